Context: an optimization exercise on an open-source flow, tuned for small area, a short achievable clock period and few clock cycles per item. The choices shown serve that exercise and are no tape-out recipe. Where RTL was checked, it was by simulation tests only, not by an equivalence proof against the original. The runs stand in the order in which they began. Some may have run side by side, so a run need not build on the results above it, and the first need not be the original design. Not every run is shown, and edits may drop behaviour that the tests do not exercise. Function not checked in runs 6 to 11 and 30: the RTL went through the layout flow alone. No driver is modelled on the clock port, so clocking that relies on it looks cheaper here than on a real chip. No activity file was given, so power comes from the tool's default toggle rates.

--- flow/design.v ---
`default_nettype none
package sp_pkg;
	localparam int ELEM_W = 9;
	localparam int LEN    = 6;
	localparam int WIDE_W = 2 * ELEM_W;
	localparam logic [ELEM_W-1:0] MODULUS = 9'd509;
	localparam logic [ELEM_W-1:0] INV_EXP = 9'd507;
	typedef logic [ELEM_W-1:0] elem_t;
	typedef logic [WIDE_W-1:0] wide_t;
	typedef elem_t [LEN-1:0] series_t;
	typedef struct packed {
		logic sort_en;
		logic inv_en;
	} mode_t;
	typedef enum logic [2:0] {
		IDLE,
		LOAD,
		INV,
		SORT,
		SUM,
		OUT
	} ctrl_state_e;
endpackage
`default_nettype wire
`default_nettype none
module mod_reduce (
	input  wire logic          clk,
	input  wire logic          rst_n,
	input  wire logic          start,
	input  wire sp_pkg::wide_t operand,
	output logic               done,
	output sp_pkg::elem_t      residue
);
	localparam int ACC_W = 11;
	typedef enum logic [1:0] {
		RED_IDLE,
		RED_CALC,
		RED_DONE
	} red_state_e;
	red_state_e       state;
	logic [ACC_W-1:0] acc;
	logic [ACC_W-1:0] fold;
	logic [ACC_W-1:0] trimmed;
	assign fold = ACC_W'(operand[8:0]) + ACC_W'(operand[17:9]) * ACC_W'(3);
	assign trimmed = (acc >= ACC_W'(sp_pkg::MODULUS)) ?
		acc - ACC_W'(sp_pkg::MODULUS) : acc;
	always_ff @(posedge clk) begin
		if (state == RED_IDLE && start) begin
			acc <= fold;
		end else if (state == RED_CALC) begin
			acc <= trimmed;
		end
	end
	always_ff @(posedge clk or negedge rst_n) begin
		if (!rst_n) begin
			state <= RED_IDLE;
		end else begin
			case (state)
				RED_IDLE: begin
					if (start) begin
						state <= RED_CALC;
					end
				end
				RED_CALC: begin
					if (trimmed < ACC_W'(sp_pkg::MODULUS)) begin
						state <= RED_DONE;
					end
				end
				default: state <= RED_IDLE;
			endcase
		end
	end
	assign done    = (state == RED_DONE);
	assign residue = acc[8:0];
endmodule
`default_nettype wire
`default_nettype none
module mod_inverse (
	input  wire logic          clk,
	input  wire logic          rst_n,
	input  wire logic          start,
	input  wire sp_pkg::elem_t value,
	output logic               done,
	output sp_pkg::elem_t      result
);
	localparam logic [3:0] LAST_BIT = 4'(sp_pkg::ELEM_W - 1);
	typedef enum logic [1:0] {
		INV_IDLE,
		INV_ISSUE,
		INV_WAIT,
		INV_DONE
	} inv_state_e;
	inv_state_e    state;
	logic [3:0]    bit_idx;
	logic          got_acc;
	logic          got_base;
	sp_pkg::elem_t acc;
	sp_pkg::elem_t base;
	logic          red_start;
	sp_pkg::wide_t acc_operand;
	sp_pkg::wide_t base_operand;
	logic          acc_done;
	logic          base_done;
	sp_pkg::elem_t acc_residue;
	sp_pkg::elem_t base_residue;
	assign acc_operand = sp_pkg::INV_EXP[bit_idx] ?
		sp_pkg::wide_t'(acc) * sp_pkg::wide_t'(base) : sp_pkg::wide_t'(acc);
	assign base_operand = sp_pkg::wide_t'(base) * sp_pkg::wide_t'(base);
	assign red_start    = (state == INV_ISSUE);
	mod_reduce u_red_acc (
		.clk     (clk),
		.rst_n   (rst_n),
		.start   (red_start),
		.operand (acc_operand),
		.done    (acc_done),
		.residue (acc_residue)
	);
	mod_reduce u_red_base (
		.clk     (clk),
		.rst_n   (rst_n),
		.start   (red_start),
		.operand (base_operand),
		.done    (base_done),
		.residue (base_residue)
	);
	always_ff @(posedge clk) begin
		if (state == INV_IDLE && start) begin
			acc  <= sp_pkg::elem_t'(1);
			base <= value;
		end else begin
			if (acc_done) begin
				acc <= acc_residue;
			end
			if (base_done) begin
				base <= base_residue;
			end
		end
	end
	always_ff @(posedge clk or negedge rst_n) begin
		if (!rst_n) begin
			state    <= INV_IDLE;
			bit_idx  <= '0;
			got_acc  <= 1'b0;
			got_base <= 1'b0;
		end else begin
			case (state)
				INV_IDLE: begin
					if (start) begin
						bit_idx <= '0;
						state   <= INV_ISSUE;
					end
				end
				INV_ISSUE: begin
					got_acc  <= 1'b0;
					got_base <= 1'b0;
					state    <= INV_WAIT;
				end
				INV_WAIT: begin
					if (acc_done) begin
						got_acc <= 1'b1;
					end
					if (base_done) begin
						got_base <= 1'b1;
					end
					if (got_acc && got_base) begin
						if (bit_idx == LAST_BIT) begin
							state <= INV_DONE;
						end else begin
							bit_idx <= bit_idx + 4'd1;
							state   <= INV_ISSUE;
						end
					end
				end
				default: state <= INV_IDLE;
			endcase
		end
	end
	assign done   = (state == INV_DONE);
	assign result = acc;
endmodule
`default_nettype wire
`default_nettype none
module sort6_net (
	input  wire logic            clk,
	input  wire logic            rst_n,
	input  wire logic [sp_pkg::LEN-1:0][sp_pkg::ELEM_W-1:0] values,
	output logic [sp_pkg::LEN-1:0][sp_pkg::ELEM_W-1:0]      sorted
);
	logic [2:0][sp_pkg::ELEM_W-1:0] low_half;
	logic [2:0][sp_pkg::ELEM_W-1:0] high_half;
	logic [sp_pkg::LEN-1:0][sp_pkg::ELEM_W-1:0] merge_q;
	sp_pkg::elem_t   mid_lo;
	sp_pkg::elem_t   mid_hi;
	function automatic logic [3*sp_pkg::ELEM_W-1:0] sort3(input sp_pkg::elem_t x0, input sp_pkg::elem_t x1,
			input sp_pkg::elem_t x2);
		sp_pkg::elem_t lo;
		sp_pkg::elem_t hi;
		sp_pkg::elem_t mid;
		logic [2:0][sp_pkg::ELEM_W-1:0] res;
		lo     = (x0 < x1) ? x0 : x1;
		hi     = (x0 < x1) ? x1 : x0;
		mid    = (hi < x2) ? hi : x2;
		res[2] = (hi < x2) ? x2 : hi;
		res[0] = (lo < mid) ? lo : mid;
		res[1] = (lo < mid) ? mid : lo;
		sort3 = res;
	endfunction
	assign low_half  = sort3(values[0], values[1], values[2]);
	assign high_half = sort3(values[3], values[4], values[5]);
	always_ff @(posedge clk or negedge rst_n) begin
		if (!rst_n) begin
			merge_q <= '0;
		end else begin
			for (int k = 0; k < 3; k++) begin
				merge_q[2*k]   <= (low_half[k] < high_half[k]) ? low_half[k] : high_half[k];
				merge_q[2*k+1] <= (low_half[k] < high_half[k]) ? high_half[k] : low_half[k];
			end
		end
	end
	assign sorted[0] = merge_q[0];
	assign sorted[5] = merge_q[5];
	assign sorted[1] = (merge_q[1] < merge_q[2]) ? merge_q[1] : merge_q[2];
	assign mid_lo    = (merge_q[1] < merge_q[2]) ? merge_q[2] : merge_q[1];
	assign mid_hi    = (merge_q[3] < merge_q[4]) ? merge_q[3] : merge_q[4];
	assign sorted[4] = (merge_q[3] < merge_q[4]) ? merge_q[4] : merge_q[3];
	assign sorted[2] = (mid_lo < mid_hi) ? mid_lo : mid_hi;
	assign sorted[3] = (mid_lo < mid_hi) ? mid_hi : mid_lo;
endmodule
`default_nettype wire
`default_nettype none
module series_sum (
	input  wire logic            clk,
	input  wire logic            rst_n,
	input  wire logic            start,
	input  wire logic [sp_pkg::LEN-1:0][sp_pkg::ELEM_W-1:0] raw,
	input  wire logic [sp_pkg::LEN-1:0][sp_pkg::ELEM_W-1:0] inv,
	input  wire logic [sp_pkg::LEN-1:0][sp_pkg::ELEM_W-1:0] srt,
	output logic                 done,
	output logic [sp_pkg::LEN-1:0][sp_pkg::ELEM_W-1:0]      result
);
	typedef enum logic [1:0] {
		SUM_IDLE,
		SUM_ISSUE,
		SUM_WAIT,
		SUM_DONE
	} sum_state_e;
	sum_state_e    state;
	logic [2:0]    idx;
	logic          red_start;
	sp_pkg::wide_t red_operand;
	logic          red_done;
	sp_pkg::elem_t red_residue;
	assign red_operand = sp_pkg::wide_t'(raw[idx]) + (sp_pkg::wide_t'(inv[idx]) << 1)
		+ sp_pkg::wide_t'(srt[idx]);
	assign red_start = (state == SUM_ISSUE);
	mod_reduce u_red (
		.clk     (clk),
		.rst_n   (rst_n),
		.start   (red_start),
		.operand (red_operand),
		.done    (red_done),
		.residue (red_residue)
	);
	always_ff @(posedge clk) begin
		if (state == SUM_WAIT && red_done) begin
			result[idx] <= red_residue;
		end
	end
	always_ff @(posedge clk or negedge rst_n) begin
		if (!rst_n) begin
			state <= SUM_IDLE;
			idx   <= '0;
		end else begin
			case (state)
				SUM_IDLE: begin
					if (start) begin
						idx   <= '0;
						state <= SUM_ISSUE;
					end
				end
				SUM_ISSUE: state <= SUM_WAIT;
				SUM_WAIT: begin
					if (red_done) begin
						if (idx == 3'd5) begin
							state <= SUM_DONE;
						end else begin
							idx   <= idx + 3'd1;
							state <= SUM_ISSUE;
						end
					end
				end
				default: state <= SUM_IDLE;
			endcase
		end
	end
	assign done = (state == SUM_DONE);
endmodule
`default_nettype wire
`default_nettype none
module sp_ctrl (
	input  wire logic            clk,
	input  wire logic            rst_n,
	input  wire logic            in_valid,
	input  wire sp_pkg::elem_t   in_data,
	input  wire sp_pkg::mode_t   in_mode,
	output logic                 inv_start,
	output sp_pkg::elem_t        inv_in,
	input  wire logic            inv_done,
	input  wire sp_pkg::elem_t   inv_out,
	output logic [sp_pkg::LEN-1:0][sp_pkg::ELEM_W-1:0]      b_series,
	input  wire logic [sp_pkg::LEN-1:0][sp_pkg::ELEM_W-1:0] d_sorted,
	output logic                 sum_start,
	output logic [sp_pkg::LEN-1:0][sp_pkg::ELEM_W-1:0]      raw_series,
	output logic [sp_pkg::LEN-1:0][sp_pkg::ELEM_W-1:0]      d_series,
	input  wire logic            sum_done,
	input  wire logic [sp_pkg::LEN-1:0][sp_pkg::ELEM_W-1:0] sum_result,
	output logic                 out_valid,
	output sp_pkg::elem_t        out_data
);
	sp_pkg::ctrl_state_e state;
	sp_pkg::ctrl_state_e state_next;
	sp_pkg::mode_t       mode;
	logic [2:0]          cnt;
	logic                step;
	logic                inv_wait;
	logic                sum_wait;
	logic                sort_phase;
	logic [sp_pkg::LEN-1:0][sp_pkg::ELEM_W-1:0]     d_reg;
	always_comb begin
		state_next = state;
		case (state)
			sp_pkg::IDLE: begin
				if (in_valid) begin
					state_next = sp_pkg::LOAD;
				end
			end
			sp_pkg::LOAD: begin
				if (in_valid && cnt == 3'd5) begin
					state_next = mode.inv_en ? sp_pkg::INV :
						(mode.sort_en ? sp_pkg::SORT : sp_pkg::SUM);
				end
			end
			sp_pkg::INV: begin
				if (inv_done && cnt == 3'd5) begin
					state_next = mode.sort_en ? sp_pkg::SORT : sp_pkg::SUM;
				end
			end
			sp_pkg::SORT: begin
				if (sort_phase) begin
					state_next = sp_pkg::SUM;
				end
			end
			sp_pkg::SUM: begin
				if (sum_done) begin
					state_next = sp_pkg::OUT;
				end
			end
			sp_pkg::OUT: begin
				if (cnt == 3'd5) begin
					state_next = sp_pkg::IDLE;
				end
			end
			default: state_next = sp_pkg::IDLE;
		endcase
	end
	assign step = in_valid || (state == sp_pkg::INV && inv_done) || (state == sp_pkg::OUT);
	always_ff @(posedge clk or negedge rst_n) begin
		if (!rst_n) begin
			state      <= sp_pkg::IDLE;
			mode       <= '0;
			cnt        <= '0;
			inv_wait   <= 1'b0;
			sum_wait   <= 1'b0;
			sort_phase <= 1'b0;
			out_valid  <= 1'b0;
			out_data   <= '0;
		end else begin
			state <= state_next;
			if (state == sp_pkg::IDLE && in_valid) begin
				mode <= in_mode;
			end
			if (step) begin
				cnt <= (cnt == 3'd5) ? 3'd0 : cnt + 3'd1;
			end
			if (inv_start) begin
				inv_wait <= 1'b1;
			end else if (inv_done) begin
				inv_wait <= 1'b0;
			end
			if (sum_start) begin
				sum_wait <= 1'b1;
			end else if (sum_done) begin
				sum_wait <= 1'b0;
			end
			sort_phase <= (state == sp_pkg::SORT) && !sort_phase;
			out_valid <= (state == sp_pkg::OUT);
			out_data  <= (state == sp_pkg::OUT) ? sum_result[cnt] : '0;
		end
	end
	always_ff @(posedge clk) begin
		if (in_valid) begin
			raw_series <= {in_data, raw_series[5:1]};
			b_series   <= {in_data, b_series[5:1]};
		end else if (state == sp_pkg::INV && inv_done) begin
			b_series <= {inv_out, b_series[5:1]};
		end
		if (state == sp_pkg::SORT && sort_phase) begin
			d_reg <= d_sorted;
		end
	end
	assign inv_start = (state == sp_pkg::INV) && !inv_wait;
	assign inv_in    = b_series[0];
	assign sum_start = (state == sp_pkg::SUM) && !sum_wait;
	assign d_series  = mode.sort_en ? d_reg : b_series;
endmodule
`default_nettype wire
`default_nettype none
module sp_top (
	input  wire logic          clk,
	input  wire logic          rst_n,
	input  wire logic          in_valid,
	input  wire sp_pkg::elem_t in_data,
	input  wire sp_pkg::mode_t in_mode,
	output logic               out_valid,
	output sp_pkg::elem_t      out_data
);
	logic            inv_start;
	sp_pkg::elem_t   inv_in;
	logic            inv_done;
	sp_pkg::elem_t   inv_out;
	logic [sp_pkg::LEN-1:0][sp_pkg::ELEM_W-1:0] b_series;
	logic [sp_pkg::LEN-1:0][sp_pkg::ELEM_W-1:0] d_sorted;
	logic            sum_start;
	logic [sp_pkg::LEN-1:0][sp_pkg::ELEM_W-1:0] raw_series;
	logic [sp_pkg::LEN-1:0][sp_pkg::ELEM_W-1:0] d_series;
	logic            sum_done;
	logic [sp_pkg::LEN-1:0][sp_pkg::ELEM_W-1:0] sum_result;
	sp_ctrl u_ctrl (
		.clk        (clk),
		.rst_n      (rst_n),
		.in_valid   (in_valid),
		.in_data    (in_data),
		.in_mode    (in_mode),
		.inv_start  (inv_start),
		.inv_in     (inv_in),
		.inv_done   (inv_done),
		.inv_out    (inv_out),
		.b_series   (b_series),
		.d_sorted   (d_sorted),
		.sum_start  (sum_start),
		.raw_series (raw_series),
		.d_series   (d_series),
		.sum_done   (sum_done),
		.sum_result (sum_result),
		.out_valid  (out_valid),
		.out_data   (out_data)
	);
	mod_inverse u_inv (
		.clk    (clk),
		.rst_n  (rst_n),
		.start  (inv_start),
		.value  (inv_in),
		.done   (inv_done),
		.result (inv_out)
	);
	sort6_net u_sort (
		.clk    (clk),
		.rst_n  (rst_n),
		.values (b_series),
		.sorted (d_sorted)
	);
	series_sum u_sum (
		.clk    (clk),
		.rst_n  (rst_n),
		.start  (sum_start),
		.raw    (raw_series),
		.inv    (b_series),
		.srt    (d_series),
		.done   (sum_done),
		.result (sum_result)
	);
endmodule
`default_nettype wire
--- flow/run.sh ---
#!/bin/bash
# synth_recipe.tcl (not shown) runs the flow's synth.tcl, then flattens the netlist and writes it again
# the make line also repeats each setting of config.mk as NAME=value (left out here)
make -C /OpenROAD-flow-scripts/flow DESIGN_CONFIG=/design/flow/config.mk WORK_HOME=/design/flow/orfs CLKGATE_MAP_FILE= SYNTH_SCRIPT=/design/flow/synth_recipe.tcl finish
--- flow/config.mk ---
export PLATFORM = sky130hd
export DESIGN_NAME = sp_top
export DESIGN_NICKNAME = sp_top
export VERILOG_FILES = /design/flow/design.v
export SDC_FILE = /design/flow/constraint.sdc
export NUM_CORES = 4
export LEC_CHECK = 0
export CAP_MARGIN = 20
export CORE_MARGIN = 2
export CORE_UTILIZATION = 40
export SLEW_MARGIN = 20
--- flow/constraint.sdc ---
create_clock -name core_clock -period 10.0 [get_ports {clk}]
set_input_delay 2.0000 -clock core_clock [delete_from_list [all_inputs] [get_ports {clk}]]
set_output_delay 2.0000 -clock core_clock [all_outputs]
set_load 0.01 [all_outputs]
==> results of run 1 <==
## through the flow
step | cells | hold slack (ns) | area, µm² | setup slack (ns)
global placement | 3340 | 0.403 | 27700 | 0.661
detailed placement | 3340 | 0.404 | 27700 | 0.500
CTS | 3419 | 0.418 | 29200 | 0.486
floorplan | 2538 | 0.401 | 26600 | 0.722
finish | 3421 | 0.414 | 29300 | 0.722
global route | 3421 | 0.423 | 29300 | 0.0232
## placed cells by master (no fill, tap or decap), types with 10 or more instances in the layout
cell type / Yosys / layout
sky130_fd_sc_hd__o21bai_1: 21 / 20
sky130_fd_sc_hd__nand2b_1: 31 / 31
sky130_fd_sc_hd__mux2i_1: 138 / 138
sky130_fd_sc_hd__nor2b_1: 26 / 26
sky130_fd_sc_hd__edfxtp_1: 258 / 258
sky130_fd_sc_hd__and2_1: 63 / 63
sky130_fd_sc_hd__o211ai_1: 16 / 16
sky130_fd_sc_hd__clkbuf_16: 0 / 46
sky130_fd_sc_hd__buf_4: 1 / 29
sky130_fd_sc_hd__nand2_1: 257 / 256
sky130_fd_sc_hd__inv_1: 260 / 260
sky130_fd_sc_hd__nand3_1: 30 / 29
sky130_fd_sc_hd__a21oi_1: 142 / 139
sky130_fd_sc_hd__clkdlybuf4s50_1: 0 / 21
sky130_fd_sc_hd__nor2_1: 124 / 123
sky130_fd_sc_hd__nand4_1: 20 / 20
sky130_fd_sc_hd__ha_1: 223 / 223
sky130_fd_sc_hd__a22o_1: 39 / 39
sky130_fd_sc_hd__xor2_1: 33 / 33
sky130_fd_sc_hd__o21ai_1: 6 / 11
sky130_fd_sc_hd__and3_1: 11 / 10
sky130_fd_sc_hd__o21ai_0: 150 / 145
sky130_fd_sc_hd__mux4_2: 35 / 35
sky130_fd_sc_hd__mux2_2: 65 / 65
sky130_fd_sc_hd__dfrtp_1: 94 / 93
sky130_fd_sc_hd__fa_1: 106 / 106
sky130_fd_sc_hd__nor3_1: 26 / 21
sky130_fd_sc_hd__a22oi_1: 11 / 11
sky130_fd_sc_hd__a21o_1: 39 / 39
sky130_fd_sc_hd__xnor2_1: 53 / 53
## cell type report
cell class                      count  area [µm²]
Fill cell                        6129       36500
Clock inverter                     23         275
Timing Repair Buffer               52         444
Tap cell                          864        1080
Inverter                          261         980
Multi-Input combinational cell   1804       15000
Sequential cell                   361       10300
Clock buffer                       56        1230
## logic make-up after synthesis
family          synth area share [%]
buf+inv                         5.37
mux                             11.0
simple gates                    11.2
flops                           38.6
compound gates                  12.5
xor+xnor                        2.83
fa+ha+maj                       18.5
## worst register-to-register path, delay by kind of cell (launching register included)
kind / cells / cell delay [ns]
adders and majority gates: 4 / 1.27
muxes: 3 / 0.75
and+or+nand+nor: 11 / 2.02
buffers and inverters: 6 / 1.26
DFF: 1 / 0.57
AOI/OAI and AO/OA: 14 / 3.37
## timing repair
item                                   4_1_cts  5_1_grt
setup buffers                                0        0
endpoints found under the hold margin        0        0
setup endpoints to repair                    0       28
resized for setup                            0        8
## layer usage
layer	GRT usage (%)	vias to the layer above
li1	-	8948
met1	28.1	9315
met2	31.8	514
met3	3.66	118
met4	6.14	2
met5	0	-
## worst paths after layout
check                                                to  cells past startpoint
max in group asynchronous      u_sum.idx[0]$_DFFE_PN0P_                      2
max                         u_sort.merge_q[2]$_DFF_PN0_                     38
min                          u_ctrl.d_reg[46]$_DFFE_PP_                      0
max reg2reg                 u_sort.merge_q[2]$_DFF_PN0_                     38
min reg2reg                  u_ctrl.d_reg[46]$_DFFE_PP_                      0
min in group asynchronous  u_sort.merge_q[11]$_DFF_PN0_                      1
==> results.txt, run 1 <==
# TYPE chip_impl_metric gauge
chip_impl_metric{name="detail_route.first_pass.iterations",unit=""} 6
chip_impl_info{name="synth.top_cells.by_area",value="sky130_fd_sc_hd__edfxtp_1 29%, sky130_fd_sc_hd__ha_1 10%, sky130_fd_sc_hd__dfrtp_1 8.8%"} 1
chip_impl_metric{name="final.setup.tns",unit="ns"} 0
chip_impl_metric{name="yosysSeqAreaShare",unit="%"} 38.6
chip_impl_metric{name="timing.final.crit_period",unit="ns"} 9.28
chip_impl_metric{name="ctsHoldBuffers",unit=""} 0
chip_impl_info{name="crit_path_top_delay_cell",value="sky130_fd_sc_hd__or4_1"} 1
chip_impl_metric{name="wl_per_cell",unit="µm"} 19.7
chip_impl_metric{name="cts_h_tree_lvls",unit=""} 2
chip_impl_metric{name="ys_seq_elements",unit=""} 361
chip_impl_metric{name="asyncSetResetFlopFracSynth",unit="%"} 26.0
chip_impl_metric{name="worstPathMaxFanout",unit=""} 29
chip_impl_metric{name="finalHoldViolations",unit=""} 0
chip_impl_metric{name="insertion_delay",unit="ns"} 0.58
chip_impl_info{name="tritoncts",value="done"} 1
chip_impl_info{name="clock_tree.root_cell",value="sky130_fd_sc_hd__clkbuf_16"} 1
chip_impl_metric{name="areaGrowthSynthToFinish",unit="%"} 10.2
chip_impl_metric{name="wl_met2",unit="mm"} 30.5
chip_impl_metric{name="postLayoutCoreUtil",unit="%"} 44.5
chip_impl_info{name="outcome",value="finished clean"} 1
chip_impl_metric{name="synth-warning-count",unit=""} 5
chip_impl_metric{name="timing.critical_path.slowest_cell_delay",unit="ns"} 0.63
chip_impl_metric{name="fp.dieW",unit="µm"} 262
chip_impl_metric{name="period_share",unit="%"} 92.8
chip_impl_metric{name="globalRouteTotalUtil",unit="%"} 20.1
chip_impl_info{name="worst_r2r_start",value="u_ctrl.b_series[11]$_DFFE_PP_"} 1
chip_impl_metric{name="grt_max_degree",unit=""} 66
chip_impl_metric{name="post_route_ant_nets",unit=""} 0
chip_impl_info{name="holdCritPathClass",value="flop to flop"} 1
chip_impl_metric{name="slew-limit-headroom",unit="%"} 33.7
chip_impl_metric{name="yosys.area.top_type_share",unit="%"} 29.1
chip_impl_metric{name="clock_path_buffers",unit=""} 3
chip_impl_metric{name="setup_viol",unit=""} 0
chip_impl_metric{name="placement_rows",unit=""} 94
chip_impl_info{name="endpoint_kind",value="flop"} 1
chip_impl_metric{name="die_y",unit="µm"} 262
chip_impl_metric{name="synthesis.instances",unit=""} 2538
chip_impl_metric{name="detail_route.wirelength.met1",unit="mm"} 30.6
chip_impl_info{name="critical_path_class",value="flop to flop"} 1
chip_impl_info{name="synth_ff_type",value="sky130_fd_sc_hd__edfxtp_1"} 1
chip_impl_metric{name="core_area",unit="µm²"} 65900
chip_impl_info{name="top_layer_used",value="met5"} 1
chip_impl_metric{name="drt_iter0_drc",unit=""} 1450
chip_impl_metric{name="crit_required",unit="ns"} 10.49
chip_impl_metric{name="clock_sink_total",unit=""} 361
chip_impl_info{name="crit_family",value="compound AO/OA/AOI/OAI gates"} 1
chip_impl_metric{name="post_drt_via_cell_ratio",unit=""} 5.52
chip_impl_info{name="worst_setup_path_startpoint",value="u_ctrl.b_series[11]$_DFFE_PP_"} 1
chip_impl_metric{name="layout-drive-gt1-share",unit="%"} 9.58
chip_impl_metric{name="clkSlewWorstSetupHoldPaths",unit="ns"} 0.06
chip_impl_metric{name="last_weighted_congestion_value_of_the_routability_driven_placer",unit=""} 0.896
chip_impl_metric{name="worst-slew-pin-transition",unit="ns"} 0.989
chip_impl_metric{name="synth_enable_flop_cells",unit=""} 258
chip_impl_info{name="synth_largest_area_cell",value="sky130_fd_sc_hd__edfxtp_1"} 1
chip_impl_metric{name="vias",unit=""} 18897
chip_impl_metric{name="met3_wl_post_dr",unit="mm"} 4.16
chip_impl_metric{name="grt_first_pass_wirelength",unit="mm"} 107
chip_impl_metric{name="final_wl",unit="mm"} 67.3
chip_impl_info{name="yosysMostFrequentCell",value="sky130_fd_sc_hd__inv_1"} 1
chip_impl_metric{name="global_route.overflow_total",unit=""} 0
chip_impl_metric{name="clock_skew",unit="ns"} 0.0327
chip_impl_metric{name="io_pins",unit=""} 24
chip_impl_metric{name="synth_area_per_cell",unit="µm²"} 10.5
chip_impl_metric{name="port-buffer-count",unit=""} 23
chip_impl_metric{name="mappedNetlistArea",unit="µm²"} 26600
chip_impl_metric{name="cp.buffers_inverters",unit=""} 6
chip_impl_metric{name="vias_in_the_first_global_route",unit=""} 19137
chip_impl_metric{name="r2r_slack",unit="ns"} 0.72
chip_impl_metric{name="placed_wire_length_estimate_after_detailed_placement",unit="mm"} 50.0
chip_impl_metric{name="max_freq",unit="GHz"} 0.108
chip_impl_metric{name="cap_violations",unit=""} 0
chip_impl_metric{name="initial_core_utilization",unit="%"} 40.4
chip_impl_info{name="crit_path_start_kind",value="flop"} 1
chip_impl_metric{name="arrival",unit="ns"} 9.76
chip_impl_metric{name="timing.final.max_slew_violations",unit=""} 0
chip_impl_metric{name="num-nets-final",unit=""} 2866
chip_impl_info{name="netlist_top_cells_count",value="260 x sky130_fd_sc_hd__inv_1, 258 x sky130_fd_sc_hd__edfxtp_1, 257 x sky130_fd_sc_hd__nand2_1, 223 x sky130_fd_sc_hd__ha_1, 150 x sky130_fd_sc_hd__o21ai_0"} 1
chip_impl_metric{name="diodes",unit=""} 0
chip_impl_metric{name="yosys.cell_types.count",unit=""} 81
chip_impl_metric{name="cts_made_buffers",unit=""} 43
chip_impl_metric{name="die_area",unit="µm²"} 68600
chip_impl_info{name="min-delay-start",value="u_sort.merge_q[46]$_DFF_PN0_"} 1
chip_impl_info{name="grt_setup_unrepaired",value="no"} 1
chip_impl_metric{name="drt_drc_violations_left",unit=""} 0
chip_impl_metric{name="postSynthNetCount",unit=""} 2881
chip_impl_metric{name="grt_antenna_before_repair",unit=""} 2
Testbench counts, summed over its fixed seeds: cycles 28,842, jobs 192.
Power of run 1 is not shown: default switching activity piles up to over one toggle a cycle in this logic, so the estimate is an artifact.
==> run 2: changes to the inputs <==
==> flow/design.v (replaced) <==
`default_nettype none
package sp_pkg;
	localparam int ELEM_W = 9;
	localparam int LEN    = 6;
	localparam int WIDE_W = 2 * ELEM_W;
	localparam logic [ELEM_W-1:0] MODULUS = 9'd509;
	localparam logic [ELEM_W-1:0] INV_EXP = 9'd507;
	typedef logic [ELEM_W-1:0] elem_t;
	typedef logic [WIDE_W-1:0] wide_t;
	typedef elem_t [LEN-1:0] series_t;
	typedef struct packed {
		logic sort_en;
		logic inv_en;
	} mode_t;
	typedef enum logic [2:0] {
		IDLE,
		LOAD,
		INV,
		SORT,
		SUM,
		OUT
	} ctrl_state_e;
endpackage
`default_nettype wire
module inv_half_rom (
	input  wire [7:0] x,
	output reg  [8:0] y
);
	always @* begin
		case (x)
			8'd0: y = 9'd0;
			8'd1: y = 9'd1;
			8'd2: y = 9'd255;
			8'd3: y = 9'd170;
			8'd4: y = 9'd382;
			8'd5: y = 9'd102;
			8'd6: y = 9'd85;
			8'd7: y = 9'd291;
			8'd8: y = 9'd191;
			8'd9: y = 9'd396;
			8'd10: y = 9'd51;
			8'd11: y = 9'd324;
			8'd12: y = 9'd297;
			8'd13: y = 9'd235;
			8'd14: y = 9'd400;
			8'd15: y = 9'd34;
			8'd16: y = 9'd350;
			8'd17: y = 9'd30;
			8'd18: y = 9'd198;
			8'd19: y = 9'd134;
			8'd20: y = 9'd280;
			8'd21: y = 9'd97;
			8'd22: y = 9'd162;
			8'd23: y = 9'd332;
			8'd24: y = 9'd403;
			8'd25: y = 9'd224;
			8'd26: y = 9'd372;
			8'd27: y = 9'd132;
			8'd28: y = 9'd200;
			8'd29: y = 9'd158;
			8'd30: y = 9'd17;
			8'd31: y = 9'd312;
			8'd32: y = 9'd175;
			8'd33: y = 9'd108;
			8'd34: y = 9'd15;
			8'd35: y = 9'd160;
			8'd36: y = 9'd99;
			8'd37: y = 9'd454;
			8'd38: y = 9'd67;
			8'd39: y = 9'd248;
			8'd40: y = 9'd140;
			8'd41: y = 9'd149;
			8'd42: y = 9'd303;
			8'd43: y = 9'd438;
			8'd44: y = 9'd81;
			8'd45: y = 9'd181;
			8'd46: y = 9'd166;
			8'd47: y = 9'd65;
			8'd48: y = 9'd456;
			8'd49: y = 9'd187;
			8'd50: y = 9'd112;
			8'd51: y = 9'd10;
			8'd52: y = 9'd186;
			8'd53: y = 9'd461;
			8'd54: y = 9'd66;
			8'd55: y = 9'd472;
			8'd56: y = 9'd100;
			8'd57: y = 9'd384;
			8'd58: y = 9'd79;
			8'd59: y = 9'd440;
			8'd60: y = 9'd263;
			8'd61: y = 9'd242;
			8'd62: y = 9'd156;
			8'd63: y = 9'd202;
			8'd64: y = 9'd342;
			8'd65: y = 9'd47;
			8'd66: y = 9'd54;
			8'd67: y = 9'd38;
			8'd68: y = 9'd262;
			8'd69: y = 9'd450;
			8'd70: y = 9'd80;
			8'd71: y = 9'd466;
			8'd72: y = 9'd304;
			8'd73: y = 9'd258;
			8'd74: y = 9'd227;
			8'd75: y = 9'd414;
			8'd76: y = 9'd288;
			8'd77: y = 9'd119;
			8'd78: y = 9'd124;
			8'd79: y = 9'd58;
			8'd80: y = 9'd70;
			8'd81: y = 9'd44;
			8'd82: y = 9'd329;
			8'd83: y = 9'd92;
			8'd84: y = 9'd406;
			8'd85: y = 9'd6;
			8'd86: y = 9'd219;
			8'd87: y = 9'd392;
			8'd88: y = 9'd295;
			8'd89: y = 9'd326;
			8'd90: y = 9'd345;
			8'd91: y = 9'd179;
			8'd92: y = 9'd83;
			8'd93: y = 9'd104;
			8'd94: y = 9'd287;
			8'd95: y = 9'd434;
			8'd96: y = 9'd228;
			8'd97: y = 9'd21;
			8'd98: y = 9'd348;
			8'd99: y = 9'd36;
			8'd100: y = 9'd56;
			8'd101: y = 9'd126;
			8'd102: y = 9'd5;
			8'd103: y = 9'd425;
			8'd104: y = 9'd93;
			8'd105: y = 9'd223;
			8'd106: y = 9'd485;
			8'd107: y = 9'd333;
			8'd108: y = 9'd33;
			8'd109: y = 9'd495;
			8'd110: y = 9'd236;
			8'd111: y = 9'd321;
			8'd112: y = 9'd50;
			8'd113: y = 9'd500;
			8'd114: y = 9'd192;
			8'd115: y = 9'd270;
			8'd116: y = 9'd294;
			8'd117: y = 9'd422;
			8'd118: y = 9'd220;
			8'd119: y = 9'd77;
			8'd120: y = 9'd386;
			8'd121: y = 9'd122;
			8'd122: y = 9'd121;
			8'd123: y = 9'd389;
			8'd124: y = 9'd78;
			8'd125: y = 9'd452;
			8'd126: y = 9'd101;
			8'd127: y = 9'd505;
			8'd128: y = 9'd171;
			8'd129: y = 9'd146;
			8'd130: y = 9'd278;
			8'd131: y = 9'd136;
			8'd132: y = 9'd27;
			8'd133: y = 9'd310;
			8'd134: y = 9'd19;
			8'd135: y = 9'd230;
			8'd136: y = 9'd131;
			8'd137: y = 9'd483;
			8'd138: y = 9'd225;
			8'd139: y = 9'd260;
			8'd140: y = 9'd40;
			8'd141: y = 9'd361;
			8'd142: y = 9'd233;
			8'd143: y = 9'd299;
			8'd144: y = 9'd152;
			8'd145: y = 9'd337;
			8'd146: y = 9'd129;
			8'd147: y = 9'd232;
			8'd148: y = 9'd368;
			8'd149: y = 9'd41;
			8'd150: y = 9'd207;
			8'd151: y = 9'd209;
			8'd152: y = 9'd144;
			8'd153: y = 9'd173;
			8'd154: y = 9'd314;
			8'd155: y = 9'd266;
			8'd156: y = 9'd62;
			8'd157: y = 9'd308;
			8'd158: y = 9'd29;
			8'd159: y = 9'd493;
			8'd160: y = 9'd35;
			8'd161: y = 9'd411;
			8'd162: y = 9'd22;
			8'd163: y = 9'd178;
			8'd164: y = 9'd419;
			8'd165: y = 9'd327;
			8'd166: y = 9'd46;
			8'd167: y = 9'd445;
			8'd168: y = 9'd203;
			8'd169: y = 9'd253;
			8'd170: y = 9'd3;
			8'd171: y = 9'd128;
			8'd172: y = 9'd364;
			8'd173: y = 9'd153;
			8'd174: y = 9'd196;
			8'd175: y = 9'd32;
			8'd176: y = 9'd402;
			8'd177: y = 9'd486;
			8'd178: y = 9'd163;
			8'd179: y = 9'd91;
			8'd180: y = 9'd427;
			8'd181: y = 9'd45;
			8'd182: y = 9'd344;
			8'd183: y = 9'd420;
			8'd184: y = 9'd296;
			8'd185: y = 9'd498;
			8'd186: y = 9'd52;
			8'd187: y = 9'd49;
			8'd188: y = 9'd398;
			8'd189: y = 9'd237;
			8'd190: y = 9'd217;
			8'd191: y = 9'd8;
			8'd192: y = 9'd114;
			8'd193: y = 9'd240;
			8'd194: y = 9'd265;
			8'd195: y = 9'd355;
			8'd196: y = 9'd174;
			8'd197: y = 9'd478;
			8'd198: y = 9'd18;
			8'd199: y = 9'd376;
			8'd200: y = 9'd28;
			8'd201: y = 9'd352;
			8'd202: y = 9'd63;
			8'd203: y = 9'd168;
			8'd204: y = 9'd257;
			8'd205: y = 9'd437;
			8'd206: y = 9'd467;
			8'd207: y = 9'd150;
			8'd208: y = 9'd301;
			8'd209: y = 9'd151;
			8'd210: y = 9'd366;
			8'd211: y = 9'd234;
			8'd212: y = 9'd497;
			8'd213: y = 9'd325;
			8'd214: y = 9'd421;
			8'd215: y = 9'd393;
			8'd216: y = 9'd271;
			8'd217: y = 9'd190;
			8'd218: y = 9'd502;
			8'd219: y = 9'd86;
			8'd220: y = 9'd118;
			8'd221: y = 9'd433;
			8'd222: y = 9'd415;
			8'd223: y = 9'd105;
			8'd224: y = 9'd25;
			8'd225: y = 9'd138;
			8'd226: y = 9'd250;
			8'd227: y = 9'd74;
			8'd228: y = 9'd96;
			8'd229: y = 9'd489;
			8'd230: y = 9'd135;
			8'd231: y = 9'd379;
			8'd232: y = 9'd147;
			8'd233: y = 9'd142;
			8'd234: y = 9'd211;
			8'd235: y = 9'd13;
			8'd236: y = 9'd110;
			8'd237: y = 9'd189;
			8'd238: y = 9'd293;
			8'd239: y = 9'd394;
			8'd240: y = 9'd193;
			8'd241: y = 9'd245;
			8'd242: y = 9'd61;
			8'd243: y = 9'd354;
			8'd244: y = 9'd315;
			8'd245: y = 9'd241;
			8'd246: y = 9'd449;
			8'd247: y = 9'd441;
			8'd248: y = 9'd39;
			8'd249: y = 9'd370;
			8'd250: y = 9'd226;
			8'd251: y = 9'd436;
			8'd252: y = 9'd305;
			8'd253: y = 9'd169;
			8'd254: y = 9'd507;
			default: y = 9'd0;
		endcase
	end
endmodule
`default_nettype none
module sp_top (
	input  wire logic       clk,
	input  wire logic       rst_n,
	input  wire logic       in_valid,
	input  wire logic [8:0] in_data,
	input  wire logic [1:0] in_mode,
	output logic            out_valid,
	output logic [8:0]      out_data
);
	logic [2:0] cnt;
	logic       inv_en;
	logic       sort_en;
	always_ff @(posedge clk or negedge rst_n) begin
		if (!rst_n) begin
			cnt <= 3'd0;
		end else if (in_valid) begin
			cnt <= (cnt == 3'd5) ? 3'd0 : cnt + 3'd1;
		end
	end
	always_ff @(posedge clk) begin
		if (in_valid && cnt == 3'd0) begin
			inv_en  <= in_mode[0];
			sort_en <= in_mode[1];
		end
	end
	logic       va;
	logic       first_a;
	logic       last_a;
	logic [8:0] xa;
	always_ff @(posedge clk or negedge rst_n) begin
		if (!rst_n) begin
			va <= 1'b0;
		end else begin
			va <= in_valid;
		end
	end
	always_ff @(posedge clk) begin
		if (in_valid) begin
			xa      <= in_data;
			first_a <= (cnt == 3'd0);
			last_a  <= (cnt == 3'd5);
		end
	end
	logic       fold;
	logic [8:0] xf;
	logic [8:0] hf;
	logic [8:0] inv_x;
	logic       vb;
	logic       first_b;
	logic       last_b;
	logic [8:0] ab;
	logic [8:0] bb;
	assign fold = (xa > 9'd254);
	assign xf   = fold ? (~xa - 9'd2) : xa;
	inv_half_rom u_rom (
		.x (xf[7:0]),
		.y (hf)
	);
	assign inv_x = fold ? (~hf - 9'd2) : hf;
	always_ff @(posedge clk or negedge rst_n) begin
		if (!rst_n) begin
			vb <= 1'b0;
		end else begin
			vb <= va;
		end
	end
	always_ff @(posedge clk) begin
		if (va) begin
			first_b <= first_a;
			last_b  <= last_a;
			ab      <= xa;
			bb      <= inv_en ? inv_x : xa;
		end
	end
	logic [5:0][8:0] list;
	logic [5:0]      occ;
	logic [5:0][8:0] s_sr;
	logic [5:0]      moves;
	logic            out_active;
	logic [2:0]      ocnt;
	logic [10:0]     t3;
	logic [9:0]      u3;
	logic [9:0]      w3;
	logic [8:0]      s_new;
	always_comb begin
		for (int p = 0; p < 6; p++) begin
			moves[p] = out_active || first_b || !sort_en || !occ[p] || (list[p] <= bb);
		end
	end
	always_ff @(posedge clk) begin
		for (int p = 0; p < 6; p++) begin
			if (out_active || (vb && moves[p])) begin
				if (p < 5) begin
					list[p] <= moves[p+1] ? list[p+1] : bb;
				end else begin
					list[p] <= bb;
				end
			end
		end
		if (vb) begin
			occ <= first_b ? 6'b100000 : {1'b1, occ[5:1]};
		end
	end
	assign t3    = {2'b00, ab} + {1'b0, bb, 1'b0};
	assign u3    = {1'b0, t3[8:0]} + 10'(3 * t3[10:9]);
	assign w3    = u3 + 10'd3;
	assign s_new = w3[9] ? w3[8:0] : u3[8:0];
	always_ff @(posedge clk) begin
		if (vb || out_active) begin
			s_sr <= {s_new, s_sr[5:1]};
		end
	end
	logic [9:0] sum;
	logic [9:0] sum3;
	logic [8:0] e;
	assign sum  = {1'b0, s_sr[0]} + {1'b0, list[0]};
	assign sum3 = sum + 10'd3;
	assign e    = sum3[9] ? sum3[8:0] : sum[8:0];
	always_ff @(posedge clk or negedge rst_n) begin
		if (!rst_n) begin
			out_active <= 1'b0;
			ocnt       <= 3'd0;
			out_valid  <= 1'b0;
			out_data   <= 9'd0;
		end else begin
			if (vb && last_b) begin
				out_active <= 1'b1;
				ocnt       <= 3'd0;
			end else if (out_active) begin
				if (ocnt == 3'd5) begin
					out_active <= 1'b0;
				end
				ocnt <= ocnt + 3'd1;
			end
			out_valid <= out_active;
			out_data  <= out_active ? e : 9'd0;
		end
	end
endmodule
`default_nettype wire
==> run 2 against run 1 <==
  * Core utilization fell by 0.56 points
  * Clock skew fell by 0.024 ns
  * Largest cell class unchanged
  * Worst hold slack improved by 0.0051 ns
  * Non-clock buffer count fell by 12
  * Clock-buffer cell count fell by 39
  * Design area fell by 54%
==> results.txt, run 2 <==
# TYPE chip_impl_metric gauge
chip_impl_info{name="outcome",value="finished clean"} 1
chip_impl_metric{name="vias_in_the_first_global_route",unit=""} 10255
chip_impl_metric{name="die_area",unit="µm²"} 32600
chip_impl_info{name="worst_setup_path_startpoint",value="bb[0]$_DFFE_PP_"} 1
chip_impl_metric{name="placement_rows",unit=""} 64
chip_impl_metric{name="cts_h_tree_lvls",unit=""} 4
chip_impl_metric{name="asyncSetResetFlopFracSynth",unit="%"} 11.5
chip_impl_metric{name="core_area",unit="µm²"} 30600
chip_impl_metric{name="cap_violations",unit=""} 0
chip_impl_metric{name="globalRouteTotalUtil",unit="%"} 23.7
chip_impl_metric{name="arrival",unit="ns"} 6.18
chip_impl_metric{name="timing.final.max_slew_violations",unit=""} 0
chip_impl_info{name="tritoncts",value="done"} 1
chip_impl_metric{name="leakage",unit="nW"} 4.95
chip_impl_metric{name="last_weighted_congestion_value_of_the_routability_driven_placer",unit=""} 1.03
chip_impl_info{name="grt_setup_unrepaired",value="no"} 1
chip_impl_metric{name="yosys.area.top_type_share",unit="%"} 35.2
chip_impl_info{name="worst_r2r_start",value="bb[0]$_DFFE_PP_"} 1
chip_impl_metric{name="clock_path_buffers",unit=""} 2
chip_impl_info{name="endpoint_kind",value="flop"} 1
chip_impl_metric{name="yosysSeqAreaShare",unit="%"} 39.0
chip_impl_metric{name="vias",unit=""} 10815
chip_impl_metric{name="grt_antenna_before_repair",unit=""} 0
chip_impl_metric{name="clkSlewWorstSetupHoldPaths",unit="ns"} 0.06
chip_impl_metric{name="ys_seq_elements",unit=""} 165
chip_impl_metric{name="period_share",unit="%"} 60.1
chip_impl_info{name="final_common_cell",value="sky130_fd_sc_hd__edfxtp_1"} 1
chip_impl_info{name="min-delay-start",value="s_sr[44]$_DFFE_PP_"} 1
chip_impl_metric{name="power.density_cell_area",unit="nW/µm²"} 278
chip_impl_metric{name="non_filler_cells_in_the_finished_layout",unit=""} 1654
chip_impl_metric{name="diodes",unit=""} 0
chip_impl_metric{name="cts_resized",unit=""} 0
chip_impl_metric{name="mappedNetlistArea",unit="µm²"} 12400
chip_impl_metric{name="finalHoldViolations",unit=""} 0
chip_impl_metric{name="final.setup.tns",unit="ns"} 0
chip_impl_metric{name="synthesis.instances",unit=""} 1274
chip_impl_metric{name="pre_cts_ws",unit="ns"} 4.01
chip_impl_metric{name="num-nets-final",unit=""} 1353
chip_impl_metric{name="post_route_ant_nets",unit=""} 0
chip_impl_metric{name="die_y",unit="µm"} 180
chip_impl_metric{name="place_area",unit="µm²"} 12900
chip_impl_metric{name="fin_ws",unit="ns"} 3.99
chip_impl_metric{name="crit_required",unit="ns"} 10.17
chip_impl_metric{name="finalInstanceArea",unit="µm²"} 13400
chip_impl_metric{name="drt_iter0_drc",unit=""} 1619
chip_impl_metric{name="worstPathMaxFanout",unit=""} 13
chip_impl_metric{name="final_wl",unit="mm"} 39.6
chip_impl_metric{name="fillers",unit=""} 2914
chip_impl_info{name="synth_ff_type",value="sky130_fd_sc_hd__edfxtp_1"} 1
chip_impl_info{name="most-common-layout-cells",value="146 x sky130_fd_sc_hd__edfxtp_1, 96 x sky130_fd_sc_hd__nor2_1, 94 x sky130_fd_sc_hd__a21oi_1"} 1
chip_impl_info{name="synth_largest_area_cell",value="sky130_fd_sc_hd__edfxtp_1"} 1
chip_impl_metric{name="drt_drc_violations_left",unit=""} 0
chip_impl_metric{name="layout-drive-gt1-share",unit="%"} 10.5
chip_impl_metric{name="dpl.cell_count",unit=""} 1622
chip_impl_metric{name="yosys.cell_types.count",unit=""} 95
chip_impl_info{name="critical_path.reg2reg.endpoint",value="s_sr[51]$_DFFE_PP_"} 1
chip_impl_metric{name="max_freq",unit="GHz"} 0.166
chip_impl_metric{name="synth_enable_flop_cells",unit=""} 146
chip_impl_metric{name="clock_sink_total",unit=""} 165
chip_impl_info{name="critical_path_class",value="flop to flop"} 1
chip_impl_metric{name="max-vdd-ir-drop",unit="V"} 0.000149
chip_impl_info{name="clock_tree.root_cell",value="sky130_fd_sc_hd__clkbuf_16"} 1
chip_impl_metric{name="worst-slew-pin-transition",unit="ns"} 1.24
chip_impl_metric{name="ctsHoldBuffers",unit=""} 0
chip_impl_info{name="layout_top_registers",value="list (54), s_sr (54)"} 1
chip_impl_info{name="crit_path_start_kind",value="flop"} 1
chip_impl_metric{name="detail_route.first_pass.iterations",unit=""} 6
chip_impl_metric{name="grt_max_degree",unit=""} 68
chip_impl_info{name="yosysMostFrequentCell",value="sky130_fd_sc_hd__edfxtp_1"} 1
chip_impl_metric{name="cts_made_buffers",unit=""} 17
chip_impl_metric{name="global_route.overflow_total",unit=""} 0
chip_impl_metric{name="synth-warning-count",unit=""} 2
chip_impl_metric{name="areaGrowthSynthToFinish",unit="%"} 7.98
chip_impl_metric{name="grt_first_pass_wirelength",unit="mm"} 60.3
chip_impl_metric{name="insertion_delay",unit="ns"} 0.43
chip_impl_metric{name="post_drt_via_cell_ratio",unit=""} 6.54
chip_impl_metric{name="io_pins",unit=""} 24
chip_impl_metric{name="setup_viol",unit=""} 0
chip_impl_metric{name="port-buffer-count",unit=""} 23
chip_impl_metric{name="slew-limit-headroom",unit="%"} 17.4
chip_impl_metric{name="r2r_slack",unit="ns"} 3.99
chip_impl_metric{name="initial_core_utilization",unit="%"} 40.7
chip_impl_info{name="netlist_top_cells_count",value="146 x sky130_fd_sc_hd__edfxtp_1, 98 x sky130_fd_sc_hd__nor2_1, 94 x sky130_fd_sc_hd__a21oi_1, 93 x sky130_fd_sc_hd__nand2_1, 89 x sky130_fd_sc_hd__ha_1"} 1
chip_impl_metric{name="wl_per_cell",unit="µm"} 23.9
chip_impl_metric{name="postCtsSetupBuffers",unit=""} 0
chip_impl_metric{name="fp.dieW",unit="µm"} 180
chip_impl_metric{name="design_power_total",unit="mW"} 3.74
chip_impl_info{name="holdCritPathClass",value="flop to flop"} 1
chip_impl_info{name="critical_path.endpoint",value="s_sr[51]$_DFFE_PP_"} 1
chip_impl_metric{name="clock_skew",unit="ns"} 0.00841
chip_impl_metric{name="timing.final.crit_period",unit="ns"} 6.01
chip_impl_metric{name="r2r_cells",unit=""} 24
chip_impl_metric{name="postSynthNetCount",unit=""} 1381
chip_impl_metric{name="synth_area_per_cell",unit="µm²"} 9.77
chip_impl_info{name="synth.top_cells.by_area",value="sky130_fd_sc_hd__edfxtp_1 35%, sky130_fd_sc_hd__ha_1 8.9%, sky130_fd_sc_hd__mux2_2 4.3%"} 1
chip_impl_metric{name="placed_wire_length_estimate_after_detailed_placement",unit="mm"} 27.1
run 2: area by class of cell:
class | count | area [µm²] | share of cell area [%]
well taps | 396 | 495 | 3.69
inverters | 47 | 183 | 1.36
flip-flops and latches | 165 | 4860 | 36.2
repair buffers | 40 | 355 | 2.64
clock inverters | 14 | 126 | 0.940
multi-input cells | 975 | 7000 | 52.1
clock buffers | 17 | 425 | 3.16
run 2: worst min path at each step:
stage	slack, ns	to	depth (start not counted)
after floorplan	0.35	out_valid$_DFF_PN0_	0
after global placement	0.40	s_sr[0]$_DFFE_PP_	0
after detailed placement	0.40	s_sr[12]$_DFFE_PP_	0
after CTS	0.42	s_sr[12]$_DFFE_PP_	0
after global routing	0.42	s_sr[43]$_DFFE_PP_	0
final	0.42	s_sr[35]$_DFFE_PP_	0
run 2: cells by family (layout without fill, tap and decap cells):
family / after synthesis / after routing / share of synthesized area, %
buffers and inverters: 134 / 118 / 4.95
xor gates and xnor gates: 41 / 41 / 3.01
muxes: 52 / 52 / 4.65
adders and majority gates: 95 / 95 / 9.75
and+or+nand+nor: 344 / 344 / 13.4
AOI/OAI and AO/OA: 443 / 443 / 25.2
DFF: 165 / 165 / 39.0
run 2: worst max-delay path: stages (launching register included):
cell and delay (ns):
sky130_fd_sc_hd__edfxtp_1 0.59, sky130_fd_sc_hd__ha_1 0.29, sky130_fd_sc_hd__inv_1 0.08, sky130_fd_sc_hd__fa_1 0.22, sky130_fd_sc_hd__nor2b_1 0.06, sky130_fd_sc_hd__o21ai_0 0.26, sky130_fd_sc_hd__a21boi_0 0.16, sky130_fd_sc_hd__o21ai_0 0.17
sky130_fd_sc_hd__nand2b_1 0.11, sky130_fd_sc_hd__a21o_1 0.18, sky130_fd_sc_hd__a21o_1 0.18, sky130_fd_sc_hd__xnor2_1 0.19, sky130_fd_sc_hd__inv_1 0.09, sky130_fd_sc_hd__fa_1 0.51, sky130_fd_sc_hd__inv_1 0.04, sky130_fd_sc_hd__ha_1 0.21
sky130_fd_sc_hd__fa_1 0.40, sky130_fd_sc_hd__a21oi_1 0.21, sky130_fd_sc_hd__nor2b_1 0.08, sky130_fd_sc_hd__xnor2_1 0.14, sky130_fd_sc_hd__or4b_2 0.66, sky130_fd_sc_hd__nor3_1 0.27, sky130_fd_sc_hd__a21oi_1 0.19, sky130_fd_sc_hd__nor4_1 0.39
sky130_fd_sc_hd__nor2_1 0.09
run 2: through the flow:
step,util (%),hold slack (ns)
after floorplan,-,0.352
after global placement,42.1,0.401
after detailed placement,42.1,0.405
after CTS,43.9,0.421
after global routing,43.9,0.423
final,43.9,0.419
run 2: power breakdown:
part	total [mW]	internal, mW	leakage (nW)	switching [mW]
sequential	1.32	1.14	1.72	0.173
clock	0.616	0.344	0.272	0.272
combinational	1.81	0.731	2.96	1.08
total	3.74	2.22	4.95	1.52
run 2: layer usage:
metal  track usage, %  vias up  routed length [µm]
li1                 -     4878                   -
met1             29.2     5214               15700
met2             39.6      588               18800
met3             4.39      135                3130
met4             11.8        0                2000
met5                0        -                   0
Testbench counts for the RTL of run 2, summed over its fixed seeds: cycles 2,696, jobs 192.
==> run 3: changes to the inputs <==
==> flow/design.v (replaced) <==
`default_nettype none
package sp_pkg;
	localparam int ELEM_W = 9;
	localparam int LEN    = 6;
	localparam int WIDE_W = 2 * ELEM_W;
	localparam logic [ELEM_W-1:0] MODULUS = 9'd509;
	localparam logic [ELEM_W-1:0] INV_EXP = 9'd507;
	typedef logic [ELEM_W-1:0] elem_t;
	typedef logic [WIDE_W-1:0] wide_t;
	typedef elem_t [LEN-1:0] series_t;
	typedef struct packed {
		logic sort_en;
		logic inv_en;
	} mode_t;
	typedef enum logic [2:0] {
		IDLE,
		LOAD,
		INV,
		SORT,
		SUM,
		OUT
	} ctrl_state_e;
endpackage
`default_nettype wire
`default_nettype none
module inv_rom (
	input  wire logic [7:0] t,
	output logic      [8:0] y
);
	localparam logic [255:0] M0 = 256'h63ac0482aa6d4428402422ba43fd01338ae76743cde43c16302ecf8787b6ef8e;
	localparam logic [255:0] M1 = 256'h3da5f284ae325a2dfd758edb04449cc8efc10238fea0f8489e2370fa73e918e3;
	localparam logic [255:0] M2 = 256'h2ed0f134e4f604aaf816dcc2f6f65f1e2510024f274a452c0ca5e6fa025e6090;
	localparam logic [255:0] M3 = 256'h38ccc90de1a0dd33401373262dd61369980f967b43cc1e8f2db0b1c3f55d2906;
	localparam logic [255:0] M4 = 256'h2aa2c8a7015c6916a3971a3b6cc0c2616e00c9ae71449272c7a7487ea1a46d5a;
	localparam logic [255:0] M5 = 256'h3dad0661d936689470af40959d2ecc63856f1c6d9b496df4d974ba6d2d0e7dfe;
	localparam logic [255:0] M6 = 256'h2e14a5684f09a7a58726b26ca4f7636f01665b0104ca5246d5423c393d28d662;
	localparam logic [255:0] M7 = 256'h30c632dc95d6cd5705300b1181666695d1e2b3c159d6e94e4c175b6666e5c736;
	localparam logic [255:0] M8 = 256'h095a89a1043085588dd829e321355c95245548354d08cbc8354eafa605031b5a;
	assign y[0] = M0[t];
	assign y[1] = M1[t];
	assign y[2] = M2[t];
	assign y[3] = M3[t];
	assign y[4] = M4[t];
	assign y[5] = M5[t];
	assign y[6] = M6[t];
	assign y[7] = M7[t];
	assign y[8] = M8[t];
endmodule
`default_nettype wire
`default_nettype none
module sp_top (
	input  wire logic       clk,
	input  wire logic       rst_n,
	input  wire logic       in_valid,
	input  wire logic [8:0] in_data,
	input  wire logic [1:0] in_mode,
	output logic            out_valid,
	output logic [8:0]      out_data
);
	logic [2:0] cnt;
	logic       inv_en;
	logic       sort_en;
	always_ff @(posedge clk or negedge rst_n) begin
		if (!rst_n) begin
			cnt <= 3'd0;
		end else if (in_valid) begin
			cnt <= (cnt == 3'd5) ? 3'd0 : cnt + 3'd1;
		end
	end
	always_ff @(posedge clk) begin
		if (in_valid && cnt == 3'd0) begin
			inv_en  <= in_mode[0];
			sort_en <= in_mode[1];
		end
	end
	logic       va;
	logic [2:0] idx_a;
	logic       fold_a;
	logic [7:0] t_a;
	logic [6:0] in_inc;
	assign in_inc = in_data[7:1] + 7'd1;
	always_ff @(posedge clk or negedge rst_n) begin
		if (!rst_n) begin
			va <= 1'b0;
		end else begin
			va <= in_valid;
		end
	end
	always_ff @(posedge clk) begin
		idx_a  <= cnt;
		fold_a <= in_data[8];
		t_a    <= in_data[8] ? {in_inc, in_data[0]} : ~in_data[7:0];
	end
	logic [8:0] a_b;
	logic [6:0] t_dec;
	logic [8:0] h;
	logic [7:0] h_inc;
	logic [8:0] inv_x;
	logic       vb;
	logic [2:0] idx_b;
	logic [8:0] ab;
	logic [8:0] bb;
	assign t_dec = t_a[7:1] - 7'd1;
	assign a_b   = fold_a ? {1'b1, t_dec, t_a[0]} : {1'b0, ~t_a};
	inv_rom u_rom (
		.t (t_a),
		.y (h)
	);
	assign h_inc = h[8:1] + 8'd1;
	assign inv_x = fold_a ? ~{h_inc, h[0]} : h;
	always_ff @(posedge clk or negedge rst_n) begin
		if (!rst_n) begin
			vb <= 1'b0;
		end else begin
			vb <= va;
		end
	end
	always_ff @(posedge clk) begin
		idx_b <= idx_a;
		ab    <= a_b;
		bb    <= inv_en ? inv_x : a_b;
	end
	logic [5:0][8:0] list;
	logic [5:0][8:0] s_sr;
	logic [5:0]      moves;
	logic            out_active;
	logic [2:0]      ocnt;
	logic [8:0]      dbl;
	logic [8:0]      s_new;
	function automatic logic le9(input logic [8:0] x, input logic [8:0] y);
		logic r;
		r = 1'b1;
		for (int i = 0; i < 9; i++) begin
			r = (~x[i] & y[i]) | (~(x[i] & ~y[i]) & r);
		end
		le9 = r;
	endfunction
	function automatic logic [8:0] add509(input logic [8:0] x, input logic [8:0] y);
		logic [9:0] sum;
		logic [9:0] sum3;
		sum    = {1'b0, x} + {1'b0, y};
		sum3   = {1'b0, x} + {1'b0, y} + 10'd3;
		add509 = sum3[9] ? sum3[8:0] : sum[8:0];
	endfunction
	always_comb begin
		for (int p = 0; p < 6; p++) begin
			moves[p] = out_active || !sort_en || (32'(idx_b) <= 5 - p) || le9(list[p], bb);
		end
	end
	always_ff @(posedge clk) begin
		for (int p = 0; p < 6; p++) begin
			if (out_active || (vb && moves[p])) begin
				if (p < 5) begin
					list[p] <= moves[p+1] ? list[p+1] : bb;
				end else begin
					list[p] <= bb;
				end
			end
		end
	end
	assign dbl   = (bb[8] || (&bb[7:0])) ? {bb[7:0] + 8'd1, 1'b1} : {bb[7:0], 1'b0};
	assign s_new = add509(ab, dbl);
	always_ff @(posedge clk) begin
		if (vb || out_active) begin
			s_sr <= {s_new, s_sr[5:1]};
		end
	end
	logic       last_ins;
	logic [8:0] e_list;
	logic [8:0] e_new;
	assign last_ins = vb && (idx_b == 3'd5);
	assign e_list   = add509(s_sr[1], list[1]);
	assign e_new    = add509(s_sr[1], bb);
	always_ff @(posedge clk or negedge rst_n) begin
		if (!rst_n) begin
			out_active <= 1'b0;
			ocnt       <= 3'd0;
			out_valid  <= 1'b0;
			out_data   <= 9'd0;
		end else begin
			if (last_ins) begin
				out_active <= 1'b1;
				ocnt       <= 3'd0;
			end else if (out_active) begin
				if (ocnt == 3'd4) begin
					out_active <= 1'b0;
				end
				ocnt <= ocnt + 3'd1;
			end
			out_valid <= last_ins || out_active;
			if (last_ins) begin
				out_data <= moves[1] ? e_list : e_new;
			end else if (out_active) begin
				out_data <= e_list;
			end else begin
				out_data <= 9'd0;
			end
		end
	end
endmodule
`default_nettype wire
==> flow/flow/run.sh (new file) <==
#!/bin/bash
# Layout flow: the standard synthesis, its combinational logic re-mapped by ABC
# (registers untouched), then the standard flow from floorplan to finish.
set -euo pipefail
WORK=$(pwd)
R=$WORK/orfs/results/$FLOW_PLATFORM/sp_top/base
ABC_SCRIPT=${ABC_SCRIPT:-area.abc}
ABC_D=${ABC_D:-3000}
MARGIN=${MARGIN:-7}
bash standard.sh $R/1_2_yosys.v > $WORK/log_synth.txt 2>&1
cp $R/1_2_yosys.v $WORK/std_netlist.v
LIB=$FLOW_HOME/platforms/$FLOW_PLATFORM/lib/sky130_fd_sc_hd__tt_025C_1v80.lib \
  IN_V=$WORK/std_netlist.v OUT_V=$WORK/resyn_netlist.v ABC_SCRIPT=$WORK/flow/$ABC_SCRIPT ABC_D=$ABC_D \
  yosys -c $WORK/flow/resyn.tcl > $WORK/log_resyn.txt 2>&1
cp $WORK/resyn_netlist.v $R/1_2_yosys.v
touch $R/1_2_yosys.v
bash standard.sh SETUP_SLACK_MARGIN=$MARGIN finish > $WORK/log_finish.txt 2>&1
==> flow/flow/area.abc (new file) <==
strash
dch -f
map -a
topo
stime -p
==> flow/flow/delay.abc (new file) <==
strash
dch -f
map {D}
buffer -p
upsize {D}
dnsize {D}
topo
stime -p
==> flow/flow/resyn.tcl (new file) <==
# Re-maps the combinational logic of the standard synthesis netlist with ABC.
# Registers stay the instances the standard synthesis made (same names and cells).
# env: IN_V, OUT_V, LIB, ABC_SCRIPT, ABC_D
yosys -import
set lib $::env(LIB)
read_liberty -ignore_miss_func $lib
read_verilog -defer $::env(IN_V)
hierarchy -top $::env(FLOW_TOP)
setattr -mod -set keep_hierarchy 1 sky130_fd_sc_hd__df* sky130_fd_sc_hd__edf* sky130_fd_sc_hd__dl* sky130_fd_sc_hd__sdf*
flatten
opt_clean -purge
tee -o $::env(OUT_V).pre.stat stat
abc -liberty $lib -dont_use sky130_fd_sc_hd__probe_p_8 -dont_use sky130_fd_sc_hd__probec_p_8 -dont_use sky130_fd_sc_hd__lpflow_* -script $::env(ABC_SCRIPT) -D $::env(ABC_D)
opt_clean -purge
setundef -zero
splitnets
opt_clean -purge
hilomap -singleton -hicell sky130_fd_sc_hd__conb_1 HI -locell sky130_fd_sc_hd__conb_1 LO
insbuf -buf sky130_fd_sc_hd__buf_4 A X
tee -o $::env(OUT_V).stat stat -liberty $lib
select $::env(FLOW_TOP)
write_verilog -noattr -nohex -nodec -selected $::env(OUT_V)
==> flow/standard.sh (new file) <==
#!/bin/bash
# synth_recipe.tcl (not shown) runs the flow's synth.tcl, then flattens the netlist and writes it again
# the make line also repeats each setting of config.mk as NAME=value (left out here)
make -C /OpenROAD-flow-scripts/flow DESIGN_CONFIG=/design/flow/config.mk WORK_HOME=/design/flow/orfs CLKGATE_MAP_FILE= SYNTH_SCRIPT=/design/flow/synth_recipe.tcl "${@:-finish}"
removed: flow/run.sh
==> run 3 against run 2 <==
  * Still clean
  * Core utilization increased by 13 points
  * Clock-buffer cell count unchanged
  * Clock power increased by 3.9%
  * Maximum frequency increased by 51%
  * Final cell count increased by 11%
  * Global-route usage increased by 9.2 points
  * Critical path depth increased by 5
  * Setup slack improved by 2.0 ns
  * Synthesized cell count increased by 3.5%
  * Non-clock buffer count increased by 117
  * Sequential cell count decreased by 21
  * Critical path type unchanged
  * Largest power group unchanged
==> results.txt, run 3 <==
# TYPE chip_impl_metric gauge
chip_impl_metric{name="worstPathMaxFanout",unit=""} 4
chip_impl_metric{name="pre_cts_ws",unit="ns"} 5.46
chip_impl_metric{name="cap_violations",unit=""} 0
chip_impl_info{name="min-delay-start",value="idx_a[1]$_DFF_P_"} 1
chip_impl_info{name="most-common-layout-cells",value="222 x sky130_fd_sc_hd__nor2_1, 133 x sky130_fd_sc_hd__nand2_1, 113 x sky130_fd_sc_hd__buf_4"} 1
chip_impl_metric{name="whs",unit="ns"} 0.332
chip_impl_metric{name="clock_skew",unit="ns"} 0.0221
chip_impl_metric{name="max_freq",unit="GHz"} 0.252
chip_impl_metric{name="timing.final.max_slew_violations",unit=""} 0
chip_impl_metric{name="num-nets-final",unit=""} 1512
chip_impl_metric{name="clock_path_buffers",unit=""} 2
chip_impl_metric{name="post_route_ant_nets",unit=""} 0
chip_impl_metric{name="final_wl",unit="mm"} 43.9
chip_impl_metric{name="non_filler_cells_in_the_finished_layout",unit=""} 1831
chip_impl_metric{name="worst-slew-pin-transition",unit="ns"} 1.17
chip_impl_metric{name="setup_viol",unit=""} 0
chip_impl_metric{name="cp.buffers_inverters",unit=""} 7
chip_impl_info{name="timing.critical_path.mode_cell",value="sky130_fd_sc_hd__nor2_4"} 1
chip_impl_metric{name="final.setup.tns",unit="ns"} 0
chip_impl_metric{name="grt_antenna_before_repair",unit=""} 2
chip_impl_metric{name="post_drt_via_cell_ratio",unit=""} 6.37
chip_impl_metric{name="port-buffer-count",unit=""} 23
chip_impl_metric{name="areaGrowthSynthToFinish",unit="%"} 39.3
chip_impl_metric{name="finalHoldViolations",unit=""} 0
chip_impl_info{name="final_common_cell",value="sky130_fd_sc_hd__nor2_1"} 1
chip_impl_metric{name="drt_iter0_drc",unit=""} 1896
chip_impl_info{name="outcome",value="finished clean"} 1
chip_impl_metric{name="global_route.overflow_total",unit=""} 0
chip_impl_metric{name="fillers",unit=""} 2178
chip_impl_info{name="tritoncts",value="done"} 1
chip_impl_metric{name="postLayoutCoreUtil",unit="%"} 57.1
chip_impl_metric{name="initial_core_utilization",unit="%"} 41.0
chip_impl_metric{name="period_share",unit="%"} 39.7
chip_impl_metric{name="insertion_delay",unit="ns"} 0.44
chip_impl_info{name="holdCritPathClass",value="flop to flop"} 1
chip_impl_metric{name="cts_made_buffers",unit=""} 17
chip_impl_metric{name="synthesis.instances",unit=""} 1319
chip_impl_metric{name="wl_per_cell",unit="µm"} 24.0
chip_impl_metric{name="finalInstanceArea",unit="µm²"} 13400
chip_impl_metric{name="vias",unit=""} 11655
chip_impl_metric{name="cts_h_tree_lvls",unit=""} 4
chip_impl_metric{name="placement_rows",unit=""} 56
chip_impl_metric{name="synth_area_per_cell",unit="µm²"} 7.31
chip_impl_metric{name="r2r_slack",unit="ns"} 6.03
chip_impl_metric{name="timing.final.crit_period",unit="ns"} 3.97
chip_impl_metric{name="multi_input_comb_area",unit="µm²"} 6210
chip_impl_info{name="grt_setup_unrepaired",value="yes"} 1
chip_impl_metric{name="die_area",unit="µm²"} 25400
chip_impl_metric{name="io_pins",unit=""} 24
chip_impl_metric{name="core_area",unit="µm²"} 23500
chip_impl_info{name="worst_r2r_start",value="bb[1]$_DFF_P_"} 1
chip_impl_metric{name="max-vdd-ir-drop",unit="V"} 0.000177
chip_impl_metric{name="detail_route.first_pass.iterations",unit=""} 9
chip_impl_metric{name="timing.critical_path.slowest_cell_delay",unit="ns"} 0.39
chip_impl_metric{name="fp.dieW",unit="µm"} 159
chip_impl_metric{name="power.density_cell_area",unit="nW/µm²"} 322
chip_impl_metric{name="mappedNetlistArea",unit="µm²"} 9640
chip_impl_info{name="layout_top_registers",value="list (45), s_sr (45)"} 1
chip_impl_info{name="critical_path.endpoint",value="s_sr[51]$_DFFE_PP_"} 1
chip_impl_info{name="crit_family",value="simple AND/OR/NAND/NOR gates"} 1
chip_impl_info{name="clock_tree.root_cell",value="sky130_fd_sc_hd__clkbuf_16"} 1
chip_impl_metric{name="drt_drc_violations_left",unit=""} 0
chip_impl_info{name="crit_path_start_kind",value="flop"} 1
chip_impl_metric{name="postSynthNetCount",unit=""} 1333
chip_impl_info{name="critical_path_class",value="flop to flop"} 1
chip_impl_metric{name="grt_first_pass_wirelength",unit="mm"} 63.1
chip_impl_metric{name="grt_max_degree",unit=""} 51
chip_impl_metric{name="die_y",unit="µm"} 159
chip_impl_metric{name="hold-path-cell-count",unit=""} 0
chip_impl_metric{name="crit_required",unit="ns"} 10.18
chip_impl_metric{name="register_area",unit="µm²"} 3940
chip_impl_metric{name="clock_sink_total",unit=""} 144
chip_impl_metric{name="design_power_total",unit="mW"} 4.32
chip_impl_metric{name="synth-warning-count",unit=""} 1
chip_impl_metric{name="dpl.cell_count",unit=""} 1675
chip_impl_metric{name="arrival",unit="ns"} 4.15
chip_impl_metric{name="last_weighted_congestion_value_of_the_routability_driven_placer",unit=""} 1.15
chip_impl_metric{name="r2r_cells",unit=""} 29
chip_impl_info{name="crit_path_top_delay_cell",value="sky130_fd_sc_hd__dfxtp_4"} 1
chip_impl_metric{name="placed_wire_length_estimate_after_detailed_placement",unit="mm"} 29.1
chip_impl_metric{name="clkSlewWorstSetupHoldPaths",unit="ns"} 0.07
chip_impl_metric{name="ctsHoldBuffers",unit=""} 0
chip_impl_metric{name="critical_path_depth",unit=""} 29
chip_impl_info{name="endpoint_kind",value="flop"} 1
chip_impl_metric{name="fin_ws",unit="ns"} 6.03
chip_impl_metric{name="leakage",unit="nW"} 4.99
chip_impl_metric{name="slew-limit-headroom",unit="%"} 21.8
chip_impl_metric{name="place_area",unit="µm²"} 10600
chip_impl_metric{name="globalRouteTotalUtil",unit="%"} 32.8
chip_impl_info{name="worst_setup_path_startpoint",value="bb[1]$_DFF_P_"} 1
chip_impl_info{name="critical_path.reg2reg.endpoint",value="s_sr[51]$_DFFE_PP_"} 1
chip_impl_metric{name="layout-drive-gt1-share",unit="%"} 30.9
chip_impl_metric{name="vias_in_the_first_global_route",unit=""} 10321
## run 3: power breakdown
group | internal (mW) | switching, mW
Combinational | 0.923 | 1.54
Clock | 0.340 | 0.300
Sequential | 1.00 | 0.208
Total | 2.27 | 2.05
## run 3: how the worst min path moves through the flow
stage / to / slack [ns]
after detailed placement: idx_b[1]$_DFF_P_ / 0.32
final: idx_b[1]$_DFF_P_ / 0.33
after global routing: idx_b[1]$_DFF_P_ / 0.35
after global placement: idx_b[0]$_DFF_P_ / 0.31
after floorplan: idx_b[0]$_DFF_P_ / 0.31
after CTS: idx_b[1]$_DFF_P_ / 0.34
## run 3: metal layers
| metal | wire (µm) | track usage [%] |
|---|---|---|
| met1 | 17200 | 44.6 |
| met2 | 17400 | 44.7 |
| met3 | 6350 | 13.1 |
| met4 | 2920 | 16.7 |
| met5 | 15 | 0 |
## run 3: final cells by class
cell class / instances / area share, %
tap: 319 / 2.97
timing repair buffer: 157 / 9.97
inverter: 177 / 6.66
clock buffer: 17 / 3.17
multi-input combinational: 998 / 46.3
timing repair inverter: 3 / 0.233
antenna: 1 / 0.0186
clock inverter: 15 / 1.41
sequential: 144 / 29.3
## run 3: timing repair
| item | 4_1_cts | 5_1_grt |
|---|---|---|
| resized for setup | 215 | 216 |
| setup buffers | 56 | 64 |
| pin swaps | 40 | 81 |
| gates cloned | 1 | 2 |
| endpoints found under the setup margin | 93 | 70 |
Testbench counts for the RTL of run 3, summed over its fixed seeds: cycles 2,504, jobs 192.
==> run 4: changes to the inputs <==
--- a/flow/flow/run.sh
+++ b/flow/flow/run.sh
@@ -4,8 +4,8 @@
 set -euo pipefail
 WORK=$(pwd)
 R=$WORK/orfs/results/$FLOW_PLATFORM/sp_top/base
-ABC_SCRIPT=${ABC_SCRIPT:-area.abc}
-ABC_D=${ABC_D:-3000}
+ABC_SCRIPT=${ABC_SCRIPT:-delay.abc}
+ABC_D=${ABC_D:-2500}
 MARGIN=${MARGIN:-7}
 bash standard.sh $R/1_2_yosys.v > $WORK/log_synth.txt 2>&1
 cp $R/1_2_yosys.v $WORK/std_netlist.v
--- a/flow/config.mk
+++ b/flow/config.mk
@@ -8,4 +8,5 @@
 export CAP_MARGIN = 20
 export CORE_MARGIN = 2
 export CORE_UTILIZATION = 40
+export CTS_BUF_LIST = sky130_fd_sc_hd__clkbuf_4 sky130_fd_sc_hd__clkbuf_8
 export SLEW_MARGIN = 20
==> run 4 against run 3 <==
  * Still clean on timing, DRC and antenna
  * Clock power is 19% lower
  * Sequential power about the same
  * Register-to-register slack improved by 0.84 ns
  * Synthesized area rose by 10%
  * Final cell count grew 2.9%
  * Core utilization is 7.2 points lower
  * Worst hold slack worse by 0.0098 ns
  * Wire length up 1.2%
  * Via count is 4.2% higher
  * Critical path type unchanged
  * Critical endpoint is now bb[4]$_DFF_P_
==> results.txt, run 4 <==
# TYPE chip_impl_metric gauge
chip_impl_info{name="worst_r2r_start",value="t_a[0]$_DFF_P_"} 1
chip_impl_metric{name="cts_h_tree_lvls",unit=""} 4
chip_impl_info{name="final_common_cell",value="sky130_fd_sc_hd__nand2_1"} 1
chip_impl_metric{name="globalRouteTotalUtil",unit="%"} 30.5
chip_impl_info{name="clock_tree.root_cell",value="sky130_fd_sc_hd__clkbuf_8"} 1
chip_impl_metric{name="clkSlewWorstSetupHoldPaths",unit="ns"} 0.08
chip_impl_metric{name="post_drt_via_cell_ratio",unit=""} 6.44
chip_impl_metric{name="use_met3",unit="%"} 8.22
chip_impl_metric{name="design_power_total",unit="mW"} 3.94
chip_impl_info{name="grt_setup_unrepaired",value="yes"} 1
chip_impl_metric{name="io_pins",unit=""} 24
chip_impl_metric{name="finalHoldViolations",unit=""} 0
chip_impl_metric{name="ctsHoldBuffers",unit=""} 0
chip_impl_metric{name="crit_required",unit="ns"} 10.34
chip_impl_info{name="top_usage_layer",value="met2"} 1
chip_impl_metric{name="clock_path_buffers",unit=""} 2
chip_impl_metric{name="cts_made_buffers",unit=""} 17
chip_impl_info{name="outcome",value="finished clean"} 1
chip_impl_metric{name="register_area",unit="µm²"} 3950
chip_impl_metric{name="r2r_slack",unit="ns"} 6.87
chip_impl_metric{name="hold-path-cell-count",unit=""} 0
chip_impl_metric{name="grt_use_met2",unit="%"} 43.9
chip_impl_metric{name="grt_first_pass_wirelength",unit="mm"} 66.0
chip_impl_metric{name="synth-warning-count",unit=""} 1
chip_impl_metric{name="placed_wire_length_estimate_after_detailed_placement",unit="mm"} 31.4
chip_impl_metric{name="post_route_ant_nets",unit=""} 0
chip_impl_metric{name="vias",unit=""} 12146
chip_impl_metric{name="placement_rows",unit=""} 59
chip_impl_info{name="crit_path_cell_trace",value="buf_12 -> nor2_2 -> nor2_1 -> nand2_1 -> o32ai_1 -> o21ai_0 -> o221ai_2 -> a211oi_4 -> buf_4 -> and3_1 -> o31ai_1"} 1
chip_impl_info{name="most-common-layout-cells",value="260 x sky130_fd_sc_hd__nand2_1, 144 x sky130_fd_sc_hd__nor2_1, 133 x sky130_fd_sc_hd__inv_1"} 1
chip_impl_metric{name="setup_viol",unit=""} 0
chip_impl_info{name="endpoint_kind",value="flop"} 1
chip_impl_metric{name="timing.critical_path.slowest_cell_delay",unit="ns"} 0.53
chip_impl_metric{name="clock_skew",unit="ns"} 0.0183
chip_impl_metric{name="grt_max_degree",unit=""} 46
chip_impl_metric{name="timing.final.max_slew_violations",unit=""} 0
chip_impl_metric{name="cap_violations",unit=""} 0
chip_impl_metric{name="grtUsageMet1",unit="%"} 41.9
chip_impl_info{name="layout_top_registers",value="list (45), s_sr (45)"} 1
chip_impl_info{name="holdCritPathClass",value="flop to flop"} 1
chip_impl_metric{name="clock_sink_total",unit=""} 144
chip_impl_metric{name="slew-limit-headroom",unit="%"} 40.9
chip_impl_metric{name="die_area",unit="µm²"} 27900
chip_impl_info{name="crit_path_start_kind",value="flop"} 1
chip_impl_metric{name="fp.dieW",unit="µm"} 167
chip_impl_metric{name="areaGrowthSynthToFinish",unit="%"} 22.3
chip_impl_metric{name="postSynthNetCount",unit=""} 1461
chip_impl_metric{name="max_freq",unit="GHz"} 0.319
chip_impl_metric{name="multi_input_comb_area",unit="µm²"} 6520
chip_impl_metric{name="mappedNetlistArea",unit="µm²"} 10600
chip_impl_metric{name="synth_area_per_cell",unit="µm²"} 7.35
chip_impl_info{name="tritoncts",value="done"} 1
chip_impl_info{name="critical_path.reg2reg.endpoint",value="bb[4]$_DFF_P_"} 1
chip_impl_metric{name="max-vdd-ir-drop",unit="V"} 0.000199
chip_impl_metric{name="final.setup.tns",unit="ns"} 0
chip_impl_metric{name="arrival",unit="ns"} 3.48
chip_impl_metric{name="leakage",unit="nW"} 5.47
chip_impl_metric{name="global_route.overflow_total",unit=""} 0
chip_impl_info{name="crit_path_top_delay_cell",value="sky130_fd_sc_hd__nor2_1"} 1
chip_impl_metric{name="timing.final.crit_period",unit="ns"} 3.13
chip_impl_metric{name="initial_core_utilization",unit="%"} 40.8
chip_impl_metric{name="power.density_cell_area",unit="nW/µm²"} 303
chip_impl_metric{name="last_weighted_congestion_value_of_the_routability_driven_placer",unit=""} 1.08
chip_impl_metric{name="final_wl",unit="mm"} 44.4
chip_impl_info{name="timing.hold.worst_endpoint",value="idx_b[2]$_DFF_P_"} 1
chip_impl_metric{name="detail_route.first_pass.iterations",unit=""} 10
chip_impl_metric{name="core_area",unit="µm²"} 26100
chip_impl_metric{name="vias_in_the_first_global_route",unit=""} 11134
chip_impl_info{name="min-delay-start",value="idx_a[2]$_DFF_P_"} 1
chip_impl_metric{name="worst-slew-pin-transition",unit="ns"} 0.884
chip_impl_metric{name="whs",unit="ns"} 0.322
chip_impl_metric{name="layout-drive-gt1-share",unit="%"} 19.0
chip_impl_metric{name="insertion_delay",unit="ns"} 0.45
chip_impl_metric{name="worstPathMaxFanout",unit=""} 19
chip_impl_metric{name="period_share",unit="%"} 31.3
chip_impl_metric{name="num-nets-final",unit=""} 1551
chip_impl_metric{name="r2r_cells",unit=""} 11
chip_impl_metric{name="drt_iter0_drc",unit=""} 1835
chip_impl_metric{name="die_y",unit="µm"} 167
chip_impl_metric{name="port-buffer-count",unit=""} 23
chip_impl_info{name="critical_path_class",value="flop to flop"} 1
chip_impl_metric{name="synthesis.instances",unit=""} 1447
chip_impl_metric{name="grt_antenna_before_repair",unit=""} 0
chip_impl_metric{name="fillers",unit=""} 2541
chip_impl_metric{name="drt_drc_violations_left",unit=""} 0
chip_impl_metric{name="postLayoutCoreUtil",unit="%"} 49.9
chip_impl_metric{name="wl_per_cell",unit="µm"} 23.6
chip_impl_metric{name="diodes",unit=""} 0
run 4: worst max path at each step:
stage | from | to | cells after the start
floorplan | t_a[3]$_DFF_P_ | bb[7]$_DFF_P_ | 11
global placement | t_a[1]$_DFF_P_ | bb[7]$_DFF_P_ | 11
detailed placement | t_a[4]$_DFF_P_ | bb[7]$_DFF_P_ | 13
CTS | t_a[0]$_DFF_P_ | bb[7]$_DFF_P_ | 13
global route | bb[0]$_DFF_P_ | s_sr[46]$_DFFE_PP_ | 17
finish | t_a[0]$_DFF_P_ | bb[4]$_DFF_P_ | 11
run 4: power breakdown:
group	internal (mW)	switching (mW)
clock network	0.287	0.230
logic	0.771	1.42
registers	0.999	0.225
run 4: layer usage:
layer  share of wire, %  wire, µm
met1                 41     18300
met2                 41     18400
met3                 12      5300
met4                5.5      2430
met5                  0         0
run 4: critical path, delay by kind of cell (launching register included):
family	cells	cell delay, ns
AO/OA/AOI/OAI	5	1.21
AND/OR/NAND/NOR	4	1.08
flip-flops	1	0.36
buffers and inverters	2	0.39
run 4: stage by stage:
step / cells / area (µm²) / setup slack (ns)
6_report: 1885 / 13000 / 6.87
5_1_grt: 1885 / 13000 / 6.83
4_1_cts: 1832 / 12100 / 6.99
3_5_place_dp: 1780 / 11200 / 6.25
3_3_place_gp: 1780 / 11200 / 6.20
2_1_floorplan: 1447 / 10600 / 7.02
run 4: timing repair:
item | CTS | global route
gates cloned | 2 | 3
setup buffers | 18 | 50
gates resized for setup | 122 | 108
setup endpoints to repair | 80 | 69
pin swaps | 5 | 16
run 4: final cells by class:
cell class / count / share of cell area (%)
inverter: 152 / 4.74
timing repair buffer: 109 / 8.09
clock inverter: 11 / 1.38
tap: 335 / 3.22
multi-input combinational: 1113 / 50.2
clock buffer: 21 / 2.03
sequential: 144 / 30.4
==> run 5: changes to the inputs <==
--- a/flow/config.mk
+++ b/flow/config.mk
@@ -8,5 +8,5 @@
 export CAP_MARGIN = 20
 export CORE_MARGIN = 2
 export CORE_UTILIZATION = 40
-export CTS_BUF_LIST = sky130_fd_sc_hd__clkbuf_4 sky130_fd_sc_hd__clkbuf_8
+export CTS_BUF_LIST = sky130_fd_sc_hd__clkbuf_8
 export SLEW_MARGIN = 20
==> run 5 against run 4 <==
  * Sequential share of layout area fell by 0.44 points
  * Combinational power rose by 3%
  * Clock-buffer cell count fell by 4
  * Register-to-register slack improved by 0.04 ns
  * First-iteration DRC count rose by 5.8%
  * Maximum frequency rose by 1.2%
  * Via count barely moved
  * Core utilization rose by 0.73 points
  * Setup slack improved by 0.038 ns
  * Clock power fell by 3%
  * Highest routed layer unchanged
  * Sequential power barely moved
  * Still clean on timing, DRC and antenna
==> results.txt, run 5 <==
# TYPE chip_impl_metric gauge
chip_impl_info{name="outcome",value="finished clean"} 1
chip_impl_metric{name="netSwitchingPower",unit="mW"} 1.90
chip_impl_metric{name="power_switching_share",unit="%"} 47.8
chip_impl_metric{name="cell_internal_pwr",unit="mW"} 2.08
chip_impl_metric{name="layout-drive-gt1-share",unit="%"} 20.1
chip_impl_info{name="worst_r2r_start",value="t_a[0]$_DFF_P_"} 1
chip_impl_metric{name="worst-slew-pin-transition",unit="ns"} 0.890
chip_impl_metric{name="period_share",unit="%"} 30.9
chip_impl_info{name="crit_path_cell_trace",value="buf_12 -> nor2_2 -> nor2_1 -> nand2_1 -> o32ai_1 -> o21ai_0 -> o221ai_2 -> a211oi_4 -> buf_4 -> and3_1 -> o31ai_1"} 1
chip_impl_metric{name="mappedNetlistArea",unit="µm²"} 10600
chip_impl_info{name="holdCritPathClass",value="flop to flop"} 1
chip_impl_metric{name="synth-warning-count",unit=""} 1
chip_impl_metric{name="final_wl",unit="mm"} 44.7
chip_impl_metric{name="slew-limit-headroom",unit="%"} 40.5
chip_impl_metric{name="r2r_slack",unit="ns"} 6.91
chip_impl_metric{name="pwr-share-seq",unit="%"} 30.7
chip_impl_metric{name="cts_h_tree_lvls",unit=""} 4
chip_impl_metric{name="die_y",unit="µm"} 167
chip_impl_metric{name="postSynthNetCount",unit=""} 1461
chip_impl_metric{name="power.density_cell_area",unit="nW/µm²"} 302
chip_impl_metric{name="pre_cts_ws",unit="ns"} 6.25
chip_impl_metric{name="max_freq",unit="GHz"} 0.323
chip_impl_metric{name="synthesis.instances",unit=""} 1447
chip_impl_metric{name="grt_max_degree",unit=""} 46
chip_impl_metric{name="finalHoldViolations",unit=""} 0
chip_impl_metric{name="core_area",unit="µm²"} 26100
chip_impl_metric{name="placement_rows",unit=""} 59
chip_impl_metric{name="detail_route.first_pass.iterations",unit=""} 7
chip_impl_metric{name="num-nets-final",unit=""} 1567
chip_impl_metric{name="drt_drc_violations_left",unit=""} 0
chip_impl_metric{name="timing.critical_path.slowest_cell_delay",unit="ns"} 0.51
chip_impl_metric{name="clock_path_buffers",unit=""} 2
chip_impl_metric{name="setup_viol",unit=""} 0
chip_impl_metric{name="wl_per_cell",unit="µm"} 23.5
chip_impl_metric{name="globalRouteTotalUtil",unit="%"} 30.6
chip_impl_info{name="critical_path.reg2reg.endpoint",value="bb[4]$_DFF_P_"} 1
chip_impl_metric{name="postLayoutCoreUtil",unit="%"} 50.6
chip_impl_metric{name="final.setup.tns",unit="ns"} 0
chip_impl_metric{name="post_route_ant_nets",unit=""} 0
chip_impl_metric{name="worstPathMaxFanout",unit=""} 19
chip_impl_metric{name="design_power_total",unit="mW"} 3.98
chip_impl_info{name="grt_setup_unrepaired",value="yes"} 1
chip_impl_metric{name="dpl.cell_count",unit=""} 1780
chip_impl_metric{name="grt_first_pass_wirelength",unit="mm"} 66.1
chip_impl_metric{name="finalInstanceArea",unit="µm²"} 13200
chip_impl_metric{name="r2r_cells",unit=""} 11
chip_impl_metric{name="post_drt_via_cell_ratio",unit=""} 6.39
chip_impl_metric{name="io_pins",unit=""} 24
chip_impl_metric{name="vias_in_the_first_global_route",unit=""} 11180
chip_impl_metric{name="placed_wire_length_estimate_after_detailed_placement",unit="mm"} 31.4
chip_impl_info{name="crit_path_start_kind",value="flop"} 1
chip_impl_metric{name="cap_violations",unit=""} 0
chip_impl_info{name="final_common_cell",value="sky130_fd_sc_hd__nand2_1"} 1
chip_impl_metric{name="global_route.overflow_total",unit=""} 0
chip_impl_metric{name="crit_required",unit="ns"} 10.35
chip_impl_metric{name="leakage",unit="nW"} 5.58
chip_impl_metric{name="initial_core_utilization",unit="%"} 40.8
chip_impl_metric{name="fin_ws",unit="ns"} 6.91
chip_impl_info{name="layout_top_registers",value="list (45), s_sr (45)"} 1
chip_impl_info{name="tritoncts",value="done"} 1
chip_impl_metric{name="fp.dieW",unit="µm"} 167
chip_impl_metric{name="whs",unit="ns"} 0.321
chip_impl_info{name="critical_path.endpoint",value="bb[4]$_DFF_P_"} 1
chip_impl_metric{name="non_filler_cells_in_the_finished_layout",unit=""} 1901
chip_impl_metric{name="vias",unit=""} 12148
chip_impl_metric{name="arrival",unit="ns"} 3.44
chip_impl_metric{name="cts_made_buffers",unit=""} 17
chip_impl_metric{name="combinationalPowerShare",unit="%"} 56.6
chip_impl_info{name="critical_path_class",value="flop to flop"} 1
chip_impl_metric{name="port-buffer-count",unit=""} 23
chip_impl_metric{name="clkSlewWorstSetupHoldPaths",unit="ns"} 0.09
chip_impl_metric{name="drt_iter0_drc",unit=""} 1942
chip_impl_metric{name="die_area",unit="µm²"} 27900
chip_impl_metric{name="place_area",unit="µm²"} 11200
chip_impl_metric{name="timing.final.max_slew_violations",unit=""} 0
chip_impl_metric{name="timing.final.crit_period",unit="ns"} 3.09
chip_impl_info{name="worst_setup_path_startpoint",value="t_a[0]$_DFF_P_"} 1
chip_impl_metric{name="areaGrowthSynthToFinish",unit="%"} 24.1
chip_impl_info{name="endpoint_kind",value="flop"} 1
chip_impl_metric{name="clock_sink_total",unit=""} 144
chip_impl_info{name="crit_path_top_delay_cell",value="sky130_fd_sc_hd__nor2_1"} 1
chip_impl_metric{name="max-vdd-ir-drop",unit="V"} 0.000200
chip_impl_metric{name="clockPowerShare",unit="%"} 12.7
chip_impl_metric{name="grt_antenna_before_repair",unit=""} 0
chip_impl_info{name="clock_tree.root_cell",value="sky130_fd_sc_hd__clkbuf_8"} 1
chip_impl_metric{name="synth_area_per_cell",unit="µm²"} 7.35
chip_impl_metric{name="diodes",unit=""} 0
chip_impl_metric{name="last_weighted_congestion_value_of_the_routability_driven_placer",unit=""} 1.08
chip_impl_metric{name="insertion_delay",unit="ns"} 0.45
chip_impl_metric{name="clock_skew",unit="ns"} 0.0158
chip_impl_info{name="most-common-layout-cells",value="255 x sky130_fd_sc_hd__nand2_1, 144 x sky130_fd_sc_hd__nor2_1, 137 x sky130_fd_sc_hd__inv_1"} 1
run 5: power by group through the flow:
stage | Sequential (mW) | Combinational (mW) | Clock, mW
after CTS | 1.22 | 1.95 | 0.514
after floorplan | 1.15 | 1.39 | 0
final | 1.22 | 2.26 | 0.504
after global routing | 1.26 | 2.47 | 0.540
after detailed placement | 1.22 | 1.88 | 0
after global placement | 1.22 | 1.88 | 0
run 5: worst min-delay path by stage:
stage,from,end,slack [ns],depth (start not counted)
floorplan,idx_a[0]$_DFF_P_,idx_b[0]$_DFF_P_,0.31,0
global placement,idx_a[0]$_DFF_P_,idx_b[0]$_DFF_P_,0.31,0
detailed placement,idx_a[1]$_DFF_P_,idx_b[1]$_DFF_P_,0.31,0
CTS,idx_a[2]$_DFF_P_,idx_b[2]$_DFF_P_,0.32,0
global route,idx_a[2]$_DFF_P_,idx_b[2]$_DFF_P_,0.33,0
finish,idx_a[2]$_DFF_P_,idx_b[2]$_DFF_P_,0.32,0
run 5: timing repair:
item	CTS	global route
gates resized for setup	123	129
gates cloned	2	3
endpoints found under the setup margin	80	78
hold buffers	0	0
endpoints found under the hold margin	0	0
setup buffers	21	63
pin swaps	6	33
run 5: critical path, delay by kind of cell, from the launching register on:
family / cells / cell delay, ns
AO/OA/AOI/OAI: 5 / 1.18
AND/OR/NAND/NOR: 4 / 1.05
buffers and inverters: 2 / 0.40
flip-flops: 1 / 0.36
run 5: layout make-up:
| class | count | area [µm²] |
|---|---|---|
| Clock inverter | 15 | 194 |
| Timing Repair Buffer | 125 | 1190 |
| Clock buffer | 17 | 234 |
| Sequential cell | 144 | 3950 |
| Fill cell | 2526 | 12900 |
| Multi-Input combinational cell | 1113 | 6590 |
| Tap cell | 335 | 419 |
| Inverter | 152 | 616 |
run 5: per-layer routing:
metal	vias up	global-route usage (%)	wire length, µm
li1	5465	-	-
met1	5654	42.1	18200
met2	816	43.8	18300
met3	213	8.22	5530
met4	0	15.7	2620
met5	-	0	0
==> run 6: changes to the inputs <==
--- a/flow/design.v
+++ b/flow/design.v
@@ -143,7 +143,8 @@
 		add509 = sum3[9] ? sum3[8:0] : sum[8:0];
 	endfunction
 	always_comb begin
-		for (int p = 0; p < 6; p++) begin
+		moves[0] = 1'b1;
+		for (int p = 1; p < 6; p++) begin
 			moves[p] = out_active || !sort_en || (32'(idx_b) <= 5 - p) || le9(list[p], bb);
 		end
 	end
--- a/flow/config.mk
+++ b/flow/config.mk
@@ -8,5 +8,5 @@
 export CAP_MARGIN = 20
 export CORE_MARGIN = 2
 export CORE_UTILIZATION = 40
-export CTS_BUF_LIST = sky130_fd_sc_hd__clkbuf_8
 export SLEW_MARGIN = 20
+export TNS_END_PERCENT = 0
==> run 6 against run 5 <==
  * Still clean
  * Global-route usage rose by 2.2 points
  * Critical path type unchanged
  * Core utilization down 0.71 points
  * Register-to-register slack got worse by 0.02 ns
  * Synthesized cell count increased by 0.69%
  * Synthesized area shrank 0.49%
  * Largest power group unchanged
  * Highest routed layer unchanged
  * Final cell count up 0.32%
  * Critical endpoint is now bb[6]$_DFF_P_
  * Largest cell class unchanged
  * First-iteration DRC count fell by 11%
  * Clock power rose by 32%
==> results.txt, run 6 <==
# TYPE chip_impl_metric gauge
chip_impl_metric{name="setup_viol",unit=""} 0
chip_impl_metric{name="netSwitchingPower",unit="mW"} 1.95
chip_impl_metric{name="cap_violations",unit=""} 0
chip_impl_metric{name="clock_skew",unit="ns"} 0.0167
chip_impl_info{name="clock_tree.root_cell",value="sky130_fd_sc_hd__clkbuf_16"} 1
chip_impl_metric{name="mappedNetlistArea",unit="µm²"} 10600
chip_impl_metric{name="dpl.cell_count",unit=""} 1805
chip_impl_info{name="holdCritPathClass",value="flop to flop"} 1
chip_impl_metric{name="slew-limit-headroom",unit="%"} 32.9
chip_impl_metric{name="met3_wl_post_dr",unit="mm"} 6.21
chip_impl_metric{name="grt_max_degree",unit=""} 50
chip_impl_info{name="tritoncts",value="done"} 1
chip_impl_metric{name="detail_route.wirelength.met1",unit="mm"} 19.8
chip_impl_metric{name="clock_sink_total",unit=""} 144
chip_impl_metric{name="timing.final.crit_period",unit="ns"} 3.11
chip_impl_metric{name="vias",unit=""} 12258
chip_impl_metric{name="hold-path-cell-count",unit=""} 0
chip_impl_info{name="worst_r2r_start",value="t_a[0]$_DFF_P_"} 1
chip_impl_metric{name="grt_first_pass_wirelength",unit="mm"} 69.3
chip_impl_metric{name="fillers",unit=""} 2608
chip_impl_metric{name="port-buffer-count",unit=""} 23
chip_impl_info{name="critical_path.reg2reg.endpoint",value="bb[6]$_DFF_P_"} 1
chip_impl_metric{name="vias_in_the_first_global_route",unit=""} 11323
chip_impl_metric{name="post_route_ant_nets",unit=""} 0
chip_impl_metric{name="insertion_delay",unit="ns"} 0.44
chip_impl_metric{name="timing.final.max_slew_violations",unit=""} 0
chip_impl_metric{name="fp.dieW",unit="µm"} 167
chip_impl_metric{name="combinationalPowerShare",unit="%"} 54.8
chip_impl_metric{name="cts_made_buffers",unit=""} 17
chip_impl_metric{name="final_wl",unit="mm"} 46.5
chip_impl_metric{name="detail_route.first_pass.iterations",unit=""} 6
chip_impl_metric{name="postLayoutCoreUtil",unit="%"} 49.9
chip_impl_metric{name="leakage",unit="nW"} 5.49
chip_impl_metric{name="r2r_cells",unit=""} 16
chip_impl_metric{name="place_area",unit="µm²"} 11300
chip_impl_metric{name="placement_rows",unit=""} 59
chip_impl_metric{name="worstPathMaxFanout",unit=""} 16
chip_impl_info{name="grt_setup_unrepaired",value="yes"} 1
chip_impl_metric{name="period_share",unit="%"} 31.1
chip_impl_metric{name="clock_path_buffers",unit=""} 2
chip_impl_metric{name="power.density_cell_area",unit="nW/µm²"} 315
chip_impl_metric{name="layout-drive-gt1-share",unit="%"} 17.2
chip_impl_metric{name="diodes",unit=""} 0
chip_impl_metric{name="synth_area_per_cell",unit="µm²"} 7.26
chip_impl_metric{name="r2r_slack",unit="ns"} 6.89
chip_impl_metric{name="postSynthNetCount",unit=""} 1471
chip_impl_metric{name="wl_per_cell",unit="µm"} 24.4
chip_impl_metric{name="drt_drc_violations_left",unit=""} 0
chip_impl_info{name="crit_path_start_kind",value="flop"} 1
chip_impl_metric{name="finalInstanceArea",unit="µm²"} 13000
chip_impl_metric{name="io_pins",unit=""} 24
chip_impl_metric{name="global_route.overflow_total",unit=""} 0
chip_impl_metric{name="arrival",unit="ns"} 3.44
chip_impl_metric{name="power_switching_share",unit="%"} 47.8
chip_impl_info{name="most-common-layout-cells",value="289 x sky130_fd_sc_hd__nand2_1, 150 x sky130_fd_sc_hd__nor2_1, 138 x sky130_fd_sc_hd__inv_1"} 1
chip_impl_metric{name="clockPowerShare",unit="%"} 16.3
chip_impl_metric{name="cell_internal_pwr",unit="mW"} 2.13
chip_impl_metric{name="drt_iter0_drc",unit=""} 1719
chip_impl_info{name="min-delay-start",value="idx_a[2]$_DFF_P_"} 1
chip_impl_metric{name="die_y",unit="µm"} 167
chip_impl_metric{name="pwr-share-seq",unit="%"} 28.9
chip_impl_info{name="final_common_cell",value="sky130_fd_sc_hd__nand2_1"} 1
chip_impl_info{name="timing.hold.worst_endpoint",value="idx_b[2]$_DFF_P_"} 1
chip_impl_metric{name="die_area",unit="µm²"} 27800
chip_impl_metric{name="clkSlewWorstSetupHoldPaths",unit="ns"} 0.07
chip_impl_metric{name="globalRouteTotalUtil",unit="%"} 32.8
chip_impl_info{name="endpoint_kind",value="flop"} 1
chip_impl_metric{name="placed_wire_length_estimate_after_detailed_placement",unit="mm"} 33.4
chip_impl_info{name="top_layer_used",value="met4"} 1
chip_impl_info{name="layout_top_registers",value="list (45), s_sr (45)"} 1
chip_impl_metric{name="finalHoldViolations",unit=""} 0
chip_impl_metric{name="crit_required",unit="ns"} 10.32
chip_impl_metric{name="worst-slew-pin-transition",unit="ns"} 1.00
chip_impl_metric{name="core_area",unit="µm²"} 26000
chip_impl_metric{name="grt_antenna_before_repair",unit=""} 0
chip_impl_metric{name="num-nets-final",unit=""} 1573
chip_impl_metric{name="cts_h_tree_lvls",unit=""} 4
chip_impl_metric{name="initial_core_utilization",unit="%"} 40.7
chip_impl_metric{name="max_freq",unit="GHz"} 0.321
chip_impl_metric{name="final.setup.tns",unit="ns"} 0
chip_impl_metric{name="max-vdd-ir-drop",unit="V"} 0.000217
chip_impl_info{name="critical_path_class",value="flop to flop"} 1
chip_impl_metric{name="synthesis.instances",unit=""} 1457
chip_impl_metric{name="non_filler_cells_in_the_finished_layout",unit=""} 1907
chip_impl_info{name="outcome",value="finished clean"} 1
chip_impl_metric{name="wl_met2",unit="mm"} 18.5
chip_impl_metric{name="last_weighted_congestion_value_of_the_routability_driven_placer",unit=""} 1.05
chip_impl_metric{name="synth-warning-count",unit=""} 1
chip_impl_metric{name="areaGrowthSynthToFinish",unit="%"} 22.6
chip_impl_metric{name="post_drt_via_cell_ratio",unit=""} 6.43
-- run 6: metal layers --
layer	vias to the layer above	track usage, %
met5	-	0
met4	0	11.9
met3	176	11.5
met2	831	46.0
met1	5782	46.4
li1	5469	-
-- run 6: how the worst max path moves through the flow --
stage                          startpoint                  to  slack, ns  cells after the start
detailed placement          bb[3]$_DFF_P_  list[25]$_DFFE_PP_       6.10                     10
floorplan                      in_data[2]      t_a[7]$_DFF_P_       7.08                      8
finish                     t_a[0]$_DFF_P_       bb[6]$_DFF_P_       6.89                     16
global placement            bb[3]$_DFF_P_  list[44]$_DFFE_PP_       6.15                     10
global route               t_a[4]$_DFF_P_       bb[4]$_DFF_P_       6.83                     14
CTS                 out_data[6]$_DFF_PN0_         out_data[6]       6.91                      1
-- run 6: repair_timing --
item	in CTS	in global routing
setup endpoints to repair	97	76
pin swaps	6	20
gates cloned	1	0
setup buffers	29	40
hold buffers	0	0
gates resized for setup	86	92
-- run 6: critical path, cell delays in order (launching register included) --
cell and delay [ns]:
sky130_fd_sc_hd__dfxtp_1 0.33, sky130_fd_sc_hd__buf_6 0.23, sky130_fd_sc_hd__clkinvlp_4 0.22, sky130_fd_sc_hd__buf_4 0.20, sky130_fd_sc_hd__nand2_4 0.15, sky130_fd_sc_hd__nand2_1 0.21, sky130_fd_sc_hd__nand2_2 0.22, sky130_fd_sc_hd__nor2_1 0.12
sky130_fd_sc_hd__o21ai_0 0.19, sky130_fd_sc_hd__nand4_1 0.22, sky130_fd_sc_hd__nand3_1 0.19, sky130_fd_sc_hd__o31ai_2 0.11, sky130_fd_sc_hd__nand2_1 0.14, sky130_fd_sc_hd__nand2_1 0.09, sky130_fd_sc_hd__a31o_2 0.26, sky130_fd_sc_hd__nand3_1 0.06
sky130_fd_sc_hd__nand2_1 0.05
-- run 6: per-stage QoR --
step	hold WS (ns)	setup slack [ns]	power, mW
floorplan	0.310	7.08	2.50
global placement	0.317	6.15	3.09
detailed placement	0.326	6.10	3.10
CTS	0.339	6.91	3.85
global route	0.356	6.83	4.37
finish	0.334	6.89	4.08
-- run 6: power by group through the flow --
| stage | registers, mW | logic, mW | clock network [mW] |
|---|---|---|---|
| global placement | 1.20 | 1.89 | 0 |
| CTS | 1.19 | 1.98 | 0.675 |
| detailed placement | 1.21 | 1.89 | 0 |
| floorplan | 1.14 | 1.36 | 0 |
| finish | 1.18 | 2.24 | 0.667 |
| global route | 1.21 | 2.46 | 0.701 |
-- run 6: final cells by class --
type / instances / area [µm²] / area share, %
inverters: 159 / 644 / 4.97
clock buffers: 17 / 425 / 3.28
well taps: 335 / 419 / 3.23
flip-flops and latches: 144 / 3930 / 30.3
repair buffers: 112 / 940 / 7.24
multi-input cells: 1125 / 6420 / 49.5
clock inverters: 15 / 188 / 1.45
==> run 7: changes to the inputs <==
--- a/flow/config.mk
+++ b/flow/config.mk
@@ -8,5 +8,7 @@
 export CAP_MARGIN = 20
 export CORE_MARGIN = 2
 export CORE_UTILIZATION = 40
+export CTS_BUF_LIST = sky130_fd_sc_hd__clkbuf_8
+export CTS_CLUSTER_SIZE = 30
 export SLEW_MARGIN = 20
 export TNS_END_PERCENT = 0
==> run 7 against run 6 <==
  * Still clean on timing, DRC and antenna
  * Clock power fell by 25%
  * Design area increased by 1.1%
  * Wire length up 1.3%
  * First-iteration DRC count up 15%
  * Sequential share of layout area down 0.33 points
  * Sequential cell count stayed put
  * Setup slack lost 0.0043 ns
  * Clock skew rose by 0.0060 ns
==> results.txt, run 7 <==
# TYPE chip_impl_metric gauge
chip_impl_metric{name="power.density_cell_area",unit="nW/µm²"} 304
chip_impl_metric{name="r2r_cells",unit=""} 15
chip_impl_metric{name="cell_internal_pwr",unit="mW"} 2.02
chip_impl_metric{name="areaGrowthSynthToFinish",unit="%"} 24.0
chip_impl_metric{name="post_drt_via_cell_ratio",unit=""} 6.39
chip_impl_metric{name="diodes",unit=""} 0
chip_impl_metric{name="layout-drive-gt1-share",unit="%"} 19.7
chip_impl_metric{name="finalHoldViolations",unit=""} 0
chip_impl_metric{name="final_wl",unit="mm"} 47.1
chip_impl_metric{name="non_filler_cells_in_the_finished_layout",unit=""} 1926
chip_impl_metric{name="grt_first_pass_wirelength",unit="mm"} 69.2
chip_impl_info{name="timing.critical_path.mode_cell",value="sky130_fd_sc_hd__nand2_1"} 1
chip_impl_info{name="holdCritPathClass",value="flop to flop"} 1
chip_impl_info{name="crit_path_start_kind",value="flop"} 1
chip_impl_metric{name="fin_ws",unit="ns"} 6.88
chip_impl_metric{name="netSwitchingPower",unit="mW"} 1.97
chip_impl_metric{name="max-vdd-ir-drop",unit="V"} 0.000217
chip_impl_metric{name="worst-slew-pin-transition",unit="ns"} 1.07
chip_impl_metric{name="detail_route.first_pass.iterations",unit=""} 9
chip_impl_metric{name="clock_sink_total",unit=""} 144
chip_impl_metric{name="slew-limit-headroom",unit="%"} 28.4
chip_impl_metric{name="pwr-share-seq",unit="%"} 29.5
chip_impl_metric{name="grt_max_degree",unit=""} 50
chip_impl_metric{name="clockPowerShare",unit="%"} 12.5
chip_impl_info{name="final_common_cell",value="sky130_fd_sc_hd__nand2_1"} 1
chip_impl_metric{name="initial_core_utilization",unit="%"} 40.7
chip_impl_metric{name="detail_route.wirelength.met1",unit="mm"} 19.9
chip_impl_metric{name="synthesis.instances",unit=""} 1457
chip_impl_metric{name="clock_path_buffers",unit=""} 2
chip_impl_metric{name="final.setup.tns",unit="ns"} 0
chip_impl_info{name="most-common-layout-cells",value="283 x sky130_fd_sc_hd__nand2_1, 149 x sky130_fd_sc_hd__nor2_1, 137 x sky130_fd_sc_hd__inv_1"} 1
chip_impl_metric{name="power_switching_share",unit="%"} 49.3
chip_impl_metric{name="synth_area_per_cell",unit="µm²"} 7.26
chip_impl_info{name="worst_setup_path_startpoint",value="t_a[2]$_DFF_P_"} 1
chip_impl_metric{name="pre_cts_ws",unit="ns"} 6.10
chip_impl_info{name="crit_path_top_delay_cell",value="sky130_fd_sc_hd__a221oi_1"} 1
chip_impl_metric{name="synth-warning-count",unit=""} 1
chip_impl_info{name="critical_path.endpoint",value="bb[6]$_DFF_P_"} 1
chip_impl_info{name="grt_setup_unrepaired",value="yes"} 1
chip_impl_metric{name="wl_met2",unit="mm"} 19.0
chip_impl_metric{name="timing.critical_path.slowest_cell_delay",unit="ns"} 0.43
chip_impl_metric{name="die_y",unit="µm"} 167
chip_impl_metric{name="grt_antenna_before_repair",unit=""} 0
chip_impl_info{name="critical_path.reg2reg.endpoint",value="bb[6]$_DFF_P_"} 1
chip_impl_metric{name="multi_input_comb_area",unit="µm²"} 6560
chip_impl_metric{name="design_power_total",unit="mW"} 3.99
chip_impl_metric{name="vias",unit=""} 12306
chip_impl_metric{name="globalRouteTotalUtil",unit="%"} 32.7
chip_impl_info{name="outcome",value="finished clean"} 1
chip_impl_metric{name="cts_made_buffers",unit=""} 17
chip_impl_info{name="layout_top_registers",value="list (45), s_sr (45)"} 1
chip_impl_metric{name="leakage",unit="nW"} 5.50
chip_impl_metric{name="placed_wire_length_estimate_after_detailed_placement",unit="mm"} 33.4
chip_impl_metric{name="timing.final.crit_period",unit="ns"} 3.12
chip_impl_info{name="top_layer_used",value="met4"} 1
chip_impl_metric{name="register_area",unit="µm²"} 3940
chip_impl_metric{name="max_freq",unit="GHz"} 0.321
chip_impl_metric{name="vias_in_the_first_global_route",unit=""} 11276
chip_impl_metric{name="global_route.overflow_total",unit=""} 0
chip_impl_info{name="endpoint_kind",value="flop"} 1
chip_impl_metric{name="cap_violations",unit=""} 0
chip_impl_metric{name="fillers",unit=""} 2598
chip_impl_metric{name="clkSlewWorstSetupHoldPaths",unit="ns"} 0.09
chip_impl_metric{name="drt_drc_violations_left",unit=""} 0
chip_impl_info{name="tritoncts",value="done"} 1
chip_impl_metric{name="met3_wl_post_dr",unit="mm"} 6.37
chip_impl_metric{name="core_area",unit="µm²"} 26000
chip_impl_metric{name="placement_rows",unit=""} 59
chip_impl_metric{name="crit_required",unit="ns"} 10.36
chip_impl_metric{name="arrival",unit="ns"} 3.47
chip_impl_metric{name="post_route_ant_nets",unit=""} 0
chip_impl_metric{name="worstPathMaxFanout",unit=""} 13
chip_impl_metric{name="setup_viol",unit=""} 0
chip_impl_metric{name="num-nets-final",unit=""} 1592
chip_impl_metric{name="mappedNetlistArea",unit="µm²"} 10600
chip_impl_metric{name="wl_per_cell",unit="µm"} 24.4
chip_impl_info{name="worst_r2r_start",value="t_a[2]$_DFF_P_"} 1
chip_impl_metric{name="fp.dieW",unit="µm"} 167
chip_impl_info{name="crit_path_cell_trace",value="buf_12 -> clkinvlp_4 -> nand2_4 -> buf_12 -> nand2_1 -> inv_1 -> a221oi_1 -> nand3_1 -> nand2_1 -> a31oi_1 -> a21oi_2 -> o21ai_4 -> a31o_2 -> nand3_1 -> nand2_1"} 1
chip_impl_metric{name="io_pins",unit=""} 24
chip_impl_metric{name="insertion_delay",unit="ns"} 0.47
chip_impl_metric{name="last_weighted_congestion_value_of_the_routability_driven_placer",unit=""} 1.05
chip_impl_metric{name="dpl.cell_count",unit=""} 1805
chip_impl_metric{name="port-buffer-count",unit=""} 23
chip_impl_metric{name="r2r_slack",unit="ns"} 6.88
chip_impl_info{name="clock_tree.root_cell",value="sky130_fd_sc_hd__clkbuf_8"} 1
chip_impl_info{name="critical_path_class",value="flop to flop"} 1
chip_impl_metric{name="die_area",unit="µm²"} 27800
chip_impl_info{name="min-delay-start",value="idx_a[2]$_DFF_P_"} 1
chip_impl_metric{name="cts_h_tree_lvls",unit=""} 4
chip_impl_metric{name="combinationalPowerShare",unit="%"} 57.9
chip_impl_metric{name="postSynthNetCount",unit=""} 1471
chip_impl_metric{name="period_share",unit="%"} 31.2
chip_impl_metric{name="timing.final.max_slew_violations",unit=""} 0
chip_impl_metric{name="drt_iter0_drc",unit=""} 1985
chip_impl_metric{name="clock_skew",unit="ns"} 0.0228
-- run 7: power groups by stage --
stage	Clock, mW	Combinational (mW)	Sequential [mW]
2_1_floorplan	0	1.36	1.14
3_3_place_gp	0	1.89	1.20
3_5_place_dp	0	1.89	1.21
4_1_cts	0.510	1.98	1.20
5_1_grt	0.533	2.53	1.21
6_report	0.500	2.31	1.18
-- run 7: area by class of cell --
type	instances	area share [%]
clock buffer	17	1.78
clock inverter	15	1.43
inverter	159	4.99
multi-input combinational	1126	50.0
sequential	144	30.0
tap	335	3.20
timing repair buffer	129	8.51
timing repair inverter	1	0.0572
-- run 7: critical path: cells and delay by family (launching register included) --
family / cells / cell delay [ns]
AND/OR/NAND/NOR: 6 / 0.70
buffers and inverters: 4 / 0.71
AO/OA/AOI/OAI: 5 / 1.20
flip-flops: 1 / 0.38
-- run 7: how the worst min path moves through the flow --
stage,cells after the start,slack [ns],endpoint
floorplan,0,0.31,idx_b[0]$_DFF_P_
global placement,0,0.32,idx_b[1]$_DFF_P_
detailed placement,0,0.33,idx_b[2]$_DFF_P_
CTS,0,0.35,idx_b[2]$_DFF_P_
global route,0,0.36,idx_b[2]$_DFF_P_
finish,0,0.34,idx_b[2]$_DFF_P_
-- run 7: repair_timing --
item / CTS / global route
resized for setup: 96 / 135
cloned: 1 / 3
hold endpoints to repair: 0 / 0
setup buffers: 27 / 58
setup endpoints to repair: 97 / 75
hold buffers: 0 / 0
pin swaps: 5 / 24
-- run 7: metrics by stage --
stage,area (µm²),util (%),hold WS [ns]
finish,13100,50.5,0.340
global route,13100,50.5,0.360
CTS,12100,46.7,0.345
detailed placement,11300,43.3,0.326
global placement,11300,43.3,0.317
floorplan,10600,-,0.310
-- run 7: layer usage --
metal / GRT usage [%] / vias up
met4: 12.4 / 0
li1: - / 5494
met5: 0 / -
met1: 46.9 / 5773
met2: 45.7 / 859
met3: 10.5 / 180
==> run 8: changes to the inputs <==
--- a/flow/design.v
+++ b/flow/design.v
@@ -151,7 +151,9 @@
 	always_ff @(posedge clk) begin
 		for (int p = 0; p < 6; p++) begin
 			if (out_active || (vb && moves[p])) begin
-				if (p < 5) begin
+				if (p == 0) begin
+					list[p] <= d_next;
+				end else if (p < 5) begin
 					list[p] <= moves[p+1] ? list[p+1] : bb;
 				end else begin
 					list[p] <= bb;
@@ -167,11 +169,11 @@
 		end
 	end
 	logic       last_ins;
-	logic [8:0] e_list;
-	logic [8:0] e_new;
+	logic [8:0] d_next;
+	logic [8:0] e_next;
 	assign last_ins = vb && (idx_b == 3'd5);
-	assign e_list   = add509(s_sr[1], list[1]);
-	assign e_new    = add509(s_sr[1], bb);
+	assign d_next   = moves[1] ? list[1] : bb;
+	assign e_next   = add509(s_sr[1], d_next);
 	always_ff @(posedge clk or negedge rst_n) begin
 		if (!rst_n) begin
 			out_active <= 1'b0;
@@ -189,13 +191,7 @@
 				ocnt <= ocnt + 3'd1;
 			end
 			out_valid <= last_ins || out_active;
-			if (last_ins) begin
-				out_data <= moves[1] ? e_list : e_new;
-			end else if (out_active) begin
-				out_data <= e_list;
-			end else begin
-				out_data <= 9'd0;
-			end
+			out_data <= (last_ins || out_active) ? e_next : 9'd0;
 		end
 	end
 endmodule
--- a/flow/config.mk
+++ b/flow/config.mk
@@ -8,7 +8,5 @@
 export CAP_MARGIN = 20
 export CORE_MARGIN = 2
 export CORE_UTILIZATION = 40
-export CTS_BUF_LIST = sky130_fd_sc_hd__clkbuf_8
-export CTS_CLUSTER_SIZE = 30
 export SLEW_MARGIN = 20
 export TNS_END_PERCENT = 0
==> run 8 against run 7 <==
  * Still clean
  * Register-to-register slack worse by 0.29 ns
  * Design area rose by 0.11%
  * First-iteration DRC count is 20% lower
  * Worst hold slack worse by 0.013 ns
  * Largest cell class unchanged
  * Highest routed layer unchanged
==> results.txt, run 8 <==
# TYPE chip_impl_metric gauge
chip_impl_info{name="outcome",value="finished clean"} 1
chip_impl_metric{name="die_area",unit="µm²"} 28000
chip_impl_info{name="grt_setup_unrepaired",value="yes"} 1
chip_impl_metric{name="placement_rows",unit=""} 59
chip_impl_metric{name="initial_core_utilization",unit="%"} 40.8
chip_impl_metric{name="grt_first_pass_wirelength",unit="mm"} 69.1
chip_impl_metric{name="period_share",unit="%"} 34.1
chip_impl_metric{name="placed_wire_length_estimate_after_detailed_placement",unit="mm"} 33.8
chip_impl_metric{name="synthesis.instances",unit=""} 1433
chip_impl_metric{name="postLayoutCoreUtil",unit="%"} 50.2
chip_impl_metric{name="vias",unit=""} 12197
chip_impl_metric{name="grt_antenna_before_repair",unit=""} 0
chip_impl_metric{name="clock_path_buffers",unit=""} 2
chip_impl_info{name="most-common-layout-cells",value="247 x sky130_fd_sc_hd__nand2_1, 163 x sky130_fd_sc_hd__nor2_1, 139 x sky130_fd_sc_hd__inv_1"} 1
chip_impl_metric{name="die_y",unit="µm"} 167
chip_impl_info{name="layout_top_registers",value="list (45), s_sr (45)"} 1
chip_impl_metric{name="worstPathMaxFanout",unit=""} 9
chip_impl_metric{name="cts_h_tree_lvls",unit=""} 4
chip_impl_metric{name="cap_violations",unit=""} 0
chip_impl_metric{name="max_freq",unit="GHz"} 0.293
chip_impl_metric{name="r2r_cells",unit=""} 9
chip_impl_metric{name="met3_wl_post_dr",unit="mm"} 4.74
chip_impl_metric{name="detail_route.first_pass.iterations",unit=""} 24
chip_impl_info{name="critical_path.reg2reg.endpoint",value="bb[0]$_DFF_P_"} 1
chip_impl_metric{name="finalHoldViolations",unit=""} 0
chip_impl_metric{name="crit_required",unit="ns"} 10.30
chip_impl_metric{name="postSynthNetCount",unit=""} 1447
chip_impl_metric{name="arrival",unit="ns"} 3.71
chip_impl_metric{name="worst-slew-pin-transition",unit="ns"} 0.945
chip_impl_metric{name="synth_area_per_cell",unit="µm²"} 7.44
chip_impl_metric{name="fp.dieW",unit="µm"} 167
chip_impl_info{name="tritoncts",value="done"} 1
chip_impl_info{name="critical_path_class",value="flop to flop"} 1
chip_impl_metric{name="port-buffer-count",unit=""} 23
chip_impl_metric{name="vias_in_the_first_global_route",unit=""} 11339
chip_impl_metric{name="post_route_ant_nets",unit=""} 0
chip_impl_info{name="crit_path_start_kind",value="flop"} 1
chip_impl_metric{name="layout-drive-gt1-share",unit="%"} 18.6
chip_impl_metric{name="mappedNetlistArea",unit="µm²"} 10700
chip_impl_metric{name="post_drt_via_cell_ratio",unit=""} 6.47
chip_impl_metric{name="grt_max_degree",unit=""} 46
chip_impl_info{name="top_layer_used",value="met4"} 1
chip_impl_metric{name="insertion_delay",unit="ns"} 0.43
chip_impl_metric{name="r2r_slack",unit="ns"} 6.59
chip_impl_metric{name="detail_route.wirelength.met1",unit="mm"} 18.2
chip_impl_metric{name="global_route.overflow_total",unit=""} 0
chip_impl_metric{name="wl_met2",unit="mm"} 20.6
chip_impl_info{name="worst_r2r_start",value="t_a[7]$_DFF_P_"} 1
chip_impl_info{name="final_common_cell",value="sky130_fd_sc_hd__nand2_1"} 1
chip_impl_metric{name="last_weighted_congestion_value_of_the_routability_driven_placer",unit=""} 1.14
chip_impl_metric{name="non_filler_cells_in_the_finished_layout",unit=""} 1885
chip_impl_metric{name="drt_drc_violations_left",unit=""} 0
chip_impl_metric{name="clock_skew",unit="ns"} 0.0156
chip_impl_metric{name="core_area",unit="µm²"} 26100
chip_impl_metric{name="wl_per_cell",unit="µm"} 24.9
chip_impl_metric{name="cts_made_buffers",unit=""} 17
chip_impl_metric{name="final.setup.tns",unit="ns"} 0
chip_impl_metric{name="globalRouteTotalUtil",unit="%"} 32.8
chip_impl_info{name="clock_tree.root_cell",value="sky130_fd_sc_hd__clkbuf_16"} 1
chip_impl_info{name="timing.hold.worst_endpoint",value="idx_b[1]$_DFF_P_"} 1
chip_impl_info{name="min-delay-start",value="idx_a[1]$_DFF_P_"} 1
chip_impl_metric{name="areaGrowthSynthToFinish",unit="%"} 23.1
chip_impl_metric{name="setup_viol",unit=""} 0
chip_impl_metric{name="hold-path-cell-count",unit=""} 0
chip_impl_metric{name="slew-limit-headroom",unit="%"} 36.6
chip_impl_info{name="endpoint_kind",value="flop"} 1
chip_impl_metric{name="timing.final.max_slew_violations",unit=""} 0
chip_impl_metric{name="timing.final.crit_period",unit="ns"} 3.41
chip_impl_metric{name="num-nets-final",unit=""} 1551
chip_impl_metric{name="final_wl",unit="mm"} 46.9
chip_impl_metric{name="diodes",unit=""} 0
chip_impl_metric{name="leakage",unit="nW"} 5.43
chip_impl_metric{name="clkSlewWorstSetupHoldPaths",unit="ns"} 0.07
chip_impl_metric{name="power.density_cell_area",unit="nW/µm²"} 327
chip_impl_metric{name="drt_iter0_drc",unit=""} 1595
chip_impl_metric{name="max-vdd-ir-drop",unit="V"} 0.000169
chip_impl_info{name="holdCritPathClass",value="flop to flop"} 1
chip_impl_metric{name="io_pins",unit=""} 24
chip_impl_metric{name="clock_sink_total",unit=""} 144
chip_impl_metric{name="dpl.cell_count",unit=""} 1777
chip_impl_metric{name="synth-warning-count",unit=""} 1
[run 8: timing repair]
item / in CTS / in global routing
pin swaps: 15 / 43
setup buffers: 30 / 43
setup endpoints to repair: 75 / 67
hold buffers: 0 / 0
gates resized for setup: 108 / 69
cloned: 2 / 1
[run 8: routing by layer]
metal,vias to the layer above,GRT usage (%)
li1,5403,-
met2,808,51.6
met1,5756,41.9
met4,0,19.0
met5,-,0
met3,230,6.78
[run 8: worst max-delay path, cell delays in order (launching register included)]
cell	delay [ns]
sky130_fd_sc_hd__dfxtp_1	0.31
sky130_fd_sc_hd__buf_4	0.21
sky130_fd_sc_hd__inv_1	0.29
sky130_fd_sc_hd__nor2_1	0.64
sky130_fd_sc_hd__inv_1	0.28
sky130_fd_sc_hd__a2111oi_0	0.82
sky130_fd_sc_hd__nor2_1	0.17
sky130_fd_sc_hd__o2111ai_1	0.19
sky130_fd_sc_hd__o21ai_0	0.18
sky130_fd_sc_hd__xor2_1	0.17
[run 8: area by class of cell]
| type | count | area, µm² |
|---|---|---|
| fillers | 2556 | 13000 |
| multi-input cells | 1092 | 6370 |
| flip-flops and latches | 144 | 3940 |
| repair buffers | 112 | 973 |
| inverters | 170 | 792 |
| clock buffers | 19 | 433 |
| well taps | 335 | 419 |
| clock inverters | 13 | 203 |
[run 8: power by group]
part | switching, mW | internal [mW]
sequential | 0.203 | 1.00
combinational | 1.55 | 0.841
clock | 0.278 | 0.425
total | 2.03 | 2.27
[run 8: worst max-delay path by stage]
stage	from	to	slack, ns	depth (start not counted)
floorplan	bb[2]$_DFF_P_	s_sr[48]$_DFFE_PP_	7.06	16
global placement	t_a[3]$_DFF_P_	bb[8]$_DFF_P_	5.19	15
detailed placement	t_a[3]$_DFF_P_	bb[8]$_DFF_P_	5.44	15
CTS	bb[7]$_DFF_P_	out_data[0]$_DFF_PN0_	6.79	19
global route	list[13]$_DFFE_PP_	out_data[3]$_DFF_PN0_	6.48	18
finish	t_a[7]$_DFF_P_	bb[0]$_DFF_P_	6.59	9
[run 8: per-stage QoR]
stage	hold slack [ns]	area (µm²)	setup WS, ns	total power [mW]
finish	0.327	13100	6.59	4.29
global route	0.332	13100	6.48	4.57
CTS	0.326	12500	6.79	3.99
detailed placement	0.314	11300	5.44	3.15
global placement	0.314	11300	5.19	3.14
floorplan	0.310	10700	7.06	2.59
==> run 9: changes to the inputs <==
--- a/flow/flow/run.sh
+++ b/flow/flow/run.sh
@@ -4,7 +4,7 @@
 set -euo pipefail
 WORK=$(pwd)
 R=$WORK/orfs/results/$FLOW_PLATFORM/sp_top/base
-ABC_SCRIPT=${ABC_SCRIPT:-delay.abc}
+ABC_SCRIPT=${ABC_SCRIPT:-deepsyn.abc}
 ABC_D=${ABC_D:-2500}
 MARGIN=${MARGIN:-7}
 bash standard.sh $R/1_2_yosys.v > $WORK/log_synth.txt 2>&1
==> flow/flow/deepsyn.abc (new file) <==
strash
&get -n
&deepsyn -T 120
&put
dch -f
map {D}
buffer -p
upsize {D}
dnsize {D}
topo
stime -p
removed: flow/flow/area.abc
==> run 9 against run 8 <==
  * Still clean
  * Synthesized cell count is 15% lower
  * Critical path depth is 9 higher
  * Global-route usage hardly changed
  * Critical path type unchanged
  * Largest cell class unchanged
==> results.txt, run 9 <==
# TYPE chip_impl_metric gauge
chip_impl_metric{name="pwr-share-seq",unit="%"} 33.1
chip_impl_metric{name="leakage",unit="nW"} 4.65
chip_impl_metric{name="vias",unit=""} 10046
chip_impl_metric{name="areaGrowthSynthToFinish",unit="%"} 23.2
chip_impl_metric{name="whs",unit="ns"} 0.329
chip_impl_metric{name="design_power_total",unit="mW"} 3.46
chip_impl_metric{name="num-nets-final",unit=""} 1307
chip_impl_metric{name="postSynthNetCount",unit=""} 1228
chip_impl_metric{name="placement_rows",unit=""} 56
chip_impl_metric{name="cap_violations",unit=""} 0
chip_impl_metric{name="drt_drc_violations_left",unit=""} 0
chip_impl_metric{name="grt_max_degree",unit=""} 46
chip_impl_metric{name="die_y",unit="µm"} 157
chip_impl_info{name="critical_path_class",value="flop to flop"} 1
chip_impl_metric{name="arrival",unit="ns"} 3.93
chip_impl_metric{name="crit_required",unit="ns"} 10.34
chip_impl_info{name="clock_tree.root_cell",value="sky130_fd_sc_hd__clkbuf_16"} 1
chip_impl_metric{name="max_freq",unit="GHz"} 0.278
chip_impl_metric{name="clockPowerShare",unit="%"} 17.5
chip_impl_metric{name="fin_ws",unit="ns"} 6.41
chip_impl_metric{name="port-buffer-count",unit=""} 23
chip_impl_info{name="grt_setup_unrepaired",value="yes"} 1
chip_impl_metric{name="global_route.overflow_total",unit=""} 0
chip_impl_info{name="layout_top_registers",value="list (45), s_sr (45)"} 1
chip_impl_metric{name="cell_internal_pwr",unit="mW"} 1.90
chip_impl_metric{name="die_area",unit="µm²"} 24700
chip_impl_metric{name="drt_iter0_drc",unit=""} 1281
chip_impl_info{name="final_common_cell",value="sky130_fd_sc_hd__nor2_1"} 1
chip_impl_metric{name="post_route_ant_nets",unit=""} 0
chip_impl_metric{name="wl_per_cell",unit="µm"} 24.7
chip_impl_metric{name="pre_cts_ws",unit="ns"} 5.95
chip_impl_metric{name="timing.final.max_slew_violations",unit=""} 0
chip_impl_metric{name="vias_in_the_first_global_route",unit=""} 9543
chip_impl_metric{name="finalHoldViolations",unit=""} 0
chip_impl_metric{name="layout-drive-gt1-share",unit="%"} 18.0
chip_impl_metric{name="io_pins",unit=""} 24
chip_impl_metric{name="clock_skew",unit="ns"} 0.0121
chip_impl_metric{name="max-vdd-ir-drop",unit="V"} 0.000147
chip_impl_metric{name="synth-warning-count",unit=""} 1
chip_impl_metric{name="grt_first_pass_wirelength",unit="mm"} 59.3
chip_impl_info{name="holdCritPathClass",value="flop to flop"} 1
chip_impl_info{name="endpoint_kind",value="flop"} 1
chip_impl_metric{name="r2r_slack",unit="ns"} 6.41
chip_impl_metric{name="combinationalPowerShare",unit="%"} 49.4
chip_impl_metric{name="insertion_delay",unit="ns"} 0.43
chip_impl_metric{name="place_area",unit="µm²"} 10100
chip_impl_metric{name="period_share",unit="%"} 35.9
chip_impl_metric{name="cts_h_tree_lvls",unit=""} 4
chip_impl_metric{name="final.setup.tns",unit="ns"} 0
chip_impl_metric{name="detail_route.first_pass.iterations",unit=""} 6
chip_impl_metric{name="clock_path_buffers",unit=""} 2
chip_impl_metric{name="netSwitchingPower",unit="mW"} 1.56
chip_impl_metric{name="timing.final.crit_period",unit="ns"} 3.59
chip_impl_metric{name="last_weighted_congestion_value_of_the_routability_driven_placer",unit=""} 1.07
chip_impl_metric{name="clock_sink_total",unit=""} 144
chip_impl_metric{name="power.density_cell_area",unit="nW/µm²"} 299
chip_impl_metric{name="synth_area_per_cell",unit="µm²"} 7.73
chip_impl_info{name="crit_path_start_kind",value="flop"} 1
chip_impl_info{name="outcome",value="finished clean"} 1
chip_impl_metric{name="post_drt_via_cell_ratio",unit=""} 6.18
chip_impl_metric{name="power_switching_share",unit="%"} 45.0
chip_impl_metric{name="core_area",unit="µm²"} 23300
chip_impl_metric{name="setup_viol",unit=""} 0
chip_impl_metric{name="final_wl",unit="mm"} 40.2
chip_impl_info{name="most-common-layout-cells",value="163 x sky130_fd_sc_hd__nor2_1, 150 x sky130_fd_sc_hd__nand2_1, 139 x sky130_fd_sc_hd__inv_1"} 1
chip_impl_metric{name="placed_wire_length_estimate_after_detailed_placement",unit="mm"} 29.0
chip_impl_metric{name="mappedNetlistArea",unit="µm²"} 9390
chip_impl_metric{name="clkSlewWorstSetupHoldPaths",unit="ns"} 0.07
chip_impl_metric{name="ctsHoldBuffers",unit=""} 0
chip_impl_info{name="tritoncts",value="done"} 1
chip_impl_metric{name="worstPathMaxFanout",unit=""} 14
chip_impl_metric{name="grt_antenna_before_repair",unit=""} 0
chip_impl_metric{name="slew-limit-headroom",unit="%"} 42.2
chip_impl_metric{name="initial_core_utilization",unit="%"} 40.4
chip_impl_metric{name="cts_made_buffers",unit=""} 17
chip_impl_metric{name="finalInstanceArea",unit="µm²"} 11600
chip_impl_metric{name="globalRouteTotalUtil",unit="%"} 32.8
chip_impl_metric{name="diodes",unit=""} 0
chip_impl_metric{name="synthesis.instances",unit=""} 1214
chip_impl_metric{name="fp.dieW",unit="µm"} 157
chip_impl_metric{name="worst-slew-pin-transition",unit="ns"} 0.854
==> run 9: layer usage <==
layer / wire length, µm / global-route usage (%) / up-vias
met5: 0 / 0 / -
met4: 2610 / 17.4 / 0
met3: 3710 / 8.09 / 197
met2: 18700 / 54.6 / 641
met1: 15200 / 39.1 / 4716
li1: - / - / 4492
==> run 9: power groups by stage <==
stage                     Sequential (mW)  Combinational [mW]  Clock (mW)
after floorplan                      1.11                1.02           0
after global placement               1.16                1.42           0
after detailed placement             1.16                1.40           0
after CTS                            1.15                1.60       0.613
after global routing                 1.17                1.85       0.640
final                                1.14                1.71       0.605
==> run 9: layout make-up <==
cell class	count	area (µm²)
well taps	319	399
clock buffers	18	429
multi-input cells	884	5310
inverters	165	667
fillers	2296	11700
flip-flops and latches	144	3930
clock inverters	14	121
repair buffers	81	712
==> run 9: critical path: stages (launching register included) <==
cell and delay (ns):
sky130_fd_sc_hd__dfxtp_1 0.31, sky130_fd_sc_hd__buf_4 0.25, sky130_fd_sc_hd__clkinv_2 0.27, sky130_fd_sc_hd__nor2_1 0.19, sky130_fd_sc_hd__buf_6 0.18, sky130_fd_sc_hd__clkinvlp_4 0.17
sky130_fd_sc_hd__nor2_4 0.16, sky130_fd_sc_hd__nor2_1 0.08, sky130_fd_sc_hd__a21oi_1 0.17, sky130_fd_sc_hd__o22ai_1 0.14, sky130_fd_sc_hd__o31ai_4 0.46, sky130_fd_sc_hd__nand3_2 0.16
sky130_fd_sc_hd__nor3b_2 0.20, sky130_fd_sc_hd__nand2_1 0.12, sky130_fd_sc_hd__nor2_1 0.08, sky130_fd_sc_hd__nand3_1 0.15, sky130_fd_sc_hd__o21a_1 0.16, sky130_fd_sc_hd__o22ai_1 0.07
sky130_fd_sc_hd__a31oi_1 0.15
==> run 9: worst paths after layout <==
check	cells after the start	from	endpoint
max	18	t_a[2]$_DFF_P_	bb[7]$_DFF_P_
min	0	idx_a[2]$_DFF_P_	idx_b[2]$_DFF_P_
max reg2reg	18	t_a[2]$_DFF_P_	bb[7]$_DFF_P_
min reg2reg	0	idx_a[2]$_DFF_P_	idx_b[2]$_DFF_P_
max in group asynchronous	1	rst_n	out_active$_DFF_PN0_
min in group asynchronous	1	rst_n	out_data[3]$_DFF_PN0_
==> run 9: through the flow <==
step / util, % / std cells
after global placement: 43.5 / 1547
after CTS: 49.1 / 1618
after detailed placement: 43.5 / 1547
final: 49.7 / 1625
after global routing: 49.7 / 1625
after floorplan: - / 1214
==> run 9: timing repair <==
item,CTS,global route
endpoints found under the setup margin,38,38
resized for setup,123,24
setup buffers,34,7
pin swaps,36,25
cloned,5,0
==> run 10: changes to the inputs <==
--- a/flow/design.v
+++ b/flow/design.v
@@ -151,9 +151,7 @@
 	always_ff @(posedge clk) begin
 		for (int p = 0; p < 6; p++) begin
 			if (out_active || (vb && moves[p])) begin
-				if (p == 0) begin
-					list[p] <= d_next;
-				end else if (p < 5) begin
+				if (p < 5) begin
 					list[p] <= moves[p+1] ? list[p+1] : bb;
 				end else begin
 					list[p] <= bb;
@@ -169,11 +167,11 @@
 		end
 	end
 	logic       last_ins;
-	logic [8:0] d_next;
-	logic [8:0] e_next;
+	logic [8:0] e_list;
+	logic [8:0] e_new;
 	assign last_ins = vb && (idx_b == 3'd5);
-	assign d_next   = moves[1] ? list[1] : bb;
-	assign e_next   = add509(s_sr[1], d_next);
+	assign e_list   = add509(s_sr[1], list[1]);
+	assign e_new    = add509(s_sr[1], bb);
 	always_ff @(posedge clk or negedge rst_n) begin
 		if (!rst_n) begin
 			out_active <= 1'b0;
@@ -191,7 +189,13 @@
 				ocnt <= ocnt + 3'd1;
 			end
 			out_valid <= last_ins || out_active;
-			out_data <= (last_ins || out_active) ? e_next : 9'd0;
+			if (last_ins) begin
+				out_data <= moves[1] ? e_list : e_new;
+			end else if (out_active) begin
+				out_data <= e_list;
+			end else begin
+				out_data <= 9'd0;
+			end
 		end
 	end
 endmodule
--- a/flow/flow/run.sh
+++ b/flow/flow/run.sh
@@ -5,7 +5,7 @@
 WORK=$(pwd)
 R=$WORK/orfs/results/$FLOW_PLATFORM/sp_top/base
 ABC_SCRIPT=${ABC_SCRIPT:-deepsyn.abc}
-ABC_D=${ABC_D:-2500}
+ABC_D=${ABC_D:-2200}
 MARGIN=${MARGIN:-7}
 bash standard.sh $R/1_2_yosys.v > $WORK/log_synth.txt 2>&1
 cp $R/1_2_yosys.v $WORK/std_netlist.v
--- a/flow/config.mk
+++ b/flow/config.mk
@@ -9,4 +9,3 @@
 export CORE_MARGIN = 2
 export CORE_UTILIZATION = 40
 export SLEW_MARGIN = 20
-export TNS_END_PERCENT = 0
==> run 10 against run 9 <==
  * Still clean on timing, DRC and antenna
  * Maximum frequency rose by 8.2%
  * Sequential power about the same
  * Synthesized cell count up 8.4%
  * Sequential share of layout area is 4.6 points lower
  * Critical path type unchanged
==> results.txt, run 10 <==
# TYPE chip_impl_metric gauge
chip_impl_info{name="outcome",value="finished clean"} 1
chip_impl_metric{name="cts_made_buffers",unit=""} 17
chip_impl_metric{name="grt_use_met2",unit="%"} 50.3
chip_impl_metric{name="vias",unit=""} 11341
chip_impl_metric{name="pre_cts_ws",unit="ns"} 6.09
chip_impl_metric{name="grt_antenna_before_repair",unit=""} 1
chip_impl_metric{name="synth-warning-count",unit=""} 1
chip_impl_info{name="final_common_cell",value="sky130_fd_sc_hd__nand2_1"} 1
chip_impl_metric{name="setup_viol",unit=""} 0
chip_impl_metric{name="use_met3",unit="%"} 12.1
chip_impl_metric{name="leakage",unit="nW"} 5.68
chip_impl_metric{name="drt_iter0_drc",unit=""} 1564
chip_impl_info{name="worst_r2r_start",value="bb[0]$_DFF_P_"} 1
chip_impl_info{name="critical_path.reg2reg.endpoint",value="s_sr[51]$_DFFE_PP_"} 1
chip_impl_metric{name="fp.dieW",unit="µm"} 160
chip_impl_metric{name="insertion_delay",unit="ns"} 0.43
chip_impl_metric{name="placed_wire_length_estimate_after_detailed_placement",unit="mm"} 32.0
chip_impl_metric{name="power.density_cell_area",unit="nW/µm²"} 294
chip_impl_metric{name="synthesis.instances",unit=""} 1316
chip_impl_metric{name="r2r_slack",unit="ns"} 6.68
chip_impl_metric{name="final_wl",unit="mm"} 46.1
chip_impl_metric{name="clkSlewWorstSetupHoldPaths",unit="ns"} 0.07
chip_impl_metric{name="global_route.overflow_total",unit=""} 0
chip_impl_metric{name="placement_rows",unit=""} 57
chip_impl_metric{name="wl_per_cell",unit="µm"} 25.1
chip_impl_metric{name="ctsHoldBuffers",unit=""} 0
chip_impl_info{name="timing.hold.worst_endpoint",value="idx_b[2]$_DFF_P_"} 1
chip_impl_info{name="layout_top_registers",value="list (45), s_sr (45)"} 1
chip_impl_metric{name="clock_path_buffers",unit=""} 2
chip_impl_metric{name="clock_sink_total",unit=""} 144
chip_impl_info{name="crit_path_start_kind",value="flop"} 1
chip_impl_metric{name="timing.final.max_slew_violations",unit=""} 0
chip_impl_info{name="clock_tree.root_cell",value="sky130_fd_sc_hd__clkbuf_16"} 1
chip_impl_metric{name="initial_core_utilization",unit="%"} 40.4
chip_impl_info{name="most-common-layout-cells",value="199 x sky130_fd_sc_hd__nand2_1, 161 x sky130_fd_sc_hd__nor2_1, 145 x sky130_fd_sc_hd__inv_1"} 1
chip_impl_metric{name="io_pins",unit=""} 24
chip_impl_metric{name="detail_route.first_pass.iterations",unit=""} 6
chip_impl_metric{name="die_y",unit="µm"} 160
chip_impl_metric{name="globalRouteTotalUtil",unit="%"} 34.4
chip_impl_metric{name="post_route_ant_nets",unit=""} 0
chip_impl_metric{name="diodes",unit=""} 0
chip_impl_metric{name="port-buffer-count",unit=""} 23
chip_impl_metric{name="timing.final.crit_period",unit="ns"} 3.32
chip_impl_metric{name="hold-path-cell-count",unit=""} 0
chip_impl_metric{name="mappedNetlistArea",unit="µm²"} 9730
chip_impl_info{name="tritoncts",value="done"} 1
chip_impl_metric{name="fillers",unit=""} 2284
chip_impl_metric{name="r2r_cells",unit=""} 16
chip_impl_metric{name="max-vdd-ir-drop",unit="V"} 0.000173
chip_impl_metric{name="finalHoldViolations",unit=""} 0
chip_impl_metric{name="last_weighted_congestion_value_of_the_routability_driven_placer",unit=""} 1.05
chip_impl_metric{name="period_share",unit="%"} 33.2
chip_impl_metric{name="grt_first_pass_wirelength",unit="mm"} 65.3
chip_impl_metric{name="slew-limit-headroom",unit="%"} 25.4
chip_impl_metric{name="grtUsageMet1",unit="%"} 46.0
chip_impl_metric{name="drt_drc_violations_left",unit=""} 0
chip_impl_metric{name="arrival",unit="ns"} 3.58
chip_impl_metric{name="areaGrowthSynthToFinish",unit="%"} 37.7
chip_impl_metric{name="crit_required",unit="ns"} 10.26
chip_impl_metric{name="num-nets-final",unit=""} 1510
chip_impl_info{name="top_usage_layer",value="met2"} 1
chip_impl_metric{name="die_area",unit="µm²"} 25600
chip_impl_metric{name="clock_skew",unit="ns"} 0.0205
chip_impl_metric{name="vias_in_the_first_global_route",unit=""} 10505
chip_impl_info{name="critical_path_class",value="flop to flop"} 1
chip_impl_metric{name="cap_violations",unit=""} 0
chip_impl_info{name="holdCritPathClass",value="flop to flop"} 1
chip_impl_metric{name="final.setup.tns",unit="ns"} 0
chip_impl_metric{name="worstPathMaxFanout",unit=""} 7
chip_impl_info{name="min-delay-start",value="idx_a[2]$_DFF_P_"} 1
chip_impl_info{name="endpoint_kind",value="flop"} 1
chip_impl_metric{name="layout-drive-gt1-share",unit="%"} 27.9
chip_impl_metric{name="grt_max_degree",unit=""} 46
chip_impl_metric{name="post_drt_via_cell_ratio",unit=""} 6.19
chip_impl_metric{name="fin_ws",unit="ns"} 6.68
chip_impl_metric{name="core_area",unit="µm²"} 24100
chip_impl_metric{name="synth_area_per_cell",unit="µm²"} 7.40
chip_impl_metric{name="max_freq",unit="GHz"} 0.301
chip_impl_metric{name="worst-slew-pin-transition",unit="ns"} 1.11
chip_impl_info{name="grt_setup_unrepaired",value="yes"} 1
chip_impl_metric{name="postSynthNetCount",unit=""} 1330
chip_impl_metric{name="cts_h_tree_lvls",unit=""} 4
==> run 10: cell count changes in the layout (fill, tap and decap cells not counted), sizes merged, moves of 7 or more <==
cell,previous run,this run
buf,58,163
nand2,170,240
o21ai,95,118
clkinvlp,4,17
nand3,51,64
clkdlybuf4s50,23,11
xor2,14,24
a32oi,3,11
o311ai,12,4
o2111ai,13,6
==> run 10: how the worst max path moves through the flow <==
stage                        start            endpoint  slack (ns)  cells after the start
detailed placement  t_a[3]$_DFF_P_       bb[7]$_DFF_P_        6.09                     17
CTS                  bb[0]$_DFF_P_  s_sr[52]$_DFFE_PP_        6.86                     18
finish               bb[0]$_DFF_P_  s_sr[51]$_DFFE_PP_        6.68                     16
global placement    t_a[3]$_DFF_P_       bb[7]$_DFF_P_        5.96                     14
global route         bb[0]$_DFF_P_  s_sr[51]$_DFFE_PP_        6.48                     16
floorplan            bb[0]$_DFF_P_  s_sr[47]$_DFFE_PP_        7.01                     16
==> run 10: timing repair <==
item	CTS	global route
cloned	4	2
setup endpoints to repair	75	70
setup buffers	83	50
gates resized for setup	245	126
pin swaps	49	73
==> run 10: area by class of cell <==
cell class              count  area (µm²)  share of cell area, %
multi-input cells         979        6080                   45.4
inverters                 172         711                   5.30
repair buffers            181        1640                   12.3
clock buffers              17         425                   3.17
well taps                 324         405                   3.02
repair inverters            1        5.00                 0.0373
flip-flops and latches    144        3940                   29.4
clock inverters            15         190                   1.42
==> run 10: worst max-delay path: stages, from the launching register on <==
cell and delay [ns]:
sky130_fd_sc_hd__dfxtp_4 0.39, sky130_fd_sc_hd__nand4_4 0.12, sky130_fd_sc_hd__o21ai_4 0.26, sky130_fd_sc_hd__nand4_4 0.19, sky130_fd_sc_hd__nor2_4 0.15, sky130_fd_sc_hd__nand2_2 0.15, sky130_fd_sc_hd__nor2_4 0.14, sky130_fd_sc_hd__nand2_1 0.13
sky130_fd_sc_hd__nand2_1 0.13, sky130_fd_sc_hd__nand2_1 0.14, sky130_fd_sc_hd__and2_1 0.21, sky130_fd_sc_hd__o211a_1 0.17, sky130_fd_sc_hd__nor2_4 0.16, sky130_fd_sc_hd__nand4_4 0.12, sky130_fd_sc_hd__o21ai_4 0.26, sky130_fd_sc_hd__nand4_1 0.18
sky130_fd_sc_hd__a32oi_1 0.24
==> run 10: routing by layer <==
layer | vias to the layer above | wire length (µm)
li1 | 5000 | -
met1 | 5409 | 18400
met2 | 729 | 19600
met3 | 203 | 5870
met4 | 0 | 2300
met5 | - | 0
==> run 10: metrics by stage <==
stage	std cells	area (µm²)	util, %	total power [mW]	hold WS [ns]
2_1_floorplan	1316	9740	-	2.27	0.310
3_3_place_gp	1662	10400	43.3	2.78	0.314
3_5_place_dp	1662	10400	43.3	2.79	0.316
4_1_cts	1781	12500	51.7	3.67	0.332
5_1_grt	1833	13400	55.6	4.18	0.337
6_report	1833	13400	55.6	3.94	0.329
==> run 10: report_power, final <==
group	leakage [nW]	switching [mW]	internal, mW
clock	0.293	0.298	0.360
sequential	1.45	0.171	0.988
combinational	3.93	1.36	0.762
==> run 11: changes to the inputs <==
--- a/flow/flow/run.sh
+++ b/flow/flow/run.sh
@@ -5,7 +5,7 @@
 WORK=$(pwd)
 R=$WORK/orfs/results/$FLOW_PLATFORM/sp_top/base
 ABC_SCRIPT=${ABC_SCRIPT:-deepsyn.abc}
-ABC_D=${ABC_D:-2200}
+ABC_D=${ABC_D:-2500}
 MARGIN=${MARGIN:-7}
 bash standard.sh $R/1_2_yosys.v > $WORK/log_synth.txt 2>&1
 cp $R/1_2_yosys.v $WORK/std_netlist.v
==> run 11 against run 10 <==
  * Synthesized area unchanged
  * Critical path depth unchanged
  * Clock power hardly changed
  * Clock skew unchanged
  * Combinational power about the same
  * Critical path type unchanged
  * Critical endpoint unchanged
==> results.txt, run 11 <==
# TYPE chip_impl_metric gauge
chip_impl_info{name="final_common_cell",value="sky130_fd_sc_hd__nand2_1"} 1
chip_impl_info{name="layout_top_registers",value="list (45), s_sr (45)"} 1
chip_impl_metric{name="synth-warning-count",unit=""} 1
chip_impl_metric{name="drt_drc_violations_left",unit=""} 0
chip_impl_metric{name="port-buffer-count",unit=""} 23
chip_impl_metric{name="insertion_delay",unit="ns"} 0.43
chip_impl_metric{name="hold-path-cell-count",unit=""} 0
chip_impl_metric{name="worstPathMaxFanout",unit=""} 7
chip_impl_metric{name="vias",unit=""} 11341
chip_impl_metric{name="final.setup.tns",unit="ns"} 0
chip_impl_metric{name="areaGrowthSynthToFinish",unit="%"} 37.7
chip_impl_metric{name="fin_ws",unit="ns"} 6.68
chip_impl_metric{name="timing.final.max_slew_violations",unit=""} 0
chip_impl_metric{name="io_pins",unit=""} 24
chip_impl_metric{name="grt_max_degree",unit=""} 46
chip_impl_metric{name="clock_sink_total",unit=""} 144
chip_impl_metric{name="detail_route.first_pass.iterations",unit=""} 6
chip_impl_info{name="grt_setup_unrepaired",value="yes"} 1
chip_impl_metric{name="clock_path_buffers",unit=""} 2
chip_impl_metric{name="timing.critical_path.slowest_cell_delay",unit="ns"} 0.39
chip_impl_metric{name="fillers",unit=""} 2284
chip_impl_metric{name="power.density_cell_area",unit="nW/µm²"} 294
chip_impl_info{name="critical_path_class",value="flop to flop"} 1
chip_impl_metric{name="placed_wire_length_estimate_after_detailed_placement",unit="mm"} 32.0
chip_impl_metric{name="num-nets-final",unit=""} 1510
chip_impl_metric{name="grt_antenna_before_repair",unit=""} 1
chip_impl_metric{name="post_drt_via_cell_ratio",unit=""} 6.19
chip_impl_metric{name="cap_violations",unit=""} 0
chip_impl_metric{name="setup_viol",unit=""} 0
chip_impl_info{name="endpoint_kind",value="flop"} 1
chip_impl_info{name="tritoncts",value="done"} 1
chip_impl_metric{name="drt_iter0_drc",unit=""} 1564
chip_impl_metric{name="die_y",unit="µm"} 160
chip_impl_metric{name="placement_rows",unit=""} 57
chip_impl_metric{name="cts_made_buffers",unit=""} 17
chip_impl_metric{name="initial_core_utilization",unit="%"} 40.4
chip_impl_metric{name="post_route_ant_nets",unit=""} 0
chip_impl_info{name="crit_path_cell_trace",value="nand4_4 -> o21ai_4 -> nand4_4 -> nor2_4 -> nand2_2 -> nor2_4 -> nand2_1 -> nand2_1 -> nand2_1 -> and2_1 -> o211a_1 -> nor2_4 -> nand4_4 -> o21ai_4 -> nand4_1 -> a32oi_1"} 1
chip_impl_metric{name="core_area",unit="µm²"} 24100
chip_impl_metric{name="finalHoldViolations",unit=""} 0
chip_impl_metric{name="grt_first_pass_wirelength",unit="mm"} 65.3
chip_impl_info{name="crit_path_start_kind",value="flop"} 1
chip_impl_metric{name="final_wl",unit="mm"} 46.1
chip_impl_metric{name="leakage",unit="nW"} 5.68
chip_impl_metric{name="arrival",unit="ns"} 3.58
chip_impl_metric{name="slew-limit-headroom",unit="%"} 25.4
chip_impl_metric{name="mappedNetlistArea",unit="µm²"} 9730
chip_impl_metric{name="postLayoutCoreUtil",unit="%"} 55.6
chip_impl_metric{name="synthesis.instances",unit=""} 1316
chip_impl_metric{name="worst-slew-pin-transition",unit="ns"} 1.11
chip_impl_metric{name="ctsHoldBuffers",unit=""} 0
chip_impl_metric{name="layout-drive-gt1-share",unit="%"} 27.9
chip_impl_metric{name="r2r_cells",unit=""} 16
chip_impl_info{name="crit_path_top_delay_cell",value="sky130_fd_sc_hd__dfxtp_4"} 1
chip_impl_info{name="holdCritPathClass",value="flop to flop"} 1
chip_impl_metric{name="design_power_total",unit="mW"} 3.94
chip_impl_metric{name="diodes",unit=""} 0
chip_impl_metric{name="max-vdd-ir-drop",unit="V"} 0.000173
chip_impl_metric{name="clock_skew",unit="ns"} 0.0205
chip_impl_info{name="clock_tree.root_cell",value="sky130_fd_sc_hd__clkbuf_16"} 1
chip_impl_metric{name="whs",unit="ns"} 0.329
chip_impl_metric{name="die_area",unit="µm²"} 25600
chip_impl_metric{name="crit_required",unit="ns"} 10.26
chip_impl_metric{name="timing.final.crit_period",unit="ns"} 3.32
chip_impl_info{name="most-common-layout-cells",value="199 x sky130_fd_sc_hd__nand2_1, 161 x sky130_fd_sc_hd__nor2_1, 145 x sky130_fd_sc_hd__inv_1"} 1
chip_impl_info{name="outcome",value="finished clean"} 1
chip_impl_metric{name="global_route.overflow_total",unit=""} 0
chip_impl_metric{name="globalRouteTotalUtil",unit="%"} 34.4
chip_impl_metric{name="pre_cts_ws",unit="ns"} 6.09
chip_impl_metric{name="clkSlewWorstSetupHoldPaths",unit="ns"} 0.07
chip_impl_metric{name="postSynthNetCount",unit=""} 1330
chip_impl_metric{name="cts_h_tree_lvls",unit=""} 4
chip_impl_metric{name="period_share",unit="%"} 33.2
chip_impl_metric{name="fp.dieW",unit="µm"} 160
chip_impl_metric{name="synth_area_per_cell",unit="µm²"} 7.40
chip_impl_metric{name="max_freq",unit="GHz"} 0.301
chip_impl_metric{name="wl_per_cell",unit="µm"} 25.1
chip_impl_metric{name="last_weighted_congestion_value_of_the_routability_driven_placer",unit=""} 1.05
chip_impl_metric{name="vias_in_the_first_global_route",unit=""} 10505
run 11: cell counts in the layout (fill, tap and decap cells not counted):
Identical to the previous run, type by type.
run 11: cell type report:
type                       instances  area, µm²  share of cell area, %
clock inverter                    15        190                   1.42
tap                              324        405                   3.02
sequential                       144       3940                   29.4
timing repair buffer             181       1640                   12.3
clock buffer                      17        425                   3.17
inverter                         172        711                   5.30
timing repair inverter             1       5.00                 0.0373
multi-input combinational        979       6080                   45.4
run 11: path summary, 6_finish.rpt:
kind / slack [ns] / startpoint / to
max: 6.68 / bb[0]$_DFF_P_ / s_sr[51]$_DFFE_PP_
min: 0.33 / idx_a[2]$_DFF_P_ / idx_b[2]$_DFF_P_
max reg2reg: 6.68 / bb[0]$_DFF_P_ / s_sr[51]$_DFFE_PP_
min reg2reg: 0.33 / idx_a[2]$_DFF_P_ / idx_b[2]$_DFF_P_
max in group asynchronous: 7.39 / rst_n / cnt[1]$_DFFE_PN0P_
min in group asynchronous: 2.07 / rst_n / out_active$_DFF_PN0_
run 11: stage by stage:
stage / cell area [µm²] / cells
finish: 13400 / 1833
global placement: 10400 / 1662
CTS: 12500 / 1781
floorplan: 9740 / 1316
detailed placement: 10400 / 1662
global route: 13400 / 1833
run 11: power by group:
part	internal [mW]	leakage, nW	switching [mW]
clock	0.360	0.293	0.298
combinational	0.762	3.93	1.36
sequential	0.988	1.45	0.171
run 11: what timing repair did:
action | CTS | global route
pin swaps | 49 | 73
setup endpoints to repair | 75 | 70
gates cloned | 4 | 2
resized for setup | 245 | 126
setup buffers | 83 | 50
run 11: metal layers:
layer | GRT usage [%] | up-vias | part of all wire (%) | routed length (µm)
met1 | 46.0 | 5409 | 40 | 18400
li1 | - | 5000 | - | -
met2 | 50.3 | 729 | 42 | 19600
met4 | 15.6 | 0 | 5.0 | 2300
met5 | 0 | - | 0 | 0
met3 | 12.1 | 203 | 13 | 5870
run 11: critical path: cells and delay by family, from the launching register on:
kind,cells,cell delay (ns)
and+or+nand+nor,12,1.82
AOI/OAI and AO/OA,4,0.93
DFF,1,0.39
==> run 12: changes to the inputs <==
--- a/flow/design.v
+++ b/flow/design.v
@@ -143,8 +143,7 @@
 		add509 = sum3[9] ? sum3[8:0] : sum[8:0];
 	endfunction
 	always_comb begin
-		moves[0] = 1'b1;
-		for (int p = 1; p < 6; p++) begin
+		for (int p = 0; p < 6; p++) begin
 			moves[p] = out_active || !sort_en || (32'(idx_b) <= 5 - p) || le9(list[p], bb);
 		end
 	end
--- a/flow/flow/run.sh
+++ b/flow/flow/run.sh
@@ -4,7 +4,7 @@
 set -euo pipefail
 WORK=$(pwd)
 R=$WORK/orfs/results/$FLOW_PLATFORM/sp_top/base
-ABC_SCRIPT=${ABC_SCRIPT:-deepsyn.abc}
+ABC_SCRIPT=${ABC_SCRIPT:-delay.abc}
 ABC_D=${ABC_D:-2500}
 MARGIN=${MARGIN:-7}
 bash standard.sh $R/1_2_yosys.v > $WORK/log_synth.txt 2>&1
==> flow/flow/area.abc (new file) <==
strash
dch -f
map -a
topo
stime -p
removed: flow/flow/deepsyn.abc
==> run 12 against run 11 <==
  * Final cell count increased by 3.2%
  * Die area increased by 9.0%
  * Critical endpoint is now bb[7]$_DFF_P_
  * Still clean
  * Setup slack improved by 0.31 ns
  * Core utilization decreased by 5.1 points
  * Combinational power increased by 2%
  * Clock power decreased by 2%
  * Non-clock buffer count decreased by 66
==> results.txt, run 12 <==
# TYPE chip_impl_metric gauge
chip_impl_metric{name="mappedNetlistArea",unit="µm²"} 10600
chip_impl_metric{name="hold-path-cell-count",unit=""} 0
chip_impl_metric{name="vias_in_the_first_global_route",unit=""} 11150
chip_impl_metric{name="synth-warning-count",unit=""} 1
chip_impl_metric{name="multi_input_comb_area",unit="µm²"} 6440
chip_impl_metric{name="timing.final.max_slew_violations",unit=""} 0
chip_impl_metric{name="num-nets-final",unit=""} 1557
chip_impl_info{name="tritoncts",value="done"} 1
chip_impl_metric{name="finalHoldViolations",unit=""} 0
chip_impl_metric{name="final_wl",unit="mm"} 44.7
chip_impl_info{name="grt_setup_unrepaired",value="yes"} 1
chip_impl_metric{name="die_y",unit="µm"} 167
chip_impl_info{name="most-common-layout-cells",value="263 x sky130_fd_sc_hd__nand2_1, 143 x sky130_fd_sc_hd__nor2_1, 133 x sky130_fd_sc_hd__inv_1"} 1
chip_impl_metric{name="synthesis.instances",unit=""} 1447
chip_impl_info{name="endpoint_kind",value="flop"} 1
chip_impl_metric{name="clock_path_buffers",unit=""} 2
chip_impl_metric{name="period_share",unit="%"} 30.1
chip_impl_metric{name="vias",unit=""} 12268
chip_impl_metric{name="cts_h_tree_lvls",unit=""} 4
chip_impl_metric{name="postSynthNetCount",unit=""} 1461
chip_impl_metric{name="timing.final.crit_period",unit="ns"} 3.01
chip_impl_metric{name="setup_viol",unit=""} 0
chip_impl_metric{name="power.density_cell_area",unit="nW/µm²"} 307
chip_impl_info{name="crit_path_start_kind",value="flop"} 1
chip_impl_metric{name="arrival",unit="ns"} 3.31
chip_impl_metric{name="drt_iter0_drc",unit=""} 1862
chip_impl_metric{name="layout-drive-gt1-share",unit="%"} 18.4
chip_impl_metric{name="wl_per_cell",unit="µm"} 23.6
chip_impl_metric{name="max_freq",unit="GHz"} 0.333
chip_impl_metric{name="grt_antenna_before_repair",unit=""} 1
chip_impl_metric{name="global_route.overflow_total",unit=""} 0
chip_impl_metric{name="placed_wire_length_estimate_after_detailed_placement",unit="mm"} 31.4
chip_impl_metric{name="worst-slew-pin-transition",unit="ns"} 0.899
chip_impl_metric{name="globalRouteTotalUtil",unit="%"} 30.6
chip_impl_info{name="critical_path.reg2reg.endpoint",value="bb[7]$_DFF_P_"} 1
chip_impl_metric{name="max-vdd-ir-drop",unit="V"} 0.000206
chip_impl_metric{name="io_pins",unit=""} 24
chip_impl_metric{name="r2r_cells",unit=""} 13
chip_impl_metric{name="drt_drc_violations_left",unit=""} 0
chip_impl_metric{name="diodes",unit=""} 0
chip_impl_metric{name="detail_route.first_pass.iterations",unit=""} 8
chip_impl_info{name="final_common_cell",value="sky130_fd_sc_hd__nand2_1"} 1
chip_impl_info{name="outcome",value="finished clean"} 1
chip_impl_metric{name="register_area",unit="µm²"} 3950
chip_impl_metric{name="whs",unit="ns"} 0.325
chip_impl_metric{name="synth_area_per_cell",unit="µm²"} 7.35
chip_impl_metric{name="clkSlewWorstSetupHoldPaths",unit="ns"} 0.06
chip_impl_metric{name="core_area",unit="µm²"} 26100
chip_impl_info{name="holdCritPathClass",value="flop to flop"} 1
chip_impl_metric{name="insertion_delay",unit="ns"} 0.42
chip_impl_metric{name="fp.dieW",unit="µm"} 167
chip_impl_metric{name="clock_skew",unit="ns"} 0.0122
chip_impl_metric{name="worstPathMaxFanout",unit=""} 16
chip_impl_info{name="timing.hold.worst_endpoint",value="idx_b[2]$_DFF_P_"} 1
chip_impl_metric{name="die_area",unit="µm²"} 27900
chip_impl_metric{name="initial_core_utilization",unit="%"} 40.8
chip_impl_metric{name="clock_sink_total",unit=""} 144
chip_impl_metric{name="ctsHoldBuffers",unit=""} 0
chip_impl_metric{name="placement_rows",unit=""} 59
chip_impl_info{name="clock_tree.root_cell",value="sky130_fd_sc_hd__clkbuf_16"} 1
chip_impl_metric{name="areaGrowthSynthToFinish",unit="%"} 23.8
chip_impl_metric{name="fillers",unit=""} 2508
chip_impl_metric{name="last_weighted_congestion_value_of_the_routability_driven_placer",unit=""} 1.08
chip_impl_metric{name="grt_first_pass_wirelength",unit="mm"} 66.0
chip_impl_metric{name="slew-limit-headroom",unit="%"} 39.7
chip_impl_metric{name="port-buffer-count",unit=""} 23
chip_impl_metric{name="final.setup.tns",unit="ns"} 0
chip_impl_info{name="worst_r2r_start",value="t_a[0]$_DFF_P_"} 1
chip_impl_metric{name="crit_required",unit="ns"} 10.30
chip_impl_metric{name="cap_violations",unit=""} 0
chip_impl_info{name="layout_top_registers",value="list (45), s_sr (45)"} 1
chip_impl_metric{name="grt_max_degree",unit=""} 46
chip_impl_info{name="min-delay-start",value="idx_a[2]$_DFF_P_"} 1
chip_impl_metric{name="leakage",unit="nW"} 5.58
chip_impl_metric{name="r2r_slack",unit="ns"} 6.99
chip_impl_metric{name="cts_made_buffers",unit=""} 17
chip_impl_metric{name="postLayoutCoreUtil",unit="%"} 50.5
chip_impl_metric{name="post_route_ant_nets",unit=""} 0
chip_impl_info{name="critical_path_class",value="flop to flop"} 1
chip_impl_metric{name="post_drt_via_cell_ratio",unit=""} 6.49
chip_impl_metric{name="design_power_total",unit="mW"} 4.04
-- run 12: cell count changes in the layout (fill, tap and decap cells not counted), moves of 15 or more --
cell,delta
sky130_fd_sc_hd__nand2_1,+64
sky130_fd_sc_hd__buf_4,-59
sky130_fd_sc_hd__nand3_1,+38
sky130_fd_sc_hd__nor2_4,-26
sky130_fd_sc_hd__nand4_1,+19
sky130_fd_sc_hd__nor2_1,-18
sky130_fd_sc_hd__o2111ai_1,+16
sky130_fd_sc_hd__o21ai_0,+16
sky130_fd_sc_hd__a21oi_1,+15
-- run 12: where the power goes --
group	switching [mW]	total [mW]	internal (mW)
Clock	0.252	0.644	0.392
Combinational	1.41	2.17	0.761
Sequential	0.222	1.22	1.00
Total	1.88	4.04	2.15
-- run 12: per-layer routing --
metal | share of wire, % | GRT usage, % | vias up
met1 | 41 | 41.7 | 5733
met4 | 5.9 | 15.4 | 0
met5 | 0 | 0 | -
met2 | 41 | 44.0 | 853
met3 | 12 | 8.82 | 229
li1 | - | - | 5453
-- run 12: final cells by class --
cell class,instances,share of cell area [%]
Inverter,152,4.65
Timing Repair Buffer,115,8.60
Clock inverter,8,0.675
Multi-Input combinational cell,1113,48.9
Tap cell,335,3.19
Clock buffer,24,3.92
Sequential cell,144,30.0
-- run 12: what timing repair did --
action / in CTS / in global routing
resized for setup: 121 / 95
pin swaps: 5 / 21
cloned: 2 / 4
endpoints found under the hold margin: 0 / 0
setup buffers: 17 / 56
endpoints found under the setup margin: 80 / 63
-- run 12: worst max-delay path, cell delays in order (launching register included) --
cell and delay, ns:
sky130_fd_sc_hd__dfxtp_1 0.36, sky130_fd_sc_hd__buf_12 0.21, sky130_fd_sc_hd__nand2_8 0.14, sky130_fd_sc_hd__nand2_4 0.15
sky130_fd_sc_hd__nand2_1 0.13, sky130_fd_sc_hd__nand2_2 0.15, sky130_fd_sc_hd__inv_1 0.16, sky130_fd_sc_hd__o21ai_0 0.14
sky130_fd_sc_hd__o311ai_0 0.17, sky130_fd_sc_hd__o311a_1 0.35, sky130_fd_sc_hd__a211oi_4 0.30, sky130_fd_sc_hd__nand4_1 0.25
sky130_fd_sc_hd__o2111ai_1 0.28, sky130_fd_sc_hd__nand2_1 0.08
-- run 12: how the worst max path moves through the flow --
stage	start	to	slack [ns]	cells after the start
3_5_place_dp	t_a[4]$_DFF_P_	bb[7]$_DFF_P_	6.25	13
3_3_place_gp	t_a[1]$_DFF_P_	bb[7]$_DFF_P_	6.20	11
4_1_cts	t_a[4]$_DFF_P_	bb[7]$_DFF_P_	7.00	14
6_report	t_a[0]$_DFF_P_	bb[7]$_DFF_P_	6.99	13
5_1_grt	bb[0]$_DFF_P_	s_sr[49]$_DFFE_PP_	6.88	14
2_1_floorplan	t_a[3]$_DFF_P_	bb[7]$_DFF_P_	7.02	11
-- run 12: stage by stage --
stage                     worst slack [ns]  cells  area (µm²)
after global placement                6.20   1780       11200
after global routing                  6.88   1891       13200
after floorplan                       7.02   1447       10600
final                                 6.99   1891       13200
after CTS                             7.00   1831       12200
after detailed placement              6.25   1780       11200
Testbench counts for the RTL of run 12, summed over its fixed seeds: cycles 2,504, jobs 192.
==> run 13: changes to the inputs <==
--- a/flow/flow/run.sh
+++ b/flow/flow/run.sh
@@ -6,7 +6,7 @@
 R=$WORK/orfs/results/$FLOW_PLATFORM/sp_top/base
 ABC_SCRIPT=${ABC_SCRIPT:-delay.abc}
 ABC_D=${ABC_D:-2500}
-MARGIN=${MARGIN:-7}
+MARGIN=${MARGIN:-6.5}
 bash standard.sh $R/1_2_yosys.v > $WORK/log_synth.txt 2>&1
 cp $R/1_2_yosys.v $WORK/std_netlist.v
 LIB=$FLOW_HOME/platforms/$FLOW_PLATFORM/lib/sky130_fd_sc_hd__tt_025C_1v80.lib \
==> run 13 against run 12 <==
  * First-iteration DRC count rose by 8.3%
  * Register-to-register slack got worse by 0.48 ns
  * Wire length down 5.4%
  * Clock skew up 0.0013 ns
  * Synthesized area is the same
  * Final cell count fell by 3.9%
  * Core utilization decreased by 4.4 points
  * Total power fell by 5.4%
  * Critical path type unchanged
  * Largest cell class unchanged
==> results.txt, run 13 <==
# TYPE chip_impl_metric gauge
chip_impl_metric{name="last_weighted_congestion_value_of_the_routability_driven_placer",unit=""} 1.08
chip_impl_metric{name="post_drt_via_cell_ratio",unit=""} 6.44
chip_impl_metric{name="combinationalPowerShare",unit="%"} 51.2
chip_impl_metric{name="fp.dieW",unit="µm"} 167
chip_impl_metric{name="layout-drive-gt1-share",unit="%"} 9.24
chip_impl_metric{name="final_wl",unit="mm"} 42.3
chip_impl_metric{name="global_route.overflow_total",unit=""} 0
chip_impl_metric{name="cts_h_tree_lvls",unit=""} 4
chip_impl_metric{name="num-nets-final",unit=""} 1484
chip_impl_metric{name="hold-path-cell-count",unit=""} 0
chip_impl_metric{name="grt_first_pass_wirelength",unit="mm"} 64.8
chip_impl_info{name="grt_setup_unrepaired",value="no"} 1
chip_impl_metric{name="initial_core_utilization",unit="%"} 40.8
chip_impl_metric{name="cts_made_buffers",unit=""} 17
chip_impl_metric{name="setup_viol",unit=""} 0
chip_impl_metric{name="cell_internal_pwr",unit="mW"} 2.04
chip_impl_metric{name="r2r_cells",unit=""} 13
chip_impl_metric{name="die_area",unit="µm²"} 27900
chip_impl_metric{name="slew-limit-headroom",unit="%"} 31.1
chip_impl_metric{name="mappedNetlistArea",unit="µm²"} 10600
chip_impl_metric{name="arrival",unit="ns"} 3.79
chip_impl_metric{name="die_y",unit="µm"} 167
chip_impl_info{name="critical_path_class",value="flop to flop"} 1
chip_impl_metric{name="leakage",unit="nW"} 5.03
chip_impl_info{name="tritoncts",value="done"} 1
chip_impl_metric{name="pwr-share-seq",unit="%"} 31.9
chip_impl_metric{name="multi_input_comb_area",unit="µm²"} 6070
chip_impl_metric{name="core_area",unit="µm²"} 26100
chip_impl_metric{name="cap_violations",unit=""} 0
chip_impl_metric{name="timing.final.crit_period",unit="ns"} 3.49
chip_impl_metric{name="crit_required",unit="ns"} 10.30
chip_impl_metric{name="placement_rows",unit=""} 59
chip_impl_metric{name="design_power_total",unit="mW"} 3.82
chip_impl_metric{name="clock_skew",unit="ns"} 0.0135
chip_impl_metric{name="drt_iter0_drc",unit=""} 2017
chip_impl_metric{name="synth-warning-count",unit=""} 1
chip_impl_metric{name="final.setup.tns",unit="ns"} 0
chip_impl_metric{name="clock_sink_total",unit=""} 144
chip_impl_metric{name="synthesis.instances",unit=""} 1447
chip_impl_metric{name="globalRouteTotalUtil",unit="%"} 30.0
chip_impl_metric{name="port-buffer-count",unit=""} 23
chip_impl_metric{name="fillers",unit=""} 2612
chip_impl_metric{name="insertion_delay",unit="ns"} 0.42
chip_impl_info{name="crit_path_start_kind",value="flop"} 1
chip_impl_metric{name="period_share",unit="%"} 34.9
chip_impl_metric{name="finalHoldViolations",unit=""} 0
chip_impl_metric{name="vias",unit=""} 11700
chip_impl_metric{name="max-vdd-ir-drop",unit="V"} 0.000218
chip_impl_metric{name="worstPathMaxFanout",unit=""} 19
chip_impl_metric{name="areaGrowthSynthToFinish",unit="%"} 12.9
chip_impl_info{name="layout_top_registers",value="list (45), s_sr (45)"} 1
chip_impl_info{name="outcome",value="finished clean"} 1
chip_impl_metric{name="power.density_cell_area",unit="nW/µm²"} 318
chip_impl_metric{name="power_switching_share",unit="%"} 46.7
chip_impl_metric{name="whs",unit="ns"} 0.325
chip_impl_metric{name="clkSlewWorstSetupHoldPaths",unit="ns"} 0.06
chip_impl_info{name="most-common-layout-cells",value="279 x sky130_fd_sc_hd__nand2_1, 167 x sky130_fd_sc_hd__nor2_1, 143 x sky130_fd_sc_hd__inv_1"} 1
chip_impl_metric{name="io_pins",unit=""} 24
chip_impl_metric{name="vias_in_the_first_global_route",unit=""} 10940
chip_impl_metric{name="placed_wire_length_estimate_after_detailed_placement",unit="mm"} 31.4
chip_impl_metric{name="synth_area_per_cell",unit="µm²"} 7.35
chip_impl_info{name="holdCritPathClass",value="flop to flop"} 1
chip_impl_metric{name="clockPowerShare",unit="%"} 16.8
chip_impl_metric{name="diodes",unit=""} 0
chip_impl_metric{name="register_area",unit="µm²"} 3920
chip_impl_metric{name="postSynthNetCount",unit=""} 1461
chip_impl_metric{name="detail_route.first_pass.iterations",unit=""} 8
chip_impl_info{name="final_common_cell",value="sky130_fd_sc_hd__nand2_1"} 1
chip_impl_metric{name="post_route_ant_nets",unit=""} 0
chip_impl_metric{name="netSwitchingPower",unit="mW"} 1.78
chip_impl_metric{name="drt_drc_violations_left",unit=""} 0
chip_impl_metric{name="clock_path_buffers",unit=""} 2
chip_impl_metric{name="timing.final.max_slew_violations",unit=""} 0
chip_impl_metric{name="max_freq",unit="GHz"} 0.287
chip_impl_metric{name="wl_per_cell",unit="µm"} 23.3
chip_impl_metric{name="grt_antenna_before_repair",unit=""} 0
chip_impl_info{name="clock_tree.root_cell",value="sky130_fd_sc_hd__clkbuf_16"} 1
chip_impl_metric{name="grt_max_degree",unit=""} 59
chip_impl_info{name="endpoint_kind",value="flop"} 1
chip_impl_metric{name="postLayoutCoreUtil",unit="%"} 46.1
chip_impl_metric{name="worst-slew-pin-transition",unit="ns"} 1.02
run 13: path summary, 6_finish.rpt:
path	from	to	slack (ns)
min in group asynchronous	rst_n	vb$_DFF_PN0_	2.08
max	t_a[0]$_DFF_P_	bb[7]$_DFF_P_	6.51
min	idx_a[2]$_DFF_P_	idx_b[2]$_DFF_P_	0.32
min reg2reg	idx_a[2]$_DFF_P_	idx_b[2]$_DFF_P_	0.32
max reg2reg	t_a[0]$_DFF_P_	bb[7]$_DFF_P_	6.51
max in group asynchronous	rst_n	out_valid$_DFF_PN0_	7.37
run 13: per-layer routing:
metal  vias to the layer above  track usage [%]  part of all wire [%]
met5                         -                0                     0
met4                         0             13.8                   4.8
met3                       164             8.67                    11
met2                       721             43.3                    42
met1                      5531             41.3                    43
li1                       5284                -                     -
run 13: what timing repair did:
item	4_1_cts	5_1_grt
hold buffers	0	0
pin swaps	0	1
resized for setup	8	38
setup buffers	0	6
setup endpoints to repair	6	40
run 13: power by group through the flow:
stage          logic (mW)  registers [mW]  clock network, mW
2_1_floorplan        1.39            1.15                  0
3_3_place_gp         1.88            1.22                  0
3_5_place_dp         1.88            1.22                  0
4_1_cts              1.89            1.21              0.655
5_1_grt              2.17            1.25              0.682
6_report             1.96            1.22              0.642
run 13: cell type report:
cell class | count | share of cell area [%]
Clock buffer | 24 | 4.29
Inverter | 152 | 4.88
Tap cell | 335 | 3.49
Multi-Input combinational cell | 1112 | 50.6
Clock inverter | 8 | 0.740
Sequential cell | 144 | 32.6
Timing Repair Buffer | 43 | 3.36
run 13: metrics by stage:
stage / cell area (µm²) / std cells / setup WS [ns]
6_report: 12000 / 1818 / 6.51
5_1_grt: 12000 / 1818 / 6.50
4_1_cts: 11800 / 1812 / 6.52
3_5_place_dp: 11200 / 1780 / 6.25
3_3_place_gp: 11200 / 1780 / 6.20
2_1_floorplan: 10600 / 1447 / 7.02
run 13: critical path, cell delays in order (launching register included):
cell	delay [ns]
sky130_fd_sc_hd__dfxtp_1	0.30
sky130_fd_sc_hd__buf_4	0.24
sky130_fd_sc_hd__nor2_1	0.54
sky130_fd_sc_hd__nand2_1	0.29
sky130_fd_sc_hd__inv_1	0.22
sky130_fd_sc_hd__nor2_1	0.10
sky130_fd_sc_hd__nand2_1	0.08
sky130_fd_sc_hd__a32oi_1	0.08
sky130_fd_sc_hd__o211ai_1	0.35
sky130_fd_sc_hd__o41ai_1	0.19
sky130_fd_sc_hd__a211oi_2	0.36
sky130_fd_sc_hd__nand4_1	0.26
sky130_fd_sc_hd__o2111ai_1	0.27
sky130_fd_sc_hd__nand2_1	0.08
==> run 14: changes to the inputs <==
--- a/flow/design.v
+++ b/flow/design.v
@@ -125,7 +125,6 @@
 	logic [5:0]      moves;
 	logic            out_active;
 	logic [2:0]      ocnt;
-	logic [8:0]      dbl;
 	logic [8:0]      s_new;
 	function automatic logic le9(input logic [8:0] x, input logic [8:0] y);
 		logic r;
@@ -143,7 +142,8 @@
 		add509 = sum3[9] ? sum3[8:0] : sum[8:0];
 	endfunction
 	always_comb begin
-		for (int p = 0; p < 6; p++) begin
+		moves[0] = 1'b1;
+		for (int p = 1; p < 6; p++) begin
 			moves[p] = out_active || !sort_en || (32'(idx_b) <= 5 - p) || le9(list[p], bb);
 		end
 	end
@@ -158,8 +158,13 @@
 			end
 		end
 	end
-	assign dbl   = (bb[8] || (&bb[7:0])) ? {bb[7:0] + 8'd1, 1'b1} : {bb[7:0], 1'b0};
-	assign s_new = add509(ab, dbl);
+	logic [10:0] s_t0;
+	logic [11:0] s_t1;
+	logic [11:0] s_t2;
+	assign s_t0  = {2'b00, ab} + {1'b0, bb, 1'b0};
+	assign s_t1  = {3'b000, ab} + {2'b00, bb, 1'b0} - 12'd509;
+	assign s_t2  = {3'b000, ab} + {2'b00, bb, 1'b0} - 12'd1018;
+	assign s_new = !s_t2[11] ? s_t2[8:0] : (!s_t1[11] ? s_t1[8:0] : s_t0[8:0]);
 	always_ff @(posedge clk) begin
 		if (vb || out_active) begin
 			s_sr <= {s_new, s_sr[5:1]};
--- a/flow/flow/run.sh
+++ b/flow/flow/run.sh
@@ -6,7 +6,7 @@
 R=$WORK/orfs/results/$FLOW_PLATFORM/sp_top/base
 ABC_SCRIPT=${ABC_SCRIPT:-delay.abc}
 ABC_D=${ABC_D:-2500}
-MARGIN=${MARGIN:-6.5}
+MARGIN=${MARGIN:-7}
 bash standard.sh $R/1_2_yosys.v > $WORK/log_synth.txt 2>&1
 cp $R/1_2_yosys.v $WORK/std_netlist.v
 LIB=$FLOW_HOME/platforms/$FLOW_PLATFORM/lib/sky130_fd_sc_hd__tt_025C_1v80.lib \
removed: flow/flow/area.abc
==> run 14 against run 13 <==
  * Sequential power about the same
  * Global-route usage up 2.5 points
  * Synthesized area up 4.4%
  * Combinational power up 9.7%
  * Clock skew up 0.0091 ns
  * Synthesized cell count up 3.7%
  * Largest power group unchanged
  * Clock-buffer cell count down 6
  * Still clean on timing, DRC and antenna
==> results.txt, run 14 <==
# TYPE chip_impl_metric gauge
chip_impl_metric{name="worstPathMaxFanout",unit=""} 31
chip_impl_metric{name="drt_iter0_drc",unit=""} 1693
chip_impl_info{name="tritoncts",value="done"} 1
chip_impl_metric{name="max-vdd-ir-drop",unit="V"} 0.000109
chip_impl_metric{name="die_y",unit="µm"} 171
chip_impl_metric{name="drt_drc_violations_left",unit=""} 0
chip_impl_metric{name="finalHoldViolations",unit=""} 0
chip_impl_metric{name="cts_made_buffers",unit=""} 17
chip_impl_metric{name="postSynthNetCount",unit=""} 1515
chip_impl_metric{name="synth_area_per_cell",unit="µm²"} 7.40
chip_impl_metric{name="final.setup.tns",unit="ns"} 0
chip_impl_metric{name="port-buffer-count",unit=""} 23
chip_impl_metric{name="cap_violations",unit=""} 0
chip_impl_metric{name="post_route_ant_nets",unit=""} 0
chip_impl_metric{name="postLayoutCoreUtil",unit="%"} 46.8
chip_impl_metric{name="period_share",unit="%"} 29.7
chip_impl_info{name="crit_family",value="simple AND/OR/NAND/NOR gates"} 1
chip_impl_metric{name="initial_core_utilization",unit="%"} 41.0
chip_impl_metric{name="wl_per_cell",unit="µm"} 24.5
chip_impl_metric{name="setup_viol",unit=""} 0
chip_impl_metric{name="die_area",unit="µm²"} 29100
chip_impl_metric{name="finalInstanceArea",unit="µm²"} 12700
chip_impl_metric{name="last_weighted_congestion_value_of_the_routability_driven_placer",unit=""} 1.10
chip_impl_metric{name="whs",unit="ns"} 0.332
chip_impl_metric{name="synthesis.instances",unit=""} 1501
chip_impl_info{name="endpoint_kind",value="flop"} 1
chip_impl_info{name="final_common_cell",value="sky130_fd_sc_hd__nand2_1"} 1
chip_impl_info{name="crit_path_top_delay_cell",value="sky130_fd_sc_hd__dfxtp_4"} 1
chip_impl_metric{name="grt_max_degree",unit=""} 46
chip_impl_metric{name="grt_antenna_before_repair",unit=""} 0
chip_impl_metric{name="cts_h_tree_lvls",unit=""} 4
chip_impl_metric{name="final_wl",unit="mm"} 47.4
chip_impl_metric{name="slew-limit-headroom",unit="%"} 31.4
chip_impl_metric{name="cp.buffers_inverters",unit=""} 1
chip_impl_metric{name="num-nets-final",unit=""} 1559
chip_impl_metric{name="place_area",unit="µm²"} 11800
chip_impl_metric{name="dpl.cell_count",unit=""} 1878
chip_impl_metric{name="grt_first_pass_wirelength",unit="mm"} 70.7
chip_impl_metric{name="timing.final.max_slew_violations",unit=""} 0
chip_impl_metric{name="clock_sink_total",unit=""} 144
chip_impl_info{name="crit_path_cell_trace",value="buf_6 -> nand2b_2 -> nand2_1 -> o21ai_1 -> a22oi_1 -> nand3_1 -> o2bb2ai_1 -> nand3_1 -> o311ai_1 -> nand2_1"} 1
chip_impl_info{name="grt_setup_unrepaired",value="no"} 1
chip_impl_metric{name="core_area",unit="µm²"} 27100
chip_impl_metric{name="globalRouteTotalUtil",unit="%"} 32.4
chip_impl_metric{name="clock_skew",unit="ns"} 0.0226
chip_impl_metric{name="layout-drive-gt1-share",unit="%"} 13.0
chip_impl_info{name="outcome",value="finished clean"} 1
chip_impl_metric{name="worst-slew-pin-transition",unit="ns"} 1.02
chip_impl_metric{name="vias",unit=""} 12524
chip_impl_metric{name="max_freq",unit="GHz"} 0.337
chip_impl_info{name="crit_path_start_kind",value="flop"} 1
chip_impl_metric{name="non_filler_cells_in_the_finished_layout",unit=""} 1930
chip_impl_metric{name="post_drt_via_cell_ratio",unit=""} 6.49
chip_impl_info{name="most-common-layout-cells",value="300 x sky130_fd_sc_hd__nand2_1, 173 x sky130_fd_sc_hd__nand3_1, 114 x sky130_fd_sc_hd__nor2_1"} 1
chip_impl_metric{name="global_route.overflow_total",unit=""} 0
chip_impl_metric{name="placed_wire_length_estimate_after_detailed_placement",unit="mm"} 34.1
chip_impl_metric{name="io_pins",unit=""} 24
chip_impl_metric{name="clock_path_buffers",unit=""} 2
chip_impl_metric{name="mappedNetlistArea",unit="µm²"} 11100
chip_impl_info{name="holdCritPathClass",value="flop to flop"} 1
chip_impl_info{name="critical_path_class",value="flop to flop"} 1
chip_impl_metric{name="synth-warning-count",unit=""} 1
chip_impl_metric{name="timing.critical_path.slowest_cell_delay",unit="ns"} 0.53
chip_impl_metric{name="insertion_delay",unit="ns"} 0.44
chip_impl_info{name="layout_top_registers",value="list (45), s_sr (45)"} 1
chip_impl_metric{name="leakage",unit="nW"} 5.21
chip_impl_metric{name="fp.dieW",unit="µm"} 171
chip_impl_metric{name="vias_in_the_first_global_route",unit=""} 11726
chip_impl_metric{name="diodes",unit=""} 0
chip_impl_metric{name="clkSlewWorstSetupHoldPaths",unit="ns"} 0.08
chip_impl_metric{name="power.density_cell_area",unit="nW/µm²"} 321
chip_impl_metric{name="arrival",unit="ns"} 3.29
chip_impl_metric{name="crit_required",unit="ns"} 10.32
chip_impl_metric{name="areaGrowthSynthToFinish",unit="%"} 14.3
chip_impl_info{name="clock_tree.root_cell",value="sky130_fd_sc_hd__clkbuf_16"} 1
chip_impl_metric{name="timing.final.crit_period",unit="ns"} 2.97
chip_impl_metric{name="placement_rows",unit=""} 60
chip_impl_metric{name="detail_route.first_pass.iterations",unit=""} 8
==> run 14: worst register-to-register path, cell delays in order (launching register included) <==
cell                        delay (ns)
sky130_fd_sc_hd__dfxtp_4          0.53
sky130_fd_sc_hd__buf_6            0.33
sky130_fd_sc_hd__nand2b_2         0.36
sky130_fd_sc_hd__nand2_1          0.19
sky130_fd_sc_hd__o21ai_1          0.36
sky130_fd_sc_hd__a22oi_1          0.12
sky130_fd_sc_hd__nand3_1          0.17
sky130_fd_sc_hd__o2bb2ai_1        0.19
sky130_fd_sc_hd__nand3_1          0.21
sky130_fd_sc_hd__o311ai_1         0.31
sky130_fd_sc_hd__nand2_1          0.08
==> run 14: path summary, 6_finish.rpt <==
path,cells past startpoint,startpoint,slack [ns],to
max,10,t_a[3]$_DFF_P_,7.03,bb[8]$_DFF_P_
min,0,idx_a[0]$_DFF_P_,0.33,idx_b[0]$_DFF_P_
min reg2reg,0,idx_a[0]$_DFF_P_,0.33,idx_b[0]$_DFF_P_
min in group asynchronous,1,rst_n,2.10,out_valid$_DFF_PN0_
max in group asynchronous,1,rst_n,7.31,out_data[1]$_DFF_PN0_
max reg2reg,10,t_a[3]$_DFF_P_,7.03,bb[8]$_DFF_P_
==> run 14: report_power, final <==
group	total (mW)	switching, mW	internal, mW	leakage (nW)
Clock	0.678	0.313	0.364	0.297
Combinational	2.15	1.45	0.709	3.48
Sequential	1.24	0.242	1.00	1.44
Total	4.08	2.00	2.08	5.21
==> run 14: cell type report <==
cell class | count | area, µm²
Clock buffer | 18 | 439
Clock inverter | 14 | 161
Fill cell | 2708 | 14400
Inverter | 127 | 495
Multi-Input combinational cell | 1195 | 6710
Sequential cell | 144 | 3920
Tap cell | 372 | 465
Timing Repair Buffer | 60 | 503
==> run 14: what timing repair did <==
action / in CTS / in global routing
setup buffers: 0 / 20
endpoints found under the setup margin: 52 / 66
hold buffers: 0 / 0
pin swaps: 0 / 1
cloned: 0 / 0
resized for setup: 69 / 44
==> run 14: routing by layer <==
metal	GRT usage (%)	wire length [µm]
met1	40.9	18500
met2	49.5	20500
met3	8.14	5040
met4	20.5	3290
met5	0	0
==> run 14: per-stage QoR <==
step,power [mW],worst slack (ns)
detailed placement,3.32,6.33
global route,4.38,7.00
global placement,3.32,6.27
floorplan,2.72,7.12
CTS,4.01,6.98
finish,4.08,7.03
Testbench counts for the RTL of run 14, summed over its fixed seeds: cycles 2,504, jobs 192.
==> run 15: changes to the inputs <==
--- a/flow/config.mk
+++ b/flow/config.mk
@@ -7,5 +7,5 @@
 export LEC_CHECK = 0
 export CAP_MARGIN = 20
 export CORE_MARGIN = 2
-export CORE_UTILIZATION = 40
+export CORE_UTILIZATION = 55
 export SLEW_MARGIN = 20
==> run 15 against run 14 <==
  * Still clean
  * Non-clock buffer count decreased by 23
  * Maximum frequency down 2.4%
  * Die area fell by 27%
  * Design area shrank 2.7%
  * Setup slack worse by 0.074 ns
  * Sequential power about the same
  * Clock power fell by 6.9%
  * Worst hold slack worse by 0.0032 ns
  * Critical path depth rose by 2
  * First-iteration DRC count increased by 25%
  * Final cell count down 6.7%
  * Sequential share of layout area rose by 0.76 points
  * Critical path type unchanged
  * Largest cell class unchanged
  * Highest routed layer is now met5
==> results.txt, run 15 <==
# TYPE chip_impl_metric gauge
chip_impl_info{name="outcome",value="finished clean"} 1
chip_impl_info{name="final_common_cell",value="sky130_fd_sc_hd__nand2_1"} 1
chip_impl_info{name="worst_r2r_start",value="t_a[3]$_DFF_P_"} 1
chip_impl_info{name="worst_setup_path_startpoint",value="t_a[3]$_DFF_P_"} 1
chip_impl_metric{name="fin_ws",unit="ns"} 6.96
chip_impl_metric{name="slew-limit-headroom",unit="%"} 34.4
chip_impl_info{name="endpoint_kind",value="flop"} 1
chip_impl_metric{name="fp.dieW",unit="µm"} 146
chip_impl_metric{name="worstPathMaxFanout",unit=""} 60
chip_impl_metric{name="areaGrowthSynthToFinish",unit="%"} 11.3
chip_impl_metric{name="grt_max_degree",unit=""} 61
chip_impl_metric{name="clock_path_buffers",unit=""} 2
chip_impl_info{name="top_usage_layer",value="met2"} 1
chip_impl_metric{name="placement_rows",unit=""} 51
chip_impl_metric{name="power.density_cell_area",unit="nW/µm²"} 328
chip_impl_metric{name="post_route_ant_nets",unit=""} 0
chip_impl_metric{name="vias",unit=""} 13071
chip_impl_info{name="clock_tree.root_cell",value="sky130_fd_sc_hd__clkbuf_16"} 1
chip_impl_metric{name="mappedNetlistArea",unit="µm²"} 11100
chip_impl_metric{name="die_area",unit="µm²"} 21300
chip_impl_metric{name="grt_first_pass_wirelength",unit="mm"} 69.6
chip_impl_info{name="tritoncts",value="done"} 1
chip_impl_info{name="crit_path_start_kind",value="flop"} 1
chip_impl_metric{name="post_drt_via_cell_ratio",unit=""} 7.26
chip_impl_metric{name="num-nets-final",unit=""} 1536
chip_impl_metric{name="last_weighted_congestion_value_of_the_routability_driven_placer",unit=""} 1.11
chip_impl_info{name="holdCritPathClass",value="flop to flop"} 1
chip_impl_metric{name="max-vdd-ir-drop",unit="V"} 0.000159
chip_impl_metric{name="place_area",unit="µm²"} 11600
chip_impl_metric{name="finalHoldViolations",unit=""} 0
chip_impl_metric{name="wl_per_cell",unit="µm"} 25.2
chip_impl_metric{name="final.setup.tns",unit="ns"} 0
chip_impl_metric{name="cap_violations",unit=""} 0
chip_impl_metric{name="placed_wire_length_estimate_after_detailed_placement",unit="mm"} 31.3
chip_impl_metric{name="synthesis.instances",unit=""} 1501
chip_impl_metric{name="grt_use_met2",unit="%"} 65.1
chip_impl_metric{name="diodes",unit=""} 0
chip_impl_metric{name="insertion_delay",unit="ns"} 0.44
chip_impl_metric{name="globalRouteTotalUtil",unit="%"} 42.0
chip_impl_metric{name="worst-slew-pin-transition",unit="ns"} 0.978
chip_impl_metric{name="io_pins",unit=""} 24
chip_impl_info{name="crit_family",value="simple AND/OR/NAND/NOR gates"} 1
chip_impl_metric{name="timing.final.crit_period",unit="ns"} 3.04
chip_impl_metric{name="arrival",unit="ns"} 3.39
chip_impl_metric{name="setup_viol",unit=""} 0
chip_impl_metric{name="layout-drive-gt1-share",unit="%"} 11.1
chip_impl_metric{name="drt_iter0_drc",unit=""} 2109
chip_impl_metric{name="postSynthNetCount",unit=""} 1515
chip_impl_metric{name="cts_h_tree_lvls",unit=""} 4
chip_impl_metric{name="crit_required",unit="ns"} 10.34
chip_impl_metric{name="synth-warning-count",unit=""} 1
chip_impl_metric{name="clkSlewWorstSetupHoldPaths",unit="ns"} 0.07
chip_impl_metric{name="timing.critical_path.slowest_cell_delay",unit="ns"} 0.34
chip_impl_metric{name="global_route.overflow_total",unit=""} 0
chip_impl_metric{name="grtUsageMet1",unit="%"} 52.0
chip_impl_metric{name="vias_in_the_first_global_route",unit=""} 12282
chip_impl_metric{name="max_freq",unit="GHz"} 0.328
chip_impl_metric{name="core_area",unit="µm²"} 19700
chip_impl_metric{name="finalInstanceArea",unit="µm²"} 12400
chip_impl_info{name="crit_path_cell_trace",value="buf_12 -> inv_6 -> nand2_2 -> nand2_1 -> o21ai_1 -> a22oi_1 -> nand3_1 -> o2bb2ai_1 -> nand3_1 -> nand2_1 -> o2111ai_1 -> a31oi_1"} 1
chip_impl_metric{name="synth_area_per_cell",unit="µm²"} 7.40
chip_impl_metric{name="leakage",unit="nW"} 5.11
chip_impl_metric{name="final_wl",unit="mm"} 45.3
chip_impl_metric{name="pre_cts_ws",unit="ns"} 6.46
chip_impl_metric{name="initial_core_utilization",unit="%"} 56.5
chip_impl_metric{name="grt_antenna_before_repair",unit=""} 0
chip_impl_info{name="crit_path_top_delay_cell",value="sky130_fd_sc_hd__dfxtp_2"} 1
chip_impl_metric{name="clock_sink_total",unit=""} 144
chip_impl_info{name="layout_top_registers",value="list (45), s_sr (45)"} 1
chip_impl_metric{name="clock_skew",unit="ns"} 0.0175
chip_impl_metric{name="die_y",unit="µm"} 146
chip_impl_info{name="most-common-layout-cells",value="301 x sky130_fd_sc_hd__nand2_1, 175 x sky130_fd_sc_hd__nand3_1, 117 x sky130_fd_sc_hd__nor2_1"} 1
chip_impl_metric{name="cts_made_buffers",unit=""} 17
chip_impl_info{name="grt_setup_unrepaired",value="yes"} 1
chip_impl_metric{name="use_met3",unit="%"} 13.5
chip_impl_metric{name="cp.buffers_inverters",unit=""} 2
chip_impl_info{name="critical_path_class",value="flop to flop"} 1
chip_impl_metric{name="drt_drc_violations_left",unit=""} 0
chip_impl_metric{name="detail_route.first_pass.iterations",unit=""} 14
chip_impl_metric{name="timing.final.max_slew_violations",unit=""} 0
chip_impl_metric{name="port-buffer-count",unit=""} 23
chip_impl_info{name="min-delay-start",value="idx_a[2]$_DFF_P_"} 1
chip_impl_metric{name="period_share",unit="%"} 30.4
[run 15: path summary, 6_finish.rpt]
kind / to / slack [ns] / cells past startpoint
setup / recovery: bb[5]$_DFF_P_ / 6.96 / 12
hold / removal: idx_b[2]$_DFF_P_ / 0.33 / 0
setup reg to reg: bb[5]$_DFF_P_ / 6.96 / 12
hold reg to reg: idx_b[2]$_DFF_P_ / 0.33 / 0
max in group asynchronous: out_data[1]$_DFF_PN0_ / 7.29 / 1
min in group asynchronous: ocnt[0]$_DFFE_PN0P_ / 2.10 / 1
[run 15: cell type report]
class,count,area [µm²]
Inverter,127,497
Tap cell,265,332
Sequential cell,144,3910
Clock inverter,14,139
Clock buffer,18,439
Multi-Input combinational cell,1195,6700
Fill cell,1685,7300
Timing Repair Buffer,37,342
[run 15: metal layers]
| layer | wire (µm) | part of all wire [%] | up-vias |
|---|---|---|---|
| met5 | 34 | 0.075 | - |
| met4 | 3440 | 7.6 | 2 |
| met3 | 6300 | 14 | 315 |
| met2 | 19600 | 43 | 1200 |
| met1 | 15900 | 35 | 5933 |
| li1 | - | - | 5621 |
[run 15: repair_timing]
item                       in CTS  in global routing
hold buffers                    0                  0
setup endpoints to repair      42                 56
cloned                          0                  0
resized for setup              61                 50
pin swaps                       0                  0
setup buffers                   1                  1
[run 15: power breakdown]
group          leakage [nW]  internal (mW)  switching [mW]
logic                  3.39          0.689            1.48
registers              1.44           1.00           0.243
clock network         0.284          0.339           0.293
[run 15: worst reg2reg max path: cells and delay by family (launching register included)]
family	cells	cell delay, ns
AO/OA/AOI/OAI	5	1.01
flip-flops	1	0.34
buffers and inverters	2	0.55
AND/OR/NAND/NOR	5	1.04
[run 15: stage by stage]
| step | utilization, % | std cells | hold slack [ns] | total power [mW] |
|---|---|---|---|---|
| after detailed placement | 59.0 | 1765 | 0.313 | 3.29 |
| final | 62.9 | 1800 | 0.329 | 4.05 |
| after global placement | 59.0 | 1765 | 0.313 | 3.22 |
| after global routing | 62.9 | 1800 | 0.334 | 4.29 |
| after floorplan | - | 1501 | 0.310 | 2.72 |
| after CTS | 62.1 | 1798 | 0.329 | 3.94 |
==> run 16: changes to the inputs <==
--- a/flow/flow/resyn.tcl
+++ b/flow/flow/resyn.tcl
@@ -10,7 +10,11 @@
 flatten
 opt_clean -purge
 tee -o $::env(OUT_V).pre.stat stat
-abc -liberty $lib -dont_use sky130_fd_sc_hd__probe_p_8 -dont_use sky130_fd_sc_hd__probec_p_8 -dont_use sky130_fd_sc_hd__lpflow_* -script $::env(ABC_SCRIPT) -D $::env(ABC_D)
+set cf [open $::env(OUT_V).constr w]
+puts $cf "set_driving_cell sky130_fd_sc_hd__buf_1"
+puts $cf "set_load 5"
+close $cf
+abc -constr $::env(OUT_V).constr -liberty $lib -dont_use sky130_fd_sc_hd__probe_p_8 -dont_use sky130_fd_sc_hd__probec_p_8 -dont_use sky130_fd_sc_hd__lpflow_* -script $::env(ABC_SCRIPT) -D $::env(ABC_D)
 opt_clean -purge
 setundef -zero
 splitnets
--- a/flow/config.mk
+++ b/flow/config.mk
@@ -7,5 +7,5 @@
 export LEC_CHECK = 0
 export CAP_MARGIN = 20
 export CORE_MARGIN = 2
-export CORE_UTILIZATION = 55
+export CORE_UTILIZATION = 40
 export SLEW_MARGIN = 20
==> run 16 against run 15 <==
  * Sequential share of layout area down 0.67 points
  * Critical path depth down 2
  * Synthesized area up 2.0%
  * Global-route usage down 9.7 points
  * Highest routed layer unchanged
==> results.txt, run 16 <==
# TYPE chip_impl_metric gauge
chip_impl_info{name="layout_top_registers",value="list (45), s_sr (45)"} 1
chip_impl_metric{name="cap_violations",unit=""} 0
chip_impl_metric{name="timing.final.crit_period",unit="ns"} 2.95
chip_impl_metric{name="grt_antenna_before_repair",unit=""} 1
chip_impl_metric{name="cp.buffers_inverters",unit=""} 1
chip_impl_metric{name="fillers",unit=""} 2792
chip_impl_metric{name="placed_wire_length_estimate_after_detailed_placement",unit="mm"} 33.3
chip_impl_metric{name="clkSlewWorstSetupHoldPaths",unit="ns"} 0.07
chip_impl_metric{name="core_area",unit="µm²"} 27900
chip_impl_metric{name="grt_max_degree",unit=""} 49
chip_impl_metric{name="timing.final.max_slew_violations",unit=""} 0
chip_impl_info{name="crit_family",value="simple AND/OR/NAND/NOR gates"} 1
chip_impl_metric{name="clock_path_buffers",unit=""} 2
chip_impl_metric{name="drt_iter0_drc",unit=""} 1508
chip_impl_metric{name="diodes",unit=""} 0
chip_impl_metric{name="global_route.overflow_total",unit=""} 0
chip_impl_metric{name="postSynthNetCount",unit=""} 1555
chip_impl_metric{name="globalRouteTotalUtil",unit="%"} 32.3
chip_impl_metric{name="max-vdd-ir-drop",unit="V"} 0.000131
chip_impl_metric{name="layout-drive-gt1-share",unit="%"} 11.8
chip_impl_metric{name="slew-limit-headroom",unit="%"} 33.6
chip_impl_metric{name="areaGrowthSynthToFinish",unit="%"} 11.7
chip_impl_metric{name="period_share",unit="%"} 29.5
chip_impl_info{name="most-common-layout-cells",value="301 x sky130_fd_sc_hd__nand2_1, 171 x sky130_fd_sc_hd__nand3_1, 117 x sky130_fd_sc_hd__nor2_1"} 1
chip_impl_metric{name="synthesis.instances",unit=""} 1541
chip_impl_metric{name="timing.critical_path.slowest_cell_delay",unit="ns"} 0.34
chip_impl_metric{name="drt_drc_violations_left",unit=""} 0
chip_impl_metric{name="last_weighted_congestion_value_of_the_routability_driven_placer",unit=""} 1.10
chip_impl_info{name="grt_setup_unrepaired",value="yes"} 1
chip_impl_metric{name="vias_in_the_first_global_route",unit=""} 11740
chip_impl_metric{name="insertion_delay",unit="ns"} 0.43
chip_impl_metric{name="clock_sink_total",unit=""} 144
chip_impl_metric{name="die_y",unit="µm"} 172
chip_impl_metric{name="worstPathMaxFanout",unit=""} 48
chip_impl_info{name="crit_path_start_kind",value="flop"} 1
chip_impl_metric{name="placement_rows",unit=""} 61
chip_impl_metric{name="synth_area_per_cell",unit="µm²"} 7.35
chip_impl_metric{name="finalHoldViolations",unit=""} 0
chip_impl_metric{name="arrival",unit="ns"} 3.30
chip_impl_metric{name="synth-warning-count",unit=""} 1
chip_impl_metric{name="port-buffer-count",unit=""} 23
chip_impl_info{name="endpoint_kind",value="flop"} 1
chip_impl_metric{name="grt_first_pass_wirelength",unit="mm"} 71.3
chip_impl_metric{name="vias",unit=""} 12574
chip_impl_metric{name="mappedNetlistArea",unit="µm²"} 11300
chip_impl_info{name="tritoncts",value="done"} 1
chip_impl_metric{name="detail_route.first_pass.iterations",unit=""} 6
chip_impl_info{name="critical_path_class",value="flop to flop"} 1
chip_impl_metric{name="leakage",unit="nW"} 5.17
chip_impl_metric{name="die_area",unit="µm²"} 29700
chip_impl_info{name="crit_path_cell_trace",value="buf_12 -> nand2_2 -> nor2_1 -> nand2_1 -> a32oi_1 -> a31oi_1 -> o21ai_2 -> and3_1 -> nand4_1 -> o211ai_2"} 1
chip_impl_info{name="outcome",value="finished clean"} 1
chip_impl_info{name="clock_tree.root_cell",value="sky130_fd_sc_hd__clkbuf_16"} 1
chip_impl_metric{name="crit_required",unit="ns"} 10.35
chip_impl_info{name="crit_path_top_delay_cell",value="sky130_fd_sc_hd__dfxtp_2"} 1
chip_impl_info{name="holdCritPathClass",value="flop to flop"} 1
chip_impl_metric{name="initial_core_utilization",unit="%"} 40.6
chip_impl_metric{name="wl_per_cell",unit="µm"} 24.6
chip_impl_metric{name="design_power_total",unit="mW"} 4.04
chip_impl_info{name="final_common_cell",value="sky130_fd_sc_hd__nand2_1"} 1
chip_impl_metric{name="clock_skew",unit="ns"} 0.0147
chip_impl_metric{name="setup_viol",unit=""} 0
chip_impl_metric{name="num-nets-final",unit=""} 1545
chip_impl_metric{name="final_wl",unit="mm"} 47.3
chip_impl_metric{name="post_drt_via_cell_ratio",unit=""} 6.54
chip_impl_metric{name="max_freq",unit="GHz"} 0.339
chip_impl_metric{name="cts_h_tree_lvls",unit=""} 4
chip_impl_metric{name="io_pins",unit=""} 24
chip_impl_metric{name="power.density_cell_area",unit="nW/µm²"} 320
chip_impl_metric{name="fp.dieW",unit="µm"} 172
chip_impl_metric{name="cts_made_buffers",unit=""} 17
chip_impl_metric{name="post_route_ant_nets",unit=""} 0
chip_impl_metric{name="final.setup.tns",unit="ns"} 0
chip_impl_metric{name="worst-slew-pin-transition",unit="ns"} 0.993
[run 16: final timing paths]
| check | start | end | slack (ns) | cells past startpoint |
|---|---|---|---|---|
| worst min register to register | idx_a[0]$_DFF_P_ | idx_b[0]$_DFF_P_ | 0.33 | 0 |
| max in group asynchronous | rst_n | out_data[2]$_DFF_PN0_ | 8.13 | 1 |
| worst min-delay path | idx_a[0]$_DFF_P_ | idx_b[0]$_DFF_P_ | 0.33 | 0 |
| worst max register to register | t_a[2]$_DFF_P_ | bb[7]$_DFF_P_ | 7.05 | 10 |
| min in group asynchronous | rst_n | out_active$_DFF_PN0_ | 1.53 | 1 |
| worst max-delay path | t_a[2]$_DFF_P_ | bb[7]$_DFF_P_ | 7.05 | 10 |
[run 16: power breakdown]
group	switching, mW	leakage (nW)	total (mW)	internal, mW
combinational	1.46	3.44	2.16	0.703
clock	0.304	0.293	0.651	0.347
sequential	0.224	1.44	1.23	1.00
[run 16: metal layers]
layer / vias to the layer above / GRT usage [%] / part of all wire (%)
met5: - / 0 / 0.021
met4: 2 / 15.3 / 5.3
met3: 187 / 8.35 / 11
met2: 798 / 51.3 / 44
met1: 5956 / 40.9 / 40
li1: 5631 / - / -
[run 16: area by class of cell]
class	count	area, µm²	area share (%)
clock buffer	18	450	3.56
inverter	127	502	3.97
sequential	144	3920	31.0
timing repair buffer	46	417	3.29
multi-input combinational	1195	6750	53.4
tap	378	473	3.74
clock inverter	14	141	1.12
[run 16: repair_timing]
action                     4_1_cts  5_1_grt
resized for setup               74       63
setup buffers                    4        2
hold buffers                     0        0
pin swaps                        0        0
setup endpoints to repair       71       74
[run 16: per-stage QoR]
step	setup slack, ns	util (%)	hold slack (ns)	instance area (µm²)	std cells
floorplan	7.24	-	0.310	11300	1541
global placement	6.07	42.2	0.313	11800	1884
detailed placement	6.19	42.2	0.313	11800	1884
CTS	6.98	44.6	0.330	12400	1920
global route	7.00	45.4	0.335	12600	1922
finish	7.05	45.4	0.330	12600	1922
[run 16: worst reg2reg max path, delay by kind of cell, from the launching register on]
| kind | cells | cell delay [ns] |
|---|---|---|
| compound gates | 4 | 0.99 |
| flops | 1 | 0.34 |
| simple gates | 5 | 1.28 |
| buf+inv | 1 | 0.26 |
==> run 17: changes to the inputs <==
--- a/flow/flow/run.sh
+++ b/flow/flow/run.sh
@@ -4,7 +4,7 @@
 set -euo pipefail
 WORK=$(pwd)
 R=$WORK/orfs/results/$FLOW_PLATFORM/sp_top/base
-ABC_SCRIPT=${ABC_SCRIPT:-delay.abc}
+ABC_SCRIPT=${ABC_SCRIPT:-deepsyn.abc}
 ABC_D=${ABC_D:-2500}
 MARGIN=${MARGIN:-7}
 bash standard.sh $R/1_2_yosys.v > $WORK/log_synth.txt 2>&1
==> flow/flow/deepsyn.abc (new file) <==
strash
&get -n
&deepsyn -T 120
&put
dch -f
map {D}
buffer -p
upsize {D}
dnsize {D}
topo
stime -p
--- a/flow/flow/resyn.tcl
+++ b/flow/flow/resyn.tcl
@@ -10,11 +10,7 @@
 flatten
 opt_clean -purge
 tee -o $::env(OUT_V).pre.stat stat
-set cf [open $::env(OUT_V).constr w]
-puts $cf "set_driving_cell sky130_fd_sc_hd__buf_1"
-puts $cf "set_load 5"
-close $cf
-abc -constr $::env(OUT_V).constr -liberty $lib -dont_use sky130_fd_sc_hd__probe_p_8 -dont_use sky130_fd_sc_hd__probec_p_8 -dont_use sky130_fd_sc_hd__lpflow_* -script $::env(ABC_SCRIPT) -D $::env(ABC_D)
+abc -liberty $lib -dont_use sky130_fd_sc_hd__probe_p_8 -dont_use sky130_fd_sc_hd__probec_p_8 -dont_use sky130_fd_sc_hd__lpflow_* -script $::env(ABC_SCRIPT) -D $::env(ABC_D)
 opt_clean -purge
 setundef -zero
 splitnets
==> run 17 against run 16 <==
  * Die area is 14% lower
  * Wire length is 13% lower
  * Worst hold slack worse by 0.0031 ns
  * Via count is 15% lower
  * Total power is 8.2% lower
  * Synthesized area is 14% lower
  * Clock-buffer cell count stayed put
  * Setup slack worse by 0.12 ns
  * Critical endpoint is now bb[8]$_DFF_P_
==> results.txt, run 17 <==
# TYPE chip_impl_metric gauge
chip_impl_info{name="min-delay-start",value="idx_a[1]$_DFF_P_"} 1
chip_impl_metric{name="drt_iter0_drc",unit=""} 1614
chip_impl_metric{name="final_wl",unit="mm"} 41.2
chip_impl_metric{name="power.density_cell_area",unit="nW/µm²"} 306
chip_impl_metric{name="clkSlewWorstSetupHoldPaths",unit="ns"} 0.06
chip_impl_metric{name="clock_skew",unit="ns"} 0.0263
chip_impl_metric{name="diodes",unit=""} 0
chip_impl_metric{name="grt_max_degree",unit=""} 46
chip_impl_info{name="crit_path_cell_trace",value="buf_12 -> inv_8 -> nor2_4 -> clkinvlp_4 -> nand2_2 -> nand2_1 -> a22oi_1 -> o211ai_1 -> nand3_1 -> a311oi_4 -> buf_4 -> nor3_2 -> nand4_1 -> nand3b_1 -> nand2_1"} 1
chip_impl_metric{name="core_area",unit="µm²"} 24100
chip_impl_metric{name="timing.critical_path.slowest_cell_delay",unit="ns"} 0.41
chip_impl_info{name="layout_top_registers",value="list (45), s_sr (45)"} 1
chip_impl_metric{name="drt_drc_violations_left",unit=""} 0
chip_impl_metric{name="fp.dieW",unit="µm"} 160
chip_impl_metric{name="place_area",unit="µm²"} 10400
chip_impl_metric{name="postLayoutCoreUtil",unit="%"} 50.2
chip_impl_metric{name="placed_wire_length_estimate_after_detailed_placement",unit="mm"} 29.8
chip_impl_metric{name="mappedNetlistArea",unit="µm²"} 9730
chip_impl_info{name="worst_r2r_start",value="t_a[0]$_DFF_P_"} 1
chip_impl_metric{name="detail_route.wirelength.met1",unit="mm"} 16.7
chip_impl_metric{name="fillers",unit=""} 2420
chip_impl_metric{name="placement_rows",unit=""} 57
chip_impl_metric{name="timing.final.crit_period",unit="ns"} 3.07
chip_impl_metric{name="cts_h_tree_lvls",unit=""} 4
chip_impl_metric{name="synth-warning-count",unit=""} 1
chip_impl_metric{name="die_y",unit="µm"} 160
chip_impl_metric{name="worst-slew-pin-transition",unit="ns"} 1.06
chip_impl_metric{name="setup_viol",unit=""} 0
chip_impl_metric{name="die_area",unit="µm²"} 25600
chip_impl_info{name="most-common-layout-cells",value="215 x sky130_fd_sc_hd__nand2_1, 152 x sky130_fd_sc_hd__nor2_1, 140 x sky130_fd_sc_hd__inv_1"} 1
chip_impl_info{name="critical_path_class",value="flop to flop"} 1
chip_impl_info{name="holdCritPathClass",value="flop to flop"} 1
chip_impl_metric{name="r2r_cells",unit=""} 15
chip_impl_metric{name="slew-limit-headroom",unit="%"} 28.9
chip_impl_info{name="worst_setup_path_startpoint",value="t_a[0]$_DFF_P_"} 1
chip_impl_metric{name="global_route.overflow_total",unit=""} 0
chip_impl_info{name="crit_path_start_kind",value="flop"} 1
chip_impl_metric{name="final.setup.tns",unit="ns"} 0
chip_impl_metric{name="worstPathMaxFanout",unit=""} 7
chip_impl_metric{name="wl_per_cell",unit="µm"} 24.1
chip_impl_info{name="crit_path_top_delay_cell",value="sky130_fd_sc_hd__dfxtp_4"} 1
chip_impl_info{name="endpoint_kind",value="flop"} 1
chip_impl_metric{name="critical_path_depth",unit=""} 15
chip_impl_info{name="final_common_cell",value="sky130_fd_sc_hd__nand2_1"} 1
chip_impl_info{name="crit_family",value="simple AND/OR/NAND/NOR gates"} 1
chip_impl_info{name="grt_setup_unrepaired",value="yes"} 1
chip_impl_metric{name="initial_core_utilization",unit="%"} 40.3
chip_impl_metric{name="leakage",unit="nW"} 5.06
chip_impl_metric{name="last_weighted_congestion_value_of_the_routability_driven_placer",unit=""} 1.18
chip_impl_info{name="clock_tree.root_cell",value="sky130_fd_sc_hd__clkbuf_16"} 1
chip_impl_metric{name="detail_route.first_pass.iterations",unit=""} 7
chip_impl_metric{name="ctsHoldBuffers",unit=""} 0
chip_impl_metric{name="clock_path_buffers",unit=""} 2
chip_impl_metric{name="dpl.cell_count",unit=""} 1630
chip_impl_metric{name="vias_in_the_first_global_route",unit=""} 9834
chip_impl_metric{name="vias",unit=""} 10627
chip_impl_metric{name="layout-drive-gt1-share",unit="%"} 19.8
chip_impl_metric{name="met3_wl_post_dr",unit="mm"} 5.45
chip_impl_metric{name="finalInstanceArea",unit="µm²"} 12100
chip_impl_metric{name="grt_antenna_before_repair",unit=""} 0
chip_impl_metric{name="post_drt_via_cell_ratio",unit=""} 6.21
chip_impl_metric{name="finalHoldViolations",unit=""} 0
chip_impl_metric{name="period_share",unit="%"} 30.7
chip_impl_metric{name="port-buffer-count",unit=""} 23
chip_impl_info{name="outcome",value="finished clean"} 1
chip_impl_metric{name="grt_first_pass_wirelength",unit="mm"} 59.5
chip_impl_metric{name="hold-path-cell-count",unit=""} 0
chip_impl_metric{name="synth_area_per_cell",unit="µm²"} 7.56
chip_impl_info{name="timing.critical_path.mode_cell",value="sky130_fd_sc_hd__nand2_1"} 1
chip_impl_info{name="tritoncts",value="done"} 1
chip_impl_metric{name="num-nets-final",unit=""} 1388
chip_impl_metric{name="non_filler_cells_in_the_finished_layout",unit=""} 1711
chip_impl_metric{name="clock_sink_total",unit=""} 144
chip_impl_metric{name="cts_made_buffers",unit=""} 17
chip_impl_metric{name="io_pins",unit=""} 24
chip_impl_metric{name="postSynthNetCount",unit=""} 1301
chip_impl_metric{name="crit_required",unit="ns"} 10.31
chip_impl_metric{name="wl_met2",unit="mm"} 16.5
chip_impl_metric{name="whs",unit="ns"} 0.327
chip_impl_metric{name="arrival",unit="ns"} 3.39
chip_impl_metric{name="globalRouteTotalUtil",unit="%"} 30.8
chip_impl_metric{name="areaGrowthSynthToFinish",unit="%"} 24.5
chip_impl_metric{name="cp.buffers_inverters",unit=""} 4
chip_impl_metric{name="synthesis.instances",unit=""} 1287
chip_impl_info{name="top_layer_used",value="met4"} 1
chip_impl_metric{name="cap_violations",unit=""} 0
chip_impl_metric{name="insertion_delay",unit="ns"} 0.44
chip_impl_metric{name="post_route_ant_nets",unit=""} 0
chip_impl_metric{name="max-vdd-ir-drop",unit="V"} 0.000133
chip_impl_metric{name="max_freq",unit="GHz"} 0.325
chip_impl_metric{name="timing.final.max_slew_violations",unit=""} 0
## run 17: metrics by stage
step           setup WS, ns  power [mW]
2_1_floorplan          7.13        2.35
3_3_place_gp           5.83        2.85
3_5_place_dp           6.09        2.85
4_1_cts                6.97        3.54
5_1_grt                6.80        3.95
6_report               6.93        3.71
## run 17: what timing repair did
action	in CTS	in global routing
gates cloned	0	5
setup endpoints to repair	68	78
resized for setup	116	129
pin swaps	9	25
endpoints found under the hold margin	0	0
setup buffers	16	27
## run 17: metal layers
metal,vias up,GRT usage (%)
met5,-,0
met2,723,43.0
li1,4738,-
met4,0,16.7
met3,220,11.9
met1,4946,41.0
## run 17: worst reg2reg max path, stage by stage (launching register included)
cell and delay, ns:
sky130_fd_sc_hd__dfxtp_4 0.41, sky130_fd_sc_hd__buf_12 0.17, sky130_fd_sc_hd__inv_8 0.07, sky130_fd_sc_hd__nor2_4 0.17, sky130_fd_sc_hd__clkinvlp_4 0.27, sky130_fd_sc_hd__nand2_2 0.28, sky130_fd_sc_hd__nand2_1 0.19, sky130_fd_sc_hd__a22oi_1 0.26
sky130_fd_sc_hd__o211ai_1 0.13, sky130_fd_sc_hd__nand3_1 0.14, sky130_fd_sc_hd__a311oi_4 0.10, sky130_fd_sc_hd__buf_4 0.19, sky130_fd_sc_hd__nor3_2 0.20, sky130_fd_sc_hd__nand4_1 0.18, sky130_fd_sc_hd__nand3b_1 0.15, sky130_fd_sc_hd__nand2_1 0.06
## run 17: final cells by class
| cell class | count | area (µm²) | area share, % |
|---|---|---|---|
| well taps | 324 | 405 | 3.35 |
| flip-flops and latches | 144 | 3930 | 32.5 |
| multi-input cells | 964 | 5700 | 47.1 |
| repair buffers | 84 | 820 | 6.77 |
| inverters | 163 | 663 | 5.48 |
| clock buffers | 18 | 439 | 3.63 |
| clock inverters | 14 | 148 | 1.22 |
## run 17: path summary, 6_finish.rpt
check	to	slack [ns]
min reg2reg	idx_b[1]$_DFF_P_	0.33
max	bb[8]$_DFF_P_	6.93
max reg2reg	bb[8]$_DFF_P_	6.93
min in group asynchronous	cnt[0]$_DFFE_PN0P_	2.10
min	idx_b[1]$_DFF_P_	0.33
max in group asynchronous	out_data[3]$_DFF_PN0_	7.34
## run 17: where the power goes
group          switching, mW  internal, mW  total [mW]  leakage [nW]
clock network          0.286         0.359       0.646         0.287
registers              0.212         0.992        1.20          1.46
logic                   1.21         0.647        1.86          3.31
==> run 18: changes to the inputs <==
--- a/flow/flow/run.sh
+++ b/flow/flow/run.sh
@@ -4,7 +4,7 @@
 set -euo pipefail
 WORK=$(pwd)
 R=$WORK/orfs/results/$FLOW_PLATFORM/sp_top/base
-ABC_SCRIPT=${ABC_SCRIPT:-deepsyn.abc}
+ABC_SCRIPT=${ABC_SCRIPT:-delay.abc}
 ABC_D=${ABC_D:-2500}
 MARGIN=${MARGIN:-7}
 bash standard.sh $R/1_2_yosys.v > $WORK/log_synth.txt 2>&1
@@ -14,4 +14,5 @@
   yosys -c $WORK/flow/resyn.tcl > $WORK/log_resyn.txt 2>&1
 cp $WORK/resyn_netlist.v $R/1_2_yosys.v
 touch $R/1_2_yosys.v
-bash standard.sh SETUP_SLACK_MARGIN=$MARGIN finish > $WORK/log_finish.txt 2>&1
+CTS="-sink_clustering_enable -repair_clock_nets -dont_use_dummy_load -buf_list sky130_fd_sc_hd__clkbuf_8"
+bash standard.sh SETUP_SLACK_MARGIN=$MARGIN "CTS_ARGS=$CTS" finish > $WORK/log_finish.txt 2>&1
removed: flow/flow/deepsyn.abc
==> run 18 against run 17 <==
  * Still clean on timing, DRC and antenna
  * Clock power decreased by 43%
  * Via count increased by 18%
  * Wire length increased by 15%
  * Critical path depth decreased by 4
  * Design area increased by 1.9%
  * Sequential cell count unchanged
  * Clock skew increased by 0.013 ns
  * Die area increased by 14%
  * Largest cell class unchanged
==> results.txt, run 18 <==
# TYPE chip_impl_metric gauge
chip_impl_info{name="holdCritPathClass",value="flop to flop"} 1
chip_impl_metric{name="pre_cts_ws",unit="ns"} 6.33
chip_impl_metric{name="post_route_ant_nets",unit=""} 0
chip_impl_metric{name="crit_required",unit="ns"} 10.38
chip_impl_metric{name="arrival",unit="ns"} 3.38
chip_impl_metric{name="cts_made_buffers",unit=""} 17
chip_impl_metric{name="synthesis.instances",unit=""} 1501
chip_impl_metric{name="power.density_cell_area",unit="nW/µm²"} 306
chip_impl_metric{name="detail_route.first_pass.iterations",unit=""} 6
chip_impl_metric{name="port-buffer-count",unit=""} 23
chip_impl_metric{name="global_route.overflow_total",unit=""} 0
chip_impl_metric{name="grt_antenna_before_repair",unit=""} 0
chip_impl_metric{name="fp.dieW",unit="µm"} 171
chip_impl_metric{name="die_area",unit="µm²"} 29100
chip_impl_metric{name="fin_ws",unit="ns"} 7.00
chip_impl_info{name="crit_path_start_kind",value="flop"} 1
chip_impl_metric{name="setup_viol",unit=""} 0
chip_impl_metric{name="num-nets-final",unit=""} 1561
chip_impl_info{name="endpoint_kind",value="flop"} 1
chip_impl_metric{name="timing.final.crit_period",unit="ns"} 3.00
chip_impl_info{name="outcome",value="finished clean"} 1
chip_impl_metric{name="placed_wire_length_estimate_after_detailed_placement",unit="mm"} 34.1
chip_impl_info{name="layout_top_registers",value="list (45), s_sr (45)"} 1
chip_impl_metric{name="grt_first_pass_wirelength",unit="mm"} 70.4
chip_impl_metric{name="max-vdd-ir-drop",unit="V"} 0.0000932
chip_impl_metric{name="core_area",unit="µm²"} 27100
chip_impl_info{name="grt_setup_unrepaired",value="yes"} 1
chip_impl_metric{name="vias_in_the_first_global_route",unit=""} 11666
chip_impl_metric{name="initial_core_utilization",unit="%"} 41.0
chip_impl_metric{name="die_y",unit="µm"} 171
chip_impl_metric{name="final.setup.tns",unit="ns"} 0
chip_impl_metric{name="placement_rows",unit=""} 60
chip_impl_metric{name="leakage",unit="nW"} 5.03
chip_impl_metric{name="grt_max_degree",unit=""} 46
chip_impl_metric{name="globalRouteTotalUtil",unit="%"} 32.4
chip_impl_metric{name="io_pins",unit=""} 24
chip_impl_metric{name="clkSlewWorstSetupHoldPaths",unit="ns"} 0.10
chip_impl_metric{name="synth-warning-count",unit=""} 1
chip_impl_metric{name="worst-slew-pin-transition",unit="ns"} 1.07
chip_impl_metric{name="postSynthNetCount",unit=""} 1515
chip_impl_metric{name="clock_path_buffers",unit=""} 2
chip_impl_metric{name="finalHoldViolations",unit=""} 0
chip_impl_info{name="final_common_cell",value="sky130_fd_sc_hd__nand2_1"} 1
chip_impl_info{name="most-common-layout-cells",value="299 x sky130_fd_sc_hd__nand2_1, 173 x sky130_fd_sc_hd__nand3_1, 115 x sky130_fd_sc_hd__nor2_1"} 1
chip_impl_metric{name="drt_iter0_drc",unit=""} 1717
chip_impl_metric{name="insertion_delay",unit="ns"} 0.46
chip_impl_metric{name="slew-limit-headroom",unit="%"} 28.4
chip_impl_metric{name="post_drt_via_cell_ratio",unit=""} 6.54
chip_impl_metric{name="max_freq",unit="GHz"} 0.333
chip_impl_info{name="tritoncts",value="done"} 1
chip_impl_metric{name="mappedNetlistArea",unit="µm²"} 11100
chip_impl_metric{name="timing.final.max_slew_violations",unit=""} 0
chip_impl_metric{name="wl_per_cell",unit="µm"} 24.7
chip_impl_info{name="clock_tree.root_cell",value="sky130_fd_sc_hd__clkbuf_8"} 1
chip_impl_metric{name="clock_sink_total",unit=""} 144
chip_impl_metric{name="final_wl",unit="mm"} 47.3
chip_impl_metric{name="period_share",unit="%"} 30.0
chip_impl_metric{name="drt_drc_violations_left",unit=""} 0
chip_impl_metric{name="cap_violations",unit=""} 0
chip_impl_metric{name="ctsHoldBuffers",unit=""} 0
chip_impl_info{name="critical_path_class",value="flop to flop"} 1
chip_impl_metric{name="layout-drive-gt1-share",unit="%"} 12.4
chip_impl_metric{name="vias",unit=""} 12545
chip_impl_metric{name="clock_skew",unit="ns"} 0.0394
chip_impl_metric{name="last_weighted_congestion_value_of_the_routability_driven_placer",unit=""} 1.10
chip_impl_metric{name="areaGrowthSynthToFinish",unit="%"} 11.1
chip_impl_metric{name="synth_area_per_cell",unit="µm²"} 7.40
chip_impl_metric{name="cts_h_tree_lvls",unit=""} 4
chip_impl_metric{name="worstPathMaxFanout",unit=""} 12
[run 18: repair_timing]
action | in CTS | in global routing
setup buffers | 1 | 21
pin swaps | 0 | 1
endpoints found under the setup margin | 50 | 66
cloned | 0 | 0
gates resized for setup | 64 | 50
[run 18: per-stage QoR]
step / hold WS [ns] / area (µm²) / util (%) / total power, mW / std cells
2_1_floorplan: 0.310 / 11100 / - / 2.72 / 1501
3_3_place_gp: 0.316 / 11800 / 43.4 / 3.32 / 1878
3_5_place_dp: 0.316 / 11800 / 43.4 / 3.32 / 1878
4_1_cts: 0.339 / 12000 / 44.4 / 3.70 / 1896
5_1_grt: 0.341 / 12300 / 45.5 / 4.07 / 1917
6_report: 0.334 / 12300 / 45.5 / 3.77 / 1919
[run 18: metal layers]
| metal | share of wire, % | GRT usage [%] |
|---|---|---|
| met5 | 0 | 0 |
| met4 | 6.4 | 19.7 |
| met3 | 10 | 8.26 |
| met2 | 44 | 50.0 |
| met1 | 40 | 40.6 |
[run 18: path summary, 6_finish.rpt]
path                            cells after the start             start  slack (ns)             endpoint
worst max-delay path                               11    t_a[5]$_DFF_P_        7.00        bb[7]$_DFF_P_
worst min-delay path                                0  idx_a[2]$_DFF_P_        0.33     idx_b[2]$_DFF_P_
worst max register to register                     11    t_a[5]$_DFF_P_        7.00        bb[7]$_DFF_P_
worst min register to register                      0  idx_a[2]$_DFF_P_        0.33     idx_b[2]$_DFF_P_
max in group asynchronous                           1             rst_n        7.32  ocnt[2]$_DFFE_PN0P_
min in group asynchronous                           1             rst_n        2.06  out_valid$_DFF_PN0_
[run 18: power by group]
part / internal (mW) / leakage (nW) / switching (mW) / total, mW
clock: 0.150 / 0.122 / 0.220 / 0.371
combinational: 0.715 / 3.47 / 1.45 / 2.16
sequential: 1.00 / 1.44 / 0.239 / 1.24
[run 18: final cells by class]
cell class | instances | area, µm²
well taps | 372 | 465
fillers | 2769 | 14800
clock buffers | 17 | 234
repair buffers | 62 | 517
flip-flops and latches | 144 | 3920
inverters | 127 | 493
diodes | 2 | 5.00
multi-input cells | 1195 | 6710
[run 18: worst max-delay path: stages, from the launching register on]
cell and delay, ns:
sky130_fd_sc_hd__dfxtp_2 0.44, sky130_fd_sc_hd__buf_4 0.25, sky130_fd_sc_hd__inv_1 0.37, sky130_fd_sc_hd__nand2_1 0.21
sky130_fd_sc_hd__inv_1 0.32, sky130_fd_sc_hd__a31oi_1 0.13, sky130_fd_sc_hd__nand2_1 0.20, sky130_fd_sc_hd__nand2_1 0.13
sky130_fd_sc_hd__o21ai_2 0.29, sky130_fd_sc_hd__and3_1 0.26, sky130_fd_sc_hd__nand4_1 0.13, sky130_fd_sc_hd__o211ai_1 0.20
==> run 19: changes to the inputs <==
==> flow/flow/delay.abc (replaced) <==
strash
dch -f
map -D 2000
buffer -p
upsize -D 2000
dnsize -D 2000
topo
stime -p
--- a/flow/flow/resyn.tcl
+++ b/flow/flow/resyn.tcl
@@ -10,7 +10,11 @@
 flatten
 opt_clean -purge
 tee -o $::env(OUT_V).pre.stat stat
-abc -liberty $lib -dont_use sky130_fd_sc_hd__probe_p_8 -dont_use sky130_fd_sc_hd__probec_p_8 -dont_use sky130_fd_sc_hd__lpflow_* -script $::env(ABC_SCRIPT) -D $::env(ABC_D)
+set cf [open $::env(OUT_V).constr w]
+puts $cf "set_driving_cell sky130_fd_sc_hd__buf_1"
+puts $cf "set_load 5"
+close $cf
+abc -constr $::env(OUT_V).constr -liberty $lib -dont_use sky130_fd_sc_hd__probe_p_8 -dont_use sky130_fd_sc_hd__probec_p_8 -dont_use sky130_fd_sc_hd__lpflow_* -script $::env(ABC_SCRIPT) -D $::env(ABC_D)
 opt_clean -purge
 setundef -zero
 splitnets
==> run 19 against run 18 <==
  * Clock skew up 0.0035 ns
  * Setup slack got worse by 0.15 ns
  * Highest routed layer unchanged
  * Synthesized area decreased by 12%
  * Synthesized cell count is 12% lower
  * Final cell count fell by 8.7%
  * Combinational power is 2% higher
  * Sequential share of layout area is 0.22 points lower
  * Via count decreased by 13%
  * Global-route usage is 0.77 points higher
  * Worst hold slack is essentially flat
  * Critical endpoint unchanged
  * Die area decreased by 12%
==> results.txt, run 19 <==
# TYPE chip_impl_metric gauge
chip_impl_metric{name="ctsHoldBuffers",unit=""} 0
chip_impl_metric{name="use_met3",unit="%"} 10.5
chip_impl_metric{name="clock_path_buffers",unit=""} 2
chip_impl_metric{name="die_y",unit="µm"} 160
chip_impl_metric{name="areaGrowthSynthToFinish",unit="%"} 27.6
chip_impl_metric{name="finalInstanceArea",unit="µm²"} 12500
chip_impl_metric{name="synth_area_per_cell",unit="µm²"} 7.41
chip_impl_metric{name="insertion_delay",unit="ns"} 0.47
chip_impl_metric{name="num-nets-final",unit=""} 1445
chip_impl_metric{name="timing.final.crit_period",unit="ns"} 3.15
chip_impl_info{name="timing.hold.worst_endpoint",value="idx_b[2]$_DFF_P_"} 1
chip_impl_metric{name="post_route_ant_nets",unit=""} 0
chip_impl_metric{name="finalHoldViolations",unit=""} 0
chip_impl_metric{name="vias",unit=""} 10976
chip_impl_metric{name="drt_drc_violations_left",unit=""} 0
chip_impl_info{name="clock_tree.root_cell",value="sky130_fd_sc_hd__clkbuf_8"} 1
chip_impl_metric{name="post_drt_via_cell_ratio",unit=""} 6.26
chip_impl_metric{name="die_area",unit="µm²"} 25700
chip_impl_metric{name="placement_rows",unit=""} 57
chip_impl_metric{name="timing.final.max_slew_violations",unit=""} 0
chip_impl_info{name="final_common_cell",value="sky130_fd_sc_hd__nand2_1"} 1
chip_impl_metric{name="design_power_total",unit="mW"} 3.75
chip_impl_metric{name="final.setup.tns",unit="ns"} 0
chip_impl_info{name="most-common-layout-cells",value="196 x sky130_fd_sc_hd__nand2_1, 160 x sky130_fd_sc_hd__nor2_1, 115 x sky130_fd_sc_hd__inv_1"} 1
chip_impl_metric{name="worst-slew-pin-transition",unit="ns"} 1.00
chip_impl_metric{name="drt_iter0_drc",unit=""} 1613
chip_impl_metric{name="r2r_cells",unit=""} 11
chip_impl_metric{name="clkSlewWorstSetupHoldPaths",unit="ns"} 0.08
chip_impl_info{name="layout_top_registers",value="list (45), s_sr (45)"} 1
chip_impl_metric{name="cell_internal_pwr",unit="mW"} 1.99
chip_impl_metric{name="slew-limit-headroom",unit="%"} 32.9
chip_impl_metric{name="grt_use_met2",unit="%"} 48.3
chip_impl_metric{name="max-vdd-ir-drop",unit="V"} 0.000254
chip_impl_info{name="worst_setup_path_startpoint",value="t_a[1]$_DFF_P_"} 1
chip_impl_metric{name="fp.dieW",unit="µm"} 160
chip_impl_metric{name="grt_antenna_before_repair",unit=""} 0
chip_impl_metric{name="combinationalPowerShare",unit="%"} 58.9
chip_impl_metric{name="whs",unit="ns"} 0.334
chip_impl_metric{name="wl_per_cell",unit="µm"} 25.3
chip_impl_metric{name="crit_required",unit="ns"} 10.35
chip_impl_metric{name="core_area",unit="µm²"} 24100
chip_impl_metric{name="layout-drive-gt1-share",unit="%"} 25.8
chip_impl_info{name="grt_setup_unrepaired",value="yes"} 1
chip_impl_metric{name="power.density_cell_area",unit="nW/µm²"} 301
chip_impl_metric{name="global_route.overflow_total",unit=""} 0
chip_impl_metric{name="fin_ws",unit="ns"} 6.85
chip_impl_metric{name="vias_in_the_first_global_route",unit=""} 10223
chip_impl_info{name="endpoint_kind",value="flop"} 1
chip_impl_info{name="critical_path_class",value="flop to flop"} 1
chip_impl_metric{name="place_area",unit="µm²"} 10300
chip_impl_metric{name="period_share",unit="%"} 31.5
chip_impl_metric{name="arrival",unit="ns"} 3.50
chip_impl_info{name="tritoncts",value="done"} 1
chip_impl_metric{name="port-buffer-count",unit=""} 23
chip_impl_metric{name="mappedNetlistArea",unit="µm²"} 9760
chip_impl_metric{name="r2r_slack",unit="ns"} 6.85
chip_impl_metric{name="grt_max_degree",unit=""} 46
chip_impl_metric{name="synthesis.instances",unit=""} 1317
chip_impl_metric{name="hold-path-cell-count",unit=""} 0
chip_impl_metric{name="max_freq",unit="GHz"} 0.318
chip_impl_metric{name="globalRouteTotalUtil",unit="%"} 33.1
chip_impl_metric{name="placed_wire_length_estimate_after_detailed_placement",unit="mm"} 31.6
chip_impl_info{name="holdCritPathClass",value="flop to flop"} 1
chip_impl_info{name="outcome",value="finished clean"} 1
chip_impl_metric{name="pwr-share-seq",unit="%"} 31.9
chip_impl_metric{name="detail_route.first_pass.iterations",unit=""} 7
chip_impl_metric{name="setup_viol",unit=""} 0
chip_impl_metric{name="grt_first_pass_wirelength",unit="mm"} 63.3
chip_impl_metric{name="worstPathMaxFanout",unit=""} 7
chip_impl_info{name="worst_r2r_start",value="t_a[1]$_DFF_P_"} 1
chip_impl_metric{name="io_pins",unit=""} 24
chip_impl_metric{name="cts_made_buffers",unit=""} 17
chip_impl_metric{name="grtUsageMet1",unit="%"} 44.5
chip_impl_metric{name="pre_cts_ws",unit="ns"} 6.02
chip_impl_metric{name="power_switching_share",unit="%"} 46.9
chip_impl_metric{name="netSwitchingPower",unit="mW"} 1.76
chip_impl_metric{name="clockPowerShare",unit="%"} 9.2
chip_impl_info{name="critical_path.reg2reg.endpoint",value="bb[7]$_DFF_P_"} 1
chip_impl_info{name="crit_path_start_kind",value="flop"} 1
chip_impl_metric{name="diodes",unit=""} 0
chip_impl_metric{name="clock_sink_total",unit=""} 144
chip_impl_metric{name="cts_h_tree_lvls",unit=""} 4
chip_impl_metric{name="final_wl",unit="mm"} 44.3
chip_impl_metric{name="postSynthNetCount",unit=""} 1331
chip_impl_metric{name="synth-warning-count",unit=""} 1
chip_impl_info{name="top_usage_layer",value="met2"} 1
chip_impl_metric{name="clock_skew",unit="ns"} 0.0429
chip_impl_metric{name="cap_violations",unit=""} 0
chip_impl_info{name="min-delay-start",value="idx_a[2]$_DFF_P_"} 1
chip_impl_metric{name="leakage",unit="nW"} 5.06
chip_impl_metric{name="initial_core_utilization",unit="%"} 40.5
chip_impl_metric{name="last_weighted_congestion_value_of_the_routability_driven_placer",unit=""} 1.11
-- run 19: cell count changes in the layout (fill, tap and decap cells not counted), sizes merged, moves of 16 or more --
cell,before,now
nand3,181,62
nand2,324,224
nor2,131,224
buf,49,123
nand4,76,12
inv,124,149
o211ai,35,15
a31oi,34,18
-- run 19: cell type report --
class / count / area [µm²]
repair buffers: 140 / 1280
fillers: 2416 / 11700
clock buffers: 17 / 234
well taps: 324 / 405
multi-input cells: 967 / 5930
inverters: 161 / 682
flip-flops and latches: 144 / 3930
-- run 19: critical path: stages, from the launching register on --
cell and delay [ns]:
sky130_fd_sc_hd__dfxtp_4 0.45, sky130_fd_sc_hd__buf_4 0.23, sky130_fd_sc_hd__nor2_1 0.11, sky130_fd_sc_hd__inv_1 0.20
sky130_fd_sc_hd__nand2_2 0.18, sky130_fd_sc_hd__nand2_1 0.22, sky130_fd_sc_hd__a21oi_1 0.10, sky130_fd_sc_hd__o311ai_1 0.66
sky130_fd_sc_hd__nand3_1 0.46, sky130_fd_sc_hd__nor3_1 0.24, sky130_fd_sc_hd__a21oi_1 0.06, sky130_fd_sc_hd__o211ai_1 0.11
-- run 19: repair_timing --
item                       in CTS  in global routing
pin swaps                      20                 57
setup endpoints to repair      78                 71
gates resized for setup       148                187
gates cloned                    0                  4
setup buffers                  38                 60
hold endpoints to repair        0                  0
-- run 19: stage by stage --
step,instances,utilization (%)
floorplan,1317,-
global placement,1633,42.8
detailed placement,1633,42.8
CTS,1688,46.6
global route,1753,51.7
finish,1753,51.7
-- run 19: per-layer routing --
metal  up-vias  part of all wire [%]
met5         -                     0
met1      5176                    41
met3       207                    12
met2       750                    41
met4         0                   5.7
li1       4843                     -
-- run 19: worst max path at each step --
stage	end	slack, ns	depth (start not counted)
after floorplan	s_sr[51]$_DFFE_PP_	7.19	14
after global placement	bb[8]$_DFF_P_	5.83	12
after detailed placement	bb[8]$_DFF_P_	6.02	15
after CTS	bb[8]$_DFF_P_	6.91	16
after global routing	out_data[6]$_DFF_PN0_	6.81	20
final	bb[7]$_DFF_P_	6.85	11
-- run 19: power by group through the flow --
stage / Combinational (mW) / Sequential [mW] / Clock [mW]
finish: 2.21 / 1.20 / 0.344
global route: 2.39 / 1.23 / 0.370
CTS: 1.68 / 1.18 / 0.350
detailed placement: 1.59 / 1.19 / 0
global placement: 1.59 / 1.18 / 0
floorplan: 1.15 / 1.12 / 0
==> run 20: changes to the inputs <==
==> flow/flow/delay.abc (replaced) <==
strash
dch -f
map -D 1400
buffer -p
upsize -D 1400
dnsize -D 1400
topo
stime -p
==> run 20 against run 19 <==
  * Non-clock buffer count down 73
  * Clock power about the same
  * Design area down 5.5%
  * Synthesized cell count up 6.8%
  * Final cell count up 1.3%
  * Critical path depth up 1
  * Sequential cell count unchanged
  * Synthesized area up 5.4%
  * Setup slack better by 0.14 ns
  * Die area up 5.3%
  * Highest routed layer unchanged
  * Global-route usage down 0.85 points
  * Clock skew down 0.0016 ns
==> results.txt, run 20 <==
# TYPE chip_impl_metric gauge
chip_impl_info{name="outcome",value="finished clean"} 1
chip_impl_metric{name="last_weighted_congestion_value_of_the_routability_driven_placer",unit=""} 1.12
chip_impl_metric{name="postLayoutCoreUtil",unit="%"} 46.7
chip_impl_info{name="most-common-layout-cells",value="281 x sky130_fd_sc_hd__nand2_1, 154 x sky130_fd_sc_hd__nor2_1, 140 x sky130_fd_sc_hd__inv_1"} 1
chip_impl_metric{name="synthesis.instances",unit=""} 1407
chip_impl_metric{name="combinationalPowerShare",unit="%"} 55.5
chip_impl_info{name="clock_tree.root_cell",value="sky130_fd_sc_hd__clkbuf_8"} 1
chip_impl_info{name="critical_path_class",value="flop to flop"} 1
chip_impl_metric{name="placement_rows",unit=""} 58
chip_impl_metric{name="cell_internal_pwr",unit="mW"} 1.77
chip_impl_metric{name="io_pins",unit=""} 24
chip_impl_metric{name="whs",unit="ns"} 0.337
chip_impl_metric{name="num-nets-final",unit=""} 1462
chip_impl_metric{name="detail_route.first_pass.iterations",unit=""} 6
chip_impl_metric{name="die_area",unit="µm²"} 27000
chip_impl_metric{name="timing.final.crit_period",unit="ns"} 3.01
chip_impl_metric{name="grt_max_degree",unit=""} 52
chip_impl_metric{name="fin_ws",unit="ns"} 6.99
chip_impl_metric{name="postSynthNetCount",unit=""} 1421
chip_impl_metric{name="areaGrowthSynthToFinish",unit="%"} 14.4
chip_impl_metric{name="fillers",unit=""} 2615
chip_impl_metric{name="period_share",unit="%"} 30.1
chip_impl_metric{name="global_route.overflow_total",unit=""} 0
chip_impl_info{name="worst_setup_path_startpoint",value="t_a[0]$_DFF_P_"} 1
chip_impl_metric{name="wl_per_cell",unit="µm"} 24.9
chip_impl_metric{name="mappedNetlistArea",unit="µm²"} 10300
chip_impl_metric{name="clock_sink_total",unit=""} 144
chip_impl_info{name="min-delay-start",value="idx_a[0]$_DFF_P_"} 1
chip_impl_metric{name="dpl.cell_count",unit=""} 1729
chip_impl_metric{name="cts_h_tree_lvls",unit=""} 4
chip_impl_metric{name="power_switching_share",unit="%"} 48.7
chip_impl_metric{name="fp.dieW",unit="µm"} 164
chip_impl_metric{name="pwr-share-seq",unit="%"} 34.4
chip_impl_metric{name="cap_violations",unit=""} 0
chip_impl_info{name="worst_r2r_start",value="t_a[0]$_DFF_P_"} 1
chip_impl_info{name="tritoncts",value="done"} 1
chip_impl_metric{name="max-vdd-ir-drop",unit="V"} 0.000177
chip_impl_metric{name="pre_cts_ws",unit="ns"} 6.09
chip_impl_metric{name="final_wl",unit="mm"} 44.3
chip_impl_metric{name="drt_iter0_drc",unit=""} 1554
chip_impl_info{name="final_common_cell",value="sky130_fd_sc_hd__nand2_1"} 1
chip_impl_metric{name="netSwitchingPower",unit="mW"} 1.68
chip_impl_metric{name="post_route_ant_nets",unit=""} 0
chip_impl_metric{name="final.setup.tns",unit="ns"} 0
chip_impl_metric{name="register_area",unit="µm²"} 3920
chip_impl_metric{name="die_y",unit="µm"} 164
chip_impl_metric{name="leakage",unit="nW"} 5.02
chip_impl_metric{name="globalRouteTotalUtil",unit="%"} 32.3
chip_impl_metric{name="clock_skew",unit="ns"} 0.0413
chip_impl_metric{name="core_area",unit="µm²"} 25200
chip_impl_metric{name="max_freq",unit="GHz"} 0.333
chip_impl_metric{name="initial_core_utilization",unit="%"} 40.9
chip_impl_metric{name="drt_drc_violations_left",unit=""} 0
chip_impl_metric{name="clockPowerShare",unit="%"} 10.1
chip_impl_metric{name="synth-warning-count",unit=""} 1
chip_impl_info{name="grt_setup_unrepaired",value="yes"} 1
chip_impl_metric{name="ctsHoldBuffers",unit=""} 0
chip_impl_info{name="holdCritPathClass",value="flop to flop"} 1
chip_impl_metric{name="port-buffer-count",unit=""} 23
chip_impl_metric{name="diodes",unit=""} 0
chip_impl_metric{name="slew-limit-headroom",unit="%"} 25.5
chip_impl_metric{name="power.density_cell_area",unit="nW/µm²"} 293
chip_impl_metric{name="post_drt_via_cell_ratio",unit=""} 6.43
chip_impl_info{name="layout_top_registers",value="list (45), s_sr (45)"} 1
chip_impl_metric{name="arrival",unit="ns"} 3.32
chip_impl_metric{name="layout-drive-gt1-share",unit="%"} 13.0
chip_impl_metric{name="clkSlewWorstSetupHoldPaths",unit="ns"} 0.07
chip_impl_metric{name="vias",unit=""} 11420
chip_impl_metric{name="timing.final.max_slew_violations",unit=""} 0
chip_impl_metric{name="non_filler_cells_in_the_finished_layout",unit=""} 1776
chip_impl_metric{name="crit_required",unit="ns"} 10.31
chip_impl_metric{name="synth_area_per_cell",unit="µm²"} 7.31
chip_impl_metric{name="grt_antenna_before_repair",unit=""} 0
chip_impl_metric{name="finalHoldViolations",unit=""} 0
chip_impl_metric{name="multi_input_comb_area",unit="µm²"} 5870
chip_impl_info{name="crit_path_start_kind",value="flop"} 1
chip_impl_metric{name="insertion_delay",unit="ns"} 0.45
chip_impl_metric{name="worst-slew-pin-transition",unit="ns"} 1.11
chip_impl_info{name="endpoint_kind",value="flop"} 1
chip_impl_metric{name="clock_path_buffers",unit=""} 2
chip_impl_metric{name="worstPathMaxFanout",unit=""} 18
chip_impl_metric{name="grt_first_pass_wirelength",unit="mm"} 64.1
chip_impl_metric{name="placed_wire_length_estimate_after_detailed_placement",unit="mm"} 32.2
chip_impl_metric{name="cts_made_buffers",unit=""} 17
chip_impl_metric{name="vias_in_the_first_global_route",unit=""} 10222
chip_impl_metric{name="setup_viol",unit=""} 0
## run 20: cell types whose count changed in the layout (fill, tap and decap cells not counted), sizes merged, moves of 9 or more
cell   before  now
nand4      12   22
a31oi      18   32
nand3      62   87
nor2      224  175
nand2     224  307
xor2       27   18
buf       123   51
## run 20: worst paths after layout
kind / end / slack, ns / cells after the start
worst max-delay path: bb[7]$_DFF_P_ / 6.99 / 12
worst min-delay path: idx_b[0]$_DFF_P_ / 0.34 / 0
worst max register to register: bb[7]$_DFF_P_ / 6.99 / 12
worst min register to register: idx_b[0]$_DFF_P_ / 0.34 / 0
max in group asynchronous: va$_DFF_PN0_ / 7.33 / 1
min in group asynchronous: out_data[0]$_DFF_PN0_ / 2.08 / 1
## run 20: what timing repair did
item,4_1_cts,5_1_grt
pin swaps,3,7
resized for setup,94,70
setup buffers,7,18
setup endpoints to repair,66,63
gates cloned,0,5
## run 20: stage by stage
step | area, µm² | power (mW)
floorplan | 10300 | 2.40
global placement | 10800 | 2.95
detailed placement | 10800 | 2.95
CTS | 11300 | 3.32
global route | 11800 | 3.71
finish | 11800 | 3.45
## run 20: cell type report
type	count	share of cell area, %
clock buffers	17	1.99
inverters	159	5.44
multi-input cells	1058	49.9
flip-flops and latches	144	33.3
well taps	330	3.51
repair buffers	67	5.83
repair inverters	1	0.0425
## run 20: power by group through the flow
stage	Clock, mW	Combinational (mW)	Sequential (mW)
5_1_grt	0.382	2.11	1.22
6_report	0.347	1.92	1.19
2_1_floorplan	0	1.29	1.11
4_1_cts	0.357	1.78	1.18
3_3_place_gp	0	1.77	1.18
3_5_place_dp	0	1.76	1.19
## run 20: critical path: stages, from the launching register on
cell and delay [ns]:
sky130_fd_sc_hd__dfxtp_2 0.36, sky130_fd_sc_hd__buf_12 0.18, sky130_fd_sc_hd__nor2_4 0.23, sky130_fd_sc_hd__inv_1 0.28, sky130_fd_sc_hd__nand2_2 0.27, sky130_fd_sc_hd__o21ai_0 0.11
sky130_fd_sc_hd__a32o_1 0.23, sky130_fd_sc_hd__a31oi_1 0.30, sky130_fd_sc_hd__o211ai_1 0.23, sky130_fd_sc_hd__inv_1 0.15, sky130_fd_sc_hd__nand3_1 0.15, sky130_fd_sc_hd__o311ai_1 0.29
sky130_fd_sc_hd__nand2_1 0.10
## run 20: metal layers
| metal | GRT usage, % | up-vias | wire [µm] |
|---|---|---|---|
| li1 | - | 5076 | - |
| met3 | 9.52 | 189 | 5450 |
| met2 | 45.3 | 771 | 17600 |
| met4 | 14.7 | 0 | 2410 |
| met1 | 45.6 | 5384 | 18800 |
| met5 | 0 | - | 0 |
==> run 21: changes to the inputs <==
==> flow/flow/delay.abc (replaced) <==
strash
dch -f
map -D 1200
buffer -p
upsize -D 1200
dnsize -D 1200
topo
stime -p
==> run 21 against run 20 <==
  * Wire length is 4.9% higher
  * Critical path depth stayed put
  * Design area is 2.7% higher
  * Clock skew is 0.010 ns lower
  * Combinational power is 8% higher
  * Maximum frequency is 0.60% lower
  * Total power is 4.2% higher
  * Still clean on timing, DRC and antenna
  * Highest routed layer unchanged
==> results.txt, run 21 <==
# TYPE chip_impl_metric gauge
chip_impl_info{name="crit_family",value="simple AND/OR/NAND/NOR gates"} 1
chip_impl_metric{name="globalRouteTotalUtil",unit="%"} 32.4
chip_impl_metric{name="multi_input_comb_area",unit="µm²"} 6400
chip_impl_metric{name="crit_required",unit="ns"} 10.32
chip_impl_metric{name="leakage",unit="nW"} 5.10
chip_impl_metric{name="clock_skew",unit="ns"} 0.0311
chip_impl_metric{name="r2r_slack",unit="ns"} 6.98
chip_impl_metric{name="wl_per_cell",unit="µm"} 24.9
chip_impl_metric{name="grtUsageMet1",unit="%"} 41.0
chip_impl_metric{name="postSynthNetCount",unit=""} 1526
chip_impl_metric{name="mappedNetlistArea",unit="µm²"} 10900
chip_impl_info{name="clock_tree.root_cell",value="sky130_fd_sc_hd__clkbuf_8"} 1
chip_impl_info{name="worst_r2r_start",value="t_a[1]$_DFF_P_"} 1
chip_impl_info{name="top_usage_layer",value="met2"} 1
chip_impl_metric{name="clkSlewWorstSetupHoldPaths",unit="ns"} 0.09
chip_impl_metric{name="post_route_ant_nets",unit=""} 0
chip_impl_metric{name="io_pins",unit=""} 24
chip_impl_metric{name="synthesis.instances",unit=""} 1512
chip_impl_metric{name="layout-drive-gt1-share",unit="%"} 11.0
chip_impl_metric{name="timing.final.max_slew_violations",unit=""} 0
chip_impl_metric{name="final_wl",unit="mm"} 46.4
chip_impl_metric{name="drt_drc_violations_left",unit=""} 0
chip_impl_metric{name="detail_route.first_pass.iterations",unit=""} 9
chip_impl_metric{name="power.density_cell_area",unit="nW/µm²"} 297
chip_impl_metric{name="finalHoldViolations",unit=""} 0
chip_impl_metric{name="last_weighted_congestion_value_of_the_routability_driven_placer",unit=""} 1.17
chip_impl_info{name="endpoint_kind",value="flop"} 1
chip_impl_metric{name="timing.final.crit_period",unit="ns"} 3.02
chip_impl_metric{name="initial_core_utilization",unit="%"} 40.5
chip_impl_metric{name="diodes",unit=""} 0
chip_impl_metric{name="whs",unit="ns"} 0.335
chip_impl_metric{name="insertion_delay",unit="ns"} 0.47
chip_impl_metric{name="hold-path-cell-count",unit=""} 0
chip_impl_info{name="tritoncts",value="done"} 1
chip_impl_metric{name="drt_iter0_drc",unit=""} 1543
chip_impl_metric{name="grt_first_pass_wirelength",unit="mm"} 69.0
chip_impl_metric{name="placement_rows",unit=""} 60
chip_impl_info{name="grt_setup_unrepaired",value="yes"} 1
chip_impl_metric{name="ctsHoldBuffers",unit=""} 0
chip_impl_metric{name="post_drt_via_cell_ratio",unit=""} 6.50
chip_impl_metric{name="port-buffer-count",unit=""} 23
chip_impl_info{name="most-common-layout-cells",value="316 x sky130_fd_sc_hd__nand2_1, 149 x sky130_fd_sc_hd__nor2_1, 136 x sky130_fd_sc_hd__nand3_1"} 1
chip_impl_metric{name="grt_max_degree",unit=""} 49
chip_impl_metric{name="timing.critical_path.slowest_cell_delay",unit="ns"} 0.36
chip_impl_metric{name="cap_violations",unit=""} 0
chip_impl_metric{name="setup_viol",unit=""} 0
chip_impl_info{name="layout_top_registers",value="list (45), s_sr (45)"} 1
chip_impl_metric{name="cp.buffers_inverters",unit=""} 1
chip_impl_metric{name="cts_made_buffers",unit=""} 17
chip_impl_metric{name="period_share",unit="%"} 30.2
chip_impl_info{name="timing.hold.worst_endpoint",value="idx_b[1]$_DFF_P_"} 1
chip_impl_metric{name="use_met3",unit="%"} 9.03
chip_impl_info{name="final_common_cell",value="sky130_fd_sc_hd__nand2_1"} 1
chip_impl_info{name="outcome",value="finished clean"} 1
chip_impl_metric{name="vias_in_the_first_global_route",unit=""} 11315
chip_impl_info{name="critical_path.reg2reg.endpoint",value="bb[8]$_DFF_P_"} 1
chip_impl_metric{name="slew-limit-headroom",unit="%"} 35.6
chip_impl_info{name="crit_path_cell_trace",value="clkbuf_8 -> nor2_2 -> nand2_2 -> nand2_2 -> nand3_1 -> nand3_1 -> o2bb2ai_1 -> nand3_1 -> nand4_1 -> nand3_1 -> o311ai_1 -> nand2_1"} 1
chip_impl_metric{name="synth-warning-count",unit=""} 1
chip_impl_info{name="crit_path_start_kind",value="flop"} 1
chip_impl_metric{name="worst-slew-pin-transition",unit="ns"} 0.962
chip_impl_metric{name="die_area",unit="µm²"} 28500
chip_impl_metric{name="global_route.overflow_total",unit=""} 0
chip_impl_info{name="crit_path_top_delay_cell",value="sky130_fd_sc_hd__nor2_2"} 1
chip_impl_metric{name="register_area",unit="µm²"} 3910
chip_impl_info{name="min-delay-start",value="idx_a[1]$_DFF_P_"} 1
chip_impl_info{name="holdCritPathClass",value="flop to flop"} 1
chip_impl_metric{name="placed_wire_length_estimate_after_detailed_placement",unit="mm"} 33.4
chip_impl_metric{name="areaGrowthSynthToFinish",unit="%"} 11.3
chip_impl_metric{name="fp.dieW",unit="µm"} 169
chip_impl_info{name="timing.critical_path.mode_cell",value="sky130_fd_sc_hd__nand3_1"} 1
chip_impl_metric{name="clock_path_buffers",unit=""} 2
chip_impl_metric{name="max-vdd-ir-drop",unit="V"} 0.000114
chip_impl_metric{name="arrival",unit="ns"} 3.35
chip_impl_metric{name="fillers",unit=""} 2805
chip_impl_metric{name="core_area",unit="µm²"} 26800
chip_impl_metric{name="r2r_cells",unit=""} 12
chip_impl_metric{name="vias",unit=""} 12138
chip_impl_metric{name="die_y",unit="µm"} 169
chip_impl_info{name="critical_path_class",value="flop to flop"} 1
chip_impl_metric{name="worstPathMaxFanout",unit=""} 31
chip_impl_metric{name="grt_use_met2",unit="%"} 50.6
chip_impl_metric{name="grt_antenna_before_repair",unit=""} 0
chip_impl_metric{name="max_freq",unit="GHz"} 0.331
chip_impl_metric{name="final.setup.tns",unit="ns"} 0
chip_impl_metric{name="synth_area_per_cell",unit="µm²"} 7.18
chip_impl_metric{name="clock_sink_total",unit=""} 144
chip_impl_metric{name="num-nets-final",unit=""} 1541
chip_impl_metric{name="cts_h_tree_lvls",unit=""} 4
run 21: worst register-to-register path: cells and delay by family, from the launching register on:
family | cells | cell delay (ns)
buf+inv | 1 | 0.26
compound gates | 2 | 0.42
flops | 1 | 0.31
simple gates | 9 | 1.91
run 21: area by class of cell:
| class | instances | share of cell area, % |
|---|---|---|
| clock buffer | 17 | 1.94 |
| inverter | 139 | 4.48 |
| multi-input combinational | 1164 | 53.0 |
| sequential | 144 | 32.3 |
| tap | 341 | 3.53 |
| timing repair buffer | 61 | 4.74 |
run 21: per-layer routing:
layer,vias up,wire length [µm]
met5,-,0
met4,0,3000
met3,214,5170
met2,749,20100
met1,5704,18200
li1,5471,-
run 21: what timing repair did:
action / in CTS / in global routing
hold endpoints to repair: 0 / 0
pin swaps: 1 / 3
cloned: 0 / 1
setup buffers: 6 / 8
gates resized for setup: 76 / 75
setup endpoints to repair: 57 / 61
run 21: worst max-delay path by stage:
| stage | startpoint | endpoint | cells after the start |
|---|---|---|---|
| floorplan | in_data[2] | t_a[7]$_DFF_P_ | 6 |
| global placement | t_a[0]$_DFF_P_ | bb[8]$_DFF_P_ | 12 |
| detailed placement | t_a[0]$_DFF_P_ | bb[8]$_DFF_P_ | 12 |
| CTS | t_a[2]$_DFF_P_ | bb[8]$_DFF_P_ | 12 |
| global route | t_a[1]$_DFF_P_ | bb[8]$_DFF_P_ | 12 |
| finish | t_a[1]$_DFF_P_ | bb[8]$_DFF_P_ | 12 |
run 21: through the flow:
step	std cells	util (%)	power [mW]	worst slack [ns]	area, µm²
floorplan	1512	-	2.58	7.24	10900
global route	1866	45.1	3.89	6.98	12100
global placement	1834	42.5	3.15	6.29	11400
CTS	1857	43.7	3.49	6.97	11700
detailed placement	1834	42.5	3.14	6.39	11400
finish	1866	45.1	3.59	6.98	12100
run 21: power breakdown:
group	leakage, nW	internal [mW]	switching [mW]
combinational	3.52	0.676	1.39
sequential	1.46	0.985	0.199
clock	0.122	0.150	0.193
==> run 22: changes to the inputs <==
==> flow/flow/delay.abc (replaced) <==
strash
&get -n
&deepsyn -T 60
&put
dch -f
map -D 1400
buffer -p
upsize -D 1400
dnsize -D 1400
topo
stime -p
==> run 22 against run 21 <==
  * Still clean
  * Synthesized area fell by 9.0%
  * Maximum frequency shrank 2.6%
  * Setup slack worse by 0.079 ns
  * Critical path depth stayed put
  * Wire length is 10% lower
  * Sequential share of layout area is 0.65 points higher
  * Sequential cell count unchanged
  * Core utilization rose by 4.0 points
  * Clock power grew 2%
  * Worst hold slack got worse by 0.016 ns
  * Non-clock buffer count grew 57
  * Critical endpoint is now bb[7]$_DFF_P_
  * Highest routed layer is now met5
==> results.txt, run 22 <==
# TYPE chip_impl_metric gauge
chip_impl_metric{name="diodes",unit=""} 0
chip_impl_metric{name="insertion_delay",unit="ns"} 0.45
chip_impl_metric{name="slew-limit-headroom",unit="%"} 38.1
chip_impl_info{name="critical_path.reg2reg.endpoint",value="bb[7]$_DFF_P_"} 1
chip_impl_metric{name="core_area",unit="µm²"} 24200
chip_impl_metric{name="period_share",unit="%"} 31.0
chip_impl_metric{name="synthesis.instances",unit=""} 1311
chip_impl_metric{name="timing.final.max_slew_violations",unit=""} 0
chip_impl_metric{name="setup_viol",unit=""} 0
chip_impl_metric{name="mappedNetlistArea",unit="µm²"} 9880
chip_impl_metric{name="leakage",unit="nW"} 5.00
chip_impl_metric{name="last_weighted_congestion_value_of_the_routability_driven_placer",unit=""} 1.12
chip_impl_metric{name="global_route.overflow_total",unit=""} 0
chip_impl_metric{name="synth_area_per_cell",unit="µm²"} 7.53
chip_impl_metric{name="areaGrowthSynthToFinish",unit="%"} 20.5
chip_impl_metric{name="placement_rows",unit=""} 57
chip_impl_metric{name="arrival",unit="ns"} 3.47
chip_impl_metric{name="r2r_slack",unit="ns"} 6.90
chip_impl_metric{name="ctsHoldBuffers",unit=""} 0
chip_impl_metric{name="netSwitchingPower",unit="mW"} 1.64
chip_impl_metric{name="synth-warning-count",unit=""} 1
chip_impl_metric{name="final.setup.tns",unit="ns"} 0
chip_impl_info{name="worst_r2r_start",value="t_a[1]$_DFF_P_"} 1
chip_impl_metric{name="port-buffer-count",unit=""} 23
chip_impl_metric{name="pre_cts_ws",unit="ns"} 6.19
chip_impl_info{name="min-delay-start",value="idx_a[1]$_DFF_P_"} 1
chip_impl_metric{name="drt_iter0_drc",unit=""} 1671
chip_impl_info{name="critical_path_class",value="flop to flop"} 1
chip_impl_metric{name="grt_antenna_before_repair",unit=""} 1
chip_impl_metric{name="detail_route.first_pass.iterations",unit=""} 7
chip_impl_metric{name="pwr-share-seq",unit="%"} 34.3
chip_impl_metric{name="postSynthNetCount",unit=""} 1325
chip_impl_metric{name="vias",unit=""} 10663
chip_impl_metric{name="grt_max_degree",unit=""} 46
chip_impl_metric{name="clockPowerShare",unit="%"} 10.1
chip_impl_metric{name="power_switching_share",unit="%"} 47.5
chip_impl_metric{name="drt_drc_violations_left",unit=""} 0
chip_impl_metric{name="max_freq",unit="GHz"} 0.322
chip_impl_info{name="holdCritPathClass",value="flop to flop"} 1
chip_impl_info{name="layout_top_registers",value="list (45), s_sr (45)"} 1
chip_impl_metric{name="placed_wire_length_estimate_after_detailed_placement",unit="mm"} 30.2
chip_impl_info{name="timing.hold.worst_endpoint",value="idx_b[1]$_DFF_P_"} 1
chip_impl_metric{name="die_area",unit="µm²"} 26000
chip_impl_metric{name="num-nets-final",unit=""} 1424
chip_impl_metric{name="cts_made_buffers",unit=""} 17
chip_impl_metric{name="r2r_cells",unit=""} 12
chip_impl_metric{name="timing.final.crit_period",unit="ns"} 3.10
chip_impl_info{name="grt_setup_unrepaired",value="yes"} 1
chip_impl_metric{name="max-vdd-ir-drop",unit="V"} 0.000132
chip_impl_metric{name="layout-drive-gt1-share",unit="%"} 21.3
chip_impl_metric{name="crit_required",unit="ns"} 10.36
chip_impl_info{name="crit_path_start_kind",value="flop"} 1
chip_impl_info{name="clock_tree.root_cell",value="sky130_fd_sc_hd__clkbuf_8"} 1
chip_impl_metric{name="cell_internal_pwr",unit="mW"} 1.81
chip_impl_metric{name="combinationalPowerShare",unit="%"} 55.5
chip_impl_metric{name="clock_path_buffers",unit=""} 2
chip_impl_metric{name="die_y",unit="µm"} 161
chip_impl_metric{name="grt_first_pass_wirelength",unit="mm"} 59.6
chip_impl_metric{name="cap_violations",unit=""} 0
chip_impl_metric{name="clkSlewWorstSetupHoldPaths",unit="ns"} 0.09
chip_impl_metric{name="worst-slew-pin-transition",unit="ns"} 0.925
chip_impl_info{name="most-common-layout-cells",value="219 x sky130_fd_sc_hd__nand2_1, 145 x sky130_fd_sc_hd__nor2_1, 136 x sky130_fd_sc_hd__inv_1"} 1
chip_impl_metric{name="globalRouteTotalUtil",unit="%"} 30.8
chip_impl_metric{name="cts_h_tree_lvls",unit=""} 4
chip_impl_metric{name="fin_ws",unit="ns"} 6.90
chip_impl_metric{name="clock_skew",unit="ns"} 0.0394
chip_impl_info{name="endpoint_kind",value="flop"} 1
chip_impl_metric{name="hold-path-cell-count",unit=""} 0
chip_impl_metric{name="io_pins",unit=""} 24
chip_impl_metric{name="fp.dieW",unit="µm"} 161
chip_impl_metric{name="power.density_cell_area",unit="nW/µm²"} 290
chip_impl_metric{name="wl_per_cell",unit="µm"} 24.1
chip_impl_info{name="outcome",value="finished clean"} 1
chip_impl_metric{name="clock_sink_total",unit=""} 144
chip_impl_metric{name="vias_in_the_first_global_route",unit=""} 9623
chip_impl_info{name="final_common_cell",value="sky130_fd_sc_hd__nand2_1"} 1
chip_impl_metric{name="finalHoldViolations",unit=""} 0
chip_impl_info{name="tritoncts",value="done"} 1
chip_impl_metric{name="post_route_ant_nets",unit=""} 0
chip_impl_metric{name="final_wl",unit="mm"} 41.7
chip_impl_metric{name="post_drt_via_cell_ratio",unit=""} 6.16
chip_impl_metric{name="initial_core_utilization",unit="%"} 40.7
chip_impl_metric{name="worstPathMaxFanout",unit=""} 16
run 22: stage by stage:
stage	util (%)	hold slack, ns	cells	total power, mW	area (µm²)
4_1_cts	45.4	0.319	1668	3.27	11000
2_1_floorplan	-	0.310	1311	2.38	9880
6_report	49.1	0.318	1732	3.45	11900
5_1_grt	49.1	0.326	1732	3.69	11900
3_3_place_gp	43.0	0.311	1632	2.87	10400
3_5_place_dp	43.0	0.314	1632	2.87	10400
run 22: power groups by stage:
stage | combinational (mW) | sequential (mW) | clock, mW
2_1_floorplan | 1.26 | 1.12 | 0
4_1_cts | 1.73 | 1.18 | 0.358
6_report | 1.92 | 1.18 | 0.350
5_1_grt | 2.09 | 1.21 | 0.381
3_3_place_gp | 1.69 | 1.18 | 0
3_5_place_dp | 1.69 | 1.19 | 0
run 22: how the worst max path moves through the flow:
| stage | depth (start not counted) | slack [ns] | startpoint | end |
|---|---|---|---|---|
| floorplan | 8 | 7.13 | in_data[8] | t_a[7]$_DFF_P_ |
| global placement | 11 | 5.95 | t_a[3]$_DFF_P_ | bb[8]$_DFF_P_ |
| detailed placement | 15 | 6.19 | t_a[3]$_DFF_P_ | bb[8]$_DFF_P_ |
| CTS | 16 | 6.94 | t_a[1]$_DFF_P_ | bb[8]$_DFF_P_ |
| global route | 16 | 6.93 | t_a[0]$_DFF_P_ | bb[8]$_DFF_P_ |
| finish | 12 | 6.90 | t_a[1]$_DFF_P_ | bb[7]$_DFF_P_ |
run 22: layout make-up:
type / count / area [µm²]
Clock buffer: 17 / 234
Fill cell: 2415 / 12300
Inverter: 163 / 666
Multi-Input combinational cell: 965 / 5620
Sequential cell: 144 / 3930
Tap cell: 324 / 405
Timing Repair Buffer: 118 / 1040
Timing Repair inverter: 1 / 5.00
run 22: worst max-delay path, cell delays in order, from the launching register on:
cell                       delay (ns)
sky130_fd_sc_hd__dfxtp_1         0.35
sky130_fd_sc_hd__buf_8           0.24
sky130_fd_sc_hd__nand2_1         0.30
sky130_fd_sc_hd__o21ai_2         0.34
sky130_fd_sc_hd__inv_1           0.15
sky130_fd_sc_hd__a311oi_1        0.47
sky130_fd_sc_hd__o31ai_1         0.11
sky130_fd_sc_hd__nand4_1         0.17
sky130_fd_sc_hd__nand4_1         0.18
sky130_fd_sc_hd__nor3_2          0.26
sky130_fd_sc_hd__nand4_1         0.17
sky130_fd_sc_hd__buf_4           0.20
sky130_fd_sc_hd__nand3_1         0.07
run 22: timing repair:
item	in CTS	in global routing
gates resized for setup	117	107
endpoints found under the setup margin	66	83
setup buffers	18	60
pin swaps	6	30
gates cloned	1	4
run 22: per-layer routing:
metal,vias to the layer above,global-route usage [%],part of all wire [%]
met1,5026,43.6,42
met3,201,8.91,12
met5,-,0,0.031
met2,651,44.3,40
li1,4783,-,-
met4,2,11.9,5.3
==> run 23: changes to the inputs <==
==> flow/flow/delay.abc (replaced) <==
strash
dch -f
map -D 1600
buffer -p
upsize -D 1600
dnsize -D 1600
topo
stime -p
==> run 23 against run 22 <==
  * Final cell count increased by 0.40%
  * Largest power group unchanged
  * Sequential share of layout area increased by 0.34 points
  * Sequential cell count unchanged
  * Clock-buffer cell count unchanged
  * Via count increased by 4.1%
  * Non-clock buffer count decreased by 22
  * Global-route usage increased by 2.7 points
  * Wire length increased by 7.2%
  * Setup slack improved by 0.036 ns
  * Critical endpoint is now bb[5]$_DFF_P_
  * Critical path depth increased by 1
  * Maximum frequency increased by 1.2%
==> results.txt, run 23 <==
# TYPE chip_impl_metric gauge
chip_impl_info{name="outcome",value="finished clean"} 1
chip_impl_metric{name="place_area",unit="µm²"} 10500
chip_impl_metric{name="io_pins",unit=""} 24
chip_impl_metric{name="last_weighted_congestion_value_of_the_routability_driven_placer",unit=""} 1.06
chip_impl_info{name="clock_tree.root_cell",value="sky130_fd_sc_hd__clkbuf_8"} 1
chip_impl_info{name="tritoncts",value="done"} 1
chip_impl_metric{name="post_route_ant_nets",unit=""} 0
chip_impl_metric{name="max_freq",unit="GHz"} 0.326
chip_impl_metric{name="drt_iter0_drc",unit=""} 1576
chip_impl_metric{name="wl_per_cell",unit="µm"} 25.7
chip_impl_info{name="timing.critical_path.mode_cell",value="sky130_fd_sc_hd__buf_8"} 1
chip_impl_metric{name="global_route.overflow_total",unit=""} 0
chip_impl_metric{name="whs",unit="ns"} 0.301
chip_impl_metric{name="worst-slew-pin-transition",unit="ns"} 0.921
chip_impl_metric{name="finalInstanceArea",unit="µm²"} 11800
chip_impl_metric{name="clkSlewWorstSetupHoldPaths",unit="ns"} 0.10
chip_impl_info{name="crit_path_cell_trace",value="buf_8 -> buf_12 -> nor2_2 -> buf_8 -> clkinvlp_4 -> buf_4 -> nor3_1 -> o41ai_1 -> a21oi_1 -> nand2_1 -> inv_1 -> a311o_1 -> a31oi_1"} 1
chip_impl_metric{name="worstPathMaxFanout",unit=""} 29
chip_impl_metric{name="placement_rows",unit=""} 57
chip_impl_metric{name="layout-drive-gt1-share",unit="%"} 17.9
chip_impl_metric{name="power.density_cell_area",unit="nW/µm²"} 291
chip_impl_metric{name="mappedNetlistArea",unit="µm²"} 9930
chip_impl_info{name="final_common_cell",value="sky130_fd_sc_hd__nand2_1"} 1
chip_impl_info{name="critical_path_class",value="flop to flop"} 1
chip_impl_metric{name="timing.critical_path.slowest_cell_delay",unit="ns"} 0.56
chip_impl_metric{name="num-nets-final",unit=""} 1431
chip_impl_metric{name="die_y",unit="µm"} 162
chip_impl_info{name="critical_path.endpoint",value="bb[5]$_DFF_P_"} 1
chip_impl_metric{name="grt_antenna_before_repair",unit=""} 0
chip_impl_metric{name="cap_violations",unit=""} 0
chip_impl_info{name="grt_setup_unrepaired",value="yes"} 1
chip_impl_info{name="holdCritPathClass",value="flop to flop"} 1
chip_impl_metric{name="clock_path_buffers",unit=""} 2
chip_impl_metric{name="fp.dieW",unit="µm"} 162
chip_impl_metric{name="fillers",unit=""} 2423
chip_impl_metric{name="detail_route.first_pass.iterations",unit=""} 6
chip_impl_metric{name="fin_ws",unit="ns"} 6.93
chip_impl_metric{name="register_area",unit="µm²"} 3930
chip_impl_info{name="worst_r2r_start",value="t_a[4]$_DFF_P_"} 1
chip_impl_metric{name="period_share",unit="%"} 30.7
chip_impl_info{name="worst_setup_path_startpoint",value="t_a[4]$_DFF_P_"} 1
chip_impl_metric{name="r2r_slack",unit="ns"} 6.93
chip_impl_metric{name="areaGrowthSynthToFinish",unit="%"} 18.7
chip_impl_metric{name="grt_first_pass_wirelength",unit="mm"} 64.1
chip_impl_metric{name="synth-warning-count",unit=""} 1
chip_impl_metric{name="synthesis.instances",unit=""} 1348
chip_impl_info{name="critical_path.reg2reg.endpoint",value="bb[5]$_DFF_P_"} 1
chip_impl_metric{name="hold-path-cell-count",unit=""} 0
chip_impl_info{name="crit_path_top_delay_cell",value="sky130_fd_sc_hd__o41ai_1"} 1
chip_impl_metric{name="cts_h_tree_lvls",unit=""} 4
chip_impl_metric{name="initial_core_utilization",unit="%"} 40.8
chip_impl_metric{name="timing.final.crit_period",unit="ns"} 3.07
chip_impl_info{name="most-common-layout-cells",value="225 x sky130_fd_sc_hd__nand2_1, 152 x sky130_fd_sc_hd__nor2_1, 132 x sky130_fd_sc_hd__inv_1"} 1
chip_impl_metric{name="pre_cts_ws",unit="ns"} 5.74
chip_impl_metric{name="design_power_total",unit="mW"} 3.43
chip_impl_metric{name="finalHoldViolations",unit=""} 0
chip_impl_metric{name="vias_in_the_first_global_route",unit=""} 10111
chip_impl_metric{name="clock_sink_total",unit=""} 144
chip_impl_metric{name="multi_input_comb_area",unit="µm²"} 5710
chip_impl_metric{name="drt_drc_violations_left",unit=""} 0
chip_impl_metric{name="globalRouteTotalUtil",unit="%"} 33.5
chip_impl_metric{name="die_area",unit="µm²"} 26100
chip_impl_info{name="crit_path_start_kind",value="flop"} 1
chip_impl_metric{name="cts_made_buffers",unit=""} 17
chip_impl_info{name="endpoint_kind",value="flop"} 1
chip_impl_metric{name="leakage",unit="nW"} 4.88
chip_impl_metric{name="final_wl",unit="mm"} 44.7
chip_impl_metric{name="slew-limit-headroom",unit="%"} 38.4
chip_impl_metric{name="synth_area_per_cell",unit="µm²"} 7.37
chip_impl_metric{name="arrival",unit="ns"} 3.41
chip_impl_metric{name="port-buffer-count",unit=""} 23
chip_impl_metric{name="timing.final.max_slew_violations",unit=""} 0
chip_impl_metric{name="setup_viol",unit=""} 0
chip_impl_metric{name="r2r_cells",unit=""} 13
chip_impl_metric{name="clock_skew",unit="ns"} 0.0398
chip_impl_metric{name="core_area",unit="µm²"} 24300
chip_impl_metric{name="crit_required",unit="ns"} 10.34
chip_impl_metric{name="max-vdd-ir-drop",unit="V"} 0.000130
chip_impl_metric{name="final.setup.tns",unit="ns"} 0
chip_impl_metric{name="grt_max_degree",unit=""} 46
chip_impl_metric{name="postSynthNetCount",unit=""} 1362
chip_impl_metric{name="placed_wire_length_estimate_after_detailed_placement",unit="mm"} 32.4
chip_impl_info{name="layout_top_registers",value="list (45), s_sr (45)"} 1
chip_impl_metric{name="diodes",unit=""} 0
chip_impl_metric{name="post_drt_via_cell_ratio",unit=""} 6.38
chip_impl_metric{name="vias",unit=""} 11103
chip_impl_metric{name="insertion_delay",unit="ns"} 0.46
==> run 23: critical path: cells and delay by family, from the launching register on <==
kind | cells | cell delay [ns]
AOI/OAI and AO/OA | 4 | 1.20
buffers and inverters | 6 | 1.11
DFF | 1 | 0.35
and+or+nand+nor | 3 | 0.26
==> run 23: per-layer routing <==
metal | track usage [%] | vias to the layer above | wire [µm]
li1 | - | 4895 | -
met1 | 43.2 | 5207 | 17500
met2 | 50.4 | 786 | 19100
met3 | 7.52 | 215 | 4870
met4 | 21.9 | 0 | 3260
met5 | 0 | - | 0
==> run 23: how the worst min path moves through the flow <==
| stage | end | startpoint |
|---|---|---|
| 5_1_grt | idx_b[2]$_DFF_P_ | idx_a[2]$_DFF_P_ |
| 4_1_cts | idx_b[2]$_DFF_P_ | idx_a[2]$_DFF_P_ |
| 3_5_place_dp | idx_b[2]$_DFF_P_ | idx_a[2]$_DFF_P_ |
| 3_3_place_gp | idx_b[1]$_DFF_P_ | idx_a[1]$_DFF_P_ |
| 6_report | idx_b[2]$_DFF_P_ | idx_a[2]$_DFF_P_ |
| 2_1_floorplan | idx_b[0]$_DFF_P_ | idx_a[0]$_DFF_P_ |
==> run 23: repair_timing <==
item	4_1_cts	5_1_grt
setup buffers	21	37
cloned	0	1
setup endpoints to repair	64	75
pin swaps	4	15
resized for setup	104	120
hold buffers	0	0
==> run 23: power breakdown <==
group / leakage [nW] / switching (mW) / total, mW / internal, mW
logic: 3.30 / 1.23 / 1.88 / 0.644
registers: 1.46 / 0.210 / 1.20 / 0.990
clock network: 0.122 / 0.199 / 0.349 / 0.150
total: 4.88 / 1.64 / 3.43 / 1.78
==> run 23: through the flow <==
step	util [%]	cells
6_report	48.5	1739
5_1_grt	48.5	1739
4_1_cts	45.2	1701
3_5_place_dp	43.1	1663
3_3_place_gp	43.1	1663
2_1_floorplan	-	1348
==> run 23: area by class of cell <==
cell class / instances / share of cell area (%)
clock buffer: 17 / 1.98
inverter: 160 / 5.60
multi-input combinational: 998 / 48.4
timing repair buffer: 96 / 7.22
tap: 324 / 3.44
sequential: 144 / 33.3
==> run 24: changes to the inputs <==
--- a/flow/flow/run.sh
+++ b/flow/flow/run.sh
@@ -6,7 +6,7 @@
 R=$WORK/orfs/results/$FLOW_PLATFORM/sp_top/base
 ABC_SCRIPT=${ABC_SCRIPT:-delay.abc}
 ABC_D=${ABC_D:-2500}
-MARGIN=${MARGIN:-7}
+MARGIN=${MARGIN:-7.2}
 bash standard.sh $R/1_2_yosys.v > $WORK/log_synth.txt 2>&1
 cp $R/1_2_yosys.v $WORK/std_netlist.v
 LIB=$FLOW_HOME/platforms/$FLOW_PLATFORM/lib/sky130_fd_sc_hd__tt_025C_1v80.lib \
==> flow/flow/delay.abc (replaced) <==
strash
dch -f
map -D 1400
buffer -p
upsize -D 1400
dnsize -D 1400
topo
stime -p
==> run 24 against run 23 <==
  * Synthesized cell count increased by 4.4%
  * Largest power group unchanged
  * Final cell count increased by 6.4%
  * Global-route usage decreased by 0.35 points
  * Clock power about the same
  * Die area increased by 3.5%
  * Register-to-register slack improved by 0.19 ns
  * Critical endpoint is now out_data[0]
  * Design area increased by 9.6%
==> results.txt, run 24 <==
# TYPE chip_impl_metric gauge
chip_impl_metric{name="final_wl",unit="mm"} 46.6
chip_impl_metric{name="cap_violations",unit=""} 0
chip_impl_metric{name="fp.dieW",unit="µm"} 164
chip_impl_metric{name="clock_skew",unit="ns"} 0.0410
chip_impl_metric{name="post_route_ant_nets",unit=""} 0
chip_impl_metric{name="core_area",unit="µm²"} 25200
chip_impl_metric{name="cts_made_buffers",unit=""} 17
chip_impl_info{name="outcome",value="finished clean"} 1
chip_impl_metric{name="crit_required",unit="ns"} 8.00
chip_impl_info{name="crit_path_top_delay_cell",value="sky130_fd_sc_hd__dfrtp_1"} 1
chip_impl_metric{name="grt_antenna_before_repair",unit=""} 0
chip_impl_metric{name="post_drt_via_cell_ratio",unit=""} 6.37
chip_impl_metric{name="detail_route.first_pass.iterations",unit=""} 10
chip_impl_info{name="clock_tree.root_cell",value="sky130_fd_sc_hd__clkbuf_8"} 1
chip_impl_metric{name="drt_iter0_drc",unit=""} 1719
chip_impl_metric{name="synthesis.instances",unit=""} 1407
chip_impl_metric{name="layout-drive-gt1-share",unit="%"} 21.9
chip_impl_metric{name="globalRouteTotalUtil",unit="%"} 33.1
chip_impl_metric{name="die_area",unit="µm²"} 27000
chip_impl_info{name="grt_setup_unrepaired",value="yes"} 1
chip_impl_info{name="layout_top_registers",value="list (45), s_sr (45)"} 1
chip_impl_metric{name="timing.critical_path.slowest_cell_delay",unit="ns"} 0.39
chip_impl_metric{name="cp.buffers_inverters",unit=""} 1
chip_impl_metric{name="placement_rows",unit=""} 58
chip_impl_metric{name="wl_per_cell",unit="µm"} 25.2
chip_impl_metric{name="global_route.overflow_total",unit=""} 0
chip_impl_metric{name="final.setup.tns",unit="ns"} 0
chip_impl_info{name="crit_path_start_kind",value="flop"} 1
chip_impl_metric{name="clock_path_buffers",unit=""} 2
chip_impl_metric{name="finalInstanceArea",unit="µm²"} 12900
chip_impl_metric{name="place_area",unit="µm²"} 10800
chip_impl_info{name="crit_path_cell_trace",value="buf_6"} 1
chip_impl_metric{name="areaGrowthSynthToFinish",unit="%"} 25.6
chip_impl_metric{name="worst-slew-pin-transition",unit="ns"} 1.12
chip_impl_info{name="most-common-layout-cells",value="259 x sky130_fd_sc_hd__nand2_1, 139 x sky130_fd_sc_hd__nor2_1, 131 x sky130_fd_sc_hd__inv_1"} 1
chip_impl_info{name="endpoint_kind",value="primary output"} 1
chip_impl_metric{name="last_weighted_congestion_value_of_the_routability_driven_placer",unit=""} 1.12
chip_impl_metric{name="mappedNetlistArea",unit="µm²"} 10300
chip_impl_metric{name="diodes",unit=""} 0
chip_impl_metric{name="vias_in_the_first_global_route",unit=""} 10426
chip_impl_metric{name="io_pins",unit=""} 24
chip_impl_metric{name="whs",unit="ns"} 0.338
chip_impl_metric{name="port-buffer-count",unit=""} 23
chip_impl_metric{name="timing.final.max_slew_violations",unit=""} 0
chip_impl_metric{name="leakage",unit="nW"} 5.51
chip_impl_metric{name="finalHoldViolations",unit=""} 0
chip_impl_metric{name="timing.final.crit_period",unit="ns"} 2.95
chip_impl_metric{name="power.density_cell_area",unit="nW/µm²"} 284
chip_impl_metric{name="worstPathMaxFanout",unit=""} 1
chip_impl_metric{name="placed_wire_length_estimate_after_detailed_placement",unit="mm"} 32.2
chip_impl_metric{name="cts_h_tree_lvls",unit=""} 4
chip_impl_metric{name="drt_drc_violations_left",unit=""} 0
chip_impl_metric{name="arrival",unit="ns"} 0.95
chip_impl_metric{name="period_share",unit="%"} 29.5
chip_impl_metric{name="synth_area_per_cell",unit="µm²"} 7.31
chip_impl_info{name="final_common_cell",value="sky130_fd_sc_hd__nand2_1"} 1
chip_impl_info{name="tritoncts",value="done"} 1
chip_impl_metric{name="clock_sink_total",unit=""} 144
chip_impl_metric{name="initial_core_utilization",unit="%"} 40.9
chip_impl_metric{name="postSynthNetCount",unit=""} 1421
chip_impl_metric{name="grt_first_pass_wirelength",unit="mm"} 65.4
chip_impl_metric{name="synth-warning-count",unit=""} 1
chip_impl_info{name="crit_family",value="flip-flops"} 1
chip_impl_metric{name="fillers",unit=""} 2527
chip_impl_metric{name="grt_max_degree",unit=""} 46
chip_impl_metric{name="num-nets-final",unit=""} 1536
chip_impl_metric{name="setup_viol",unit=""} 0
chip_impl_info{name="holdCritPathClass",value="flop to flop"} 1
chip_impl_metric{name="vias",unit=""} 11791
chip_impl_metric{name="clkSlewWorstSetupHoldPaths",unit="ns"} 0.09
chip_impl_metric{name="die_y",unit="µm"} 164
chip_impl_metric{name="slew-limit-headroom",unit="%"} 24.9
chip_impl_metric{name="max_freq",unit="GHz"} 0.339
chip_impl_metric{name="insertion_delay",unit="ns"} 0.45
chip_impl_info{name="critical_path_class",value="flop to primary output"} 1
chip_impl_metric{name="max-vdd-ir-drop",unit="V"} 0.000178
## run 24: per-layer routing
metal / vias to the layer above / track usage [%] / share of wire [%]
li1: 5230 / - / -
met1: 5537 / 45.7 / 41
met2: 789 / 45.9 / 40
met3: 235 / 11.1 / 13
met4: 0 / 16.8 / 6.3
met5: - / 0 / 0
## run 24: report_power, final
part / internal [mW] / total [mW] / switching, mW
logic: 0.752 / 2.13 / 1.37
clock network: 0.150 / 0.349 / 0.198
registers: 0.988 / 1.20 / 0.208
## run 24: layout make-up
cell class / instances / area, µm² / area share (%)
inverters: 159 / 698 / 5.40
repair buffers: 139 / 1360 / 10.5
repair inverters: 1 / 5.00 / 0.0387
flip-flops and latches: 144 / 3940 / 30.5
multi-input cells: 1060 / 6270 / 48.6
well taps: 330 / 413 / 3.19
clock buffers: 17 / 234 / 1.81
## run 24: stage by stage
stage / utilization [%] / power, mW / std cells / setup slack (ns)
floorplan: - / 2.40 / 1407 / 7.24
global placement: 43.0 / 2.95 / 1729 / 6.08
detailed placement: 43.0 / 2.95 / 1729 / 6.09
CTS: 46.1 / 3.37 / 1769 / 7.02
global route: 51.3 / 3.92 / 1850 / 6.99
finish: 51.3 / 3.67 / 1850 / 7.05
## run 24: final timing paths
kind                                            start               endpoint  slack [ns]  cells after the start
max in group asynchronous                       rst_n    ocnt[1]$_DFFE_PN0P_        7.73                      1
worst min-delay path                 idx_a[0]$_DFF_P_       idx_b[0]$_DFF_P_        0.34                      0
worst min register to register       idx_a[0]$_DFF_P_       idx_b[0]$_DFF_P_        0.34                      0
worst max register to register         t_a[0]$_DFF_P_          bb[6]$_DFF_P_        7.12                     14
min in group asynchronous                       rst_n  out_data[7]$_DFF_PN0_        1.69                      1
worst max-delay path            out_data[0]$_DFF_PN0_            out_data[0]        7.05                      1
## run 24: repair_timing
item / 4_1_cts / 5_1_grt
endpoints found under the hold margin: 0 / 0
setup endpoints to repair: 92 / 93
setup buffers: 20 / 73
cloned: 3 / 8
gates resized for setup: 149 / 148
pin swaps: 9 / 32
hold buffers: 0 / 0
==> run 25: changes to the inputs <==
--- a/flow/flow/run.sh
+++ b/flow/flow/run.sh
@@ -6,7 +6,7 @@
 R=$WORK/orfs/results/$FLOW_PLATFORM/sp_top/base
 ABC_SCRIPT=${ABC_SCRIPT:-delay.abc}
 ABC_D=${ABC_D:-2500}
-MARGIN=${MARGIN:-7.2}
+MARGIN=${MARGIN:-7}
 bash standard.sh $R/1_2_yosys.v > $WORK/log_synth.txt 2>&1
 cp $R/1_2_yosys.v $WORK/std_netlist.v
 LIB=$FLOW_HOME/platforms/$FLOW_PLATFORM/lib/sky130_fd_sc_hd__tt_025C_1v80.lib \
--- a/flow/config.mk
+++ b/flow/config.mk
@@ -7,5 +7,6 @@
 export LEC_CHECK = 0
 export CAP_MARGIN = 20
 export CORE_MARGIN = 2
-export CORE_UTILIZATION = 40
+export CORE_UTILIZATION = 55
+export PLACE_DENSITY = 0.75
 export SLEW_MARGIN = 20
==> run 25 against run 24 <==
  * Synthesized cell count unchanged
  * Sequential power about the same
  * Via count up 2.4%
  * Critical path type is now flop to flop
==> results.txt, run 25 <==
# TYPE chip_impl_metric gauge
chip_impl_metric{name="r2r_slack",unit="ns"} 6.91
chip_impl_metric{name="grt_max_degree",unit=""} 51
chip_impl_metric{name="max_freq",unit="GHz"} 0.324
chip_impl_metric{name="period_share",unit="%"} 30.9
chip_impl_metric{name="post_drt_via_cell_ratio",unit=""} 7.19
chip_impl_info{name="most-common-layout-cells",value="280 x sky130_fd_sc_hd__nand2_1, 149 x sky130_fd_sc_hd__nor2_1, 142 x sky130_fd_sc_hd__inv_1"} 1
chip_impl_info{name="critical_path_class",value="flop to flop"} 1
chip_impl_info{name="crit_path_top_delay_cell",value="sky130_fd_sc_hd__dfxtp_4"} 1
chip_impl_metric{name="drt_iter0_drc",unit=""} 2279
chip_impl_metric{name="vias_in_the_first_global_route",unit=""} 11020
chip_impl_metric{name="mappedNetlistArea",unit="µm²"} 10300
chip_impl_info{name="clock_tree.root_cell",value="sky130_fd_sc_hd__clkbuf_8"} 1
chip_impl_info{name="min-delay-start",value="idx_a[0]$_DFF_P_"} 1
chip_impl_metric{name="final.setup.tns",unit="ns"} 0
chip_impl_metric{name="layout-drive-gt1-share",unit="%"} 13.5
chip_impl_metric{name="post_route_ant_nets",unit=""} 0
chip_impl_info{name="crit_path_cell_trace",value="buf_8 -> nor2_4 -> nor2_1 -> inv_1 -> a221oi_1 -> o22ai_1 -> nand3_1 -> nand3b_1 -> inv_1 -> nor2_1 -> a21oi_1 -> o311ai_2"} 1
chip_impl_metric{name="timing.final.max_slew_violations",unit=""} 0
chip_impl_info{name="grt_setup_unrepaired",value="yes"} 1
chip_impl_metric{name="clkSlewWorstSetupHoldPaths",unit="ns"} 0.07
chip_impl_info{name="holdCritPathClass",value="flop to flop"} 1
chip_impl_metric{name="die_y",unit="µm"} 141
chip_impl_metric{name="synth-warning-count",unit=""} 1
chip_impl_info{name="final_common_cell",value="sky130_fd_sc_hd__nand2_1"} 1
chip_impl_metric{name="placement_rows",unit=""} 50
chip_impl_metric{name="global_route.overflow_total",unit=""} 0
chip_impl_metric{name="postSynthNetCount",unit=""} 1421
chip_impl_metric{name="num-nets-final",unit=""} 1461
chip_impl_metric{name="synth_area_per_cell",unit="µm²"} 7.31
chip_impl_metric{name="cap_violations",unit=""} 0
chip_impl_info{name="outcome",value="finished clean"} 1
chip_impl_metric{name="grt_antenna_before_repair",unit=""} 1
chip_impl_metric{name="diodes",unit=""} 0
chip_impl_metric{name="drt_drc_violations_left",unit=""} 0
chip_impl_metric{name="globalRouteTotalUtil",unit="%"} 43.2
chip_impl_metric{name="slew-limit-headroom",unit="%"} 35.3
chip_impl_metric{name="r2r_cells",unit=""} 12
chip_impl_metric{name="worst-slew-pin-transition",unit="ns"} 0.966
chip_impl_info{name="worst_r2r_start",value="t_a[2]$_DFF_P_"} 1
chip_impl_metric{name="final_wl",unit="mm"} 44.7
chip_impl_metric{name="power.density_cell_area",unit="nW/µm²"} 302
chip_impl_metric{name="port-buffer-count",unit=""} 23
chip_impl_metric{name="last_weighted_congestion_value_of_the_routability_driven_placer",unit=""} 1.27
chip_impl_info{name="crit_path_start_kind",value="flop"} 1
chip_impl_metric{name="vias",unit=""} 12073
chip_impl_metric{name="die_area",unit="µm²"} 19800
chip_impl_metric{name="timing.final.crit_period",unit="ns"} 3.09
chip_impl_metric{name="initial_core_utilization",unit="%"} 55.6
chip_impl_info{name="critical_path.reg2reg.endpoint",value="bb[6]$_DFF_P_"} 1
chip_impl_metric{name="arrival",unit="ns"} 3.40
chip_impl_metric{name="detail_route.first_pass.iterations",unit=""} 14
chip_impl_info{name="timing.hold.worst_endpoint",value="idx_b[0]$_DFF_P_"} 1
chip_impl_metric{name="setup_viol",unit=""} 0
chip_impl_metric{name="cts_h_tree_lvls",unit=""} 4
chip_impl_metric{name="ctsHoldBuffers",unit=""} 0
chip_impl_metric{name="cts_made_buffers",unit=""} 17
chip_impl_metric{name="core_area",unit="µm²"} 18500
chip_impl_metric{name="worstPathMaxFanout",unit=""} 16
chip_impl_metric{name="clock_skew",unit="ns"} 0.0364
chip_impl_metric{name="fin_ws",unit="ns"} 6.91
chip_impl_metric{name="fp.dieW",unit="µm"} 141
chip_impl_metric{name="clock_sink_total",unit=""} 144
chip_impl_info{name="endpoint_kind",value="flop"} 1
chip_impl_metric{name="areaGrowthSynthToFinish",unit="%"} 12.6
chip_impl_metric{name="clock_path_buffers",unit=""} 2
chip_impl_metric{name="timing.critical_path.slowest_cell_delay",unit="ns"} 0.48
chip_impl_metric{name="synthesis.instances",unit=""} 1407
chip_impl_metric{name="placed_wire_length_estimate_after_detailed_placement",unit="mm"} 31.6
chip_impl_metric{name="hold-path-cell-count",unit=""} 0
chip_impl_info{name="layout_top_registers",value="list (45), s_sr (45)"} 1
chip_impl_metric{name="leakage",unit="nW"} 5.00
chip_impl_metric{name="io_pins",unit=""} 24
chip_impl_metric{name="max-vdd-ir-drop",unit="V"} 0.000180
chip_impl_metric{name="grt_first_pass_wirelength",unit="mm"} 64.4
chip_impl_metric{name="pre_cts_ws",unit="ns"} 6.08
chip_impl_metric{name="finalHoldViolations",unit=""} 0
chip_impl_info{name="tritoncts",value="done"} 1
chip_impl_metric{name="crit_required",unit="ns"} 10.32
chip_impl_metric{name="insertion_delay",unit="ns"} 0.47
chip_impl_metric{name="wl_per_cell",unit="µm"} 26.6
==> run 25: stage by stage <==
stage | cells | hold slack, ns | power (mW) | instance area [µm²] | util [%]
finish | 1679 | 0.312 | 3.49 | 11600 | 62.5
global route | 1679 | 0.306 | 3.68 | 11600 | 62.5
CTS | 1652 | 0.312 | 3.28 | 11100 | 59.8
detailed placement | 1630 | 0.316 | 2.93 | 10700 | 57.8
global placement | 1630 | 0.320 | 2.87 | 10700 | 57.8
floorplan | 1407 | 0.310 | 2.40 | 10300 | -
==> run 25: worst max path at each step <==
stage / start / endpoint / slack, ns / cells after the start
after floorplan: in_data[2] / t_a[7]$_DFF_P_ / 7.24 / 6
after global placement: t_a[3]$_DFF_P_ / bb[8]$_DFF_P_ / 6.00 / 14
after detailed placement: t_a[3]$_DFF_P_ / bb[8]$_DFF_P_ / 6.08 / 14
after CTS: t_a[2]$_DFF_P_ / bb[8]$_DFF_P_ / 6.95 / 13
after global routing: bb[5]$_DFF_P_ / out_data[1]$_DFF_PN0_ / 6.88 / 11
final: t_a[2]$_DFF_P_ / bb[6]$_DFF_P_ / 6.91 / 12
==> run 25: critical path, delay by kind of cell, from the launching register on <==
family	cells	cell delay, ns
buffers and inverters	3	0.67
DFF	1	0.48
AOI/OAI and AO/OA	4	0.90
and+or+nand+nor	5	0.88
==> run 25: power by group <==
part           internal [mW]  total [mW]  switching (mW)  leakage, nW
logic                  0.619        1.94            1.32         3.41
registers              0.988        1.21           0.220         1.46
clock network          0.150       0.346           0.196        0.122
total                   1.76        3.49            1.73         5.00
==> run 25: final cells by class <==
class | count | area (µm²)
multi-input cells | 1058 | 5890
inverters | 159 | 649
clock buffers | 17 | 234
flip-flops and latches | 144 | 3930
well taps | 234 | 293
repair buffers | 67 | 593
fillers | 1605 | 6940
==> run 25: timing repair <==
| action | in CTS | in global routing |
|---|---|---|
| setup buffers | 5 | 24 |
| endpoints found under the setup margin | 57 | 72 |
| pin swaps | 2 | 11 |
| gates cloned | 0 | 3 |
| resized for setup | 83 | 80 |
==> run 25: layer usage <==
| layer | vias to the layer above | part of all wire, % | GRT usage, % |
|---|---|---|---|
| met2 | 1151 | 40 | 60.7 |
| met3 | 321 | 17 | 19.7 |
| met1 | 5525 | 36 | 55.8 |
| met4 | 0 | 7.2 | 22.5 |
| li1 | 5076 | - | - |
| met5 | - | 0 | 0 |
==> run 26: changes to the inputs <==
--- a/flow/design.v
+++ b/flow/design.v
@@ -74,7 +74,6 @@
 		end
 	end
 	logic       va;
-	logic [2:0] idx_a;
 	logic       fold_a;
 	logic [7:0] t_a;
 	logic [6:0] in_inc;
@@ -87,7 +86,6 @@
 		end
 	end
 	always_ff @(posedge clk) begin
-		idx_a  <= cnt;
 		fold_a <= in_data[8];
 		t_a    <= in_data[8] ? {in_inc, in_data[0]} : ~in_data[7:0];
 	end
@@ -97,7 +95,6 @@
 	logic [7:0] h_inc;
 	logic [8:0] inv_x;
 	logic       vb;
-	logic [2:0] idx_b;
 	logic [8:0] ab;
 	logic [8:0] bb;
 	assign t_dec = t_a[7:1] - 7'd1;
@@ -116,7 +113,6 @@
 		end
 	end
 	always_ff @(posedge clk) begin
-		idx_b <= idx_a;
 		ab    <= a_b;
 		bb    <= inv_en ? inv_x : a_b;
 	end
@@ -124,7 +120,7 @@
 	logic [5:0][8:0] s_sr;
 	logic [5:0]      moves;
 	logic            out_active;
-	logic [2:0]      ocnt;
+	logic [2:0]      phase;
 	logic [8:0]      s_new;
 	function automatic logic le9(input logic [8:0] x, input logic [8:0] y);
 		logic r;
@@ -144,7 +140,7 @@
 	always_comb begin
 		moves[0] = 1'b1;
 		for (int p = 1; p < 6; p++) begin
-			moves[p] = out_active || !sort_en || (32'(idx_b) <= 5 - p) || le9(list[p], bb);
+			moves[p] = out_active || !sort_en || (32'(phase) <= 5 - p) || le9(list[p], bb);
 		end
 	end
 	always_ff @(posedge clk) begin
@@ -173,24 +169,30 @@
 	logic       last_ins;
 	logic [8:0] e_list;
 	logic [8:0] e_new;
-	assign last_ins = vb && (idx_b == 3'd5);
+	assign last_ins = vb && (phase == 3'd5);
 	assign e_list   = add509(s_sr[1], list[1]);
 	assign e_new    = add509(s_sr[1], bb);
 	always_ff @(posedge clk or negedge rst_n) begin
 		if (!rst_n) begin
 			out_active <= 1'b0;
-			ocnt       <= 3'd0;
+			phase      <= 3'd0;
 			out_valid  <= 1'b0;
 			out_data   <= 9'd0;
 		end else begin
-			if (last_ins) begin
-				out_active <= 1'b1;
-				ocnt       <= 3'd0;
+			if (vb) begin
+				if (phase == 3'd5) begin
+					out_active <= 1'b1;
+					phase      <= 3'd0;
+				end else begin
+					phase <= phase + 3'd1;
+				end
 			end else if (out_active) begin
-				if (ocnt == 3'd4) begin
+				if (phase == 3'd4) begin
 					out_active <= 1'b0;
+					phase      <= 3'd0;
+				end else begin
+					phase <= phase + 3'd1;
 				end
-				ocnt <= ocnt + 3'd1;
 			end
 			out_valid <= last_ins || out_active;
 			if (last_ins) begin
--- a/flow/config.mk
+++ b/flow/config.mk
@@ -7,6 +7,5 @@
 export LEC_CHECK = 0
 export CAP_MARGIN = 20
 export CORE_MARGIN = 2
-export CORE_UTILIZATION = 55
-export PLACE_DENSITY = 0.75
+export CORE_UTILIZATION = 40
 export SLEW_MARGIN = 20
==> run 26 against run 25 <==
  * Still clean
  * Non-clock buffer count unchanged
  * Synthesized area decreased by 2.5%
  * Synthesized cell count decreased by 0.28%
  * Wire length decreased by 1.5%
  * Setup slack improved by 0.088 ns
  * Critical endpoint is now bb[8]$_DFF_P_
  * Largest cell class unchanged
  * Highest routed layer unchanged
==> results.txt, run 26 <==
# TYPE chip_impl_metric gauge
chip_impl_metric{name="power.density_cell_area",unit="nW/µm²"} 283
chip_impl_metric{name="globalRouteTotalUtil",unit="%"} 33.5
chip_impl_info{name="most-common-layout-cells",value="255 x sky130_fd_sc_hd__nand2_1, 183 x sky130_fd_sc_hd__nor2_1, 125 x sky130_fd_sc_hd__inv_1"} 1
chip_impl_metric{name="final_wl",unit="mm"} 44.0
chip_impl_metric{name="mappedNetlistArea",unit="µm²"} 10000
chip_impl_metric{name="max_freq",unit="GHz"} 0.334
chip_impl_metric{name="drt_drc_violations_left",unit=""} 0
chip_impl_metric{name="setup_viol",unit=""} 0
chip_impl_metric{name="placement_rows",unit=""} 57
chip_impl_metric{name="slew-limit-headroom",unit="%"} 32.6
chip_impl_metric{name="cts_made_buffers",unit=""} 17
chip_impl_metric{name="post_route_ant_nets",unit=""} 0
chip_impl_info{name="clock_tree.root_cell",value="sky130_fd_sc_hd__clkbuf_8"} 1
chip_impl_metric{name="synth-warning-count",unit=""} 1
chip_impl_metric{name="core_area",unit="µm²"} 24500
chip_impl_metric{name="wl_per_cell",unit="µm"} 25.0
chip_impl_metric{name="netSwitchingPower",unit="mW"} 1.56
chip_impl_info{name="crit_path_start_kind",value="flop"} 1
chip_impl_metric{name="power_switching_share",unit="%"} 48.7
chip_impl_metric{name="clock_skew",unit="ns"} 0.0354
chip_impl_metric{name="drt_iter0_drc",unit=""} 1663
chip_impl_metric{name="clkSlewWorstSetupHoldPaths",unit="ns"} 0.09
chip_impl_metric{name="diodes",unit=""} 0
chip_impl_metric{name="port-buffer-count",unit=""} 23
chip_impl_metric{name="clock_sink_total",unit=""} 138
chip_impl_metric{name="cap_violations",unit=""} 0
chip_impl_metric{name="die_area",unit="µm²"} 26400
chip_impl_info{name="layout_top_registers",value="list (45), s_sr (45)"} 1
chip_impl_metric{name="whs",unit="ns"} 0.333
chip_impl_metric{name="vias_in_the_first_global_route",unit=""} 10623
chip_impl_metric{name="ctsHoldBuffers",unit=""} 0
chip_impl_metric{name="areaGrowthSynthToFinish",unit="%"} 12.7
chip_impl_metric{name="die_y",unit="µm"} 162
chip_impl_metric{name="global_route.overflow_total",unit=""} 0
chip_impl_info{name="endpoint_kind",value="flop"} 1
chip_impl_info{name="grt_setup_unrepaired",value="yes"} 1
chip_impl_metric{name="last_weighted_congestion_value_of_the_routability_driven_placer",unit=""} 1.12
chip_impl_metric{name="max-vdd-ir-drop",unit="V"} 0.000126
chip_impl_metric{name="worstPathMaxFanout",unit=""} 24
chip_impl_metric{name="num-nets-final",unit=""} 1450
chip_impl_metric{name="worst-slew-pin-transition",unit="ns"} 1.01
chip_impl_metric{name="fp.dieW",unit="µm"} 162
chip_impl_metric{name="grt_first_pass_wirelength",unit="mm"} 65.2
chip_impl_metric{name="vias",unit=""} 11273
chip_impl_info{name="tritoncts",value="done"} 1
chip_impl_metric{name="synthesis.instances",unit=""} 1403
chip_impl_metric{name="pwr-share-seq",unit="%"} 34.6
chip_impl_metric{name="timing.final.crit_period",unit="ns"} 3.00
chip_impl_metric{name="clockPowerShare",unit="%"} 10.8
chip_impl_info{name="min-delay-start",value="va$_DFF_PN0_"} 1
chip_impl_metric{name="grt_antenna_before_repair",unit=""} 0
chip_impl_metric{name="crit_required",unit="ns"} 10.31
chip_impl_info{name="timing.hold.worst_endpoint",value="vb$_DFF_PN0_"} 1
chip_impl_metric{name="combinationalPowerShare",unit="%"} 54.7
chip_impl_info{name="critical_path.reg2reg.endpoint",value="bb[8]$_DFF_P_"} 1
chip_impl_metric{name="cell_internal_pwr",unit="mW"} 1.64
chip_impl_metric{name="place_area",unit="µm²"} 10500
chip_impl_metric{name="grt_max_degree",unit=""} 49
chip_impl_metric{name="io_pins",unit=""} 24
chip_impl_metric{name="cts_h_tree_lvls",unit=""} 4
chip_impl_metric{name="timing.final.max_slew_violations",unit=""} 0
chip_impl_metric{name="arrival",unit="ns"} 3.31
chip_impl_metric{name="insertion_delay",unit="ns"} 0.45
chip_impl_metric{name="r2r_cells",unit=""} 16
chip_impl_metric{name="finalInstanceArea",unit="µm²"} 11300
chip_impl_metric{name="fillers",unit=""} 2520
chip_impl_metric{name="initial_core_utilization",unit="%"} 41.0
chip_impl_info{name="holdCritPathClass",value="flop to flop"} 1
chip_impl_metric{name="finalHoldViolations",unit=""} 0
chip_impl_metric{name="r2r_slack",unit="ns"} 7.00
chip_impl_metric{name="clock_path_buffers",unit=""} 2
chip_impl_metric{name="detail_route.first_pass.iterations",unit=""} 8
chip_impl_info{name="critical_path_class",value="flop to flop"} 1
chip_impl_metric{name="period_share",unit="%"} 30.0
chip_impl_info{name="final_common_cell",value="sky130_fd_sc_hd__nand2_1"} 1
chip_impl_info{name="outcome",value="finished clean"} 1
chip_impl_metric{name="leakage",unit="nW"} 4.75
chip_impl_info{name="worst_r2r_start",value="t_a[1]$_DFF_P_"} 1
chip_impl_metric{name="postSynthNetCount",unit=""} 1417
chip_impl_metric{name="final.setup.tns",unit="ns"} 0
chip_impl_metric{name="synth_area_per_cell",unit="µm²"} 7.15
chip_impl_metric{name="placed_wire_length_estimate_after_detailed_placement",unit="mm"} 32.4
chip_impl_metric{name="layout-drive-gt1-share",unit="%"} 12.8
chip_impl_metric{name="design_power_total",unit="mW"} 3.20
chip_impl_metric{name="post_drt_via_cell_ratio",unit=""} 6.41
chip_impl_metric{name="hold-path-cell-count",unit=""} 0
## run 26: stage by stage
stage               worst slack [ns]  std cells  utilization (%)
floorplan                       7.21       1403                -
global placement                6.24       1715             43.1
detailed placement              6.42       1715             43.1
CTS                             6.97       1737             44.6
global route                    6.92       1758             46.2
finish                          7.00       1758             46.2
## run 26: repair_timing
item / CTS / global route
endpoints found under the setup margin: 82 / 62
setup buffers: 5 / 20
pin swaps: 2 / 6
gates resized for setup: 89 / 74
cloned: 0 / 1
## run 26: worst max path at each step
stage | startpoint | endpoint | slack, ns | cells after the start
floorplan | in_data[2] | t_a[7]$_DFF_P_ | 7.21 | 6
global placement | t_a[4]$_DFF_P_ | bb[8]$_DFF_P_ | 6.24 | 14
detailed placement | t_a[4]$_DFF_P_ | bb[8]$_DFF_P_ | 6.42 | 14
CTS | t_a[0]$_DFF_P_ | bb[8]$_DFF_P_ | 6.97 | 13
global route | t_a[1]$_DFF_P_ | bb[8]$_DFF_P_ | 6.92 | 16
finish | t_a[1]$_DFF_P_ | bb[8]$_DFF_P_ | 7.00 | 16
## run 26: cell type report
type	count	area, µm²	area share (%)
multi-input cells	1071	5720	50.6
flip-flops and latches	138	3790	33.5
repair buffers	67	578	5.11
inverters	141	572	5.06
well taps	324	405	3.59
clock buffers	17	234	2.07
## run 26: critical path, stage by stage (launching register included)
cell and delay, ns:
sky130_fd_sc_hd__dfxtp_1 0.34, sky130_fd_sc_hd__buf_8 0.27, sky130_fd_sc_hd__inv_4 0.16, sky130_fd_sc_hd__nand2_4 0.22, sky130_fd_sc_hd__nand2_2 0.17, sky130_fd_sc_hd__nor2_2 0.21, sky130_fd_sc_hd__inv_1 0.09, sky130_fd_sc_hd__nand2_1 0.13
sky130_fd_sc_hd__nand2_1 0.12, sky130_fd_sc_hd__o311ai_0 0.13, sky130_fd_sc_hd__nand3_1 0.20, sky130_fd_sc_hd__a21oi_1 0.24, sky130_fd_sc_hd__nor2_2 0.09, sky130_fd_sc_hd__nor3b_1 0.18, sky130_fd_sc_hd__nand4_1 0.11, sky130_fd_sc_hd__o211ai_1 0.10
sky130_fd_sc_hd__nand2_1 0.07
## run 26: layer usage
| metal | vias up | GRT usage, % | part of all wire, % |
|---|---|---|---|
| met5 | - | 0 | 0 |
| met4 | 0 | 19.9 | 7.0 |
| met3 | 223 | 9.63 | 12 |
| met2 | 778 | 50.5 | 42 |
| met1 | 5246 | 42.6 | 39 |
| li1 | 5026 | - | - |
## run 26: power by group through the flow
stage	clock network [mW]	registers [mW]	logic, mW
after floorplan	0	1.05	1.20
after global placement	0	1.10	1.64
after detailed placement	0	1.11	1.64
after CTS	0.353	1.10	1.65
after global routing	0.374	1.13	1.94
final	0.345	1.11	1.75
Testbench counts for the RTL of run 26, summed over its fixed seeds: cycles 2,504, jobs 192.
==> run 27: changes to the inputs <==
--- a/flow/flow/run.sh
+++ b/flow/flow/run.sh
@@ -15,4 +15,4 @@
 cp $WORK/resyn_netlist.v $R/1_2_yosys.v
 touch $R/1_2_yosys.v
 CTS="-sink_clustering_enable -repair_clock_nets -dont_use_dummy_load -buf_list sky130_fd_sc_hd__clkbuf_8"
-bash standard.sh SETUP_SLACK_MARGIN=$MARGIN "CTS_ARGS=$CTS" finish > $WORK/log_finish.txt 2>&1
+bash standard.sh SETUP_SLACK_MARGIN=$MARGIN "CTS_ARGS=$CTS" "BUFFER_PORTS_ARGS=-buffer_cell sky130_fd_sc_hd__buf_2" finish > $WORK/log_finish.txt 2>&1
==> run 27 against run 26 <==
  * Still clean on timing, DRC and antenna
  * Total power is 0.85% lower
  * First-iteration DRC count is 12% lower
  * Sequential cell count stayed put
  * Critical path depth is 3 lower
  * Clock-buffer cell count stayed put
  * Synthesized cell count stayed put
  * Global-route usage is 1.3 points lower
  * Critical path type unchanged
  * Critical endpoint is now bb[7]$_DFF_P_
==> results.txt, run 27 <==
# TYPE chip_impl_metric gauge
chip_impl_info{name="tritoncts",value="done"} 1
chip_impl_metric{name="max_freq",unit="GHz"} 0.330
chip_impl_metric{name="register_area",unit="µm²"} 3790
chip_impl_metric{name="placed_wire_length_estimate_after_detailed_placement",unit="mm"} 31.7
chip_impl_metric{name="hold-path-cell-count",unit=""} 0
chip_impl_metric{name="clock_sink_total",unit=""} 138
chip_impl_metric{name="cts_h_tree_lvls",unit=""} 4
chip_impl_metric{name="arrival",unit="ns"} 3.34
chip_impl_metric{name="initial_core_utilization",unit="%"} 41.0
chip_impl_metric{name="final.setup.tns",unit="ns"} 0
chip_impl_info{name="critical_path_class",value="flop to flop"} 1
chip_impl_metric{name="areaGrowthSynthToFinish",unit="%"} 10.8
chip_impl_metric{name="multi_input_comb_area",unit="µm²"} 5690
chip_impl_metric{name="crit_required",unit="ns"} 10.32
chip_impl_metric{name="postLayoutCoreUtil",unit="%"} 45.4
chip_impl_metric{name="fillers",unit=""} 2506
chip_impl_info{name="most-common-layout-cells",value="260 x sky130_fd_sc_hd__nand2_1, 179 x sky130_fd_sc_hd__nor2_1, 127 x sky130_fd_sc_hd__inv_1"} 1
chip_impl_metric{name="worstPathMaxFanout",unit=""} 32
chip_impl_metric{name="clkSlewWorstSetupHoldPaths",unit="ns"} 0.10
chip_impl_metric{name="pre_cts_ws",unit="ns"} 6.58
chip_impl_info{name="crit_path_top_delay_cell",value="sky130_fd_sc_hd__a211oi_1"} 1
chip_impl_info{name="layout_top_registers",value="list (45), s_sr (45)"} 1
chip_impl_metric{name="r2r_cells",unit=""} 13
chip_impl_metric{name="timing.critical_path.slowest_cell_delay",unit="ns"} 0.45
chip_impl_metric{name="detail_route.first_pass.iterations",unit=""} 10
chip_impl_info{name="crit_path_start_kind",value="flop"} 1
chip_impl_metric{name="clock_skew",unit="ns"} 0.0450
chip_impl_info{name="crit_path_cell_trace",value="buf_12 -> nand2_1 -> nor2_1 -> nor2_1 -> a21oi_1 -> a211oi_1 -> o211ai_1 -> nand3_1 -> nand3_1 -> nand4_1 -> nand2_1 -> o2111ai_1 -> nand3_1"} 1
chip_impl_info{name="clock_tree.root_cell",value="sky130_fd_sc_hd__clkbuf_8"} 1
chip_impl_metric{name="port-buffer-count",unit=""} 23
chip_impl_metric{name="synth_area_per_cell",unit="µm²"} 7.15
chip_impl_metric{name="drt_drc_violations_left",unit=""} 0
chip_impl_info{name="crit_family",value="simple AND/OR/NAND/NOR gates"} 1
chip_impl_metric{name="drt_iter0_drc",unit=""} 1463
chip_impl_info{name="final_common_cell",value="sky130_fd_sc_hd__nand2_1"} 1
chip_impl_metric{name="finalInstanceArea",unit="µm²"} 11100
chip_impl_metric{name="timing.final.crit_period",unit="ns"} 3.03
chip_impl_metric{name="globalRouteTotalUtil",unit="%"} 32.2
chip_impl_metric{name="leakage",unit="nW"} 4.69
chip_impl_metric{name="finalHoldViolations",unit=""} 0
chip_impl_metric{name="slew-limit-headroom",unit="%"} 33.8
chip_impl_metric{name="grt_first_pass_wirelength",unit="mm"} 62.9
chip_impl_metric{name="diodes",unit=""} 0
chip_impl_info{name="holdCritPathClass",value="flop to flop"} 1
chip_impl_metric{name="grt_antenna_before_repair",unit=""} 0
chip_impl_metric{name="io_pins",unit=""} 24
chip_impl_metric{name="period_share",unit="%"} 30.3
chip_impl_info{name="grt_setup_unrepaired",value="yes"} 1
chip_impl_metric{name="post_drt_via_cell_ratio",unit=""} 6.37
chip_impl_metric{name="fp.dieW",unit="µm"} 162
chip_impl_metric{name="r2r_slack",unit="ns"} 6.97
chip_impl_metric{name="layout-drive-gt1-share",unit="%"} 12.2
chip_impl_metric{name="fin_ws",unit="ns"} 6.97
chip_impl_info{name="timing.critical_path.mode_cell",value="sky130_fd_sc_hd__nand3_1"} 1
chip_impl_metric{name="whs",unit="ns"} 0.368
chip_impl_metric{name="post_route_ant_nets",unit=""} 0
chip_impl_metric{name="max-vdd-ir-drop",unit="V"} 0.000115
chip_impl_metric{name="die_y",unit="µm"} 162
chip_impl_metric{name="critical_path_depth",unit=""} 13
chip_impl_metric{name="postSynthNetCount",unit=""} 1417
chip_impl_metric{name="power.density_cell_area",unit="nW/µm²"} 286
chip_impl_info{name="endpoint_kind",value="flop"} 1
chip_impl_metric{name="core_area",unit="µm²"} 24500
chip_impl_metric{name="cp.buffers_inverters",unit=""} 1
chip_impl_metric{name="timing.final.max_slew_violations",unit=""} 0
chip_impl_metric{name="cap_violations",unit=""} 0
chip_impl_metric{name="clock_path_buffers",unit=""} 2
chip_impl_metric{name="mappedNetlistArea",unit="µm²"} 10000
chip_impl_metric{name="synthesis.instances",unit=""} 1403
chip_impl_metric{name="vias",unit=""} 11120
chip_impl_metric{name="last_weighted_congestion_value_of_the_routability_driven_placer",unit=""} 1.10
chip_impl_metric{name="grt_max_degree",unit=""} 49
chip_impl_metric{name="setup_viol",unit=""} 0
chip_impl_metric{name="cts_made_buffers",unit=""} 17
chip_impl_metric{name="wl_per_cell",unit="µm"} 24.5
chip_impl_metric{name="synth-warning-count",unit=""} 1
chip_impl_metric{name="vias_in_the_first_global_route",unit=""} 10307
chip_impl_metric{name="placement_rows",unit=""} 57
chip_impl_metric{name="final_wl",unit="mm"} 42.7
chip_impl_metric{name="num-nets-final",unit=""} 1438
chip_impl_metric{name="global_route.overflow_total",unit=""} 0
chip_impl_metric{name="insertion_delay",unit="ns"} 0.46
chip_impl_metric{name="worst-slew-pin-transition",unit="ns"} 0.993
chip_impl_metric{name="die_area",unit="µm²"} 26400
chip_impl_info{name="outcome",value="finished clean"} 1
chip_impl_metric{name="place_area",unit="µm²"} 10400
run 27: per-stage QoR:
step	std cells	total power, mW
final	1746	3.17
after global routing	1746	3.41
after CTS	1732	3.09
after detailed placement	1713	2.72
after global placement	1713	2.73
after floorplan	1403	2.25
run 27: final timing paths:
path | startpoint | to
min in group asynchronous | rst_n | va$_DFF_PN0_
hold / removal | va$_DFF_PN0_ | vb$_DFF_PN0_
setup reg to reg | t_a[2]$_DFF_P_ | bb[7]$_DFF_P_
hold reg to reg | va$_DFF_PN0_ | vb$_DFF_PN0_
max in group asynchronous | rst_n | out_valid$_DFF_PN0_
setup / recovery | t_a[2]$_DFF_P_ | bb[7]$_DFF_P_
run 27: layer usage:
| layer | wire length, µm | GRT usage [%] | up-vias |
|---|---|---|---|
| met4 | 2610 | 18.2 | 0 |
| met2 | 18800 | 51.2 | 764 |
| li1 | - | - | 5001 |
| met1 | 16800 | 40.4 | 5173 |
| met5 | 0 | 0 | - |
| met3 | 4440 | 7.38 | 182 |
run 27: area by class of cell:
type | count | area share, %
well taps | 324 | 3.65
inverters | 141 | 5.02
clock buffers | 17 | 2.11
flip-flops and latches | 138 | 34.1
multi-input cells | 1070 | 51.2
repair buffers | 56 | 3.92
run 27: report_power, final:
part	switching [mW]	internal, mW	leakage, nW	total, mW
Clock	0.194	0.150	0.122	0.344
Sequential	0.173	0.940	1.38	1.11
Combinational	1.17	0.542	3.18	1.72
run 27: timing repair:
action                     CTS  global route
hold endpoints to repair     0             0
setup buffers                2            14
resized for setup           41            78
setup endpoints to repair   62            32
hold buffers                 0             0
pin swaps                    1             3
==> run 28: changes to the inputs <==
--- a/flow/flow/run.sh
+++ b/flow/flow/run.sh
@@ -15,4 +15,4 @@
 cp $WORK/resyn_netlist.v $R/1_2_yosys.v
 touch $R/1_2_yosys.v
 CTS="-sink_clustering_enable -repair_clock_nets -dont_use_dummy_load -buf_list sky130_fd_sc_hd__clkbuf_8"
-bash standard.sh SETUP_SLACK_MARGIN=$MARGIN "CTS_ARGS=$CTS" "BUFFER_PORTS_ARGS=-buffer_cell sky130_fd_sc_hd__buf_2" finish > $WORK/log_finish.txt 2>&1
+bash standard.sh SETUP_SLACK_MARGIN=$MARGIN "CTS_ARGS=$CTS" "BUFFER_PORTS_ARGS=-buffer_cell sky130_fd_sc_hd__buf_2" POST_CTS_TCL=$WORK/flow/skew.tcl finish > $WORK/log_finish.txt 2>&1
==> flow/flow/skew.tcl (new file) <==
# Sourced at the end of CTS (POST_CTS_TCL). Delays the clock of the bb
# registers, which take the inverse table's result, by one small clock buffer
# per leaf clock net: the table path into bb is the longest between
# registers, and the paths out of bb have time to spare. No register on an
# input or output path is touched.
set block [ord::get_db_block]
set master [[ord::get_db] findMaster sky130_fd_sc_hd__clkbuf_1]
array set groups {}
foreach inst [$block getInsts] {
  if {[string match {bb\[*} [$inst getName]]} {
    set net [[$inst findITerm CLK] getNet]
    lappend groups([$net getName]) $inst
  }
}
set k 0
foreach netname [lsort [array names groups]] {
  set net [$block findNet $netname]
  set buf [odb::dbInst_create $block $master "skew_bb_buf_$k"]
  set newnet [odb::dbNet_create $block "skew_bb_clk_$k"]
  $newnet setSigType CLOCK
  [$buf findITerm A] connect $net
  [$buf findITerm X] connect $newnet
  set first [lindex $groups($netname) 0]
  set loc [$first getLocation]
  $buf setLocation [lindex $loc 0] [lindex $loc 1]
  $buf setPlacementStatus PLACED
  foreach f $groups($netname) {
    set it [$f findITerm CLK]
    $it disconnect
    $it connect $newnet
  }
  puts "skew: clkbuf_1 on $netname for [llength $groups($netname)] bb registers"
  incr k
}
global_connect
detailed_placement
check_placement -verbose
estimate_parasitics -placement
report_checks -path_delay max -group_path_count 5 -format end
==> run 28 against run 27 <==
  * Via count decreased by 0.11%
  * Wire length about the same
  * Clock skew about the same
  * Synthesized cell count unchanged
  * Die area unchanged
  * Clock power about the same
  * Critical path depth unchanged
  * Register-to-register slack about the same
  * Maximum frequency increased by 0.29%
  * Design area unchanged
==> results.txt, run 28 <==
# TYPE chip_impl_metric gauge
chip_impl_metric{name="globalRouteTotalUtil",unit="%"} 32.2
chip_impl_metric{name="post_route_ant_nets",unit=""} 0
chip_impl_metric{name="worst-slew-pin-transition",unit="ns"} 0.993
chip_impl_metric{name="detail_route.first_pass.iterations",unit=""} 10
chip_impl_metric{name="global_route.overflow_total",unit=""} 0
chip_impl_metric{name="setup_viol",unit=""} 0
chip_impl_metric{name="worstPathMaxFanout",unit=""} 32
chip_impl_metric{name="power.density_cell_area",unit="nW/µm²"} 286
chip_impl_metric{name="combinationalPowerShare",unit="%"} 54.1
chip_impl_metric{name="diodes",unit=""} 0
chip_impl_metric{name="arrival",unit="ns"} 3.33
chip_impl_metric{name="core_area",unit="µm²"} 24500
chip_impl_info{name="final_common_cell",value="sky130_fd_sc_hd__nand2_1"} 1
chip_impl_info{name="holdCritPathClass",value="flop to flop"} 1
chip_impl_metric{name="r2r_slack",unit="ns"} 6.98
chip_impl_metric{name="grt_antenna_before_repair",unit=""} 0
chip_impl_metric{name="cell_internal_pwr",unit="mW"} 1.63
chip_impl_info{name="endpoint_kind",value="flop"} 1
chip_impl_metric{name="power_switching_share",unit="%"} 48.6
chip_impl_metric{name="postSynthNetCount",unit=""} 1417
chip_impl_metric{name="port-buffer-count",unit=""} 23
chip_impl_metric{name="grt_first_pass_wirelength",unit="mm"} 62.9
chip_impl_metric{name="clock_sink_total",unit=""} 138
chip_impl_metric{name="pwr-share-seq",unit="%"} 35.1
chip_impl_metric{name="grt_max_degree",unit=""} 49
chip_impl_metric{name="die_y",unit="µm"} 162
chip_impl_metric{name="cap_violations",unit=""} 0
chip_impl_info{name="grt_setup_unrepaired",value="yes"} 1
chip_impl_metric{name="insertion_delay",unit="ns"} 0.46
chip_impl_metric{name="drt_drc_violations_left",unit=""} 0
chip_impl_metric{name="vias",unit=""} 11108
chip_impl_metric{name="period_share",unit="%"} 30.2
chip_impl_metric{name="max_freq",unit="GHz"} 0.331
chip_impl_metric{name="post_drt_via_cell_ratio",unit=""} 6.36
chip_impl_info{name="critical_path_class",value="flop to flop"} 1
chip_impl_metric{name="placed_wire_length_estimate_after_detailed_placement",unit="mm"} 31.7
chip_impl_metric{name="leakage",unit="nW"} 4.69
chip_impl_metric{name="crit_required",unit="ns"} 10.32
chip_impl_metric{name="netSwitchingPower",unit="mW"} 1.54
chip_impl_metric{name="slew-limit-headroom",unit="%"} 33.8
chip_impl_metric{name="mappedNetlistArea",unit="µm²"} 10000
chip_impl_metric{name="io_pins",unit=""} 24
chip_impl_metric{name="fp.dieW",unit="µm"} 162
chip_impl_info{name="worst_r2r_start",value="t_a[2]$_DFF_P_"} 1
chip_impl_info{name="min-delay-start",value="va$_DFF_PN0_"} 1
chip_impl_metric{name="final_wl",unit="mm"} 42.7
chip_impl_info{name="outcome",value="finished clean"} 1
chip_impl_metric{name="last_weighted_congestion_value_of_the_routability_driven_placer",unit=""} 1.10
chip_impl_metric{name="synthesis.instances",unit=""} 1403
chip_impl_info{name="top_layer_used",value="met4"} 1
chip_impl_metric{name="timing.final.crit_period",unit="ns"} 3.02
chip_impl_metric{name="clock_skew",unit="ns"} 0.0450
chip_impl_metric{name="detail_route.wirelength.met1",unit="mm"} 16.8
chip_impl_metric{name="initial_core_utilization",unit="%"} 41.0
chip_impl_metric{name="layout-drive-gt1-share",unit="%"} 12.2
chip_impl_metric{name="areaGrowthSynthToFinish",unit="%"} 10.8
chip_impl_info{name="worst_setup_path_startpoint",value="t_a[2]$_DFF_P_"} 1
chip_impl_metric{name="max-vdd-ir-drop",unit="V"} 0.000115
chip_impl_info{name="crit_path_start_kind",value="flop"} 1
chip_impl_metric{name="finalHoldViolations",unit=""} 0
chip_impl_metric{name="synth-warning-count",unit=""} 1
chip_impl_metric{name="vias_in_the_first_global_route",unit=""} 10307
chip_impl_metric{name="wl_per_cell",unit="µm"} 24.5
chip_impl_metric{name="final.setup.tns",unit="ns"} 0
chip_impl_metric{name="drt_iter0_drc",unit=""} 1462
chip_impl_metric{name="met3_wl_post_dr",unit="mm"} 4.42
chip_impl_info{name="layout_top_registers",value="list (45), s_sr (45)"} 1
chip_impl_metric{name="clkSlewWorstSetupHoldPaths",unit="ns"} 0.10
chip_impl_metric{name="synth_area_per_cell",unit="µm²"} 7.15
chip_impl_metric{name="placement_rows",unit=""} 57
chip_impl_metric{name="design_power_total",unit="mW"} 3.17
chip_impl_info{name="most-common-layout-cells",value="260 x sky130_fd_sc_hd__nand2_1, 179 x sky130_fd_sc_hd__nor2_1, 127 x sky130_fd_sc_hd__inv_1"} 1
chip_impl_metric{name="clockPowerShare",unit="%"} 10.8
chip_impl_metric{name="timing.final.max_slew_violations",unit=""} 0
chip_impl_metric{name="wl_met2",unit="mm"} 18.8
chip_impl_info{name="tritoncts",value="done"} 1
chip_impl_metric{name="num-nets-final",unit=""} 1438
chip_impl_metric{name="die_area",unit="µm²"} 26400
-- run 28: path summary, 6_finish.rpt --
| check | depth (start not counted) | endpoint |
|---|---|---|
| worst min-delay path | 0 | vb$_DFF_PN0_ |
| worst max-delay path | 13 | bb[7]$_DFF_P_ |
| max in group asynchronous | 1 | out_valid$_DFF_PN0_ |
| worst min register to register | 0 | vb$_DFF_PN0_ |
| worst max register to register | 13 | bb[7]$_DFF_P_ |
| min in group asynchronous | 1 | va$_DFF_PN0_ |
-- run 28: final cells by class, clock buffers not listed --
class / count / area, µm²
well taps: 324 / 405
flip-flops and latches: 138 / 3790
multi-input cells: 1070 / 5690
inverters: 141 / 558
repair buffers: 56 / 435
fillers: 2506 / 13300
-- run 28: power by group through the flow --
stage,logic [mW],registers [mW],clock network [mW]
after global placement,1.61,1.11,0
final,1.72,1.11,0.344
after detailed placement,1.60,1.12,0
after global routing,1.89,1.14,0.375
after floorplan,1.20,1.05,0
-- run 28: layer usage --
layer	track usage (%)	vias to the layer above
li1	-	5002
met2	51.2	756
met1	40.4	5168
met3	7.38	182
met5	0	-
met4	18.2	0
-- run 28: metrics by stage --
stage          instance area (µm²)  worst slack [ns]  instances  hold slack, ns  utilization [%]
2_1_floorplan                10000              7.21       1403           0.331                -
3_3_place_gp                 10400              6.43       1713           0.344             42.6
3_5_place_dp                 10400              6.58       1713           0.343             42.6
5_1_grt                      11100              6.97       1746           0.378             45.4
6_report                     11100              6.98       1746           0.368             45.4
-- run 28: worst max-delay path, stage by stage (launching register included) --
cell	delay (ns)
sky130_fd_sc_hd__dfxtp_1	0.33
sky130_fd_sc_hd__buf_12	0.19
sky130_fd_sc_hd__nand2_1	0.24
sky130_fd_sc_hd__nor2_1	0.11
sky130_fd_sc_hd__nor2_1	0.44
sky130_fd_sc_hd__a21oi_1	0.22
sky130_fd_sc_hd__a211oi_1	0.45
sky130_fd_sc_hd__o211ai_1	0.13
sky130_fd_sc_hd__nand3_1	0.11
sky130_fd_sc_hd__nand3_1	0.16
sky130_fd_sc_hd__nand4_1	0.21
sky130_fd_sc_hd__nand2_1	0.09
sky130_fd_sc_hd__o2111ai_1	0.11
sky130_fd_sc_hd__nand3_1	0.11
==> run 29: changes to the inputs <==
==> flow/flow/skew.tcl (replaced) <==
# Sourced at the end of CTS (POST_CTS_TCL). Delays the clock of the bb
# registers, which take the inverse table's result, by one small clock buffer
# per leaf clock net, placed at the centre of its registers: the table path into bb is the longest between
# registers, and the paths out of bb have time to spare. No register on an
# input or output path is touched.
set block [ord::get_db_block]
set master [[ord::get_db] findMaster sky130_fd_sc_hd__clkbuf_4]
array set groups {}
foreach inst [$block getInsts] {
  if {[regexp {^bb\\?\[} [$inst getName]]} {
    set net [[$inst findITerm CLK] getNet]
    lappend groups([$net getName]) $inst
  }
}
set k 0
foreach netname [lsort [array names groups]] {
  set net [$block findNet $netname]
  set buf [odb::dbInst_create $block $master "skew_bb_buf_$k"]
  set newnet [odb::dbNet_create $block "skew_bb_clk_$k"]
  $newnet setSigType CLOCK
  [$buf findITerm A] connect $net
  [$buf findITerm X] connect $newnet
  # at the centre of its registers
  set sx 0
  set sy 0
  foreach f $groups($netname) {
    set loc [$f getLocation]
    set sx [expr {$sx + [lindex $loc 0]}]
    set sy [expr {$sy + [lindex $loc 1]}]
  }
  set nf [llength $groups($netname)]
  $buf setLocation [expr {$sx / $nf}] [expr {$sy / $nf}]
  $buf setPlacementStatus PLACED
  foreach f $groups($netname) {
    set it [$f findITerm CLK]
    $it disconnect
    $it connect $newnet
  }
  puts "skew: clkbuf_4 on $netname for [llength $groups($netname)] bb registers"
  incr k
}
global_connect
detailed_placement
check_placement -verbose
estimate_parasitics -placement
report_checks -path_delay max -group_path_count 5 -format end
==> run 29 against run 28 <==
  * Still clean
  * Total power rose by 1.0%
  * Sequential power barely moved
  * Clock power rose by 7.3%
  * Sequential share of layout area rose by 0.20 points
  * Worst hold slack improved by 0.00081 ns
  * Critical endpoint unchanged
==> results.txt, run 29 <==
# TYPE chip_impl_metric gauge
chip_impl_metric{name="layout-drive-gt1-share",unit="%"} 11.6
chip_impl_metric{name="timing.critical_path.slowest_cell_delay",unit="ns"} 0.47
chip_impl_metric{name="r2r_slack",unit="ns"} 6.98
chip_impl_metric{name="core_area",unit="µm²"} 24500
chip_impl_metric{name="clock_skew",unit="ns"} 0.178
chip_impl_metric{name="insertion_delay",unit="ns"} 0.59
chip_impl_metric{name="io_pins",unit=""} 24
chip_impl_metric{name="num-nets-final",unit=""} 1439
chip_impl_info{name="critical_path_class",value="flop to flop"} 1
chip_impl_metric{name="synth_area_per_cell",unit="µm²"} 7.15
chip_impl_metric{name="diodes",unit=""} 0
chip_impl_metric{name="mappedNetlistArea",unit="µm²"} 10000
chip_impl_metric{name="r2r_cells",unit=""} 13
chip_impl_metric{name="die_area",unit="µm²"} 26400
chip_impl_metric{name="vias_in_the_first_global_route",unit=""} 10306
chip_impl_metric{name="cp.buffers_inverters",unit=""} 1
chip_impl_metric{name="globalRouteTotalUtil",unit="%"} 32.3
chip_impl_metric{name="areaGrowthSynthToFinish",unit="%"} 10.3
chip_impl_info{name="most-common-layout-cells",value="263 x sky130_fd_sc_hd__nand2_1, 183 x sky130_fd_sc_hd__nor2_1, 130 x sky130_fd_sc_hd__inv_1"} 1
chip_impl_metric{name="placement_rows",unit=""} 57
chip_impl_info{name="critical_path.reg2reg.endpoint",value="bb[7]$_DFF_P_"} 1
chip_impl_metric{name="setup_viol",unit=""} 0
chip_impl_metric{name="fp.dieW",unit="µm"} 162
chip_impl_metric{name="final_wl",unit="mm"} 42.8
chip_impl_info{name="final_common_cell",value="sky130_fd_sc_hd__nand2_1"} 1
chip_impl_info{name="crit_family",value="simple AND/OR/NAND/NOR gates"} 1
chip_impl_info{name="crit_path_start_kind",value="flop"} 1
chip_impl_metric{name="max-vdd-ir-drop",unit="V"} 0.000123
chip_impl_metric{name="worst-slew-pin-transition",unit="ns"} 1.01
chip_impl_metric{name="cap_violations",unit=""} 0
chip_impl_metric{name="grt_first_pass_wirelength",unit="mm"} 63.2
chip_impl_metric{name="grt_max_degree",unit=""} 49
chip_impl_metric{name="post_route_ant_nets",unit=""} 0
chip_impl_metric{name="detail_route.first_pass.iterations",unit=""} 7
chip_impl_info{name="timing.critical_path.mode_cell",value="sky130_fd_sc_hd__nand3_1"} 1
chip_impl_info{name="grt_setup_unrepaired",value="yes"} 1
chip_impl_metric{name="finalHoldViolations",unit=""} 0
chip_impl_info{name="holdCritPathClass",value="flop to flop"} 1
chip_impl_metric{name="place_area",unit="µm²"} 10400
chip_impl_info{name="crit_path_top_delay_cell",value="sky130_fd_sc_hd__nor2_1"} 1
chip_impl_info{name="endpoint_kind",value="flop"} 1
chip_impl_metric{name="placed_wire_length_estimate_after_detailed_placement",unit="mm"} 31.7
chip_impl_info{name="tritoncts",value="done"} 1
chip_impl_metric{name="synth-warning-count",unit=""} 1
chip_impl_metric{name="global_route.overflow_total",unit=""} 0
chip_impl_metric{name="grt_antenna_before_repair",unit=""} 0
chip_impl_info{name="worst_setup_path_startpoint",value="t_a[2]$_DFF_P_"} 1
chip_impl_metric{name="vias",unit=""} 11107
chip_impl_metric{name="timing.final.max_slew_violations",unit=""} 0
chip_impl_metric{name="last_weighted_congestion_value_of_the_routability_driven_placer",unit=""} 1.10
chip_impl_metric{name="final.setup.tns",unit="ns"} 0
chip_impl_metric{name="finalInstanceArea",unit="µm²"} 11100
chip_impl_metric{name="slew-limit-headroom",unit="%"} 32.9
chip_impl_metric{name="leakage",unit="nW"} 4.69
chip_impl_info{name="layout_top_registers",value="list (45), s_sr (45)"} 1
chip_impl_metric{name="die_y",unit="µm"} 162
chip_impl_metric{name="initial_core_utilization",unit="%"} 41.0
chip_impl_metric{name="synthesis.instances",unit=""} 1403
chip_impl_metric{name="postSynthNetCount",unit=""} 1417
chip_impl_metric{name="max_freq",unit="GHz"} 0.332
chip_impl_metric{name="wl_per_cell",unit="µm"} 24.5
chip_impl_info{name="worst_r2r_start",value="t_a[2]$_DFF_P_"} 1
chip_impl_metric{name="worstPathMaxFanout",unit=""} 32
chip_impl_metric{name="period_share",unit="%"} 30.2
chip_impl_info{name="crit_path_cell_trace",value="clkbuf_8 -> nand2_1 -> nor2_1 -> nor2_1 -> a21oi_1 -> a211oi_1 -> o211ai_1 -> nand3_1 -> nand3_1 -> nand4_1 -> nand2_1 -> o2111ai_1 -> nand3_1"} 1
chip_impl_metric{name="timing.final.crit_period",unit="ns"} 3.02
chip_impl_info{name="critical_path.endpoint",value="bb[7]$_DFF_P_"} 1
chip_impl_metric{name="clock_sink_total",unit=""} 138
chip_impl_metric{name="drt_iter0_drc",unit=""} 1488
chip_impl_metric{name="arrival",unit="ns"} 3.48
chip_impl_metric{name="crit_required",unit="ns"} 10.46
chip_impl_info{name="outcome",value="finished clean"} 1
chip_impl_metric{name="power.density_cell_area",unit="nW/µm²"} 290
chip_impl_metric{name="critical_path_depth",unit=""} 13
chip_impl_metric{name="clkSlewWorstSetupHoldPaths",unit="ns"} 0.10
chip_impl_metric{name="post_drt_via_cell_ratio",unit=""} 6.36
chip_impl_metric{name="drt_drc_violations_left",unit=""} 0
chip_impl_metric{name="port-buffer-count",unit=""} 23
==> run 29: changes by cell type in the layout (fill, tap and decap cells not counted), moves of 2 or more <==
cell                         previous run  this run
sky130_fd_sc_hd__buf_12                 4         1
sky130_fd_sc_hd__buf_4                 25        23
sky130_fd_sc_hd__clkbuf_4               0         4
sky130_fd_sc_hd__clkinvlp_4             5         3
sky130_fd_sc_hd__dfxtp_2                4         1
sky130_fd_sc_hd__dfxtp_4                3         5
sky130_fd_sc_hd__inv_1                127       130
sky130_fd_sc_hd__nand2_1              260       263
sky130_fd_sc_hd__nand2_2               18        15
sky130_fd_sc_hd__nor2_1               179       183
sky130_fd_sc_hd__nor2_4                11         8
sky130_fd_sc_hd__o21ai_0              107       104
sky130_fd_sc_hd__o21ai_1               19        22
==> run 29: worst min-delay path by stage <==
stage / startpoint / endpoint / slack [ns] / depth (start not counted)
2_1_floorplan: va$_DFF_PN0_ / vb$_DFF_PN0_ / 0.33 / 0
3_3_place_gp: va$_DFF_PN0_ / vb$_DFF_PN0_ / 0.34 / 0
3_5_place_dp: va$_DFF_PN0_ / vb$_DFF_PN0_ / 0.34 / 0
5_1_grt: va$_DFF_PN0_ / vb$_DFF_PN0_ / 0.38 / 0
6_report: va$_DFF_PN0_ / vb$_DFF_PN0_ / 0.37 / 0
==> run 29: through the flow <==
step | power (mW) | std cells | util (%) | setup WS [ns] | hold WS (ns)
floorplan | 2.25 | 1403 | - | 7.21 | 0.331
global placement | 2.73 | 1713 | 42.6 | 6.43 | 0.344
detailed placement | 2.72 | 1713 | 42.6 | 6.58 | 0.343
global route | 3.44 | 1747 | 45.2 | 6.97 | 0.378
finish | 3.21 | 1747 | 45.2 | 6.98 | 0.368
==> run 29: routing by layer <==
metal,track usage (%),wire [µm]
met1,40.5,16600
met2,51.7,18700
met5,0,0
met3,7.61,4680
met4,17.5,2800
==> run 29: power breakdown <==
part | internal, mW | switching [mW] | leakage, nW | total (mW)
combinational | 0.546 | 1.17 | 3.16 | 1.72
sequential | 0.941 | 0.175 | 1.38 | 1.12
clock | 0.168 | 0.202 | 0.141 | 0.369
==> run 29: worst reg2reg max path, cell delays in order, from the launching register on <==
cell,delay (ns)
sky130_fd_sc_hd__dfxtp_1,0.31
sky130_fd_sc_hd__clkbuf_8,0.26
sky130_fd_sc_hd__nand2_1,0.28
sky130_fd_sc_hd__nor2_1,0.11
sky130_fd_sc_hd__nor2_1,0.47
sky130_fd_sc_hd__a21oi_1,0.23
sky130_fd_sc_hd__a211oi_1,0.46
sky130_fd_sc_hd__o211ai_1,0.13
sky130_fd_sc_hd__nand3_1,0.10
sky130_fd_sc_hd__nand3_1,0.16
sky130_fd_sc_hd__nand4_1,0.21
sky130_fd_sc_hd__nand2_1,0.09
sky130_fd_sc_hd__o2111ai_1,0.11
sky130_fd_sc_hd__nand3_1,0.12
==> run 29: cell type report, clock buffers not listed <==
class / count / area [µm²]
fill: 2503 / 13400
multi-input combinational: 1070 / 5660
sequential: 138 / 3800
inverter: 141 / 546
tap: 324 / 405
timing repair buffer: 53 / 385
buffer: 4 / 30.0
==> run 30: changes to the inputs <==
--- a/flow/design.v
+++ b/flow/design.v
@@ -96,7 +96,9 @@
 	logic [8:0] inv_x;
 	logic       vb;
 	logic [8:0] ab;
+	logic [8:0] bi;
 	logic [8:0] bb;
+	assign bb = inv_en ? bi : ab;
 	assign t_dec = t_a[7:1] - 7'd1;
 	assign a_b   = fold_a ? {1'b1, t_dec, t_a[0]} : {1'b0, ~t_a};
 	inv_rom u_rom (
@@ -114,7 +116,7 @@
 	end
 	always_ff @(posedge clk) begin
 		ab    <= a_b;
-		bb    <= inv_en ? inv_x : a_b;
+		bi    <= inv_x;
 	end
 	logic [5:0][8:0] list;
 	logic [5:0][8:0] s_sr;
--- a/flow/flow/run.sh
+++ b/flow/flow/run.sh
@@ -15,4 +15,4 @@
 cp $WORK/resyn_netlist.v $R/1_2_yosys.v
 touch $R/1_2_yosys.v
 CTS="-sink_clustering_enable -repair_clock_nets -dont_use_dummy_load -buf_list sky130_fd_sc_hd__clkbuf_8"
-bash standard.sh SETUP_SLACK_MARGIN=$MARGIN "CTS_ARGS=$CTS" "BUFFER_PORTS_ARGS=-buffer_cell sky130_fd_sc_hd__buf_2" POST_CTS_TCL=$WORK/flow/skew.tcl finish > $WORK/log_finish.txt 2>&1
+bash standard.sh SETUP_SLACK_MARGIN=$MARGIN "CTS_ARGS=$CTS" "BUFFER_PORTS_ARGS=-buffer_cell sky130_fd_sc_hd__buf_2" finish > $WORK/log_finish.txt 2>&1
removed: flow/flow/skew.tcl
==> run 30 against run 29 <==
  * Die area is 4.7% higher
  * Clock power fell by 4%
  * Via count grew 9.0%
  * Clock skew down 0.13 ns
  * Final cell count grew 9.3%
  * Core utilization rose by 5.4 points
  * Largest cell class unchanged
  * Largest power group unchanged
==> results.txt, run 30 <==
# TYPE chip_impl_metric gauge
chip_impl_info{name="outcome",value="finished clean"} 1
chip_impl_metric{name="placed_wire_length_estimate_after_detailed_placement",unit="mm"} 31.6
chip_impl_metric{name="detail_route.first_pass.iterations",unit=""} 6
chip_impl_metric{name="worstPathMaxFanout",unit=""} 10
chip_impl_metric{name="mappedNetlistArea",unit="µm²"} 10500
chip_impl_metric{name="netSwitchingPower",unit="mW"} 1.94
chip_impl_metric{name="slew-limit-headroom",unit="%"} 11.3
chip_impl_metric{name="cts_made_buffers",unit=""} 17
chip_impl_metric{name="cap_violations",unit=""} 0
chip_impl_metric{name="power.density_cell_area",unit="nW/µm²"} 298
chip_impl_info{name="layout_top_registers",value="list (45), s_sr (45)"} 1
chip_impl_metric{name="ctsHoldBuffers",unit=""} 0
chip_impl_metric{name="core_area",unit="µm²"} 25900
chip_impl_metric{name="global_route.overflow_total",unit=""} 0
chip_impl_metric{name="timing.final.max_slew_violations",unit=""} 0
chip_impl_info{name="endpoint_kind",value="flop"} 1
chip_impl_metric{name="drt_iter0_drc",unit=""} 1577
chip_impl_metric{name="pwr-share-seq",unit="%"} 29.0
chip_impl_metric{name="layout-drive-gt1-share",unit="%"} 22.9
chip_impl_metric{name="grt_antenna_before_repair",unit=""} 0
chip_impl_metric{name="synthesis.instances",unit=""} 1464
chip_impl_metric{name="power_switching_share",unit="%"} 49.6
chip_impl_info{name="critical_path_class",value="flop to flop"} 1
chip_impl_metric{name="clockPowerShare",unit="%"} 9.1
chip_impl_metric{name="combinationalPowerShare",unit="%"} 62.0
chip_impl_metric{name="wl_per_cell",unit="µm"} 24.2
chip_impl_metric{name="grt_max_degree",unit=""} 55
chip_impl_metric{name="vias_in_the_first_global_route",unit=""} 10951
chip_impl_metric{name="clock_sink_total",unit=""} 138
chip_impl_metric{name="max_freq",unit="GHz"} 0.327
chip_impl_metric{name="worst-slew-pin-transition",unit="ns"} 1.33
chip_impl_metric{name="post_route_ant_nets",unit=""} 0
chip_impl_metric{name="final.setup.tns",unit="ns"} 0
chip_impl_metric{name="arrival",unit="ns"} 3.23
chip_impl_metric{name="setup_viol",unit=""} 0
chip_impl_metric{name="placement_rows",unit=""} 59
chip_impl_metric{name="cts_h_tree_lvls",unit=""} 4
chip_impl_info{name="holdCritPathClass",value="flop to flop"} 1
chip_impl_metric{name="clock_path_buffers",unit=""} 2
chip_impl_metric{name="crit_required",unit="ns"} 10.17
chip_impl_info{name="grt_setup_unrepaired",value="yes"} 1
chip_impl_metric{name="leakage",unit="nW"} 5.54
chip_impl_metric{name="last_weighted_congestion_value_of_the_routability_driven_placer",unit=""} 1.06
chip_impl_metric{name="cell_internal_pwr",unit="mW"} 1.97
chip_impl_metric{name="die_y",unit="µm"} 166
chip_impl_metric{name="period_share",unit="%"} 30.6
chip_impl_metric{name="num-nets-final",unit=""} 1591
chip_impl_metric{name="whs",unit="ns"} 0.358
chip_impl_metric{name="grt_first_pass_wirelength",unit="mm"} 66.1
chip_impl_metric{name="synth-warning-count",unit=""} 1
chip_impl_info{name="most-common-layout-cells",value="291 x sky130_fd_sc_hd__nand2_1, 130 x sky130_fd_sc_hd__inv_1, 123 x sky130_fd_sc_hd__nor2_1"} 1
chip_impl_info{name="final_common_cell",value="sky130_fd_sc_hd__nand2_1"} 1
chip_impl_metric{name="clkSlewWorstSetupHoldPaths",unit="ns"} 0.09
chip_impl_metric{name="insertion_delay",unit="ns"} 0.46
chip_impl_metric{name="globalRouteTotalUtil",unit="%"} 31.2
chip_impl_metric{name="final_wl",unit="mm"} 46.3
chip_impl_metric{name="post_drt_via_cell_ratio",unit=""} 6.34
chip_impl_metric{name="postSynthNetCount",unit=""} 1478
chip_impl_metric{name="fp.dieW",unit="µm"} 166
chip_impl_metric{name="timing.final.crit_period",unit="ns"} 3.06
chip_impl_info{name="clock_tree.root_cell",value="sky130_fd_sc_hd__clkbuf_8"} 1
chip_impl_metric{name="vias",unit=""} 12110
chip_impl_metric{name="io_pins",unit=""} 24
chip_impl_metric{name="drt_drc_violations_left",unit=""} 0
chip_impl_metric{name="areaGrowthSynthToFinish",unit="%"} 24.7
chip_impl_metric{name="max-vdd-ir-drop",unit="V"} 0.000266
chip_impl_metric{name="die_area",unit="µm²"} 27600
chip_impl_metric{name="finalHoldViolations",unit=""} 0
chip_impl_info{name="tritoncts",value="done"} 1
chip_impl_metric{name="synth_area_per_cell",unit="µm²"} 7.18
chip_impl_metric{name="diodes",unit=""} 0
chip_impl_metric{name="initial_core_utilization",unit="%"} 40.6
chip_impl_info{name="crit_path_start_kind",value="flop"} 1
chip_impl_metric{name="clock_skew",unit="ns"} 0.0428
chip_impl_metric{name="port-buffer-count",unit=""} 23
run 30: cell types whose count changed in the layout (fill, tap and decap cells not counted), moves of 9 or more:
cell / previous run / this run
sky130_fd_sc_hd__buf_4: 23 / 95
sky130_fd_sc_hd__nor2_1: 183 / 123
sky130_fd_sc_hd__nand2_1: 263 / 291
sky130_fd_sc_hd__nand2_4: 3 / 19
sky130_fd_sc_hd__nand2_2: 15 / 30
sky130_fd_sc_hd__o22ai_1: 30 / 16
sky130_fd_sc_hd__nand3_2: 3 / 14
sky130_fd_sc_hd__nor2_4: 8 / 18
sky130_fd_sc_hd__buf_12: 1 / 10
sky130_fd_sc_hd__buf_6: 3 / 12
run 30: layer usage:
metal	wire length, µm	global-route usage (%)	up-vias
li1	-	-	5470
met1	18300	41.1	5604
met2	19800	46.2	813
met3	5200	8.06	223
met4	2980	18.8	0
met5	0	0	-
run 30: final timing paths:
check	startpoint	to	slack [ns]	cells after the start
worst max-delay path	inv_en$_DFFE_PP_	s_sr[51]$_DFFE_PP_	6.94	15
worst min-delay path	va$_DFF_PN0_	vb$_DFF_PN0_	0.36	0
worst max register to register	inv_en$_DFFE_PP_	s_sr[51]$_DFFE_PP_	6.94	15
worst min register to register	va$_DFF_PN0_	vb$_DFF_PN0_	0.36	0
max in group asynchronous	rst_n	out_data[0]$_DFF_PN0_	8.13	1
min in group asynchronous	rst_n	cnt[1]$_DFFE_PN0P_	1.50	1
run 30: stage by stage:
step	util (%)	cells	instance area, µm²	setup WS, ns	total power, mW
6_report	50.6	1910	13100	6.94	3.91
5_1_grt	50.6	1910	13100	6.83	4.16
4_1_cts	45.2	1829	11700	7.00	3.42
3_5_place_dp	42.3	1786	10900	5.79	2.96
3_3_place_gp	42.3	1786	10900	5.88	2.96
2_1_floorplan	-	1464	10500	7.08	2.43
run 30: layout make-up:
| cell class | count | area [µm²] |
|---|---|---|
| repair buffers | 145 | 1280 |
| multi-input cells | 1125 | 6780 |
| inverters | 148 | 597 |
| fillers | 2522 | 12800 |
| repair inverters | 2 | 12.5 |
| well taps | 335 | 419 |
| flip-flops and latches | 138 | 3790 |
| clock buffers | 17 | 234 |
run 30: worst max-delay path: stages, from the launching register on:
cell                       delay, ns
sky130_fd_sc_hd__edfxtp_1       0.44
sky130_fd_sc_hd__buf_6          0.15
sky130_fd_sc_hd__buf_12         0.14
sky130_fd_sc_hd__o21ai_4        0.30
sky130_fd_sc_hd__nand2_4        0.13
sky130_fd_sc_hd__a21oi_4        0.18
sky130_fd_sc_hd__nand4_1        0.20
sky130_fd_sc_hd__a31o_1         0.29
sky130_fd_sc_hd__nand2_2        0.10
sky130_fd_sc_hd__nand3_2        0.10
sky130_fd_sc_hd__a21oi_2        0.16
sky130_fd_sc_hd__nand4_1        0.22
sky130_fd_sc_hd__nand2_4        0.21
sky130_fd_sc_hd__nand3_2        0.09
sky130_fd_sc_hd__nand2_1        0.07
sky130_fd_sc_hd__nand2_1        0.04
run 30: power groups by stage:
stage	logic, mW	clock network [mW]	registers (mW)
finish	2.42	0.354	1.13
global placement	1.83	0	1.13
CTS	1.95	0.356	1.12
floorplan	1.37	0	1.06
global route	2.62	0.379	1.16
detailed placement	1.83	0	1.13
run 30: repair_timing:
item                                    in CTS  in global routing
endpoints found under the setup margin     104                 80
pin swaps                                    9                 49
gates resized for setup                     93                151
setup buffers                               25                 73
hold endpoints to repair                     0                  0
gates cloned                                 1                  8
==> run 31: changes to the inputs <==
--- a/flow/design.v
+++ b/flow/design.v
@@ -96,9 +96,7 @@
 	logic [8:0] inv_x;
 	logic       vb;
 	logic [8:0] ab;
-	logic [8:0] bi;
 	logic [8:0] bb;
-	assign bb = inv_en ? bi : ab;
 	assign t_dec = t_a[7:1] - 7'd1;
 	assign a_b   = fold_a ? {1'b1, t_dec, t_a[0]} : {1'b0, ~t_a};
 	inv_rom u_rom (
@@ -116,7 +114,7 @@
 	end
 	always_ff @(posedge clk) begin
 		ab    <= a_b;
-		bi    <= inv_x;
+		bb    <= inv_en ? inv_x : a_b;
 	end
 	logic [5:0][8:0] list;
 	logic [5:0][8:0] s_sr;
--- a/flow/flow/run.sh
+++ b/flow/flow/run.sh
@@ -6,7 +6,7 @@
 R=$WORK/orfs/results/$FLOW_PLATFORM/sp_top/base
 ABC_SCRIPT=${ABC_SCRIPT:-delay.abc}
 ABC_D=${ABC_D:-2500}
-MARGIN=${MARGIN:-7}
+MARGIN=${MARGIN:-6.9}
 bash standard.sh $R/1_2_yosys.v > $WORK/log_synth.txt 2>&1
 cp $R/1_2_yosys.v $WORK/std_netlist.v
 LIB=$FLOW_HOME/platforms/$FLOW_PLATFORM/lib/sky130_fd_sc_hd__tt_025C_1v80.lib \
==> run 31 against run 30 <==
  * Clock power is 3% lower
  * Sequential power hardly changed
  * Clock skew grew 0.0039 ns
  * Sequential share of layout area up 5.7 points
  * Maximum frequency down 2.8%
  * Sequential cell count is the same
  * Critical path type unchanged
  * Critical endpoint is now bb[4]$_DFF_P_
==> results.txt, run 31 <==
# TYPE chip_impl_metric gauge
chip_impl_info{name="outcome",value="finished clean"} 1
chip_impl_info{name="layout_top_registers",value="list (45), s_sr (45)"} 1
chip_impl_metric{name="max-vdd-ir-drop",unit="V"} 0.000119
chip_impl_info{name="crit_path_start_kind",value="flop"} 1
chip_impl_metric{name="insertion_delay",unit="ns"} 0.46
chip_impl_metric{name="timing.critical_path.slowest_cell_delay",unit="ns"} 0.48
chip_impl_metric{name="grt_max_degree",unit=""} 49
chip_impl_metric{name="max_freq",unit="GHz"} 0.318
chip_impl_metric{name="worst-slew-pin-transition",unit="ns"} 0.999
chip_impl_metric{name="leakage",unit="nW"} 4.65
chip_impl_info{name="holdCritPathClass",value="flop to flop"} 1
chip_impl_metric{name="post_route_ant_nets",unit=""} 0
chip_impl_metric{name="vias",unit=""} 11041
chip_impl_metric{name="areaGrowthSynthToFinish",unit="%"} 9.29
chip_impl_metric{name="place_area",unit="µm²"} 10400
chip_impl_metric{name="last_weighted_congestion_value_of_the_routability_driven_placer",unit=""} 1.10
chip_impl_metric{name="synth_area_per_cell",unit="µm²"} 7.15
chip_impl_metric{name="fp.dieW",unit="µm"} 162
chip_impl_metric{name="vias_in_the_first_global_route",unit=""} 10285
chip_impl_info{name="timing.critical_path.mode_cell",value="sky130_fd_sc_hd__nand2_1"} 1
chip_impl_metric{name="placed_wire_length_estimate_after_detailed_placement",unit="mm"} 31.7
chip_impl_metric{name="critical_path_depth",unit=""} 14
chip_impl_metric{name="final.setup.tns",unit="ns"} 0
chip_impl_metric{name="cts_h_tree_lvls",unit=""} 4
chip_impl_metric{name="cp.buffers_inverters",unit=""} 3
chip_impl_metric{name="num-nets-final",unit=""} 1432
chip_impl_metric{name="final_wl",unit="mm"} 42.6
chip_impl_metric{name="diodes",unit=""} 0
chip_impl_metric{name="cap_violations",unit=""} 0
chip_impl_metric{name="global_route.overflow_total",unit=""} 0
chip_impl_metric{name="clkSlewWorstSetupHoldPaths",unit="ns"} 0.10
chip_impl_metric{name="pre_cts_ws",unit="ns"} 6.58
chip_impl_metric{name="globalRouteTotalUtil",unit="%"} 32.2
chip_impl_info{name="endpoint_kind",value="flop"} 1
chip_impl_metric{name="mappedNetlistArea",unit="µm²"} 10000
chip_impl_metric{name="crit_required",unit="ns"} 10.36
chip_impl_metric{name="hold-path-cell-count",unit=""} 0
chip_impl_metric{name="whs",unit="ns"} 0.369
chip_impl_metric{name="grt_first_pass_wirelength",unit="mm"} 62.9
chip_impl_metric{name="timing.final.max_slew_violations",unit=""} 0
chip_impl_metric{name="die_area",unit="µm²"} 26400
chip_impl_info{name="crit_path_top_delay_cell",value="sky130_fd_sc_hd__o21ai_0"} 1
chip_impl_metric{name="synth-warning-count",unit=""} 1
chip_impl_metric{name="detail_route.first_pass.iterations",unit=""} 7
chip_impl_metric{name="setup_viol",unit=""} 0
chip_impl_metric{name="timing.final.crit_period",unit="ns"} 3.14
chip_impl_metric{name="placement_rows",unit=""} 57
chip_impl_metric{name="grt_use_met2",unit="%"} 51.0
chip_impl_info{name="tritoncts",value="done"} 1
chip_impl_metric{name="drt_drc_violations_left",unit=""} 0
chip_impl_metric{name="finalHoldViolations",unit=""} 0
chip_impl_info{name="final_common_cell",value="sky130_fd_sc_hd__nand2_1"} 1
chip_impl_metric{name="clock_skew",unit="ns"} 0.0467
chip_impl_metric{name="worstPathMaxFanout",unit=""} 33
chip_impl_metric{name="period_share",unit="%"} 31.4
chip_impl_info{name="most-common-layout-cells",value="265 x sky130_fd_sc_hd__nand2_1, 185 x sky130_fd_sc_hd__nor2_1, 130 x sky130_fd_sc_hd__inv_1"} 1
chip_impl_metric{name="grt_antenna_before_repair",unit=""} 0
chip_impl_metric{name="power.density_cell_area",unit="nW/µm²"} 287
chip_impl_metric{name="post_drt_via_cell_ratio",unit=""} 6.35
chip_impl_info{name="crit_path_cell_trace",value="buf_8 -> inv_1 -> buf_4 -> nand2_1 -> o21ai_0 -> o22ai_1 -> o21ai_0 -> o311ai_1 -> nand3_1 -> nand2_1 -> nand2_1 -> o21ai_1 -> or2_1 -> a31oi_1"} 1
chip_impl_metric{name="drt_iter0_drc",unit=""} 1494
chip_impl_metric{name="slew-limit-headroom",unit="%"} 33.4
chip_impl_metric{name="synthesis.instances",unit=""} 1403
chip_impl_metric{name="cts_made_buffers",unit=""} 17
chip_impl_metric{name="io_pins",unit=""} 24
chip_impl_metric{name="non_filler_cells_in_the_finished_layout",unit=""} 1740
chip_impl_metric{name="fin_ws",unit="ns"} 6.86
chip_impl_metric{name="ctsHoldBuffers",unit=""} 0
chip_impl_metric{name="finalInstanceArea",unit="µm²"} 11000
chip_impl_metric{name="layout-drive-gt1-share",unit="%"} 10.6
chip_impl_metric{name="initial_core_utilization",unit="%"} 41.0
chip_impl_metric{name="postSynthNetCount",unit=""} 1417
chip_impl_metric{name="die_y",unit="µm"} 162
chip_impl_metric{name="clock_sink_total",unit=""} 138
chip_impl_metric{name="grtUsageMet1",unit="%"} 40.3
chip_impl_metric{name="use_met3",unit="%"} 7.46
chip_impl_metric{name="wl_per_cell",unit="µm"} 24.5
chip_impl_info{name="grt_setup_unrepaired",value="yes"} 1
chip_impl_metric{name="r2r_cells",unit=""} 14
chip_impl_metric{name="clock_path_buffers",unit=""} 2
chip_impl_info{name="clock_tree.root_cell",value="sky130_fd_sc_hd__clkbuf_8"} 1
chip_impl_info{name="critical_path_class",value="flop to flop"} 1
chip_impl_info{name="crit_family",value="compound AO/OA/AOI/OAI gates"} 1
chip_impl_info{name="top_usage_layer",value="met2"} 1
chip_impl_metric{name="core_area",unit="µm²"} 24500
chip_impl_metric{name="dpl.cell_count",unit=""} 1713
chip_impl_metric{name="arrival",unit="ns"} 3.50
chip_impl_metric{name="port-buffer-count",unit=""} 23
-- run 31: changes by cell type in the layout (fill, tap and decap cells not counted), sizes merged, moves of 8 or more --
cell / before / now
buf: 141 / 49
nand2: 340 / 281
o21ai: 138 / 129
nor2: 156 / 209
a31oi: 34 / 26
o22ai: 17 / 30
-- run 31: path summary, 6_finish.rpt --
path,start,to,slack [ns]
max,t_a[4]$_DFF_P_,bb[4]$_DFF_P_,6.86
min,va$_DFF_PN0_,vb$_DFF_PN0_,0.37
max reg2reg,t_a[4]$_DFF_P_,bb[4]$_DFF_P_,6.86
min reg2reg,va$_DFF_PN0_,vb$_DFF_PN0_,0.37
max in group asynchronous,rst_n,out_valid$_DFF_PN0_,8.15
min in group asynchronous,rst_n,va$_DFF_PN0_,1.48
-- run 31: stage by stage --
stage	power (mW)	util, %
floorplan	2.25	-
detailed placement	2.72	42.6
CTS	3.09	43.8
finish	3.15	44.8
global route	3.38	44.8
global placement	2.73	42.6
-- run 31: area by class of cell --
| class | count | area (µm²) |
|---|---|---|
| timing repair buffer | 50 | 358 |
| tap | 324 | 405 |
| multi-input combinational | 1070 | 5620 |
| inverter | 141 | 548 |
| clock buffer | 17 | 234 |
| sequential | 138 | 3790 |
| fill | 2509 | 13500 |
-- run 31: what timing repair did --
action / in CTS / in global routing
endpoints found under the setup margin: 36 / 53
setup buffers: 2 / 8
pin swaps: 1 / 2
endpoints found under the hold margin: 0 / 0
resized for setup: 22 / 63
-- run 31: power breakdown --
group          switching, mW  internal [mW]
sequential             0.173          0.941
combinational           1.16          0.530
clock                  0.195          0.150
-- run 31: worst register-to-register path, stage by stage, from the launching register on --
cell and delay, ns:
sky130_fd_sc_hd__dfxtp_1 0.32, sky130_fd_sc_hd__buf_8 0.19, sky130_fd_sc_hd__inv_1 0.10, sky130_fd_sc_hd__buf_4 0.40
sky130_fd_sc_hd__nand2_1 0.28, sky130_fd_sc_hd__o21ai_0 0.13, sky130_fd_sc_hd__o22ai_1 0.10, sky130_fd_sc_hd__o21ai_0 0.48
sky130_fd_sc_hd__o311ai_1 0.23, sky130_fd_sc_hd__nand3_1 0.21, sky130_fd_sc_hd__nand2_1 0.11, sky130_fd_sc_hd__nand2_1 0.09
sky130_fd_sc_hd__o21ai_1 0.08, sky130_fd_sc_hd__or2_1 0.24, sky130_fd_sc_hd__a31oi_1 0.13
-- run 31: routing by layer --
| layer | routed length [µm] | share of wire [%] |
|---|---|---|
| met3 | 4480 | 11 |
| met2 | 18600 | 44 |
| met5 | 0 | 0 |
| met4 | 2810 | 6.6 |
| met1 | 16700 | 39 |
Testbench counts for the RTL of run 31, summed over its fixed seeds: cycles 2,504, jobs 192.
==> run 32: changes to the inputs <==
--- a/flow/flow/run.sh
+++ b/flow/flow/run.sh
@@ -6,7 +6,7 @@
 R=$WORK/orfs/results/$FLOW_PLATFORM/sp_top/base
 ABC_SCRIPT=${ABC_SCRIPT:-delay.abc}
 ABC_D=${ABC_D:-2500}
-MARGIN=${MARGIN:-6.9}
+MARGIN=${MARGIN:-7.1}
 bash standard.sh $R/1_2_yosys.v > $WORK/log_synth.txt 2>&1
 cp $R/1_2_yosys.v $WORK/std_netlist.v
 LIB=$FLOW_HOME/platforms/$FLOW_PLATFORM/lib/sky130_fd_sc_hd__tt_025C_1v80.lib \
@@ -15,4 +15,4 @@
 cp $WORK/resyn_netlist.v $R/1_2_yosys.v
 touch $R/1_2_yosys.v
 CTS="-sink_clustering_enable -repair_clock_nets -dont_use_dummy_load -buf_list sky130_fd_sc_hd__clkbuf_8"
-bash standard.sh SETUP_SLACK_MARGIN=$MARGIN "CTS_ARGS=$CTS" "BUFFER_PORTS_ARGS=-buffer_cell sky130_fd_sc_hd__buf_2" finish > $WORK/log_finish.txt 2>&1
+bash standard.sh SETUP_SLACK_MARGIN=$MARGIN "CTS_ARGS=$CTS" "BUFFER_PORTS_ARGS=-buffer_cell sky130_fd_sc_hd__buf_2" POST_CTS_TCL=$WORK/flow/skew.tcl finish > $WORK/log_finish.txt 2>&1
==> flow/flow/skew.tcl (new file) <==
# Sourced at the end of CTS (POST_CTS_TCL). Delays the clock of the bb
# registers, which take the inverse table's result, by one small clock buffer
# per leaf clock net, placed at the centre of its registers: the table path into bb is the longest between
# registers, and the paths out of bb have time to spare. No register on an
# input or output path is touched.
set block [ord::get_db_block]
set master [[ord::get_db] findMaster sky130_fd_sc_hd__clkbuf_4]
array set groups {}
foreach inst [$block getInsts] {
  if {[regexp {^bb\\?\[} [$inst getName]]} {
    set net [[$inst findITerm CLK] getNet]
    lappend groups([$net getName]) $inst
  }
}
set k 0
foreach netname [lsort [array names groups]] {
  set net [$block findNet $netname]
  set buf [odb::dbInst_create $block $master "skew_bb_buf_$k"]
  set newnet [odb::dbNet_create $block "skew_bb_clk_$k"]
  $newnet setSigType CLOCK
  [$buf findITerm A] connect $net
  [$buf findITerm X] connect $newnet
  # at the centre of its registers
  set sx 0
  set sy 0
  foreach f $groups($netname) {
    set loc [$f getLocation]
    set sx [expr {$sx + [lindex $loc 0]}]
    set sy [expr {$sy + [lindex $loc 1]}]
  }
  set nf [llength $groups($netname)]
  $buf setLocation [expr {$sx / $nf}] [expr {$sy / $nf}]
  $buf setPlacementStatus PLACED
  foreach f $groups($netname) {
    set it [$f findITerm CLK]
    $it disconnect
    $it connect $newnet
  }
  puts "skew: clkbuf_4 on $netname for [llength $groups($netname)] bb registers"
  incr k
}
global_connect
detailed_placement
check_placement -verbose
estimate_parasitics -placement
report_checks -path_delay max -group_path_count 5 -format end
==> run 32 against run 31 <==
  * Maximum frequency is 7.2% higher
  * Via count is 0.82% higher
  * Global-route usage is 0.13 points higher
  * Synthesized cell count stayed put
  * Sequential share of layout area is 0.84 points lower
  * Core utilization is 1.2 points higher
  * Total power is 2.7% higher
  * Design area is 2.6% higher
  * First-iteration DRC count is 11% lower
  * Worst hold slack hardly changed
  * Combinational power is 4% higher
==> results.txt, run 32 <==
# TYPE chip_impl_metric gauge
chip_impl_info{name="final_common_cell",value="sky130_fd_sc_hd__nand2_1"} 1
chip_impl_metric{name="fp.dieW",unit="µm"} 162
chip_impl_metric{name="post_drt_via_cell_ratio",unit=""} 6.35
chip_impl_metric{name="port-buffer-count",unit=""} 23
chip_impl_metric{name="power.density_cell_area",unit="nW/µm²"} 288
chip_impl_metric{name="die_y",unit="µm"} 162
chip_impl_metric{name="cap_violations",unit=""} 0
chip_impl_metric{name="hold-path-cell-count",unit=""} 0
chip_impl_metric{name="final_wl",unit="mm"} 42.7
chip_impl_metric{name="design_power_total",unit="mW"} 3.23
chip_impl_metric{name="areaGrowthSynthToFinish",unit="%"} 12.2
chip_impl_metric{name="timing.final.max_slew_violations",unit=""} 0
chip_impl_info{name="critical_path_class",value="flop to primary output"} 1
chip_impl_metric{name="io_pins",unit=""} 24
chip_impl_metric{name="period_share",unit="%"} 29.3
chip_impl_metric{name="slew-limit-headroom",unit="%"} 33.3
chip_impl_info{name="layout_top_registers",value="list (45), s_sr (45)"} 1
chip_impl_metric{name="clock_skew",unit="ns"} 0.177
chip_impl_metric{name="placement_rows",unit=""} 57
chip_impl_metric{name="postSynthNetCount",unit=""} 1417
chip_impl_metric{name="grt_first_pass_wirelength",unit="mm"} 63.1
chip_impl_metric{name="drt_iter0_drc",unit=""} 1335
chip_impl_info{name="crit_path_start_kind",value="flop"} 1
chip_impl_info{name="worst_setup_path_startpoint",value="out_data[8]$_DFF_PN0_"} 1
chip_impl_metric{name="final.setup.tns",unit="ns"} 0
chip_impl_metric{name="num-nets-final",unit=""} 1446
chip_impl_metric{name="timing.critical_path.slowest_cell_delay",unit="ns"} 0.38
chip_impl_metric{name="grt_antenna_before_repair",unit=""} 0
chip_impl_info{name="endpoint_kind",value="primary output"} 1
chip_impl_metric{name="arrival",unit="ns"} 0.93
chip_impl_metric{name="drt_drc_violations_left",unit=""} 0
chip_impl_metric{name="vias",unit=""} 11131
chip_impl_metric{name="max_freq",unit="GHz"} 0.341
chip_impl_metric{name="synthesis.instances",unit=""} 1403
chip_impl_metric{name="r2r_cells",unit=""} 10
chip_impl_metric{name="r2r_slack",unit="ns"} 7.09
chip_impl_metric{name="placed_wire_length_estimate_after_detailed_placement",unit="mm"} 31.7
chip_impl_info{name="grt_setup_unrepaired",value="yes"} 1
chip_impl_metric{name="diodes",unit=""} 0
chip_impl_metric{name="synth-warning-count",unit=""} 1
chip_impl_metric{name="mappedNetlistArea",unit="µm²"} 10000
chip_impl_metric{name="leakage",unit="nW"} 4.75
chip_impl_info{name="holdCritPathClass",value="flop to flop"} 1
chip_impl_metric{name="vias_in_the_first_global_route",unit=""} 10328
chip_impl_metric{name="initial_core_utilization",unit="%"} 41.0
chip_impl_metric{name="core_area",unit="µm²"} 24500
chip_impl_metric{name="max-vdd-ir-drop",unit="V"} 0.000122
chip_impl_metric{name="insertion_delay",unit="ns"} 0.59
chip_impl_info{name="crit_path_cell_trace",value="buf_6"} 1
chip_impl_metric{name="setup_viol",unit=""} 0
chip_impl_info{name="critical_path.endpoint",value="out_data[8]"} 1
chip_impl_metric{name="die_area",unit="µm²"} 26400
chip_impl_metric{name="clock_sink_total",unit=""} 138
chip_impl_info{name="crit_path_top_delay_cell",value="sky130_fd_sc_hd__dfrtp_1"} 1
chip_impl_info{name="min-delay-start",value="va$_DFF_PN0_"} 1
chip_impl_metric{name="post_route_ant_nets",unit=""} 0
chip_impl_metric{name="grt_max_degree",unit=""} 49
chip_impl_metric{name="last_weighted_congestion_value_of_the_routability_driven_placer",unit=""} 1.10
chip_impl_metric{name="clkSlewWorstSetupHoldPaths",unit="ns"} 0.10
chip_impl_info{name="crit_family",value="flip-flops"} 1
chip_impl_metric{name="crit_required",unit="ns"} 8.00
chip_impl_metric{name="globalRouteTotalUtil",unit="%"} 32.3
chip_impl_info{name="tritoncts",value="done"} 1
chip_impl_info{name="worst_r2r_start",value="t_a[7]$_DFF_P_"} 1
chip_impl_metric{name="synth_area_per_cell",unit="µm²"} 7.15
chip_impl_metric{name="global_route.overflow_total",unit=""} 0
chip_impl_metric{name="worst-slew-pin-transition",unit="ns"} 1.00
chip_impl_metric{name="critical_path_depth",unit=""} 1
chip_impl_info{name="outcome",value="finished clean"} 1
chip_impl_info{name="critical_path.reg2reg.endpoint",value="bb[7]$_DFF_P_"} 1
chip_impl_metric{name="detail_route.first_pass.iterations",unit=""} 6
chip_impl_info{name="most-common-layout-cells",value="259 x sky130_fd_sc_hd__nand2_1, 179 x sky130_fd_sc_hd__nor2_1, 127 x sky130_fd_sc_hd__inv_1"} 1
chip_impl_metric{name="cp.buffers_inverters",unit=""} 1
chip_impl_metric{name="timing.final.crit_period",unit="ns"} 2.93
chip_impl_metric{name="finalHoldViolations",unit=""} 0
chip_impl_metric{name="worstPathMaxFanout",unit=""} 1
chip_impl_metric{name="layout-drive-gt1-share",unit="%"} 13.1
chip_impl_metric{name="wl_per_cell",unit="µm"} 24.4
run 32: cell type report, clock buffers not listed:
| cell class | instances | area (µm²) |
|---|---|---|
| plain buffers | 4 | 30.0 |
| inverters | 141 | 564 |
| well taps | 324 | 405 |
| repair buffers | 60 | 474 |
| flip-flops and latches | 138 | 3800 |
| fillers | 2490 | 13200 |
| multi-input cells | 1070 | 5740 |
run 32: per-layer routing:
| metal | GRT usage (%) | share of wire [%] | vias up |
|---|---|---|---|
| met5 | 0 | 0 | - |
| met4 | 17.8 | 6.1 | 0 |
| met3 | 7.49 | 10 | 202 |
| met2 | 51.6 | 44 | 711 |
| met1 | 40.5 | 40 | 5196 |
| li1 | - | - | 5022 |
run 32: how the worst min path moves through the flow:
| stage | end | slack [ns] |
|---|---|---|
| floorplan | vb$_DFF_PN0_ | 0.33 |
| global placement | vb$_DFF_PN0_ | 0.34 |
| detailed placement | vb$_DFF_PN0_ | 0.34 |
| global route | vb$_DFF_PN0_ | 0.38 |
| finish | vb$_DFF_PN0_ | 0.37 |
run 32: power by group:
| part | internal [mW] | switching (mW) |
|---|---|---|
| Clock | 0.167 | 0.201 |
| Sequential | 0.942 | 0.172 |
| Combinational | 0.561 | 1.19 |
| Total | 1.67 | 1.57 |
run 32: through the flow:
stage / util, % / hold slack (ns) / cells / cell area, µm² / worst slack [ns]
detailed placement: 42.6 / 0.343 / 1713 / 10400 / 6.58
floorplan: - / 0.331 / 1403 / 10000 / 7.21
global route: 46.0 / 0.378 / 1754 / 11200 / 7.02
finish: 46.0 / 0.369 / 1754 / 11200 / 7.07
global placement: 42.6 / 0.344 / 1713 / 10400 / 6.43
==> run 33: changes to the inputs <==
--- a/flow/flow/run.sh
+++ b/flow/flow/run.sh
@@ -6,7 +6,7 @@
 R=$WORK/orfs/results/$FLOW_PLATFORM/sp_top/base
 ABC_SCRIPT=${ABC_SCRIPT:-delay.abc}
 ABC_D=${ABC_D:-2500}
-MARGIN=${MARGIN:-7.1}
+MARGIN=${MARGIN:-7}
 bash standard.sh $R/1_2_yosys.v > $WORK/log_synth.txt 2>&1
 cp $R/1_2_yosys.v $WORK/std_netlist.v
 LIB=$FLOW_HOME/platforms/$FLOW_PLATFORM/lib/sky130_fd_sc_hd__tt_025C_1v80.lib \
--- a/flow/flow/skew.tcl
+++ b/flow/flow/skew.tcl
@@ -4,7 +4,7 @@
 # registers, and the paths out of bb have time to spare. No register on an
 # input or output path is touched.
 set block [ord::get_db_block]
-set master [[ord::get_db] findMaster sky130_fd_sc_hd__clkbuf_4]
+set master [[ord::get_db] findMaster sky130_fd_sc_hd__clkbuf_2]
 array set groups {}
 foreach inst [$block getInsts] {
   if {[regexp {^bb\\?\[} [$inst getName]]} {
@@ -36,7 +36,7 @@
     $it disconnect
     $it connect $newnet
   }
-  puts "skew: clkbuf_4 on $netname for [llength $groups($netname)] bb registers"
+  puts "skew: clkbuf_2 on $netname for [llength $groups($netname)] bb registers"
   incr k
 }
 global_connect
==> run 33 against run 32 <==
  * Still clean
  * Register-to-register slack hardly changed
  * Global-route usage hardly changed
  * Clock power is 2% lower
  * Setup slack better by 0.0073 ns
  * Sequential power hardly changed
  * Sequential cell count stayed put
  * Worst hold slack hardly changed
  * Core utilization is 0.71 points lower
  * Total power is 1.1% lower
  * Sequential share of layout area is 0.52 points higher
  * Largest cell class unchanged
==> results.txt, run 33 <==
# TYPE chip_impl_metric gauge
chip_impl_info{name="tritoncts",value="done"} 1
chip_impl_metric{name="io_pins",unit=""} 24
chip_impl_metric{name="leakage",unit="nW"} 4.69
chip_impl_metric{name="global_route.overflow_total",unit=""} 0
chip_impl_metric{name="grt_max_degree",unit=""} 49
chip_impl_metric{name="cap_violations",unit=""} 0
chip_impl_metric{name="layout-drive-gt1-share",unit="%"} 11.6
chip_impl_metric{name="post_route_ant_nets",unit=""} 0
chip_impl_metric{name="timing.critical_path.slowest_cell_delay",unit="ns"} 0.36
chip_impl_metric{name="insertion_delay",unit="ns"} 0.59
chip_impl_metric{name="postSynthNetCount",unit=""} 1417
chip_impl_info{name="final_common_cell",value="sky130_fd_sc_hd__nand2_1"} 1
chip_impl_metric{name="placed_wire_length_estimate_after_detailed_placement",unit="mm"} 31.7
chip_impl_info{name="crit_family",value="flip-flops"} 1
chip_impl_info{name="layout_top_registers",value="list (45), s_sr (45)"} 1
chip_impl_metric{name="grt_antenna_before_repair",unit=""} 0
chip_impl_metric{name="worst-slew-pin-transition",unit="ns"} 1.01
chip_impl_metric{name="final_wl",unit="mm"} 42.6
chip_impl_metric{name="period_share",unit="%"} 29.3
chip_impl_metric{name="synthesis.instances",unit=""} 1403
chip_impl_metric{name="worstPathMaxFanout",unit=""} 1
chip_impl_metric{name="drt_iter0_drc",unit=""} 1402
chip_impl_metric{name="vias",unit=""} 11078
chip_impl_info{name="grt_setup_unrepaired",value="yes"} 1
chip_impl_info{name="outcome",value="finished clean"} 1
chip_impl_metric{name="synth-warning-count",unit=""} 1
chip_impl_metric{name="die_y",unit="µm"} 162
chip_impl_metric{name="timing.final.crit_period",unit="ns"} 2.93
chip_impl_info{name="most-common-layout-cells",value="262 x sky130_fd_sc_hd__nand2_1, 184 x sky130_fd_sc_hd__nor2_1, 130 x sky130_fd_sc_hd__inv_1"} 1
chip_impl_metric{name="slew-limit-headroom",unit="%"} 32.7
chip_impl_metric{name="grt_first_pass_wirelength",unit="mm"} 63.2
chip_impl_metric{name="design_power_total",unit="mW"} 3.20
chip_impl_metric{name="core_area",unit="µm²"} 24500
chip_impl_metric{name="setup_viol",unit=""} 0
chip_impl_metric{name="port-buffer-count",unit=""} 23
chip_impl_metric{name="num-nets-final",unit=""} 1439
chip_impl_metric{name="arrival",unit="ns"} 0.93
chip_impl_metric{name="power.density_cell_area",unit="nW/µm²"} 289
chip_impl_metric{name="wl_per_cell",unit="µm"} 24.4
chip_impl_metric{name="post_drt_via_cell_ratio",unit=""} 6.34
chip_impl_info{name="crit_path_cell_trace",value="buf_2"} 1
chip_impl_metric{name="die_area",unit="µm²"} 26400
chip_impl_metric{name="finalInstanceArea",unit="µm²"} 11100
chip_impl_info{name="endpoint_kind",value="primary output"} 1
chip_impl_metric{name="fp.dieW",unit="µm"} 162
chip_impl_metric{name="non_filler_cells_in_the_finished_layout",unit=""} 1747
chip_impl_metric{name="max-vdd-ir-drop",unit="V"} 0.000122
chip_impl_metric{name="drt_drc_violations_left",unit=""} 0
chip_impl_metric{name="mappedNetlistArea",unit="µm²"} 10000
chip_impl_metric{name="clock_sink_total",unit=""} 138
chip_impl_info{name="critical_path_class",value="flop to primary output"} 1
chip_impl_metric{name="last_weighted_congestion_value_of_the_routability_driven_placer",unit=""} 1.10
chip_impl_metric{name="crit_required",unit="ns"} 8.00
chip_impl_metric{name="max_freq",unit="GHz"} 0.342
chip_impl_metric{name="placement_rows",unit=""} 57
chip_impl_metric{name="vias_in_the_first_global_route",unit=""} 10303
chip_impl_metric{name="clkSlewWorstSetupHoldPaths",unit="ns"} 0.10
chip_impl_info{name="holdCritPathClass",value="flop to flop"} 1
chip_impl_metric{name="dpl.cell_count",unit=""} 1713
chip_impl_info{name="crit_path_top_delay_cell",value="sky130_fd_sc_hd__dfrtp_1"} 1
chip_impl_metric{name="cp.buffers_inverters",unit=""} 1
chip_impl_metric{name="finalHoldViolations",unit=""} 0
chip_impl_metric{name="diodes",unit=""} 0
chip_impl_metric{name="timing.final.max_slew_violations",unit=""} 0
chip_impl_metric{name="clock_skew",unit="ns"} 0.183
chip_impl_metric{name="synth_area_per_cell",unit="µm²"} 7.15
chip_impl_metric{name="final.setup.tns",unit="ns"} 0
chip_impl_info{name="crit_path_start_kind",value="flop"} 1
chip_impl_metric{name="detail_route.first_pass.iterations",unit=""} 9
chip_impl_metric{name="globalRouteTotalUtil",unit="%"} 32.3
chip_impl_metric{name="place_area",unit="µm²"} 10400
chip_impl_metric{name="initial_core_utilization",unit="%"} 41.0
chip_impl_metric{name="areaGrowthSynthToFinish",unit="%"} 10.4
[run 33: final cells by class, clock buffers not listed]
cell class / instances / area, µm²
inverter: 141 / 546
timing repair buffer: 53 / 395
fill: 2502 / 13400
multi-input combinational: 1070 / 5680
buffer: 4 / 20.0
tap: 324 / 405
sequential: 138 / 3800
[run 33: layer usage]
layer  global-route usage, %  vias to the layer above  part of all wire [%]  wire, µm
met5                       0                        -                     0         0
met4                    17.5                        0                   6.3      2700
li1                        -                     5001                     -         -
met3                    7.69                      199                    10      4340
met1                    40.5                     5136                    39     16700
met2                    51.7                      742                    44     18800
[run 33: per-stage QoR]
stage	setup WS (ns)	hold WS, ns	utilization (%)
2_1_floorplan	7.21	0.331	-
3_3_place_gp	6.43	0.344	42.6
3_5_place_dp	6.58	0.343	42.6
5_1_grt	6.98	0.378	45.3
6_report	7.07	0.369	45.3
[run 33: path summary, 6_finish.rpt]
check | startpoint | to | slack, ns | cells after the start
max reg2reg | t_a[7]$_DFF_P_ | bb[7]$_DFF_P_ | 7.09 | 10
min | va$_DFF_PN0_ | vb$_DFF_PN0_ | 0.37 | 0
max in group asynchronous | rst_n | out_valid$_DFF_PN0_ | 8.15 | 1
min reg2reg | va$_DFF_PN0_ | vb$_DFF_PN0_ | 0.37 | 0
max | out_data[0]$_DFF_PN0_ | out_data[0] | 7.07 | 1
min in group asynchronous | rst_n | va$_DFF_PN0_ | 1.48 | 1
[run 33: power by group]
part	internal, mW	switching (mW)	total, mW
combinational	0.546	1.17	1.72
clock	0.160	0.201	0.361
sequential	0.941	0.176	1.12
total	1.65	1.55	3.20
==> run 34: changes to the inputs <==
--- a/flow/flow/skew.tcl
+++ b/flow/flow/skew.tcl
@@ -4,7 +4,8 @@
 # registers, and the paths out of bb have time to spare. No register on an
 # input or output path is touched.
 set block [ord::get_db_block]
-set master [[ord::get_db] findMaster sky130_fd_sc_hd__clkbuf_2]
+set small [[ord::get_db] findMaster sky130_fd_sc_hd__clkbuf_2]
+set large [[ord::get_db] findMaster sky130_fd_sc_hd__clkbuf_4]
 array set groups {}
 foreach inst [$block getInsts] {
   if {[regexp {^bb\\?\[} [$inst getName]]} {
@@ -15,6 +16,12 @@
 set k 0
 foreach netname [lsort [array names groups]] {
   set net [$block findNet $netname]
+  # a stronger buffer where it drives more registers, to keep the slew low
+  if {[llength $groups($netname)] > 3} {
+    set master $large
+  } else {
+    set master $small
+  }
   set buf [odb::dbInst_create $block $master "skew_bb_buf_$k"]
   set newnet [odb::dbNet_create $block "skew_bb_clk_$k"]
   $newnet setSigType CLOCK
@@ -36,7 +43,7 @@
     $it disconnect
     $it connect $newnet
   }
-  puts "skew: clkbuf_2 on $netname for [llength $groups($netname)] bb registers"
+  puts "skew: [$master getName] on $netname for [llength $groups($netname)] bb registers"
   incr k
 }
 global_connect
==> run 34 against run 33 <==
  * Still clean on timing, DRC and antenna
  * Register-to-register slack lost 0.10 ns
  * Critical path depth increased by 9
  * Total power is 0.15% higher
  * Synthesized area is the same
  * Sequential power hardly changed
  * Setup slack lost 0.086 ns
  * Die area stayed put
  * Synthesized cell count is the same
  * Global-route usage is essentially flat
  * Combinational power about the same
  * Largest cell class unchanged
==> results.txt, run 34 <==
# TYPE chip_impl_metric gauge
chip_impl_metric{name="slew-limit-headroom",unit="%"} 31.6
chip_impl_metric{name="placed_wire_length_estimate_after_detailed_placement",unit="mm"} 31.7
chip_impl_metric{name="cap_violations",unit=""} 0
chip_impl_metric{name="mappedNetlistArea",unit="µm²"} 10000
chip_impl_metric{name="post_drt_via_cell_ratio",unit=""} 6.34
chip_impl_metric{name="worst-slew-pin-transition",unit="ns"} 1.03
chip_impl_metric{name="setup_viol",unit=""} 0
chip_impl_metric{name="fp.dieW",unit="µm"} 162
chip_impl_info{name="tritoncts",value="done"} 1
chip_impl_metric{name="die_y",unit="µm"} 162
chip_impl_metric{name="insertion_delay",unit="ns"} 0.58
chip_impl_metric{name="core_area",unit="µm²"} 24500
chip_impl_metric{name="clock_sink_total",unit=""} 138
chip_impl_metric{name="arrival",unit="ns"} 3.47
chip_impl_metric{name="detail_route.first_pass.iterations",unit=""} 6
chip_impl_metric{name="areaGrowthSynthToFinish",unit="%"} 10.4
chip_impl_metric{name="globalRouteTotalUtil",unit="%"} 32.3
chip_impl_metric{name="clock_skew",unit="ns"} 0.174
chip_impl_metric{name="io_pins",unit=""} 24
chip_impl_metric{name="layout-drive-gt1-share",unit="%"} 11.6
chip_impl_metric{name="global_route.overflow_total",unit=""} 0
chip_impl_metric{name="vias",unit=""} 11082
chip_impl_metric{name="synth-warning-count",unit=""} 1
chip_impl_info{name="holdCritPathClass",value="flop to flop"} 1
chip_impl_metric{name="vias_in_the_first_global_route",unit=""} 10301
chip_impl_metric{name="post_route_ant_nets",unit=""} 0
chip_impl_metric{name="grt_first_pass_wirelength",unit="mm"} 63.1
chip_impl_metric{name="diodes",unit=""} 0
chip_impl_metric{name="final.setup.tns",unit="ns"} 0
chip_impl_metric{name="period_share",unit="%"} 30.1
chip_impl_info{name="crit_path_cell_trace",value="clkinv_1 -> nor2_1 -> inv_1 -> a311oi_1 -> nand3_1 -> o221a_2 -> nand4_1 -> nand2_1 -> o2111ai_1 -> nand3_1"} 1
chip_impl_info{name="endpoint_kind",value="flop"} 1
chip_impl_metric{name="grt_max_degree",unit=""} 49
chip_impl_metric{name="max-vdd-ir-drop",unit="V"} 0.000122
chip_impl_info{name="outcome",value="finished clean"} 1
chip_impl_metric{name="non_filler_cells_in_the_finished_layout",unit=""} 1747
chip_impl_metric{name="postLayoutCoreUtil",unit="%"} 45.3
chip_impl_info{name="grt_setup_unrepaired",value="yes"} 1
chip_impl_metric{name="clkSlewWorstSetupHoldPaths",unit="ns"} 0.10
chip_impl_metric{name="die_area",unit="µm²"} 26400
chip_impl_metric{name="synth_area_per_cell",unit="µm²"} 7.15
chip_impl_metric{name="drt_iter0_drc",unit=""} 1390
chip_impl_info{name="final_common_cell",value="sky130_fd_sc_hd__nand2_1"} 1
chip_impl_metric{name="final_wl",unit="mm"} 42.9
chip_impl_metric{name="grt_antenna_before_repair",unit=""} 0
chip_impl_metric{name="postSynthNetCount",unit=""} 1417
chip_impl_metric{name="max_freq",unit="GHz"} 0.332
chip_impl_metric{name="design_power_total",unit="mW"} 3.20
chip_impl_info{name="critical_path_class",value="flop to flop"} 1
chip_impl_metric{name="crit_required",unit="ns"} 10.46
chip_impl_info{name="crit_path_top_delay_cell",value="sky130_fd_sc_hd__dfxtp_1"} 1
chip_impl_metric{name="placement_rows",unit=""} 57
chip_impl_metric{name="power.density_cell_area",unit="nW/µm²"} 289
chip_impl_metric{name="initial_core_utilization",unit="%"} 41.0
chip_impl_metric{name="worstPathMaxFanout",unit=""} 10
chip_impl_info{name="most-common-layout-cells",value="262 x sky130_fd_sc_hd__nand2_1, 184 x sky130_fd_sc_hd__nor2_1, 130 x sky130_fd_sc_hd__inv_1"} 1
chip_impl_metric{name="synthesis.instances",unit=""} 1403
chip_impl_metric{name="timing.final.max_slew_violations",unit=""} 0
chip_impl_metric{name="timing.critical_path.slowest_cell_delay",unit="ns"} 0.60
chip_impl_metric{name="drt_drc_violations_left",unit=""} 0
chip_impl_metric{name="pre_cts_ws",unit="ns"} 6.58
chip_impl_info{name="timing.critical_path.mode_cell",value="sky130_fd_sc_hd__nand3_1"} 1
chip_impl_metric{name="last_weighted_congestion_value_of_the_routability_driven_placer",unit=""} 1.10
chip_impl_metric{name="wl_per_cell",unit="µm"} 24.5
chip_impl_metric{name="fillers",unit=""} 2499
chip_impl_metric{name="dpl.cell_count",unit=""} 1713
chip_impl_metric{name="finalHoldViolations",unit=""} 0
chip_impl_metric{name="timing.final.crit_period",unit="ns"} 3.01
chip_impl_metric{name="leakage",unit="nW"} 4.69
chip_impl_info{name="layout_top_registers",value="list (45), s_sr (45)"} 1
chip_impl_metric{name="port-buffer-count",unit=""} 23
chip_impl_metric{name="fin_ws",unit="ns"} 6.99
chip_impl_info{name="crit_path_start_kind",value="flop"} 1
chip_impl_metric{name="num-nets-final",unit=""} 1439
==> run 34: cell types whose count changed in the layout (fill, tap and decap cells not counted) <==
cell and change:
sky130_fd_sc_hd__inv_2 -1, sky130_fd_sc_hd__nor2_2 +1, sky130_fd_sc_hd__nor2_4 -1, sky130_fd_sc_hd__inv_4 +1, sky130_fd_sc_hd__clkbuf_4 +1, sky130_fd_sc_hd__clkbuf_2 -1
==> run 34: stage by stage <==
stage / instance area, µm² / hold WS (ns)
6_report: 11100 / 0.369
5_1_grt: 11100 / 0.378
3_5_place_dp: 10400 / 0.343
3_3_place_gp: 10400 / 0.344
2_1_floorplan: 10000 / 0.331
==> run 34: critical path: cells and delay by family (launching register included) <==
family	cells	cell delay (ns)
flip-flops	1	0.60
AND/OR/NAND/NOR	5	0.84
AO/OA/AOI/OAI	3	0.91
buffers and inverters	2	0.67
==> run 34: final cells by class, clock buffers not listed <==
| type | instances | area (µm²) | area share (%) |
|---|---|---|---|
| Buffer | 4 | 22.5 | 0.203 |
| Inverter | 141 | 548 | 4.95 |
| Timing Repair Buffer | 53 | 395 | 3.57 |
| Sequential cell | 138 | 3800 | 34.3 |
| Multi-Input combinational cell | 1070 | 5670 | 51.2 |
| Tap cell | 324 | 405 | 3.66 |
==> run 34: final timing paths <==
kind / from / end / slack (ns) / depth (start not counted)
max reg2reg: t_a[7]$_DFF_P_ / bb[7]$_DFF_P_ / 6.99 / 10
min reg2reg: va$_DFF_PN0_ / vb$_DFF_PN0_ / 0.37 / 0
min: va$_DFF_PN0_ / vb$_DFF_PN0_ / 0.37 / 0
max in group asynchronous: rst_n / out_valid$_DFF_PN0_ / 8.16 / 1
min in group asynchronous: rst_n / va$_DFF_PN0_ / 1.47 / 1
max: t_a[7]$_DFF_P_ / bb[7]$_DFF_P_ / 6.99 / 10
==> run 34: report_power, final <==
group	internal (mW)	switching [mW]	total, mW
combinational	0.546	1.18	1.72
clock	0.162	0.202	0.364
sequential	0.941	0.176	1.12
==> run 34: metal layers <==
metal	wire length, µm	up-vias	track usage [%]
li1	-	5004	-
met1	16700	5145	40.5
met2	18800	728	51.7
met3	4580	205	7.61
met4	2760	0	17.5
met5	0	-	0
==> run 35: changes to the inputs <==
==> flow/flow/delay.abc (replaced) <==
strash
dch -f
map -D 1600
buffer -p
upsize -D 1600
dnsize -D 1600
topo
stime -p
--- a/flow/flow/skew.tcl
+++ b/flow/flow/skew.tcl
@@ -4,8 +4,7 @@
 # registers, and the paths out of bb have time to spare. No register on an
 # input or output path is touched.
 set block [ord::get_db_block]
-set small [[ord::get_db] findMaster sky130_fd_sc_hd__clkbuf_2]
-set large [[ord::get_db] findMaster sky130_fd_sc_hd__clkbuf_4]
+set master [[ord::get_db] findMaster sky130_fd_sc_hd__clkbuf_2]
 array set groups {}
 foreach inst [$block getInsts] {
   if {[regexp {^bb\\?\[} [$inst getName]]} {
@@ -16,12 +15,6 @@
 set k 0
 foreach netname [lsort [array names groups]] {
   set net [$block findNet $netname]
-  # a stronger buffer where it drives more registers, to keep the slew low
-  if {[llength $groups($netname)] > 3} {
-    set master $large
-  } else {
-    set master $small
-  }
   set buf [odb::dbInst_create $block $master "skew_bb_buf_$k"]
   set newnet [odb::dbNet_create $block "skew_bb_clk_$k"]
   $newnet setSigType CLOCK
@@ -43,7 +36,7 @@
     $it disconnect
     $it connect $newnet
   }
-  puts "skew: [$master getName] on $netname for [llength $groups($netname)] bb registers"
+  puts "skew: clkbuf_2 on $netname for [llength $groups($netname)] bb registers"
   incr k
 }
 global_connect
==> run 35 against run 34 <==
  * Still clean
  * Die area down 0.65%
  * First-iteration DRC count up 23%
  * Critical path depth up 4
  * Global-route usage down 0.43 points
  * Sequential power about the same
  * Largest power group unchanged
==> results.txt, run 35 <==
# TYPE chip_impl_metric gauge
chip_impl_metric{name="fin_ws",unit="ns"} 6.96
chip_impl_info{name="top_layer_used",value="met4"} 1
chip_impl_metric{name="clock_skew",unit="ns"} 0.125
chip_impl_metric{name="globalRouteTotalUtil",unit="%"} 31.9
chip_impl_metric{name="areaGrowthSynthToFinish",unit="%"} 21.3
chip_impl_metric{name="netSwitchingPower",unit="mW"} 1.60
chip_impl_metric{name="setup_viol",unit=""} 0
chip_impl_metric{name="leakage",unit="nW"} 5.04
chip_impl_metric{name="detail_route.wirelength.met1",unit="mm"} 18.4
chip_impl_metric{name="grt_first_pass_wirelength",unit="mm"} 62.5
chip_impl_info{name="tritoncts",value="done"} 1
chip_impl_metric{name="vias",unit=""} 11303
chip_impl_metric{name="synthesis.instances",unit=""} 1388
chip_impl_metric{name="finalHoldViolations",unit=""} 0
chip_impl_metric{name="cap_violations",unit=""} 0
chip_impl_metric{name="pwr-share-seq",unit="%"} 33.3
chip_impl_metric{name="detail_route.first_pass.iterations",unit=""} 6
chip_impl_metric{name="synth_area_per_cell",unit="µm²"} 7.18
chip_impl_metric{name="clock_sink_total",unit=""} 138
chip_impl_info{name="final_common_cell",value="sky130_fd_sc_hd__nand2_1"} 1
chip_impl_metric{name="io_pins",unit=""} 24
chip_impl_metric{name="power_switching_share",unit="%"} 47.9
chip_impl_metric{name="diodes",unit=""} 0
chip_impl_metric{name="grt_antenna_before_repair",unit=""} 0
chip_impl_info{name="most-common-layout-cells",value="208 x sky130_fd_sc_hd__nand2_1, 199 x sky130_fd_sc_hd__nor2_1, 140 x sky130_fd_sc_hd__inv_1"} 1
chip_impl_metric{name="max-vdd-ir-drop",unit="V"} 0.000130
chip_impl_metric{name="post_drt_via_cell_ratio",unit=""} 6.26
chip_impl_metric{name="post_route_ant_nets",unit=""} 0
chip_impl_metric{name="pre_cts_ws",unit="ns"} 6.20
chip_impl_metric{name="vias_in_the_first_global_route",unit=""} 10062
chip_impl_info{name="grt_setup_unrepaired",value="yes"} 1
chip_impl_info{name="layout_top_registers",value="list (45), s_sr (45)"} 1
chip_impl_metric{name="initial_core_utilization",unit="%"} 40.8
chip_impl_metric{name="last_weighted_congestion_value_of_the_routability_driven_placer",unit=""} 1.11
chip_impl_metric{name="period_share",unit="%"} 30.4
chip_impl_metric{name="crit_required",unit="ns"} 10.39
chip_impl_metric{name="global_route.overflow_total",unit=""} 0
chip_impl_metric{name="drt_iter0_drc",unit=""} 1712
chip_impl_metric{name="port-buffer-count",unit=""} 23
chip_impl_metric{name="worstPathMaxFanout",unit=""} 15
chip_impl_metric{name="die_y",unit="µm"} 162
chip_impl_metric{name="power.density_cell_area",unit="nW/µm²"} 276
chip_impl_info{name="crit_path_start_kind",value="flop"} 1
chip_impl_metric{name="layout-drive-gt1-share",unit="%"} 20.8
chip_impl_info{name="crit_path_cell_trace",value="buf_6 -> nor2_2 -> inv_2 -> nor2_1 -> inv_2 -> nand2_1 -> o21ai_0 -> nand4_1 -> nand3_1 -> and2_1 -> a31oi_2 -> nand3_2 -> o211ai_1 -> a31oi_1"} 1
chip_impl_metric{name="insertion_delay",unit="ns"} 0.53
chip_impl_metric{name="combinationalPowerShare",unit="%"} 56.1
chip_impl_metric{name="arrival",unit="ns"} 3.43
chip_impl_metric{name="core_area",unit="µm²"} 24400
chip_impl_metric{name="wl_per_cell",unit="µm"} 24.0
chip_impl_metric{name="wl_met2",unit="mm"} 17.0
chip_impl_metric{name="slew-limit-headroom",unit="%"} 29.5
chip_impl_metric{name="fillers",unit=""} 2494
chip_impl_metric{name="cell_internal_pwr",unit="mW"} 1.74
chip_impl_info{name="crit_path_top_delay_cell",value="sky130_fd_sc_hd__dfxtp_1"} 1
chip_impl_metric{name="clockPowerShare",unit="%"} 10.6
chip_impl_metric{name="worst-slew-pin-transition",unit="ns"} 1.05
chip_impl_metric{name="design_power_total",unit="mW"} 3.34
chip_impl_metric{name="timing.final.crit_period",unit="ns"} 3.04
chip_impl_metric{name="num-nets-final",unit=""} 1498
chip_impl_metric{name="max_freq",unit="GHz"} 0.329
chip_impl_metric{name="drt_drc_violations_left",unit=""} 0
chip_impl_info{name="endpoint_kind",value="flop"} 1
chip_impl_metric{name="grt_max_degree",unit=""} 49
chip_impl_metric{name="synth-warning-count",unit=""} 1
chip_impl_metric{name="mappedNetlistArea",unit="µm²"} 9960
chip_impl_metric{name="die_area",unit="µm²"} 26200
chip_impl_info{name="holdCritPathClass",value="flop to flop"} 1
chip_impl_metric{name="final.setup.tns",unit="ns"} 0
chip_impl_metric{name="met3_wl_post_dr",unit="mm"} 6.45
chip_impl_metric{name="placed_wire_length_estimate_after_detailed_placement",unit="mm"} 31.1
chip_impl_metric{name="postSynthNetCount",unit=""} 1402
chip_impl_metric{name="timing.critical_path.slowest_cell_delay",unit="ns"} 0.34
chip_impl_metric{name="placement_rows",unit=""} 57
chip_impl_metric{name="fp.dieW",unit="µm"} 162
chip_impl_metric{name="final_wl",unit="mm"} 43.4
chip_impl_metric{name="timing.final.max_slew_violations",unit=""} 0
chip_impl_info{name="timing.critical_path.mode_cell",value="sky130_fd_sc_hd__inv_2"} 1
chip_impl_info{name="outcome",value="finished clean"} 1
chip_impl_metric{name="clkSlewWorstSetupHoldPaths",unit="ns"} 0.07
chip_impl_info{name="critical_path_class",value="flop to flop"} 1
run 35: changes by cell type in the layout (fill, tap and decap cells not counted), sizes merged, moves of 5 or more:
cell	change
inv	+20
nand4	-10
nand2	-56
o22ai	-5
a21oi	+21
nand3	-24
nor3	+5
nor2	+45
o211ai	-5
buf	+63
run 35: worst paths after layout:
check,endpoint,cells past startpoint,from,slack (ns)
min in group asynchronous,va$_DFF_PN0_,1,rst_n,1.51
max,bb[6]$_DFF_P_,14,t_a[0]$_DFF_P_,6.96
min,vb$_DFF_PN0_,0,va$_DFF_PN0_,0.36
min reg2reg,vb$_DFF_PN0_,0,va$_DFF_PN0_,0.36
max reg2reg,bb[6]$_DFF_P_,14,t_a[0]$_DFF_P_,6.96
max in group asynchronous,out_valid$_DFF_PN0_,1,rst_n,8.18
run 35: per-stage QoR:
step | hold WS (ns) | utilization [%] | area (µm²) | instances
after detailed placement | 0.341 | 42.7 | 10400 | 1706
after global routing | 0.366 | 49.5 | 12100 | 1806
final | 0.357 | 49.5 | 12100 | 1806
after global placement | 0.340 | 42.7 | 10400 | 1706
after floorplan | 0.331 | - | 9960 | 1388
run 35: worst max-delay path, delay by kind of cell, from the launching register on:
| kind | cells | cell delay (ns) |
|---|---|---|
| AOI/OAI and AO/OA | 4 | 0.69 |
| DFF | 1 | 0.34 |
| and+or+nand+nor | 7 | 1.34 |
| buffers and inverters | 3 | 0.61 |
run 35: layer usage:
layer / GRT usage, % / vias up
li1: - / 5054
met1: 46.3 / 5307
met2: 43.1 / 784
met3: 12.8 / 158
met4: 9.37 / 0
met5: 0 / -
run 35: power groups by stage:
stage,clock network (mW),registers (mW),logic [mW]
5_1_grt,0.384,1.14,2.05
3_3_place_gp,0,1.11,1.57
2_1_floorplan,0,1.05,1.17
6_report,0.354,1.11,1.87
3_5_place_dp,0,1.11,1.56
run 35: area by class of cell, clock buffers not listed:
cell class | instances | area (µm²) | area share [%]
buffer | 5 | 25.0 | 0.207
inverter | 165 | 653 | 5.41
multi-input combinational | 1038 | 5930 | 49.1
sequential | 138 | 3810 | 31.5
tap | 324 | 405 | 3.36
timing repair buffer | 119 | 1030 | 8.52
==> run 36: changes to the inputs <==
--- a/flow/flow/run.sh
+++ b/flow/flow/run.sh
@@ -14,5 +14,5 @@
   yosys -c $WORK/flow/resyn.tcl > $WORK/log_resyn.txt 2>&1
 cp $WORK/resyn_netlist.v $R/1_2_yosys.v
 touch $R/1_2_yosys.v
-CTS="-sink_clustering_enable -repair_clock_nets -dont_use_dummy_load -buf_list sky130_fd_sc_hd__clkbuf_8"
+CTS="-sink_clustering_enable -sink_clustering_size 24 -sink_clustering_max_diameter 60 -repair_clock_nets -dont_use_dummy_load -buf_list sky130_fd_sc_hd__clkbuf_8"
 bash standard.sh SETUP_SLACK_MARGIN=$MARGIN "CTS_ARGS=$CTS" "BUFFER_PORTS_ARGS=-buffer_cell sky130_fd_sc_hd__buf_2" POST_CTS_TCL=$WORK/flow/skew.tcl finish > $WORK/log_finish.txt 2>&1
==> flow/flow/delay.abc (replaced) <==
strash
dch -f
map -D 1400
buffer -p
upsize -D 1400
dnsize -D 1400
topo
stime -p
==> run 36 against run 35 <==
  * Largest cell class unchanged
  * Clock power is 2% higher
  * Sequential share of layout area is 2.8 points higher
  * Wire length is 1.9% lower
  * Still clean
  * Largest power group unchanged
  * Highest routed layer unchanged
==> results.txt, run 36 <==
# TYPE chip_impl_metric gauge
chip_impl_metric{name="multi_input_comb_area",unit="µm²"} 5680
chip_impl_info{name="crit_path_cell_trace",value="buf_2"} 1
chip_impl_metric{name="layout-drive-gt1-share",unit="%"} 11.6
chip_impl_metric{name="cap_violations",unit=""} 0
chip_impl_metric{name="design_power_total",unit="mW"} 3.20
chip_impl_info{name="crit_path_start_kind",value="flop"} 1
chip_impl_metric{name="timing.final.max_slew_violations",unit=""} 0
chip_impl_info{name="tritoncts",value="done"} 1
chip_impl_metric{name="fp.dieW",unit="µm"} 162
chip_impl_metric{name="clock_skew",unit="ns"} 0.183
chip_impl_info{name="outcome",value="finished clean"} 1
chip_impl_info{name="most-common-layout-cells",value="262 x sky130_fd_sc_hd__nand2_1, 184 x sky130_fd_sc_hd__nor2_1, 130 x sky130_fd_sc_hd__inv_1"} 1
chip_impl_metric{name="critical_path_depth",unit=""} 1
chip_impl_metric{name="r2r_slack",unit="ns"} 7.09
chip_impl_metric{name="last_weighted_congestion_value_of_the_routability_driven_placer",unit=""} 1.10
chip_impl_info{name="critical_path_class",value="flop to primary output"} 1
chip_impl_info{name="endpoint_kind",value="primary output"} 1
chip_impl_metric{name="timing.critical_path.slowest_cell_delay",unit="ns"} 0.36
chip_impl_metric{name="grt_first_pass_wirelength",unit="mm"} 63.2
chip_impl_metric{name="worst-slew-pin-transition",unit="ns"} 1.01
chip_impl_metric{name="global_route.overflow_total",unit=""} 0
chip_impl_metric{name="placed_wire_length_estimate_after_detailed_placement",unit="mm"} 31.7
chip_impl_metric{name="detail_route.wirelength.met1",unit="mm"} 16.7
chip_impl_info{name="grt_setup_unrepaired",value="yes"} 1
chip_impl_metric{name="max-vdd-ir-drop",unit="V"} 0.000122
chip_impl_metric{name="post_drt_via_cell_ratio",unit=""} 6.34
chip_impl_metric{name="max_freq",unit="GHz"} 0.342
chip_impl_metric{name="drt_iter0_drc",unit=""} 1402
chip_impl_metric{name="power.density_cell_area",unit="nW/µm²"} 289
chip_impl_metric{name="areaGrowthSynthToFinish",unit="%"} 10.4
chip_impl_metric{name="grt_max_degree",unit=""} 49
chip_impl_metric{name="finalHoldViolations",unit=""} 0
chip_impl_metric{name="wl_per_cell",unit="µm"} 24.4
chip_impl_metric{name="diodes",unit=""} 0
chip_impl_info{name="layout_top_registers",value="list (45), s_sr (45)"} 1
chip_impl_metric{name="clock_sink_total",unit=""} 138
chip_impl_info{name="critical_path.endpoint",value="out_data[0]"} 1
chip_impl_metric{name="initial_core_utilization",unit="%"} 41.0
chip_impl_metric{name="setup_viol",unit=""} 0
chip_impl_metric{name="vias",unit=""} 11078
chip_impl_metric{name="wl_met2",unit="mm"} 18.8
chip_impl_metric{name="period_share",unit="%"} 29.3
chip_impl_metric{name="timing.final.crit_period",unit="ns"} 2.93
chip_impl_metric{name="non_filler_cells_in_the_finished_layout",unit=""} 1747
chip_impl_metric{name="final.setup.tns",unit="ns"} 0
chip_impl_metric{name="final_wl",unit="mm"} 42.6
chip_impl_metric{name="drt_drc_violations_left",unit=""} 0
chip_impl_metric{name="synth-warning-count",unit=""} 1
chip_impl_metric{name="postSynthNetCount",unit=""} 1417
chip_impl_metric{name="globalRouteTotalUtil",unit="%"} 32.3
chip_impl_metric{name="dpl.cell_count",unit=""} 1713
chip_impl_metric{name="placement_rows",unit=""} 57
chip_impl_metric{name="whs",unit="ns"} 0.369
chip_impl_info{name="top_layer_used",value="met4"} 1
chip_impl_metric{name="vias_in_the_first_global_route",unit=""} 10303
chip_impl_metric{name="num-nets-final",unit=""} 1439
chip_impl_metric{name="r2r_cells",unit=""} 10
chip_impl_metric{name="cp.buffers_inverters",unit=""} 1
chip_impl_metric{name="detail_route.first_pass.iterations",unit=""} 9
chip_impl_metric{name="mappedNetlistArea",unit="µm²"} 10000
chip_impl_metric{name="clkSlewWorstSetupHoldPaths",unit="ns"} 0.10
chip_impl_metric{name="synth_area_per_cell",unit="µm²"} 7.15
chip_impl_info{name="crit_path_top_delay_cell",value="sky130_fd_sc_hd__dfrtp_1"} 1
chip_impl_metric{name="die_y",unit="µm"} 162
chip_impl_metric{name="arrival",unit="ns"} 0.93
chip_impl_metric{name="postLayoutCoreUtil",unit="%"} 45.3
chip_impl_info{name="worst_setup_path_startpoint",value="out_data[0]$_DFF_PN0_"} 1
chip_impl_metric{name="die_area",unit="µm²"} 26400
chip_impl_metric{name="port-buffer-count",unit=""} 23
chip_impl_info{name="final_common_cell",value="sky130_fd_sc_hd__nand2_1"} 1
chip_impl_info{name="crit_family",value="flip-flops"} 1
chip_impl_metric{name="slew-limit-headroom",unit="%"} 32.7
chip_impl_metric{name="post_route_ant_nets",unit=""} 0
chip_impl_metric{name="fillers",unit=""} 2502
chip_impl_metric{name="io_pins",unit=""} 24
chip_impl_metric{name="core_area",unit="µm²"} 24500
chip_impl_info{name="holdCritPathClass",value="flop to flop"} 1
chip_impl_metric{name="leakage",unit="nW"} 4.69
chip_impl_metric{name="crit_required",unit="ns"} 8.00
chip_impl_metric{name="register_area",unit="µm²"} 3800
chip_impl_info{name="critical_path.reg2reg.endpoint",value="bb[7]$_DFF_P_"} 1
chip_impl_metric{name="worstPathMaxFanout",unit=""} 1
chip_impl_metric{name="insertion_delay",unit="ns"} 0.59
chip_impl_metric{name="met3_wl_post_dr",unit="mm"} 4.34
chip_impl_info{name="worst_r2r_start",value="t_a[7]$_DFF_P_"} 1
chip_impl_metric{name="grt_antenna_before_repair",unit=""} 0
chip_impl_metric{name="synthesis.instances",unit=""} 1403
-- run 36: how the worst min path moves through the flow --
stage,from,endpoint,slack (ns),cells after the start
floorplan,va$_DFF_PN0_,vb$_DFF_PN0_,0.33,0
global placement,va$_DFF_PN0_,vb$_DFF_PN0_,0.34,0
global route,va$_DFF_PN0_,vb$_DFF_PN0_,0.38,0
finish,va$_DFF_PN0_,vb$_DFF_PN0_,0.37,0
detailed placement,va$_DFF_PN0_,vb$_DFF_PN0_,0.34,0
-- run 36: layout make-up, clock buffers not listed --
type | instances | share of cell area, %
sequential | 138 | 34.3
multi-input combinational | 1070 | 51.2
timing repair buffer | 53 | 3.57
tap | 324 | 3.66
buffer | 4 | 0.181
inverter | 141 | 4.93
-- run 36: power breakdown --
group / switching [mW] / internal, mW
clock network: 0.201 / 0.160
registers: 0.176 / 0.941
logic: 1.17 / 0.546
-- run 36: per-layer routing --
metal  vias up  track usage (%)
li1       5001                -
met1      5136             40.5
met2       742             51.7
met3       199             7.69
met4         0             17.5
met5         -                0
-- run 36: metrics by stage --
stage | cell area (µm²) | setup slack (ns)
after floorplan | 10000 | 7.21
after global placement | 10400 | 6.43
after detailed placement | 10400 | 6.58
after global routing | 11100 | 6.98
final | 11100 | 7.07

-- re-timing with driven ports --
In the flow no input, the clock included, has a driving cell. The finished layouts below were timed again as built, in two steps. Step 1 sets driving cells, clkbuf_16 on the clock port and buf_2 on the other inputs (assumed; they add their load-dependent delay and slew). Step 2 times the ports against the registers' clock, not the clock port: input delays grow and output delays shrink by t, the midpoint of the rising clock arrivals with the driver on. Three values: no drivers, after step 1, after step 2; two values: the first two.
run	shift t [ns]	setup WS [ns]	worst setup path after step 2
run 1	0.621	0.722 / 0.722 / 0.722	register to register
run 2	0.465	3.987 / 3.987 / 3.987	register to register
run 3	0.473	6.027 / 6.027 / 6.027	register to register
run 4	0.482	6.869 / 6.869 / 6.650	input to register
run 5	0.487	6.907 / 6.907 / 6.653	input to register
run 6	0.482	6.886 / 6.884 / 6.500	input to register
run 7	0.506	6.882 / 6.882 / 6.521	input to register
run 8	0.474	6.592 / 6.592 / 6.435	input to register
run 9	0.471	6.406 / 6.406 / 6.406	register to register
run 10	0.475	6.680 / 6.680 / 6.654	input to register
run 11	0.475	6.680 / 6.680 / 6.654	input to register
run 12	0.466	6.994 / 6.994 / 6.689	input to register
run 13	0.465	6.511 / 6.511 / 6.498	input to register
run 14	0.480	7.029 / 6.990 / 6.662	input to register
run 15	0.482	6.955 / 6.955 / 6.660	input to register
run 16	0.469	7.046 / 7.026 / 6.613	input to register
run 17	0.470	6.925 / 6.925 / 6.581	input to register
run 18	0.487	6.996 / 6.978 / 6.607	input to register
run 19	0.488	6.851 / 6.851 / 6.616	input to register
run 20	0.474	6.993 / 6.993 / 6.624	input to register
run 21	0.497	6.975 / 6.975 / 6.577	input to register
run 22	0.473	6.896 / 6.896 / 6.669	input to register
run 23	0.488	6.932 / 6.932 / 6.644	input to register
run 24	0.474	7.053 / 7.006 / 6.806	input to register
run 25	0.486	6.914 / 6.914 / 6.610	input to register
run 26	0.477	7.002 / 7.002 / 6.627	input to register
run 27	0.480	6.974 / 6.974 / 6.927	input to register
run 28	0.480	6.982 / 6.982 / 6.927	input to register
run 29	0.544	6.984 / 6.984 / 6.866	input to register
run 30	0.477	6.942 / 6.942 / 6.840	input to register
run 31	0.479	6.855 / 6.855 / 6.855	register to register
run 32	0.545	7.067 / 7.021 / 6.864	input to register
run 33	0.544	7.075 / 7.026 / 6.861	input to register
run 34	0.543	6.988 / 6.988 / 6.866	input to register
run 35	0.510	6.957 / 6.957 / 6.923	input to register
run 36	0.544	7.075 / 7.026 / 6.861	input to register
After both steps setup and hold are still met in every run listed. For run 16, which loses most, drivers alone change the setup slack by -0.020 ns; drivers and shift together by -0.433 ns.
